Background: an optimization exercise with open tools, aiming at small area, a short achievable clock period and few clock cycles per item. Do not read the settings as production practice.
Where RTL was checked, it was by simulation tests only, not by an equivalence proof against the original.
Order is by start time. A run may have started before the one above it ended, and the first run may already hold edits.
Not every run is shown, and edits may drop behaviour that the tests do not exercise.
Function not checked in runs 2 to 14, 20, 21, 28 and 32: the RTL went through the layout flow alone.
Power figures rest on the tool's default switching activity, not on a simulated workload.

==> flow/design.v <==
package srct_pkg;
    localparam int SLOTS = 8;
    localparam int IDX_W = (SLOTS > 1) ? $clog2(SLOTS) : 1;
    localparam logic KIND_CHECK   = 1'b0;
    localparam logic KIND_RESTORE = 1'b1;
endpackage
module session_replay_counter_table (
    input  logic        i_clk,
    input  logic        i_rst_n,
    input  logic        i_in_valid,
    output logic        o_in_ready,
    input  logic        i_in_kind,
    input  logic [31:0] i_in_sess,
    input  logic [31:0] i_in_counter,
    output logic        o_out_valid,
    input  logic        i_out_ready,
    output logic        o_out_accepted
);
    localparam int SLOTS = srct_pkg::SLOTS;
    logic [SLOTS-1:0] r_valid;
    logic [31:0]      r_sess [SLOTS];
    logic [31:0]      r_ctr  [SLOTS];
    logic        r_iv;
    logic        r_kind;
    logic        r_cnz;
    logic [31:0] r_isess;
    logic [31:0] r_ictr;
    logic [1:0]  r_qcnt;
    logic [2:0]  r_qacc;
    logic        r_ready;
    logic [SLOTS-1:0] w_hit;
    logic [SLOTS-1:0] w_gt;
    logic [SLOTS-1:0] w_first_free;
    logic [SLOTS-1:0] w_alloc;
    logic [SLOTS-1:0] w_upd;
    logic             w_any_hit;
    logic             w_acc;
    logic             w_take;
    logic             w_pop;
    logic w_seen_free;
    always_comb begin
        w_seen_free = 1'b0;
        for (int i = 0; i < SLOTS; i++) begin
            w_hit[i]        = r_valid[i] && (r_sess[i] == r_isess);
            w_gt[i]         = r_ictr > r_ctr[i];
            w_first_free[i] = !r_valid[i] && !w_seen_free;
            w_seen_free     = w_seen_free || !r_valid[i];
        end
        w_any_hit = |w_hit;
        for (int i = 0; i < SLOTS; i++) begin
            w_alloc[i] = r_iv && r_cnz && !w_any_hit && w_first_free[i];
            w_upd[i]   = r_iv && r_cnz && ((w_hit[i] && (r_kind || w_gt[i])) ||
                                           (!w_any_hit && w_first_free[i]));
        end
        w_acc = r_cnz && (w_any_hit ? |(w_hit & ({SLOTS{r_kind}} | w_gt))
                                    : !(&r_valid));
    end
    assign w_take = i_in_valid && r_ready;
    assign w_pop  = (r_qcnt != 2'd0) && i_out_ready;
    always_ff @(posedge i_clk) begin
        if (w_take) begin
            r_kind  <= i_in_kind;
            r_isess <= i_in_sess;
            r_ictr  <= i_in_counter;
            r_cnz   <= (i_in_counter != 32'd0);
        end
        for (int i = 0; i < SLOTS; i++) begin
            if (w_alloc[i]) r_sess[i] <= r_isess;
            if (w_upd[i])   r_ctr[i]  <= r_ictr;
        end
    end
    logic [2:0] n_qacc;
    logic [1:0] n_qcnt;
    always_comb begin
        n_qacc = r_qacc;
        n_qcnt = r_qcnt;
        if (w_pop) begin
            n_qacc = {1'b0, r_qacc[2:1]};
            n_qcnt = n_qcnt - 2'd1;
        end
        if (r_iv) begin
            n_qacc[n_qcnt] = w_acc;
            n_qcnt         = n_qcnt + 2'd1;
        end
    end
    always_ff @(posedge i_clk) begin
        if (!i_rst_n) begin
            r_valid <= '0;
            r_iv    <= 1'b0;
            r_qcnt  <= 2'd0;
            r_ready <= 1'b1;
        end else begin
            r_valid <= r_valid | w_alloc;
            r_iv    <= w_take;
            r_qcnt  <= n_qcnt;
            r_ready <= ({1'b0, n_qcnt} + {2'b0, w_take}) < 3'd3;
        end
        r_qacc <= n_qacc;
    end
    assign o_in_ready     = r_ready;
    assign o_out_valid    = (r_qcnt != 2'd0);
    assign o_out_accepted = r_qacc[0];
endmodule
==> flow/run.sh <==
#!/bin/bash
# synth_recipe.tcl (not shown) runs the flow's synth.tcl, then flattens the netlist and writes it again
# the make line also repeats each setting of config.mk as NAME=value (left out here)
make -C /OpenROAD-flow-scripts/flow DESIGN_CONFIG=/design/flow/config.mk WORK_HOME=/design/flow/orfs CLKGATE_MAP_FILE= SYNTH_SCRIPT=/design/flow/synth_recipe.tcl finish
==> flow/constraint.sdc <==
create_clock -name core_clock -period 6.0 [get_ports {i_clk}]
set_input_delay 1.2000 -clock core_clock [delete_from_list [all_inputs] [get_ports {i_clk}]]
set_output_delay 1.2000 -clock core_clock [all_outputs]
set_load 0.01 [all_outputs]
==> flow/config.mk <==
export PLATFORM = sky130hd
export DESIGN_NAME = session_replay_counter_table
export DESIGN_NICKNAME = session_replay_counter_table
export VERILOG_FILES = /design/flow/design.v
export SDC_FILE = /design/flow/constraint.sdc
export NUM_CORES = 4
export LEC_CHECK = 0
export CAP_MARGIN = 20
export CORE_MARGIN = 2
export CORE_UTILIZATION = 40
export SLEW_MARGIN = 20
==> impl_metrics.tcl, run 1 <==
set metrics [dict create \
    hold_buffers 0 \
    cts_setup_buffers 0 \
    start_kind "flop" \
    io_buffers 71 \
    reg2reg_to "r_ctr[5][25]" \
    tightest_slew_ps 1087 \
    placed_cells 3004 \
    placed_cell_area_um2 29980 \
    netlist_area_um2 28000 \
    critPathTopFamily "simple AND/OR/NAND/NOR gates" \
    first_pass_iters 5 \
    numCtsBuffers 69 \
    clk_pin_slew_ps 50 \
    hpwl_mm 43.46 \
    core-area_um2 69660 \
    finalInstanceArea_um2 32150 \
    antenna_found_initial 0 \
    status "timing/DRC/antenna clean" \
    rsz0062_at_grt "no" \
    yosysUniqueCellTypes 61 \
    clkSinkCount 593 \
    synth_edf_count 578 \
    synthCells 1993 \
    cts_tree "built" \
    grt_pass1_wl_mm 98.82 \
    areaGrowthSynthToFinish_pct 14.82 \
    crit_top_cell "nor4_1" \
    drt_iter0_markers 1085 \
    dieArea_um2 72140 \
    root_buffer "clkbuf_16" \
    avgSynthCellArea_um2 14.05 \
    slew_viol_final 0 \
    final_nets 2469 \
    worstPathRequired_ps 6210 \
    cts-htree-levels 3 \
    async_flop_share_pct 0 \
    crit_buf_inv 0 \
    post-route-min-period_ps 4448 \
    period_share_pct 74.14 \
    leakage_nw 12.31 \
    cellPowerDensity_nw_per_um2 306.4 \
    crit_arrival_ps 4660 \
    worstRegToRegCells 8 \
    clock_path_buffers 3 \
    antenna_left 0 \
    synth_seq_area_share_pct 63.05 \
    synthFlopType "edfxtp_1" \
    die_y_um 268.6 \
    synth_warnings 3 \
    die_x_um 268.6 \
    crit_path_max_fanout 32 \
    gp_congestion 0.8941 \
    n_antenna_cell 0 \
    clock_latency_ps 610 \
    r2r_setup_slack_ps 1550 \
    cp_cell_sequence "xor2_1 > nor4_1 > nand4_1 > nor4_1 > or4_4 > nor3_4 > or4b_1 > o22ai_4" \
    cts_resized 0 \
    num_rows 97 \
    grt_max_degree 54 \
    drc 0 \
    finalHoldViolCount 0 \
    drive_gt1_share_pct 7.153 \
    vias 16010 \
    skew_ps 31.56 \
    overflow 0 \
    first_global_vias 16380 \
    crit_slowest_cell "o22ai_4" \
    ir_drop_mv 0.2193 \
    track_usage_pct 18.44 \
    setup_viol 0 \
    initial_utilization_pct 40.20 \
    hold_class "flop to flop" \
    worstSetupPathType "flop to flop" \
    max_stage_delay_ps 900 \
    worstSetupEndpointType "flop" \
    clock.fmax_mhz 224.8 \
    slew_headroom_pct 27.51 \
    reg2reg_from "r_isess[16]" \
    final_cells 3121 \
    cap_violations 0 \
    cp_num_cells 8 \
    pin_count 72 \
    drt-total-wl_mm 64.91 \
    crit_start "r_isess[16]" \
    via_per_inst 5.128 \
    critPathCapture "r_ctr[5][25]" \
    setup_tns_ps 0 \
    wl_per_cell_um 20.80 \
    synth_seq_cells 593 \
    synth_nets 2324 \
]
## registers in the layout, summed over array words and instances, names as in the netlist
name	cells
r_sess	256
r_ready	1
r_cnz	1
r_ctr	256
r_kind	1
r_valid	8
r_qacc	3
r_qcnt	2
r_iv	1
r_isess	32
r_ictr	32
## area by class of cell
cell class                      instances  area (um^2)
Clock buffer                           85         1872
Clock inverter                         29        230.2
Fill cell                            6182        37510
Inverter                              271         1017
Multi-Input combinational cell       1092         9141
Sequential cell                       593        17660
Tap cell                              940         1176
Timing Repair Buffer                  111         1059
## cell usage after synthesis (4+ instances only)
library cell  number  area, um^2
buf_4              9       67.56
a221oi_1           7       61.31
and4_1            10       87.58
and2_0             6       37.54
inv_1            271        1017
a21o_1            23       172.7
buf_6             24       270.3
o21ai_0           27       135.1
xnor2_1           76       665.6
clkbuf_1           4       15.01
o211ai_1          11       82.58
nor4_1            64       400.4
or4_1              4       30.03
o2111ai_1          8       70.07
dfxtp_1           15       300.3
nor3_1            20       100.1
a21boi_0           8       60.06
nor2b_1           15       93.84
edfxtp_1         578       17360
ha_1             262        3278
and3_1             4       25.02
nor2_1            31       116.4
a21oi_1           86       430.4
a211oi_1           7       52.55
nand4_1           72       450.4
xor2_1           179        1568
a221o_1           14       140.1
nand2_1           65       244.0
nand3_1           43       215.2
## metrics by stage
step | setup slack, ps | hold slack [ps] | power [mW] | utilization (%)
floorplan | 1074 | 445.3 | 5.597 | -
global placement | 1499 | 461.0 | 5.962 | 43.04
detailed placement | 1403 | 485.2 | 6.011 | 43.04
CTS | 1393 | 493.0 | 9.972 | 46.05
global route | 1296 | 508.4 | 10.26 | 46.15
finish | 1552 | 488.2 | 9.853 | 46.15
## layout by cell type, fill, tap and decap left out, types with 4 or more instances in the layout
cell type	synthesis	final
nor2_1	31	26
clkinv_2	0	7
a21boi_0	8	8
nor2_4	0	5
nor4_1	64	63
xnor2_1	76	76
clkdlybuf4s50_1	0	71
a221o_1	14	14
nor3_1	20	18
dfxtp_1	15	15
nor2b_1	15	15
inv_1	271	271
clkbuf_16	0	73
a21o_1	23	23
ha_1	262	262
o21ai_0	27	26
and3_1	4	4
nand3_1	43	43
bufinv_16	0	4
o2111ai_1	8	8
a21oi_1	86	86
o211ai_1	11	11
clkbuf_1	4	12
xor2_1	179	179
nand4_1	72	72
a221oi_1	7	7
clkinv_1	0	16
and2_0	6	6
buf_4	9	37
edfxtp_1	578	578
nand2_1	65	65
a211oi_1	7	7
and4_1	10	10
or4_1	4	4
## kinds of logic after synthesis
group           count (synthesis)  synth area share, %
xor+xnor                      255                7.976
fa+ha+maj                     262                11.71
compound gates                217                5.187
mux                             1              0.03575
flops                         593                63.05
simple gates                  357                7.149
buf+inv                       308                4.893
## worst min path at each step
| stage | startpoint | end | slack [ps] | cells after the start |
|---|---|---|---|---|
| 3_3_place_gp | r_qacc[2] | r_qacc[2] | 460 | 2 |
| 2_1_floorplan | r_qacc[2] | r_qacc[2] | 450 | 2 |
| 3_5_place_dp | r_qacc[2] | r_qacc[2] | 490 | 2 |
| 4_1_cts | r_qacc[2] | r_qacc[2] | 490 | 2 |
| 6_report | r_ready | r_iv | 490 | 1 |
| 5_1_grt | r_qacc[2] | r_qacc[2] | 510 | 2 |
## power by group
| part | switching (mW) | internal (mW) | total, mW |
|---|---|---|---|
| logic | 0.538 | 0.407 | 0.945 |
| registers | 0.231 | 4.73 | 4.96 |
| clock network | 1.58 | 2.36 | 3.95 |
## routing by layer
| layer | vias to the layer above | global-route usage [%] | wire, um |
|---|---|---|---|
| li1 | 7606 | - | - |
| met5 | - | 0 | 0 |
| met4 | 0 | 7.147 | 2274 |
| met3 | 123 | 3.379 | 2964 |
| met1 | 7929 | 23.61 | 28100 |
| met2 | 348 | 31.07 | 31570 |
Testbench counts, summed over its fixed seeds: cycles 3,216, items 3,200.
==> run 2: changes to the inputs <==
--- a/flow/design.v
+++ b/flow/design.v
@@ -31,42 +31,50 @@
     logic [SLOTS-1:0] w_hit;
     logic [SLOTS-1:0] w_gt;
     logic [SLOTS-1:0] w_first_free;
-    logic [SLOTS-1:0] w_alloc;
     logic [SLOTS-1:0] w_upd;
     logic             w_any_hit;
     logic             w_acc;
     logic             w_take;
     logic             w_pop;
-    logic w_seen_free;
+    logic             w_seen_free;
+    function automatic logic gt32(input logic [31:0] a, input logic [31:0] b);
+        logic [31:0] g;
+        logic [31:0] e;
+        g = a & ~b;
+        e = ~(a ^ b);
+        for (int w = 1; w < 32; w = w * 2) begin
+            for (int k = 0; k < 32; k = k + 2 * w) begin
+                g[k] = g[k + w] | (e[k + w] & g[k]);
+                e[k] = e[k + w] & e[k];
+            end
+        end
+        gt32 = g[0];
+    endfunction
     always_comb begin
         w_seen_free = 1'b0;
         for (int i = 0; i < SLOTS; i++) begin
             w_hit[i]        = r_valid[i] && (r_sess[i] == r_isess);
-            w_gt[i]         = r_ictr > r_ctr[i];
+            w_gt[i]         = gt32(r_ictr, r_ctr[i]);
             w_first_free[i] = !r_valid[i] && !w_seen_free;
             w_seen_free     = w_seen_free || !r_valid[i];
         end
         w_any_hit = |w_hit;
-        for (int i = 0; i < SLOTS; i++) begin
-            w_alloc[i] = r_iv && r_cnz && !w_any_hit && w_first_free[i];
-            w_upd[i]   = r_iv && r_cnz && ((w_hit[i] && (r_kind || w_gt[i])) ||
-                                           (!w_any_hit && w_first_free[i]));
-        end
+        for (int i = 0; i < SLOTS; i++)
+            w_upd[i] = (r_iv && w_hit[i] && (w_gt[i] || (r_kind && r_cnz))) ||
+                       w_first_free[i];
         w_acc = r_cnz && (w_any_hit ? |(w_hit & ({SLOTS{r_kind}} | w_gt))
-                                    : !(&r_valid));
+                                    : w_seen_free);
     end
     assign w_take = i_in_valid && r_ready;
     assign w_pop  = (r_qcnt != 2'd0) && i_out_ready;
     always_ff @(posedge i_clk) begin
-        if (w_take) begin
-            r_kind  <= i_in_kind;
-            r_isess <= i_in_sess;
-            r_ictr  <= i_in_counter;
-            r_cnz   <= (i_in_counter != 32'd0);
-        end
+        r_kind  <= i_in_kind;
+        r_isess <= i_in_sess;
+        r_ictr  <= i_in_counter;
+        r_cnz   <= (i_in_counter != 32'd0);
         for (int i = 0; i < SLOTS; i++) begin
-            if (w_alloc[i]) r_sess[i] <= r_isess;
-            if (w_upd[i])   r_ctr[i]  <= r_ictr;
+            if (w_first_free[i]) r_sess[i] <= r_isess;
+            if (w_upd[i])        r_ctr[i]  <= r_ictr;
         end
     end
     logic [2:0] n_qacc;
@@ -90,7 +98,7 @@
             r_qcnt  <= 2'd0;
             r_ready <= 1'b1;
         end else begin
-            r_valid <= r_valid | w_alloc;
+            r_valid <= r_valid | (w_first_free & {SLOTS{r_iv && r_cnz && !w_any_hit}});
             r_iv    <= w_take;
             r_qcnt  <= n_qcnt;
             r_ready <= ({1'b0, n_qcnt} + {2'b0, w_take}) < 3'd3;
--- a/flow/config.mk
+++ b/flow/config.mk
@@ -5,7 +5,9 @@
 export SDC_FILE = /design/flow/constraint.sdc
 export NUM_CORES = 4
 export LEC_CHECK = 0
+export ABC_CLOCK_PERIOD_IN_PS = 2400
 export CAP_MARGIN = 20
 export CORE_MARGIN = 2
 export CORE_UTILIZATION = 40
+export SETUP_SLACK_MARGIN = 3.6
 export SLEW_MARGIN = 20
==> run 2 against run 1 <==
Sequential cell count is the same. Sequential power shrank 4.2%. Cell area grew 15%. Cell count grew 11%. Sequential share of layout area shrank 8.3 points. Fmax grew 56%. Hold slack lost 20 ps. Synthesized area shrank 0.91%. Non-clock buffer count grew 256. Clock skew grew 45 ps. Combinational power grew 35%. Synthesized cell count grew 4.5%. Largest cell class unchanged. Highest routed layer unchanged.
==> impl_metrics.tcl, run 2 <==
set metrics [dict create \
    cellPowerDensity_nw_per_um2 279.8 \
    synth_top_area_share_pct 55.41 \
    numCtsBuffers 68 \
    hold-path-endpoint "r_qacc[2]" \
    leakage_nw 14.50 \
    crit_arrival_ps 3180 \
    synth_warnings 3 \
    p_switching_mw 2.558 \
    first_global_vias 18570 \
    synth_edf_count 512 \
    r2r_setup_slack_ps 3150 \
    async_flop_share_pct 0 \
    clock_latency_ps 650 \
    gp_congestion 0.8419 \
    finalHoldViolCount 0 \
    overflow 0 \
    n_antenna_cell 0 \
    avgSynthCellArea_um2 13.33 \
    netlist_area_um2 27750 \
    reg_top3 "r_ctr (256), r_sess (256)" \
    status "timing/DRC/antenna clean" \
    via_per_inst 5.345 \
    areaGrowthSynthToFinish_pct 33.17 \
    post-route-min-period_ps 2854 \
    tightest_slew_ps 1057 \
    grt_max_degree 37 \
    setup_viol 0 \
    p_clk_share_pct 41.7 \
    slew_headroom_pct 29.39 \
    worstSetupPathType "flop to flop" \
    cts-htree-levels 3 \
    synth_nets 2405 \
    drc 0 \
    antenna_found_initial 0 \
    hold_class "flop to flop" \
    num_rows 96 \
    synthFlopType "edfxtp_1" \
    reg2reg_from "r_ictr[7]" \
    drt-total-wl_mm 79.28 \
    hold_depth 2 \
    internal_power_mw 7.782 \
    drive_gt1_share_pct 26.68 \
    synthCells 2082 \
    antenna_left 0 \
    seqPwrFrac_pct 46.0 \
    core-area_um2 68590 \
    vias 18580 \
    first_pass_iters 7 \
    drt_iter0_markers 1534 \
    yosysUniqueCellTypes 71 \
    ff_latch_area_um2 17230 \
    setup_tns_ps 0 \
    switching_share_pct 24.74 \
    clock_path_buffers 3 \
    die_y_um 267.4 \
    die_x_um 267.4 \
    synth_most_common_cell "edfxtp_1" \
    final_common_cell "edfxtp_1" \
    multi_input_area_um2 11250 \
    fill_cells 5562 \
    synth_top_cell_by_area "edfxtp_1" \
    hpwl_mm 45.32 \
    synth_area_leaders "edfxtp_1 55%, ha_1 11%, dfxtp_1 5.8%" \
    grt_pass1_wl_mm 115.9 \
    slew_viol_final 0 \
    worstSetupEndpointType "flop" \
    synth_seq_area_share_pct 61.25 \
    most-common-layout-cells "512 x edfxtp_1, 265 x inv_1, 205 x ha_1" \
    root_buffer "clkbuf_16" \
    skew_ps 76.24 \
    pin_count 72 \
    dieArea_um2 71490 \
    cap_violations 0 \
    io_buffers 71 \
    rsz0062_at_grt "yes" \
    placed_cells 3065 \
    initial_utilization_pct 40.46 \
    worstRegToRegCells 10 \
    clk_pin_slew_ps 60 \
    ir_drop_mv 0.2218 \
    final_nets 2815 \
    crit_path_max_fanout 11 \
    cts_tree "built" \
    wl_per_cell_um 22.81 \
    clkSinkCount 593 \
    power_frac_comb_pct 12.3 \
    synth_seq_cells 593 \
    track_usage_pct 21.95 \
    worstPathRequired_ps 6330 \
    start_kind "flop" \
    hp-start "r_qacc[2]" \
    netlist_top_cells_count "512 x edfxtp_1, 273 x inv_1, 254 x ha_1, 180 x xor2_1, 90 x nor4_1" \
    clock.fmax_mhz 350.4 \
    reg2reg_to "r_ctr[7][0]" \
    final_cells 3476 \
    period_share_pct 47.57 \
]
-- run 2: cell type report --
cell class	count	share of cell area, %
Clock buffer	95	5.042
Sequential cell	593	46.63
Timing Repair Buffer	367	10.64
Tap cell	931	3.152
Clock inverter	28	1.307
Inverter	274	2.793
Multi-Input combinational cell	1188	30.44
-- run 2: critical path: stages (launching register included) --
cell and delay (ps):
dfxtp_4 410, ha_1 380, nand4_1 140, a221oi_2 270, a2111oi_4 110, nor4b_4 300, nor3_2 70, buf_4 160
a211o_4 380, o21ai_4 140, buf_12 180
-- run 2: metal layers --
metal / wire, um / up-vias / part of all wire [%] / track usage (%)
met5: 0 / - / 0 / 0
met4: 3351 / 0 / 4.2 / 8.579
met3: 4289 / 181 / 5.4 / 2.786
met2: 38030 / 629 / 48 / 36.43
met1: 33610 / 9255 / 42 / 29.30
li1: - / 8514 / - / -
-- run 2: metrics by stage --
step	hold slack [ps]	setup slack (ps)	area [um^2]	power [mW]	utilization, %
after floorplan	437.3	3167	28380	5.439	-
after global placement	449.9	2295	30020	5.737	43.76
after detailed placement	459.4	2290	30020	5.775	43.76
after CTS	467.3	3162	35860	10.33	52.29
after global routing	486.0	3067	36950	10.70	53.88
final	468.4	3146	36950	10.34	53.88
-- run 2: kinds of logic after synthesis --
logic type      count (synthesis)  share of synthesized area, %
fa+ha+maj                     254                         11.45
xor+xnor                      256                         8.080
compound gates                245                         5.821
mux                             2                       0.07215
simple gates                  424                         8.730
buf+inv                       308                         4.590
flops                         593                         61.25
-- run 2: power groups by stage --
| stage | registers, mW | clock network (mW) | logic [mW] |
|---|---|---|---|
| finish | 4.75 | 4.31 | 1.28 |
| detailed placement | 4.92 | 0 | 0.855 |
| CTS | 4.76 | 4.38 | 1.20 |
| floorplan | 4.80 | 0 | 0.639 |
| global placement | 4.91 | 0 | 0.823 |
| global route | 4.77 | 4.54 | 1.40 |
-- run 2: repair_timing --
item / in CTS / in global routing
gates resized for setup: 277 / 89
hold buffers: 0 / 0
setup endpoints to repair: 272 / 300
setup buffers: 219 / 43
cloned: 18 / 5
pin swaps: 70 / 50
-- run 2: how the worst max path moves through the flow --
stage	startpoint	end	slack [ps]	depth (start not counted)
detailed placement	r_isess[19]	r_ctr[5][1]	2290	5
floorplan	r_ictr[15]	r_ctr[6][0]	3170	8
CTS	r_ictr[17]	r_ctr[4][29]	3160	9
finish	r_ictr[7]	r_ctr[7][0]	3150	10
global placement	r_isess[19]	r_ctr[5][0]	2300	5
global route	r_ictr[7]	r_ctr[7][15]	3070	10
==> run 3: changes to the inputs <==
--- a/flow/config.mk
+++ b/flow/config.mk
@@ -5,9 +5,9 @@
 export SDC_FILE = /design/flow/constraint.sdc
 export NUM_CORES = 4
 export LEC_CHECK = 0
-export ABC_CLOCK_PERIOD_IN_PS = 2400
+export ABC_CLOCK_PERIOD_IN_PS = 3000
 export CAP_MARGIN = 20
 export CORE_MARGIN = 2
 export CORE_UTILIZATION = 40
-export SETUP_SLACK_MARGIN = 3.6
+export SETUP_SLACK_MARGIN = 3.0
 export SLEW_MARGIN = 20
==> run 3 against run 2 <==
Still clean. Non-clock buffer count decreased by 212. Wire length decreased by 13%. Register-to-register slack got worse by 80 ps. Total power decreased by 5.6%. Die area unchanged. Sequential power about the same. Clock skew decreased by 49 ps. Global-route usage decreased by 2.8 points. Sequential cell count unchanged. Setup slack got worse by 76 ps. Combinational power decreased by 29%.
==> impl_metrics.tcl, run 3 <==
set metrics [dict create \
    status "timing/DRC/antenna clean" \
    post-route-min-period_ps 2930 \
    clock.fmax_mhz 341.3 \
    timing.hold.ws_ps 467.5 \
    track_usage_pct 19.10 \
    grt_pass1_wl_mm 103.0 \
    finalHoldViolCount 0 \
    cellPowerDensity_nw_per_um2 294.0 \
    leakage_nw 12.94 \
    grt_max_degree 36 \
    synth_warnings 3 \
    clk_pin_slew_ps 60 \
    core-area_um2 68590 \
    root_buffer "clkbuf_16" \
    worstSetupPathType "flop to flop" \
    antenna_left 0 \
    synth_area_leaders "edfxtp_1 55%, ha_1 11%, dfxtp_1 5.8%" \
    skew_ps 27.11 \
    clock_latency_ps 600 \
    initial_utilization_pct 40.46 \
    die_y_um 267.4 \
    final_common_cell "edfxtp_1" \
    power_frac_comb_pct 9.3 \
    finalInstanceArea_um2 33200 \
    slew_viol_final 0 \
    netlist_area_um2 27750 \
    placed_cell_area_um2 29940 \
    numCtsBuffers 67 \
    seqPwrFrac_pct 48.6 \
    vias 17070 \
    synth_top_area_share_pct 55.41 \
    clock_path_buffers 3 \
    finalPower_mw 9.759 \
    most-common-layout-cells "512 x edfxtp_1, 273 x inv_1, 248 x ha_1" \
    tightest_slew_ps 1153 \
    setup_tns_ps 0 \
    first_pass_iters 6 \
    drc 0 \
    overflow 0 \
    drive_gt1_share_pct 12.46 \
    synth_edf_count 512 \
    async_flop_share_pct 0 \
    rsz0062_at_grt "no" \
    synth_most_common_cell "edfxtp_1" \
    final_nets 2599 \
    avgSynthCellArea_um2 13.33 \
    io_buffers 71 \
    utilization_pct 48.40 \
    hpwl_mm 45.30 \
    internal_power_mw 7.486 \
    die_x_um 267.4 \
    synthCells 2082 \
    synth_seq_area_share_pct 61.25 \
    dieArea_um2 71490 \
    worstSetupEndpointType "flop" \
    gp_congestion 0.8751 \
    period_share_pct 48.84 \
    crit_path_max_fanout 16 \
    antenna_found_initial 1 \
    num_rows 96 \
    crit_arrival_ps 3240 \
    setup_viol 0 \
    ir_drop_mv 0.2284 \
    cts_tree "built" \
    pin_count 72 \
    via_per_inst 5.235 \
    synth_top_cell_by_area "edfxtp_1" \
    hold_buffers 0 \
    cts-htree-levels 3 \
    drt-total-wl_mm 68.88 \
    yosysUniqueCellTypes 71 \
    wl_per_cell_um 21.13 \
    slew_headroom_pct 22.92 \
    synth_seq_cells 593 \
    reg_top3 "r_ctr (256), r_sess (256)" \
    netlist_top_cells_count "512 x edfxtp_1, 273 x inv_1, 254 x ha_1, 180 x xor2_1, 90 x nor4_1" \
    worstPathRequired_ps 6310 \
    p_switching_mw 2.273 \
    switching_share_pct 23.29 \
    synth_nets 2405 \
    drt_iter0_markers 1300 \
    p_clk_share_pct 42.1 \
    start_kind "flop" \
    areaGrowthSynthToFinish_pct 19.64 \
    hold_class "flop to flop" \
    first_global_vias 17240 \
    synthFlopType "edfxtp_1" \
    cap_violations 0 \
    clkSinkCount 593 \
]
[run 3: per-layer routing]
layer	track usage (%)	share of wire [%]	vias to the layer above	wire, um
li1	-	-	8055	-
met1	25.33	44	8479	30430
met2	31.71	48	408	33120
met3	3.420	4.7	125	3229
met4	6.195	3.1	0	2103
met5	0	0	-	0
[run 3: cells by family after synthesis]
| kind of cell | share of synthesized area (%) |
|---|---|
| compound gates | 5.821 |
| xor+xnor | 8.080 |
| fa+ha+maj | 11.45 |
| buf+inv | 4.590 |
| flops | 61.25 |
| mux | 0.07215 |
| simple gates | 8.730 |
[run 3: power by group through the flow]
stage | logic, mW | clock network, mW | registers (mW)
after global routing | 1.02 | 4.36 | 4.76
after detailed placement | 0.859 | 0 | 4.84
after global placement | 0.830 | 0 | 4.83
final | 0.910 | 4.10 | 4.75
after CTS | 0.878 | 4.20 | 4.75
after floorplan | 0.552 | 0 | 4.79
[run 3: what timing repair did]
action,in CTS,in global routing
pin swaps,4,12
setup buffers,6,20
setup endpoints to repair,268,236
resized for setup,79,72
gates cloned,2,6
[run 3: final cells by class]
class	instances	area (um^2)
diodes	1	2.502
clock buffers	97	1956
clock inverters	24	249.0
fillers	5897	35390
inverters	274	1028
multi-input cells	1185	10070
flip-flops and latches	593	17100
well taps	931	1165
repair buffers	155	1623
[run 3: worst paths after layout]
check                   from           end  slack, ps  cells after the start
setup / recovery  r_ictr[28]  r_ctr[7][21]       3070                     10
hold / removal     r_qacc[2]     r_qacc[2]        470                      2
setup reg to reg  r_ictr[28]  r_ctr[7][21]       3070                     10
hold reg to reg    r_qacc[2]     r_qacc[2]        470                      2
[run 3: per-stage QoR]
step | std cells | worst slack (ps)
after floorplan | 2082 | 3004
after global placement | 3102 | 1943
after detailed placement | 3104 | 1833
after CTS | 3233 | 2952
after global routing | 3259 | 2972
final | 3260 | 3070
[run 3: worst max-delay path, stage by stage (launching register included)]
cell and delay (ps):
dfxtp_1 300, buf_6 160, ha_1 300, and4_4 240, nand4_1 140, nand3b_1 300, nor4b_2 330, nor3_2 130
a211o_1 340, o21ai_4 150, clkbuf_16 240
==> run 4: changes to the inputs <==
==> flow/design.v (replaced) <==
package srct_pkg;
    localparam int SLOTS = 8;
    localparam int IDX_W = (SLOTS > 1) ? $clog2(SLOTS) : 1;
    localparam logic KIND_CHECK   = 1'b0;
    localparam logic KIND_RESTORE = 1'b1;
endpackage
module session_replay_counter_table (
    input  logic        i_clk,
    input  logic        i_rst_n,
    input  logic        i_in_valid,
    output logic        o_in_ready,
    input  logic        i_in_kind,
    input  logic [31:0] i_in_sess,
    input  logic [31:0] i_in_counter,
    output logic        o_out_valid,
    input  logic        i_out_ready,
    output logic        o_out_accepted
);
    localparam int SLOTS = srct_pkg::SLOTS;
    logic [SLOTS-1:0] r_valid;
    logic [31:0]      r_sess [SLOTS];
    logic [31:0]      r_ctr  [SLOTS];
    logic             r_v2;       
    logic [SLOTS-1:0] r_sel2;     
    logic             r_any2;     
    logic             r_force2;   
    logic [31:0]      r_c2;       
    logic [31:0]      r_hctr2;    
    logic [1:0]       r_qcnt;
    logic [2:0]       r_qacc;
    logic             r_ready;
    logic             r_ovalid;   
    logic [SLOTS-1:0] w_hit;
    logic [SLOTS-1:0] w_first_free;
    logic [SLOTS-1:0] w_sel;
    logic             w_any_hit;
    logic             w_seen_free;
    logic             w_cnz;
    logic             w_take;
    logic             w_alloc;
    logic [31:0]      w_hctr;
    logic             w_fwd;
    logic             w_gt;
    logic             w_acc2;
    logic [SLOTS-1:0] w_upd;
    logic             w_pop;
    function automatic logic gt32(input logic [31:0] a, input logic [31:0] b);
        logic [31:0] g;
        logic [31:0] l;
        g = a & ~b;
        l = ~a & b;
        for (int w = 1; w < 32; w = w * 2) begin
            for (int k = 0; k < 32; k = k + 2 * w) begin
                g[k] = g[k + w] | (~l[k + w] & g[k]);
                l[k] = l[k + w] | (~g[k + w] & l[k]);
            end
        end
        gt32 = g[0];
    endfunction
    always_comb begin
        w_gt   = gt32(r_c2, r_hctr2);
        w_acc2 = r_any2 && (r_force2 || w_gt);
        w_upd  = r_sel2 & {SLOTS{r_force2 || w_gt}};
    end
    assign w_take = i_in_valid && r_ready;
    assign w_cnz  = (i_in_counter != 32'd0);
    always_comb begin
        w_seen_free = 1'b0;
        for (int i = 0; i < SLOTS; i++) begin
            w_hit[i]        = r_valid[i] && (r_sess[i] == i_in_sess);
            w_first_free[i] = !r_valid[i] && !w_seen_free;
            w_seen_free     = w_seen_free || !r_valid[i];
        end
        w_any_hit = |w_hit;
        w_alloc   = w_cnz && !w_any_hit && w_seen_free;
        w_sel     = w_any_hit ? w_hit : (w_first_free & {SLOTS{w_alloc}});
        w_fwd  = |(w_hit & w_upd);
        w_hctr = '0;
        for (int i = 0; i < SLOTS; i++)
            if (w_hit[i] && !w_upd[i]) w_hctr = w_hctr | r_ctr[i];
        if (w_fwd) w_hctr = w_hctr | r_c2;
    end
    always_ff @(posedge i_clk) begin
        for (int i = 0; i < SLOTS; i++) begin
            if (w_first_free[i]) r_sess[i] <= i_in_sess;
            if (w_upd[i])        r_ctr[i]  <= r_c2;
        end
        r_c2     <= i_in_counter;
        r_hctr2  <= w_hctr;
        r_force2 <= w_alloc || (i_in_kind && w_cnz);
    end
    logic [2:0] n_qacc;
    logic [1:0] n_qcnt;
    always_comb begin
        n_qacc = r_qacc;
        n_qcnt = r_qcnt;
        if (w_pop) begin
            n_qacc = {1'b0, r_qacc[2:1]};
            n_qcnt = n_qcnt - 2'd1;
        end
        if (r_v2) begin
            n_qacc[n_qcnt] = w_acc2;
            n_qcnt         = n_qcnt + 2'd1;
        end
    end
    assign w_pop = r_ovalid && i_out_ready;
    always_ff @(posedge i_clk) begin
        if (!i_rst_n) begin
            r_valid <= '0;
            r_v2    <= 1'b0;
            r_sel2  <= '0;
            r_any2  <= 1'b0;
            r_qcnt  <= 2'd0;
            r_ovalid <= 1'b0;
            r_ready <= 1'b1;
        end else begin
            r_valid <= r_valid | (w_first_free & {SLOTS{w_take && w_alloc}});
            r_v2    <= w_take;
            r_sel2  <= w_sel & {SLOTS{w_take}};
            r_any2  <= w_take && (w_any_hit || w_alloc);
            r_qcnt  <= n_qcnt;
            r_ovalid <= (n_qcnt != 2'd0);
            r_ready <= ({1'b0, n_qcnt} + {2'b0, w_take}) < 3'd3;
        end
        r_qacc <= n_qacc;
    end
    assign o_in_ready     = r_ready;
    assign o_out_valid    = r_ovalid;
    assign o_out_accepted = r_qacc[0];
endmodule
--- a/flow/config.mk
+++ b/flow/config.mk
@@ -5,9 +5,8 @@
 export SDC_FILE = /design/flow/constraint.sdc
 export NUM_CORES = 4
 export LEC_CHECK = 0
-export ABC_CLOCK_PERIOD_IN_PS = 3000
 export CAP_MARGIN = 20
 export CORE_MARGIN = 2
 export CORE_UTILIZATION = 40
-export SETUP_SLACK_MARGIN = 3.0
+export SETUP_SLACK_MARGIN = 3.4
 export SLEW_MARGIN = 20
==> run 4 against run 3 <==
Largest power group unchanged. Sequential cell count rose by 9. Sequential share of layout area fell by 2.0 points. Largest cell class unchanged. Sequential power barely moved. Wire length rose by 32%. Register-to-register slack got worse by 560 ps. Count of clock-buffer cells in the layout fell by 8. First-iteration DRC count rose by 110%. Cell count fell by 3.0%. Setup slack got worse by 600 ps.
==> impl_metrics.tcl, run 4 <==
set metrics [dict create \
    status "timing/DRC/antenna clean" \
    cts-htree-levels 3 \
    final_cells 3161 \
    root_buffer "clkbuf_16" \
    areaGrowthSynthToFinish_pct 33.93 \
    fill_cells 5032 \
    synthAdderAreaFrac_pct 0.9526 \
    num_rows 93 \
    rsz0062_at_grt "yes" \
    hold_class "flop to flop" \
    cellPowerDensity_nw_per_um2 268.1 \
    synth_top_area_share_pct 59.12 \
    synth_warnings 3 \
    slew_viol_final 0 \
    finalHoldViolCount 0 \
    period_share_pct 58.89 \
    drive_gt1_share_pct 28.53 \
    antenna_left 0 \
    grt_max_degree 36 \
    n_antenna_cell 0 \
    grt_pass1_wl_mm 128.2 \
    leakage_nw 12.52 \
    hold_buffers 0 \
    tightest_slew_ps 792.4 \
    final_nets 2326 \
    pin_count 72 \
    clkSinkCount 602 \
    async_flop_share_pct 0 \
    slew_headroom_pct 47.05 \
    crit_slowest_cell "or4_1" \
    die_x_um 259.0 \
    worstPathRequired_ps 6520 \
    synth_most_common_cell "edfxtp_1" \
    drt_iter0_markers 2707 \
    synth_area_leaders "edfxtp_1 59%, xor2_1 7.0%, dfxtp_1 6.9%" \
    reg_top3 "r_ctr (256), r_sess (256)" \
    max_stage_delay_ps 540 \
    synthCells 1943 \
    core-area_um2 64350 \
    die_y_um 259.0 \
    post-route-min-period_ps 3533 \
    start_kind "input port" \
    synth_compound_area_share_pct 11.89 \
    first_global_vias 18830 \
    clock_latency_ps 650 \
    track_usage_pct 26.35 \
    via_per_inst 6.053 \
    dieArea_um2 67070 \
    worstSetupPathType "input port to flop" \
    synth_top_cell_by_area "edfxtp_1" \
    netlist_top_cells_count "512 x edfxtp_1, 207 x xor2_1, 125 x nand2_1, 123 x inv_1, 97 x a22oi_1" \
    setup_tns_ps 0 \
    crit_arrival_ps 4050 \
    placed_cells 2830 \
    first_pass_iters 6 \
    crit_top_cell "buf_6" \
    drc 0 \
    drt-total-wl_mm 90.60 \
    worstSetupEndpointType "flop" \
    cap_violations 0 \
    synth_comb_area_leader "compound AO/OA/AOI/OAI gates" \
    hpwl_mm 45.01 \
    initial_utilization_pct 40.42 \
    wl_per_cell_um 28.66 \
    clock.fmax_mhz 283.0 \
    vias 19130 \
    final_common_cell "edfxtp_1" \
    cp_cell_sequence "buf_6 > buf_6 > buf_12 > buf_6 > xor2_2 > nor4_2 > buf_4 > nand4_1 > nor3_4 > buf_12 > nand2b_4 > clkbuf_16 > o221ai_1 > a41o_1 > a311o_1 > or4_1" \
    cts_tree "built" \
    antenna_found_initial 1 \
    synthXorXnorAreaFrac_pct 8.722 \
    overflow 0 \
    numCtsBuffers 66 \
    ir_drop_mv 0.2499 \
    netlist_area_um2 26010 \
    clock_path_buffers 3 \
    avgSynthCellArea_um2 13.39 \
    most-common-layout-cells "512 x edfxtp_1, 177 x xor2_1, 128 x buf_4" \
    setup_viol 0 \
    synth_seq_area_share_pct 66.04 \
    skew_ps 45.37 \
    synth_edf_count 512 \
    synth_seq_cells 602 \
    io_buffers 71 \
    synthFlopType "edfxtp_1" \
    synth_nets 2017 \
    yosysUniqueCellTypes 61 \
    clk_pin_slew_ps 60 \
    crit_path_max_fanout 8 \
    utilization_pct 54.13 \
    gp_congestion 0.8167 \
    synthSimpleGateAreaFrac_pct 8.535 \
    muxShareOfSynthArea_pct 0.04330 \
]
## run 4: changes by cell type after synthesis, moves of 32 or more
cell / change
a22oi_1: +95
a32oi_1: +32
a41o_1: +33
and3_1: +60
clkbuf_1: +82
ha_1: -249
inv_1: -150
nand2_1: +52
nand4_1: -47
o221ai_1: +33
## run 4: area by class of cell
class	count	area, um^2	share of cell area, %
Sequential cell	602	17240	49.49
Multi-Input combinational cell	1105	9480	27.22
Timing Repair Buffer	353	4562	13.10
Clock buffer	89	1759	5.051
Tap cell	855	1070	3.071
Inverter	124	465.4	1.336
Clock inverter	33	256.5	0.7364
## run 4: stage by stage
step	total power [mW]	cell area [um^2]	worst slack, ps	hold WS [ps]
final	9.337	34830	2467	479.9
after global routing	9.600	34830	2409	513.6
after CTS	9.331	34150	2561	487.3
after detailed placement	5.369	28600	388.2	492.6
after global placement	5.353	28500	467.6	485.0
after floorplan	5.143	27000	2639	449.8
## run 4: per-layer routing
layer	global-route usage [%]	routed length, um	vias up
li1	-	-	8050
met1	34.48	34890	9453
met2	40.87	40610	1267
met3	5.995	9784	363
met4	14.11	5322	0
met5	0	0	-
## run 4: worst max-delay path, delay by kind of cell
family | cells | cell delay [ps]
AO/OA/AOI/OAI | 3 | 680
buffers and inverters | 7 | 970
XOR/XNOR | 1 | 120
AND/OR/NAND/NOR | 5 | 1080
## run 4: where the power goes
part | switching (mW) | internal, mW | total [mW]
Sequential | 0.0948 | 4.66 | 4.76
Combinational | 0.390 | 0.313 | 0.703
Clock | 1.74 | 2.14 | 3.88
## run 4: path summary, 6_finish.rpt
| kind | startpoint | to | slack [ps] | cells after the start |
|---|---|---|---|---|
| setup / recovery | i_in_sess[12] | r_hctr2[27] | 2470 | 16 |
| hold / removal | r_qacc[2] | r_qacc[2] | 480 | 2 |
| setup reg to reg | r_c2[12] | r_hctr2[24] | 2510 | 11 |
| hold reg to reg | r_qacc[2] | r_qacc[2] | 480 | 2 |
## run 4: cell families (layout without fill, tap and decap cells)
kind of cell,count (synthesis),in the layout
adders and majority gates,23,23
and+or+nand+nor,414,421
muxes,1,1
DFF,602,602
AOI/OAI and AO/OA,399,401
buffers and inverters,245,599
xor gates and xnor gates,259,259
## run 4: timing repair
item	in CTS	in global routing
setup buffers	148	20
gates resized for setup	473	78
cloned	34	3
pin swaps	46	44
endpoints found under the setup margin	313	311
==> run 5: changes to the inputs <==
--- a/flow/config.mk
+++ b/flow/config.mk
@@ -8,5 +8,7 @@
 export CAP_MARGIN = 20
 export CORE_MARGIN = 2
 export CORE_UTILIZATION = 40
+export CTS_BUF_LIST = sky130_fd_sc_hd__clkbuf_8
+export CTS_CLUSTER_SIZE = 30
 export SETUP_SLACK_MARGIN = 3.4
 export SLEW_MARGIN = 20
==> run 5 against run 4 <==
Non-clock buffer count decreased by 8. Cell area increased by 0.41%. Register-to-register slack improved by 60 ps. Global-route usage increased by 0.096 points. Combinational power increased by 2%. Setup slack improved by 100 ps. Critical endpoint is now r_ctr[6][3]. Largest cell class unchanged. Largest power group unchanged.
==> impl_metrics.tcl, run 5 <==
set metrics [dict create \
    clock_latency_ps 740 \
    clock_path_buffers 3 \
    yosysUniqueCellTypes 61 \
    worstRegToRegCells 12 \
    finalHoldViolCount 0 \
    leakage_nw 12.72 \
    antenna_left 0 \
    avgSynthCellArea_um2 13.39 \
    hpwl_mm 45.01 \
    cts_tree "built" \
    clock.fmax_mhz 291.5 \
    final_common_cell "edfxtp_1" \
    pin_count 72 \
    async_flop_share_pct 0 \
    areaGrowthSynthToFinish_pct 34.47 \
    via_per_inst 6.018 \
    clkSinkCount 602 \
    slew_headroom_pct 46.71 \
    synthFlopType "edfxtp_1" \
    io_buffers 71 \
    skew_ps 45.02 \
    drive_gt1_share_pct 29.70 \
    vias 19400 \
    synth_top_area_share_pct 59.12 \
    synth_top_cell_by_area "edfxtp_1" \
    netlist_top_cells_count "512 x edfxtp_1, 207 x xor2_1, 125 x nand2_1, 123 x inv_1, 97 x a22oi_1" \
    track_usage_pct 26.45 \
    tightest_slew_ps 797.5 \
    num_rows 93 \
    worstSetupEndpointType "flop" \
    reg2reg_from "r_hctr2[20]" \
    cap_violations 0 \
    hp-start "r_c2[20]" \
    drc 0 \
    fill_cells 5045 \
    overflow 0 \
    cellPowerDensity_nw_per_um2 256.2 \
    synth_seq_cells 602 \
    cts-htree-levels 3 \
    finalPower_mw 8.961 \
    gp_congestion 0.8167 \
    first_pass_iters 7 \
    synth_warnings 3 \
    hold_buffers 0 \
    die_x_um 259.0 \
    synth_area_leaders "edfxtp_1 59%, xor2_1 7.0%, dfxtp_1 6.9%" \
    numCtsBuffers 103 \
    period_share_pct 57.18 \
    worstSetupPathType "flop to flop" \
    grt_max_degree 36 \
    antenna_found_initial 1 \
    hold_depth 0 \
    first_global_vias 19230 \
    most-common-layout-cells "512 x edfxtp_1, 162 x xor2_1, 161 x inv_1" \
    synth_edf_count 512 \
    start_kind "flop" \
    crit_path_max_fanout 6 \
    dieArea_um2 67070 \
    synth_most_common_cell "edfxtp_1" \
    synth_seq_area_share_pct 66.04 \
    wl_per_cell_um 28.59 \
    rsz0062_at_grt "yes" \
    clk_pin_slew_ps 50 \
    r2r_setup_slack_ps 2570 \
    setup_viol 0 \
    root_buffer "clkbuf_8" \
    crit_arrival_ps 3840 \
    final_nets 2356 \
    slew_viol_final 0 \
    post-route-min-period_ps 3431 \
    synthCells 1943 \
    drt-total-wl_mm 92.15 \
    setup_tns_ps 0 \
    netlist_area_um2 26010 \
    reg_top3 "r_ctr (256), r_sess (256)" \
    status "timing/DRC/antenna clean" \
    ir_drop_mv 0.1921 \
    core-area_um2 64350 \
    reg2reg_to "r_ctr[6][3]" \
    synth_nets 2017 \
    worstPathRequired_ps 6410 \
    drt_iter0_markers 2504 \
    hold_class "flop to flop" \
    hold-path-endpoint "r_ctr[0][20]" \
    initial_utilization_pct 40.42 \
    die_y_um 259.0 \
    grt_pass1_wl_mm 129.1 \
]
run 5: critical path, stage by stage (launching register included):
cell,delay [ps]
dfxtp_1,310
nor2b_1,130
maj3_2,290
maj3_2,330
a21oi_4,190
o21ai_2,90
or3_4,460
buf_6,150
a31oi_4,480
buf_12,180
buf_4,110
and2_4,210
buf_12,160
run 5: what timing repair did:
| action | 4_1_cts | 5_1_grt |
|---|---|---|
| cloned | 32 | 6 |
| gates resized for setup | 457 | 129 |
| pin swaps | 61 | 33 |
| setup buffers | 127 | 33 |
| setup endpoints to repair | 312 | 311 |
run 5: how the worst max path moves through the flow:
stage	start	to	slack, ps	cells past startpoint
2_1_floorplan	i_in_sess[18]	r_hctr2[12]	2640	11
3_3_place_gp	i_in_sess[24]	r_hctr2[17]	470	11
3_5_place_dp	i_in_sess[24]	r_hctr2[17]	390	11
4_1_cts	r_c2[6]	r_hctr2[17]	2650	12
5_1_grt	r_hctr2[24]	r_hctr2[18]	2540	13
6_report	r_hctr2[20]	r_ctr[6][3]	2570	12
run 5: power by group:
group          internal (mW)  switching [mW]
Sequential              4.66          0.0980
Combinational          0.318           0.400
Clock                   1.76            1.72
run 5: stage by stage:
stage          cells  hold slack [ps]  setup WS (ps)  utilization [%]  area, um^2
4_1_cts         3179            471.2           2652            52.59       33840
6_report        3223            473.2           2569            54.35       34970
5_1_grt         3223            483.2           2545            54.35       34970
3_3_place_gp    2826            485.0          467.6            44.30       28500
2_1_floorplan   1943            449.8           2639                -       27000
3_5_place_dp    2830            492.6          388.2            44.45       28600
run 5: final cells by class:
| cell class | count | area (um^2) | share of cell area [%] |
|---|---|---|---|
| multi-input cells | 1106 | 9713 | 27.77 |
| clock buffers | 108 | 1486 | 4.250 |
| clock inverters | 82 | 424.2 | 1.213 |
| diodes | 1 | 2.502 | 0.007155 |
| flip-flops and latches | 602 | 17230 | 49.26 |
| repair buffers | 345 | 4584 | 13.11 |
| well taps | 855 | 1070 | 3.059 |
| inverters | 124 | 465.4 | 1.331 |
run 5: cells by family after synthesis:
logic type | Yosys count | synth area share (%)
flops | 602 | 66.04
simple gates | 414 | 8.535
compound gates | 399 | 11.89
xor+xnor | 259 | 8.722
buf+inv | 245 | 3.810
fa+ha+maj | 23 | 0.9525
mux | 1 | 0.04330
run 5: per-layer routing:
metal	vias to the layer above	GRT usage, %	wire length (um)
met5	-	0	0
met4	0	12.67	4783
met3	311	6.122	9984
met2	1316	41.86	41960
met1	9643	34.41	35420
li1	8126	-	-
==> run 6: changes to the inputs <==
==> flow/design.v (replaced) <==
package srct_pkg;
    localparam int SLOTS = 8;
    localparam int IDX_W = (SLOTS > 1) ? $clog2(SLOTS) : 1;
    localparam logic KIND_CHECK   = 1'b0;
    localparam logic KIND_RESTORE = 1'b1;
endpackage
module session_replay_counter_table (
    input  logic        i_clk,
    input  logic        i_rst_n,
    input  logic        i_in_valid,
    output logic        o_in_ready,
    input  logic        i_in_kind,
    input  logic [31:0] i_in_sess,
    input  logic [31:0] i_in_counter,
    output logic        o_out_valid,
    input  logic        i_out_ready,
    output logic        o_out_accepted
);
    localparam int SLOTS = srct_pkg::SLOTS;
    logic [SLOTS-1:0] r_valid;
    logic [31:0]      r_sess [SLOTS];
    logic [31:0]      r_ctr  [SLOTS];
    logic             r_v2;       
    logic [SLOTS-1:0] r_sel2;     
    logic             r_any2;     
    logic             r_force2;   
    logic [31:0]      r_c2;       
    logic             r_v3;
    logic [SLOTS-1:0] r_sel3;
    logic             r_any3;
    logic             r_force3;
    logic [31:0]      r_c3;
    logic [31:0]      r_hctr3;    
    logic [2:0]       r_qcnt;
    logic [3:0]       r_qacc;
    logic             r_ovalid;   
    logic             r_ready;
    logic [SLOTS-1:0] w_hit;
    logic [SLOTS-1:0] w_first_free;
    logic [SLOTS-1:0] w_sel;
    logic             w_any_hit;
    logic             w_seen_free;
    logic             w_cnz;
    logic             w_take;
    logic             w_alloc;
    logic [31:0]      w_hctr;
    logic             w_same;
    logic             w_gt;
    logic             w_wr3;
    logic             w_acc3;
    logic             w_pop;
    function automatic logic gt32(input logic [31:0] a, input logic [31:0] b);
        logic [31:0] g;
        logic [31:0] l;
        g = a & ~b;
        l = ~a & b;
        for (int w = 1; w < 32; w = w * 2) begin
            for (int k = 0; k < 32; k = k + 2 * w) begin
                g[k] = g[k + w] | (~l[k + w] & g[k]);
                l[k] = l[k + w] | (~g[k + w] & l[k]);
            end
        end
        gt32 = g[0];
    endfunction
    assign w_take = i_in_valid && r_ready;
    assign w_cnz  = (i_in_counter != 32'd0);
    always_comb begin
        w_seen_free = 1'b0;
        for (int i = 0; i < SLOTS; i++) begin
            w_hit[i]        = r_valid[i] && (r_sess[i] == i_in_sess);
            w_first_free[i] = !r_valid[i] && !w_seen_free;
            w_seen_free     = w_seen_free || !r_valid[i];
        end
        w_any_hit = |w_hit;
        w_alloc   = w_cnz && !w_any_hit && w_seen_free;
        w_sel     = w_any_hit ? w_hit : (w_first_free & {SLOTS{w_alloc}});
    end
    always_comb begin
        w_gt   = gt32(r_c3, r_hctr3);
        w_wr3  = r_force3 || w_gt;
        w_acc3 = r_any3 && w_wr3;
    end
    always_comb begin
        w_same = |(r_sel2 & r_sel3);
        w_hctr = '0;
        for (int i = 0; i < SLOTS; i++)
            if (r_sel2[i]) w_hctr = w_hctr | r_ctr[i];
        if (w_same && w_wr3) w_hctr = r_c3;
    end
    always_ff @(posedge i_clk) begin
        for (int i = 0; i < SLOTS; i++) begin
            if (w_first_free[i])           r_sess[i] <= i_in_sess;
            if (r_sel3[i] && w_wr3)        r_ctr[i]  <= r_c3;
        end
        r_c2     <= i_in_counter;
        r_force2 <= w_alloc || (i_in_kind && w_cnz);
        r_c3     <= r_c2;
        r_force3 <= r_force2;
        r_hctr3  <= w_hctr;
    end
    logic [3:0] n_qacc;
    logic [2:0] n_qcnt;
    always_comb begin
        n_qacc = r_qacc;
        n_qcnt = r_qcnt;
        if (w_pop) begin
            n_qacc = {1'b0, r_qacc[3:1]};
            n_qcnt = n_qcnt - 3'd1;
        end
        if (r_v3) begin
            n_qacc[n_qcnt[1:0]] = w_acc3;
            n_qcnt              = n_qcnt + 3'd1;
        end
    end
    assign w_pop = r_ovalid && i_out_ready;
    always_ff @(posedge i_clk) begin
        if (!i_rst_n) begin
            r_valid  <= '0;
            r_v2     <= 1'b0;
            r_sel2   <= '0;
            r_any2   <= 1'b0;
            r_v3     <= 1'b0;
            r_sel3   <= '0;
            r_any3   <= 1'b0;
            r_qcnt   <= 3'd0;
            r_ovalid <= 1'b0;
            r_ready  <= 1'b1;
        end else begin
            r_valid  <= r_valid | (w_first_free & {SLOTS{w_take && w_alloc}});
            r_v2     <= w_take;
            r_sel2   <= w_sel & {SLOTS{w_take}};
            r_any2   <= w_take && (w_any_hit || w_alloc);
            r_v3     <= r_v2;
            r_sel3   <= r_sel2;
            r_any3   <= r_any2;
            r_qcnt   <= n_qcnt;
            r_ovalid <= (n_qcnt != 3'd0);
            r_ready  <= ({1'b0, n_qcnt} + {3'b0, r_v2} + {3'b0, w_take}) < 4'd4;
        end
        r_qacc <= n_qacc;
    end
    assign o_in_ready     = r_ready;
    assign o_out_valid    = r_ovalid;
    assign o_out_accepted = r_qacc[0];
endmodule
--- a/flow/config.mk
+++ b/flow/config.mk
@@ -8,7 +8,5 @@
 export CAP_MARGIN = 20
 export CORE_MARGIN = 2
 export CORE_UTILIZATION = 40
-export CTS_BUF_LIST = sky130_fd_sc_hd__clkbuf_8
-export CTS_CLUSTER_SIZE = 30
 export SETUP_SLACK_MARGIN = 3.4
 export SLEW_MARGIN = 20
==> run 6 against run 5 <==
Combinational power up 37%. Synthesized area shrank 3.6%. Clock skew shrank 7.8 ps. Sequential power grew 8.4%. Largest cell class unchanged. Highest routed layer unchanged.
==> impl_metrics.tcl, run 6 <==
set metrics [dict create \
    status "timing/DRC/antenna clean" \
    clock_latency_ps 620 \
    antenna_found_initial 0 \
    synth_nets 1687 \
    overflow 0 \
    setup_tns_ps 0 \
    synthSimpleGateAreaFrac_pct 8.191 \
    n_antenna_cell 0 \
    die_y_um 254.4 \
    utilization_pct 51.27 \
    synth_comb_area_leader "XOR/XNOR gates" \
    antenna_left 0 \
    slew_headroom_pct 43.17 \
    initial_utilization_pct 40.57 \
    grt_max_degree 36 \
    start_kind "flop" \
    synthCells 1612 \
    clock_path_buffers 3 \
    drt-total-wl_mm 70.18 \
    track_usage_pct 21.60 \
    finalHoldViolCount 0 \
    grtUsageMet1_pct 30.02 \
    grt_use_met3_pct 3.654 \
    synth_edf_count 512 \
    synth_most_common_cell "edfxtp_1" \
    slew_viol_final 0 \
    synth_seq_area_share_pct 72.07 \
    netlist_area_um2 25080 \
    first_pass_iters 5 \
    synthAdderAreaFrac_pct 1.332 \
    num_rows 91 \
    placed_cells 2489 \
    cts-htree-levels 3 \
    core-area_um2 61830 \
    clkSinkCount 647 \
    multi_input_area_um2 7443 \
    setup_ws_ps 3078 \
    netlist_top_cells_count "512 x edfxtp_1, 139 x xor2_1, 135 x dfxtp_1, 132 x a22oi_1, 121 x xnor2_1" \
    leakage_nw 10.72 \
    cellPowerDensity_nw_per_um2 328.8 \
    drt_iter0_markers 1469 \
    cap_violations 0 \
    io_buffers 71 \
    via_per_inst 5.587 \
    avgSynthCellArea_um2 15.56 \
    crit_arrival_ps 3430 \
    areaGrowthSynthToFinish_pct 26.37 \
    hold_buffers 0 \
    post-route-min-period_ps 2922 \
    finalInstanceArea_um2 31700 \
    synthXorXnorAreaFrac_pct 9.079 \
    final_common_cell "edfxtp_1" \
    pin_count 72 \
    final_nets 1903 \
    synthFlopType "edfxtp_1" \
    worstPathRequired_ps 6500 \
    yosysUniqueCellTypes 57 \
    hpwl_mm 36.11 \
    drive_gt1_share_pct 24.26 \
    vias 15200 \
    wl_per_cell_um 25.79 \
    ir_drop_mv 0.2194 \
    synth_compound_area_share_pct 5.632 \
    numCtsBuffers 70 \
    met2_usage_pct 34.43 \
    r2r_setup_slack_ps 3080 \
    tightest_slew_ps 851.5 \
    synth_top_cell_by_area "edfxtp_1" \
    grt.busiest_layer "met2" \
    skew_ps 37.17 \
    drc 0 \
    placed_cell_area_um2 27050 \
    synth_area_leaders "edfxtp_1 61%, dfxtp_1 11%, xor2_1 4.9%" \
    reg_top3 "r_ctr (256), r_sess (256)" \
    place_ws_ps 1445 \
    most-common-layout-cells "512 x edfxtp_1, 132 x a22oi_1, 129 x xor2_1" \
    gp_congestion 0.8914 \
    hold_class "flop to flop" \
    grt_pass1_wl_mm 101.2 \
    fill_cells 4978 \
    clock.fmax_mhz 342.2 \
    ff_latch_area_um2 18110 \
    root_buffer "clkbuf_16" \
    cts_tree "built" \
    clk_pin_slew_ps 60 \
    synth_seq_cells 647 \
    dieArea_um2 64730 \
    first_global_vias 15090 \
    crit_path_max_fanout 5 \
    synth_warnings 3 \
    worstSetupEndpointType "flop" \
    worstSetupPathType "flop to flop" \
    async_flop_share_pct 0 \
    die_x_um 254.4 \
    period_share_pct 48.71 \
    setup_viol 0 \
    rsz0062_at_grt "yes" \
    synth_top_area_share_pct 61.30 \
    muxShareOfSynthArea_pct 1.925 \
    final_cells 2721 \
]
[run 6: cell types whose count changed after synthesis, sizes merged, moves of 35 or more]
cell	before	now
xnor2	52	121
xor2	207	139
dfxtp	90	135
inv	124	33
nand2	125	31
and3	66	7
a22oi	97	132
a21oi	53	9
nand4	23	92
[run 6: through the flow]
step,hold slack (ps),power [mW]
6_report,324.6,10.42
5_1_grt,330.2,10.75
4_1_cts,325.8,10.44
3_5_place_dp,312.1,6.090
3_3_place_gp,312.1,6.071
2_1_floorplan,308.9,5.772
[run 6: path summary, 6_finish.rpt]
kind | startpoint | to | depth (start not counted)
min | r_c2[20] | r_c3[20] | 0
max reg2reg | r_c3[24] | r_hctr3[31] | 10
min reg2reg | r_c2[20] | r_c3[20] | 0
max | r_c3[24] | r_hctr3[31] | 10
[run 6: area by class of cell]
type | count | share of cell area, %
well taps | 837 | 3.304
clock buffers | 96 | 6.253
repair buffers | 204 | 8.365
multi-input cells | 872 | 23.48
clock inverters | 32 | 1.054
flip-flops and latches | 647 | 57.15
inverters | 33 | 0.3908
[run 6: routing by layer]
layer | routed length (um) | vias to the layer above
met2 | 33000 | 667
met1 | 29880 | 7790
met5 | 0 | -
met3 | 5366 | 119
li1 | - | 6626
met4 | 1933 | 0
[run 6: worst max-delay path, stage by stage, from the launching register on]
cell and delay, ps:
dfxtp_4 350, nor2b_4 120, maj3_2 310, maj3_2 310, maj3_2 330, a211oi_4 330, nand2_2 160, o211ai_4 270
buf_6 170, buf_12 140, mux2_2 330
[run 6: cell families (layout without fill, tap and decap cells)]
logic type               after synthesis  after routing
flip-flops                           647            647
buffers and inverters                105            365
adder cells (fa/ha/maj)               31             31
AO/OA/AOI/OAI                        189            191
XOR/XNOR                             260            260
AND/OR/NAND/NOR                      347            357
multiplexers                          33             33
[run 6: power breakdown]
group | internal, mW | leakage, nW | switching, mW | total (mW)
sequential | 5.03 | 5.78 | 0.123 | 5.16
combinational | 0.433 | 3.81 | 0.549 | 0.982
clock | 2.51 | 1.13 | 1.77 | 4.28
total | 7.97 | 10.7 | 2.45 | 10.4
[run 6: what timing repair did]
action | 4_1_cts | 5_1_grt
pin swaps | 67 | 40
setup buffers | 63 | 18
setup endpoints to repair | 315 | 322
resized for setup | 314 | 84
cloned | 19 | 4
==> run 7: changes to the inputs <==
--- a/flow/config.mk
+++ b/flow/config.mk
@@ -8,5 +8,5 @@
 export CAP_MARGIN = 20
 export CORE_MARGIN = 2
 export CORE_UTILIZATION = 40
-export SETUP_SLACK_MARGIN = 3.4
+export SETUP_SLACK_MARGIN = 3.7
 export SLEW_MARGIN = 20
==> run 7 against run 6 <==
Register-to-register slack is essentially flat. Sequential share of layout area shrank 1.6 points. Critical path depth is the same. First-iteration DRC count grew 10%. Non-clock buffer count grew 54. Cell area grew 2.9%. Cell count grew 2.0%. Combinational power grew 13%. Wire length grew 1.7%. Fmax shrank 0.34%. Clock power is essentially flat. Hold slack gained 1.1 ps.
==> impl_metrics.tcl, run 7 <==
set metrics [dict create \
    numCtsBuffers 70 \
    final_nets 1957 \
    die_y_um 254.4 \
    synth_compound_area_share_pct 5.632 \
    skew_ps 36.37 \
    dieArea_um2 64730 \
    synthFlopType "edfxtp_1" \
    synth_area_leaders "edfxtp_1 61%, dfxtp_1 11%, xor2_1 4.9%" \
    synth_top_cell_by_area "edfxtp_1" \
    reg2reg_from "r_c3[24]" \
    io_buffers 71 \
    grt.busiest_layer "met2" \
    core-area_um2 61830 \
    start_kind "flop" \
    muxShareOfSynthArea_pct 1.925 \
    reg_top3 "r_ctr (256), r_sess (256)" \
    final_cells 2776 \
    drt-total-wl_mm 71.34 \
    clock.fmax_mhz 341.0 \
    synth_warnings 3 \
    finalHoldViolCount 0 \
    avgSynthCellArea_um2 15.56 \
    synthXorXnorAreaFrac_pct 9.079 \
    antenna_left 0 \
    finalInstanceArea_um2 32620 \
    synth_top_area_share_pct 61.30 \
    hold_class "flop to flop" \
    fill_cells 4919 \
    netlist_area_um2 25080 \
    crit_path_max_fanout 7 \
    cellPowerDensity_nw_per_um2 322.2 \
    grt_pass1_wl_mm 101.5 \
    synthAdderAreaFrac_pct 1.332 \
    hold_buffers 0 \
    grtUsageMet1_pct 29.36 \
    slew_headroom_pct 53.73 \
    synthCells 1612 \
    post-route-min-period_ps 2932 \
    worstRegToRegCells 10 \
    antenna_found_initial 1 \
    worstPathRequired_ps 6480 \
    placed_cells 2490 \
    track_usage_pct 21.57 \
    first_global_vias 15260 \
    drt_iter0_markers 1619 \
    met2_usage_pct 33.82 \
    vias 15380 \
    netlist_top_cells_count "512 x edfxtp_1, 139 x xor2_1, 135 x dfxtp_1, 132 x a22oi_1, 121 x xnor2_1" \
    cts_tree "built" \
    synth_seq_area_share_pct 72.07 \
    crit_arrival_ps 3420 \
    num_rows 91 \
    grt_use_met3_pct 4.011 \
    crit_top_cell "maj3_2" \
    synth_comb_area_leader "XOR/XNOR gates" \
    async_flop_share_pct 0 \
    reg2reg_to "r_hctr3[18]" \
    final_common_cell "edfxtp_1" \
    grt_max_degree 36 \
    tightest_slew_ps 693.0 \
    wl_per_cell_um 25.70 \
    crit_slowest_cell "a211oi_4" \
    finalPower_mw 10.51 \
    areaGrowthSynthToFinish_pct 30.03 \
    synth_nets 1687 \
    initial_utilization_pct 40.57 \
    hpwl_mm 36.45 \
    leakage_nw 11.12 \
    max_stage_delay_ps 360 \
    synthSimpleGateAreaFrac_pct 8.191 \
    clock_path_buffers 3 \
    worstSetupPathType "flop to flop" \
    ir_drop_mv 0.1668 \
    cts-htree-levels 3 \
    synth_edf_count 512 \
    first_pass_iters 5 \
    drive_gt1_share_pct 28.42 \
    setup_tns_ps 0 \
    r2r_setup_slack_ps 3070 \
    overflow 0 \
    slew_viol_final 0 \
    placed_cell_area_um2 27140 \
    root_buffer "clkbuf_16" \
    drc 0 \
    n_antenna_cell 0 \
    crit_start "r_c3[24]" \
    cp_cell_sequence "nor2b_4 > maj3_2 > maj3_2 > maj3_2 > a211oi_4 > nand2_2 > o211ai_4 > buf_6 > buf_12 > mux2_4" \
    most-common-layout-cells "512 x edfxtp_1, 132 x a22oi_1, 127 x xor2_1" \
    setup_viol 0 \
    critPathCapture "r_hctr3[18]" \
    synth_seq_cells 647 \
    synth_most_common_cell "edfxtp_1" \
    via_per_inst 5.542 \
    worstSetupEndpointType "flop" \
    rsz0062_at_grt "yes" \
    gp_congestion 0.8626 \
    die_x_um 254.4 \
    period_share_pct 48.87 \
    clock_latency_ps 630 \
    clkSinkCount 647 \
    status "timing/DRC/antenna clean" \
    yosysUniqueCellTypes 57 \
    clk_pin_slew_ps 60 \
    cap_violations 0 \
    pin_count 72 \
]
[run 7: cell counts after synthesis]
Identical to the previous run, type by type.
[run 7: worst max-delay path, delay by kind of cell, from the launching register on]
family | cells | cell delay (ps)
buf+inv | 2 | 320
simple gates | 2 | 270
fa+ha+maj | 3 | 940
flops | 1 | 350
compound gates | 2 | 600
mux | 1 | 310
[run 7: kinds of logic after synthesis]
logic type | after synthesis
buffers and inverters | 105
AND/OR/NAND/NOR | 347
multiplexers | 33
flip-flops | 647
adder cells (fa/ha/maj) | 31
XOR/XNOR | 260
AO/OA/AOI/OAI | 189
[run 7: worst min-delay path by stage]
| stage | slack [ps] | from | cells after the start | to |
|---|---|---|---|---|
| 2_1_floorplan | 310 | r_c2[0] | 0 | r_c3[0] |
| 3_3_place_gp | 310 | r_c2[13] | 0 | r_c3[13] |
| 3_5_place_dp | 310 | r_c2[12] | 0 | r_c3[12] |
| 4_1_cts | 330 | r_c2[30] | 0 | r_c3[30] |
| 5_1_grt | 330 | r_c2[9] | 0 | r_c3[9] |
| 6_report | 330 | r_c2[30] | 0 | r_c3[30] |
[run 7: metal layers]
metal  share of wire (%)  vias to the layer above
met2                  47                      679
met4                 4.1                        0
li1                    -                     6735
met3                 6.6                      159
met1                  43                     7811
met5                   0                        -
[run 7: layout make-up]
| class | instances | area [um^2] | share of cell area (%) |
|---|---|---|---|
| clock buffer | 95 | 1949 | 5.977 |
| tap | 837 | 1047 | 3.211 |
| multi-input combinational | 872 | 7815 | 23.96 |
| clock inverter | 34 | 327.8 | 1.005 |
| inverter | 33 | 123.9 | 0.3798 |
| timing repair buffer | 258 | 3231 | 9.905 |
| sequential | 647 | 18120 | 55.56 |
[run 7: where the power goes]
group	switching, mW	internal (mW)
clock	1.77	2.47
combinational	0.599	0.511
sequential	0.118	5.04
total	2.49	8.02
[run 7: timing repair]
action | in CTS | in global routing
gates cloned | 18 | 4
endpoints found under the setup margin | 349 | 345
setup buffers | 100 | 35
pin swaps | 72 | 41
resized for setup | 376 | 102
[run 7: metrics by stage]
| step | hold slack, ps | util [%] | setup WS [ps] |
|---|---|---|---|
| floorplan | 308.9 | - | 3104 |
| detailed placement | 312.0 | 43.89 | 1357 |
| finish | 325.8 | 52.75 | 3068 |
| global route | 331.4 | 52.75 | 2987 |
| global placement | 314.9 | 43.89 | 1412 |
| CTS | 325.6 | 51.23 | 3132 |
==> run 8: changes to the inputs <==
--- a/flow/design.v
+++ b/flow/design.v
@@ -17,6 +17,7 @@
     output logic        o_out_accepted
 );
     localparam int SLOTS = srct_pkg::SLOTS;
+    localparam int NB    = 4;   
     logic [SLOTS-1:0] r_valid;
     logic [31:0]      r_sess [SLOTS];
     logic [31:0]      r_ctr  [SLOTS];
@@ -30,7 +31,12 @@
     logic             r_any3;
     logic             r_force3;
     logic [31:0]      r_c3;
-    logic [31:0]      r_hctr3;    
+    logic [NB-1:0]    r_gb3;      
+    logic [NB-1:0]    r_eb3;      
+    logic [NB-1:0]    r_gf3;      
+    logic [NB-1:0]    r_ef3;      
+    logic             r_same3;    
+    logic             r_wr4;      
     logic [2:0]       r_qcnt;
     logic [3:0]       r_qacc;
     logic             r_ovalid;   
@@ -44,24 +50,16 @@
     logic             w_take;
     logic             w_alloc;
     logic [31:0]      w_hctr;
-    logic             w_same;
+    logic [NB-1:0]    w_gb;
+    logic [NB-1:0]    w_eb;
+    logic [NB-1:0]    w_gf;
+    logic [NB-1:0]    w_ef;
+    logic [NB-1:0]    w_g3;
+    logic [NB-1:0]    w_e3;
     logic             w_gt;
     logic             w_wr3;
     logic             w_acc3;
     logic             w_pop;
-    function automatic logic gt32(input logic [31:0] a, input logic [31:0] b);
-        logic [31:0] g;
-        logic [31:0] l;
-        g = a & ~b;
-        l = ~a & b;
-        for (int w = 1; w < 32; w = w * 2) begin
-            for (int k = 0; k < 32; k = k + 2 * w) begin
-                g[k] = g[k + w] | (~l[k + w] & g[k]);
-                l[k] = l[k + w] | (~g[k + w] & l[k]);
-            end
-        end
-        gt32 = g[0];
-    endfunction
     assign w_take = i_in_valid && r_ready;
     assign w_cnz  = (i_in_counter != 32'd0);
     always_comb begin
@@ -76,16 +74,30 @@
         w_sel     = w_any_hit ? w_hit : (w_first_free & {SLOTS{w_alloc}});
     end
     always_comb begin
-        w_gt   = gt32(r_c3, r_hctr3);
-        w_wr3  = r_force3 || w_gt;
-        w_acc3 = r_any3 && w_wr3;
-    end
-    always_comb begin
-        w_same = |(r_sel2 & r_sel3);
         w_hctr = '0;
         for (int i = 0; i < SLOTS; i++)
             if (r_sel2[i]) w_hctr = w_hctr | r_ctr[i];
-        if (w_same && w_wr3) w_hctr = r_c3;
+        for (int b = 0; b < NB; b++) begin
+            w_gb[b] = r_c2[8*b +: 8] >  w_hctr[8*b +: 8];
+            w_eb[b] = r_c2[8*b +: 8] == w_hctr[8*b +: 8];
+            w_gf[b] = r_c2[8*b +: 8] >  r_c3[8*b +: 8];
+            w_ef[b] = r_c2[8*b +: 8] == r_c3[8*b +: 8];
+        end
+    end
+    always_comb begin
+        if (r_same3 && r_wr4) begin
+            w_g3 = r_gf3;
+            w_e3 = r_ef3;
+        end else begin
+            w_g3 = r_gb3;
+            w_e3 = r_eb3;
+        end
+        w_gt = w_g3[3] ||
+               (w_e3[3] && (w_g3[2] ||
+                            (w_e3[2] && (w_g3[1] ||
+                                         (w_e3[1] && w_g3[0])))));
+        w_wr3  = r_force3 || w_gt;
+        w_acc3 = r_any3 && w_wr3;
     end
     always_ff @(posedge i_clk) begin
         for (int i = 0; i < SLOTS; i++) begin
@@ -96,7 +108,12 @@
         r_force2 <= w_alloc || (i_in_kind && w_cnz);
         r_c3     <= r_c2;
         r_force3 <= r_force2;
-        r_hctr3  <= w_hctr;
+        r_gb3    <= w_gb;
+        r_eb3    <= w_eb;
+        r_gf3    <= w_gf;
+        r_ef3    <= w_ef;
+        r_same3  <= |(r_sel2 & r_sel3);
+        r_wr4    <= w_wr3;
     end
     logic [3:0] n_qacc;
     logic [2:0] n_qcnt;
--- a/flow/config.mk
+++ b/flow/config.mk
@@ -8,5 +8,5 @@
 export CAP_MARGIN = 20
 export CORE_MARGIN = 2
 export CORE_UTILIZATION = 40
-export SETUP_SLACK_MARGIN = 3.7
+export SETUP_SLACK_MARGIN = 3.4
 export SLEW_MARGIN = 20
==> run 8 against run 7 <==
Non-clock buffer count down 78. Sequential power down 2%. Combinational power about the same. Register-to-register slack better by 420 ps. Die area up 0.97%. Setup slack better by 120 ps. Largest cell class unchanged. Largest power group unchanged. Highest routed layer unchanged.
==> impl_metrics.tcl, run 8 <==
set metrics [dict create \
    status "timing/DRC/antenna clean" \
    clk_pin_slew_ps 60 \
    grtUsageMet1_pct 31.30 \
    die_x_um 255.6 \
    via_per_inst 5.576 \
    synth_top_area_share_pct 60.70 \
    synth_top_cell_by_area "edfxtp_1" \
    reg_top3 "r_ctr (256), r_sess (256)" \
    tightest_slew_ps 671.8 \
    final_nets 1977 \
    p_clk_share_pct 40.1 \
    slew_viol_final 0 \
    slew_headroom_pct 55.10 \
    initial_utilization_pct 40.30 \
    avgSynthCellArea_um2 15.29 \
    dieArea_um2 65350 \
    cts-htree-levels 3 \
    vias 15270 \
    clock_path_buffers 3 \
    yosysUniqueCellTypes 58 \
    overflow 0 \
    switching_share_pct 24.67 \
    drt_iter0_markers 1572 \
    cp_num_cells 9 \
    synthFlopType "edfxtp_1" \
    clock.fmax_mhz 355.8 \
    die_y_um 255.6 \
    power_frac_comb_pct 10.7 \
    num_rows 92 \
    crit_buf_inv 2 \
    synth_warnings 3 \
    numCtsBuffers 68 \
    rsz0062_at_grt "yes" \
    grt_use_met3_pct 4.040 \
    finalInstanceArea_um2 31630 \
    synth_area_leaders "edfxtp_1 61%, dfxtp_1 9.4%, xor2_1 5.0%" \
    period_share_pct 46.84 \
    leakage_nw 10.68 \
    cellPowerDensity_nw_per_um2 324.7 \
    critPathTopFamily "simple AND/OR/NAND/NOR gates" \
    fill_cells 5284 \
    first_global_vias 15340 \
    post-route-min-period_ps 2810 \
    synth_most_common_cell "edfxtp_1" \
    crit_arrival_ps 3300 \
    most-common-layout-cells "512 x edfxtp_1, 133 x a22oi_1, 115 x dfxtp_1" \
    async_flop_share_pct 0 \
    worstRegToRegCells 11 \
    p_switching_mw 2.534 \
    gp_congestion 0.9629 \
    hold_buffers 0 \
    max_stage_delay_ps 400 \
    skew_ps 29.80 \
    cts_tree "built" \
    r2r_setup_slack_ps 3490 \
    cap_violations 0 \
    io_buffers 71 \
    areaGrowthSynthToFinish_pct 24.87 \
    clkSinkCount 631 \
    worstSetupEndpointType "flop" \
    cp_cell_sequence "buf_4 > xor2_1 > nor4_2 > nand4b_1 > nor4_4 > a2111o_1 > buf_12 > nor2_4 > a32o_1" \
    grt_max_degree 36 \
    setup_tns_ps 0 \
    finalHoldViolCount 0 \
    track_usage_pct 21.58 \
    grt_pass1_wl_mm 103.7 \
    placed_cell_area_um2 27140 \
    antenna_found_initial 1 \
    drive_gt1_share_pct 22.04 \
    final_common_cell "edfxtp_1" \
    start_kind "input port" \
    core-area_um2 62850 \
    synth_seq_cells 631 \
    synth_seq_area_share_pct 70.10 \
    synth_edf_count 512 \
    timing.hold.ws_ps 353.7 \
    worstPathRequired_ps 6490 \
    drc 0 \
    n_antenna_cell 0 \
    synthCells 1657 \
    synth_nets 1796 \
    wl_per_cell_um 26.11 \
    clock_latency_ps 610 \
    hold_class "flop to flop" \
    worstSetupPathType "input port to flop" \
    hold_depth 0 \
    seqPwrFrac_pct 49.2 \
    pin_count 72 \
    internal_power_mw 7.737 \
    grt.busiest_layer "met2" \
    drt-total-wl_mm 71.48 \
    hpwl_mm 44.16 \
    crit_slowest_cell "nor4_4" \
    root_buffer "clkbuf_16" \
    setup_viol 0 \
    setup_ws_ps 3190 \
    ir_drop_mv 0.1752 \
    place_ws_ps 1350 \
    first_pass_iters 5 \
    netlist_area_um2 25330 \
    netlist_top_cells_count "512 x edfxtp_1, 144 x xor2_1, 133 x a22oi_1, 119 x dfxtp_1, 114 x xnor2_1" \
    met2_usage_pct 33.15 \
    antenna_left 0 \
    crit_path_max_fanout 16 \
]
## run 8: cell types whose count changed in the layout (fill, tap and decap cells not counted), moves of 22 or more
cell / before / now
mux2_4: 32 / 0
and4_1: 0 / 29
xor2_2: 5 / 37
buf_6: 50 / 15
buf_12: 57 / 23
nor2_1: 14 / 36
ha_1: 4 / 70
xor2_1: 127 / 91
nand4_1: 92 / 66
## run 8: power by group through the flow
stage	combinational (mW)	sequential, mW	clock [mW]
3_3_place_gp	0.925	5.12	0
2_1_floorplan	0.567	5.10	0
5_1_grt	1.18	5.07	4.35
3_5_place_dp	0.931	5.13	0
4_1_cts	1.04	5.05	4.18
6_report	1.10	5.06	4.12
## run 8: routing by layer
metal / up-vias / share of wire [%]
met5: - / 0
met2: 655 / 46
met3: 108 / 7.6
li1: 6698 / -
met4: 0 / 2.3
met1: 7806 / 44
## run 8: timing repair
| action | CTS | global route |
|---|---|---|
| endpoints found under the setup margin | 313 | 41 |
| resized for setup | 331 | 122 |
| cloned | 7 | 0 |
| setup buffers | 38 | 27 |
| pin swaps | 58 | 57 |
## run 8: worst paths after layout
kind | from | end
worst min-delay path | r_c2[16] | r_c3[16]
worst min register to register | r_c2[16] | r_c3[16]
worst max-delay path | i_in_sess[28] | r_valid[6]
worst max register to register | r_sel2[7] | r_gb3[3]
## run 8: cell families after synthesis
| logic type | after synthesis | synth area share, % |
|---|---|---|
| flops | 631 | 70.10 |
| buf+inv | 114 | 2.124 |
| compound gates | 226 | 6.580 |
| xor+xnor | 261 | 9.114 |
| simple gates | 354 | 8.580 |
| fa+ha+maj | 70 | 3.458 |
| mux | 1 | 0.03952 |
## run 8: through the flow
stage	instances	total power, mW	utilization, %
global route	2738	10.61	50.32
detailed placement	2541	6.061	43.19
finish	2738	10.27	50.32
floorplan	1657	5.668	-
global placement	2540	6.048	43.15
CTS	2710	10.26	48.96
## run 8: final cells by class
cell class / count / area, um^2 / area share (%)
Sequential cell: 631 / 17770 / 56.18
Multi-Input combinational cell: 913 / 8473 / 26.79
Timing Repair Buffer: 180 / 1976 / 6.247
Clock buffer: 97 / 1903 / 6.017
Tap cell: 846 / 1059 / 3.347
Clock inverter: 27 / 285.3 / 0.9020
Inverter: 44 / 165.2 / 0.5222
==> run 9: changes to the inputs <==
--- a/flow/config.mk
+++ b/flow/config.mk
@@ -8,5 +8,5 @@
 export CAP_MARGIN = 20
 export CORE_MARGIN = 2
 export CORE_UTILIZATION = 40
-export SETUP_SLACK_MARGIN = 3.4
+export SETUP_SLACK_MARGIN = 3.0
 export SLEW_MARGIN = 20
==> run 9 against run 8 <==
Critical path depth is the same. Total power increased by 0.35%. Still clean. Largest cell class unchanged. Sequential cell count stayed put. Wire length shrank 2.2%. Sequential power is essentially flat. Global-route usage is 0.78 points lower. Cell count shrank 1.2%. Hold slack worse by 4.1 ps. Die area did not move.
==> impl_metrics.tcl, run 9 <==
set metrics [dict create \
    gp_congestion 0.8940 \
    grt_pass1_wl_mm 99.48 \
    clk_pin_slew_ps 60 \
    setup_viol 0 \
    start_kind "input port" \
    clock_latency_ps 610 \
    ir_drop_mv 0.2256 \
    crit_slowest_cell "clkdlybuf4s18_2" \
    timing.hold.ws_ps 349.5 \
    grt_use_met3_pct 4.149 \
    synth_most_common_cell "edfxtp_1" \
    post-route-min-period_ps 2994 \
    die_x_um 255.6 \
    grt_max_degree 36 \
    met2_usage_pct 33.53 \
    slew_viol_final 0 \
    status "timing/DRC/antenna clean" \
    skew_ps 32.97 \
    drive_gt1_share_pct 15.94 \
    antenna_left 0 \
    worstPathRequired_ps 6500 \
    crit_path_max_fanout 16 \
    netlist_area_um2 25330 \
    core-area_um2 62850 \
    worstSetupEndpointType "flop" \
    via_per_inst 5.498 \
    placed_cell_area_um2 27070 \
    reg_top3 "r_ctr (256), r_sess (256)" \
    period_share_pct 49.91 \
    crit_arrival_ps 3490 \
    synth_seq_area_share_pct 70.10 \
    grtUsageMet1_pct 27.60 \
    rsz0062_at_grt "no" \
    yosysUniqueCellTypes 58 \
    drt_iter0_markers 1318 \
    slew_headroom_pct 23.62 \
    cts-htree-levels 3 \
    dieArea_um2 65350 \
    finalHoldViolCount 0 \
    grt.busiest_layer "met2" \
    tightest_slew_ps 1146 \
    synth_edf_count 512 \
    max_stage_delay_ps 410 \
    die_y_um 255.6 \
    first_global_vias 14710 \
    cellPowerDensity_nw_per_um2 339.2 \
    final_common_cell "edfxtp_1" \
    placed_cells 2543 \
    netlist_top_cells_count "512 x edfxtp_1, 144 x xor2_1, 133 x a22oi_1, 119 x dfxtp_1, 114 x xnor2_1" \
    clkSinkCount 631 \
    io_buffers 71 \
    setup_tns_ps 0 \
    synth_area_leaders "edfxtp_1 61%, dfxtp_1 9.4%, xor2_1 5.0%" \
    cap_violations 0 \
    cp_cell_sequence "clkdlybuf4s18_2 > xor2_1 > nor4_2 > nand4_1 > nor4_4 > a2111o_1 > buf_6 > nor2_4 > a31o_1" \
    synth_nets 1796 \
    avgSynthCellArea_um2 15.29 \
    clock.fmax_mhz 334.0 \
    first_pass_iters 5 \
    initial_utilization_pct 40.30 \
    most-common-layout-cells "512 x edfxtp_1, 133 x a22oi_1, 125 x xor2_1" \
    pin_count 72 \
    clock_path_buffers 3 \
    final_cells 2705 \
    synthFlopType "edfxtp_1" \
    synth_warnings 3 \
    overflow 0 \
    root_buffer "clkbuf_16" \
    numCtsBuffers 69 \
    finalInstanceArea_um2 30380 \
    drc 0 \
    synth_top_area_share_pct 60.70 \
    hold_buffers 0 \
    leakage_nw 10.26 \
    final_nets 1942 \
    hold_class "flop to flop" \
    synthCells 1657 \
    synth_top_cell_by_area "edfxtp_1" \
    cts_tree "built" \
    track_usage_pct 20.79 \
    antenna_found_initial 2 \
    synth_seq_cells 631 \
    areaGrowthSynthToFinish_pct 19.94 \
    worstSetupPathType "input port to flop" \
    wl_per_cell_um 25.85 \
    hpwl_mm 44.84 \
    drt-total-wl_mm 69.92 \
    async_flop_share_pct 0 \
    vias 14870 \
    num_rows 92 \
]
==> run 9: cell counts after synthesis <==
No cell type changed its count.
==> run 9: area by class of cell <==
cell class / count / area [um^2]
clock buffer: 93 / 1961
timing repair buffer: 144 / 1469
fill: 5391 / 32470
sequential: 631 / 17760
tap: 846 / 1059
multi-input combinational: 913 / 7617
inverter: 44 / 165.2
clock inverter: 32 / 345.3
antenna: 2 / 5.005
==> run 9: cell families after synthesis <==
logic type                 after synthesis  share of synthesized area, %
adders and majority gates               70                         3.458
DFF                                    631                         70.10
AOI/OAI and AO/OA                      226                         6.580
xor gates and xnor gates               261                         9.114
buffers and inverters                  114                         2.124
muxes                                    1                       0.03952
and+or+nand+nor                        354                         8.580
==> run 9: path summary, 6_finish.rpt <==
kind | cells after the start | slack [ps] | endpoint | start
setup / recovery | 9 | 3010 | r_sel2[1] | i_in_sess[9]
hold / removal | 0 | 350 | r_c3[24] | r_c2[24]
setup reg to reg | 11 | 3180 | r_gb3[2] | r_sel2[5]
hold reg to reg | 0 | 350 | r_c3[24] | r_c2[24]
==> run 9: stage by stage <==
step	util, %	total power [mW]	setup WS [ps]
6_report	48.34	10.31	3006
3_3_place_gp	43.07	6.041	1334
2_1_floorplan	-	5.644	3020
4_1_cts	47.45	10.33	3006
3_5_place_dp	43.07	6.054	1261
5_1_grt	48.33	10.65	2992
==> run 9: per-layer routing <==
layer,share of wire [%],up-vias
met4,3.8,0
met5,0,-
met1,42,7577
li1,-,6663
met3,6.4,130
met2,47,502
==> run 9: critical path, delay by kind of cell <==
kind | cells | cell delay [ps]
simple gates | 4 | 930
buf+inv | 2 | 550
compound gates | 2 | 510
xor+xnor | 1 | 300
==> run 9: what timing repair did <==
action / CTS / global route
gates resized for setup: 139 / 92
cloned: 1 / 6
pin swaps: 8 / 17
setup buffers: 5 / 22
endpoints found under the setup margin: 22 / 23
==> run 9: report_power, final <==
| part | internal, mW | leakage, nW | switching [mW] | total [mW] |
|---|---|---|---|---|
| Clock | 2.50 | 1.13 | 1.76 | 4.25 |
| Sequential | 4.93 | 5.65 | 0.112 | 5.04 |
| Combinational | 0.384 | 3.49 | 0.627 | 1.01 |
==> run 10: changes to the inputs <==
--- a/flow/config.mk
+++ b/flow/config.mk
@@ -7,6 +7,6 @@
 export LEC_CHECK = 0
 export CAP_MARGIN = 20
 export CORE_MARGIN = 2
-export CORE_UTILIZATION = 40
-export SETUP_SLACK_MARGIN = 3.0
+export CORE_UTILIZATION = 60
+export SETUP_SLACK_MARGIN = 3.4
 export SLEW_MARGIN = 20
==> run 10 against run 9 <==
Largest power group unchanged. Still clean on timing, DRC and antenna. Critical path depth fell by 4. Hold slack better by 1.1 ps. Synthesized area unchanged. Fmax rose by 8.0%. Total power down 4.1%. Critical endpoint is now r_ctr[6][8]. Critical path type is now flop to flop.
==> impl_metrics.tcl, run 10 <==
set metrics [dict create \
    clock_latency_ps 630 \
    status "timing/DRC/antenna clean" \
    crit_buf_inv 0 \
    fill_cells 2681 \
    slew_headroom_pct 23.28 \
    hpwl_mm 42.36 \
    synth_most_common_cell "edfxtp_1" \
    muxShareOfSynthArea_pct 0.03952 \
    place_ws_ps 1471 \
    synth_top_cell_by_area "edfxtp_1" \
    via_per_inst 6.202 \
    core-area_um2 41850 \
    hp-start "r_c2[24]" \
    track_usage_pct 31.59 \
    cellPowerDensity_nw_per_um2 324.6 \
    synthAdderAreaFrac_pct 3.458 \
    synthCells 1657 \
    crit_arrival_ps 3020 \
    tightest_slew_ps 1151 \
    worstPathRequired_ps 6240 \
    clk_pin_slew_ps 70 \
    vias 14800 \
    clock.fmax_mhz 360.8 \
    finalHoldViolCount 0 \
    setup_tns_ps 0 \
    reg2reg_from "r_gf3[0]" \
    synth_warnings 3 \
    synth_seq_cells 631 \
    synth_edf_count 512 \
    netlist_area_um2 25330 \
    hold_buffers 0 \
    hold-path-endpoint "r_c3[24]" \
    first_pass_iters 5 \
    first_global_vias 15360 \
    drt_iter0_markers 1478 \
    utilization_pct 72.75 \
    async_flop_share_pct 0 \
    rsz0062_at_grt "yes" \
    reg_top3 "r_ctr (256), r_sess (256)" \
    post-route-min-period_ps 2772 \
    final_common_cell "edfxtp_1" \
    r2r_setup_slack_ps 3230 \
    clock_path_buffers 3 \
    worstSetupEndpointType "flop" \
    pin_count 72 \
    crit_top_cell "a21o_1" \
    areaGrowthSynthToFinish_pct 20.21 \
    initial_utilization_pct 60.52 \
    synth_area_leaders "edfxtp_1 61%, dfxtp_1 9.4%, xor2_1 5.0%" \
    critPathTopFamily "simple AND/OR/NAND/NOR gates" \
    slew_viol_final 0 \
    grt_max_degree 35 \
    die_y_um 209.5 \
    timing.hold.ws_ps 350.6 \
    netlist_top_cells_count "512 x edfxtp_1, 144 x xor2_1, 133 x a22oi_1, 119 x dfxtp_1, 114 x xnor2_1" \
    max_stage_delay_ps 1030 \
    leakage_nw 10.41 \
    final_cells 2387 \
    n_antenna_cell 0 \
    drive_gt1_share_pct 19.59 \
    die_x_um 209.5 \
    wl_per_cell_um 28.48 \
    synth_compound_area_share_pct 6.580 \
    worstRegToRegCells 5 \
    clkSinkCount 631 \
    synth_seq_area_share_pct 70.10 \
    dieArea_um2 43880 \
    avgSynthCellArea_um2 15.29 \
    final_nets 1937 \
    num_rows 75 \
    crit_slowest_cell "and2_2" \
    cap_violations 0 \
    crit_path_max_fanout 32 \
    synth_top_area_share_pct 60.70 \
    synth_comb_area_leader "XOR/XNOR gates" \
    synthXorXnorAreaFrac_pct 9.114 \
    start_kind "flop" \
    most-common-layout-cells "512 x edfxtp_1, 133 x a22oi_1, 116 x dfxtp_1" \
    overflow 0 \
    cts_tree "built" \
    cp_cell_sequence "a21o_1 > a21o_1 > a211oi_1 > o21bai_1 > and2_2" \
    setup_viol 0 \
    antenna_found_initial 1 \
    hold_class "flop to flop" \
    cts-htree-levels 2 \
    ir_drop_mv 0.2654 \
    drt-total-wl_mm 67.99 \
    grt_pass1_wl_mm 99.59 \
    synthSimpleGateAreaFrac_pct 8.580 \
    synth_nets 1796 \
    antenna_left 0 \
    drc 0 \
    reg2reg_to "r_ctr[6][8]" \
    synthFlopType "edfxtp_1" \
    yosysUniqueCellTypes 58 \
    hold_depth 0 \
    period_share_pct 46.20 \
    setup_ws_ps 3228 \
    io_buffers 71 \
    skew_ps 18.11 \
    gp_congestion 0.9732 \
    worstSetupPathType "flop to flop" \
    root_buffer "clkbuf_16" \
    placed_cells 2226 \
    crit_start "r_gf3[0]" \
    numCtsBuffers 61 \
]
[run 10: worst max path at each step]
| stage | to | slack, ps | depth (start not counted) |
|---|---|---|---|
| after detailed placement | r_valid[6] | 1470 | 8 |
| after global routing | r_ctr[6][3] | 3140 | 5 |
| final | r_ctr[6][8] | 3230 | 5 |
| after floorplan | r_sel2[0] | 3090 | 9 |
| after global placement | r_valid[1] | 1550 | 8 |
| after CTS | r_ctr[6][30] | 3240 | 5 |
[run 10: metal layers]
metal	vias up	global-route usage (%)	part of all wire, %
met2	571	55.78	51
met3	173	4.713	5.5
met5	-	0	0
li1	6635	-	-
met1	7424	37.54	37
met4	0	17.14	6.3
[run 10: timing repair]
item                                    in CTS  in global routing
gates cloned                                 8                  0
gates resized for setup                    335                 70
setup buffers                               26                 13
endpoints found under the setup margin     270                257
pin swaps                                   23                 32
[run 10: logic make-up after synthesis]
kind of cell             after synthesis
AO/OA/AOI/OAI                        226
XOR/XNOR                             261
adder cells (fa/ha/maj)               70
buffers and inverters                114
flip-flops                           631
multiplexers                           1
AND/OR/NAND/NOR                      354
[run 10: area by class of cell]
| type | count | area (um^2) | share of cell area (%) |
|---|---|---|---|
| Tap cell | 539 | 674.4 | 2.215 |
| Inverter | 44 | 168.9 | 0.5547 |
| Clock inverter | 31 | 235.2 | 0.7725 |
| Clock buffer | 82 | 1779 | 5.843 |
| Multi-Input combinational cell | 913 | 8114 | 26.65 |
| Sequential cell | 631 | 17760 | 58.34 |
| Timing Repair Buffer | 147 | 1714 | 5.630 |
[run 10: power by group]
part / leakage (nW) / internal (mW) / total, mW / switching (mW)
sequential: 5.65 / 4.93 / 5.04 / 0.114
clock: 0.991 / 2.16 / 3.80 / 1.64
combinational: 3.77 / 0.412 / 1.04 / 0.627
[run 10: stage by stage]
stage / total power [mW] / area (um^2)
4_1_cts: 9.894 / 29990
5_1_grt: 10.20 / 30450
6_report: 9.884 / 30450
2_1_floorplan: 5.668 / 25590
3_5_place_dp: 6.045 / 26700
3_3_place_gp: 6.034 / 26700
==> run 11: changes to the inputs <==
--- a/flow/config.mk
+++ b/flow/config.mk
@@ -8,5 +8,7 @@
 export CAP_MARGIN = 20
 export CORE_MARGIN = 2
 export CORE_UTILIZATION = 60
+export CTS_CLUSTER_DIAMETER = 100
+export CTS_CLUSTER_SIZE = 30
 export SETUP_SLACK_MARGIN = 3.4
 export SLEW_MARGIN = 20
==> run 11 against run 10 <==
Cell count down 2.1%. First-iteration DRC count up 5.1%. Fmax up 1.2%. Largest cell class unchanged.
==> impl_metrics.tcl, run 11 <==
set metrics [dict create \
    vias 14710 \
    max_stage_delay_ps 470 \
    rsz0062_at_grt "yes" \
    setup_viol 0 \
    clkSinkCount 631 \
    muxShareOfSynthArea_pct 0.03952 \
    grt_max_degree 35 \
    drt_iter0_markers 1554 \
    reg2reg_from "r_gf3[0]" \
    final_nets 1917 \
    placed_cell_area_um2 26700 \
    root_buffer "clkbuf_16" \
    async_flop_share_pct 0 \
    grt_pass1_wl_mm 97.70 \
    antenna_found_initial 1 \
    internal_power_mw 6.164 \
    post-route-min-period_ps 2740 \
    synth_top_cell_by_area "edfxtp_1" \
    die_y_um 209.5 \
    period_share_pct 45.67 \
    synth_most_common_cell "edfxtp_1" \
    hold_class "flop to flop" \
    areaGrowthSynthToFinish_pct 17.30 \
    switching_share_pct 25.06 \
    synth_compound_area_share_pct 6.580 \
    worstPathRequired_ps 6500 \
    crit_arrival_ps 3240 \
    wl_per_cell_um 28.93 \
    slew_headroom_pct 25.99 \
    via_per_inst 6.293 \
    hold-path-endpoint "r_c3[8]" \
    synth_edf_count 512 \
    reg_top3 "r_ctr (256), r_sess (256)" \
    synth_seq_area_share_pct 70.10 \
    tightest_slew_ps 1110 \
    cellPowerDensity_nw_per_um2 276.8 \
    synth_comb_area_leader "XOR/XNOR gates" \
    skew_ps 46.88 \
    synth_nets 1796 \
    drive_gt1_share_pct 18.75 \
    worstSetupPathType "input port to flop" \
    cap_violations 0 \
    power_frac_comb_pct 13.1 \
    clock.fmax_mhz 365.0 \
    netlist_top_cells_count "512 x edfxtp_1, 144 x xor2_1, 133 x a22oi_1, 119 x dfxtp_1, 114 x xnor2_1" \
    avgSynthCellArea_um2 15.29 \
    crit_path_max_fanout 12 \
    synth_warnings 3 \
    hp-start "r_c2[8]" \
    synth_area_leaders "edfxtp_1 61%, dfxtp_1 9.4%, xor2_1 5.0%" \
    ir_drop_mv 0.3226 \
    crit_slowest_cell "or4_4" \
    most-common-layout-cells "512 x edfxtp_1, 133 x a22oi_1, 115 x dfxtp_1" \
    status "timing/DRC/antenna clean" \
    drc 0 \
    cp_cell_sequence "buf_4 > xor2_2 > nor4_2 > nand3_2 > or4_4 > nand4_4 > nor2_4 > buf_12 > a32o_1" \
    die_x_um 209.5 \
    synth_top_area_share_pct 60.70 \
    yosysUniqueCellTypes 58 \
    dieArea_um2 43880 \
    fill_cells 2731 \
    track_usage_pct 30.81 \
    hold_buffers 0 \
    antenna_left 0 \
    final_common_cell "edfxtp_1" \
    clk_pin_slew_ps 110 \
    synth_seq_cells 631 \
    slew_viol_final 0 \
    synthFlopType "edfxtp_1" \
    r2r_setup_slack_ps 3290 \
    hold_depth 0 \
    synthAdderAreaFrac_pct 3.458 \
    worstSetupEndpointType "flop" \
    cts-htree-levels 1 \
    p_clk_share_pct 25.6 \
    pin_count 72 \
    io_buffers 71 \
    num_rows 75 \
    overflow 0 \
    cts_tree "built" \
    first_global_vias 14940 \
    worstRegToRegCells 5 \
    hpwl_mm 42.36 \
    p_switching_mw 2.061 \
    clock_path_buffers 3 \
    synthSimpleGateAreaFrac_pct 8.580 \
    reg2reg_to "r_ctr[4][17]" \
    leakage_nw 9.973 \
    synthXorXnorAreaFrac_pct 9.114 \
    netlist_area_um2 25330 \
    setup_tns_ps 0 \
    core-area_um2 41850 \
    initial_utilization_pct 60.52 \
    synthCells 1657 \
    gp_congestion 0.9732 \
    finalInstanceArea_um2 29710 \
    first_pass_iters 6 \
    clock_latency_ps 610 \
    drt-total-wl_mm 67.61 \
    start_kind "input port" \
    finalHoldViolCount 0 \
    numCtsBuffers 25 \
    seqPwrFrac_pct 61.3 \
]
==> run 11: cell counts after synthesis <==
No cell type changed its count.
==> run 11: how the worst max path moves through the flow <==
stage	startpoint	slack, ps	end
after floorplan	i_in_sess[12]	3090	r_sel2[0]
after global placement	i_in_sess[7]	1550	r_valid[1]
after detailed placement	i_in_sess[8]	1470	r_valid[6]
after CTS	i_in_sess[7]	3240	r_valid[6]
after global routing	r_gf3[0]	3180	r_ctr[5][11]
final	i_in_sess[29]	3260	r_valid[6]
==> run 11: kinds of logic after synthesis <==
logic type | count (synthesis)
buf+inv | 114
xor+xnor | 261
simple gates | 354
flops | 631
fa+ha+maj | 70
compound gates | 226
mux | 1
==> run 11: what timing repair did <==
action,4_1_cts,5_1_grt
setup buffers,31,27
pin swaps,37,47
setup endpoints to repair,270,226
gates cloned,3,2
endpoints found under the hold margin,0,0
resized for setup,344,136
==> run 11: worst max-delay path: cells and delay by family <==
kind	cells	cell delay (ps)
AO/OA/AOI/OAI	1	230
XOR/XNOR	1	180
AND/OR/NAND/NOR	5	1220
buffers and inverters	2	380
==> run 11: power groups by stage <==
stage          logic, mW  clock network [mW]  registers (mW)
3_5_place_dp       0.920                   0            5.13
4_1_cts             1.01                2.13            5.04
6_report            1.08                2.11            5.04
3_3_place_gp       0.914                   0            5.12
5_1_grt             1.16                2.27            5.06
2_1_floorplan      0.567                   0            5.10
==> run 11: layer usage <==
metal	GRT usage (%)	routed length [um]	share of wire (%)
met1	37.20	25140	37
met2	54.64	34790	51
met3	3.741	3549	5.2
met4	16.26	4117	6.1
met5	0	0	0
==> run 11: area by class of cell <==
class                           count  area, um^2  area share (%)
Tap cell                          539       674.4           2.270
Antenna cell                        1       2.502        0.008422
Multi-Input combinational cell    912        8476           28.53
Clock inverter                      4       47.55          0.1600
Sequential cell                   631       17770           59.80
Clock buffer                       42       689.4           2.320
Inverter                           44       168.9          0.5685
Timing Repair Buffer              164        1886           6.346
==> run 11: stage by stage <==
step | total power, mW | cells | hold WS (ps) | setup WS, ps | util (%)
floorplan | 5.668 | 1657 | 309.6 | 3091 | -
global placement | 6.034 | 2226 | 339.2 | 1555 | 63.78
detailed placement | 6.045 | 2226 | 343.3 | 1471 | 63.78
CTS | 8.172 | 2306 | 359.2 | 3236 | 68.61
global route | 8.486 | 2336 | 374.9 | 3178 | 70.98
finish | 8.225 | 2337 | 361.2 | 3260 | 70.99
==> run 12: changes to the inputs <==
--- a/flow/config.mk
+++ b/flow/config.mk
@@ -8,7 +8,7 @@
 export CAP_MARGIN = 20
 export CORE_MARGIN = 2
 export CORE_UTILIZATION = 60
-export CTS_CLUSTER_DIAMETER = 100
-export CTS_CLUSTER_SIZE = 30
+export CTS_CLUSTER_DIAMETER = 80
+export CTS_CLUSTER_SIZE = 20
 export SETUP_SLACK_MARGIN = 3.4
 export SLEW_MARGIN = 20
==> run 12 against run 11 <==
Still clean. Sequential share of layout area down 0.74 points. Critical path depth down 1. Via count up 0.51%. Clock power up 27%. Global-route usage up 0.72 points. First-iteration DRC count down 0.77%. Sequential cell count unchanged. Fmax down 1.2%. Setup slack worse by 34 ps. Clock skew down 20 ps. Critical endpoint unchanged.
==> impl_metrics.tcl, run 12 <==
set metrics [dict create \
    status "timing/DRC/antenna clean" \
    netlist_top_cells_count "512 x edfxtp_1, 144 x xor2_1, 133 x a22oi_1, 119 x dfxtp_1, 114 x xnor2_1" \
    areaGrowthSynthToFinish_pct 18.74 \
    final_common_cell "edfxtp_1" \
    pin_count 72 \
    hpwl_mm 42.36 \
    cap_violations 0 \
    hp-start "r_c2[8]" \
    die_x_um 209.5 \
    worstPathRequired_ps 6470 \
    period_share_pct 46.23 \
    slew_viol_final 0 \
    rsz0062_at_grt "yes" \
    via_per_inst 6.264 \
    grt_pass1_wl_mm 99.15 \
    post-route-min-period_ps 2774 \
    timing.hold.ws_ps 357.0 \
    antenna_found_initial 1 \
    cts_tree "built" \
    crit_arrival_ps 3240 \
    setup_viol 0 \
    final_nets 1932 \
    cellPowerDensity_nw_per_um2 293.2 \
    netlist_area_um2 25330 \
    core-area_um2 41850 \
    num_rows 75 \
    drt-total-wl_mm 68.56 \
    initial_utilization_pct 60.52 \
    finalHoldViolCount 0 \
    clock_path_buffers 3 \
    gp_congestion 0.9732 \
    worstSetupEndpointType "flop" \
    ir_drop_mv 0.2581 \
    track_usage_pct 31.53 \
    synth_nets 1796 \
    placed_cell_area_um2 26700 \
    n_antenna_cell 0 \
    overflow 0 \
    leakage_nw 10.10 \
    hold_buffers 0 \
    die_y_um 209.5 \
    synth_top_area_share_pct 60.70 \
    reg2reg_to "r_sess[7][11]" \
    r2r_setup_slack_ps 3420 \
    wl_per_cell_um 29.05 \
    crit_path_max_fanout 12 \
    async_flop_share_pct 0 \
    synth_seq_area_share_pct 70.10 \
    start_kind "input port" \
    cts-htree-levels 2 \
    synth_seq_cells 631 \
    clkSinkCount 631 \
    tightest_slew_ps 804.2 \
    reg_top3 "r_ctr (256), r_sess (256)" \
    setup_ws_ps 3226 \
    synth_warnings 3 \
    slew_headroom_pct 46.39 \
    first_global_vias 14970 \
    worstSetupPathType "input port to flop" \
    setup_tns_ps 0 \
    place_ws_ps 1471 \
    root_buffer "clkbuf_16" \
    clock.fmax_mhz 360.5 \
    finalInstanceArea_um2 30080 \
    drc 0 \
    reg2reg_from "r_valid[0]" \
    synthFlopType "edfxtp_1" \
    first_pass_iters 6 \
    avgSynthCellArea_um2 15.29 \
    skew_ps 26.94 \
    drt_iter0_markers 1542 \
    worstRegToRegCells 6 \
    synth_edf_count 512 \
    clock_latency_ps 580 \
    yosysUniqueCellTypes 58 \
    io_buffers 71 \
    vias 14780 \
    synth_area_leaders "edfxtp_1 61%, dfxtp_1 9.4%, xor2_1 5.0%" \
    most-common-layout-cells "512 x edfxtp_1, 133 x a22oi_1, 116 x dfxtp_1" \
    drive_gt1_share_pct 19.28 \
    dieArea_um2 43880 \
    hold-path-endpoint "r_c3[8]" \
    grt_max_degree 35 \
    hold_depth 0 \
    synth_most_common_cell "edfxtp_1" \
    hold_class "flop to flop" \
    clk_pin_slew_ps 80 \
    numCtsBuffers 38 \
    synthCells 1657 \
    synth_top_cell_by_area "edfxtp_1" \
    antenna_left 0 \
]
-- run 12: cell type report --
type,count,area [um^2]
multi-input cells,913,8392
repair buffers,165,1937
inverters,44,168.9
flip-flops and latches,631,17760
clock buffers,62,1066
well taps,539,674.4
fillers,2727,11780
clock inverters,6,73.82
-- run 12: what timing repair did --
action / CTS / global route
cloned: 7 / 2
pin swaps: 11 / 49
resized for setup: 303 / 173
setup buffers: 26 / 30
endpoints found under the setup margin: 270 / 66
-- run 12: cells by family after synthesis --
| group | Yosys count | synth area share, % |
|---|---|---|
| xor+xnor | 261 | 9.114 |
| flops | 631 | 70.10 |
| compound gates | 226 | 6.580 |
| buf+inv | 114 | 2.124 |
| fa+ha+maj | 70 | 3.458 |
| simple gates | 354 | 8.580 |
| mux | 1 | 0.03952 |
-- run 12: worst max-delay path, stage by stage --
cell,delay [ps]
buf_4,240
xor2_1,240
nor4_1,390
nand3_2,190
or4_4,470
nand4_4,170
nor2_4,90
a32o_1,240
-- run 12: how the worst max path moves through the flow --
stage	from	end	slack, ps	cells past startpoint
finish	i_in_sess[29]	r_valid[6]	3230	8
global route	i_in_counter[8]	r_valid[4]	3210	9
CTS	i_in_counter[16]	r_valid[4]	3130	8
detailed placement	i_in_sess[8]	r_valid[6]	1470	8
global placement	i_in_sess[7]	r_valid[1]	1550	8
floorplan	i_in_sess[12]	r_sel2[0]	3090	9
-- run 12: power by group --
part	switching (mW)	internal (mW)	total, mW
clock network	1.40	1.28	2.68
logic	0.649	0.444	1.09
registers	0.123	4.92	5.04
total	2.17	6.65	8.82
-- run 12: per-stage QoR --
stage          util [%]  cells  power, mW
4_1_cts           69.61   2327      8.771
3_5_place_dp      63.78   2226      6.045
2_1_floorplan         -   1657      5.668
6_report          71.86   2360      8.819
5_1_grt           71.86   2360      9.101
3_3_place_gp      63.78   2226      6.034
-- run 12: per-layer routing --
metal | GRT usage, % | share of wire (%) | vias up
met3 | 4.339 | 5.2 | 151
met5 | 0 | 0.015 | -
li1 | - | - | 6590
met1 | 38.01 | 37 | 7520
met4 | 15.38 | 5.5 | 2
met2 | 56.16 | 52 | 519
==> run 13: changes to the inputs <==
--- a/flow/design.v
+++ b/flow/design.v
@@ -21,6 +21,10 @@
     logic [SLOTS-1:0] r_valid;
     logic [31:0]      r_sess [SLOTS];
     logic [31:0]      r_ctr  [SLOTS];
+    logic             r_v1;
+    logic             r_kind1;
+    logic [31:0]      r_sess1;
+    logic [31:0]      r_c1;
     logic             r_v2;       
     logic [SLOTS-1:0] r_sel2;     
     logic             r_any2;     
@@ -38,7 +42,7 @@
     logic             r_same3;    
     logic             r_wr4;      
     logic [2:0]       r_qcnt;
-    logic [3:0]       r_qacc;
+    logic [4:0]       r_qacc;
     logic             r_ovalid;   
     logic             r_ready;
     logic [SLOTS-1:0] w_hit;
@@ -61,11 +65,11 @@
     logic             w_acc3;
     logic             w_pop;
     assign w_take = i_in_valid && r_ready;
-    assign w_cnz  = (i_in_counter != 32'd0);
+    assign w_cnz  = (r_c1 != 32'd0);
     always_comb begin
         w_seen_free = 1'b0;
         for (int i = 0; i < SLOTS; i++) begin
-            w_hit[i]        = r_valid[i] && (r_sess[i] == i_in_sess);
+            w_hit[i]        = r_valid[i] && (r_sess[i] == r_sess1);
             w_first_free[i] = !r_valid[i] && !w_seen_free;
             w_seen_free     = w_seen_free || !r_valid[i];
         end
@@ -101,11 +105,14 @@
     end
     always_ff @(posedge i_clk) begin
         for (int i = 0; i < SLOTS; i++) begin
-            if (w_first_free[i])           r_sess[i] <= i_in_sess;
+            if (w_first_free[i])           r_sess[i] <= r_sess1;
             if (r_sel3[i] && w_wr3)        r_ctr[i]  <= r_c3;
         end
-        r_c2     <= i_in_counter;
-        r_force2 <= w_alloc || (i_in_kind && w_cnz);
+        r_kind1  <= i_in_kind;
+        r_sess1  <= i_in_sess;
+        r_c1     <= i_in_counter;
+        r_c2     <= r_c1;
+        r_force2 <= w_alloc || (r_kind1 && w_cnz);
         r_c3     <= r_c2;
         r_force3 <= r_force2;
         r_gb3    <= w_gb;
@@ -115,17 +122,17 @@
         r_same3  <= |(r_sel2 & r_sel3);
         r_wr4    <= w_wr3;
     end
-    logic [3:0] n_qacc;
+    logic [4:0] n_qacc;
     logic [2:0] n_qcnt;
     always_comb begin
         n_qacc = r_qacc;
         n_qcnt = r_qcnt;
         if (w_pop) begin
-            n_qacc = {1'b0, r_qacc[3:1]};
+            n_qacc = {1'b0, r_qacc[4:1]};
             n_qcnt = n_qcnt - 3'd1;
         end
         if (r_v3) begin
-            n_qacc[n_qcnt[1:0]] = w_acc3;
+            n_qacc[n_qcnt] = w_acc3;
             n_qcnt              = n_qcnt + 3'd1;
         end
     end
@@ -133,6 +140,7 @@
     always_ff @(posedge i_clk) begin
         if (!i_rst_n) begin
             r_valid  <= '0;
+            r_v1     <= 1'b0;
             r_v2     <= 1'b0;
             r_sel2   <= '0;
             r_any2   <= 1'b0;
@@ -143,16 +151,18 @@
             r_ovalid <= 1'b0;
             r_ready  <= 1'b1;
         end else begin
-            r_valid  <= r_valid | (w_first_free & {SLOTS{w_take && w_alloc}});
-            r_v2     <= w_take;
-            r_sel2   <= w_sel & {SLOTS{w_take}};
-            r_any2   <= w_take && (w_any_hit || w_alloc);
+            r_valid  <= r_valid | (w_first_free & {SLOTS{r_v1 && w_alloc}});
+            r_v1     <= w_take;
+            r_v2     <= r_v1;
+            r_sel2   <= w_sel & {SLOTS{r_v1}};
+            r_any2   <= r_v1 && (w_any_hit || w_alloc);
             r_v3     <= r_v2;
             r_sel3   <= r_sel2;
             r_any3   <= r_any2;
             r_qcnt   <= n_qcnt;
             r_ovalid <= (n_qcnt != 3'd0);
-            r_ready  <= ({1'b0, n_qcnt} + {3'b0, r_v2} + {3'b0, w_take}) < 4'd4;
+            r_ready  <= ({1'b0, n_qcnt} + {3'b0, r_v2} + {3'b0, r_v1} +
+                         {3'b0, w_take}) < 4'd5;
         end
         r_qacc <= n_qacc;
     end
==> run 13 against run 12 <==
Cell count up 7.1%. First-iteration DRC count down 15%. Via count up 0.74%. Synthesized cell count up 5.6%. Combinational power down 24%. Cell area up 2.8%. Total power up 2.9%. Sequential share of layout area up 2.9 points. Count of clock-buffer cells in the layout up 10. Wire length down 11%. Still clean on timing, DRC and antenna. Critical path depth up 3.
==> impl_metrics.tcl, run 13 <==
set metrics [dict create \
    status "timing/DRC/antenna clean" \
    io_buffers 71 \
    r2r_setup_slack_ps 3440 \
    final_nets 2046 \
    clock_latency_ps 590 \
    via_per_inst 5.893 \
    synth_seq_cells 698 \
    hold_depth 0 \
    ir_drop_mv 0.2772 \
    netlist_area_um2 26790 \
    crit_slowest_cell "fa_2" \
    worstSetupPathType "input port to flop" \
    cp_cell_sequence "buf_4 > nand2_8 > xnor2_4 > inv_4 > xnor2_4 > fa_1 > ha_2 > fa_2 > nor2_1 > o21ai_1 > nand2_1" \
    placed_cells 2398 \
    synth_nets 1892 \
    hold_buffers 0 \
    synth_comb_area_leader "simple AND/OR/NAND/NOR gates" \
    drive_gt1_share_pct 13.33 \
    drt-total-wl_mm 61.36 \
    core-area_um2 44120 \
    skew_ps 25.09 \
    setup_viol 0 \
    most-common-layout-cells "512 x edfxtp_1, 166 x dfxtp_1, 132 x a22oi_1" \
    crit_start "i_out_ready" \
    clock.fmax_mhz 364.8 \
    clk_pin_slew_ps 80 \
    switching_share_pct 22.55 \
    first_global_vias 14700 \
    internal_power_mw 7.027 \
    worstSetupEndpointType "flop" \
    final_cells 2527 \
    crit_top_cell "xnor2_4" \
    p_switching_mw 2.046 \
    setup_tns_ps 0 \
    reg_top3 "r_ctr (256), r_sess (256)" \
    overflow 0 \
    synthCells 1750 \
    dieArea_um2 46350 \
    die_x_um 215.3 \
    antenna_found_initial 0 \
    reg2reg_to "r_ready" \
    num_rows 77 \
    avgSynthCellArea_um2 15.31 \
    pin_count 72 \
    slew_viol_final 0 \
    async_flop_share_pct 0 \
    vias 14890 \
    gp_congestion 0.8604 \
    drt_iter0_markers 1313 \
    die_y_um 215.3 \
    first_pass_iters 5 \
    tightest_slew_ps 641.3 \
    grt_max_degree 35 \
    worstRegToRegCells 12 \
    leakage_nw 10.37 \
    synthXorXnorAreaFrac_pct 8.403 \
    wl_per_cell_um 24.28 \
    clkSinkCount 698 \
    slew_headroom_pct 56.68 \
    synthFlopType "edfxtp_1" \
    crit_arrival_ps 3200 \
    critPathCapture "r_ready" \
    netlist_top_cells_count "512 x edfxtp_1, 186 x dfxtp_1, 148 x xor2_1, 132 x a22oi_1, 109 x xnor2_1" \
    grt_pass1_wl_mm 90.47 \
    hold_class "flop to flop" \
    synth_top_cell_by_area "edfxtp_1" \
    areaGrowthSynthToFinish_pct 15.45 \
    synth_most_common_cell "edfxtp_1" \
    synth_warnings 3 \
    crit_path_max_fanout 8 \
    synth_top_area_share_pct 57.40 \
    period_share_pct 45.69 \
    synth_compound_area_share_pct 5.965 \
    start_kind "input port" \
    finalHoldViolCount 0 \
    cellPowerDensity_nw_per_um2 293.3 \
    rsz0062_at_grt "yes" \
    power_frac_comb_pct 9.1 \
    n_antenna_cell 0 \
    track_usage_pct 26.18 \
    clock_path_buffers 3 \
    final_common_cell "edfxtp_1" \
    max_stage_delay_ps 530 \
    synth_edf_count 512 \
    synthAdderAreaFrac_pct 3.466 \
    muxShareOfSynthArea_pct 0.1495 \
    cts_tree "built" \
    worstPathRequired_ps 6460 \
    drc 0 \
    synth_seq_area_share_pct 71.30 \
    synth_area_leaders "edfxtp_1 57%, dfxtp_1 14%, xor2_1 4.8%" \
    initial_utilization_pct 60.71 \
    hpwl_mm 36.45 \
    cap_violations 0 \
    p_clk_share_pct 31.0 \
    seqPwrFrac_pct 59.9 \
    numCtsBuffers 40 \
    antenna_left 0 \
    reg2reg_from "r_qcnt[0]" \
    synthSimpleGateAreaFrac_pct 8.562 \
    root_buffer "clkbuf_16" \
    post-route-min-period_ps 2742 \
    cts-htree-levels 2 \
    yosysUniqueCellTypes 56 \
    fill_cells 3042 \
]
-- run 13: per-layer routing --
metal	wire, um	share of wire (%)	GRT usage [%]
met1	25380	41	35.35
met2	31020	51	44.81
met3	3316	5.4	3.199
met4	1651	2.7	8.000
met5	0	0	0
-- run 13: cells by family after synthesis --
family,Yosys count
flip-flops,698
AND/OR/NAND/NOR,383
XOR/XNOR,257
AO/OA/AOI/OAI,219
buffers and inverters,116
adder cells (fa/ha/maj),73
multiplexers,4
-- run 13: through the flow --
| stage | utilization [%] | power, mW | hold WS [ps] | worst slack (ps) | instance area [um^2] |
|---|---|---|---|---|---|
| floorplan | - | 6.001 | 309.6 | 2735 | 26840 |
| global placement | 64.17 | 6.262 | 311.6 | 1969 | 28320 |
| detailed placement | 64.17 | 6.278 | 330.1 | 1926 | 28320 |
| CTS | 67.50 | 9.068 | 350.3 | 3255 | 29780 |
| global route | 70.09 | 9.400 | 351.1 | 3126 | 30930 |
| finish | 70.09 | 9.072 | 345.3 | 3258 | 30930 |
-- run 13: power groups by stage --
stage          Sequential, mW  Clock (mW)  Combinational [mW]
3_3_place_gp             5.55           0               0.716
3_5_place_dp             5.55           0               0.729
6_report                 5.43        2.81               0.824
5_1_grt                  5.45        3.04               0.906
4_1_cts                  5.44        2.87               0.755
2_1_floorplan            5.52           0               0.486
-- run 13: worst min path at each step --
stage | from | end
2_1_floorplan | r_force2 | r_force3
3_3_place_gp | r_force2 | r_force3
3_5_place_dp | r_force2 | r_force3
4_1_cts | r_force2 | r_force3
5_1_grt | r_force2 | r_force3
6_report | r_force2 | r_force3
-- run 13: layout make-up --
type	instances	area, um^2	area share (%)
clock buffers	72	1174	3.795
clock inverters	1	16.27	0.05260
inverters	46	175.2	0.5664
multi-input cells	937	7689	24.86
flip-flops and latches	698	19170	61.97
well taps	592	740.7	2.395
repair buffers	181	1966	6.356
-- run 13: critical path, delay by kind of cell --
kind	cells	cell delay, ps
adders and majority gates	3	1190
xor gates and xnor gates	2	340
buffers and inverters	2	190
and+or+nand+nor	3	190
AOI/OAI and AO/OA	1	100
-- run 13: repair_timing --
item,CTS,global route
gates resized for setup,77,138
gates cloned,1,1
setup buffers,3,51
pin swaps,7,5
setup endpoints to repair,100,153
==> run 14: changes to the inputs <==
--- a/flow/design.v
+++ b/flow/design.v
@@ -21,10 +21,6 @@
     logic [SLOTS-1:0] r_valid;
     logic [31:0]      r_sess [SLOTS];
     logic [31:0]      r_ctr  [SLOTS];
-    logic             r_v1;
-    logic             r_kind1;
-    logic [31:0]      r_sess1;
-    logic [31:0]      r_c1;
     logic             r_v2;       
     logic [SLOTS-1:0] r_sel2;     
     logic             r_any2;     
@@ -42,9 +38,10 @@
     logic             r_same3;    
     logic             r_wr4;      
     logic [2:0]       r_qcnt;
-    logic [4:0]       r_qacc;
+    logic [3:0]       r_qacc;
     logic             r_ovalid;   
     logic             r_ready;
+    logic [2:0]       r_occ;      
     logic [SLOTS-1:0] w_hit;
     logic [SLOTS-1:0] w_first_free;
     logic [SLOTS-1:0] w_sel;
@@ -65,11 +62,11 @@
     logic             w_acc3;
     logic             w_pop;
     assign w_take = i_in_valid && r_ready;
-    assign w_cnz  = (r_c1 != 32'd0);
+    assign w_cnz  = (i_in_counter != 32'd0);
     always_comb begin
         w_seen_free = 1'b0;
         for (int i = 0; i < SLOTS; i++) begin
-            w_hit[i]        = r_valid[i] && (r_sess[i] == r_sess1);
+            w_hit[i]        = r_valid[i] && (r_sess[i] == i_in_sess);
             w_first_free[i] = !r_valid[i] && !w_seen_free;
             w_seen_free     = w_seen_free || !r_valid[i];
         end
@@ -77,15 +74,26 @@
         w_alloc   = w_cnz && !w_any_hit && w_seen_free;
         w_sel     = w_any_hit ? w_hit : (w_first_free & {SLOTS{w_alloc}});
     end
+    function automatic logic [1:0] cmp8(input logic [7:0] a, input logic [7:0] b);
+        logic [7:0] g;
+        logic [7:0] l;
+        g = a & ~b;
+        l = ~a & b;
+        for (int w = 1; w < 8; w = w * 2) begin
+            for (int k = 0; k < 8; k = k + 2 * w) begin
+                g[k] = g[k + w] | (~l[k + w] & g[k]);
+                l[k] = l[k + w] | (~g[k + w] & l[k]);
+            end
+        end
+        cmp8 = {g[0], !(g[0] || l[0])};
+    endfunction
     always_comb begin
         w_hctr = '0;
         for (int i = 0; i < SLOTS; i++)
             if (r_sel2[i]) w_hctr = w_hctr | r_ctr[i];
         for (int b = 0; b < NB; b++) begin
-            w_gb[b] = r_c2[8*b +: 8] >  w_hctr[8*b +: 8];
-            w_eb[b] = r_c2[8*b +: 8] == w_hctr[8*b +: 8];
-            w_gf[b] = r_c2[8*b +: 8] >  r_c3[8*b +: 8];
-            w_ef[b] = r_c2[8*b +: 8] == r_c3[8*b +: 8];
+            {w_gb[b], w_eb[b]} = cmp8(r_c2[8*b +: 8], w_hctr[8*b +: 8]);
+            {w_gf[b], w_ef[b]} = cmp8(r_c2[8*b +: 8], r_c3[8*b +: 8]);
         end
     end
     always_comb begin
@@ -105,14 +113,11 @@
     end
     always_ff @(posedge i_clk) begin
         for (int i = 0; i < SLOTS; i++) begin
-            if (w_first_free[i])           r_sess[i] <= r_sess1;
+            if (w_first_free[i])           r_sess[i] <= i_in_sess;
             if (r_sel3[i] && w_wr3)        r_ctr[i]  <= r_c3;
         end
-        r_kind1  <= i_in_kind;
-        r_sess1  <= i_in_sess;
-        r_c1     <= i_in_counter;
-        r_c2     <= r_c1;
-        r_force2 <= w_alloc || (r_kind1 && w_cnz);
+        r_c2     <= i_in_counter;
+        r_force2 <= w_alloc || (i_in_kind && w_cnz);
         r_c3     <= r_c2;
         r_force3 <= r_force2;
         r_gb3    <= w_gb;
@@ -122,17 +127,17 @@
         r_same3  <= |(r_sel2 & r_sel3);
         r_wr4    <= w_wr3;
     end
-    logic [4:0] n_qacc;
+    logic [3:0] n_qacc;
     logic [2:0] n_qcnt;
     always_comb begin
         n_qacc = r_qacc;
         n_qcnt = r_qcnt;
         if (w_pop) begin
-            n_qacc = {1'b0, r_qacc[4:1]};
+            n_qacc = {1'b0, r_qacc[3:1]};
             n_qcnt = n_qcnt - 3'd1;
         end
         if (r_v3) begin
-            n_qacc[n_qcnt] = w_acc3;
+            n_qacc[n_qcnt[1:0]] = w_acc3;
             n_qcnt              = n_qcnt + 3'd1;
         end
     end
@@ -140,7 +145,6 @@
     always_ff @(posedge i_clk) begin
         if (!i_rst_n) begin
             r_valid  <= '0;
-            r_v1     <= 1'b0;
             r_v2     <= 1'b0;
             r_sel2   <= '0;
             r_any2   <= 1'b0;
@@ -150,19 +154,26 @@
             r_qcnt   <= 3'd0;
             r_ovalid <= 1'b0;
             r_ready  <= 1'b1;
+            r_occ    <= 3'd0;
         end else begin
-            r_valid  <= r_valid | (w_first_free & {SLOTS{r_v1 && w_alloc}});
-            r_v1     <= w_take;
-            r_v2     <= r_v1;
-            r_sel2   <= w_sel & {SLOTS{r_v1}};
-            r_any2   <= r_v1 && (w_any_hit || w_alloc);
+            r_valid  <= r_valid | (w_first_free & {SLOTS{w_take && w_alloc}});
+            r_v2     <= w_take;
+            r_sel2   <= w_sel & {SLOTS{w_take}};
+            r_any2   <= w_take && (w_any_hit || w_alloc);
             r_v3     <= r_v2;
             r_sel3   <= r_sel2;
             r_any3   <= r_any2;
             r_qcnt   <= n_qcnt;
             r_ovalid <= (n_qcnt != 3'd0);
-            r_ready  <= ({1'b0, n_qcnt} + {3'b0, r_v2} + {3'b0, r_v1} +
-                         {3'b0, w_take}) < 4'd5;
+            if (w_take && !w_pop) begin
+                r_occ   <= r_occ + 3'd1;
+                r_ready <= (r_occ < 3'd3);
+            end else if (!w_take && w_pop) begin
+                r_occ   <= r_occ - 3'd1;
+                r_ready <= 1'b1;
+            end else begin
+                r_ready <= (r_occ < 3'd4);
+            end
         end
         r_qacc <= n_qacc;
     end
==> run 14 against run 13 <==
Still clean on timing, DRC and antenna. Total power fell by 4.2%. Sequential share of layout area fell by 2.0 points. Via count fell by 1.6%.
==> impl_metrics.tcl, run 14 <==
set metrics [dict create \
    n_antenna_cell 0 \
    synth_most_common_cell "edfxtp_1" \
    hpwl_mm 39.75 \
    netlist_top_cells_count "512 x edfxtp_1, 150 x xor2_1, 124 x xnor2_1, 122 x a22oi_1, 122 x dfxtp_1" \
    final_common_cell "edfxtp_1" \
    via_per_inst 6.241 \
    first_global_vias 14610 \
    setup_tns_ps 0 \
    die_y_um 208.5 \
    hold_depth 0 \
    dieArea_um2 43460 \
    io_buffers 71 \
    slew_viol_final 0 \
    worstPathRequired_ps 6510 \
    synthCells 1666 \
    vias 14650 \
    leakage_nw 9.618 \
    initial_utilization_pct 61.15 \
    hold_buffers 0 \
    cap_violations 0 \
    synth_compound_area_share_pct 6.340 \
    antenna_left 0 \
    hold_class "flop to flop" \
    wl_per_cell_um 27.41 \
    synth_edf_count 512 \
    num_rows 74 \
    antenna_found_initial 0 \
    most-common-layout-cells "512 x edfxtp_1, 122 x a22oi_1, 116 x dfxtp_1" \
    overflow 0 \
    synthXorXnorAreaFrac_pct 9.568 \
    clkSinkCount 634 \
    synth_comb_area_leader "XOR/XNOR gates" \
    netlist_area_um2 25080 \
    drive_gt1_share_pct 18.02 \
    synth_top_cell_by_area "edfxtp_1" \
    synth_top_area_share_pct 61.30 \
    yosysUniqueCellTypes 56 \
    core-area_um2 41020 \
    synthAdderAreaFrac_pct 2.574 \
    numCtsBuffers 38 \
    cts_tree "built" \
    clock_path_buffers 3 \
    areaGrowthSynthToFinish_pct 18.58 \
    slew_headroom_pct 55.81 \
    skew_ps 22.62 \
    crit_path_max_fanout 6 \
    status "timing/DRC/antenna clean" \
    synth_area_leaders "edfxtp_1 61%, dfxtp_1 9.7%, xor2_1 5.2%" \
    synth_nets 1743 \
    cts-htree-levels 2 \
    first_pass_iters 5 \
    clock.fmax_mhz 356.6 \
    die_x_um 208.5 \
    finalHoldViolCount 0 \
    rsz0062_at_grt "yes" \
    period_share_pct 46.74 \
    drc 0 \
    drt_iter0_markers 1345 \
    final_nets 1866 \
    synth_seq_area_share_pct 71.03 \
    muxShareOfSynthArea_pct 0.07981 \
    gp_congestion 0.9687 \
    ir_drop_mv 0.3456 \
    cellPowerDensity_nw_per_um2 292.2 \
    avgSynthCellArea_um2 15.06 \
    synthFlopType "edfxtp_1" \
    root_buffer "clkbuf_16" \
    synth_seq_cells 634 \
    grt_max_degree 36 \
    setup_viol 0 \
    clock_latency_ps 580 \
    tightest_slew_ps 659.8 \
    synth_warnings 3 \
    grt_pass1_wl_mm 94.82 \
    worstSetupEndpointType "flop" \
    pin_count 72 \
    worstSetupPathType "input port to flop" \
    start_kind "input port" \
    reg_top3 "r_ctr (256), r_sess (256)" \
    track_usage_pct 29.85 \
    crit_arrival_ps 3320 \
    finalPower_mw 8.692 \
    synthSimpleGateAreaFrac_pct 8.415 \
    drt-total-wl_mm 64.33 \
    async_flop_share_pct 0 \
    post-route-min-period_ps 2804 \
    worstRegToRegCells 9 \
    clk_pin_slew_ps 80 \
]
## run 14: cell types whose count changed in the layout (fill, tap and decap cells not counted), sizes merged, moves of 14 or more
cell and change:
clkbuf -14, ha -64, maj3 +53, dfxtp -64
clkdlybuf4s50 -32, xnor2 +15
## run 14: timing repair
item                                    4_1_cts  5_1_grt
setup buffers                                30       10
gates cloned                                  7        0
resized for setup                           396       53
endpoints found under the setup margin      281      204
pin swaps                                    42       24
## run 14: report_power, final
group / internal, mW / leakage [nW] / switching (mW)
clock: 1.33 / 0.562 / 1.41
combinational: 0.402 / 3.38 / 0.538
sequential: 4.90 / 5.67 / 0.114
total: 6.63 / 9.62 / 2.06
## run 14: logic make-up (layout without fill, tap and decap cells)
family                     count (synthesis)  count (layout)
adders and majority gates                 61              61
xor gates and xnor gates                 274             274
muxes                                      2               2
buffers and inverters                    118             266
DFF                                      634             634
and+or+nand+nor                          356             357
AOI/OAI and AO/OA                        221             221
## run 14: final timing paths
check                  startpoint          to  slack, ps
hold reg to reg          r_force2    r_force3        360
setup reg to reg        r_sel2[1]    r_gb3[0]       3430
hold / removal           r_force2    r_force3        360
setup / recovery  i_in_counter[4]  r_valid[4]       3200
## run 14: layout make-up
cell class	instances	area, um^2
fillers	2579	11270
well taps	532	665.6
multi-input cells	915	8144
repair buffers	151	1754
clock inverters	6	88.84
flip-flops and latches	634	17830
inverters	49	183.9
clock buffers	60	1075
## run 14: metrics by stage
stage	cells	hold WS [ps]	setup slack (ps)	cell area (um^2)	util (%)
after floorplan	1666	309.6	2971	25470	-
after global placement	2233	345.5	1442	26580	64.79
after detailed placement	2233	350.7	1408	26580	64.79
after CTS	2336	361.2	3244	29370	71.62
after global routing	2347	370.4	3147	29740	72.52
final	2347	358.5	3196	29740	72.52
## run 14: critical path, cell delays in order
cell and delay [ps]:
clkdlybuf4s50_1 600, nor4_1 90, nand4_1 80, buf_4 170, nor2_1 70, a31oi_1 510
nand3_2 260, buf_4 200, o21ai_1 120
## run 14: metal layers
metal | GRT usage (%) | vias to the layer above | share of wire [%]
met5 | 0 | - | 0
met4 | 12.60 | 0 | 3.9
met3 | 3.155 | 114 | 4.8
met2 | 51.76 | 508 | 51
met1 | 38.65 | 7449 | 40
li1 | - | 6577 | -
==> run 15: changes to the inputs <==
--- a/flow/design.v
+++ b/flow/design.v
@@ -21,6 +21,10 @@
     logic [SLOTS-1:0] r_valid;
     logic [31:0]      r_sess [SLOTS];
     logic [31:0]      r_ctr  [SLOTS];
+    logic             r_v1;
+    logic             r_kind1;
+    logic [31:0]      r_sess1;
+    logic [31:0]      r_c1;
     logic             r_v2;       
     logic [SLOTS-1:0] r_sel2;     
     logic             r_any2;     
@@ -38,7 +42,7 @@
     logic             r_same3;    
     logic             r_wr4;      
     logic [2:0]       r_qcnt;
-    logic [3:0]       r_qacc;
+    logic [4:0]       r_qacc;
     logic             r_ovalid;   
     logic             r_ready;
     logic [2:0]       r_occ;      
@@ -62,11 +66,11 @@
     logic             w_acc3;
     logic             w_pop;
     assign w_take = i_in_valid && r_ready;
-    assign w_cnz  = (i_in_counter != 32'd0);
+    assign w_cnz  = (r_c1 != 32'd0);
     always_comb begin
         w_seen_free = 1'b0;
         for (int i = 0; i < SLOTS; i++) begin
-            w_hit[i]        = r_valid[i] && (r_sess[i] == i_in_sess);
+            w_hit[i]        = r_valid[i] && (r_sess[i] == r_sess1);
             w_first_free[i] = !r_valid[i] && !w_seen_free;
             w_seen_free     = w_seen_free || !r_valid[i];
         end
@@ -113,11 +117,14 @@
     end
     always_ff @(posedge i_clk) begin
         for (int i = 0; i < SLOTS; i++) begin
-            if (w_first_free[i])           r_sess[i] <= i_in_sess;
+            if (w_first_free[i])           r_sess[i] <= r_sess1;
             if (r_sel3[i] && w_wr3)        r_ctr[i]  <= r_c3;
         end
-        r_c2     <= i_in_counter;
-        r_force2 <= w_alloc || (i_in_kind && w_cnz);
+        r_kind1  <= i_in_kind;
+        r_sess1  <= i_in_sess;
+        r_c1     <= i_in_counter;
+        r_c2     <= r_c1;
+        r_force2 <= w_alloc || (r_kind1 && w_cnz);
         r_c3     <= r_c2;
         r_force3 <= r_force2;
         r_gb3    <= w_gb;
@@ -127,17 +134,17 @@
         r_same3  <= |(r_sel2 & r_sel3);
         r_wr4    <= w_wr3;
     end
-    logic [3:0] n_qacc;
+    logic [4:0] n_qacc;
     logic [2:0] n_qcnt;
     always_comb begin
         n_qacc = r_qacc;
         n_qcnt = r_qcnt;
         if (w_pop) begin
-            n_qacc = {1'b0, r_qacc[3:1]};
+            n_qacc = {1'b0, r_qacc[4:1]};
             n_qcnt = n_qcnt - 3'd1;
         end
         if (r_v3) begin
-            n_qacc[n_qcnt[1:0]] = w_acc3;
+            n_qacc[n_qcnt] = w_acc3;
             n_qcnt              = n_qcnt + 3'd1;
         end
     end
@@ -145,6 +152,7 @@
     always_ff @(posedge i_clk) begin
         if (!i_rst_n) begin
             r_valid  <= '0;
+            r_v1     <= 1'b0;
             r_v2     <= 1'b0;
             r_sel2   <= '0;
             r_any2   <= 1'b0;
@@ -156,10 +164,11 @@
             r_ready  <= 1'b1;
             r_occ    <= 3'd0;
         end else begin
-            r_valid  <= r_valid | (w_first_free & {SLOTS{w_take && w_alloc}});
-            r_v2     <= w_take;
-            r_sel2   <= w_sel & {SLOTS{w_take}};
-            r_any2   <= w_take && (w_any_hit || w_alloc);
+            r_valid  <= r_valid | (w_first_free & {SLOTS{r_v1 && w_alloc}});
+            r_v1     <= w_take;
+            r_v2     <= r_v1;
+            r_sel2   <= w_sel & {SLOTS{r_v1}};
+            r_any2   <= r_v1 && (w_any_hit || w_alloc);
             r_v3     <= r_v2;
             r_sel3   <= r_sel2;
             r_any3   <= r_any2;
@@ -167,12 +176,12 @@
             r_ovalid <= (n_qcnt != 3'd0);
             if (w_take && !w_pop) begin
                 r_occ   <= r_occ + 3'd1;
-                r_ready <= (r_occ < 3'd3);
+                r_ready <= (r_occ < 3'd4);
             end else if (!w_take && w_pop) begin
                 r_occ   <= r_occ - 3'd1;
                 r_ready <= 1'b1;
             end else begin
-                r_ready <= (r_occ < 3'd4);
+                r_ready <= (r_occ < 3'd5);
             end
         end
         r_qacc <= n_qacc;
==> run 15 against run 14 <==
Hold slack worse by 17 ps. Setup slack better by 140 ps. Synthesized cell count down 1.6%. Critical path type is now flop to flop. Wire length is 15% lower. Sequential power is 9.0% higher. Non-clock buffer count decreased by 34. Global-route usage down 4.9 points. Cell count fell by 2.0%. Largest power group unchanged. Register-to-register slack worse by 90 ps. Cell area decreased by 2.9%. First-iteration DRC count down 17%.
==> impl_metrics.tcl, run 15 <==
set metrics [dict create \
    overflow 0 \
    skew_ps 26.54 \
    first_global_vias 13640 \
    hp-start "r_force2" \
    num_rows 75 \
    final_common_cell "edfxtp_1" \
    ir_drop_mv 0.3101 \
    async_flop_share_pct 0 \
    synth_top_area_share_pct 59.63 \
    final_cells 2300 \
    final_nets 1805 \
    crit_path_max_fanout 2 \
    netlist_top_cells_count "512 x edfxtp_1, 189 x dfxtp_1, 168 x xnor2_1, 131 x a22oi_1, 107 x xor2_1" \
    hpwl_mm 32.03 \
    finalHoldViolCount 0 \
    grt_max_degree 38 \
    post-route-min-period_ps 2665 \
    clk_pin_slew_ps 80 \
    synth_area_leaders "edfxtp_1 60%, dfxtp_1 15%, xnor2_1 5.7%" \
    crit_start "r_c2[0]" \
    initial_utilization_pct 61.19 \
    synth_most_common_cell "edfxtp_1" \
    hold_buffers 0 \
    areaGrowthSynthToFinish_pct 12.07 \
    via_per_inst 5.899 \
    drt-total-wl_mm 54.42 \
    vias 13570 \
    antenna_left 0 \
    drt_iter0_markers 1110 \
    crit_arrival_ps 3150 \
    dieArea_um2 44640 \
    worstSetupEndpointType "flop" \
    synth_nets 1716 \
    synthFlopType "edfxtp_1" \
    synth_edf_count 512 \
    drive_gt1_share_pct 9.881 \
    reg2reg_from "r_c2[0]" \
    n_antenna_cell 0 \
    setup_viol 0 \
    tightest_slew_ps 1109 \
    setup_tns_ps 0 \
    synth_warnings 3 \
    finalPower_mw 8.906 \
    cts_tree "built" \
    io_buffers 71 \
    root_buffer "clkbuf_16" \
    most-common-layout-cells "512 x edfxtp_1, 167 x xnor2_1, 164 x dfxtp_1" \
    wl_per_cell_um 23.66 \
    hold_class "flop to flop" \
    timing.hold.ws_ps 342.0 \
    worstRegToRegCells 8 \
    synth_top_cell_by_area "edfxtp_1" \
    rsz0062_at_grt "yes" \
    utilization_pct 68.58 \
    clkSinkCount 701 \
    numCtsBuffers 41 \
    clock_latency_ps 590 \
    r2r_setup_slack_ps 3340 \
    reg_top3 "r_ctr (256), r_sess (256)" \
    status "timing/DRC/antenna clean" \
    cellPowerDensity_nw_per_um2 308.2 \
    netlist_area_um2 25780 \
    slew_viol_final 0 \
    avgSynthCellArea_um2 15.73 \
    start_kind "flop" \
    synthCells 1639 \
    hold_depth 0 \
    cts-htree-levels 2 \
    clock_path_buffers 3 \
    gp_congestion 0.7953 \
    reg2reg_to "r_gf3[0]" \
    yosysUniqueCellTypes 49 \
    synth_seq_area_share_pct 74.31 \
    die_x_um 211.3 \
    leakage_nw 9.370 \
    worstSetupPathType "flop to flop" \
    synth_seq_cells 701 \
    period_share_pct 44.41 \
    clock.fmax_mhz 375.3 \
    die_y_um 211.3 \
    hold-path-endpoint "r_force3" \
    drc 0 \
    grt_pass1_wl_mm 82.28 \
    cap_violations 0 \
    pin_count 72 \
    slew_headroom_pct 25.90 \
    first_pass_iters 5 \
    core-area_um2 42130 \
    placed_cells 2209 \
    track_usage_pct 24.93 \
    antenna_found_initial 0 \
    worstPathRequired_ps 6490 \
]
==> run 15: cells by family after synthesis <==
| group | share of synthesized area, % |
|---|---|
| flops | 74.31 |
| xor+xnor | 9.342 |
| simple gates | 6.183 |
| compound gates | 5.794 |
| buf+inv | 1.631 |
| fa+ha+maj | 2.548 |
| mux | 0.1941 |
==> run 15: final cells by class <==
class                      count  area [um^2]
timing repair buffer         117         1152
sequential                   701        19230
fill                        2864        13240
clock inverter                 4        61.31
inverter                      41        153.9
tap                          539        674.4
multi-input combinational    826         6476
clock buffer                  72         1144
==> run 15: worst max path at each step <==
| stage | end | slack [ps] | depth (start not counted) |
|---|---|---|---|
| 5_1_grt | r_gf3[0] | 3290 | 8 |
| 6_report | r_gf3[0] | 3340 | 8 |
| 2_1_floorplan | r_qacc[0] | 3370 | 9 |
| 3_3_place_gp | r_qacc[0] | 2640 | 9 |
| 4_1_cts | r_gf3[0] | 3320 | 8 |
| 3_5_place_dp | r_qacc[0] | 2600 | 9 |
==> run 15: per-layer routing <==
layer | global-route usage (%) | vias to the layer above | share of wire, % | wire (um)
li1 | - | 6308 | - | -
met1 | 33.00 | 6879 | 42 | 22980
met2 | 43.06 | 318 | 51 | 27600
met3 | 3.175 | 63 | 4.5 | 2442
met4 | 8.305 | 0 | 2.6 | 1400
met5 | 0 | - | 0 | 0
==> run 15: through the flow <==
stage | instance area [um^2] | setup slack [ps]
5_1_grt | 28890 | 3285
3_3_place_gp | 27240 | 2642
4_1_cts | 28620 | 3323
2_1_floorplan | 25840 | 3366
6_report | 28890 | 3335
3_5_place_dp | 27240 | 2595
==> run 15: power breakdown <==
group | internal (mW) | total [mW] | switching (mW)
sequential | 5.32 | 5.46 | 0.138
combinational | 0.299 | 0.611 | 0.312
clock | 1.32 | 2.83 | 1.51
==> run 15: what timing repair did <==
action	4_1_cts	5_1_grt
endpoints found under the setup margin	59	147
gates resized for setup	55	38
gates cloned	0	0
setup buffers	4	8
pin swaps	7	5
==> run 15: worst max-delay path, cell delays in order, from the launching register on <==
cell     delay [ps]
dfxtp_2         330
nor2b_4         120
maj3_2          300
maj3_2          310
maj3_2          300
maj3_2          290
maj3_2          310
maj3_2          320
maj3_2          300
Testbench counts for the RTL of run 15, summed over its fixed seeds: cycles 3,232, items 3,200.
==> run 16: changes to the inputs <==
--- a/flow/config.mk
+++ b/flow/config.mk
@@ -7,7 +7,7 @@
 export LEC_CHECK = 0
 export CAP_MARGIN = 20
 export CORE_MARGIN = 2
-export CORE_UTILIZATION = 60
+export CORE_UTILIZATION = 70
 export CTS_CLUSTER_DIAMETER = 80
 export CTS_CLUSTER_SIZE = 20
 export SETUP_SLACK_MARGIN = 3.4
==> run 16 against run 15 <==
Total power decreased by 0.36%. Clock skew down 8.5 ps. Core utilization is 10 points higher. Via count up 1.3%. First-iteration DRC count is 20% lower. Combinational power is 3.4% higher. Cell area decreased by 0.68%. Clock power down 2%.
==> impl_metrics.tcl, run 16 <==
set metrics [dict create \
    status "timing/DRC/antenna clean" \
    period_share_pct 44.08 \
    cts_tree "built" \
    clock_latency_ps 560 \
    synth_seq_area_share_pct 74.31 \
    hold_class "flop to flop" \
    crit_buf_inv 0 \
    hpwl_mm 31.33 \
    place_ws_ps 2349 \
    crit_slowest_cell "dfxtp_2" \
    crit_arrival_ps 3110 \
    rsz0062_at_grt "yes" \
    synth_nets 1716 \
    slew_viol_final 0 \
    via_per_inst 6.200 \
    synth_most_common_cell "edfxtp_1" \
    synthFlopType "edfxtp_1" \
    initial_utilization_pct 70.76 \
    critPathTopFamily "adder cells" \
    async_flop_share_pct 0 \
    clkSinkCount 701 \
    cellPowerDensity_nw_per_um2 309.2 \
    most-common-layout-cells "512 x edfxtp_1, 166 x xnor2_1, 164 x dfxtp_1" \
    reg_top3 "r_ctr (256), r_sess (256)" \
    grt_max_degree 35 \
    slew_headroom_pct 26.97 \
    synth_warnings 3 \
    final_cells 2217 \
    track_usage_pct 28.62 \
    first_pass_iters 5 \
    n_antenna_cell 0 \
    die_y_um 195.9 \
    skew_ps 18.05 \
    synth_edf_count 512 \
    max_stage_delay_ps 330 \
    setup_viol 0 \
    overflow 0 \
    clock_path_buffers 3 \
    drt-total-wl_mm 54.14 \
    pin_count 72 \
    antenna_found_initial 0 \
    clock.fmax_mhz 378.1 \
    finalPower_mw 8.873 \
    ir_drop_mv 0.3124 \
    crit_top_cell "maj3_2" \
    synthCells 1639 \
    synth_top_area_share_pct 59.63 \
    root_buffer "clkbuf_16" \
    cap_violations 0 \
    worstSetupPathType "flop to flop" \
    finalHoldViolCount 0 \
    hold_buffers 0 \
    worstPathRequired_ps 6460 \
    clk_pin_slew_ps 80 \
    netlist_area_um2 25780 \
    antenna_left 0 \
    drive_gt1_share_pct 8.919 \
    tightest_slew_ps 1093 \
    leakage_nw 9.311 \
    placed_cells 2129 \
    die_x_um 195.9 \
    core-area_um2 36430 \
    start_kind "flop" \
    wl_per_cell_um 24.42 \
    post-route-min-period_ps 2645 \
    synth_seq_cells 701 \
    crit_path_max_fanout 2 \
    drc 0 \
    dieArea_um2 38380 \
    worstSetupEndpointType "flop" \
    synth_top_cell_by_area "edfxtp_1" \
    grt_pass1_wl_mm 81.61 \
    numCtsBuffers 41 \
    io_buffers 71 \
    drt_iter0_markers 885 \
    ff_latch_area_um2 19230 \
    synth_area_leaders "edfxtp_1 60%, dfxtp_1 15%, xnor2_1 5.7%" \
    avgSynthCellArea_um2 15.73 \
    cp_cell_sequence "nor2b_4 > maj3_2 > maj3_2 > maj3_2 > maj3_2 > maj3_2 > maj3_2 > maj3_2" \
    final_nets 1796 \
    setup_tns_ps 0 \
    r2r_setup_slack_ps 3360 \
    final_common_cell "edfxtp_1" \
    num_rows 70 \
    cts-htree-levels 2 \
    multi_input_area_um2 6429 \
    vias 13750 \
    yosysUniqueCellTypes 49 \
    first_global_vias 13730 \
    fill_cells 2094 \
    setup_ws_ps 3355 \
    areaGrowthSynthToFinish_pct 11.31 \
    gp_congestion 0.8113 \
    netlist_top_cells_count "512 x edfxtp_1, 189 x dfxtp_1, 168 x xnor2_1, 131 x a22oi_1, 107 x xor2_1" \
]
-- run 16: what timing repair did --
action	4_1_cts	5_1_grt
setup endpoints to repair	91	181
gates resized for setup	73	19
pin swaps	12	4
setup buffers	9	3
-- run 16: layout make-up --
cell class	count	share of cell area, %
inverters	41	0.5363
repair buffers	108	3.959
clock inverters	2	0.08284
well taps	468	2.040
flip-flops and latches	701	67.01
multi-input cells	826	22.40
clock buffers	71	3.967
-- run 16: kinds of logic after synthesis --
family / share of synthesized area (%)
fa+ha+maj: 2.548
xor+xnor: 9.342
flops: 74.31
buf+inv: 1.631
compound gates: 5.794
mux: 0.1941
simple gates: 6.183
-- run 16: per-layer routing --
layer	routed length, um	GRT usage, %
met2	28010	50.57
met3	2869	3.644
met1	21860	37.57
met5	0	0
met4	1397	8.726
-- run 16: metrics by stage --
stage / cell area [um^2] / utilization (%) / hold WS [ps]
global placement: 27090 / 74.34 / 323.4
floorplan: 25840 / - / 309.6
finish: 28700 / 78.77 / 331.7
CTS: 28530 / 78.30 / 332.5
detailed placement: 27090 / 74.34 / 320.6
global route: 28700 / 78.77 / 343.7
-- run 16: worst paths after layout --
path | startpoint | end | depth (start not counted)
setup / recovery | r_c2[0] | r_gf3[0] | 8
setup reg to reg | r_c2[0] | r_gf3[0] | 8
hold reg to reg | r_force2 | r_force3 | 0
hold / removal | r_force2 | r_force3 | 0
-- run 16: worst reg2reg max path: stages (launching register included) --
cell and delay [ps]:
dfxtp_2 330, nor2b_4 120, maj3_2 290, maj3_2 300, maj3_2 290, maj3_2 300, maj3_2 310, maj3_2 300
maj3_2 290
-- run 16: where the power goes --
group | switching, mW | total (mW) | internal, mW
combinational | 0.318 | 0.632 | 0.315
clock | 1.47 | 2.77 | 1.31
sequential | 0.144 | 5.47 | 5.32
total | 1.93 | 8.87 | 6.94
==> run 17: changes to the inputs <==
--- a/flow/config.mk
+++ b/flow/config.mk
@@ -10,5 +10,5 @@
 export CORE_UTILIZATION = 70
 export CTS_CLUSTER_DIAMETER = 80
 export CTS_CLUSTER_SIZE = 20
-export SETUP_SLACK_MARGIN = 3.4
+export SETUP_SLACK_MARGIN = 3.6
 export SLEW_MARGIN = 20
==> run 17 against run 16 <==
Via count up 2.7%. Die area did not move. Hold slack improved by 0.94 ps. Still clean on timing, DRC and antenna. Clock power rose by 3%. Critical path depth did not move. Combinational power increased by 9.3%. Cell count rose by 2.6%.
==> impl_metrics.tcl, run 17 <==
set metrics [dict create \
    start_kind "flop" \
    dieArea_um2 38380 \
    grt_pass1_wl_mm 83.24 \
    track_usage_pct 29.51 \
    reg2reg_from "r_c2[0]" \
    post-route-min-period_ps 2691 \
    internal_power_mw 7.021 \
    initial_utilization_pct 70.76 \
    crit_buf_inv 0 \
    worstPathRequired_ps 6470 \
    clock.fmax_mhz 371.6 \
    crit_arrival_ps 3160 \
    crit_top_cell "maj3_2" \
    via_per_inst 6.210 \
    hp-start "r_force2" \
    crit_path_max_fanout 2 \
    cts_tree "built" \
    avgSynthCellArea_um2 15.73 \
    tightest_slew_ps 1071 \
    setup_ws_ps 3309 \
    n_antenna_cell 0 \
    status "timing/DRC/antenna clean" \
    gp_congestion 0.8122 \
    hold-path-endpoint "r_force3" \
    r2r_setup_slack_ps 3310 \
    pin_count 72 \
    synth_seq_area_share_pct 74.31 \
    root_buffer "clkbuf_16" \
    first_pass_iters 7 \
    cap_violations 0 \
    finalPower_mw 9.001 \
    synth_top_cell_by_area "edfxtp_1" \
    antenna_found_initial 0 \
    most-common-layout-cells "512 x edfxtp_1, 166 x xnor2_1, 160 x dfxtp_1" \
    synthFlopType "edfxtp_1" \
    io_buffers 71 \
    drt-total-wl_mm 57.18 \
    wl_per_cell_um 25.14 \
    reg_top3 "r_ctr (256), r_sess (256)" \
    period_share_pct 44.85 \
    skew_ps 25.28 \
    setup_tns_ps 0 \
    finalHoldViolCount 0 \
    seqPwrFrac_pct 60.6 \
    place_ws_ps 2357 \
    drc 0 \
    rsz0062_at_grt "yes" \
    areaGrowthSynthToFinish_pct 14.05 \
    hold_class "flop to flop" \
    p_clk_share_pct 31.7 \
    synth_edf_count 512 \
    slew_headroom_pct 28.46 \
    yosysUniqueCellTypes 49 \
    slew_viol_final 0 \
    synth_area_leaders "edfxtp_1 60%, dfxtp_1 15%, xnor2_1 5.7%" \
    drive_gt1_share_pct 13.23 \
    clock_latency_ps 580 \
    cellPowerDensity_nw_per_um2 306.1 \
    synthCells 1639 \
    reg2reg_to "r_gf3[0]" \
    netlist_top_cells_count "512 x edfxtp_1, 189 x dfxtp_1, 168 x xnor2_1, 131 x a22oi_1, 107 x xor2_1" \
    clk_pin_slew_ps 80 \
    worstSetupPathType "flop to flop" \
    cts-htree-levels 2 \
    synth_seq_cells 701 \
    setup_viol 0 \
    antenna_left 0 \
    die_y_um 195.9 \
    synth_nets 1716 \
    core-area_um2 36430 \
    synth_most_common_cell "edfxtp_1" \
    crit_slowest_cell "dfxtp_2" \
    numCtsBuffers 41 \
    leakage_nw 9.653 \
    max_stage_delay_ps 330 \
    synth_warnings 3 \
    hold_depth 0 \
    grt_max_degree 35 \
    critPathTopFamily "adder cells" \
    die_x_um 195.9 \
    drt_iter0_markers 1237 \
    first_global_vias 13900 \
    clock_path_buffers 3 \
    overflow 0 \
    ir_drop_mv 0.3181 \
    synth_top_area_share_pct 59.63 \
    netlist_area_um2 25780 \
    final_common_cell "edfxtp_1" \
    hpwl_mm 31.76 \
    async_flop_share_pct 0 \
    cp_cell_sequence "nor2b_4 > maj3_2 > maj3_2 > maj3_2 > maj3_2 > maj3_2 > maj3_2 > maj3_2" \
    clkSinkCount 701 \
    worstRegToRegCells 8 \
    power_frac_comb_pct 7.7 \
    p_switching_mw 1.980 \
    final_nets 1851 \
    num_rows 70 \
    vias 14120 \
    worstSetupEndpointType "flop" \
    switching_share_pct 22.00 \
]
==> run 17: per-layer routing <==
metal  global-route usage, %  wire (um)
met5                       0          0
met2                   51.00      29280
met1                   38.16      22390
met4                   12.57       2168
met3                   3.834       3334
==> run 17: per-stage QoR <==
| step | area [um^2] | util [%] | instances | hold slack [ps] |
|---|---|---|---|---|
| finish | 29400 | 80.70 | 2274 | 332.6 |
| global route | 29400 | 80.70 | 2274 | 345.7 |
| detailed placement | 27130 | 74.45 | 2132 | 318.9 |
| global placement | 27130 | 74.45 | 2132 | 316.0 |
| floorplan | 25890 | - | 1639 | 309.6 |
| CTS | 28790 | 79.02 | 2230 | 340.2 |
==> run 17: area by class of cell <==
type	instances	area [um^2]
sequential	701	19260
fill	1982	7030
multi-input combinational	830	6596
timing repair buffer	159	1585
clock buffer	73	1189
tap	468	585.6
inverter	41	157.7
clock inverter	2	28.78
==> run 17: power by group through the flow <==
stage          clock network [mW]  logic, mW  registers, mW
2_1_floorplan                   0      0.423           5.52
3_3_place_gp                    0      0.559           5.58
3_5_place_dp                    0      0.575           5.59
4_1_cts                      2.89      0.636           5.46
5_1_grt                      3.04      0.750           5.47
6_report                     2.85      0.691           5.46
==> run 17: how the worst max path moves through the flow <==
stage / cells after the start / end / slack, ps / startpoint
after global placement: 5 / r_sel2[1] / 2550 / i_rst_n
after detailed placement: 5 / r_sel2[6] / 2360 / i_rst_n
after floorplan: 8 / r_qacc[0] / 3390 / i_out_ready
after CTS: 8 / r_gf3[0] / 3310 / r_c2[0]
final: 8 / r_gf3[0] / 3310 / r_c2[0]
after global routing: 8 / r_gf3[0] / 3280 / r_c2[0]
==> run 17: cell families (layout without fill, tap and decap cells) <==
family	after synthesis	after routing	synth area share [%]
and+or+nand+nor	275	279	6.183
buffers and inverters	112	275	1.631
muxes	5	5	0.1941
AOI/OAI and AO/OA	209	209	5.794
xor gates and xnor gates	275	275	9.342
DFF	701	701	74.31
adders and majority gates	62	62	2.548
==> run 17: repair_timing <==
action,in CTS,in global routing
setup endpoints to repair,277,119
pin swaps,17,13
setup buffers,21,38
hold buffers,0,0
cloned,2,3
resized for setup,103,55
==> run 18: changes to the inputs <==
--- a/flow/config.mk
+++ b/flow/config.mk
@@ -7,8 +7,8 @@
 export LEC_CHECK = 0
 export CAP_MARGIN = 20
 export CORE_MARGIN = 2
-export CORE_UTILIZATION = 70
+export CORE_UTILIZATION = 80
 export CTS_CLUSTER_DIAMETER = 80
 export CTS_CLUSTER_SIZE = 20
-export SETUP_SLACK_MARGIN = 3.6
+export SETUP_SLACK_MARGIN = 3.4
 export SLEW_MARGIN = 20
==> run 18 against run 17 <==
Wire length grew 13%. Synthesized cell count is the same. Fmax shrank 5.4%. Synthesized area is the same. Setup slack lost 160 ps. Register-to-register slack lost 160 ps. Cell count shrank 5.3%. Highest routed layer is now met5.
==> impl_metrics.tcl, run 18 <==
set metrics [dict create \
    max_stage_delay_ps 410 \
    grt_max_degree 38 \
    clk_pin_slew_ps 90 \
    synth_most_common_cell "edfxtp_1" \
    worstSetupPathType "flop to flop" \
    reg2reg_from "r_sel2[3]" \
    crit_start "r_sel2[3]" \
    r2r_setup_slack_ps 3150 \
    gp_congestion 0.8268 \
    drive_gt1_share_pct 9.366 \
    avgSynthCellArea_um2 15.73 \
    synth_seq_cells 701 \
    finalPower_mw 9.097 \
    most-common-layout-cells "512 x edfxtp_1, 166 x xnor2_1, 159 x dfxtp_1" \
    finalHoldViolCount 0 \
    leakage_nw 9.325 \
    io_buffers 71 \
    drc 0 \
    synthFlopType "edfxtp_1" \
    status "timing/DRC/antenna clean" \
    cts-htree-levels 2 \
    synth_top_cell_by_area "edfxtp_1" \
    die_x_um 183.5 \
    clkSinkCount 701 \
    cp_cell_sequence "buf_8 > a222oi_1 > and4_2 > maj3_1 > maj3_1 > a211o_1 > o2111ai_1 > nand3_1" \
    reg_top3 "r_ctr (256), r_sess (256)" \
    clock_latency_ps 580 \
    synth_area_leaders "edfxtp_1 60%, dfxtp_1 15%, xnor2_1 5.7%" \
    crit_arrival_ps 3260 \
    hold_class "flop to flop" \
    period_share_pct 47.43 \
    reg2reg_to "r_gb3[0]" \
    synthCells 1639 \
    antenna_left 0 \
    crit_top_cell "maj3_1" \
    synth_warnings 3 \
    hold_buffers 0 \
    drt_iter0_markers 2542 \
    skew_ps 33.48 \
    first_pass_iters 8 \
    netlist_area_um2 25780 \
    slew_viol_final 0 \
    final_nets 1795 \
    synth_seq_area_share_pct 74.31 \
    overflow 0 \
    hpwl_mm 32.42 \
    pin_count 72 \
    tightest_slew_ps 1162 \
    areaGrowthSynthToFinish_pct 11.25 \
    clock_path_buffers 3 \
    antenna_found_initial 3 \
    initial_utilization_pct 81.49 \
    numCtsBuffers 41 \
    root_buffer "clkbuf_16" \
    worstRegToRegCells 8 \
    final_common_cell "edfxtp_1" \
    wl_per_cell_um 29.95 \
    vias 15320 \
    setup_tns_ps 0 \
    cellPowerDensity_nw_per_um2 317.2 \
    n_antenna_cell 0 \
    async_flop_share_pct 0 \
    cp_num_cells 8 \
    num_rows 65 \
    die_y_um 183.5 \
    track_usage_pct 36.99 \
    post-route-min-period_ps 2846 \
    core-area_um2 31640 \
    netlist_top_cells_count "512 x edfxtp_1, 189 x dfxtp_1, 168 x xnor2_1, 131 x a22oi_1, 107 x xor2_1" \
    grt_pass1_wl_mm 91.41 \
    first_global_vias 15300 \
    cts_tree "built" \
    yosysUniqueCellTypes 49 \
    synth_nets 1716 \
    worstPathRequired_ps 6410 \
    crit_slowest_cell "maj3_1" \
    crit_path_max_fanout 34 \
    start_kind "flop" \
    drt-total-wl_mm 64.48 \
    slew_headroom_pct 22.38 \
    setup_viol 0 \
    critPathCapture "r_gb3[0]" \
    synth_edf_count 512 \
    dieArea_um2 33680 \
    clock.fmax_mhz 351.4 \
    ir_drop_mv 0.3066 \
    worstSetupEndpointType "flop" \
    synth_top_area_share_pct 59.63 \
    cap_violations 0 \
    rsz0062_at_grt "yes" \
    critPathTopFamily "adder cells" \
    crit_buf_inv 1 \
    via_per_inst 7.116 \
]
[run 18: cell counts after synthesis]
Identical to the previous run, type by type.
[run 18: final cells by class]
type	instances	area [um^2]
fillers	1113	2954
multi-input cells	826	6446
inverters	41	156.4
flip-flops and latches	701	19240
clock buffers	74	1192
repair buffers	107	1117
clock inverters	2	28.78
well taps	402	503.0
[run 18: logic make-up after synthesis]
family / share of synthesized area, %
buf+inv: 1.631
flops: 74.31
fa+ha+maj: 2.548
compound gates: 5.794
simple gates: 6.183
mux: 0.1941
xor+xnor: 9.342
[run 18: metrics by stage]
stage	util, %	setup slack (ps)	cells	cell area, um^2	hold WS (ps)
after floorplan	-	3366	1639	25840	309.6
after global placement	85.29	2591	2060	26980	336.3
after detailed placement	85.29	2430	2060	26980	334.7
after CTS	89.83	3338	2143	28420	353.2
after global routing	90.66	3180	2153	28680	353.6
final	90.66	3154	2153	28680	359.9
[run 18: routing by layer]
metal  vias up  part of all wire, %  routed length [um]  track usage (%)
met4         6                  4.5                2870            14.11
met5         -                0.064                  41                0
met1      7473                   36               23010            52.25
li1       6287                    -                   -                -
met3       254                   12                8016            6.795
met2      1300                   47               30540            58.76
[run 18: worst reg2reg max path: cells and delay by family, from the launching register on]
family                     cells  cell delay [ps]
and+or+nand+nor                2              500
AOI/OAI and AO/OA              3              730
buffers and inverters          1              310
DFF                            1              360
adders and majority gates      2              800
[run 18: how the worst min path moves through the flow]
stage / startpoint / endpoint / cells after the start
after global placement: r_force2 / r_force3 / 0
final: r_c1[15] / r_c2[15] / 0
after global routing: r_force2 / r_force3 / 0
after CTS: r_c1[8] / r_c2[8] / 0
after floorplan: r_force2 / r_force3 / 0
after detailed placement: r_force2 / r_force3 / 0
[run 18: timing repair]
| action | CTS | global route |
|---|---|---|
| setup buffers | 7 | 8 |
| pin swaps | 11 | 6 |
| endpoints found under the setup margin | 126 | 155 |
| gates cloned | 0 | 2 |
| resized for setup | 70 | 47 |
[run 18: power by group]
part	internal [mW]	switching, mW
registers	5.32	0.173
clock network	1.37	1.54
logic	0.339	0.354
==> run 19: changes to the inputs <==
==> flow/flow/run.sh (new file) <==
#!/bin/bash
# Layout flow: the standard flow, with the port buffers inserted at
# global placement made from sky130_fd_sc_hd__buf_1 instead of the cell
# buffer_ports picks by default. Each step's output goes to its own log.
set -e
cp standard.sh standard_sh_copy.log
export BUFFER_PORTS_ARGS="-buffer_cell sky130_fd_sc_hd__buf_1"
bash standard.sh > standard.log 2>&1
==> flow/standard.sh (new file) <==
#!/bin/bash
# synth_recipe.tcl (not shown) runs the flow's synth.tcl, then flattens the netlist and writes it again
# the make line also repeats each setting of config.mk as NAME=value (left out here)
make -C /OpenROAD-flow-scripts/flow DESIGN_CONFIG=/design/flow/config.mk WORK_HOME=/design/flow/orfs CLKGATE_MAP_FILE= SYNTH_SCRIPT=/design/flow/synth_recipe.tcl "${@:-finish}"
--- a/flow/config.mk
+++ b/flow/config.mk
@@ -7,7 +7,7 @@
 export LEC_CHECK = 0
 export CAP_MARGIN = 20
 export CORE_MARGIN = 2
-export CORE_UTILIZATION = 80
+export CORE_UTILIZATION = 70
 export CTS_CLUSTER_DIAMETER = 80
 export CTS_CLUSTER_SIZE = 20
 export SETUP_SLACK_MARGIN = 3.4
removed: flow/run.sh
==> run 19 against run 18 <==
Still clean on timing, DRC and antenna. Cell area down 1.2%. Cell count rose by 3.6%. Fmax is 5.9% higher. Total power fell by 2.3%. Via count shrank 10%. Combinational power shrank 19%. Register-to-register slack better by 160 ps. Die area rose by 14%. First-iteration DRC count down 52%. Critical endpoint is now r_gf3[0]. Largest cell class unchanged.
==> impl_metrics.tcl, run 19 <==
set metrics [dict create \
    status "timing/DRC/antenna clean" \
    hp-start "r_force2" \
    hold_class "flop to flop" \
    multi_input_area_um2 6440 \
    cap_violations 0 \
    crit_buf_inv 0 \
    worstSetupPathType "flop to flop" \
    seqPwrFrac_pct 61.6 \
    finalPower_mw 8.883 \
    die_y_um 195.9 \
    die_x_um 195.9 \
    period_share_pct 44.81 \
    clock.fmax_mhz 372.0 \
    cp_cell_sequence "nor2b_4 > maj3_2 > maj3_2 > maj3_2 > maj3_2 > maj3_2 > maj3_2 > maj3_2" \
    crit_start "r_c2[0]" \
    p_clk_share_pct 32.1 \
    hold_buffers 0 \
    fill_cells 2134 \
    synth_seq_cells 701 \
    internal_power_mw 6.940 \
    netlist_area_um2 25780 \
    initial_utilization_pct 70.76 \
    leakage_nw 9.138 \
    synth_most_common_cell "edfxtp_1" \
    slew_viol_final 0 \
    post-route-min-period_ps 2688 \
    overflow 0 \
    grt_max_degree 35 \
    cts-htree-levels 2 \
    crit_arrival_ps 3170 \
    finalHoldViolCount 0 \
    synth_compound_area_share_pct 5.794 \
    gp_congestion 0.8448 \
    grt_pass1_wl_mm 81.70 \
    pin_count 72 \
    start_kind "flop" \
    r2r_setup_slack_ps 3310 \
    worstPathRequired_ps 6480 \
    yosysUniqueCellTypes 49 \
    rsz0062_at_grt "yes" \
    setup_ws_ps 3312 \
    max_stage_delay_ps 330 \
    final_common_cell "edfxtp_1" \
    clock_latency_ps 590 \
    p_switching_mw 1.943 \
    crit_slowest_cell "dfxtp_2" \
    synth_top_area_share_pct 59.63 \
    via_per_inst 6.173 \
    synthXorXnorAreaFrac_pct 9.342 \
    synth_comb_area_leader "XOR/XNOR gates" \
    clk_pin_slew_ps 80 \
    io_buffers 71 \
    setup_viol 0 \
    synth_top_cell_by_area "edfxtp_1" \
    synthCells 1639 \
    wl_per_cell_um 24.41 \
    drc 0 \
    synthAdderAreaFrac_pct 2.548 \
    async_flop_share_pct 0 \
    setup_tns_ps 0 \
    num_rows 70 \
    crit_path_max_fanout 2 \
    synth_warnings 3 \
    clock_path_buffers 3 \
    tightest_slew_ps 1146 \
    netlist_top_cells_count "512 x edfxtp_1, 189 x dfxtp_1, 168 x xnor2_1, 131 x a22oi_1, 107 x xor2_1" \
    root_buffer "clkbuf_16" \
    worstSetupEndpointType "flop" \
    synth_edf_count 512 \
    reg2reg_from "r_c2[0]" \
    drive_gt1_share_pct 9.870 \
    place_ws_ps 2806 \
    switching_share_pct 21.87 \
    avgSynthCellArea_um2 15.73 \
    synthFlopType "edfxtp_1" \
    vias 13770 \
    dieArea_um2 38380 \
    critPathTopFamily "adder cells" \
    synthSimpleGateAreaFrac_pct 6.183 \
    reg_top3 "r_ctr (256), r_sess (256)" \
    cellPowerDensity_nw_per_um2 313.6 \
    n_antenna_cell 0 \
    first_pass_iters 5 \
    drt-total-wl_mm 54.45 \
    synth_area_leaders "edfxtp_1 60%, dfxtp_1 15%, xnor2_1 5.7%" \
    crit_top_cell "maj3_2" \
    final_nets 1807 \
    skew_ps 39.88 \
    hpwl_mm 32.31 \
    most-common-layout-cells "512 x edfxtp_1, 167 x xnor2_1, 159 x dfxtp_1" \
    drt_iter0_markers 1208 \
    areaGrowthSynthToFinish_pct 9.871 \
    ir_drop_mv 0.4157 \
    core-area_um2 36430 \
    clkSinkCount 701 \
    antenna_left 0 \
    slew_headroom_pct 23.40 \
    numCtsBuffers 41 \
    cts_tree "built" \
    first_global_vias 13880 \
    ff_latch_area_um2 19240 \
    synth_nets 1716 \
    track_usage_pct 28.76 \
    synth_seq_area_share_pct 74.31 \
    muxShareOfSynthArea_pct 0.1941 \
    power_frac_comb_pct 6.3 \
    antenna_found_initial 0 \
]
[run 19: changes by cell type in the layout (fill, tap and decap cells not counted), sizes merged]
cell | previous run | this run
clkinv | 0 | 1
clkinvlp | 0 | 1
clkdlybuf4s15 | 1 | 0
dlymetal6s2s | 2 | 0
buf | 33 | 119
dlygate4sd2 | 3 | 0
clkdlybuf4s50 | 65 | 0
clkbuf | 77 | 73
inv | 43 | 42
[run 19: metrics by stage]
step	hold WS, ps	area [um^2]	utilization, %	cells
global placement	317.3	26660	73.17	2131
detailed placement	321.2	26660	73.17	2131
finish	336.9	28330	77.75	2231
floorplan	309.6	25840	-	1639
global route	336.1	28330	77.75	2231
CTS	334.5	28030	76.94	2210
[run 19: cell families (layout without fill, tap and decap cells)]
group | after synthesis | count (layout)
adders and majority gates | 62 | 62
and+or+nand+nor | 275 | 275
DFF | 701 | 701
muxes | 5 | 5
xor gates and xnor gates | 275 | 275
buffers and inverters | 112 | 236
AOI/OAI and AO/OA | 209 | 209
[run 19: path summary, 6_finish.rpt]
kind / cells after the start / endpoint
worst max-delay path: 8 / r_gf3[0]
worst min-delay path: 0 / r_force3
worst max register to register: 8 / r_gf3[0]
worst min register to register: 0 / r_force3
[run 19: layer usage]
metal / track usage, % / part of all wire (%)
met1: 37.98 / 40
met2: 49.03 / 50
met3: 3.679 / 6.4
met4: 11.92 / 3.4
met5: 0 / 0
[run 19: layout make-up]
cell class | count | area share, %
clock buffers | 73 | 4.196
well taps | 468 | 2.067
inverters | 41 | 0.5565
clock inverters | 3 | 0.1060
repair buffers | 119 | 2.416
flip-flops and latches | 701 | 67.92
multi-input cells | 826 | 22.73
[run 19: power by group through the flow]
stage                     clock [mW]  sequential [mW]  combinational (mW)
after floorplan                    0             5.52               0.412
after global placement             0             5.58               0.515
after detailed placement           0             5.59               0.527
after CTS                       2.89             5.48               0.540
after global routing            3.04             5.49               0.616
final                           2.86             5.47               0.560
[run 19: worst reg2reg max path, stage by stage (launching register included)]
cell and delay (ps):
dfxtp_2 330, nor2b_4 120, maj3_2 300, maj3_2 300
maj3_2 320, maj3_2 310, maj3_2 300, maj3_2 310
maj3_2 300
[run 19: what timing repair did]
action	in CTS	in global routing
resized for setup	52	24
endpoints found under the setup margin	109	127
setup buffers	3	17
pin swaps	7	5
==> run 20: changes to the inputs <==
==> flow/design.v (replaced) <==
package srct_pkg;
    localparam int SLOTS = 8;
    localparam int IDX_W = (SLOTS > 1) ? $clog2(SLOTS) : 1;
    localparam logic KIND_CHECK   = 1'b0;
    localparam logic KIND_RESTORE = 1'b1;
endpackage
module session_replay_counter_table (
    input  logic        i_clk,
    input  logic        i_rst_n,
    input  logic        i_in_valid,
    output logic        o_in_ready,
    input  logic        i_in_kind,
    input  logic [31:0] i_in_sess,
    input  logic [31:0] i_in_counter,
    output logic        o_out_valid,
    input  logic        i_out_ready,
    output logic        o_out_accepted
);
    localparam int SLOTS = srct_pkg::SLOTS;
    localparam int CW    = 8;         
    localparam int NB    = 32 / CW;   
    logic [SLOTS-1:0] r_valid;
    logic [31:0]      r_sess [SLOTS];
    logic [31:0]      r_ctr  [SLOTS];
    logic             r_v1;
    logic             r_kind1;
    logic [31:0]      r_sess1;
    logic [31:0]      r_c1;
    logic             r_v2;       
    logic [SLOTS-1:0] r_hit2;     
    logic             r_kind2;
    logic             r_cnz2;     
    logic [31:0]      r_c2;       
    logic             r_v3;
    logic [SLOTS-1:0] r_sel3;     
    logic             r_any3;     
    logic             r_force3;   
    logic [31:0]      r_c3;
    logic [NB-1:0]    r_gb3;      
    logic [NB-1:0]    r_eb3;      
    logic [NB-1:0]    r_gf3;      
    logic [NB-1:0]    r_ef3;      
    logic             r_same3;    
    logic             r_wr4;      
    logic [2:0]       r_qcnt;
    logic [4:0]       r_qacc;
    logic             r_ovalid;   
    logic             r_ready;
    logic [2:0]       r_occ;      
    logic [SLOTS-1:0] w_used1;
    logic [SLOTS-1:0] w_hit1;
    logic [SLOTS-1:0] w_free1;
    logic             w_seen1;
    logic             w_take;
    logic             w_any_hit2;
    logic [SLOTS-1:0] w_free2;
    logic             w_seen2;
    logic             w_alloc2;
    logic [SLOTS-1:0] w_new2;     
    logic [31:0]      w_hctr;
    logic [NB-1:0]    w_gb;
    logic [NB-1:0]    w_eb;
    logic [NB-1:0]    w_gf;
    logic [NB-1:0]    w_ef;
    logic [NB-1:0]    w_g3;
    logic [NB-1:0]    w_e3;
    logic             w_gt;
    logic             w_wr3;
    logic             w_acc3;
    logic             w_pop;
    function automatic logic [1:0] cmpc(input logic [CW-1:0] a, input logic [CW-1:0] b);
        logic [CW-1:0] g;
        logic [CW-1:0] l;
        g = a & ~b;
        l = ~a & b;
        for (int w = 1; w < CW; w = w * 2) begin
            for (int k = 0; k < CW; k = k + 2 * w) begin
                g[k] = g[k + w] | (~l[k + w] & g[k]);
                l[k] = l[k + w] | (~g[k + w] & l[k]);
            end
        end
        cmpc = {g[0], !(g[0] || l[0])};
    endfunction
    assign w_take = i_in_valid && r_ready;
    always_comb begin
        w_seen2 = 1'b0;
        for (int i = 0; i < SLOTS; i++) begin
            w_free2[i] = !r_valid[i] && !w_seen2;
            w_seen2    = w_seen2 || !r_valid[i];
        end
        w_any_hit2 = |r_hit2;
        w_alloc2   = r_v2 && r_cnz2 && !w_any_hit2 && w_seen2;
        w_new2     = w_free2 & {SLOTS{w_alloc2}};
    end
    always_comb begin
        w_used1 = r_valid | w_new2;
        w_seen1 = 1'b0;
        for (int i = 0; i < SLOTS; i++) begin
            w_hit1[i]  = w_used1[i] && (r_sess[i] == r_sess1);
            w_free1[i] = !w_used1[i] && !w_seen1;
            w_seen1    = w_seen1 || !w_used1[i];
        end
    end
    always_comb begin
        w_hctr = '0;
        for (int i = 0; i < SLOTS; i++)
            if (r_hit2[i]) w_hctr = w_hctr | r_ctr[i];
        for (int b = 0; b < NB; b++) begin
            {w_gb[b], w_eb[b]} = cmpc(r_c2[CW*b +: CW], w_hctr[CW*b +: CW]);
            {w_gf[b], w_ef[b]} = cmpc(r_c2[CW*b +: CW], r_c3[CW*b +: CW]);
        end
    end
    always_comb begin
        if (r_same3 && r_wr4) begin
            w_g3 = r_gf3;
            w_e3 = r_ef3;
        end else begin
            w_g3 = r_gb3;
            w_e3 = r_eb3;
        end
        w_gt = w_g3[0];
        for (int b = 1; b < NB; b++)
            w_gt = w_g3[b] || (w_e3[b] && w_gt);
        w_wr3  = r_force3 || w_gt;
        w_acc3 = r_any3 && w_wr3;
    end
    always_ff @(posedge i_clk) begin
        for (int i = 0; i < SLOTS; i++) begin
            if (w_free1[i])         r_sess[i] <= r_sess1;
            if (r_sel3[i] && w_wr3) r_ctr[i]  <= r_c3;
        end
        r_kind1  <= i_in_kind;
        r_sess1  <= i_in_sess;
        r_c1     <= i_in_counter;
        r_kind2  <= r_kind1;
        r_cnz2   <= (r_c1 != 32'd0);
        r_c2     <= r_c1;
        r_c3     <= r_c2;
        r_force3 <= w_alloc2 || (r_kind2 && r_cnz2);
        r_gb3    <= w_gb;
        r_eb3    <= w_eb;
        r_gf3    <= w_gf;
        r_ef3    <= w_ef;
        r_same3  <= |(r_hit2 & r_sel3);
        r_wr4    <= w_wr3;
    end
    logic [4:0] n_qacc;
    logic [2:0] n_qcnt;
    always_comb begin
        n_qacc = r_qacc;
        n_qcnt = r_qcnt;
        if (w_pop) begin
            n_qacc = {1'b0, r_qacc[4:1]};
            n_qcnt = n_qcnt - 3'd1;
        end
        if (r_v3) begin
            n_qacc[n_qcnt] = w_acc3;
            n_qcnt         = n_qcnt + 3'd1;
        end
    end
    assign w_pop = r_ovalid && i_out_ready;
    always_ff @(posedge i_clk) begin
        if (!i_rst_n) begin
            r_valid  <= '0;
            r_v1     <= 1'b0;
            r_v2     <= 1'b0;
            r_hit2   <= '0;
            r_v3     <= 1'b0;
            r_sel3   <= '0;
            r_any3   <= 1'b0;
            r_qcnt   <= 3'd0;
            r_ovalid <= 1'b0;
            r_ready  <= 1'b1;
            r_occ    <= 3'd0;
        end else begin
            r_valid  <= r_valid | w_new2;
            r_v1     <= w_take;
            r_v2     <= r_v1;
            r_hit2   <= w_hit1 & {SLOTS{r_v1}};
            r_v3     <= r_v2;
            r_sel3   <= r_hit2 | w_new2;
            r_any3   <= w_any_hit2 || w_alloc2;
            r_qcnt   <= n_qcnt;
            r_ovalid <= (n_qcnt != 3'd0);
            if (w_take && !w_pop) begin
                r_occ   <= r_occ + 3'd1;
                r_ready <= (r_occ < 3'd4);
            end else if (!w_take && w_pop) begin
                r_occ   <= r_occ - 3'd1;
                r_ready <= 1'b1;
            end else begin
                r_ready <= (r_occ < 3'd5);
            end
        end
        r_qacc <= n_qacc;
    end
    assign o_in_ready     = r_ready;
    assign o_out_valid    = r_ovalid;
    assign o_out_accepted = r_qacc[0];
endmodule
==> flow/run.sh (new file) <==
#!/bin/bash
# synth_recipe.tcl (not shown) runs the flow's synth.tcl, then flattens the netlist and writes it again
# the make line also repeats each setting of config.mk as NAME=value (left out here)
make -C /OpenROAD-flow-scripts/flow DESIGN_CONFIG=/design/flow/config.mk WORK_HOME=/design/flow/orfs CLKGATE_MAP_FILE= SYNTH_SCRIPT=/design/flow/synth_recipe.tcl finish
removed: flow/flow/run.sh
removed: flow/standard.sh
==> run 20 against run 19 <==
Cell count grew 2.1%. Still clean. Hold slack worse by 24 ps. Largest power group unchanged. Clock power barely moved. Core utilization grew 2.9 points. First-iteration DRC count rose by 8.6%. Critical endpoint is now r_sess[7][9].
==> impl_metrics.tcl, run 20 <==
set metrics [dict create \
    synth_top_area_share_pct 58.78 \
    io_buffers 71 \
    first_pass_iters 5 \
    cts_tree "built" \
    gp_congestion 0.8006 \
    crit_top_cell "buf_12" \
    skew_ps 39.08 \
    leakage_nw 9.981 \
    final_common_cell "edfxtp_1" \
    power_frac_comb_pct 6.4 \
    internal_power_mw 6.959 \
    place_ws_ps 2631 \
    synth_top_cell_by_area "edfxtp_1" \
    worstSetupEndpointType "flop" \
    clock.fmax_mhz 370.3 \
    finalPower_mw 8.930 \
    overflow 0 \
    synth_most_common_cell "edfxtp_1" \
    first_global_vias 14570 \
    synthCells 1653 \
    drt-total-wl_mm 57.99 \
    timing.hold.ws_ps 312.4 \
    setup_ws_ps 3299 \
    most-common-layout-cells "512 x edfxtp_1, 231 x xor2_1, 178 x dfxtp_1" \
    synth_seq_cells 701 \
    avgSynthCellArea_um2 15.82 \
    status "timing/DRC/antenna clean" \
    crit_path_max_fanout 16 \
    switching_share_pct 22.07 \
    synthFlopType "edfxtp_1" \
    synthAdderAreaFrac_pct 2.444 \
    p_clk_share_pct 32.3 \
    core-area_um2 36700 \
    p_switching_mw 1.971 \
    netlist_top_cells_count "512 x edfxtp_1, 231 x xor2_1, 189 x dfxtp_1, 119 x a22oi_1, 70 x nor4_1" \
    grt_pass1_wl_mm 85.49 \
    synth_nets 1730 \
    synth_area_leaders "edfxtp_1 59%, dfxtp_1 14%, xor2_1 7.7%" \
    synthSimpleGateAreaFrac_pct 6.773 \
    via_per_inst 6.343 \
    synth_warnings 3 \
    placed_cell_area_um2 27470 \
    setup_viol 0 \
    vias 14440 \
    hpwl_mm 32.00 \
    finalHoldViolCount 0 \
    synthXorXnorAreaFrac_pct 9.208 \
    synth_compound_area_share_pct 6.252 \
    final_nets 1853 \
    fill_cells 1999 \
    start_kind "flop" \
    cap_violations 0 \
    antenna_left 0 \
    die_x_um 197.3 \
    crit_arrival_ps 3000 \
    synth_comb_area_leader "XOR/XNOR gates" \
    muxShareOfSynthArea_pct 0.07653 \
    tightest_slew_ps 1081 \
    seqPwrFrac_pct 61.3 \
    root_buffer "clkbuf_16" \
    netlist_area_um2 26160 \
    worstPathRequired_ps 6290 \
    initial_utilization_pct 71.28 \
    drc 0 \
    pin_count 72 \
    slew_headroom_pct 27.76 \
    max_stage_delay_ps 360 \
    async_flop_share_pct 0 \
    cp_cell_sequence "buf_12 > nor4_4 > nand4_2 > a31oi_4 > and3_4 > nand2_2 > a21boi_4 > buf_4 > nor4b_4 > buf_6 > buf_12" \
    numCtsBuffers 41 \
    clock_path_buffers 3 \
    setup_tns_ps 0 \
    drive_gt1_share_pct 10.83 \
    post-route-min-period_ps 2701 \
    hold_buffers 0 \
    n_antenna_cell 0 \
    yosysUniqueCellTypes 65 \
    hold_class "flop to flop" \
    rsz0062_at_grt "yes" \
    grt_max_degree 36 \
    antenna_found_initial 1 \
    die_y_um 197.3 \
    synth_edf_count 512 \
    cts-htree-levels 2 \
    cellPowerDensity_nw_per_um2 301.8 \
    finalInstanceArea_um2 29590 \
    clkSinkCount 701 \
    clk_pin_slew_ps 80 \
    areaGrowthSynthToFinish_pct 13.13 \
    clock_latency_ps 590 \
    slew_viol_final 0 \
    synth_seq_area_share_pct 73.24 \
    period_share_pct 45.01 \
    num_rows 70 \
    wl_per_cell_um 25.47 \
    dieArea_um2 38930 \
    worstSetupPathType "flop to flop" \
    track_usage_pct 30.04 \
    crit_slowest_cell "dfxtp_4" \
    ir_drop_mv 0.3657 \
    reg_top3 "r_ctr (256), r_sess (256)" \
    drt_iter0_markers 1312 \
]
## run 20: cell count changes after synthesis, moves of 15 or more
cell	change
nand3_1	-18
xnor2_1	-124
nor2b_1	+16
clkbuf_1	-20
o21ai_0	-15
nor4_1	+32
nand4_1	-20
xor2_1	+124
## run 20: cell type report
type	instances	area [um^2]	share of cell area (%)
repair buffers	149	1778	6.008
clock buffers	74	1192	4.030
well taps	468	585.6	1.979
clock inverters	2	28.78	0.09725
inverters	33	123.9	0.4186
flip-flops and latches	701	19200	64.88
multi-input cells	850	6685	22.59
## run 20: cell families (layout without fill, tap and decap cells)
group | after synthesis | after routing
buffers and inverters | 105 | 258
AO/OA/AOI/OAI | 214 | 214
flip-flops | 701 | 701
AND/OR/NAND/NOR | 296 | 299
multiplexers | 2 | 2
XOR/XNOR | 275 | 275
adder cells (fa/ha/maj) | 60 | 60
## run 20: worst paths after layout
| check | end | startpoint | cells past startpoint | slack, ps |
|---|---|---|---|---|
| setup / recovery | r_sess[7][9] | r_hit2[0] | 11 | 3300 |
| hold / removal | r_kind2 | r_kind1 | 0 | 310 |
| hold reg to reg | r_kind2 | r_kind1 | 0 | 310 |
| setup reg to reg | r_sess[7][9] | r_hit2[0] | 11 | 3300 |
## run 20: repair_timing
action / CTS / global route
setup buffers: 17 / 11
cloned: 12 / 5
setup endpoints to repair: 271 / 294
gates resized for setup: 69 / 21
pin swaps: 9 / 9
## run 20: power by group through the flow
stage / clock network [mW] / registers, mW / logic, mW
5_1_grt: 3.08 / 5.49 / 0.626
4_1_cts: 2.90 / 5.47 / 0.561
6_report: 2.88 / 5.47 / 0.571
2_1_floorplan: 0 / 5.54 / 0.368
3_5_place_dp: 0 / 5.58 / 0.553
3_3_place_gp: 0 / 5.58 / 0.524
## run 20: routing by layer
layer	wire (um)	share of wire [%]	vias up	track usage (%)
li1	-	-	6456	-
met1	22320	38	7223	38.41
met2	28770	50	618	51.11
met3	4291	7.4	145	4.951
met4	2601	4.5	2	13.48
met5	13	0.022	-	0
## run 20: per-stage QoR
step	cells	utilization (%)
global route	2277	80.63
finish	2277	80.63
CTS	2261	79.90
floorplan	1653	-
detailed placement	2156	74.85
global placement	2156	74.85
## run 20: critical path: cells and delay by family (launching register included)
family	cells	cell delay (ps)
AO/OA/AOI/OAI	2	380
AND/OR/NAND/NOR	5	1030
flip-flops	1	360
buffers and inverters	4	630
==> run 21: changes to the inputs <==
--- a/flow/design.v
+++ b/flow/design.v
@@ -17,7 +17,7 @@
     output logic        o_out_accepted
 );
     localparam int SLOTS = srct_pkg::SLOTS;
-    localparam int CW    = 8;         
+    localparam int CW    = 4;         
     localparam int NB    = 32 / CW;   
     logic [SLOTS-1:0] r_valid;
     logic [31:0]      r_sess [SLOTS];
==> run 21 against run 20 <==
Still clean. Clock skew shrank 6.8 ps. Critical path depth decreased by 3. Combinational power rose by 2%. Sequential share of layout area decreased by 0.39 points. Wire length rose by 2.7%. Fmax rose by 3.5%. Synthesized area rose by 0.85%. Count of clock-buffer cells in the layout fell by 2. Die area up 0.83%.
==> impl_metrics.tcl, run 21 <==
set metrics [dict create \
    status "timing/DRC/antenna clean" \
    yosysUniqueCellTypes 59 \
    reg_top3 "r_ctr (256), r_sess (256)" \
    post-route-min-period_ps 2610 \
    overflow 0 \
    period_share_pct 43.50 \
    rsz0062_at_grt "yes" \
    io_buffers 71 \
    slew_viol_final 0 \
    skew_ps 32.27 \
    clock_path_buffers 3 \
    ir_drop_mv 0.2617 \
    setup_tns_ps 0 \
    async_flop_share_pct 0 \
    netlist_area_um2 26380 \
    synth_warnings 3 \
    hold_buffers 0 \
    crit_path_max_fanout 8 \
    worstPathRequired_ps 6300 \
    netlist_top_cells_count "512 x edfxtp_1, 210 x xor2_1, 205 x dfxtp_1, 131 x a22oi_1, 88 x xnor2_1" \
    first_pass_iters 6 \
    clock_latency_ps 590 \
    cp_cell_sequence "buf_12 > nor4_4 > nand4_4 > or4_4 > buf_6 > a311oi_4 > buf_6 > clkbuf_16" \
    initial_utilization_pct 70.53 \
    cellPowerDensity_nw_per_um2 297.1 \
    track_usage_pct 30.17 \
    setup_ws_ps 3390 \
    crit_top_cell "buf_6" \
    synthAdderAreaFrac_pct 0.7494 \
    die_x_um 198.1 \
    drive_gt1_share_pct 11.30 \
    synth_nets 1778 \
    core-area_um2 37400 \
    dieArea_um2 39250 \
    root_buffer "clkbuf_16" \
    hold_class "flop to flop" \
    antenna_found_initial 0 \
    n_antenna_cell 0 \
    gp_congestion 0.8350 \
    p_clk_share_pct 31.6 \
    synth_top_cell_by_area "edfxtp_1" \
    synth_top_area_share_pct 58.28 \
    setup_viol 0 \
    vias 14730 \
    final_nets 1922 \
    synth_most_common_cell "edfxtp_1" \
    leakage_nw 10.22 \
    pin_count 72 \
    synthXorXnorAreaFrac_pct 9.980 \
    avgSynthCellArea_um2 15.51 \
    crit_arrival_ps 2910 \
    cts-htree-levels 2 \
    fill_cells 1948 \
    first_global_vias 14550 \
    final_cells 2387 \
    numCtsBuffers 41 \
    final_common_cell "edfxtp_1" \
    placed_cells 2252 \
    worstSetupEndpointType "flop" \
    place_ws_ps 2368 \
    start_kind "flop" \
    worstSetupPathType "flop to flop" \
    drc 0 \
    areaGrowthSynthToFinish_pct 14.70 \
    tightest_slew_ps 1193 \
    slew_headroom_pct 20.36 \
    via_per_inst 6.169 \
    synth_comb_area_leader "XOR/XNOR gates" \
    synth_seq_area_share_pct 73.84 \
    internal_power_mw 7.030 \
    hpwl_mm 32.27 \
    seqPwrFrac_pct 62.0 \
    max_stage_delay_ps 470 \
    synth_seq_cells 717 \
    num_rows 71 \
    p_switching_mw 1.958 \
    clk_pin_slew_ps 90 \
    switching_share_pct 21.78 \
    finalHoldViolCount 0 \
    drt_iter0_markers 1348 \
    synthCells 1701 \
    grt_max_degree 36 \
    synthSimpleGateAreaFrac_pct 6.546 \
    muxShareOfSynthArea_pct 0.4079 \
    wl_per_cell_um 24.94 \
    cts_tree "built" \
    grt_pass1_wl_mm 86.71 \
    placed_cell_area_um2 27930 \
    synthFlopType "edfxtp_1" \
    antenna_left 0 \
    drt-total-wl_mm 59.53 \
    synth_compound_area_share_pct 6.716 \
    crit_slowest_cell "or4_4" \
    power_frac_comb_pct 6.5 \
    synth_edf_count 512 \
    finalInstanceArea_um2 30260 \
    clkSinkCount 717 \
    most-common-layout-cells "512 x edfxtp_1, 210 x xor2_1, 193 x dfxtp_1" \
    clock.fmax_mhz 383.1 \
    synth_area_leaders "edfxtp_1 58%, dfxtp_1 16%, xor2_1 7.0%" \
    cap_violations 0 \
    die_y_um 198.1 \
]
==> run 21: cell count changes after synthesis, sizes merged, moves of 10 or more <==
cell / delta
nand4: +16
and4: -14
nand2: +10
maj3: -43
xnor2: +44
nand3: +12
xor2: -21
dfxtp: +16
buf: -10
o21ai: +13
clkbuf: +10
==> run 21: through the flow <==
step                hold WS, ps  utilization, %  power [mW]
floorplan                 309.6               -       6.013
global placement          315.5           74.67       6.196
detailed placement        316.1           74.69       6.226
CTS                       340.9           79.84       9.001
global route              352.0           80.90       9.243
finish                    335.5           80.90       8.988
==> run 21: timing repair <==
item | in CTS | in global routing
resized for setup | 77 | 31
gates cloned | 9 | 7
setup endpoints to repair | 492 | 213
setup buffers | 27 | 18
pin swaps | 18 | 6
==> run 21: kinds of logic (layout without fill, tap and decap cells) <==
group	count (synthesis)	in the layout
AOI/OAI and AO/OA	246	248
xor gates and xnor gates	299	299
adders and majority gates	17	17
buffers and inverters	115	285
DFF	717	717
muxes	10	10
and+or+nand+nor	297	300
==> run 21: power groups by stage <==
stage | Sequential (mW) | Clock, mW | Combinational (mW)
2_1_floorplan | 5.63 | 0 | 0.384
3_3_place_gp | 5.68 | 0 | 0.519
3_5_place_dp | 5.68 | 0 | 0.543
4_1_cts | 5.57 | 2.86 | 0.571
5_1_grt | 5.59 | 3.02 | 0.636
6_report | 5.57 | 2.84 | 0.582
==> run 21: layer usage <==
layer / global-route usage [%] / vias to the layer above / share of wire, %
li1: - / 6669 / -
met1: 38.28 / 7339 / 38
met2: 53.75 / 614 / 52
met3: 3.424 / 103 / 6.5
met4: 11.33 / 0 / 2.9
met5: 0 / - / 0
==> run 21: area by class of cell <==
class | instances | area [um^2] | area share, %
clock buffers | 72 | 1164 | 3.846
clock inverters | 2 | 21.27 | 0.07030
inverters | 43 | 173.9 | 0.5748
multi-input cells | 874 | 6838 | 22.60
flip-flops and latches | 717 | 19510 | 64.48
well taps | 511 | 639.4 | 2.113
repair buffers | 168 | 1911 | 6.314
==> run 21: worst max-delay path: cells and delay by family, from the launching register on <==
family                 cells  cell delay (ps)
DFF                        1              360
buffers and inverters      4              660
and+or+nand+nor            3             1000
AOI/OAI and AO/OA          1              310
==> run 21: worst paths after layout <==
path         startpoint            to  slack [ps]  cells past startpoint
max           r_hit2[2]  r_sess[6][2]        3390                      8
min             r_kind1       r_kind2         340                      0
max reg2reg   r_hit2[2]  r_sess[6][2]        3390                      8
min reg2reg     r_kind1       r_kind2         340                      0
==> run 22: changes to the inputs <==
==> flow/design.v: back to that of run 15 <==
--- a/flow/config.mk
+++ b/flow/config.mk
@@ -10,5 +10,5 @@
 export CORE_UTILIZATION = 70
 export CTS_CLUSTER_DIAMETER = 80
 export CTS_CLUSTER_SIZE = 20
-export SETUP_SLACK_MARGIN = 3.4
+export SETUP_SLACK_MARGIN = 3.5
 export SLEW_MARGIN = 20
==> run 22 against run 21 <==
Still clean. Combinational power rose by 8.8%. Total power down 0.35%. Synthesized area down 2.3%. Fmax shrank 1.3%. Non-clock buffer count decreased by 32. Critical path depth is the same. Cell area down 4.0%. Cell count fell by 5.7%. Wire length is 7.0% lower. Core utilization decreased by 1.2 points. Count of clock-buffer cells in the layout up 1. Sequential cell count shrank 16. Critical path type unchanged. Largest cell class unchanged. Highest routed layer unchanged.
==> impl_metrics.tcl, run 22 <==
set metrics [dict create \
    status "timing/DRC/antenna clean" \
    synth_edf_count 512 \
    slew_headroom_pct 24.88 \
    synthFlopType "edfxtp_1" \
    synth_area_leaders "edfxtp_1 60%, dfxtp_1 15%, xnor2_1 5.7%" \
    final_nets 1826 \
    drive_gt1_share_pct 11.34 \
    initial_utilization_pct 70.76 \
    internal_power_mw 6.998 \
    fill_cells 2046 \
    power_frac_comb_pct 7.1 \
    reg_top3 "r_ctr (256), r_sess (256)" \
    antenna_left 0 \
    avgSynthCellArea_um2 15.73 \
    finalPower_mw 8.957 \
    synthCells 1639 \
    timing.hold.ws_ps 348.5 \
    start_kind "flop" \
    hold_class "flop to flop" \
    ir_drop_mv 0.3611 \
    yosysUniqueCellTypes 49 \
    gp_congestion 0.8402 \
    drc 0 \
    clock_latency_ps 580 \
    placed_cells 2133 \
    drt-total-wl_mm 55.39 \
    n_antenna_cell 0 \
    cts-htree-levels 2 \
    slew_viol_final 0 \
    drt_iter0_markers 1013 \
    vias 13910 \
    rsz0062_at_grt "yes" \
    num_rows 70 \
    reg2reg_from "r_c2[0]" \
    hpwl_mm 32.22 \
    synth_top_cell_by_area "edfxtp_1" \
    worstRegToRegCells 8 \
    io_buffers 71 \
    synth_nets 1716 \
    final_common_cell "edfxtp_1" \
    synth_warnings 3 \
    reg2reg_to "r_gf3[0]" \
    synth_seq_area_share_pct 74.31 \
    finalInstanceArea_um2 29060 \
    placed_cell_area_um2 27130 \
    tightest_slew_ps 1124 \
    track_usage_pct 28.75 \
    first_pass_iters 5 \
    cap_violations 0 \
    core-area_um2 36430 \
    crit_path_max_fanout 2 \
    worstSetupEndpointType "flop" \
    most-common-layout-cells "512 x edfxtp_1, 166 x xnor2_1, 160 x dfxtp_1" \
    clkSinkCount 701 \
    final_cells 2250 \
    setup_viol 0 \
    worstPathRequired_ps 6470 \
    clk_pin_slew_ps 90 \
    grt_max_degree 35 \
    die_y_um 195.9 \
    leakage_nw 9.510 \
    worstSetupPathType "flop to flop" \
    clock_path_buffers 3 \
    cellPowerDensity_nw_per_um2 308.3 \
    wl_per_cell_um 24.62 \
    via_per_inst 6.180 \
    hold-path-endpoint "r_force3" \
    async_flop_share_pct 0 \
    synth_most_common_cell "edfxtp_1" \
    areaGrowthSynthToFinish_pct 12.70 \
    switching_share_pct 21.88 \
    skew_ps 20.29 \
    finalHoldViolCount 0 \
    netlist_area_um2 25780 \
    seqPwrFrac_pct 61.0 \
    pin_count 72 \
    period_share_pct 44.08 \
    overflow 0 \
    grt_pass1_wl_mm 81.79 \
    antenna_found_initial 0 \
    setup_tns_ps 0 \
    synth_top_area_share_pct 59.63 \
    netlist_top_cells_count "512 x edfxtp_1, 189 x dfxtp_1, 168 x xnor2_1, 131 x a22oi_1, 107 x xor2_1" \
    p_switching_mw 1.959 \
    synth_seq_cells 701 \
    post-route-min-period_ps 2645 \
    clock.fmax_mhz 378.1 \
    crit_arrival_ps 3110 \
    hold_depth 0 \
    r2r_setup_slack_ps 3360 \
    cts_tree "built" \
    numCtsBuffers 41 \
    dieArea_um2 38380 \
    die_x_um 195.9 \
    hp-start "r_force2" \
    first_global_vias 13830 \
    p_clk_share_pct 31.9 \
    root_buffer "clkbuf_16" \
]
-- run 22: cell count changes in the layout (fill, tap and decap cells not counted), moves of 9 or more --
cell,previous run,this run
maj3_1,9,47
xor2_1,210,107
dfxtp_1,193,160
and4_1,8,25
buf_4,61,46
buf_12,20,4
nand2_1,43,30
nor4_1,74,24
dfxtp_4,7,25
nor4_2,0,9
xnor2_1,87,166
-- run 22: timing repair --
item / in CTS / in global routing
hold buffers: 0 / 0
cloned: 0 / 2
pin swaps: 4 / 6
setup buffers: 3 / 34
endpoints found under the setup margin: 290 / 119
gates resized for setup: 77 / 49
-- run 22: critical path: stages, from the launching register on --
cell and delay (ps):
dfxtp_2 330, nor2b_4 120, maj3_2 300, maj3_2 290, maj3_2 300, maj3_2 300
maj3_2 300, maj3_2 300, maj3_2 300
-- run 22: per-stage QoR --
stage                     utilization, %  setup slack [ps]
final                              79.75              3355
after CTS                          78.37              3359
after floorplan                        -              3387
after global placement             74.46              2545
after global routing               79.75              3303
after detailed placement           74.46              2414
-- run 22: layer usage --
metal | up-vias | GRT usage [%] | wire length (um)
met4 | 0 | 10.21 | 1831
met1 | 7044 | 37.25 | 22030
met5 | - | 0 | 0
met2 | 424 | 51.11 | 28900
met3 | 88 | 3.026 | 2632
li1 | 6349 | - | -
-- run 22: how the worst max path moves through the flow --
| stage | startpoint | to | slack [ps] |
|---|---|---|---|
| after floorplan | i_out_ready | r_qacc[0] | 3390 |
| after global routing | r_c2[0] | r_gf3[0] | 3300 |
| after global placement | i_rst_n | r_sel2[1] | 2550 |
| after detailed placement | i_rst_n | r_sel2[6] | 2410 |
| final | r_c2[0] | r_gf3[0] | 3360 |
| after CTS | r_c2[0] | r_gf3[0] | 3360 |
-- run 22: power groups by stage --
stage	Sequential [mW]	Combinational (mW)	Clock, mW
final	5.47	0.633	2.86
after global routing	5.49	0.689	3.05
after CTS	5.47	0.588	2.88
after detailed placement	5.59	0.575	0
after global placement	5.58	0.558	0
after floorplan	5.52	0.418	0
-- run 22: cell families after synthesis --
kind of cell,after synthesis,synth area share [%]
xor+xnor,275,9.342
mux,5,0.1941
buf+inv,112,1.631
fa+ha+maj,62,2.548
flops,701,74.31
simple gates,275,6.183
compound gates,209,5.794
-- run 22: cell type report --
| class | instances | area, um^2 | area share, % |
|---|---|---|---|
| clock inverter | 3 | 32.53 | 0.1120 |
| timing repair buffer | 136 | 1308 | 4.500 |
| inverter | 41 | 157.7 | 0.5426 |
| multi-input combinational | 828 | 6528 | 22.46 |
| sequential | 701 | 19260 | 66.27 |
| tap | 468 | 585.6 | 2.015 |
| clock buffer | 73 | 1189 | 4.091 |
Testbench counts for the RTL of run 22, summed over its fixed seeds: cycles 3,232, items 3,200.
==> run 23: changes to the inputs <==
--- a/flow/design.v
+++ b/flow/design.v
@@ -117,7 +117,7 @@
     end
     always_ff @(posedge i_clk) begin
         for (int i = 0; i < SLOTS; i++) begin
-            if (w_first_free[i])           r_sess[i] <= r_sess1;
+            if (!r_valid[i])               r_sess[i] <= r_sess1;
             if (r_sel3[i] && w_wr3)        r_ctr[i]  <= r_c3;
         end
         r_kind1  <= i_in_kind;
--- a/flow/config.mk
+++ b/flow/config.mk
@@ -10,5 +10,5 @@
 export CORE_UTILIZATION = 70
 export CTS_CLUSTER_DIAMETER = 80
 export CTS_CLUSTER_SIZE = 20
-export SETUP_SLACK_MARGIN = 3.5
+export SETUP_SLACK_MARGIN = 3.4
 export SLEW_MARGIN = 20
==> run 23 against run 22 <==
Global-route usage fell by 0.74 points. Register-to-register slack improved by 20 ps. Cell area fell by 1.7%. Critical path type unchanged. Largest cell class unchanged.
==> impl_metrics.tcl, run 23 <==
set metrics [dict create \
    initial_utilization_pct 71.08 \
    drt-total-wl_mm 53.24 \
    yosysUniqueCellTypes 62 \
    cap_violations 0 \
    die_y_um 197.0 \
    placed_cells 2153 \
    synth_comb_area_leader "XOR/XNOR gates" \
    n_antenna_cell 0 \
    clock_path_buffers 3 \
    place_ws_ps 2295 \
    synth_top_area_share_pct 58.94 \
    clkSinkCount 701 \
    drive_gt1_share_pct 8.243 \
    grt_pass1_wl_mm 80.54 \
    crit_arrival_ps 2840 \
    setup_tns_ps 0 \
    synth_seq_cells 701 \
    grt_max_degree 36 \
    vias 13800 \
    worstSetupPathType "flop to flop" \
    drc 0 \
    met2WireLength_mm 27.03 \
    final_common_cell "edfxtp_1" \
    muxShareOfSynthArea_pct 0.07674 \
    io_buffers 71 \
    synthFlopType "edfxtp_1" \
    skew_ps 26.52 \
    netlist_area_um2 26090 \
    synth_seq_area_share_pct 73.44 \
    synth_compound_area_share_pct 6.221 \
    crit_path_max_fanout 32 \
    first_global_vias 14070 \
    synth_most_common_cell "edfxtp_1" \
    setup_ws_ps 3376 \
    clock_latency_ps 590 \
    hold_class "flop to flop" \
    gp_congestion 0.8029 \
    wl_per_cell_um 23.91 \
    overflow 0 \
    avgSynthCellArea_um2 15.84 \
    cts_setup_buffers 0 \
    most-common-layout-cells "512 x edfxtp_1, 229 x xnor2_1, 176 x dfxtp_1" \
    status "timing/DRC/antenna clean" \
    setup_viol 0 \
    highest_layer "met4" \
    reg_top3 "r_ctr (256), r_sess (256)" \
    finalHoldViolCount 0 \
    final_nets 1805 \
    timing.hold.ws_ps 352.3 \
    slew_viol_final 0 \
    cts-htree-levels 2 \
    wl_met3_mm 3.129 \
    synth_warnings 3 \
    hold_buffers 0 \
    post-route-min-period_ps 2624 \
    netlist_top_cells_count "512 x edfxtp_1, 230 x xnor2_1, 189 x dfxtp_1, 132 x a22oi_1, 74 x nand4_1" \
    core-area_um2 36700 \
    pin_count 72 \
    first_pass_iters 5 \
    cts_tree "built" \
    wl_met1_mm 21.20 \
    synth_top_cell_by_area "edfxtp_1" \
    numCtsBuffers 41 \
    synth_area_leaders "edfxtp_1 59%, dfxtp_1 15%, xnor2_1 7.7%" \
    root_buffer "clkbuf_16" \
    areaGrowthSynthToFinish_pct 9.492 \
    cellPowerDensity_nw_per_um2 317.4 \
    die_x_um 197.0 \
    final_cells 2227 \
    synthXorXnorAreaFrac_pct 8.897 \
    via_per_inst 6.197 \
    leakage_nw 9.481 \
    worstSetupEndpointType "flop" \
    antenna_found_initial 0 \
    start_kind "flop" \
    hpwl_mm 30.83 \
    drt_iter0_markers 977 \
    period_share_pct 43.74 \
    tightest_slew_ps 1063 \
    synthCells 1647 \
    synthSimpleGateAreaFrac_pct 6.470 \
    finalInstanceArea_um2 28560 \
    synth_nets 1724 \
    reg2reg_from "r_ef3[1]" \
    hp-start "r_c1[2]" \
    antenna_left 0 \
    synthAdderAreaFrac_pct 2.446 \
    worstPathRequired_ps 6210 \
    dieArea_um2 38830 \
    crit_start "r_ef3[1]" \
    rsz0062_at_grt "yes" \
    clock.fmax_mhz 381.0 \
    slew_headroom_pct 29.11 \
    clk_pin_slew_ps 80 \
    synth_edf_count 512 \
    num_rows 70 \
    ir_drop_mv 0.3784 \
    placed_cell_area_um2 27250 \
    async_flop_share_pct 0 \
    track_usage_pct 28.01 \
]
run 23: cell count changes after synthesis, moves of 11 or more:
cell and delta:
nand4_1 +21, xor2_1 -72, xnor2_1 +62, buf_4 +29, o21ai_0 -16, buf_2 +21
nor4_1 -12, o21ai_1 +11, clkbuf_1 -51
run 23: cell type report:
class / count / area (um^2)
clock buffer: 71 / 1181
clock inverter: 3 / 46.29
fill: 2139 / 8135
inverter: 47 / 176.4
multi-input combinational: 830 / 6421
sequential: 701 / 19170
tap: 468 / 585.6
timing repair buffer: 107 / 977.2
run 23: kinds of logic after synthesis:
family | count (synthesis)
adder cells (fa/ha/maj) | 60
flip-flops | 701
XOR/XNOR | 265
AND/OR/NAND/NOR | 280
buffers and inverters | 116
AO/OA/AOI/OAI | 223
multiplexers | 2
run 23: routing by layer:
metal | vias to the layer above | GRT usage, %
met2 | 435 | 49.68
met1 | 6929 | 35.45
met3 | 102 | 4.405
li1 | 6335 | -
met4 | 0 | 9.635
met5 | - | 0
run 23: worst max-delay path, stage by stage, from the launching register on:
cell     delay, ps
dfxtp_1        330
a21o_1         150
a21o_1         190
a21oi_1        110
a31oi_1        260
or2_2          280
and2_2         890
run 23: worst paths after layout:
kind                                      to  slack [ps]  cells past startpoint
worst max-delay path            r_ctr[3][10]        3380                      6
worst max register to register  r_ctr[3][10]        3380                      6
worst min register to register       r_c2[2]         350                      0
worst min-delay path                 r_c2[2]         350                      0
run 23: power by group:
part | internal (mW) | switching, mW
clock network | 1.38 | 1.48
logic | 0.321 | 0.326
registers | 5.39 | 0.162
total | 7.09 | 1.97
run 23: through the flow:
step / total power [mW] / util [%]
floorplan: 6.089 / -
global placement: 6.276 / 74.26
detailed placement: 6.308 / 74.26
CTS: 9.106 / 77.76
global route: 9.358 / 77.83
finish: 9.067 / 77.83
run 23: what timing repair did:
item / in CTS / in global routing
resized for setup: 29 / 7
endpoints found under the setup margin: 242 / 207
pin swaps: 0 / 1
Testbench counts for the RTL of run 23, summed over its fixed seeds: cycles 3,232, items 3,200.
==> run 24: changes to the inputs <==
--- a/flow/config.mk
+++ b/flow/config.mk
@@ -8,7 +8,7 @@
 export CAP_MARGIN = 20
 export CORE_MARGIN = 2
 export CORE_UTILIZATION = 70
-export CTS_CLUSTER_DIAMETER = 80
-export CTS_CLUSTER_SIZE = 20
+export CTS_CLUSTER_DIAMETER = 100
+export CTS_CLUSTER_SIZE = 25
 export SETUP_SLACK_MARGIN = 3.4
 export SLEW_MARGIN = 20
==> run 24 against run 23 <==
Still clean on timing, DRC and antenna. Via count decreased by 0.71%. Die area unchanged. Setup slack better by 76 ps. Critical path type unchanged. Largest power group unchanged.
==> impl_metrics.tcl, run 24 <==
set metrics [dict create \
    n_antenna_cell 0 \
    hold_depth 0 \
    clkSinkCount 701 \
    drt_iter0_markers 1057 \
    wl_per_cell_um 23.75 \
    dieArea_um2 38830 \
    first_pass_iters 7 \
    cts_tree "built" \
    synth_edf_count 512 \
    crit_buf_inv 0 \
    final_nets 1799 \
    core-area_um2 36700 \
    initial_utilization_pct 71.08 \
    antenna_left 0 \
    hold_buffers 0 \
    synth_seq_cells 701 \
    clock_path_buffers 3 \
    crit_slowest_cell "and2_2" \
    timing.hold.ws_ps 352.2 \
    async_flop_share_pct 0 \
    grtUsageMet1_pct 35.00 \
    synth_most_common_cell "edfxtp_1" \
    synth_area_leaders "edfxtp_1 59%, dfxtp_1 15%, xnor2_1 7.7%" \
    ir_drop_mv 0.3604 \
    finalInstanceArea_um2 28390 \
    cap_violations 0 \
    synth_warnings 3 \
    crit_path_max_fanout 32 \
    netlist_top_cells_count "512 x edfxtp_1, 230 x xnor2_1, 189 x dfxtp_1, 132 x a22oi_1, 74 x nand4_1" \
    slew_headroom_pct 28.88 \
    slew_viol_final 0 \
    synth_top_area_share_pct 58.94 \
    worstSetupPathType "flop to flop" \
    met2_usage_pct 49.43 \
    drt-total-wl_mm 52.64 \
    synthCells 1647 \
    drive_gt1_share_pct 7.952 \
    via_per_inst 6.184 \
    finalPower_mw 8.811 \
    areaGrowthSynthToFinish_pct 8.845 \
    first_global_vias 13930 \
    placed_cell_area_um2 27250 \
    synth_seq_area_share_pct 73.44 \
    setup_viol 0 \
    crit_arrival_ps 2720 \
    antenna_found_initial 0 \
    final_common_cell "edfxtp_1" \
    period_share_pct 42.48 \
    worstPathRequired_ps 6170 \
    start_kind "flop" \
    setup_tns_ps 0 \
    hpwl_mm 30.83 \
    max_stage_delay_ps 890 \
    numCtsBuffers 34 \
    synth_top_cell_by_area "edfxtp_1" \
    place_ws_ps 2295 \
    clock.fmax_mhz 392.3 \
    avgSynthCellArea_um2 15.84 \
    grt_use_met3_pct 3.176 \
    reg_top3 "r_ctr (256), r_sess (256)" \
    drc 0 \
    netlist_area_um2 26090 \
    status "timing/DRC/antenna clean" \
    die_y_um 197.0 \
    cp_num_cells 6 \
    synth_nets 1724 \
    gp_congestion 0.8029 \
    synthFlopType "edfxtp_1" \
    die_x_um 197.0 \
    post-route-min-period_ps 2549 \
    finalHoldViolCount 0 \
    worstSetupEndpointType "flop" \
    num_rows 70 \
    clock_latency_ps 550 \
    track_usage_pct 27.45 \
    cp_cell_sequence "a21o_1 > a21o_1 > a221oi_1 > a31oi_1 > or2_2 > and2_2" \
    hold_class "flop to flop" \
    root_buffer "clkbuf_16" \
    skew_ps 23.21 \
    io_buffers 71 \
    overflow 0 \
    setup_ws_ps 3451 \
    grt_max_degree 36 \
    grt.busiest_layer "met2" \
    grt_pass1_wl_mm 79.55 \
    rsz0062_at_grt "yes" \
    yosysUniqueCellTypes 62 \
    tightest_slew_ps 1067 \
    pin_count 72 \
    critPathTopFamily "simple AND/OR/NAND/NOR gates" \
    cts-htree-levels 2 \
    cellPowerDensity_nw_per_um2 310.3 \
    worstRegToRegCells 6 \
    vias 13700 \
    most-common-layout-cells "512 x edfxtp_1, 229 x xnor2_1, 176 x dfxtp_1" \
    clk_pin_slew_ps 90 \
    crit_top_cell "a21o_1" \
    leakage_nw 9.389 \
]
## run 24: cell counts after synthesis
Identical to the previous run, type by type.
## run 24: layout make-up
type / instances / area [um^2]
Fill cell: 2138 / 8304
Sequential cell: 701 / 19180
Timing Repair Buffer: 108 / 984.7
Clock buffer: 60 / 1012
Inverter: 47 / 176.4
Multi-Input combinational cell: 830 / 6410
Tap cell: 468 / 585.6
Clock inverter: 2 / 47.55
## run 24: metal layers
layer  up-vias  share of wire, %
met1      6890                39
li1       6314                 -
met4         0               3.2
met5         -                 0
met3        86               5.2
met2       413                52
## run 24: timing repair
item	4_1_cts	5_1_grt
setup endpoints to repair	59	238
gates cloned	0	0
hold endpoints to repair	0	0
setup buffers	0	1
gates resized for setup	30	4
pin swaps	0	1
## run 24: path summary, 6_finish.rpt
path | startpoint | endpoint | slack, ps
setup / recovery | r_gb3[0] | r_ctr[0][9] | 3450
hold / removal | r_c1[2] | r_c2[2] | 350
setup reg to reg | r_gb3[0] | r_ctr[0][9] | 3450
hold reg to reg | r_c1[2] | r_c2[2] | 350
## run 24: report_power, final
group / leakage (nW) / internal (mW) / switching, mW
Combinational: 2.30 / 0.322 / 0.328
Clock: 0.507 / 1.19 / 1.41
Sequential: 6.58 / 5.40 / 0.162
Total: 9.39 / 6.91 / 1.90
## run 24: cells by family after synthesis
kind of cell	after synthesis	share of synthesized area [%]
adder cells (fa/ha/maj)	60	2.446
AO/OA/AOI/OAI	223	6.221
AND/OR/NAND/NOR	280	6.470
buffers and inverters	116	2.446
XOR/XNOR	265	8.897
flip-flops	701	73.44
multiplexers	2	0.07675
## run 24: through the flow
stage / cells / util (%)
3_3_place_gp: 2153 / 74.26
4_1_cts: 2215 / 77.30
2_1_floorplan: 1647 / -
3_5_place_dp: 2153 / 74.26
6_report: 2216 / 77.37
5_1_grt: 2216 / 77.37
==> run 25: changes to the inputs <==
--- a/flow/config.mk
+++ b/flow/config.mk
@@ -5,10 +5,10 @@
 export SDC_FILE = /design/flow/constraint.sdc
 export NUM_CORES = 4
 export LEC_CHECK = 0
-export CAP_MARGIN = 20
+export CAP_MARGIN = 10
 export CORE_MARGIN = 2
 export CORE_UTILIZATION = 70
 export CTS_CLUSTER_DIAMETER = 100
 export CTS_CLUSTER_SIZE = 25
 export SETUP_SLACK_MARGIN = 3.4
-export SLEW_MARGIN = 20
+export SLEW_MARGIN = 10
==> run 25 against run 24 <==
Wire length did not move. Sequential cell count is the same. Critical path depth unchanged. Count of clock-buffer cells in the layout unchanged. Via count unchanged. Largest power group unchanged. Largest cell class unchanged. Synthesized area is the same. Global-route usage unchanged. Synthesized cell count unchanged. Clock power hardly changed.
==> impl_metrics.tcl, run 25 <==
set metrics [dict create \
    worstSetupPathType "flop to flop" \
    num_rows 70 \
    period_share_pct 42.48 \
    initial_utilization_pct 71.08 \
    synth_nets 1724 \
    track_usage_pct 27.45 \
    synth_area_leaders "edfxtp_1 59%, dfxtp_1 15%, xnor2_1 7.7%" \
    setup_tns_ps 0 \
    antenna_left 0 \
    final_common_cell "edfxtp_1" \
    dieArea_um2 38830 \
    clk_pin_slew_ps 90 \
    post-route-min-period_ps 2549 \
    numCtsBuffers 34 \
    drt-total-wl_mm 52.64 \
    gp_congestion 0.8029 \
    synth_seq_cells 701 \
    skew_ps 23.21 \
    synth_warnings 3 \
    pin_count 72 \
    synthCells 1647 \
    synth_top_area_share_pct 58.94 \
    cts_tree "built" \
    yosysUniqueCellTypes 62 \
    reg_top3 "r_ctr (256), r_sess (256)" \
    antenna_found_initial 0 \
    crit_path_max_fanout 32 \
    synth_seq_area_share_pct 73.44 \
    synth_most_common_cell "edfxtp_1" \
    status "timing/DRC/antenna clean" \
    clock_path_buffers 3 \
    tightest_slew_ps 1067 \
    setup_viol 0 \
    most-common-layout-cells "512 x edfxtp_1, 229 x xnor2_1, 176 x dfxtp_1" \
    worstPathRequired_ps 6170 \
    clock_latency_ps 550 \
    grt_pass1_wl_mm 79.55 \
    drt_iter0_markers 1057 \
    finalHoldViolCount 0 \
    async_flop_share_pct 0 \
    clock.fmax_mhz 392.3 \
    slew_viol_final 0 \
    synth_top_cell_by_area "edfxtp_1" \
    netlist_area_um2 26090 \
    die_x_um 197.0 \
    rsz0062_at_grt "yes" \
    hold_class "flop to flop" \
    clkSinkCount 701 \
    grt_max_degree 36 \
    synth_edf_count 512 \
    synthFlopType "edfxtp_1" \
    die_y_um 197.0 \
    worstSetupEndpointType "flop" \
    hpwl_mm 30.83 \
    cellPowerDensity_nw_per_um2 310.3 \
    avgSynthCellArea_um2 15.84 \
    start_kind "flop" \
    first_pass_iters 7 \
    final_nets 1799 \
    cts-htree-levels 2 \
    finalPower_mw 8.811 \
    ir_drop_mv 0.3604 \
    io_buffers 71 \
    drive_gt1_share_pct 7.952 \
    slew_headroom_pct 28.88 \
    leakage_nw 9.389 \
    crit_arrival_ps 2720 \
    root_buffer "clkbuf_16" \
    netlist_top_cells_count "512 x edfxtp_1, 230 x xnor2_1, 189 x dfxtp_1, 132 x a22oi_1, 74 x nand4_1" \
    core-area_um2 36700 \
    cap_violations 0 \
    n_antenna_cell 0 \
    wl_per_cell_um 23.75 \
    overflow 0 \
    via_per_inst 6.184 \
    areaGrowthSynthToFinish_pct 8.845 \
    vias 13700 \
    first_global_vias 13930 \
    drc 0 \
]
run 25: cell counts after synthesis:
No cell type changed its count.
run 25: critical path, stage by stage, from the launching register on:
cell	delay, ps
dfxtp_1	330
a21o_1	150
a21o_1	180
a221oi_1	90
a31oi_1	240
or2_2	260
and2_2	890
run 25: path summary, 6_finish.rpt:
kind | from | end | slack, ps | depth (start not counted)
min reg2reg | r_c1[2] | r_c2[2] | 350 | 0
min | r_c1[2] | r_c2[2] | 350 | 0
max | r_gb3[0] | r_ctr[0][9] | 3450 | 6
max reg2reg | r_gb3[0] | r_ctr[0][9] | 3450 | 6
run 25: cell type report:
| cell class | count | area [um^2] |
|---|---|---|
| sequential | 701 | 19180 |
| fill | 2138 | 8304 |
| multi-input combinational | 830 | 6410 |
| clock buffer | 60 | 1012 |
| timing repair buffer | 108 | 984.7 |
| tap | 468 | 585.6 |
| inverter | 47 | 176.4 |
| clock inverter | 2 | 47.55 |
run 25: what timing repair did:
action	in CTS	in global routing
resized for setup	30	4
endpoints found under the setup margin	59	238
pin swaps	0	1
setup buffers	0	1
endpoints found under the hold margin	0	0
hold buffers	0	0
run 25: cell families after synthesis:
kind of cell	synth area share, %
flops	73.44
simple gates	6.470
xor+xnor	8.897
compound gates	6.221
fa+ha+maj	2.446
buf+inv	2.446
mux	0.07675
run 25: through the flow:
step	utilization, %	hold slack (ps)	instance area [um^2]	setup slack [ps]	cells
2_1_floorplan	-	309.6	26140	3415	1647
3_3_place_gp	74.26	335.9	27250	2400	2153
3_5_place_dp	74.26	342.5	27250	2295	2153
4_1_cts	77.30	357.6	28370	3408	2215
5_1_grt	77.37	361.8	28390	3318	2216
6_report	77.37	352.2	28390	3451	2216
run 25: report_power, final:
| part | internal, mW | leakage, nW | total, mW | switching (mW) |
|---|---|---|---|---|
| clock network | 1.19 | 0.507 | 2.60 | 1.41 |
| logic | 0.322 | 2.30 | 0.651 | 0.328 |
| registers | 5.40 | 6.58 | 5.56 | 0.162 |
| total | 6.91 | 9.39 | 8.81 | 1.90 |
run 25: routing by layer:
layer | GRT usage, % | wire length, um | vias up
met5 | 0 | 0 | -
met4 | 9.134 | 1700 | 0
met3 | 3.176 | 2731 | 86
met2 | 49.43 | 27490 | 413
met1 | 35.00 | 20710 | 6890
li1 | - | - | 6314
==> run 26: changes to the inputs <==
--- a/flow/config.mk
+++ b/flow/config.mk
@@ -5,10 +5,10 @@
 export SDC_FILE = /design/flow/constraint.sdc
 export NUM_CORES = 4
 export LEC_CHECK = 0
-export CAP_MARGIN = 10
+export CAP_MARGIN = 20
 export CORE_MARGIN = 2
 export CORE_UTILIZATION = 70
 export CTS_CLUSTER_DIAMETER = 100
 export CTS_CLUSTER_SIZE = 25
-export SETUP_SLACK_MARGIN = 3.4
-export SLEW_MARGIN = 10
+export SETUP_SLACK_MARGIN = 3.6
+export SLEW_MARGIN = 20
==> run 26 against run 25 <==
Cell count grew 0.27%. Sequential power is essentially flat. Synthesized cell count is the same. Sequential cell count is the same. Fmax shrank 3.6%. Clock power is essentially flat. Total power grew 0.61%. Synthesized area is the same. Wire length grew 1.3%. Critical endpoint is now r_ctr[4][4].
==> impl_metrics.tcl, run 26 <==
set metrics [dict create \
    cap_violations 0 \
    pin_count 72 \
    areaGrowthSynthToFinish_pct 9.756 \
    seqPwrFrac_pct 62.7 \
    gp_congestion 0.8234 \
    synth_top_area_share_pct 58.94 \
    drc 0 \
    antenna_found_initial 1 \
    initial_utilization_pct 71.08 \
    max_stage_delay_ps 900 \
    skew_ps 24.88 \
    start_kind "flop" \
    reg2reg_from "r_gf3[0]" \
    synth_area_leaders "edfxtp_1 59%, dfxtp_1 15%, xnor2_1 7.7%" \
    clock_latency_ps 550 \
    setup_tns_ps 0 \
    netlist_top_cells_count "512 x edfxtp_1, 230 x xnor2_1, 189 x dfxtp_1, 132 x a22oi_1, 74 x nand4_1" \
    numCtsBuffers 34 \
    hold_class "flop to flop" \
    drt-total-wl_mm 53.34 \
    internal_power_mw 6.931 \
    p_switching_mw 1.934 \
    period_share_pct 44.05 \
    synth_compound_area_share_pct 6.221 \
    async_flop_share_pct 0 \
    worstPathRequired_ps 6170 \
    leakage_nw 9.466 \
    yosysUniqueCellTypes 62 \
    status "timing/DRC/antenna clean" \
    track_usage_pct 28.07 \
    worstSetupPathType "flop to flop" \
    first_global_vias 14020 \
    synthFlopType "edfxtp_1" \
    hold-path-endpoint "r_c2[5]" \
    synth_warnings 3 \
    first_pass_iters 5 \
    finalPower_mw 8.864 \
    slew_headroom_pct 28.01 \
    tightest_slew_ps 1080 \
    ir_drop_mv 0.2632 \
    die_x_um 197.0 \
    clkSinkCount 701 \
    core-area_um2 36700 \
    reg2reg_to "r_ctr[4][4]" \
    synth_nets 1724 \
    clk_pin_slew_ps 100 \
    root_buffer "clkbuf_16" \
    drive_gt1_share_pct 9.749 \
    synth_seq_cells 701 \
    die_y_um 197.0 \
    wl_per_cell_um 24.00 \
    clock_path_buffers 3 \
    reg_top3 "r_ctr (256), r_sess (256)" \
    synth_most_common_cell "edfxtp_1" \
    synth_top_cell_by_area "edfxtp_1" \
    synthCells 1647 \
    synth_comb_area_leader "XOR/XNOR gates" \
    rsz0062_at_grt "yes" \
    most-common-layout-cells "512 x edfxtp_1, 229 x xnor2_1, 167 x dfxtp_1" \
    clock.fmax_mhz 378.3 \
    antenna_left 0 \
    synthSimpleGateAreaFrac_pct 6.470 \
    slew_viol_final 0 \
    dieArea_um2 38830 \
    worstRegToRegCells 6 \
    r2r_setup_slack_ps 3360 \
    p_clk_share_pct 29.5 \
    grt_pass1_wl_mm 81.50 \
    final_common_cell "edfxtp_1" \
    critPathTopFamily "simple AND/OR/NAND/NOR gates" \
    setup_viol 0 \
    synthAdderAreaFrac_pct 2.446 \
    switching_share_pct 21.81 \
    avgSynthCellArea_um2 15.84 \
    hp-start "r_c1[5]" \
    cp_cell_sequence "a21o_1 > a21o_1 > a21oi_1 > a31oi_1 > or2_2 > and2_2" \
    synth_edf_count 512 \
    vias 13960 \
    muxShareOfSynthArea_pct 0.07674 \
    crit_slowest_cell "and2_2" \
    cts_tree "built" \
    hpwl_mm 31.02 \
    final_nets 1805 \
    crit_arrival_ps 2810 \
    post-route-min-period_ps 2643 \
    crit_path_max_fanout 32 \
    cts-htree-levels 2 \
    power_frac_comb_pct 7.7 \
    cellPowerDensity_nw_per_um2 309.6 \
    synth_seq_area_share_pct 73.44 \
    crit_top_cell "a21o_1" \
    worstSetupEndpointType "flop" \
    via_per_inst 6.282 \
    overflow 0 \
    grt_max_degree 36 \
    n_antenna_cell 0 \
    synthXorXnorAreaFrac_pct 8.897 \
    num_rows 70 \
    netlist_area_um2 26090 \
    crit_buf_inv 0 \
    hold_depth 0 \
    finalHoldViolCount 0 \
    drt_iter0_markers 1193 \
    io_buffers 71 \
]
## run 26: changes by cell type in the layout (fill, tap and decap cells not counted), moves of 3 or more
cell,change
buf_4,-4
nor4_1,-5
and2_2,-3
buf_6,+6
and2_4,+3
inv_1,-4
dfxtp_4,+16
dfxtp_1,-9
nor4_2,+4
dfxtp_2,-7
## run 26: cells by family after synthesis
kind of cell,count (synthesis)
adders and majority gates,60
AOI/OAI and AO/OA,223
DFF,701
and+or+nand+nor,280
xor gates and xnor gates,265
buffers and inverters,116
muxes,2
## run 26: area by class of cell
type | instances | area, um^2
clock buffers | 60 | 1012
well taps | 468 | 585.6
inverters | 47 | 183.9
repair inverters | 2 | 10.01
repair buffers | 111 | 1041
multi-input cells | 831 | 6523
flip-flops and latches | 701 | 19230
fillers | 2139 | 8066
clock inverters | 2 | 47.55
## run 26: how the worst max path moves through the flow
stage	start	to	slack (ps)	depth (start not counted)
detailed placement	i_rst_n	r_sel2[4]	2420	4
finish	r_gf3[0]	r_ctr[4][4]	3360	6
global placement	i_rst_n	r_sel2[4]	2510	4
CTS	r_gf3[0]	r_ctr[1][0]	3370	6
global route	r_gf3[0]	r_ctr[2][0]	3280	6
floorplan	i_out_ready	r_ovalid	3490	8
## run 26: layer usage
metal	track usage [%]	part of all wire, %	vias to the layer above
li1	-	-	6340
met1	37.34	40	7088
met2	50.03	52	467
met3	3.056	5.3	62
met4	7.185	2.4	2
met5	0	0.024	-
## run 26: worst register-to-register path: stages (launching register included)
cell and delay, ps:
dfxtp_1 330, a21o_1 180, a21o_1 200, a21oi_1 90
a31oi_1 270, or2_2 280, and2_2 900
## run 26: stage by stage
step                instances  hold WS, ps  utilization, %  area (um^2)  worst slack (ps)
global route             2222        350.1           78.02        28630              3275
global placement         2148        336.3           74.27        27250              2512
detailed placement       2148        326.7           74.27        27250              2425
finish                   2222        349.1           78.02        28630              3357
CTS                      2215        349.0           77.64        28490              3365
floorplan                1647        309.6               -        26180              3492
## run 26: timing repair
| item | 4_1_cts | 5_1_grt |
|---|---|---|
| hold buffers | 0 | 0 |
| gates cloned | 2 | 1 |
| setup endpoints to repair | 285 | 276 |
| pin swaps | 1 | 6 |
| setup buffers | 3 | 6 |
| resized for setup | 59 | 29 |
## run 26: power by group through the flow
stage / combinational, mW / clock (mW) / sequential (mW)
2_1_floorplan: 0.489 / 0 / 5.61
6_report: 0.684 / 2.62 / 5.56
3_5_place_dp: 0.645 / 0 / 5.68
3_3_place_gp: 0.624 / 0 / 5.66
4_1_cts: 0.652 / 2.65 / 5.57
5_1_grt: 0.746 / 2.82 / 5.59
==> run 27: changes to the inputs <==
--- a/flow/config.mk
+++ b/flow/config.mk
@@ -10,5 +10,5 @@
 export CORE_UTILIZATION = 70
 export CTS_CLUSTER_DIAMETER = 100
 export CTS_CLUSTER_SIZE = 25
-export SETUP_SLACK_MARGIN = 3.6
+export SETUP_SLACK_MARGIN = 4.0
 export SLEW_MARGIN = 20
==> run 27 against run 26 <==
Register-to-register slack better by 390 ps. Synthesized area did not move. Total power grew 3.1%. Via count up 12%. Cell count grew 6.5%. Critical path depth is 3 higher. Count of clock-buffer cells in the layout unchanged. Cell area rose by 9.6%. Sequential cell count is the same. Largest power group unchanged.
==> impl_metrics.tcl, run 27 <==
set metrics [dict create \
    clk_pin_slew_ps 100 \
    antenna_found_initial 0 \
    grt_pass1_wl_mm 96.05 \
    yosysUniqueCellTypes 62 \
    final_cells 2367 \
    synth_warnings 3 \
    track_usage_pct 34.34 \
    core-area_um2 36700 \
    synth_seq_area_share_pct 73.44 \
    io_buffers 71 \
    hold_class "flop to flop" \
    pin_count 72 \
    reg2reg_to "r_gb3[0]" \
    most-common-layout-cells "512 x edfxtp_1, 220 x xnor2_1, 136 x dfxtp_1" \
    reg_top3 "r_ctr (256), r_sess (256)" \
    drt_iter0_markers 1940 \
    setup_tns_ps 0 \
    wl_per_cell_um 29.00 \
    num_rows 70 \
    overflow 0 \
    max_stage_delay_ps 410 \
    clock_latency_ps 590 \
    status "timing/DRC/antenna clean" \
    cellPowerDensity_nw_per_um2 291.2 \
    first_pass_iters 5 \
    worstPathRequired_ps 6500 \
    drive_gt1_share_pct 24.70 \
    reg2reg_from "r_sel2[3]" \
    vias 15660 \
    cts_tree "built" \
    placed_cells 2148 \
    synth_top_area_share_pct 58.94 \
    tightest_slew_ps 1034 \
    die_y_um 197.0 \
    worstSetupEndpointType "flop" \
    synth_seq_cells 701 \
    r2r_setup_slack_ps 3750 \
    finalInstanceArea_um2 31380 \
    clock.fmax_mhz 443.6 \
    drc 0 \
    crit_path_max_fanout 8 \
    grt_max_degree 35 \
    rsz0062_at_grt "yes" \
    ir_drop_mv 0.3142 \
    setup_ws_ps 3746 \
    cts-htree-levels 2 \
    hold_depth 0 \
    initial_utilization_pct 71.08 \
    first_global_vias 15230 \
    clock_path_buffers 3 \
    synth_nets 1724 \
    worstRegToRegCells 9 \
    dieArea_um2 38830 \
    via_per_inst 6.616 \
    start_kind "flop" \
    synth_area_leaders "edfxtp_1 59%, dfxtp_1 15%, xnor2_1 7.7%" \
    synthFlopType "edfxtp_1" \
    die_x_um 197.0 \
    finalHoldViolCount 0 \
    cp_cell_sequence "buf_12 > buf_16 > a22oi_2 > nand4_1 > a22oi_2 > o2111ai_2 > nand3_2 > nand3_2 > a211oi_2" \
    netlist_area_um2 26090 \
    areaGrowthSynthToFinish_pct 20.29 \
    root_buffer "clkbuf_16" \
    post-route-min-period_ps 2254 \
    synth_most_common_cell "edfxtp_1" \
    avgSynthCellArea_um2 15.84 \
    clkSinkCount 701 \
    synth_top_cell_by_area "edfxtp_1" \
    leakage_nw 10.74 \
    crit_slowest_cell "dfxtp_4" \
    slew_viol_final 0 \
    hold-path-endpoint "r_c2[4]" \
    final_common_cell "edfxtp_1" \
    skew_ps 29.19 \
    numCtsBuffers 34 \
    place_ws_ps 2716 \
    placed_cell_area_um2 27350 \
    async_flop_share_pct 0 \
    crit_arrival_ps 2750 \
    n_antenna_cell 0 \
    worstSetupPathType "flop to flop" \
    final_nets 1951 \
    synth_edf_count 512 \
    setup_viol 0 \
    gp_congestion 0.7990 \
    hold_buffers 0 \
    cap_violations 0 \
    utilization_pct 85.51 \
    hp-start "r_c1[4]" \
    drt-total-wl_mm 68.65 \
    hpwl_mm 31.32 \
    slew_headroom_pct 30.68 \
    antenna_left 0 \
    period_share_pct 37.57 \
    netlist_top_cells_count "512 x edfxtp_1, 230 x xnor2_1, 189 x dfxtp_1, 132 x a22oi_1, 74 x nand4_1" \
    synthCells 1647 \
    fill_cells 1646 \
]
[run 27: cell type report]
type / count / area, um^2 / share of cell area [%]
Multi-Input combinational cell: 840 / 7184 / 22.90
Clock inverter: 1 / 30.03 / 0.09570
Sequential cell: 701 / 19310 / 61.53
Timing Repair Buffer: 244 / 3024 / 9.638
Timing Repair inverter: 6 / 32.53 / 0.1037
Clock buffer: 60 / 1012 / 3.226
Inverter: 47 / 202.7 / 0.6460
Tap cell: 468 / 585.6 / 1.866
[run 27: logic make-up (layout without fill, tap and decap cells)]
logic type,after synthesis,in the layout,share of synthesized area (%)
xor gates and xnor gates,265,265,8.897
AOI/OAI and AO/OA,223,223,6.221
adders and majority gates,60,60,2.446
buffers and inverters,116,358,2.446
muxes,2,2,0.07675
and+or+nand+nor,280,290,6.470
DFF,701,701,73.44
[run 27: critical path: cells and delay by family (launching register included)]
kind / cells / cell delay (ps)
flip-flops: 1 / 410
AO/OA/AOI/OAI: 4 / 930
buffers and inverters: 2 / 280
AND/OR/NAND/NOR: 3 / 540
[run 27: metrics by stage]
step           hold slack [ps]  power (mW)
6_report                 356.9       9.137
5_1_grt                  358.9       9.377
4_1_cts                  355.2       9.031
3_5_place_dp             339.9       6.334
3_3_place_gp             337.8       6.302
2_1_floorplan            309.6       6.112
[run 27: repair_timing]
action | CTS | global route
pin swaps | 71 | 61
cloned | 33 | 4
resized for setup | 262 | 93
endpoints found under the setup margin | 300 | 270
setup buffers | 92 | 28
[run 27: power breakdown]
group,total [mW],switching (mW),internal [mW]
logic,0.926,0.444,0.482
clock network,2.65,1.48,1.17
registers,5.56,0.170,5.39
[run 27: worst max-delay path by stage]
stage                start     endpoint  depth (start not counted)
2_1_floorplan  i_out_ready     r_ovalid                          8
3_5_place_dp   i_out_ready    r_qacc[4]                          9
6_report         r_sel2[3]     r_gb3[0]                          9
5_1_grt          r_sel2[3]     r_gb3[0]                          9
4_1_cts           r_ovalid  o_out_valid                          1
3_3_place_gp   i_out_ready     r_ovalid                          9
[run 27: metal layers]
layer  up-vias  global-route usage (%)  part of all wire (%)
li1       6668                       -                     -
met1      7832                   43.31                    36
met2       939                   59.70                    50
met3       222                   5.003                   8.6
met4         0                   15.37                   5.3
met5         -                       0                     0
==> run 28: changes to the inputs <==
--- a/flow/design.v
+++ b/flow/design.v
@@ -35,10 +35,8 @@
     logic             r_any3;
     logic             r_force3;
     logic [31:0]      r_c3;
-    logic [NB-1:0]    r_gb3;      
-    logic [NB-1:0]    r_eb3;      
-    logic [NB-1:0]    r_gf3;      
-    logic [NB-1:0]    r_ef3;      
+    logic             r_gtb3;     
+    logic             r_gtf3;     
     logic             r_same3;    
     logic             r_wr4;      
     logic [2:0]       r_qcnt;
@@ -59,8 +57,8 @@
     logic [NB-1:0]    w_eb;
     logic [NB-1:0]    w_gf;
     logic [NB-1:0]    w_ef;
-    logic [NB-1:0]    w_g3;
-    logic [NB-1:0]    w_e3;
+    logic             w_gtb;
+    logic             w_gtf;
     logic             w_gt;
     logic             w_wr3;
     logic             w_acc3;
@@ -99,19 +97,15 @@
             {w_gb[b], w_eb[b]} = cmp8(r_c2[8*b +: 8], w_hctr[8*b +: 8]);
             {w_gf[b], w_ef[b]} = cmp8(r_c2[8*b +: 8], r_c3[8*b +: 8]);
         end
+        w_gtb = w_gb[0];
+        w_gtf = w_gf[0];
+        for (int b = 1; b < NB; b++) begin
+            w_gtb = w_gb[b] || (w_eb[b] && w_gtb);
+            w_gtf = w_gf[b] || (w_ef[b] && w_gtf);
+        end
     end
     always_comb begin
-        if (r_same3 && r_wr4) begin
-            w_g3 = r_gf3;
-            w_e3 = r_ef3;
-        end else begin
-            w_g3 = r_gb3;
-            w_e3 = r_eb3;
-        end
-        w_gt = w_g3[3] ||
-               (w_e3[3] && (w_g3[2] ||
-                            (w_e3[2] && (w_g3[1] ||
-                                         (w_e3[1] && w_g3[0])))));
+        w_gt   = (r_same3 && r_wr4) ? r_gtf3 : r_gtb3;
         w_wr3  = r_force3 || w_gt;
         w_acc3 = r_any3 && w_wr3;
     end
@@ -127,10 +121,8 @@
         r_force2 <= w_alloc || (r_kind1 && w_cnz);
         r_c3     <= r_c2;
         r_force3 <= r_force2;
-        r_gb3    <= w_gb;
-        r_eb3    <= w_eb;
-        r_gf3    <= w_gf;
-        r_ef3    <= w_ef;
+        r_gtb3   <= w_gtb;
+        r_gtf3   <= w_gtf;
         r_same3  <= |(r_sel2 & r_sel3);
         r_wr4    <= w_wr3;
     end
--- a/flow/config.mk
+++ b/flow/config.mk
@@ -10,5 +10,5 @@
 export CORE_UTILIZATION = 70
 export CTS_CLUSTER_DIAMETER = 100
 export CTS_CLUSTER_SIZE = 25
-export SETUP_SLACK_MARGIN = 4.0
+export SETUP_SLACK_MARGIN = 3.8
 export SLEW_MARGIN = 20
==> run 28 against run 27 <==
Critical path depth grew 1. Sequential power fell by 2%. Synthesized cell count down 0.18%. Clock skew decreased by 9.5 ps. Clock power fell by 11%. Core utilization fell by 3.2 points. Critical path type unchanged. Count of clock-buffer cells in the layout shrank 5. Critical endpoint is now r_gtb3.
==> impl_metrics.tcl, run 28 <==
set metrics [dict create \
    antenna_left 0 \
    die_y_um 195.4 \
    synth_seq_cells 689 \
    root_buffer "clkbuf_16" \
    first_global_vias 14360 \
    cts_tree "built" \
    worstSetupEndpointType "flop" \
    drive_gt1_share_pct 17.36 \
    areaGrowthSynthToFinish_pct 16.60 \
    timing.hold.ws_ps 347.9 \
    antenna_found_initial 0 \
    power_frac_comb_pct 9.3 \
    clock.fmax_mhz 361.8 \
    drt_iter0_markers 1858 \
    reg2reg_to "r_gtb3" \
    rsz0062_at_grt "yes" \
    synth_area_leaders "edfxtp_1 60%, dfxtp_1 14%, xnor2_1 7.3%" \
    n_antenna_cell 0 \
    status "timing/DRC/antenna clean" \
    synthCells 1644 \
    hold_class "flop to flop" \
    cellPowerDensity_nw_per_um2 289.4 \
    drc 0 \
    finalHoldViolCount 0 \
    numCtsBuffers 31 \
    crit_path_max_fanout 17 \
    pin_count 72 \
    synth_seq_area_share_pct 73.77 \
    drt-total-wl_mm 60.43 \
    final_common_cell "edfxtp_1" \
    synthFlopType "edfxtp_1" \
    async_flop_share_pct 0 \
    track_usage_pct 30.63 \
    clk_pin_slew_ps 100 \
    ir_drop_mv 0.3107 \
    crit_start "r_sel2[2]" \
    skew_ps 19.71 \
    grt_pass1_wl_mm 86.97 \
    cap_violations 0 \
    slew_viol_final 0 \
    critPathCapture "r_gtb3" \
    synth_most_common_cell "edfxtp_1" \
    utilization_pct 82.27 \
    most-common-layout-cells "512 x edfxtp_1, 200 x xnor2_1, 143 x dfxtp_1" \
    p_clk_share_pct 27.4 \
    post-route-min-period_ps 2764 \
    reg_top3 "r_ctr (256), r_sess (256)" \
    slew_headroom_pct 21.38 \
    worstRegToRegCells 10 \
    setup_tns_ps 0 \
    avgSynthCellArea_um2 15.60 \
    first_pass_iters 5 \
    vias 14910 \
    num_rows 70 \
    dieArea_um2 38180 \
    reg2reg_from "r_sel2[2]" \
    switching_share_pct 22.42 \
    netlist_area_um2 25650 \
    synth_warnings 3 \
    cts-htree-levels 1 \
    yosysUniqueCellTypes 60 \
    internal_power_mw 6.713 \
    leakage_nw 10.15 \
    seqPwrFrac_pct 63.3 \
    initial_utilization_pct 70.56 \
    worstSetupPathType "flop to flop" \
    clkSinkCount 689 \
    netlist_top_cells_count "512 x edfxtp_1, 215 x xnor2_1, 177 x dfxtp_1, 107 x a22oi_1, 73 x nand4_1" \
    setup_viol 0 \
    die_x_um 195.4 \
    synth_top_area_share_pct 59.95 \
    hold_buffers 0 \
    core-area_um2 36350 \
    start_kind "flop" \
    wl_per_cell_um 26.08 \
    synth_edf_count 512 \
    worstPathRequired_ps 6560 \
    hpwl_mm 32.13 \
    clock_latency_ps 620 \
    r2r_setup_slack_ps 3240 \
    period_share_pct 46.06 \
    crit_arrival_ps 3320 \
    io_buffers 71 \
    synth_top_cell_by_area "edfxtp_1" \
    synth_nets 1721 \
    gp_congestion 0.8263 \
    clock_path_buffers 3 \
    overflow 0 \
    via_per_inst 6.436 \
    tightest_slew_ps 1173 \
    final_nets 1903 \
    p_switching_mw 1.940 \
    grt_max_degree 36 \
]
run 28: cell type report:
class | instances | area (um^2)
Clock buffer | 55 | 865.8
Clock inverter | 1 | 16.27
Fill cell | 1870 | 6445
Inverter | 50 | 216.5
Multi-Input combinational cell | 838 | 6808
Sequential cell | 689 | 19010
Tap cell | 468 | 585.6
Timing Repair Buffer | 211 | 2372
Timing Repair inverter | 5 | 27.53
run 28: cells by family (layout without fill, tap and decap cells):
family,Yosys count,after routing,synth area share (%)
AO/OA/AOI/OAI,229,229,6.586
XOR/XNOR,262,262,8.948
adder cells (fa/ha/maj),50,50,2.083
buffers and inverters,118,322,2.000
flip-flops,689,689,73.77
multiplexers,6,6,0.2342
AND/OR/NAND/NOR,290,291,6.381
run 28: repair_timing:
item / CTS / global route
gates resized for setup: 163 / 68
gates cloned: 8 / 6
endpoints found under the setup margin: 56 / 47
setup buffers: 74 / 19
pin swaps: 37 / 29
run 28: per-stage QoR:
| stage | cells | area [um^2] | total power, mW | setup slack, ps |
|---|---|---|---|---|
| final | 2317 | 29900 | 8.654 | 3236 |
| after global routing | 2317 | 29900 | 8.924 | 3150 |
| after CTS | 2292 | 29330 | 8.618 | 3298 |
| after detailed placement | 2154 | 27150 | 6.236 | 2641 |
| after global placement | 2154 | 27150 | 6.207 | 2777 |
| after floorplan | 1644 | 25920 | 6.007 | 3476 |
run 28: how the worst min path moves through the flow:
stage	slack, ps	from	to	depth (start not counted)
after floorplan	310	r_force2	r_force3	0
after global placement	310	r_force2	r_force3	0
after detailed placement	320	r_force2	r_force3	0
after CTS	340	r_force2	r_force3	0
after global routing	350	r_c1[0]	r_c2[0]	0
final	350	r_c1[0]	r_c2[0]	0
run 28: critical path, stage by stage, from the launching register on:
cell and delay [ps]:
dfxtp_4 390, buf_12 170, a22oi_1 280, a41oi_1 190, maj3_1 370, o21ai_1 150
maj3_1 210, o21ai_0 90, a31o_2 290, nor4_1 360, a211o_1 180
run 28: power groups by stage:
stage	sequential [mW]	clock, mW	combinational, mW
floorplan	5.53	0	0.481
global placement	5.57	0	0.637
detailed placement	5.58	0	0.652
CTS	5.47	2.39	0.759
global route	5.50	2.56	0.870
finish	5.47	2.37	0.806
run 28: metal layers:
layer | GRT usage [%] | vias up | part of all wire [%]
li1 | - | 6529 | -
met1 | 46.34 | 7581 | 41
met2 | 48.25 | 715 | 47
met3 | 4.680 | 87 | 9.4
met4 | 6.418 | 0 | 2.0
met5 | 0 | - | 0
==> run 29: changes to the inputs <==
--- a/flow/design.v
+++ b/flow/design.v
@@ -35,8 +35,10 @@
     logic             r_any3;
     logic             r_force3;
     logic [31:0]      r_c3;
-    logic             r_gtb3;     
-    logic             r_gtf3;     
+    logic [NB-1:0]    r_gb3;      
+    logic [NB-1:0]    r_eb3;      
+    logic [NB-1:0]    r_gf3;      
+    logic [NB-1:0]    r_ef3;      
     logic             r_same3;    
     logic             r_wr4;      
     logic [2:0]       r_qcnt;
@@ -57,8 +59,8 @@
     logic [NB-1:0]    w_eb;
     logic [NB-1:0]    w_gf;
     logic [NB-1:0]    w_ef;
-    logic             w_gtb;
-    logic             w_gtf;
+    logic [NB-1:0]    w_g3;
+    logic [NB-1:0]    w_e3;
     logic             w_gt;
     logic             w_wr3;
     logic             w_acc3;
@@ -97,15 +99,19 @@
             {w_gb[b], w_eb[b]} = cmp8(r_c2[8*b +: 8], w_hctr[8*b +: 8]);
             {w_gf[b], w_ef[b]} = cmp8(r_c2[8*b +: 8], r_c3[8*b +: 8]);
         end
-        w_gtb = w_gb[0];
-        w_gtf = w_gf[0];
-        for (int b = 1; b < NB; b++) begin
-            w_gtb = w_gb[b] || (w_eb[b] && w_gtb);
-            w_gtf = w_gf[b] || (w_ef[b] && w_gtf);
-        end
     end
     always_comb begin
-        w_gt   = (r_same3 && r_wr4) ? r_gtf3 : r_gtb3;
+        if (r_same3 && r_wr4) begin
+            w_g3 = r_gf3;
+            w_e3 = r_ef3;
+        end else begin
+            w_g3 = r_gb3;
+            w_e3 = r_eb3;
+        end
+        w_gt = w_g3[3] ||
+               (w_e3[3] && (w_g3[2] ||
+                            (w_e3[2] && (w_g3[1] ||
+                                         (w_e3[1] && w_g3[0])))));
         w_wr3  = r_force3 || w_gt;
         w_acc3 = r_any3 && w_wr3;
     end
@@ -121,8 +127,10 @@
         r_force2 <= w_alloc || (r_kind1 && w_cnz);
         r_c3     <= r_c2;
         r_force3 <= r_force2;
-        r_gtb3   <= w_gtb;
-        r_gtf3   <= w_gtf;
+        r_gb3    <= w_gb;
+        r_eb3    <= w_eb;
+        r_gf3    <= w_gf;
+        r_ef3    <= w_ef;
         r_same3  <= |(r_sel2 & r_sel3);
         r_wr4    <= w_wr3;
     end
==> run 29 against run 28 <==
Still clean on timing, DRC and antenna. Synthesized area grew 1.7%. Clock power increased by about 10%. Sequential power rose by 2%. Combinational power fell by 5.2%. Synthesized cell count increased by 0.18%. Wire length decreased by 3.1%. Die area is 1.7% higher. Via count decreased by 3.8%. Hold slack worse by 1.1 ps. First-iteration DRC count shrank 37%. Non-clock buffer count fell by 38. Cell area fell by 0.68%. Highest routed layer unchanged.
==> impl_metrics.tcl, run 29 <==
set metrics [dict create \
    status "timing/DRC/antenna clean" \
    first_pass_iters 5 \
    clk_pin_slew_ps 100 \
    netlist_area_um2 26090 \
    post-route-min-period_ps 2262 \
    io_buffers 71 \
    via_per_inst 6.248 \
    worstSetupEndpointType "flop" \
    overflow 0 \
    final_common_cell "edfxtp_1" \
    synth_most_common_cell "edfxtp_1" \
    utilization_pct 80.93 \
    drc 0 \
    setup_tns_ps 0 \
    cts_tree "built" \
    gp_congestion 0.8243 \
    reg2reg_from "r_sess1[21]" \
    cellPowerDensity_nw_per_um2 301.0 \
    synth_warnings 3 \
    clock_latency_ps 560 \
    antenna_left 0 \
    grt_pass1_wl_mm 83.20 \
    synth_area_leaders "edfxtp_1 59%, dfxtp_1 15%, xnor2_1 7.7%" \
    yosysUniqueCellTypes 62 \
    async_flop_share_pct 0 \
    cts-htree-levels 2 \
    num_rows 70 \
    initial_utilization_pct 71.08 \
    clock_path_buffers 3 \
    slew_viol_final 0 \
    worstRegToRegCells 8 \
    crit_arrival_ps 2740 \
    crit_path_max_fanout 9 \
    ir_drop_mv 0.3207 \
    core-area_um2 36700 \
    wl_per_cell_um 25.49 \
    hpwl_mm 30.83 \
    start_kind "flop" \
    pin_count 72 \
    areaGrowthSynthToFinish_pct 13.85 \
    antenna_found_initial 1 \
    drive_gt1_share_pct 15.81 \
    synth_edf_count 512 \
    grt_max_degree 35 \
    synth_seq_area_share_pct 73.44 \
    critPathCapture "r_valid[6]" \
    worstPathRequired_ps 6480 \
    finalHoldViolCount 0 \
    synthFlopType "edfxtp_1" \
    hold_depth 0 \
    avgSynthCellArea_um2 15.84 \
    reg_top3 "r_ctr (256), r_sess (256)" \
    tightest_slew_ps 1157 \
    synth_top_cell_by_area "edfxtp_1" \
    dieArea_um2 38830 \
    period_share_pct 37.70 \
    first_global_vias 14280 \
    die_x_um 197.0 \
    cap_violations 0 \
    track_usage_pct 29.06 \
    synth_top_area_share_pct 58.94 \
    reg2reg_to "r_valid[6]" \
    drt-total-wl_mm 58.55 \
    crit_start "r_sess1[21]" \
    r2r_setup_slack_ps 3740 \
    final_nets 1879 \
    numCtsBuffers 34 \
    die_y_um 197.0 \
    synthCells 1647 \
    skew_ps 22.59 \
    vias 14350 \
    rsz0062_at_grt "yes" \
    most-common-layout-cells "512 x edfxtp_1, 225 x xnor2_1, 153 x dfxtp_1" \
    synth_nets 1724 \
    synth_seq_cells 701 \
    worstSetupPathType "flop to flop" \
    root_buffer "clkbuf_16" \
    hold_class "flop to flop" \
    slew_headroom_pct 22.42 \
    drt_iter0_markers 1177 \
    clkSinkCount 701 \
    setup_viol 0 \
    netlist_top_cells_count "512 x edfxtp_1, 230 x xnor2_1, 189 x dfxtp_1, 132 x a22oi_1, 74 x nand4_1" \
    leakage_nw 9.979 \
    clock.fmax_mhz 442.1 \
]
==> run 29: cell count changes after synthesis, sizes merged, moves of 12 or more <==
cell,previous run,this run
a22oi,107,132
xnor2,215,230
a22o,14,0
nor2,39,25
nor2b,22,9
dfxtp,177,189
xor2,47,35
==> run 29: kinds of logic (layout without fill, tap and decap cells) <==
family / Yosys count / in the layout / share of synthesized area (%)
compound gates: 223 / 223 / 6.221
xor+xnor: 265 / 265 / 8.897
fa+ha+maj: 60 / 60 / 2.446
buf+inv: 116 / 288 / 2.446
flops: 701 / 701 / 73.44
mux: 2 / 2 / 0.07675
other cells: 0 / 1 / 0
simple gates: 280 / 289 / 6.470
==> run 29: worst min-delay path by stage <==
| stage | from | to | slack (ps) |
|---|---|---|---|
| 2_1_floorplan | r_force2 | r_force3 | 310 |
| 3_3_place_gp | r_force2 | r_force3 | 320 |
| 3_5_place_dp | r_force2 | r_force3 | 320 |
| 4_1_cts | r_force2 | r_force3 | 340 |
| 5_1_grt | r_force2 | r_force3 | 350 |
| 6_report | r_force2 | r_force3 | 350 |
==> run 29: final cells by class <==
type	instances	area [um^2]
clock inverters	2	33.78
repair buffers	173	1800
clock buffers	60	1012
repair inverters	6	30.03
well taps	468	585.6
diodes	1	2.502
flip-flops and latches	701	19270
inverters	47	198.9
fillers	1999	6999
multi-input cells	839	6766
==> run 29: timing repair <==
item,in CTS,in global routing
gates resized for setup,130,84
setup buffers,47,29
pin swaps,11,30
endpoints found under the setup margin,291,285
hold buffers,0,0
cloned,8,9
==> run 29: through the flow <==
| step | std cells | total power [mW] | setup slack, ps | hold WS, ps | cell area, um^2 |
|---|---|---|---|---|---|
| after detailed placement | 2141 | 6.326 | 2693 | 320.4 | 27260 |
| after global routing | 2297 | 9.211 | 3672 | 347.0 | 29700 |
| after floorplan | 1647 | 6.109 | 3492 | 309.6 | 26270 |
| final | 2297 | 8.940 | 3738 | 346.8 | 29700 |
| after CTS | 2258 | 8.914 | 3758 | 344.2 | 29080 |
| after global placement | 2141 | 6.289 | 2773 | 315.8 | 27260 |
==> run 29: per-layer routing <==
layer	wire [um]	part of all wire, %	global-route usage [%]	vias to the layer above
met4	1893	3.2	8.772	0
met1	22420	38	36.29	7236
li1	-	-	-	6492
met5	0	0	0	-
met3	3430	5.9	3.637	107
met2	30810	53	53.36	517
==> run 29: where the power goes <==
group / switching [mW] / leakage [nW] / internal (mW)
clock network: 1.43 / 0.500 / 1.17
logic: 0.369 / 2.89 / 0.395
registers: 0.176 / 6.59 / 5.39
==> run 29: worst max-delay path, cell delays in order, from the launching register on <==
cell	delay (ps)
dfxtp_1	330
buf_12	150
xnor2_2	140
nand4_1	250
nor4_1	90
nand4_1	180
nand4_4	160
or4_4	680
o31ai_4	200
Testbench counts for the RTL of run 29, summed over its fixed seeds: cycles 3,232, items 3,200.
==> run 30: changes to the inputs <==
--- a/flow/config.mk
+++ b/flow/config.mk
@@ -7,7 +7,7 @@
 export LEC_CHECK = 0
 export CAP_MARGIN = 20
 export CORE_MARGIN = 2
-export CORE_UTILIZATION = 70
+export CORE_UTILIZATION = 75
 export CTS_CLUSTER_DIAMETER = 100
 export CTS_CLUSTER_SIZE = 25
 export SETUP_SLACK_MARGIN = 3.8
==> run 30 against run 29 <==
Via count is 5.9% higher. Combinational power is about 10% higher. Critical endpoint is now r_sel2[4]. Global-route usage is 4.3 points higher. First-iteration DRC count is 58% higher. Core utilization is 6.6 points higher. Register-to-register slack worse by 97 ps. Largest power group unchanged. Fmax is 4.1% lower.
==> impl_metrics.tcl, run 30 <==
set metrics [dict create \
    status "timing/DRC/antenna clean" \
    drc 0 \
    hold_buffers 0 \
    synthCells 1647 \
    antenna_left 0 \
    finalPower_mw 9.036 \
    place_ws_ps 2618 \
    cts-htree-levels 2 \
    placed_cells 2132 \
    initial_utilization_pct 75.89 \
    setup_viol 0 \
    setup_tns_ps 0 \
    synth_seq_cells 701 \
    clock.fmax_mhz 424.0 \
    cp_cell_sequence "nand3_1 > nor3_4 > inv_2 > nor4_2 > o21bai_1 > or4_4 > o31ai_2" \
    drt_iter0_markers 1855 \
    areaGrowthSynthToFinish_pct 15.27 \
    track_usage_pct 33.37 \
    worstSetupPathType "flop to flop" \
    final_cells 2306 \
    p_switching_mw 2.034 \
    yosysUniqueCellTypes 62 \
    num_rows 68 \
    slew_viol_final 0 \
    internal_power_mw 7.002 \
    dieArea_um2 36290 \
    post-route-min-period_ps 2359 \
    final_common_cell "edfxtp_1" \
    synthFlopType "edfxtp_1" \
    rsz0062_at_grt "yes" \
    synth_area_leaders "edfxtp_1 59%, dfxtp_1 15%, xnor2_1 7.7%" \
    via_per_inst 6.589 \
    slew_headroom_pct 27.69 \
    start_kind "flop" \
    first_pass_iters 6 \
    switching_share_pct 22.51 \
    synth_edf_count 512 \
    max_stage_delay_ps 490 \
    crit_path_max_fanout 8 \
    die_x_um 190.5 \
    numCtsBuffers 34 \
    synth_most_common_cell "edfxtp_1" \
    die_y_um 190.5 \
    r2r_setup_slack_ps 3640 \
    tightest_slew_ps 1079 \
    worstSetupEndpointType "flop" \
    placed_cell_area_um2 27270 \
    cts_tree "built" \
    setup_ws_ps 3641 \
    hold_class "flop to flop" \
    clock_latency_ps 560 \
    skew_ps 39.09 \
    synth_seq_area_share_pct 73.44 \
    synth_top_cell_by_area "edfxtp_1" \
    gp_congestion 0.8211 \
    synth_warnings 3 \
    clk_pin_slew_ps 100 \
    wl_per_cell_um 27.65 \
    reg_top3 "r_ctr (256), r_sess (256)" \
    first_global_vias 15020 \
    worstPathRequired_ps 6430 \
    cap_violations 0 \
    crit_arrival_ps 2790 \
    crit_slowest_cell "dfxtp_2" \
    core-area_um2 34370 \
    root_buffer "clkbuf_16" \
    drive_gt1_share_pct 17.94 \
    n_antenna_cell 0 \
    final_nets 1903 \
    finalHoldViolCount 0 \
    overflow 0 \
    most-common-layout-cells "512 x edfxtp_1, 225 x xnor2_1, 152 x dfxtp_1" \
    vias 15190 \
    avgSynthCellArea_um2 15.84 \
    finalInstanceArea_um2 30070 \
    clock_path_buffers 3 \
    grt_max_degree 35 \
    seqPwrFrac_pct 61.7 \
    clkSinkCount 701 \
    netlist_top_cells_count "512 x edfxtp_1, 230 x xnor2_1, 189 x dfxtp_1, 132 x a22oi_1, 74 x nand4_1" \
    p_clk_share_pct 29.0 \
    pin_count 72 \
    critPathTopFamily "simple AND/OR/NAND/NOR gates" \
    synth_top_area_share_pct 58.94 \
    async_flop_share_pct 0 \
    netlist_area_um2 26090 \
    drt-total-wl_mm 63.76 \
    power_frac_comb_pct 9.3 \
    io_buffers 71 \
    cellPowerDensity_nw_per_um2 300.5 \
    ir_drop_mv 0.3234 \
    hpwl_mm 31.91 \
    antenna_found_initial 1 \
    crit_buf_inv 1 \
    synth_nets 1724 \
    leakage_nw 10.14 \
    period_share_pct 39.31 \
    grt_pass1_wl_mm 88.54 \
]
## run 30: cell counts after synthesis
Identical to the previous run, type by type.
## run 30: worst register-to-register path, stage by stage, from the launching register on
cell	delay, ps
dfxtp_2	490
nand3_1	300
nor3_4	370
inv_2	110
nor4_2	310
o21bai_1	280
or4_4	310
o31ai_2	80
## run 30: through the flow
stage          utilization [%]  hold slack, ps
2_1_floorplan                -           309.6
3_3_place_gp             79.34           313.8
3_5_place_dp             79.34           313.2
4_1_cts                  85.04           335.4
5_1_grt                  87.48           344.4
6_report                 87.48           347.7
## run 30: final timing paths
check | start | endpoint | cells after the start
max | r_valid[0] | r_sel2[4] | 7
min | r_force2 | r_force3 | 0
max reg2reg | r_valid[0] | r_sel2[4] | 7
min reg2reg | r_force2 | r_force3 | 0
## run 30: power groups by stage
stage	Clock, mW	Combinational, mW	Sequential, mW
2_1_floorplan	0	0.494	5.61
3_3_place_gp	0	0.617	5.67
3_5_place_dp	0	0.645	5.69
4_1_cts	2.61	0.733	5.57
5_1_grt	2.78	0.898	5.59
6_report	2.62	0.843	5.57
## run 30: what timing repair did
action / CTS / global route
pin swaps: 17 / 33
resized for setup: 158 / 72
endpoints found under the setup margin: 291 / 84
setup buffers: 49 / 49
cloned: 9 / 6
## run 30: metal layers
layer / up-vias / global-route usage, % / share of wire (%) / routed length [um]
met4: 0 / 14.34 / 4.4 / 2821
met3: 167 / 4.085 / 8.5 / 5439
li1: 6531 / - / - / -
met5: - / 0 / 0 / 0
met1: 7601 / 42.55 / 36 / 22780
met2: 895 / 58.36 / 51 / 32720
## run 30: area by class of cell
| cell class | instances | area, um^2 |
|---|---|---|
| clock buffers | 60 | 1016 |
| clock inverters | 1 | 30.03 |
| repair inverters | 7 | 35.03 |
| repair buffers | 201 | 2117 |
| multi-input cells | 834 | 6822 |
| fillers | 1441 | 4304 |
| flip-flops and latches | 701 | 19270 |
| inverters | 47 | 205.2 |
| well taps | 455 | 569.3 |
## run 30: kinds of logic after synthesis
group                    count (synthesis)  synth area share [%]
flip-flops                             701                 73.44
AND/OR/NAND/NOR                        280                 6.470
XOR/XNOR                               265                 8.897
AO/OA/AOI/OAI                          223                 6.221
buffers and inverters                  116                 2.446
adder cells (fa/ha/maj)                 60                 2.446
multiplexers                             2               0.07675
==> run 31: changes to the inputs <==
--- a/flow/config.mk
+++ b/flow/config.mk
@@ -7,7 +7,7 @@
 export LEC_CHECK = 0
 export CAP_MARGIN = 20
 export CORE_MARGIN = 2
-export CORE_UTILIZATION = 75
+export CORE_UTILIZATION = 65
 export CTS_CLUSTER_DIAMETER = 100
 export CTS_CLUSTER_SIZE = 25
 export SETUP_SLACK_MARGIN = 3.8
==> run 31 against run 30 <==
Core utilization shrank 13 points. Critical endpoint is now r_ctr[2][9]. Combinational power shrank 9.6%. Setup slack gained 110 ps. Clock skew shrank 10 ps. Critical path type unchanged. Register-to-register slack gained 110 ps. Via count shrank 6.3%. Global-route usage shrank 6.2 points. Count of clock-buffer cells in the layout is the same. Still clean. Clock power is essentially flat.
==> impl_metrics.tcl, run 31 <==
set metrics [dict create \
    final_cells 2334 \
    synth_area_leaders "edfxtp_1 59%, dfxtp_1 15%, xnor2_1 7.7%" \
    muxShareOfSynthArea_pct 0.07674 \
    num_rows 73 \
    synth_warnings 3 \
    antenna_found_initial 0 \
    final_nets 1860 \
    leakage_nw 9.918 \
    synth_most_common_cell "edfxtp_1" \
    reg2reg_from "r_gf3[0]" \
    synth_compound_area_share_pct 6.221 \
    synth_top_area_share_pct 58.94 \
    initial_utilization_pct 65.81 \
    dieArea_um2 41750 \
    first_global_vias 13930 \
    clock_latency_ps 580 \
    n_antenna_cell 0 \
    drt-total-wl_mm 58.56 \
    slew_headroom_pct 35.51 \
    vias 14230 \
    cellPowerDensity_nw_per_um2 302.2 \
    period_share_pct 37.40 \
    finalHoldViolCount 0 \
    pin_count 72 \
    netlist_area_um2 26090 \
    synth_edf_count 512 \
    wl_per_cell_um 25.09 \
    placed_cells 2202 \
    hold_buffers 0 \
    hp-start "r_force2" \
    crit_buf_inv 0 \
    drive_gt1_share_pct 14.65 \
    hold_class "flop to flop" \
    synthSimpleGateAreaFrac_pct 6.470 \
    synth_nets 1724 \
    avgSynthCellArea_um2 15.84 \
    hpwl_mm 30.75 \
    slew_viol_final 0 \
    netlist_top_cells_count "512 x edfxtp_1, 230 x xnor2_1, 189 x dfxtp_1, 132 x a22oi_1, 74 x nand4_1" \
    antenna_left 0 \
    die_x_um 204.3 \
    synth_top_cell_by_area "edfxtp_1" \
    final_common_cell "edfxtp_1" \
    synthAdderAreaFrac_pct 2.446 \
    crit_arrival_ps 2460 \
    numCtsBuffers 34 \
    root_buffer "clkbuf_16" \
    drt_iter0_markers 1186 \
    grt_max_degree 35 \
    drc 0 \
    cp_cell_sequence "a21o_1 > a21o_1 > a21oi_1 > a31oi_1 > or2_4 > and2_4" \
    async_flop_share_pct 0 \
    clk_pin_slew_ps 90 \
    utilization_pct 74.86 \
    post-route-min-period_ps 2244 \
    clock.fmax_mhz 445.6 \
    die_y_um 204.3 \
    ir_drop_mv 0.3193 \
    core-area_um2 39640 \
    yosysUniqueCellTypes 62 \
    crit_path_max_fanout 32 \
    crit_slowest_cell "and2_4" \
    worstSetupPathType "flop to flop" \
    skew_ps 28.79 \
    tightest_slew_ps 962.1 \
    crit_top_cell "a21o_1" \
    via_per_inst 6.099 \
    setup_ws_ps 3756 \
    synth_comb_area_leader "XOR/XNOR gates" \
    clkSinkCount 701 \
    synthXorXnorAreaFrac_pct 8.897 \
    cts-htree-levels 2 \
    finalPower_mw 8.968 \
    gp_congestion 0.7897 \
    status "timing/DRC/antenna clean" \
    rsz0062_at_grt "yes" \
    first_pass_iters 6 \
    io_buffers 71 \
    worstPathRequired_ps 6210 \
    clock_path_buffers 3 \
    start_kind "flop" \
    cap_violations 0 \
    synthCells 1647 \
    overflow 0 \
    most-common-layout-cells "512 x edfxtp_1, 225 x xnor2_1, 152 x dfxtp_1" \
    reg_top3 "r_ctr (256), r_sess (256)" \
    crit_start "r_gf3[0]" \
    synth_seq_cells 701 \
    synthFlopType "edfxtp_1" \
    cts_tree "built" \
    synth_seq_area_share_pct 73.44 \
    grt_pass1_wl_mm 83.79 \
    worstSetupEndpointType "flop" \
    setup_viol 0 \
    track_usage_pct 27.21 \
    setup_tns_ps 0 \
    critPathTopFamily "simple AND/OR/NAND/NOR gates" \
    place_ws_ps 2721 \
    areaGrowthSynthToFinish_pct 13.76 \
    max_stage_delay_ps 590 \
]
run 31: cell types whose count changed in the layout (fill, tap and decap cells not counted), moves of 4 or more:
cell / before / now
a22oi_1: 125 / 129
and2_4: 9 / 15
buf_4: 88 / 47
dfxtp_4: 28 / 21
a22oi_2: 7 / 3
dfxtp_2: 9 / 16
buf_8: 7 / 1
run 31: final cells by class:
type | count | area, um^2
multi-input combinational | 837 | 6739
clock inverter | 2 | 47.55
clock buffer | 60 | 1012
timing repair inverter | 6 | 30.03
sequential | 701 | 19260
timing repair buffer | 156 | 1734
fill | 2462 | 9965
tap | 525 | 656.9
inverter | 47 | 198.9
run 31: cell families after synthesis:
family	after synthesis
DFF	701
and+or+nand+nor	280
xor gates and xnor gates	265
AOI/OAI and AO/OA	223
buffers and inverters	116
adders and majority gates	60
muxes	2
run 31: power by group:
part	internal [mW]	switching (mW)
Sequential	5.39	0.169
Combinational	0.395	0.367
Clock	1.20	1.45
run 31: final timing paths:
kind,to,slack [ps],depth (start not counted)
min reg2reg,r_force3,350,0
min,r_force3,350,0
max reg2reg,r_ctr[2][9],3760,6
max,r_ctr[2][9],3760,6
run 31: repair_timing:
action / in CTS / in global routing
cloned: 8 / 10
setup endpoints to repair: 285 / 209
resized for setup: 126 / 76
setup buffers: 34 / 18
pin swaps: 9 / 30
run 31: per-stage QoR:
stage	hold WS, ps	area (um^2)
after floorplan	309.6	26270
after global placement	338.6	27360
after detailed placement	335.0	27360
after CTS	342.6	29130
after global routing	345.5	29680
final	346.1	29680
run 31: metal layers:
layer / wire length (um) / global-route usage, %
met5: 0 / 0
met3: 3764 / 2.966
met1: 23830 / 37.02
met2: 29380 / 46.05
met4: 1583 / 9.601
==> run 32: changes to the inputs <==
--- a/flow/design.v
+++ b/flow/design.v
@@ -35,10 +35,8 @@
     logic             r_any3;
     logic             r_force3;
     logic [31:0]      r_c3;
-    logic [NB-1:0]    r_gb3;      
-    logic [NB-1:0]    r_eb3;      
-    logic [NB-1:0]    r_gf3;      
-    logic [NB-1:0]    r_ef3;      
+    logic             r_gtb3;     
+    logic             r_gtf3;     
     logic             r_same3;    
     logic             r_wr4;      
     logic [2:0]       r_qcnt;
@@ -59,8 +57,8 @@
     logic [NB-1:0]    w_eb;
     logic [NB-1:0]    w_gf;
     logic [NB-1:0]    w_ef;
-    logic [NB-1:0]    w_g3;
-    logic [NB-1:0]    w_e3;
+    logic             w_gtb;
+    logic             w_gtf;
     logic             w_gt;
     logic             w_wr3;
     logic             w_acc3;
@@ -99,19 +97,15 @@
             {w_gb[b], w_eb[b]} = cmp8(r_c2[8*b +: 8], w_hctr[8*b +: 8]);
             {w_gf[b], w_ef[b]} = cmp8(r_c2[8*b +: 8], r_c3[8*b +: 8]);
         end
+        w_gtb = w_gb[0];
+        w_gtf = w_gf[0];
+        for (int b = 1; b < NB; b++) begin
+            w_gtb = w_gb[b] || (w_eb[b] && w_gtb);
+            w_gtf = w_gf[b] || (w_ef[b] && w_gtf);
+        end
     end
     always_comb begin
-        if (r_same3 && r_wr4) begin
-            w_g3 = r_gf3;
-            w_e3 = r_ef3;
-        end else begin
-            w_g3 = r_gb3;
-            w_e3 = r_eb3;
-        end
-        w_gt = w_g3[3] ||
-               (w_e3[3] && (w_g3[2] ||
-                            (w_e3[2] && (w_g3[1] ||
-                                         (w_e3[1] && w_g3[0])))));
+        w_gt   = (r_same3 && r_wr4) ? r_gtf3 : r_gtb3;
         w_wr3  = r_force3 || w_gt;
         w_acc3 = r_any3 && w_wr3;
     end
@@ -127,10 +121,8 @@
         r_force2 <= w_alloc || (r_kind1 && w_cnz);
         r_c3     <= r_c2;
         r_force3 <= r_force2;
-        r_gb3    <= w_gb;
-        r_eb3    <= w_eb;
-        r_gf3    <= w_gf;
-        r_ef3    <= w_ef;
+        r_gtb3   <= w_gtb;
+        r_gtf3   <= w_gtf;
         r_same3  <= |(r_sel2 & r_sel3);
         r_wr4    <= w_wr3;
     end
==> run 32 against run 31 <==
Still clean. Sequential cell count decreased by 12. Global-route usage rose by 0.46 points. Cell area rose by 0.58%. Cell count grew 0.86%. Critical path depth rose by 3. Sequential share of layout area down 1.2 points. Wire length down 2.2%. Critical path type unchanged. Critical endpoint is now r_gtf3.
==> impl_metrics.tcl, run 32 <==
set metrics [dict create \
    status "timing/DRC/antenna clean" \
    n_antenna_cell 0 \
    numCtsBuffers 31 \
    avgSynthCellArea_um2 15.60 \
    clkSinkCount 689 \
    clock_latency_ps 620 \
    placed_cells 2208 \
    synth_most_common_cell "edfxtp_1" \
    crit_buf_inv 0 \
    synth_top_cell_by_area "edfxtp_1" \
    slew_viol_final 0 \
    first_pass_iters 7 \
    drive_gt1_share_pct 17.27 \
    clock_path_buffers 3 \
    drc 0 \
    netlist_area_um2 25650 \
    synthFlopType "edfxtp_1" \
    netlist_top_cells_count "512 x edfxtp_1, 215 x xnor2_1, 177 x dfxtp_1, 107 x a22oi_1, 73 x nand4_1" \
    worstSetupEndpointType "flop" \
    critPathTopFamily "adder cells" \
    synth_edf_count 512 \
    antenna_left 0 \
    die_x_um 202.6 \
    cap_violations 0 \
    grt_pass1_wl_mm 84.61 \
    io_buffers 71 \
    cts_tree "built" \
    fill_cells 2296 \
    synth_top_area_share_pct 59.95 \
    final_cells 2354 \
    final_nets 1888 \
    worstRegToRegCells 9 \
    cp_num_cells 9 \
    grt_max_degree 36 \
    leakage_nw 10.10 \
    vias 14440 \
    setup_tns_ps 0 \
    skew_ps 19.60 \
    antenna_found_initial 0 \
    start_kind "flop" \
    slew_headroom_pct 22.06 \
    reg2reg_from "r_c2[0]" \
    setup_viol 0 \
    pin_count 72 \
    num_rows 72 \
    clk_pin_slew_ps 100 \
    async_flop_share_pct 0 \
    critPathCapture "r_gtf3" \
    worstSetupPathType "flop to flop" \
    utilization_pct 76.87 \
    crit_path_max_fanout 2 \
    root_buffer "clkbuf_16" \
    synth_area_leaders "edfxtp_1 60%, dfxtp_1 14%, xnor2_1 7.3%" \
    overflow 0 \
    gp_congestion 0.8157 \
    post-route-min-period_ps 2739 \
    wl_per_cell_um 24.32 \
    rsz0062_at_grt "yes" \
    core-area_um2 38830 \
    synth_seq_area_share_pct 73.77 \
    via_per_inst 6.133 \
    synth_warnings 3 \
    first_global_vias 13890 \
    tightest_slew_ps 1163 \
    yosysUniqueCellTypes 60 \
    r2r_setup_slack_ps 3260 \
    initial_utilization_pct 66.05 \
    hpwl_mm 31.67 \
    crit_slowest_cell "dfxtp_2" \
    finalHoldViolCount 0 \
    most-common-layout-cells "512 x edfxtp_1, 194 x xnor2_1, 147 x dfxtp_1" \
    reg_top3 "r_ctr (256), r_sess (256)" \
    cp_cell_sequence "nor2b_4 > maj3_2 > maj3_2 > maj3_2 > maj3_2 > maj3_2 > o2111a_1 > o211ai_1 > nand2_2" \
    synth_nets 1721 \
    cts-htree-levels 1 \
    areaGrowthSynthToFinish_pct 16.38 \
    crit_top_cell "maj3_2" \
    drt-total-wl_mm 57.25 \
    max_stage_delay_ps 330 \
    crit_start "r_c2[0]" \
    hold_class "flop to flop" \
    reg2reg_to "r_gtf3" \
    final_common_cell "edfxtp_1" \
    period_share_pct 45.65 \
    track_usage_pct 27.67 \
    synthCells 1644 \
    worstPathRequired_ps 6470 \
    dieArea_um2 41060 \
    die_y_um 202.6 \
    clock.fmax_mhz 365.1 \
    drt_iter0_markers 1623 \
    synth_seq_cells 689 \
    timing.hold.ws_ps 349.7 \
    crit_arrival_ps 3210 \
    ir_drop_mv 0.3079 \
    cellPowerDensity_nw_per_um2 289.4 \
]
[run 32: worst reg2reg max path, cell delays in order (launching register included)]
cell      delay, ps
dfxtp_2         330
nor2b_4         110
maj3_2          300
maj3_2          300
maj3_2          300
maj3_2          300
maj3_2          330
o2111a_1        280
o211ai_1        230
nand2_2         120
[run 32: worst min-delay path by stage]
stage	endpoint	slack, ps	from	cells after the start
global route	r_c2[0]	350	r_c1[0]	0
finish	r_c3[8]	350	r_c2[8]	0
CTS	r_c3[8]	350	r_c2[8]	0
detailed placement	r_force3	330	r_force2	0
global placement	r_force3	320	r_force2	0
floorplan	r_force3	310	r_force2	0
[run 32: power by group]
group	switching, mW	total (mW)	internal, mW
Combinational	0.394	0.806	0.412
Sequential	0.155	5.46	5.31
Clock	1.38	2.37	0.992
[run 32: cells by family after synthesis]
logic type	after synthesis	share of synthesized area, %
AOI/OAI and AO/OA	229	6.586
xor gates and xnor gates	262	8.948
adders and majority gates	50	2.083
buffers and inverters	118	2.000
DFF	689	73.77
muxes	6	0.2342
and+or+nand+nor	290	6.381
[run 32: area by class of cell]
| cell class | count | area, um^2 | area share [%] |
|---|---|---|---|
| well taps | 518 | 648.1 | 2.171 |
| repair inverters | 5 | 30.03 | 0.1006 |
| repair buffers | 196 | 2097 | 7.026 |
| inverters | 50 | 214.0 | 0.7168 |
| flip-flops and latches | 689 | 19000 | 63.67 |
| clock buffers | 56 | 869.6 | 2.913 |
| multi-input cells | 838 | 6960 | 23.32 |
| clock inverters | 2 | 25.02 | 0.08384 |
[run 32: per-stage QoR]
step                cell area [um^2]  setup slack [ps]  power [mW]
detailed placement             27240              2644       6.241
finish                         29850              3261       8.639
CTS                            28970              3274       8.604
global route                   29850              3171       8.932
floorplan                      25920              3476       6.007
global placement               27240              2666       6.215
[run 32: what timing repair did]
action	CTS	global route
pin swaps	34	41
endpoints found under the setup margin	32	242
setup buffers	33	46
endpoints found under the hold margin	0	0
gates cloned	7	2
hold buffers	0	0
resized for setup	148	98
[run 32: routing by layer]
| layer | part of all wire, % | vias to the layer above | wire (um) | global-route usage, % |
|---|---|---|---|---|
| met5 | 0 | - | 0 | 0 |
| met4 | 2.1 | 0 | 1195 | 6.204 |
| met3 | 8.8 | 74 | 5050 | 4.831 |
| met2 | 45 | 615 | 25930 | 41.59 |
| met1 | 44 | 7241 | 25070 | 42.94 |
| li1 | - | 6507 | - | - |
==> run 33: changes to the inputs <==
--- a/flow/design.v
+++ b/flow/design.v
@@ -35,8 +35,10 @@
     logic             r_any3;
     logic             r_force3;
     logic [31:0]      r_c3;
-    logic             r_gtb3;     
-    logic             r_gtf3;     
+    logic [NB-1:0]    r_gb3;      
+    logic [NB-1:0]    r_eb3;      
+    logic [NB-1:0]    r_gf3;      
+    logic [NB-1:0]    r_ef3;      
     logic             r_same3;    
     logic             r_wr4;      
     logic [2:0]       r_qcnt;
@@ -57,8 +59,8 @@
     logic [NB-1:0]    w_eb;
     logic [NB-1:0]    w_gf;
     logic [NB-1:0]    w_ef;
-    logic             w_gtb;
-    logic             w_gtf;
+    logic [NB-1:0]    w_g3;
+    logic [NB-1:0]    w_e3;
     logic             w_gt;
     logic             w_wr3;
     logic             w_acc3;
@@ -97,15 +99,19 @@
             {w_gb[b], w_eb[b]} = cmp8(r_c2[8*b +: 8], w_hctr[8*b +: 8]);
             {w_gf[b], w_ef[b]} = cmp8(r_c2[8*b +: 8], r_c3[8*b +: 8]);
         end
-        w_gtb = w_gb[0];
-        w_gtf = w_gf[0];
-        for (int b = 1; b < NB; b++) begin
-            w_gtb = w_gb[b] || (w_eb[b] && w_gtb);
-            w_gtf = w_gf[b] || (w_ef[b] && w_gtf);
-        end
     end
     always_comb begin
-        w_gt   = (r_same3 && r_wr4) ? r_gtf3 : r_gtb3;
+        if (r_same3 && r_wr4) begin
+            w_g3 = r_gf3;
+            w_e3 = r_ef3;
+        end else begin
+            w_g3 = r_gb3;
+            w_e3 = r_eb3;
+        end
+        w_gt = w_g3[3] ||
+               (w_e3[3] && (w_g3[2] ||
+                            (w_e3[2] && (w_g3[1] ||
+                                         (w_e3[1] && w_g3[0])))));
         w_wr3  = r_force3 || w_gt;
         w_acc3 = r_any3 && w_wr3;
     end
@@ -121,8 +127,10 @@
         r_force2 <= w_alloc || (r_kind1 && w_cnz);
         r_c3     <= r_c2;
         r_force3 <= r_force2;
-        r_gtb3   <= w_gtb;
-        r_gtf3   <= w_gtf;
+        r_gb3    <= w_gb;
+        r_eb3    <= w_eb;
+        r_gf3    <= w_gf;
+        r_ef3    <= w_ef;
         r_same3  <= |(r_sel2 & r_sel3);
         r_wr4    <= w_wr3;
     end
--- a/flow/config.mk
+++ b/flow/config.mk
@@ -10,5 +10,5 @@
 export CORE_UTILIZATION = 65
 export CTS_CLUSTER_DIAMETER = 100
 export CTS_CLUSTER_SIZE = 25
-export SETUP_SLACK_MARGIN = 3.8
+export SETUP_SLACK_MARGIN = 3.9
 export SLEW_MARGIN = 20
==> run 33 against run 32 <==
Still clean on timing, DRC and antenna. Sequential share of layout area up 0.11 points. First-iteration DRC count decreased by 14%. Synthesized area grew 1.7%. Combinational power decreased by 1%. Fmax is 22% higher. Count of clock-buffer cells in the layout increased by 3. Sequential power up 2%. Hold slack gained 5.2 ps. Critical endpoint is now r_sel2[3]. Largest cell class unchanged.
==> impl_metrics.tcl, run 33 <==
set metrics [dict create \
    avgSynthCellArea_um2 15.84 \
    yosysUniqueCellTypes 62 \
    timing.hold.ws_ps 354.9 \
    worstPathRequired_ps 6480 \
    clk_pin_slew_ps 90 \
    crit_arrival_ps 2730 \
    crit_start "r_sess1[8]" \
    hpwl_mm 31.23 \
    setup_tns_ps 0 \
    finalHoldViolCount 0 \
    io_buffers 71 \
    wl_per_cell_um 25.66 \
    max_stage_delay_ps 600 \
    setup_viol 0 \
    slew_viol_final 0 \
    synth_area_leaders "edfxtp_1 59%, dfxtp_1 15%, xnor2_1 7.7%" \
    clock_latency_ps 580 \
    critPathCapture "r_sel2[3]" \
    cts-htree-levels 2 \
    drt_iter0_markers 1397 \
    root_buffer "clkbuf_16" \
    first_global_vias 14120 \
    most-common-layout-cells "512 x edfxtp_1, 221 x xnor2_1, 146 x dfxtp_1" \
    synth_edf_count 512 \
    synth_top_area_share_pct 58.94 \
    first_pass_iters 5 \
    via_per_inst 6.094 \
    cts_tree "built" \
    numCtsBuffers 34 \
    vias 14470 \
    areaGrowthSynthToFinish_pct 15.88 \
    slew_headroom_pct 26.39 \
    clock.fmax_mhz 444.2 \
    finalInstanceArea_um2 30230 \
    grt_pass1_wl_mm 86.71 \
    synth_top_cell_by_area "edfxtp_1" \
    final_common_cell "edfxtp_1" \
    core-area_um2 39640 \
    reg_top3 "r_ctr (256), r_sess (256)" \
    tightest_slew_ps 1098 \
    synth_seq_area_share_pct 73.44 \
    worstSetupPathType "flop to flop" \
    synthCells 1647 \
    status "timing/DRC/antenna clean" \
    cp_cell_sequence "buf_12 > xnor2_1 > nand4_1 > nor4_2 > nand3_2 > nand4_4 > or4_4 > o31ai_4" \
    period_share_pct 37.52 \
    synth_seq_cells 701 \
    worstRegToRegCells 8 \
    crit_slowest_cell "or4_4" \
    drt-total-wl_mm 60.91 \
    overflow 0 \
    reg2reg_from "r_sess1[8]" \
    async_flop_share_pct 0 \
    worstSetupEndpointType "flop" \
    antenna_left 0 \
    netlist_area_um2 26090 \
    placed_cell_area_um2 27350 \
    n_antenna_cell 0 \
    ir_drop_mv 0.3276 \
    cap_violations 0 \
    die_x_um 204.3 \
    pin_count 72 \
    hold_class "flop to flop" \
    num_rows 73 \
    initial_utilization_pct 65.81 \
    synth_most_common_cell "edfxtp_1" \
    skew_ps 35.61 \
    synth_nets 1724 \
    start_kind "flop" \
    grt_max_degree 35 \
    synth_warnings 3 \
    netlist_top_cells_count "512 x edfxtp_1, 230 x xnor2_1, 189 x dfxtp_1, 132 x a22oi_1, 74 x nand4_1" \
    rsz0062_at_grt "yes" \
    clkSinkCount 701 \
    antenna_found_initial 0 \
    reg2reg_to "r_sel2[3]" \
    gp_congestion 0.8425 \
    clock_path_buffers 3 \
    r2r_setup_slack_ps 3750 \
    drive_gt1_share_pct 18.33 \
    crit_path_max_fanout 16 \
    final_nets 1901 \
    drc 0 \
    dieArea_um2 41750 \
    synthFlopType "edfxtp_1" \
    track_usage_pct 28.46 \
    post-route-min-period_ps 2251 \
    leakage_nw 10.17 \
    cellPowerDensity_nw_per_um2 297.6 \
    die_y_um 204.3 \
]
## run 33: worst min-delay path by stage
stage	start	endpoint	slack, ps	cells past startpoint
final	r_c1[3]	r_c2[3]	350	0
after global routing	r_force2	r_force3	350	0
after CTS	r_force2	r_force3	350	0
after detailed placement	r_force2	r_force3	320	0
after global placement	r_force2	r_force3	310	0
after floorplan	r_force2	r_force3	310	0
## run 33: final cells by class
class	instances	area [um^2]
multi-input combinational	841	6879
tap	525	656.9
clock buffer	59	1008
timing repair buffer	193	2122
fill	2355	9413
timing repair inverter	6	32.53
clock inverter	2	47.55
inverter	47	201.4
sequential	701	19280
## run 33: cell families after synthesis
group                    share of synthesized area, %
AO/OA/AOI/OAI                                   6.221
XOR/XNOR                                        8.897
adder cells (fa/ha/maj)                         2.446
flip-flops                                      73.44
AND/OR/NAND/NOR                                 6.470
buffers and inverters                           2.446
multiplexers                                  0.07675
## run 33: power by group
part	internal, mW	switching, mW	total (mW)
clock	1.19	1.45	2.64
combinational	0.414	0.380	0.794
sequential	5.39	0.170	5.56
total	7.00	2.00	9.00
## run 33: stage by stage
| step | utilization (%) | std cells | total power, mW | setup slack (ps) |
|---|---|---|---|---|
| after global routing | 76.25 | 2374 | 9.292 | 3720 |
| final | 76.25 | 2374 | 8.997 | 3749 |
| after floorplan | - | 1647 | 6.109 | 3492 |
| after detailed placement | 68.99 | 2200 | 6.330 | 2714 |
| after CTS | 74.37 | 2326 | 8.974 | 3739 |
| after global placement | 68.99 | 2200 | 6.304 | 2772 |
## run 33: routing by layer
layer  global-route usage (%)  wire length [um]  share of wire (%)
met5                        0                 0                  0
met2                    50.27             31320                 51
met3                    2.918              3680                6.0
met1                    37.63             24290                 40
met4                    8.385              1629                2.7
## run 33: worst max-delay path: cells and delay by family (launching register included)
family | cells | cell delay, ps
xor+xnor | 1 | 90
compound gates | 1 | 240
flops | 1 | 380
buf+inv | 1 | 190
simple gates | 5 | 1230
## run 33: timing repair
action,in CTS,in global routing
gates resized for setup,177,59
endpoints found under the setup margin,297,312
pin swaps,33,34
setup buffers,50,40
gates cloned,15,8
hold buffers,0,0
Testbench counts for the RTL of run 33, summed over its fixed seeds: cycles 3,232, items 3,200.
==> run 34: changes to the inputs <==
--- a/flow/config.mk
+++ b/flow/config.mk
@@ -10,5 +10,5 @@
 export CORE_UTILIZATION = 65
 export CTS_CLUSTER_DIAMETER = 100
 export CTS_CLUSTER_SIZE = 25
-export SETUP_SLACK_MARGIN = 3.9
+export SETUP_SLACK_MARGIN = 3.7
 export SLEW_MARGIN = 20
==> run 34 against run 33 <==
Critical path depth shrank 2. Synthesized cell count is the same. Global-route usage decreased by 1.1 points. First-iteration DRC count fell by 17%. Register-to-register slack lost 50 ps. Setup slack lost 50 ps. Core utilization down 2.7 points. Total power shrank 1.5%. Cell count down 3.3%. Via count is 3.7% lower. Sequential share of layout area is 2.2 points higher. Sequential power hardly changed. Critical path type unchanged.
==> impl_metrics.tcl, run 34 <==
set metrics [dict create \
    finalHoldViolCount 0 \
    grt_pass1_wl_mm 84.09 \
    switching_share_pct 22.00 \
    rsz0062_at_grt "yes" \
    core-area_um2 39640 \
    drt-total-wl_mm 56.08 \
    drt_iter0_markers 1157 \
    p_clk_share_pct 29.5 \
    post-route-min-period_ps 2302 \
    grt.busiest_layer "met2" \
    max_stage_delay_ps 410 \
    slew_headroom_pct 33.37 \
    worstPathRequired_ps 6250 \
    worstRegToRegCells 6 \
    crit_path_max_fanout 32 \
    synth_warnings 3 \
    clock_latency_ps 580 \
    hpwl_mm 31.84 \
    n_antenna_cell 0 \
    grtUsageMet1_pct 35.54 \
    crit_arrival_ps 2560 \
    root_buffer "clkbuf_16" \
    netlist_top_cells_count "512 x edfxtp_1, 230 x xnor2_1, 189 x dfxtp_1, 132 x a22oi_1, 74 x nand4_1" \
    numCtsBuffers 34 \
    synth_seq_area_share_pct 73.44 \
    slew_viol_final 0 \
    synth_top_area_share_pct 58.94 \
    r2r_setup_slack_ps 3700 \
    io_buffers 71 \
    clk_pin_slew_ps 100 \
    netlist_area_um2 26090 \
    crit_slowest_cell "or2_2" \
    vias 13930 \
    gp_congestion 0.8141 \
    cts_tree "built" \
    cellPowerDensity_nw_per_um2 304.1 \
    p_switching_mw 1.950 \
    reg2reg_to "r_ctr[1][0]" \
    tightest_slew_ps 994.1 \
    synthCells 1647 \
    dieArea_um2 41750 \
    power_frac_comb_pct 7.8 \
    ff_latch_area_um2 19240 \
    cp_cell_sequence "a21o_1 > a21o_1 > a221oi_1 > a31oi_1 > or2_2 > and2_4" \
    synth_seq_cells 701 \
    final_cells 2296 \
    synth_top_cell_by_area "edfxtp_1" \
    hold_buffers 0 \
    areaGrowthSynthToFinish_pct 11.76 \
    antenna_left 0 \
    fill_cells 2549 \
    leakage_nw 9.643 \
    ir_drop_mv 0.3210 \
    synth_nets 1724 \
    synth_most_common_cell "edfxtp_1" \
    reg2reg_from "r_gb3[0]" \
    synth_area_leaders "edfxtp_1 59%, dfxtp_1 15%, xnor2_1 7.7%" \
    synth_edf_count 512 \
    clock.fmax_mhz 434.4 \
    clock_path_buffers 3 \
    track_usage_pct 27.36 \
    reg_top3 "r_ctr (256), r_sess (256)" \
    drc 0 \
    grt_use_met3_pct 3.699 \
    placed_cells 2208 \
    avgSynthCellArea_um2 15.84 \
    seqPwrFrac_pct 62.7 \
    final_common_cell "edfxtp_1" \
    crit_top_cell "a21o_1" \
    setup_viol 0 \
    drive_gt1_share_pct 11.29 \
    internal_power_mw 6.915 \
    yosysUniqueCellTypes 62 \
    worstSetupPathType "flop to flop" \
    wl_per_cell_um 24.43 \
    die_y_um 204.3 \
    pin_count 72 \
    start_kind "flop" \
    worstSetupEndpointType "flop" \
    num_rows 73 \
    period_share_pct 38.36 \
    hold_class "flop to flop" \
    skew_ps 32.59 \
    cts-htree-levels 2 \
    cap_violations 0 \
    first_pass_iters 5 \
    die_x_um 204.3 \
    status "timing/DRC/antenna clean" \
    clkSinkCount 701 \
    grt_max_degree 35 \
    most-common-layout-cells "512 x edfxtp_1, 228 x xnor2_1, 162 x dfxtp_1" \
    setup_tns_ps 0 \
    met2_usage_pct 47.41 \
    first_global_vias 13930 \
    multi_input_area_um2 6583 \
    critPathCapture "r_ctr[1][0]" \
    overflow 0 \
    synthFlopType "edfxtp_1" \
    initial_utilization_pct 65.81 \
    async_flop_share_pct 0 \
    crit_start "r_gb3[0]" \
    final_nets 1822 \
    antenna_found_initial 0 \
    via_per_inst 6.066 \
]
## run 34: power by group through the flow
stage | Combinational (mW) | Sequential (mW) | Clock [mW]
after global routing | 0.761 | 5.58 | 2.84
after detailed placement | 0.654 | 5.67 | 0
after global placement | 0.642 | 5.66 | 0
after CTS | 0.682 | 5.56 | 2.67
after floorplan | 0.492 | 5.61 | 0
final | 0.690 | 5.56 | 2.62
## run 34: cells by family (layout without fill, tap and decap cells)
logic type / Yosys count / in the layout / share of synthesized area [%]
DFF: 701 / 701 / 73.44
buffers and inverters: 116 / 239 / 2.446
and+or+nand+nor: 280 / 281 / 6.470
AOI/OAI and AO/OA: 223 / 223 / 6.221
adders and majority gates: 60 / 60 / 2.446
muxes: 2 / 2 / 0.07675
xor gates and xnor gates: 265 / 265 / 8.897
## run 34: what timing repair did
item	4_1_cts	5_1_grt
setup buffers	8	9
gates cloned	7	1
resized for setup	98	56
endpoints found under the setup margin	275	242
pin swaps	5	8
## run 34: final cells by class
cell class | count | share of cell area (%)
Multi-Input combinational cell | 831 | 22.58
Timing Repair inverter | 6 | 0.1116
Inverter | 47 | 0.6910
Sequential cell | 701 | 66.00
Clock inverter | 1 | 0.1030
Clock buffer | 61 | 3.489
Timing Repair Buffer | 124 | 4.777
Tap cell | 525 | 2.253
## run 34: how the worst min path moves through the flow
stage	to	slack, ps	depth (start not counted)	startpoint
5_1_grt	r_force3	340	0	r_force2
3_5_place_dp	r_force3	320	0	r_force2
2_1_floorplan	r_force3	310	0	r_force2
6_report	r_force3	340	0	r_force2
3_3_place_gp	r_force3	320	0	r_force2
4_1_cts	r_force3	340	0	r_force2
## run 34: worst max-delay path, delay by kind of cell (launching register included)
kind | cells | cell delay, ps
compound gates | 4 | 820
simple gates | 2 | 790
flops | 1 | 310
## run 34: metrics by stage
stage	worst slack [ps]	util, %	area [um^2]	total power [mW]	hold slack, ps
after floorplan	3492	-	26240	6.107	309.6
after global placement	2771	69.06	27380	6.304	318.0
after detailed placement	2714	69.12	27400	6.327	315.8
after CTS	3366	72.71	28820	8.910	338.5
after global routing	3638	73.54	29150	9.182	343.4
final	3698	73.54	29150	8.865	339.9
## run 34: layer usage
metal | vias to the layer above | share of wire [%]
li1 | 6367 | -
met1 | 7071 | 41
met2 | 402 | 51
met3 | 87 | 4.9
met4 | 0 | 3.4
met5 | - | 0

==> what the ideal ports hide <==
How much do the figures lean on ideal ports? The routed layouts below were timed once more, with nothing changed but the port constraints.
Step 1 assumes that a clkbuf_16 drives the clock port and a buf_2 every other input.
Step 2 times the ports against the registers' clock, not the clock port: input delays grow and output delays shrink by t, the midpoint of the rising clock arrivals with the driver on.
Three values: ideal, step 1, step 2; two values: the first two.
run | shift t [ns] | setup slack, ns | pins driven straight from the clock port
run 1 | 0.661 | 1.552 / 1.552 / 1.552 | 1
run 2 | 0.676 | 3.146 / 3.146 / 3.060 | 1
run 3 | 0.649 | 3.070 / 3.070 / 2.542 | 1
run 4 | 0.690 | 2.467 / 2.494 / 1.804 | 1
run 5 | 0.776 | 2.569 / 2.569 / 1.869 | 1
run 6 | 0.667 | 3.078 / 3.078 / 2.677 | 1
run 7 | 0.671 | 3.068 / 3.068 / 2.602 | 1
run 8 | 0.659 | 3.190 / 3.228 / 2.569 | 1
run 9 | 0.667 | 3.006 / 3.051 / 2.383 | 1
run 10 | 0.686 | 3.228 / 3.228 / 2.633 | 1
run 11 | 0.643 | 3.260 / 3.269 / 2.625 | 1
run 12 | 0.629 | 3.226 / 3.249 / 2.619 | 1
run 13 | 0.638 | 3.258 / 3.290 / 2.652 | 1
run 14 | 0.633 | 3.196 / 3.218 / 2.585 | 1
run 15 | 0.632 | 3.335 / 3.335 / 2.917 | 1
run 16 | 0.617 | 3.355 / 3.355 / 2.902 | 1
run 17 | 0.630 | 3.309 / 3.309 / 3.079 | 1
run 18 | 0.609 | 3.154 / 3.154 / 2.926 | 1
run 19 | 0.631 | 3.312 / 3.312 / 3.059 | 1
run 20 | 0.627 | 3.299 / 3.299 / 2.852 | 1
run 21 | 0.634 | 3.390 / 3.390 / 2.838 | 1
run 22 | 0.631 | 3.355 / 3.355 / 3.000 | 1
run 23 | 0.627 | 3.376 / 3.376 / 2.845 | 1
run 24 | 0.587 | 3.451 / 3.451 / 2.900 | 1
run 25 | 0.587 | 3.451 / 3.451 / 2.900 | 1
run 26 | 0.599 | 3.357 / 3.357 / 3.039 | 1
run 27 | 0.629 | 3.746 / 3.698 / 3.212 | 1
run 28 | 0.664 | 3.236 / 3.236 / 3.236 | 1
run 29 | 0.609 | 3.738 / 3.725 / 3.197 | 1
run 30 | 0.597 | 3.641 / 3.641 / 3.214 | 1
run 31 | 0.624 | 3.756 / 3.703 / 3.260 | 1
run 32 | 0.667 | 3.261 / 3.261 / 3.245 | 1
run 33 | 0.627 | 3.749 / 3.708 / 3.223 | 1
run 34 | 0.617 | 3.698 / 3.694 / 3.127 | 1
After both steps every run listed still meets setup and hold. For run 5, which loses most, drivers alone change the setup slack by 0.000 ns; drivers and shift together by -0.700 ns.
